What follows belongs to an exercise in optimizing a design on an open flow for small area and a short achievable clock period; a production flow would make more cautious choices. RTL that was checked went through simulation tests only; none was proved equivalent to the original. Runs are listed by start time; runs that overlapped did not see each other's results, and the first one shown may already differ from the original design. The series may have gaps, and a smaller design here may also do less where the tests do not look. The RTL of runs 1 to 11, 14 and 22 was laid out without a check of its function. Power figures rest on the tool's default switching activity, not on a simulated workload.

## flow/design.v

```verilog
`default_nettype none
package alu_pkg;
	localparam int WIDTH   = 32;  
	localparam int LANES   = 4;   
	localparam int LATENCY = 3;   
	localparam int BLK     = 4;   
	localparam int NBLK    = WIDTH / BLK;
	typedef enum logic [2:0] {
		ADD = 3'd0,  
		SUB = 3'd1,  
		SEQ = 3'd2,  
		SNE = 3'd3,  
		SLT = 3'd4,  
		SGT = 3'd5,  
		SLE = 3'd6,  
		SGE = 3'd7   
	} alu_op_e;
endpackage
`default_nettype wire
`timescale 1ns/1ps
`default_nettype none
module op_dispatch (
	input  logic                                     clk,
	input  logic                                     arst_n,
	input  logic                                     in_valid,
	input  logic [2:0]                               op,
	input  logic [alu_pkg::LANES*alu_pkg::WIDTH-1:0] a_bus,
	input  logic [alu_pkg::LANES*alu_pkg::WIDTH-1:0] b_bus,
	output logic                                     req_valid,
	output logic [2:0]                               req_op,
	output logic [alu_pkg::LANES*alu_pkg::WIDTH-1:0] req_sum,   
	output logic [alu_pkg::LANES*alu_pkg::NBLK-1:0]  req_gen    
);
	localparam int WIDTH = alu_pkg::WIDTH;
	localparam int LANES = alu_pkg::LANES;
	localparam int BLK   = alu_pkg::BLK;
	localparam int NBLK  = alu_pkg::NBLK;
	logic                   sub;
	logic [LANES*WIDTH-1:0] b_eff;
	logic [LANES*WIDTH-1:0] sum_d;
	logic [LANES*NBLK-1:0]  gen_d;
	assign sub   = (op != alu_pkg::ADD);  
	assign b_eff = b_bus ^ {(LANES*WIDTH){sub}};
	genvar j;
	generate
		for (j = 0; j < LANES*NBLK; j++)
		begin : g_blk
			assign {gen_d[j], sum_d[j*BLK +: BLK]} =
				{1'b0, a_bus[j*BLK +: BLK]} + {1'b0, b_eff[j*BLK +: BLK]};
		end
	endgenerate
	always_ff @(posedge clk or negedge arst_n)
	begin
		if (!arst_n)
			req_valid <= 1'b0;
		else
			req_valid <= in_valid;
	end
	always_ff @(posedge clk)
	begin
		req_op  <= op;
		req_sum <= sum_d;
		req_gen <= gen_d;
	end
endmodule
`default_nettype wire
`timescale 1ns/1ps
`default_nettype none
module alu_lane (
	input  logic                      clk,
	input  logic [2:0]                req_op,
	input  logic [alu_pkg::WIDTH-1:0] req_sum,   
	input  logic [alu_pkg::NBLK-1:0]  req_gen,   
	output logic [alu_pkg::WIDTH-1:0] result,
	output logic                      cout,
	output logic                      zero
);
	localparam int WIDTH = alu_pkg::WIDTH;
	localparam int BLK   = alu_pkg::BLK;
	localparam int NBLK  = alu_pkg::NBLK;
	logic             sub;
	logic             use_set;
	logic [NBLK-1:0]  prop;       
	logic [NBLK:0]    carry;      
	logic [WIDTH-1:0] sum;
	logic             sum_zero;
	logic             set_bit;
	logic [WIDTH-1:0] lane_res;
	assign sub     = (req_op != alu_pkg::ADD);
	assign use_set = req_op[2] | req_op[1];
	assign carry[0] = sub;  
	genvar j;
	generate
		for (j = 0; j < NBLK; j++)
		begin : g_blk
			assign prop[j]             = &req_sum[j*BLK +: BLK];
			assign carry[j+1]          = req_gen[j] | (prop[j] & carry[j]);
			assign sum[j*BLK +: BLK]   = req_sum[j*BLK +: BLK] + {{(BLK-1){1'b0}}, carry[j]};
		end
	endgenerate
	assign sum_zero = (sum == '0);
	always_comb
	begin
		case (req_op)
			alu_pkg::SEQ: set_bit = sum_zero;
			alu_pkg::SNE: set_bit = ~sum_zero;
			alu_pkg::SLT: set_bit = ~carry[NBLK];
			alu_pkg::SGT: set_bit = carry[NBLK] & ~sum_zero;
			alu_pkg::SLE: set_bit = ~carry[NBLK] | sum_zero;
			default:      set_bit = carry[NBLK];  
		endcase
		lane_res = use_set ? {{(WIDTH-1){1'b0}}, set_bit} : sum;
	end
	always_ff @(posedge clk)
	begin
		result <= lane_res;
		cout   <= carry[NBLK];  
		zero   <= use_set ? ~set_bit : sum_zero;
	end
endmodule
`default_nettype wire
`timescale 1ns/1ps
`default_nettype none
module result_collect (
	input  logic                                     clk,
	input  logic                                     arst_n,
	input  logic                                     req_valid,
	input  logic [alu_pkg::LANES*alu_pkg::WIDTH-1:0] res_result,
	input  logic [alu_pkg::LANES-1:0]                res_cout,
	input  logic [alu_pkg::LANES-1:0]                res_zero,
	output logic                                     out_valid,
	output logic [alu_pkg::LANES*alu_pkg::WIDTH-1:0] result_bus,
	output logic [alu_pkg::LANES-1:0]                carry_bus,
	output logic [alu_pkg::LANES-1:0]                zero_bus
);
	logic res_valid;
	always_ff @(posedge clk or negedge arst_n)
	begin
		if (!arst_n)
		begin
			res_valid <= 1'b0;
			out_valid <= 1'b0;
		end
		else
		begin
			res_valid <= req_valid;
			out_valid <= res_valid;
		end
	end
	always_ff @(posedge clk)
	begin
		result_bus <= res_result;
		carry_bus  <= res_cout;
		zero_bus   <= res_zero;
	end
endmodule
`default_nettype wire
`timescale 1ns/1ps
`default_nettype none
module alu_array_top (
	input  logic         clk,
	input  logic         arst_n,
	input  logic         in_valid,
	input  logic [2:0]   op,          
	input  logic [127:0] a_bus,       
	input  logic [127:0] b_bus,
	output logic         out_valid,
	output logic [127:0] result_bus,
	output logic [3:0]   carry_bus,
	output logic [3:0]   zero_bus
);
	localparam int WIDTH = alu_pkg::WIDTH;
	localparam int LANES = alu_pkg::LANES;
	localparam int NBLK  = alu_pkg::NBLK;
	logic                   req_valid;
	logic [2:0]             req_op;
	logic [LANES*WIDTH-1:0] req_sum;
	logic [LANES*NBLK-1:0]  req_gen;
	logic [LANES*WIDTH-1:0] res_result;
	logic [LANES-1:0]       res_cout;
	logic [LANES-1:0]       res_zero;
	op_dispatch u_dispatch (
		.clk       (clk),
		.arst_n    (arst_n),
		.in_valid  (in_valid),
		.op        (op),
		.a_bus     (a_bus),
		.b_bus     (b_bus),
		.req_valid (req_valid),
		.req_op    (req_op),
		.req_sum   (req_sum),
		.req_gen   (req_gen)
	);
	genvar i;
	generate
		for (i = 0; i < LANES; i++)
		begin : g_lane
			alu_lane u_lane (
				.clk     (clk),
				.req_op  (req_op),
				.req_sum (req_sum[i*WIDTH +: WIDTH]),
				.req_gen (req_gen[i*NBLK +: NBLK]),
				.result  (res_result[i*WIDTH +: WIDTH]),
				.cout    (res_cout[i]),
				.zero    (res_zero[i])
			);
		end
	endgenerate
	result_collect u_collect (
		.clk        (clk),
		.arst_n     (arst_n),
		.req_valid  (req_valid),
		.res_result (res_result),
		.res_cout   (res_cout),
		.res_zero   (res_zero),
		.out_valid  (out_valid),
		.result_bus (result_bus),
		.carry_bus  (carry_bus),
		.zero_bus   (zero_bus)
	);
endmodule
`default_nettype wire
```

## flow/run.sh

```bash
#!/bin/bash
# synth_recipe.tcl (not shown) runs the flow's synth.tcl, then flattens the netlist and writes it again
# the make line also repeats each setting of config.mk as NAME=value (left out here)
make -C /OpenROAD-flow-scripts/flow DESIGN_CONFIG=/design/flow/config.mk WORK_HOME=/design/flow/orfs CLKGATE_MAP_FILE= SYNTH_SCRIPT=/design/flow/synth_recipe.tcl finish
```

## flow/config.mk

```make
export PLATFORM = sky130hd
export DESIGN_NAME = alu_array_top
export DESIGN_NICKNAME = alu_array_top
export VERILOG_FILES = /design/flow/design.v
export SDC_FILE = /design/flow/constraint.sdc
export NUM_CORES = 4
export LEC_CHECK = 0
export CAP_MARGIN = 20
export CORE_MARGIN = 2
export CORE_UTILIZATION = 40
export SLEW_MARGIN = 20
```

## flow/constraint.sdc

```tcl
create_clock -name core_clock -period 18.0 [get_ports {clk}]
set_input_delay 3.6000 -clock core_clock [delete_from_list [all_inputs] [get_ports {clk}]]
set_output_delay 3.6000 -clock core_clock [all_outputs]
set_load 0.01 [all_outputs]
```

==> run summary, run 1 <==
Routing:
- The number of search-and-repair iterations in the first detailed-routing pass is 4.
- In the routed design, unresolved DRC markers number 0.
- The highest metal layer carrying signal wires in the routed design is met4.
- The detailed-route wire length on metal 1 is approximately 18 mm.
- The routed wire length on met2 is 20.8 mm.
- The detailed router's first-iteration violation count is 450.
- The routed wire length is between 40 and 50 mm.
- The total via count after detailed routing is 11.6k.
- In this run the remaining antenna-violating nets after routing total 0.
- The mean number of vias per cell is 4.63.
- Wire segments on met3 add up to between 2 and 2.5 mm in the final route.
- After detailed routing, the average wire length per cell comes to roughly 17 um.

STA:
- The setup total negative slack is 0 ns.
- The number of slew-limit violations in the final report is 0.
- Static timing analysis puts the maximum clock frequency at between 150 and 200 MHz.
- Of the available clock period, the critical path in the final layout requires 0.326.
- The final number of hold-violating endpoints came to 0.
- The final critical-path setup slack is ~12 ns.
- For the finished layout, the period the worst path requires is 5.87 ns.
- The normalized max-slew margin is 0.324.
- Setup repair after global routing left no endpoint under its margin.
- Setup violations remaining at the end of the flow were counted as 0.
- The actual transition at the worst max-transition pin is 1.01 ns.
- The final setup skew is between 0.01 and 0.015 ns.

Layout:
- The top cell types in the final layout, fill and taps aside, are sky130_fd_sc_hd__dfxtp_1 (435), sky130_fd_sc_hd__clkdlybuf4s50_1 (398), sky130_fd_sc_hd__xnor2_1 (200), sky130_fd_sc_hd__ha_1 (188), sky130_fd_sc_hd__a21o_1 (100).
- The filler cells instantiated in the layout total between 3k and 4k.
- Relative to the synthesized area, the layout overhead comes to 35.9%.
- The final net count is between 2k and 2.5k.
- The share of cells above drive strength 1 is 0.0540.
- Leaving out fill and tap cells, the most frequent cell in the layout is sky130_fd_sc_hd__dfxtp_1.

Min path:
- The min-delay analysis places its worst path in the category reg2reg.

Pwr:
- The switching power total is roughly 0.75 mW.
- The worst vdd rail ir drop is roughly 69 uV.
- The leakage component of the power is between 9 and 10 nW.
- The combinational cell fraction of total power is 0.204.
- Of the total power, the share spent switching nets is 0.267.
- The final total power is around 2.8 mW.
- The internal cell power is slightly above 2 mW.
- Of the total power, registers draw 0.435.
- In this run the power density over the cells is approximately 120 nW/um^2.
- The clock power share is 0.361.

Synth:
- In this run, synthesis produced a sequential element count of around 440.
- The synthesized design contains 0 enable-type register cells.
- The synthesized net count is between 1.5k and 2k.
- For this run, the register share of the synthesized area comes to 0.503.
- The main flop type after synthesis is sky130_fd_sc_hd__dfxtp_1.
- The number of warnings printed during yosys synthesis is 3.
- The post-synthesis average cell area is 11.8 sq um.
- In the synthesized netlist the async set-or-reset flop fraction comes to 0.00685.
- The number of cells produced by synthesis is 1,479.
- The netlist uses between 40 and 50 different library cells.
- The synthesized netlist occupies a cell area of about 17,000 sq um.

Global route:
- The largest net degree at the start of global routing is 129.
- The total overflow left after global routing is 0.
- The number of global-route vias before repair is 12.3k.
- The global routing usage summed across all routing layers is 0.188.
- The first global-routing pass estimated between 60 and 70 mm of wire.
- The initial antenna violation count is 2.

CTS:
- The maximum buffer depth of the clock tree is 3.
- In this run the number of H-tree levels came out at 2.
- The clock tree from TritonCTS is done.
- The post-cts gate resize count is 0.
- The clock slew at the register clock pins of the worst setup and hold paths is around 0.07 ns.
- The tree built by TritonCTS fans out to roughly 440 sinks.
- The cell at the root of the clock tree is sky130_fd_sc_hd__clkbuf_16.
- The clock latency of the later-clocked register in the worst-skew pair is ~0.57 ns.
- Buffers inserted to repair hold after CTS numbered 0.
- Post-CTS timing repair inserted 0 buffers for setup.
- The number of CTS-inserted buffers is 46.

Floorplan:
- The horizontal extent of the die is 213 um.
- The full die area is 45,300 sq um.
- The region available for standard cell placement spans about 43,000 sq um.
- The initial standard-cell utilization of the core is 0.405.
- After floorplanning, the core was divided into 76 placement rows.
- The floorplan die height is ~210 um.
- In this run the count of I/O pins placed on the die edge is ~400.

Critical path:
- The highest net fanout along the worst path is approximately 130.
- The cell family contributing the most delay on the critical path is buffers and inverters.
- Walking the worst path, the cells encountered are clkdlybuf4s50_1 > nor3_2 > buf_12 > xnor2_1 > ha_1 > fa_1 > a21o_1 > a21o_1.
- For the worst setup path, the data arrival time is approximately 6.3 ns.
- In this design, the stage delay of the slowest critical-path cell is 0.61 ns.
- The worst path buffer plus inverter count is 2.
- The capturing element type of the critical path is a flip-flop.
- The worst setup path is launched from an input port.
- The type of the worst setup path is in2reg.
- Among the stages of the critical path, the cell type that occurs most often is sky130_fd_sc_hd__a21o_1.
- At the worst endpoint, the required time is 18.46 ns.
- The slowest stage of the critical path is the sky130_fd_sc_hd__buf_12 cell.

Outcome:
- The run finished with no timing, DRC or antenna violations.

Placement:
- The count of buffers from port buffering is ~400.
- At the end of routability-driven placement, the weighted congestion stood at 0.840.
- Prior to clock tree synthesis, the placed netlist has a worst setup slack of 11.63 ns.
- After legalization and detailed placement, the total HPWL measured between 30 and 40 mm.

Flow run:
- Across the run, the number of max-cap violations was 0.
## state kept, by name, summed over array words and instances (netlist names), 3 cells and up
signal and count:
g_lane.u_lane.result 128, u_collect.result_bus 128, g_lane.u_lane.cout 4, u_collect.carry_bus 4
u_dispatch.req_gen 32, u_dispatch.req_sum 128, u_collect.zero_bus 4, g_lane.u_lane.zero 4
u_dispatch.req_op 3
## worst paths after layout
| path | from | to | slack, ns | cells after the start |
|---|---|---|---|---|
| max | op[1] | u_dispatch.req_gen[9] | 12.13 | 8 |
| min | g_lane[3].u_lane.result[21] | u_collect.result_bus[117] | 0.32 | 0 |
| max reg2reg | u_dispatch.req_op[0] | g_lane[2].u_lane.zero | 13.01 | 13 |
| min reg2reg | g_lane[3].u_lane.result[21] | u_collect.result_bus[117] | 0.32 | 0 |
| max in group asynchronous | arst_n | u_dispatch.req_valid | 14.64 | 1 |
| min in group asynchronous | arst_n | u_collect.res_valid | 3.20 | 1 |
## layer usage
layer,global-route usage,vias to the layer above
met1,0.226,5386
li1,-,5938
met2,0.330,257
met4,0.0702,0
met5,0,-
met3,0.0415,60
## through the flow
stage | hold WS (ns) | util | std cells | area (sq um)
2_1_floorplan | 0.310 | - | 1479 | 17500
3_3_place_gp | 0.310 | 0.512 | 2426 | 22000
3_5_place_dp | 0.312 | 0.512 | 2426 | 22000
4_1_cts | 0.321 | 0.551 | 2512 | 23700
5_1_grt | 0.326 | 0.551 | 2514 | 23700
6_report | 0.317 | 0.551 | 2514 | 23700
## logic make-up after synthesis
| logic type | synth area share |
|---|---|
| flops | 0.503 |
| simple gates | 0.0908 |
| xor+xnor | 0.132 |
| fa+ha+maj | 0.171 |
| compound gates | 0.0898 |
| buf+inv | 0.0123 |
## synthesized netlist by cell type, types with 7 or more instances
library cell,n,share of area
sky130_fd_sc_hd__nand4_1,28,0.010
sky130_fd_sc_hd__and2_1,62,0.022
sky130_fd_sc_hd__a41oi_1,8,0.0040
sky130_fd_sc_hd__inv_1,13,0.0028
sky130_fd_sc_hd__o21bai_1,16,0.0069
sky130_fd_sc_hd__nor2_1,97,0.021
sky130_fd_sc_hd__xor2_1,64,0.032
sky130_fd_sc_hd__o211ai_1,7,0.0030
sky130_fd_sc_hd__and4_1,12,0.0060
sky130_fd_sc_hd__dfxtp_1,435,0.50
sky130_fd_sc_hd__a31oi_1,8,0.0029
sky130_fd_sc_hd__clkbuf_1,20,0.0043
sky130_fd_sc_hd__nor4_1,11,0.0039
sky130_fd_sc_hd__fa_1,32,0.037
sky130_fd_sc_hd__ha_1,188,0.13
sky130_fd_sc_hd__a21oi_1,48,0.014
sky130_fd_sc_hd__xnor2_1,200,0.10
sky130_fd_sc_hd__a21o_1,100,0.043
sky130_fd_sc_hd__nor3_1,8,0.0023
sky130_fd_sc_hd__nand3_1,44,0.013
sky130_fd_sc_hd__buf_1,12,0.0026
## power groups by stage
| stage | registers, mW | logic, mW | clock network, mW |
|---|---|---|---|
| 2_1_floorplan | 1.23 | 0.309 | 0 |
| 3_3_place_gp | 1.23 | 0.569 | 0 |
| 3_5_place_dp | 1.23 | 0.573 | 0 |
| 4_1_cts | 1.21 | 0.578 | 1.04 |
| 5_1_grt | 1.23 | 0.632 | 1.08 |
| 6_report | 1.21 | 0.569 | 1.01 |
## cell type report
class / count / area, sq um / area share
Clock inverter: 26 / 323 / 0.0136
Antenna cell: 2 / 5.00 / 0.000211
Sequential cell: 438 / 8780 / 0.370
Inverter: 13 / 48.8 / 0.00206
Multi-Input combinational cell: 990 / 8470 / 0.357
Clock buffer: 60 / 1350 / 0.0568
Tap cell: 585 / 732 / 0.0309
Timing Repair Buffer: 400 / 4010 / 0.169
==> run 2: changes to the inputs <==
==> flow/flow/run.sh (new file) <==
#!/bin/bash
# The standard layout, with the smallest buffer on every port instead of the
# one buffer_ports picks on its own.
set -euo pipefail
export BUFFER_PORTS_ARGS="-buffer_cell sky130_fd_sc_hd__buf_1"
bash standard.sh > standard.log 2>&1
==> flow/standard.sh (new file) <==
#!/bin/bash
# synth_recipe.tcl (not shown) runs the flow's synth.tcl, then flattens the netlist and writes it again
# the make line also repeats each setting of config.mk as NAME=value (left out here)
make -C /OpenROAD-flow-scripts/flow DESIGN_CONFIG=/design/flow/config.mk WORK_HOME=/design/flow/orfs CLKGATE_MAP_FILE= SYNTH_SCRIPT=/design/flow/synth_recipe.tcl "${@:-finish}"
removed: flow/run.sh
==> run summary, run 2 <==
Outcome:
- The run finished with no timing, DRC or antenna violations.

Synth:
- In the synthesized netlist the dominant register cell turns out to be sky130_fd_sc_hd__dfxtp_1.
- The post-synthesis average cell area is between 10 and 15 sq um.
- Of the synthesized area, sequential elements account for 0.503.
- When the netlist entered floorplanning its net count stood at roughly 2k.
- The flop and latch count out of synthesis is about 440.
- The commonest cells after synthesis are sky130_fd_sc_hd__dfxtp_1 (435), sky130_fd_sc_hd__xnor2_1 (200), sky130_fd_sc_hd__ha_1 (188), sky130_fd_sc_hd__a21o_1 (100), sky130_fd_sc_hd__nor2_1 (97).
- In the synthesized netlist the async set-or-reset flop fraction comes to 0.00685.
- The cell area that synthesis handed to floorplanning was roughly 17,000 sq um.
- The number of cells produced by synthesis is between 1k and 1.5k.
- The share of synthesized area in the top cell type comes to 0.499.
- Yosys mapped a number of flops with a built-in enable equal to 0.
- The number of unique standard cell types used by synthesis is 47.
- By instance count, the leading cell after synthesis is sky130_fd_sc_hd__dfxtp_1.
- Of all cell types, the one taking the most synthesized area is sky130_fd_sc_hd__dfxtp_1.
- By area the synthesized netlist is led by sky130_fd_sc_hd__dfxtp_1 (50%), sky130_fd_sc_hd__ha_1 (13%), sky130_fd_sc_hd__xnor2_1 (10%), sky130_fd_sc_hd__a21o_1 (4.3%), sky130_fd_sc_hd__fa_1 (3.7%).
- The number of warnings printed during yosys synthesis is 3.

Critical path:
- The highest net fanout along the worst path is 128.
- The slowest cell on the critical path is sky130_fd_sc_hd__buf_12.
- The largest stage delay on the critical path is approximately 0.67 ns.
- The setup slack of the worst register-to-register path is approximately 13 ns.
- The worst register-to-register path ends at g_lane[1].u_lane.zero.
- The kind of cell adding the most delay to the critical path is buffers and inverters.
- The most frequent cell on the critical path is sky130_fd_sc_hd__a21o_1.
- The critical path is of the in2reg type.
- The critical path contains buffers and inverters numbering 2 combined.
- Data on the critical path is required at its endpoint by between 15 and 20 ns.
- The startpoint of the lowest-slack register-to-register path is u_dispatch.req_op[0].
- The worst setup path is captured at a flip-flop.
- Data on the critical path arrives at its endpoint at roughly 5.9 ns.
- The path depth of the worst reg2reg path is 14.
- The critical path goes through buf_1 > nor3_2 > buf_12 > xnor2_1 > ha_1 > fa_1 > a21o_1 > a21o_1.
- STA classifies the critical path startpoint as an input port.

STA:
- After layout, the minimum clock period comes to 5.43 ns.
- The actual transition at the worst max-transition pin is just over 0.9 ns.
- The setup total negative slack is 0 ns.
- Measured against its own limit, the worst slew margin works out to 0.376.
- Across all hold checks on the routed design, the worst slack comes to around 0.32 ns.
- The achievable clock frequency is roughly 180 MHz.
- The number of slew-limit violations in the final report was 0.
- Setup repair after global routing left no endpoint under its margin.
- The portion of the clock cycle consumed by the worst path in the final layout is 0.302.
- The final number of hold-violating endpoints is 0.
- The final setup skew is 0.0116 ns.
- Setup violations remaining at the end of the flow were counted as 0.

Floorplan:
- The number of I/O pins is roughly 400.
- The full die area is 45,300 sq um.
- The floorplan step set the die width to 213 um.
- The total number of placement rows is 76.
- The floorplan die height is 213 um.
- The initial standard-cell utilization of the core is 0.405.
- The area of the core is roughly 43,000 sq um.

Routing:
- The routed wire length is about 40 mm.
- The routed design uses between 15 and 20 mm of met2 wire.
- After detailed routing, the number of remaining DRC violations is 0.
- The detailed-route wire length on metal 1 is ~18 mm.
- Dividing the detail-routed wire length by the instance count gives roughly 16 um.
- Once detail routing completed, the nets flagged for antenna violations numbered 0.
- In this run the top signal layer used is met4.
- The routed design uses 1.96 mm of met3 wire.
- The first detailed-routing pass ran for 4 iterations.
- The mean number of vias per cell is around 4.7.
- The routed layout has 11.8k vias.
- The detailed router's first-iteration violation count is ~360.

CTS:
- The clock sink total is roughly 440.
- The clock slew at the register clock pins of the worst setup and hold paths is roughly 0.060 ns.
- The number of levels the H-tree was split into is 2.
- The cell at the root of the clock tree is sky130_fd_sc_hd__clkbuf_16.
- The clock latency of the later-clocked register in the worst-skew pair is between 0.5 and 0.6 ns.
- The number of CTS-inserted buffers is 45.
- The maximum buffer depth of the clock tree is 3.
- Once the clock tree was built, the resizer swapped 0 gates to a different size.
- In this run, post-CTS hold repair placed 0 buffers.
- The post-CTS setup-driven buffer insertion count is 0.
- The clock tree from TritonCTS is done.

Layout:
- The largest registers in the layout are g_lane.u_lane.result (128), u_collect.result_bus (128), u_dispatch.req_sum (128).
- From synthesis to final layout, the design area changed by 20.8%.
- The total of fill cells in the finished design is ~4.0k.
- Leaving out fill and tap cells, the most frequent cell in the layout is sky130_fd_sc_hd__dfxtp_1.
- In the final design database the tool counted approximately 2.4k nets.
- 0 antenna diodes ended up in the layout.
- In the final layout, the share of cells above drive strength 1 is 0.0479.
- Summing all multi-input logic gate instances after layout gives between 8000 and 9000 sq um.
- In the layout the commonest cells are sky130_fd_sc_hd__dfxtp_1 (435), sky130_fd_sc_hd__buf_1 (398), sky130_fd_sc_hd__xnor2_1 (200), sky130_fd_sc_hd__ha_1 (188), sky130_fd_sc_hd__a21o_1 (100).
- Registers take 8780 sq um.

Min path:
- The hold path depth is 0.
- The path type of the worst min-delay path is reg2reg.
- For hold timing, the worst endpoint is u_collect.result_bus[81].
- The startpoint identified for the worst hold timing path is g_lane[2].u_lane.result[17].

Global route:
- The global routing usage summed across all routing layers is 0.177.
- The wire length of the first global-routing pass is approximately 62 mm.
- The initial antenna violation count is 1.
- Global routing finished with a remaining overflow of 0.
- The number of global-route vias before repair is 12.1k.
- The largest net degree at the start of global routing is 129.

Pwr:
- IR analysis of the VDD net gives a maximum drop of ~56 uV.
- In this run the static leakage power is approximately 8.8 nW.
- The clock power share is 0.356.
- Of the total power, the share spent switching nets is 0.272.
- Of the total power, registers draw 0.463.
- The internal portion of the total power is 1.92 mW.
- The power density normalized to cell area is ~120 nW/um^2.
- Of the total power, combinational logic draws 0.181.
- In this run the power spent charging and discharging nets is ~0.7 mW.

Placement:
- The count of buffers from port buffering is 398.
- At the end of routability-driven placement, the weighted congestion stood at slightly above 0.8.
- The HPWL after detailed placement is ~32 mm.

Flow run:
- The total of max-cap violations is 0.
[run 2: cell counts after synthesis]
Identical to the previous run, type by type.
[run 2: cell families (layout without fill, tap and decap cells)]
| logic type | count (synthesis) | in the layout | synth area share |
|---|---|---|---|
| buf+inv | 51 | 494 | 0.0123 |
| fa+ha+maj | 220 | 220 | 0.171 |
| compound gates | 212 | 212 | 0.0898 |
| simple gates | 294 | 294 | 0.0908 |
| xor+xnor | 264 | 264 | 0.132 |
| flops | 438 | 438 | 0.503 |
[run 2: how the worst max path moves through the flow]
stage	start	to	depth (start not counted)
after global routing	op[1]	u_dispatch.req_gen[15]	8
after detailed placement	op[1]	u_dispatch.req_gen[26]	8
final	op[1]	u_dispatch.req_gen[26]	8
after global placement	op[1]	u_dispatch.req_gen[24]	8
after CTS	op[1]	u_dispatch.req_gen[10]	8
after floorplan	op[1]	u_dispatch.req_gen[14]	8
[run 2: layout make-up]
type | instances | share of cell area
well taps | 585 | 0.0347
multi-input cells | 990 | 0.402
flip-flops and latches | 438 | 0.417
clock buffers | 65 | 0.0617
inverters | 13 | 0.00231
repair buffers | 401 | 0.0725
clock inverters | 15 | 0.0101
[run 2: routing by layer]
| metal | global-route usage | vias up |
|---|---|---|
| met3 | 0.0297 | 69 |
| met5 | 0 | - |
| met4 | 0.0653 | 0 |
| met2 | 0.305 | 287 |
| met1 | 0.221 | 5509 |
| li1 | - | 5942 |
[run 2: power groups by stage]
stage / combinational, mW / sequential [mW] / clock [mW]
6_report: 0.477 / 1.22 / 0.938
4_1_cts: 0.486 / 1.22 / 0.964
3_3_place_gp: 0.477 / 1.24 / 0
2_1_floorplan: 0.309 / 1.23 / 0
3_5_place_dp: 0.481 / 1.24 / 0
5_1_grt: 0.539 / 1.23 / 1.01
[run 2: stage by stage]
stage                     total power, mW   util  cells  setup WS (ns)  instance area, sq um
after detailed placement             1.72  0.454   2427          12.00                 19600
after global placement               1.71  0.454   2427          12.09                 19600
after floorplan                      1.54      -   1479          12.12                 17500
after CTS                            2.67  0.489   2507          12.59                 21100
after global routing                 2.78  0.489   2507          12.43                 21100
final                                2.63  0.489   2507          12.57                 21100
==> run 3: changes to the inputs <==
==> flow/flow/run.sh (replaced) <==
#!/bin/bash
# The standard layout, with the smallest buffer on every port instead of the
# one buffer_ports picks on its own, and a clock tree of smaller buffers
# without dummy loads.
set -euo pipefail
export BUFFER_PORTS_ARGS="-buffer_cell sky130_fd_sc_hd__buf_1"
export CTS_ARGS="-sink_clustering_enable -repair_clock_nets -dont_use_dummy_load -buf_list {sky130_fd_sc_hd__clkbuf_4 sky130_fd_sc_hd__clkbuf_8}"
bash standard.sh > standard.log 2>&1
==> run summary, run 3 <==
Critical path:
- The critical path goes through buf_1 > nor3_2 > buf_12 > xnor2_1 > ha_1 > fa_1 > a21o_1 > a21o_1.
- The critical path contains buffers and inverters numbering 2 combined.
- The worst register-to-register path begins at u_dispatch.req_op[0].
- The critical path arrival is 5.90 ns.
- The setup slack of the worst register-to-register path is roughly 13 ns.
- The type of the worst setup path is in2reg.
- STA classifies the critical path endpoint as a flip-flop.
- The highest net fanout along the worst path is ~130.
- On the critical path, the stage with the largest delay is an instance of sky130_fd_sc_hd__buf_12.
- For the worst setup path, the data required time is between 15 and 20 ns.
- The path depth of the worst reg2reg path is 14.
- The worst setup path is launched from an input port.
- The largest stage delay on the critical path is about 0.66 ns.
- On the critical path the largest part of the delay comes from buffers and inverters.
- The worst register-to-register path ends at g_lane[1].u_lane.zero.
- The most frequent cell on the critical path is sky130_fd_sc_hd__a21o_1.

Layout:
- The top cell types in the final layout, fill and taps aside, are sky130_fd_sc_hd__dfxtp_1 (435), sky130_fd_sc_hd__buf_1 (398), sky130_fd_sc_hd__xnor2_1 (200), sky130_fd_sc_hd__ha_1 (188), sky130_fd_sc_hd__a21o_1 (100).
- From synthesis to final layout, the design area changed by 17.9%.
- The total of fill cells in the finished design is ~4.1k.
- The final net count is roughly 2.4k.
- The final cell count without fillers is between 2k and 3k.
- The post-route standard cell area excluding fillers is about 20,000 sq um.
- Leaving out fill and tap cells, the most frequent cell in the layout is sky130_fd_sc_hd__dfxtp_1.
- Of the cells placed in the final design, the portion with a size suffix greater than 1 is 0.0496.
- The utilization after layout is 0.478.
- The largest registers in the layout are g_lane.u_lane.result (128), u_collect.result_bus (128), u_dispatch.req_sum (128).

CTS:
- The post-cts gate resize count is 0.
- Once the clock tree was built, the setup fixing pass inserted 0 buffers.
- In this run, post-CTS hold repair placed 0 buffers.
- The tree is rooted in a sky130_fd_sc_hd__clkbuf_8.
- The number of CTS-inserted buffers is 73.
- TritonCTS built the clock tree.
- The clock latency of the later-clocked register in the worst-skew pair is roughly 0.6 ns.
- For this design, the sink count on the clock tree is ~440.
- The H-tree was split into 3 levels.
- After clock tree synthesis, the clock-pin slew on the worst setup and hold paths is 0.06 ns.
- No sink is reached through more buffers than the 3 on the longest clock path.

Floorplan:
- The initial standard-cell utilization of the core is 0.405.
- around 400 I/O pins were placed.
- The horizontal extent of the die is roughly 210 um.
- The die covers about 45,000 sq um.
- From bottom edge to top edge, the die measures 213 um.
- The floorplan has 76 rows.
- The area of the core is about 43,000 sq um.

Global route:
- The final global-route overflow total is 0.
- The first global-routing pass estimated 62.0 mm of wire.
- Across every metal layer, demand over resource in global routing totals 0.178.
- The number of global-route vias before repair was between 10k and 15k.
- The largest net degree at the start of global routing is roughly 130.
- The initial antenna violation count is 1.

Placement:
- The placed instances occupy a cell area of just under 20,000 sq um.
- Routability-driven placement finished with a final weighted congestion of a little over 0.8.
- The HPWL after detailed placement is roughly 32 mm.
- The post-placement cell count is 2,427.
- The count of buffers from port buffering is ~400.

Synth:
- Counting flops with an async set or reset pin after synthesis yields a share of 0.00685.
- The largest total area in the synthesized netlist belongs to sky130_fd_sc_hd__dfxtp_1.
- The flop and latch count out of synthesis is between 400 and 500.
- In this run the cell area of the synthesized design comes to between 15,000 and 20,000 sq um.
- Counting every instance in the synthesized netlist gives 1,479.
- The most used flip-flop cell after synthesis is sky130_fd_sc_hd__dfxtp_1.
- The fraction of post-synthesis cell area in the top cell type by area is 0.499.
- Counting distinct cell types in the post-synthesis netlist gives 47.
- Yosys mapped a number of flops with a built-in enable equal to 0.
- After synthesis, the cell types taking the most area are sky130_fd_sc_hd__dfxtp_1 (50%), sky130_fd_sc_hd__ha_1 (13%), sky130_fd_sc_hd__xnor2_1 (10%), sky130_fd_sc_hd__a21o_1 (4.3%), sky130_fd_sc_hd__fa_1 (3.7%).
- For this run, the number of Yosys warnings is 3.
- Counting every net in the synthesized netlist gives roughly 2k.
- A synthesized cell averages 11.8 sq um.
- By count the netlist is led by sky130_fd_sc_hd__dfxtp_1 (435), sky130_fd_sc_hd__xnor2_1 (200), sky130_fd_sc_hd__ha_1 (188), sky130_fd_sc_hd__a21o_1 (100), sky130_fd_sc_hd__nor2_1 (97).
- The share of the Yosys chip area taken by registers is 0.503.
- Among all cell types in the netlist, the one instantiated most often is sky130_fd_sc_hd__dfxtp_1.

Outcome:
- The flow ran to the end and the layout has no timing, DRC or antenna violations.

Routing:
- The total via count after detailed routing is 11.8k.
- Once detail routing completed, the nets flagged for antenna violations numbered 0.
- The first detailed-routing pass ran for 4 iterations.
- The first routing iteration left roughly 340 violations.
- Using the TritonRoute via totals, the vias-per-cell ratio works out to 4.73.
- The routed wire length per instance is approximately 16 um.
- The number of design rule violations left after detail routing is 0.
- The routed wire length is about 40 mm.

Min path:
- The launch instance of the worst min-delay path is g_lane[0].u_lane.result[15].
- The hold path depth is 0.
- The worst hold path terminates at u_collect.result_bus[15].
- The min-delay analysis places its worst path in the category reg2reg.

STA:
- The worst pin sits at a relative slew slack of 0.394.
- The setup total negative slack is 0 ns.
- The achievable clock frequency is approximately 180 MHz.
- The portion of the clock cycle consumed by the worst path in the final layout is 0.302.
- Setup repair after global routing left no endpoint under its margin.
- The number of slew-limit violations in the final report is 0.
- The minimum period implied by the final worst setup slack is 5.43 ns.
- At the pin with the least slew margin, the transition time is between 0.9 and 1 ns.
- Setup violations remaining at the end of the flow were counted as 0.
- The final setup skew is approximately 0.036 ns.
- The final number of hold-violating endpoints was 0.

Pwr:
- The leakage component of the power is between 8 and 9 nW.
- After layout, the design draws a total of around 2.4 mW.
- Dividing total power by cell area gives a power density of around 120 nW/um^2.
- Across the VDD grid, the largest voltage drop is approximately 44 uV.

Flow run:
- The total of max-cap violations is 0.
run 3: cell families (layout without fill, tap and decap cells):
logic type | count (synthesis) | in the layout | share of synthesized area
flip-flops | 438 | 438 | 0.503
AND/OR/NAND/NOR | 294 | 294 | 0.0908
XOR/XNOR | 264 | 264 | 0.132
adder cells (fa/ha/maj) | 220 | 220 | 0.171
AO/OA/AOI/OAI | 212 | 212 | 0.0898
buffers and inverters | 51 | 487 | 0.0123
other | 0 | 2 | 0
run 3: power breakdown:
group	total (mW)	internal, mW	switching (mW)
Clock	0.688	0.357	0.332
Sequential	1.22	1.13	0.0908
Combinational	0.477	0.216	0.260
run 3: area by class of cell:
class                           count  area (sq um)  share of cell area
Sequential cell                   438          8780               0.427
Multi-Input combinational cell    990          8470               0.412
Timing Repair Buffer              401          1530              0.0743
Clock buffer                       73          1000              0.0488
Tap cell                          585           732              0.0356
Inverter                           13          48.8             0.00237
Antenna cell                        2          5.00            0.000243
run 3: how the worst max path moves through the flow:
| stage | startpoint | to | slack (ns) | cells past startpoint |
|---|---|---|---|---|
| final | op[1] | u_dispatch.req_gen[24] | 12.57 | 8 |
| after detailed placement | op[1] | u_dispatch.req_gen[26] | 12.00 | 8 |
| after global routing | op[1] | u_dispatch.req_gen[24] | 12.44 | 8 |
| after floorplan | op[1] | u_dispatch.req_gen[14] | 12.12 | 8 |
| after CTS | op[1] | u_dispatch.req_gen[24] | 12.64 | 8 |
| after global placement | op[1] | u_dispatch.req_gen[24] | 12.09 | 8 |
run 3: per-layer routing:
layer  global-route usage  share of wire
met1                0.219           0.44
met5                    0              0
met3               0.0372          0.055
met2                0.302           0.48
met4               0.0723          0.029
run 3: per-stage QoR:
step / hold WS (ns) / setup slack (ns)
floorplan: 0.310 / 12.12
global placement: 0.310 / 12.09
detailed placement: 0.312 / 12.00
CTS: 0.302 / 12.64
global route: 0.310 / 12.44
finish: 0.305 / 12.57
==> run 4: changes to the inputs <==
--- a/flow/design.v
+++ b/flow/design.v
@@ -29,4 +29,5 @@
 	output logic                                     req_valid,
 	output logic [2:0]                               req_op,
+	output logic                                     req_sub,   
 	output logic [alu_pkg::LANES*alu_pkg::WIDTH-1:0] req_sum,   
 	output logic [alu_pkg::LANES*alu_pkg::NBLK-1:0]  req_gen    
@@ -60,4 +61,5 @@
 	begin
 		req_op  <= op;
+		req_sub <= sub;
 		req_sum <= sum_d;
 		req_gen <= gen_d;
@@ -70,4 +72,5 @@
 	input  logic                      clk,
 	input  logic [2:0]                req_op,
+	input  logic                      req_sub,   
 	input  logic [alu_pkg::WIDTH-1:0] req_sum,   
 	input  logic [alu_pkg::NBLK-1:0]  req_gen,   
@@ -79,5 +82,5 @@
 	localparam int BLK   = alu_pkg::BLK;
 	localparam int NBLK  = alu_pkg::NBLK;
-	logic             sub;
+	localparam int LVLS  = $clog2(NBLK);
 	logic             use_set;
 	logic [NBLK-1:0]  prop;       
@@ -87,14 +90,46 @@
 	logic             set_bit;
 	logic [WIDTH-1:0] lane_res;
-	assign sub     = (req_op != alu_pkg::ADD);
 	assign use_set = req_op[2] | req_op[1];
-	assign carry[0] = sub;  
-	genvar j;
+	logic [NBLK-1:0] gg [LVLS+1];
+	logic [NBLK-1:0] pp [LVLS+1];
+	genvar j, l;
 	generate
 		for (j = 0; j < NBLK; j++)
 		begin : g_blk
-			assign prop[j]             = &req_sum[j*BLK +: BLK];
-			assign carry[j+1]          = req_gen[j] | (prop[j] & carry[j]);
-			assign sum[j*BLK +: BLK]   = req_sum[j*BLK +: BLK] + {{(BLK-1){1'b0}}, carry[j]};
+			assign prop[j] = &req_sum[j*BLK +: BLK];
+			if (j == 0)
+			begin : g_first
+				assign gg[0][j] = req_gen[j] | (prop[j] & req_sub);
+				assign pp[0][j] = 1'b0;
+			end
+			else
+			begin : g_rest
+				assign gg[0][j] = req_gen[j];
+				assign pp[0][j] = prop[j];
+			end
+		end
+		for (l = 0; l < LVLS; l++)
+		begin : g_lvl
+			for (j = 0; j < NBLK; j++)
+			begin : g_node
+				if (j >= (1 << l))
+				begin : g_comb
+					assign gg[l+1][j] = gg[l][j] | (pp[l][j] & gg[l][j-(1<<l)]);
+					assign pp[l+1][j] = pp[l][j] & pp[l][j-(1<<l)];
+				end
+				else
+				begin : g_pass
+					assign gg[l+1][j] = gg[l][j];
+					assign pp[l+1][j] = pp[l][j];
+				end
+			end
+		end
+	endgenerate
+	assign carry[0] = req_sub;  
+	assign carry[NBLK:1] = gg[LVLS];
+	generate
+		for (j = 0; j < NBLK; j++)
+		begin : g_sum
+			assign sum[j*BLK +: BLK] = req_sum[j*BLK +: BLK] + {{(BLK-1){1'b0}}, carry[j]};
 		end
 	endgenerate
@@ -175,4 +210,5 @@
 	logic                   req_valid;
 	logic [2:0]             req_op;
+	logic                   req_sub;
 	logic [LANES*WIDTH-1:0] req_sum;
 	logic [LANES*NBLK-1:0]  req_gen;
@@ -189,4 +225,5 @@
 		.req_valid (req_valid),
 		.req_op    (req_op),
+		.req_sub   (req_sub),
 		.req_sum   (req_sum),
 		.req_gen   (req_gen)
@@ -199,4 +236,5 @@
 				.clk     (clk),
 				.req_op  (req_op),
+				.req_sub (req_sub),
 				.req_sum (req_sum[i*WIDTH +: WIDTH]),
 				.req_gen (req_gen[i*NBLK +: NBLK]),
==> run summary, run 4 <==
Critical path:
- The highest net fanout along the worst path is 129.
- At the worst endpoint, the required time is roughly 18 ns.
- The worst setup path is captured at a flip-flop.
- STA classifies the critical path startpoint as an input port.
- Across all register-to-register paths, the minimum setup slack is ~14 ns.
- The worst setup path is of the in2reg kind.
- For the worst setup path, the data arrival time is 5.94 ns.

Pwr:
- The switching power total is around 0.68 mW.
- In this run the static leakage power is 8.72 nW.
- The final total power is between 2 and 2.5 mW.
- Internal power comes to 1.70 mW.
- Of the total power, combinational logic draws 0.198.
- The share of total power dissipated in the clock network is 0.292.
- Dividing total power by cell area gives a power density of 117 nW/um^2.
- Of the total power, registers draw 0.510.
- The worst vdd rail ir drop is 71.8 uV.
- Of the total power, the share spent switching nets is 0.286.

CTS:
- The clock slew at the register clock pins of the worst setup and hold paths is roughly 0.05 ns.
- The root buffer cell chosen for the clock tree is sky130_fd_sc_hd__clkbuf_8.
- The post-cts gate resize count is 0.
- The clock tree from TritonCTS is done.
- The number of levels the H-tree was split into is 3.
- The number of hold buffers added after cts is 0.
- The clock passes through at most 3 buffers.
- For this design, the sink count on the clock tree is between 400 and 500.
- The number of CTS-inserted buffers is 73.
- Clock latency on the worst-skew pair, taken at its later pin, is slightly above 0.6 ns.
- The post-CTS setup-driven buffer insertion count is 0.

Layout:
- The largest registers in the layout are g_lane.u_lane.result (128), u_collect.result_bus (128), u_dispatch.req_sum (128).
- The utilization after layout is 0.481.
- The number of diodes is 0.
- The share of cells above drive strength 1 is 0.0470.
- The finished cells cover 20,300 sq um.
- Leaving out fill and tap cells, the most frequent cells in the layout are sky130_fd_sc_hd__dfxtp_1 (436), sky130_fd_sc_hd__buf_1 (398), sky130_fd_sc_hd__ha_1 (192), sky130_fd_sc_hd__xnor2_1 (182), sky130_fd_sc_hd__a21o_1 (105).
- The most frequent standard cell in the layout excluding fill and tap cells is sky130_fd_sc_hd__dfxtp_1.
- The finished layout holds 2,433 standard cells, fillers aside.
- The final net count is about 2.4k.
- The layout overhead on the synthesized area is 18.1%.

Placement:
- Input and output buffers added on the ports amount to around 400.
- The post-placement cell count is 2,359.
- Prior to clock tree synthesis, the placed netlist has a worst setup slack of ~12 ns.
- Detailed placement ended at an HPWL of about 32 mm.
- The routability-driven placement congestion ratio is 0.808.
- The placed standard-cell area is 19,300 sq um.

Global route:
- Entering global routing, the biggest net connects 130 pins.
- The initial antenna violation count is 0.
- The first global-routing pass estimated around 61 mm of wire.
- The number of global-route vias before repair was 11.8k.
- Global routing finished with a remaining overflow of 0.
- Across every metal layer, demand over resource in global routing totals 0.178.

STA:
- Across all setup checks in the final design, the least slack found is about 13 ns.
- The tightest hold margin is between 0.3 and 0.4 ns.
- The number of slew-limit violations in the final report came to 0.
- The count of endpoints failing setup in the final report is 0.
- The normalized max-slew margin is 0.370.
- The portion of the clock cycle consumed by the worst path in the final layout is 0.303.
- The minimum period implied by the final worst setup slack is 5.45 ns.
- Setup repair after global routing left no endpoint under its margin.
- Timing would allow up to around 180 MHz.
- The final setup skew is ~0.042 ns.
- For the final routed database, the setup TNS stands at 0 ns.
- The final number of hold-violating endpoints is 0.
- At the pin with the least slew margin, the transition time is around 0.95 ns.

Synth:
- After technology mapping, the gate count stands at ~1.4k.
- The number of unique standard cell types used by synthesis is 47.
- In the synthesized netlist, the cells that appear most often are sky130_fd_sc_hd__dfxtp_1 (436), sky130_fd_sc_hd__ha_1 (192), sky130_fd_sc_hd__xnor2_1 (182), sky130_fd_sc_hd__a21o_1 (105), sky130_fd_sc_hd__nor2_1 (75).
- The most common cell in the synthesized netlist is sky130_fd_sc_hd__dfxtp_1.
- In the synthesized netlist the dominant register cell turns out to be sky130_fd_sc_hd__dfxtp_1.
- For this run, asynchronously set or reset flops after synthesis account for 0.00683.
- The number of enable flip-flop cells after synthesis is 0.
- The flop and latch count out of synthesis is ~440.
- In the post-synthesis netlist, the biggest area contributors are sky130_fd_sc_hd__dfxtp_1 (51%), sky130_fd_sc_hd__ha_1 (14%), sky130_fd_sc_hd__xnor2_1 (9.3%), sky130_fd_sc_hd__a21o_1 (4.6%), sky130_fd_sc_hd__xor2_1 (3.8%).
- During synthesis, Yosys emitted a total of 5 warnings.
- The number of nets handed over by synthesis was 1,932.
- The cell area after technology mapping is ~17,000 sq um.
- The fraction of post-synthesis cell area in the top cell type by area is 0.507.
- The share of the Yosys chip area taken by registers is 0.512.
- The post-synthesis average cell area is between 10 and 15 sq um.
- Summed over all instances, the cell type with the most area after synthesis is sky130_fd_sc_hd__dfxtp_1.

Routing:
- The mean number of vias per cell is ~4.7.
- For this block, the routed nets add up to a little under 40 mm of wire.
- The detailed router finished its first iteration with between 200 and 300 violations.
- The first TritonRoute pass finished after 4 iterations.
- The number of design rule violations left after detail routing is 0.
- In this run the remaining antenna-violating nets after routing total 0.
- After detailed routing, the average wire length per cell comes to roughly 16 um.
- Detailed routing inserted a total of about 11k vias.

Floorplan:
- The full die area is 44,700 sq um.
- The total number of placement rows is 75.
- The initial standard-cell utilization of the core is 0.408.
- The horizontal extent of the die is approximately 210 um.
- The number of I/O pins is approximately 400.
- The floorplan die height is approximately 210 um.
- The area of the core is around 42,000 sq um.

Flow run:
- The total of max-cap violations is 0.

Min path:
- The path type of the worst min-delay path is reg2reg.

Outcome:
- The flow ran to the end and the layout has no timing, DRC or antenna violations.
-- run 4: routing by layer --
layer,up-vias,share of wire,track usage
met3,63,0.050,0.0402
met2,283,0.48,0.300
met4,0,0.024,0.0600
met1,5251,0.45,0.224
li1,5828,-,-
met5,-,0,0
-- run 4: layout make-up --
| class | instances | area [sq um] |
|---|---|---|
| Fill cell | 3960 | 21900 |
| Sequential cell | 439 | 8800 |
| Multi-Input combinational cell | 960 | 8230 |
| Timing Repair Buffer | 403 | 1540 |
| Clock buffer | 73 | 1000 |
| Tap cell | 539 | 674 |
| Inverter | 19 | 71.3 |
-- run 4: cells by family (layout without fill, tap and decap cells) --
family,Yosys count,after routing,synth area share
flip-flops,439,439,0.512
XOR/XNOR,256,256,0.130
AND/OR/NAND/NOR,285,285,0.0904
multiplexers,7,7,0.00414
AO/OA/AOI/OAI,188,188,0.0761
adder cells (fa/ha/maj),224,224,0.177
buffers and inverters,47,495,0.0107
-- run 4: power groups by stage --
stage               Clock [mW]  Sequential [mW]  Combinational (mW)
floorplan                    0             1.23               0.297
global placement             0             1.23               0.471
detailed placement           0             1.23               0.476
CTS                      0.723             1.21               0.481
global route             0.764             1.23               0.534
finish                   0.694             1.21               0.471
-- run 4: worst paths after layout --
kind,startpoint,end,cells past startpoint
max reg2reg,u_dispatch.req_sub,g_lane[0].u_lane.result[0],15
min,g_lane[3].u_lane.result[16],u_collect.result_bus[112],0
max in group asynchronous,arst_n,u_collect.out_valid,1
min in group asynchronous,arst_n,u_collect.out_valid,1
max,op[1],u_dispatch.req_gen[22],8
min reg2reg,g_lane[3].u_lane.result[16],u_collect.result_bus[112],0
-- run 4: worst max-delay path, cell delays in order --
cell and delay, ns:
sky130_fd_sc_hd__buf_1 0.11, sky130_fd_sc_hd__nor3_2 0.25, sky130_fd_sc_hd__buf_12 0.65, sky130_fd_sc_hd__xnor2_1 0.16, sky130_fd_sc_hd__ha_1 0.25, sky130_fd_sc_hd__fa_1 0.41
sky130_fd_sc_hd__a21o_1 0.17, sky130_fd_sc_hd__a21o_1 0.17
==> run 5: changes to the inputs <==
--- a/flow/design.v
+++ b/flow/design.v
@@ -4,5 +4,5 @@
 	localparam int LANES   = 4;   
 	localparam int LATENCY = 3;   
-	localparam int BLK     = 4;   
+	localparam int BLK     = 2;   
 	localparam int NBLK    = WIDTH / BLK;
 	typedef enum logic [2:0] {
==> run summary, run 5 <==
CTS:
- The clock tree from TritonCTS is done.
- The clock sink total is roughly 470.
- Buffers added to address setup during post-CTS repair amount to 0.
- The number of levels the H-tree was split into is 3.
- The tree is rooted in a sky130_fd_sc_hd__clkbuf_8.
- The post-cts gate resize count is 0.
- The maximum buffer depth of the clock tree is 3.
- The number of hold buffers added after cts is 0.
- The later pin in the worst-skew pair is clocked with a latency of around 0.64 ns.
- The number of CTS-inserted buffers is about 80.
- After clock tree synthesis, the clock-pin slew on the worst setup and hold paths is 0.06 ns.

Routing:
- The routed wire length per instance is 16.0 um.
- The number of design rule violations left after detail routing is 0.
- After detailed routing, the total wire length is between 40 and 50 mm.
- The detailed router finished its first iteration with approximately 400 violations.
- The number of search-and-repair iterations in the first detailed-routing pass is 4.
- The mean number of vias per cell is between 4 and 5.
- The total via count after detailed routing is 11.8k.
- The remaining antenna violation count is 0.

STA:
- The portion of the clock cycle consumed by the worst path in the final layout is 0.294.
- The number of slew-limit violations in the final report was 0.
- The achievable clock frequency is around 190 MHz.
- The actual transition at the worst max-transition pin is slightly above 0.8 ns.
- Setup repair after global routing left no endpoint under its margin.
- The normalized max-slew margin is 0.453.
- The final setup skew is 0.0536 ns.
- After routing, the total negative slack on setup checks comes to 0 ns.
- The final number of hold-violating endpoints is 0.
- The count of endpoints failing setup in the final report is 0.
- The minimum period implied by the final worst setup slack is between 5 and 6 ns.

Layout:
- The final net count is about 2.5k.
- The utilization after layout is 0.477.
- In the final layout, the share of cells above drive strength 1 is 0.0628.
- The layout overhead on the synthesized area is 18.4%.
- The largest registers in the layout are g_lane.u_lane.result (128), u_collect.result_bus (128), u_dispatch.req_sum (128).
- The top cell types in the final layout, fill and taps aside, are sky130_fd_sc_hd__dfxtp_1 (468), sky130_fd_sc_hd__buf_1 (398), sky130_fd_sc_hd__inv_1 (271), sky130_fd_sc_hd__xnor2_1 (170), sky130_fd_sc_hd__ha_1 (127).
- The most frequent standard cell in the layout excluding fill and tap cells is sky130_fd_sc_hd__dfxtp_1.
- 0 antenna diodes ended up in the layout.

Pwr:
- The analysis attributes to cell leakage a power of roughly 9 nW.
- The power density normalized to cell area is around 120 nW/um^2.
- Across the VDD grid, the largest voltage drop is roughly 53 uV.

Global route:
- The largest net degree at the start of global routing is 45.
- The first global-routing pass estimated about 66 mm of wire.
- The final global-route overflow total is 0.
- In the global route stage, overall resource usage came out at 0.185.
- The number of global-route vias before repair is ~13k.
- The initial antenna violation count is 0.

Synth:
- The most common cell in the synthesized netlist is sky130_fd_sc_hd__dfxtp_1.
- The number of warnings printed during yosys synthesis is 5.
- The main flop type after synthesis is sky130_fd_sc_hd__dfxtp_1.
- A synthesized cell averages ~11 sq um.
- Yosys attributes the largest share of cell area to sky130_fd_sc_hd__dfxtp_1 (53%), sky130_fd_sc_hd__ha_1 (9.0%), sky130_fd_sc_hd__xnor2_1 (8.4%), sky130_fd_sc_hd__fa_1 (7.2%), sky130_fd_sc_hd__inv_1 (5.8%).
- Summed over all instances, the cell type with the most area after synthesis is sky130_fd_sc_hd__dfxtp_1.
- The proportion of register bits with asynchronous set or reset after synthesis is 0.00637.
- By count the netlist is led by sky130_fd_sc_hd__dfxtp_1 (468), sky130_fd_sc_hd__inv_1 (272), sky130_fd_sc_hd__xnor2_1 (170), sky130_fd_sc_hd__ha_1 (127), sky130_fd_sc_hd__and2_1 (82).
- The cell area after technology mapping is 17,700 sq um.
- After synthesis the netlist holds a flip-flop and latch count of around 470.
- The share of the Yosys chip area taken by registers is 0.533.
- The number of unique standard cell types used by synthesis is 57.
- Of the post-synthesis cell area, the dominant cell type holds 0.529.
- The number of enable flip-flop cells after synthesis is 0.
- Synthesis produced about 1.6k cells.
- Counting every net in the synthesized netlist gives 2,039.

Min path:
- The launch instance of the worst min-delay path is g_lane[3].u_lane.result[4].
- The path type of the worst min-delay path is reg2reg.

Critical path:
- The worst setup path is of the in2reg kind.
- The worst path buffer plus inverter count is 4.
- Traced cell by cell, the critical path runs through buf_1 > nor3_2 > inv_4 > buf_4 > xnor2_1 > fa_1 > inv_1.
- The largest stage delay on the critical path is roughly 0.69 ns.
- STA classifies the critical path endpoint as a flip-flop.
- STA classifies the critical path startpoint as an input port.
- Among cell families on the critical path, the largest total delay comes from buffers and inverters.
- The critical path arrival is 5.80 ns.
- For the worst setup path, the data required time is about 19 ns.
- In this run the worst path has a maximum fanout of 36.
- The launching element of the worst setup path is op[2].
- The slowest cell on the critical path is sky130_fd_sc_hd__buf_4.
- In this run the critical register-to-register path is launched from u_dispatch.req_sub.

Floorplan:
- After floorplanning, the core was divided into 77 placement rows.
- The initial utilization of the core area, before any placement, comes to 0.403.
- The full die area is 46,000 sq um.
- The floorplan die height is 214 um.
- The die is approximately 210 um wide.
- After floorplanning, the core was sized to cover between 40,000 and 50,000 sq um.
- The number of I/O pins is ~400.

Outcome:
- The run finished with no timing, DRC or antenna violations.

Placement:
- The count of buffers from port buffering is roughly 400.
- The routability-driven placement congestion ratio is 0.847.
- The HPWL after detailed placement is roughly 33 mm.

Flow run:
- Across the run, the number of max-cap violations was 0.
[run 5: cell types whose count changed after synthesis, sizes merged, moves of 31 or more]
cell,change
dfxtp,+32
fa,+32
a31o,+31
xor2,-52
a21o,-101
ha,-65
inv,+253
a21oi,-31
[run 5: report_power, final]
group | switching [mW] | leakage, nW | internal [mW]
Combinational | 0.238 | 4.63 | 0.183
Clock | 0.358 | 0.561 | 0.381
Sequential | 0.0875 | 3.93 | 1.19
[run 5: layer usage]
layer	share of wire	wire length (um)	vias to the layer above	global-route usage
met5	0	0	-	0
met4	0.031	1310	0	0.0822
met3	0.052	2190	75	0.0410
met2	0.47	19800	312	0.308
met1	0.45	18800	5503	0.232
li1	-	-	5906	-
[run 5: logic make-up after synthesis]
| family | share of synthesized area |
|---|---|
| xor gates and xnor gates | 0.0950 |
| and+or+nand+nor | 0.0914 |
| muxes | 0.000565 |
| DFF | 0.533 |
| buffers and inverters | 0.0640 |
| adders and majority gates | 0.162 |
| AOI/OAI and AO/OA | 0.0537 |
[run 5: worst paths after layout]
path	endpoint	slack [ns]	depth (start not counted)
max	u_dispatch.req_sum[47]	12.71	7
min	u_collect.result_bus[100]	0.30	0
max reg2reg	g_lane[0].u_lane.result[0]	13.65	17
min reg2reg	u_collect.result_bus[100]	0.30	0
max in group asynchronous	u_collect.res_valid	15.04	1
min in group asynchronous	u_collect.out_valid	2.77	1
[run 5: stage by stage]
step	hold slack [ns]	total power [mW]	area [sq um]	worst slack, ns	cells
floorplan	0.310	1.54	17700	12.40	1586
global placement	0.310	1.71	19900	12.17	2552
detailed placement	0.312	1.72	19900	12.07	2552
CTS	0.299	2.48	21000	12.77	2630
global route	0.309	2.59	21000	12.58	2630
finish	0.295	2.44	21000	12.71	2630
[run 5: final cells by class]
| cell class | instances | area (sq um) |
|---|---|---|
| timing repair buffer | 404 | 1540 |
| sequential | 471 | 9440 |
| clock buffer | 78 | 1070 |
| fill | 4168 | 23000 |
| multi-input combinational | 813 | 7150 |
| tap | 592 | 741 |
| inverter | 272 | 1020 |
==> run 6: changes to the inputs <==
==> flow/flow/run.sh (replaced) <==
#!/bin/bash
# The standard layout, with the smallest buffer on every port instead of the
# one buffer_ports picks on its own, a clock tree of smaller buffers without
# dummy loads, and timing repair that aims well below the clock period.
set -euo pipefail
export BUFFER_PORTS_ARGS="-buffer_cell sky130_fd_sc_hd__buf_1"
export CTS_ARGS="-sink_clustering_enable -repair_clock_nets -dont_use_dummy_load -buf_list {sky130_fd_sc_hd__clkbuf_4 sky130_fd_sc_hd__clkbuf_8}"
export SETUP_SLACK_MARGIN=13.2
bash standard.sh > standard.log 2>&1
==> run summary, run 6 <==
Layout:
- The filler cells instantiated in the layout total between 4k and 5k.
- The share of cells above drive strength 1 is 0.0953.
- The layout overhead on the synthesized area is 21.9%.
- The number of diodes is 0.
- At the end of the flow the core is filled with cells to 0.491.
- Summing all multi-input logic gate instances after layout gives 7510 sq um.
- The top cell types in the final layout, fill and taps aside, are sky130_fd_sc_hd__dfxtp_1 (468), sky130_fd_sc_hd__buf_1 (392), sky130_fd_sc_hd__inv_1 (267), sky130_fd_sc_hd__xnor2_1 (143), sky130_fd_sc_hd__ha_1 (107).
- The largest registers in the layout are g_lane.u_lane.result (128), u_collect.result_bus (128), u_dispatch.req_sum (128).
- The most frequent standard cell in the layout excluding fill and tap cells is sky130_fd_sc_hd__dfxtp_1.
- The final cell count without fillers is between 2k and 3k.
- The finished cells cover about 22,000 sq um.
- The net count of the finished layout is around 2.5k.
- The sequential cells in the finished layout cover a total of ~9400 sq um.

Routing:
- The pre-antenna-repair detailed-routing pass consisted of 4 iterations.
- Once detail routing completed, the nets flagged for antenna violations numbered 0.
- The mean number of vias per cell is 4.56.
- For this block, the via count after detailed routing is 12.0k.
- After detailed routing, the average wire length per cell comes to 16.7 um.
- The detailed router's first-iteration violation count is ~380.
- For this run, design rule violations remaining after detail routing come to 0.
- Summed over all layers, the routed wires come to approximately 44 mm.

Floorplan:
- The area of the core is 43,900 sq um.
- For this design the top-level I/O count stands at between 300 and 400.
- The horizontal extent of the die is around 210 um.
- The full die area is between 40,000 and 50,000 sq um.
- The floorplan die height is 214 um.
- The initial utilization of the core area, before any placement, comes to 0.403.
- The total number of placement rows is 77.

STA:
- In this run the tightest slew margin relative to its limit is 0.292.
- Dividing the final minimum period by the clock period gives 0.269.
- The tightest hold margin is about 0.30 ns.
- The final number of hold-violating endpoints is 0.
- Setup repair after global routing could not meet its margin everywhere.
- The actual transition at the worst max-transition pin is between 1 and 1.5 ns.
- The number of slew-limit violations in the final report is 0.
- Setup total negative slack on the finished layout was measured at 0 ns.
- The final critical-path setup slack is approximately 13 ns.
- For the finished layout, the period the worst path requires is between 4 and 5 ns.
- Setup violations remaining at the end of the flow were counted as 0.
- The final setup skew is 0.0423 ns.
- Derived from the worst setup path, the maximum achievable clock frequency is about 210 MHz.

CTS:
- In this run the deepest clock path goes through 3 buffers.
- The clock latency of the later-clocked register in the worst-skew pair is around 0.61 ns.
- The H-tree generated during clock tree synthesis spans 3 levels.
- For this design, the CTS-stage hold fixing added 0 buffers.
- The tree is rooted in a sky130_fd_sc_hd__clkbuf_8.
- The clock sink total is between 400 and 500.
- The number of CTS-inserted buffers is 77.
- The clock slew at the register clock pins of the worst setup and hold paths is about 0.06 ns.
- TritonCTS built the clock tree.

Critical path:
- Counting cells, the worst reg-to-reg path comes to 17.
- STA puts the critical path data required time at between 15 and 20 ns.
- In this run the register-to-register setup slack is approximately 14 ns.
- In this run the worst path has a maximum fanout of 8.
- STA classifies the critical path endpoint as a flip-flop.
- The startpoint of the lowest-slack register-to-register path is u_dispatch.req_sub.
- The worst register-to-register path ends at g_lane[0].u_lane.result[0].
- The kind of start point of the critical path is an input port.
- The type of the worst setup path is in2reg.
- The critical path arrival is between 5 and 6 ns.

Synth:
- After synthesis, the share of flip-flops with an asynchronous set or reset is 0.00637.
- The number of cells produced by synthesis is approximately 1.6k.
- The mux contribution to synthesized area is 0.000565.
- The post-synthesis compound-gate area fraction came to 0.0537.
- The simple-gate portion of the synthesized area is 0.0914.
- The flop and latch count out of synthesis is around 470.
- The share of the Yosys chip area taken by registers is 0.533.
- The cell area that synthesis handed to floorplanning was around 18,000 sq um.
- Synthesis instantiated between 50 and 60 different standard cells from the library.
- For this run, the number of Yosys warnings is 5.
- The biggest area contributor in the post-synthesis netlist is sky130_fd_sc_hd__dfxtp_1.
- Sorting the synthesized cells by how often they occur yields sky130_fd_sc_hd__dfxtp_1 (468), sky130_fd_sc_hd__inv_1 (272), sky130_fd_sc_hd__xnor2_1 (170), sky130_fd_sc_hd__ha_1 (127), sky130_fd_sc_hd__and2_1 (82).
- The dominant combinational cell family by area after synthesis is adder cells.
- Yosys mapped a number of flops with a built-in enable equal to 0.
- The number of nets handed over by synthesis was slightly above 2k.
- By area the synthesized netlist is led by sky130_fd_sc_hd__dfxtp_1 (53%), sky130_fd_sc_hd__ha_1 (9.0%), sky130_fd_sc_hd__xnor2_1 (8.4%), sky130_fd_sc_hd__fa_1 (7.2%), sky130_fd_sc_hd__inv_1 (5.8%).
- After synthesis, the mean cell area works out to between 10 and 15 sq um.
- The most common cell in the synthesized netlist is sky130_fd_sc_hd__dfxtp_1.
- Of the total synthesized cell area, the portion taken by XOR and XNOR cells is 0.0950.
- The synthesized-area fraction occupied by adder cells is 0.162.
- The share of synthesized area in the top cell type comes to 0.529.
- Among all flip-flop cells after synthesis, the most frequent one is sky130_fd_sc_hd__dfxtp_1.

Placement:
- The placed standard-cell area is 20,000 sq um.
- The routability-driven placement congestion ratio is between 0.8 and 0.9.
- The post-placement cell count is approximately 2.6k.
- Input and output buffers added on the ports amount to slightly below 400.
- The HPWL after detailed placement is between 30 and 40 mm.
- Timing analysis after detailed placement gives a worst setup slack of 11.71 ns.

Outcome:
- The run finished with no timing, DRC or antenna violations.

Global route:
- The wire length of the first global-routing pass is about 67 mm.
- Across every metal layer, demand over resource in global routing totals 0.187.
- The largest net degree at the start of global routing is 83.
- The initial antenna violation count came to 0.
- The number of global-route vias before repair is about 13k.
- The total overflow left after global routing is 0.

Min path:
- The worst hold path begins at g_lane[0].u_lane.result[27].
- The path type of the worst min-delay path is reg2reg.
- The hold path depth is 0.
- The terminating pin of the worst hold path is u_collect.result_bus[27].

Pwr:
- The leakage component of the power is 9.36 nW.
- The worst vdd rail ir drop is 47.6 uV.
- Power spread over the standard cell area amounts to ~110 nW/um^2.
- The design draws 2.45 mW.

Flow run:
- The total of max-cap violations is 0.
-- run 6: layout make-up --
class                           instances  share of cell area
Clock buffer                           77              0.0491
Multi-Input combinational cell        813               0.348
Sequential cell                       471               0.437
Inverter                              272              0.0479
Timing Repair Buffer                  413              0.0832
Tap cell                              592              0.0343
-- run 6: cells by family after synthesis --
group | after synthesis
flops | 471
buf+inv | 302
simple gates | 302
xor+xnor | 192
fa+ha+maj | 191
compound gates | 127
mux | 1
-- run 6: report_power, final --
part           internal [mW]  total [mW]  switching [mW]
logic                  0.193       0.441           0.248
registers               1.19        1.28          0.0868
clock network          0.376       0.736           0.360
total                   1.76        2.45           0.694
-- run 6: metal layers --
layer / wire length (um) / vias to the layer above / track usage / part of all wire
met1: 19000 / 5631 / 0.228 / 0.43
met5: 0 / - / 0 / 0
met3: 2360 / 97 / 0.0411 / 0.054
met4: 1550 / 0 / 0.0801 / 0.035
li1: - / 5941 / - / -
met2: 21100 / 358 / 0.320 / 0.48
-- run 6: worst max-delay path, cell delays in order --
cell and delay, ns:
sky130_fd_sc_hd__buf_6 0.10, sky130_fd_sc_hd__nor3_4 0.21, sky130_fd_sc_hd__buf_6 0.13, sky130_fd_sc_hd__buf_12 0.16, sky130_fd_sc_hd__buf_16 0.18, sky130_fd_sc_hd__xnor2_4 0.13
sky130_fd_sc_hd__ha_2 0.19, sky130_fd_sc_hd__inv_2 0.04, sky130_fd_sc_hd__fa_1 0.53, sky130_fd_sc_hd__inv_1 0.04
-- run 6: timing repair --
| item | 4_1_cts | 5_1_grt |
|---|---|---|
| setup buffers | 4 | 0 |
| endpoints found under the setup margin | 142 | 67 |
| cloned | 2 | 3 |
| resized for setup | 20 | 63 |
| pin swaps | 1 | 20 |
-- run 6: how the worst max path moves through the flow --
stage,start,end,slack [ns],cells after the start
after global placement,op[1],u_dispatch.req_sum[49],11.77,9
after global routing,op[1],u_dispatch.req_sum[111],13.11,10
final,op[1],u_dispatch.req_sum[111],13.16,10
after detailed placement,op[1],u_dispatch.req_sum[119],11.71,9
after floorplan,op[1],u_dispatch.req_sum[101],12.92,8
after CTS,op[2],u_dispatch.req_sum[119],13.19,10
==> run 7: changes to the inputs <==
--- a/flow/design.v
+++ b/flow/design.v
@@ -4,5 +4,5 @@
 	localparam int LANES   = 4;   
 	localparam int LATENCY = 3;   
-	localparam int BLK     = 2;   
+	localparam int BLK     = 4;   
 	localparam int NBLK    = WIDTH / BLK;
 	typedef enum logic [2:0] {
==> run summary, run 7 <==
Synth:
- Yosys attributes the largest share of cell area to sky130_fd_sc_hd__dfxtp_1 (51%), sky130_fd_sc_hd__ha_1 (14%), sky130_fd_sc_hd__xnor2_1 (9.3%), sky130_fd_sc_hd__a21o_1 (4.6%), sky130_fd_sc_hd__xor2_1 (3.8%).
- The cell area that synthesis handed to floorplanning was roughly 17,000 sq um.
- A synthesized cell averages 11.9 sq um.
- The number of cells produced by synthesis is 1,446.
- For this run, the register share of the synthesized area comes to 0.512.
- For this run, asynchronously set or reset flops after synthesis account for 0.00683.
- The most used flip-flop cell after synthesis is sky130_fd_sc_hd__dfxtp_1.
- The share of synthesized area in the top cell type comes to 0.507.
- Ranked by instance count, the synthesized netlist is headed by sky130_fd_sc_hd__dfxtp_1 (436), sky130_fd_sc_hd__ha_1 (192), sky130_fd_sc_hd__xnor2_1 (182), sky130_fd_sc_hd__a21o_1 (105), sky130_fd_sc_hd__nor2_1 (75).
- The flop and latch count out of synthesis is around 440.
- The synthesized net count is roughly 1.9k.
- During synthesis, Yosys emitted a total of 5 warnings.
- By instance count, the leading cell after synthesis is sky130_fd_sc_hd__dfxtp_1.
- The post-synthesis cell type with the largest combined area is sky130_fd_sc_hd__dfxtp_1.
- The number of unique standard cell types used by synthesis is 47.
- The number of enable flip-flop cells after synthesis is 0.

Routing:
- The detail route stage leaves a number of antenna-violating nets equal to 0.
- After detailed routing, the number of remaining DRC violations is 0.
- The routed layout has between 10k and 15k vias.
- The detailed router's first-iteration violation count is 360.
- Using the TritonRoute via totals, the vias-per-cell ratio works out to 4.75.
- The first detailed-routing pass took 4 iterations.
- The routed wire length per instance is approximately 18 um.
- The routed wire length is roughly 44 mm.

Layout:
- The top cell types in the final layout, fill and taps aside, are sky130_fd_sc_hd__dfxtp_1 (436), sky130_fd_sc_hd__buf_1 (394), sky130_fd_sc_hd__ha_1 (161), sky130_fd_sc_hd__xnor2_1 (146), sky130_fd_sc_hd__a21o_1 (105).
- Of the cells placed in the final design, the portion with a size suffix greater than 1 is 0.130.
- Relative to the synthesized area, the layout overhead comes to 25.4%.
- The most frequent standard cell in the layout excluding fill and tap cells is sky130_fd_sc_hd__dfxtp_1.
- The total of fill cells in the finished design is ~3.8k.
- The largest registers in the layout are g_lane.u_lane.result (128), u_collect.result_bus (128), u_dispatch.req_sum (128).
- The area of the multi-input gates is around 9000 sq um.
- The final net count is roughly 2.4k.
- The register cell area after layout is 8800 sq um.
- The utilization after layout is 0.511.

CTS:
- The number of levels the H-tree was split into is 3.
- After clock tree synthesis, the clock-pin slew on the worst setup and hold paths is ~0.060 ns.
- The tree built by TritonCTS fans out to ~440 sinks.
- The cell at the root of the clock tree is sky130_fd_sc_hd__clkbuf_8.
- The clock tree from TritonCTS is done.
- The maximum buffer depth of the clock tree is 3.
- At the later pin of the worst-skew pair, clock insertion delay measures approximately 0.6 ns.
- TritonCTS created 73 clock buffers.
- The number of hold buffers added after cts is 0.

STA:
- The final number of hold-violating endpoints is 0.
- Setup slack closes at between 10 and 15 ns.
- The minimum period implied by the final worst setup slack is 4.89 ns.
- Setup violations remaining at the end of the flow were counted as 0.
- The final setup skew is about 0.05 ns.
- Setup repair after global routing could not meet its margin everywhere.
- The setup total negative slack is 0 ns.
- The actual transition at the worst max-transition pin is 0.749 ns.
- The achievable clock frequency is about 200 MHz.
- The number of slew-limit violations in the final report is 0.
- The normalized max-slew margin is 0.497.
- The tightest hold margin is 0.296 ns.
- Dividing the final minimum period by the clock period gives 0.272.

Global route:
- Entering global routing, the biggest net connects 65 pins.
- For this run the aggregate overflow at the end of global routing stands at 0.
- The global routing usage summed across all routing layers is 0.190.
- The initial antenna violation count is 1.
- The number of global-route vias before repair is approximately 12k.
- The first global-routing pass estimated roughly 65 mm of wire.

Floorplan:
- The floorplan die height is around 210 um.
- The full die area is 44,700 sq um.
- The total number of placement rows is 75.
- The number of I/O pins is between 300 and 400.
- The horizontal extent of the die is roughly 210 um.
- For this configuration, the core starts out at a cell density of 0.408.
- The area of the core is 42,200 sq um.

Placement:
- The worst setup slack after placement is approximately 11 ns.
- Port buffering added about 400 buffers.
- The wire-length estimate of the detail-placed layout is roughly 32 mm.
- The routability-driven placement congestion ratio is approximately 0.8.

Critical path:
- The largest stage delay on the critical path is roughly 0.35 ns.
- For this design, the slowest cell found on the critical path is sky130_fd_sc_hd__fa_2.
- In this run the critical register-to-register path is captured at g_lane[0].u_lane.result[0].
- The setup slack of the worst register-to-register path is ~14 ns.
- The worst setup path is of the in2reg kind.
- For the worst flop-to-flop path, the logic depth is 14.
- The startpoint identified for the worst register-to-register timing path is u_dispatch.req_sub.
- STA classifies the critical path startpoint as an input port.
- The critical path arrival is 5.36 ns.
- In this run the worst path has a maximum fanout of 7.
- The signal on the critical path passes through buf_8 > nor3_4 > buf_6 > buf_12 > buf_6 > xnor2_1 > ha_2 > fa_2 > a21o_1 > a21o_1.
- STA classifies the critical path endpoint as a flip-flop.
- Data on the critical path is required at its endpoint by approximately 18 ns.

Outcome:
- The run finished with no timing, DRC or antenna violations.

Min path:
- The hold path depth is 0.
- The path type of the worst min-delay path is reg2reg.
- The terminating pin of the worst hold path is u_collect.zero_bus[2].
- The startpoint identified for the worst hold timing path is g_lane[2].u_lane.zero.

Pwr:
- The worst vdd rail ir drop is 67.5 uV.
- The analysis attributes to cell leakage a power of 9.19 nW.
- The power density normalized to cell area is ~110 nW/um^2.
- Overall power consumption after layout is estimated at 2.42 mW.

Flow run:
- The total of max-cap violations is 0.
==> run 7: cell types whose count changed after synthesis, moves of 28 or more <==
cell and delta:
sky130_fd_sc_hd__dfxtp_1 -32, sky130_fd_sc_hd__a31oi_1 -28, sky130_fd_sc_hd__ha_1 +65, sky130_fd_sc_hd__a21oi_1 +32, sky130_fd_sc_hd__a31o_2 -30, sky130_fd_sc_hd__fa_1 -32, sky130_fd_sc_hd__inv_1 -255, sky130_fd_sc_hd__a21o_1 +101
sky130_fd_sc_hd__xor2_1 +52
==> run 7: how the worst max path moves through the flow <==
stage	startpoint	end	slack [ns]	cells after the start
after detailed placement	op[2]	u_dispatch.req_gen[30]	10.91	9
final	op[0]	u_dispatch.req_gen[21]	13.11	10
after global routing	op[0]	u_dispatch.req_sum[115]	13.07	11
after floorplan	op[2]	u_dispatch.req_gen[10]	12.78	8
after CTS	op[1]	u_dispatch.req_gen[20]	13.14	10
after global placement	op[2]	u_dispatch.req_gen[30]	11.04	9
==> run 7: worst max-delay path: cells and delay by family <==
| kind | cells | cell delay, ns |
|---|---|---|
| buffers and inverters | 4 | 0.57 |
| adder cells (fa/ha/maj) | 2 | 0.54 |
| AO/OA/AOI/OAI | 2 | 0.36 |
| XOR/XNOR | 1 | 0.07 |
| AND/OR/NAND/NOR | 1 | 0.21 |
==> run 7: stage by stage <==
stage / instances / area (sq um)
6_report: 2480 / 21600
3_5_place_dp: 2361 / 19600
4_1_cts: 2463 / 21200
2_1_floorplan: 1446 / 17700
5_1_grt: 2478 / 21600
3_3_place_gp: 2361 / 19600
==> run 7: repair_timing <==
item | in CTS | in global routing
gates resized for setup | 38 | 41
setup buffers | 21 | 11
endpoints found under the hold margin | 0 | 0
endpoints found under the setup margin | 156 | 60
cloned | 8 | 4
pin swaps | 7 | 29
==> run 7: power by group <==
group          internal, mW  leakage, nW  switching, mW  total [mW]
Clock                 0.357        0.525          0.333       0.690
Combinational         0.236         5.00          0.277       0.513
Sequential             1.13         3.66         0.0861        1.22
Total                  1.72         9.19          0.697        2.42
==> run 7: layer usage <==
layer,vias to the layer above,wire [um],track usage
met5,-,0,0
li1,5937,-,-
met2,326,20900,0.324
met3,72,2460,0.0405
met4,0,1070,0.0733
met1,5444,19100,0.235
==> run 7: area by class of cell <==
| cell class | count | share of cell area |
|---|---|---|
| repair buffers | 448 | 0.104 |
| multi-input cells | 960 | 0.407 |
| diodes | 2 | 0.000232 |
| clock buffers | 73 | 0.0465 |
| flip-flops and latches | 439 | 0.408 |
| well taps | 539 | 0.0312 |
| inverters | 19 | 0.00330 |
==> run 7: cells by family after synthesis <==
logic type	synth area share
buffers and inverters	0.0107
adder cells (fa/ha/maj)	0.177
AO/OA/AOI/OAI	0.0761
AND/OR/NAND/NOR	0.0904
multiplexers	0.00414
XOR/XNOR	0.130
flip-flops	0.512
==> run 8: changes to the inputs <==
--- a/flow/config.mk
+++ b/flow/config.mk
@@ -6,4 +6,5 @@
 export NUM_CORES = 4
 export LEC_CHECK = 0
+export ABC_CLOCK_PERIOD_IN_PS = 1500
 export CAP_MARGIN = 20
 export CORE_MARGIN = 2
==> run summary, run 8 <==
Synth:
- The sequential share of the synthesized area is 0.512.
- The share of synthesized area in the top cell type comes to 0.507.
- The flop and latch count out of synthesis is around 440.
- The number of cells produced by synthesis is around 1.4k.
- The post-synthesis cell type with the largest combined area is sky130_fd_sc_hd__dfxtp_1.
- The share of the synthesized netlist area taken by xor and xnor gates is 0.130.
- The proportion of register bits with asynchronous set or reset after synthesis is 0.00683.
- The main flop type after synthesis is sky130_fd_sc_hd__dfxtp_1.
- The synthesized-area fraction occupied by adder cells is 0.177.
- The post-synthesis compound-gate area fraction came to 0.0761.
- Counting instances in the post-synthesis netlist gives the leading cell types as sky130_fd_sc_hd__dfxtp_1 (436), sky130_fd_sc_hd__ha_1 (192), sky130_fd_sc_hd__xnor2_1 (182), sky130_fd_sc_hd__a21o_1 (105), sky130_fd_sc_hd__nor2_1 (75).
- The number of warnings printed during yosys synthesis is 5.
- The number of enable flip-flop cells after synthesis is 0.
- The simple-gate portion of the synthesized area is 0.0904.
- Of the post-synthesis cell area, the part taken by muxes is 0.00414.
- After synthesis, the cell types taking the most area are sky130_fd_sc_hd__dfxtp_1 (51%), sky130_fd_sc_hd__ha_1 (14%), sky130_fd_sc_hd__xnor2_1 (9.3%), sky130_fd_sc_hd__a21o_1 (4.6%), sky130_fd_sc_hd__xor2_1 (3.8%).
- Among all cell types in the netlist, the one instantiated most often is sky130_fd_sc_hd__dfxtp_1.
- The cell area after technology mapping is approximately 17,000 sq um.
- The synthesized net count is between 1.5k and 2k.
- The post-synthesis average cell area is roughly 12 sq um.
- Counting distinct cell types in the post-synthesis netlist gives 47.
- By area, the combinational part of the netlist is dominated by adder cells.

CTS:
- TritonCTS built the clock tree.
- For this design, the CTS-stage hold fixing added 0 buffers.
- TritonCTS created 73 clock buffers.
- The clock reaches the later pin of the worst-skew pair after about 0.6 ns.
- The longest clock path from root to sink contains 3 buffers.
- The clock slew at the register clock pins of the worst setup and hold paths is ~0.060 ns.
- The clock tree synthesis step divided the H-tree into 3 levels.
- In this run the clock root is driven by a sky130_fd_sc_hd__clkbuf_8.
- The clock sink total is approximately 440.

Routing:
- Dividing the detail-routed via count by the number of cells gives between 4 and 5.
- The highest layer touched by signal routing is met4.
- Dividing the detail-routed wire length by the instance count gives 17.5 um.
- The number of search-and-repair iterations in the first detailed-routing pass is 4.
- Detailed routing inserted a total of roughly 12k vias.
- The routed wire length is roughly 44 mm.
- The met3 routed wirelength is 2.46 mm.
- The routed wire length on met2 is about 21 mm.
- The number of design rule violations left after detail routing is 0.
- The detailed router put a total of ~19 mm of wire on met1.
- The remaining antenna violation count is 0.
- In this run, the number of DRC markers left after iteration 0 of detailed routing was 360.

Critical path:
- Traced cell by cell, the critical path runs through buf_8 > nor3_4 > buf_6 > buf_12 > buf_6 > xnor2_1 > ha_2 > fa_2 > a21o_1 > a21o_1.
- The largest individual stage delay along the critical path comes from the cell sky130_fd_sc_hd__fa_2.
- Of all nets on the critical path, the largest fanout is 7.
- The worst setup path is captured at a flip-flop.
- The number of buffers and inverters on the critical path is 4.
- The type of the worst setup path is in2reg.
- Data on the critical path is required at its endpoint by between 15 and 20 ns.
- The largest stage delay on the critical path is 0.35 ns.
- The kind of cell adding the most delay to the critical path is buffers and inverters.
- The worst setup path is launched from an input port.
- The critical path arrival is 5.36 ns.

STA:
- The achievable clock frequency is ~200 MHz.
- Dividing the final minimum period by the clock period gives 0.272.
- The normalized max-slew margin is 0.497.
- The setup total negative slack is 0 ns.
- Across the routed clock network, the largest skew measured is around 0.049 ns.
- The count of endpoints failing setup in the final report is 0.
- Setup repair after global routing could not meet its margin everywhere.
- The number of slew-limit violations in the final report was 0.
- The actual transition at the worst max-transition pin is 0.749 ns.
- The final number of hold-violating endpoints is 0.
- The final critical-path setup slack is about 13 ns.
- The minimum period implied by the final worst setup slack is ~5 ns.

Pwr:
- The leakage component of the power is ~9.2 nW.
- VDD sags by at most roughly 67 uV.
- The final total power is 2.42 mW.
- The power density normalized to cell area is 112 nW/um^2.

Global route:
- The initial antenna violation count came to 1.
- The number of global-route vias before repair is around 12k.
- The largest net degree at the start of global routing is 65.
- The final global-route overflow total is 0.
- The wire length of the first global-routing pass is between 60 and 70 mm.
- The global routing usage summed across all routing layers is 0.190.

Layout:
- Leaving out fill and tap cells, the most frequent cell in the layout is sky130_fd_sc_hd__dfxtp_1.
- Of the cells placed in the final design, the portion with a size suffix greater than 1 is 0.130.
- Fill cells in the final layout number 3,808.
- The top cell types in the final layout, fill and taps aside, are sky130_fd_sc_hd__dfxtp_1 (436), sky130_fd_sc_hd__buf_1 (394), sky130_fd_sc_hd__ha_1 (161), sky130_fd_sc_hd__xnor2_1 (146), sky130_fd_sc_hd__a21o_1 (105).
- The post-route standard cell area excluding fillers is 21,600 sq um.
- The final net count is 2,427.
- The largest registers in the layout are g_lane.u_lane.result (128), u_collect.result_bus (128), u_dispatch.req_sum (128).
- The layout overhead on the synthesized area is 25.4%.
- At the end of the flow the core is filled with cells to 0.511.

Min path:
- The path type of the worst min-delay path is reg2reg.

Placement:
- Summing all placed instances gives a cell area of 19,600 sq um.
- The count of buffers from port buffering is 398.
- Detailed placement finished with a half-perimeter wire length of 32.4 mm.
- Routability-driven placement finished with a final weighted congestion of roughly 0.8.
- At the placement stage, the worst setup path has a slack of ~11 ns.

Floorplan:
- For this configuration, the core starts out at a cell density of 0.408.
- The die covers 44,700 sq um.
- The area of the core is approximately 42,000 sq um.
- Measured along the y axis, the die boundary spans ~210 um.
- The horizontal extent of the die is 211 um.
- The floorplan has 75 rows.
- In this run the count of I/O pins placed on the die edge is between 300 and 400.

Outcome:
- The run finished with no timing, DRC or antenna violations.

Flow run:
- The total of max-cap violations is 0.
run 8: cell counts in the layout (fill, tap and decap cells not counted):
Identical to the previous run, type by type.
run 8: per-stage QoR:
stage          std cells  hold WS, ns
3_5_place_dp        2361        0.312
2_1_floorplan       1446        0.310
4_1_cts             2463        0.290
3_3_place_gp        2361        0.310
6_report            2480        0.296
5_1_grt             2478        0.300
run 8: logic make-up after synthesis:
kind of cell,Yosys count
AO/OA/AOI/OAI,188
XOR/XNOR,256
adder cells (fa/ha/maj),224
buffers and inverters,47
flip-flops,439
multiplexers,7
AND/OR/NAND/NOR,285
run 8: worst paths after layout:
path | cells past startpoint | to | slack (ns) | startpoint
min in group asynchronous | 1 | u_collect.out_valid | 2.79 | arst_n
min reg2reg | 0 | u_collect.zero_bus[2] | 0.30 | g_lane[2].u_lane.zero
min | 0 | u_collect.zero_bus[2] | 0.30 | g_lane[2].u_lane.zero
max | 10 | u_dispatch.req_gen[21] | 13.11 | op[0]
max in group asynchronous | 1 | u_collect.res_valid | 15.04 | arst_n
max reg2reg | 14 | g_lane[0].u_lane.result[0] | 13.71 | u_dispatch.req_sub
run 8: report_power, final:
group	internal [mW]	switching, mW	total, mW
sequential	1.13	0.0861	1.22
combinational	0.236	0.277	0.513
clock	0.357	0.333	0.690
run 8: final cells by class:
| type | instances | area [sq um] | area share |
|---|---|---|---|
| sequential | 439 | 8800 | 0.408 |
| multi-input combinational | 960 | 8790 | 0.407 |
| timing repair buffer | 448 | 2240 | 0.104 |
| clock buffer | 73 | 1000 | 0.0465 |
| tap | 539 | 674 | 0.0312 |
| inverter | 19 | 71.3 | 0.00330 |
| antenna | 2 | 5.00 | 0.000232 |
run 8: repair_timing:
action                                  CTS  global route
pin swaps                                 7            29
cloned                                    8             4
endpoints found under the setup margin  156            60
resized for setup                        38            41
setup buffers                            21            11
run 8: worst reg2reg max path: cells and delay by family (launching register included):
family	cells	cell delay (ns)
compound gates	4	0.97
simple gates	7	1.87
fa+ha+maj	2	0.48
flops	1	0.69
mux	1	0.15
run 8: per-layer routing:
layer / track usage / up-vias
met5: 0 / -
met4: 0.0733 / 0
met3: 0.0405 / 72
met2: 0.324 / 326
met1: 0.235 / 5444
li1: - / 5937
==> run 9: changes to the inputs <==
--- a/flow/design.v
+++ b/flow/design.v
@@ -4,5 +4,5 @@
 	localparam int LANES   = 4;   
 	localparam int LATENCY = 3;   
-	localparam int BLK     = 4;   
+	localparam int BLK     = 2;   
 	localparam int NBLK    = WIDTH / BLK;
 	typedef enum logic [2:0] {
==> run summary, run 9 <==
Outcome:
- The run finished with no timing, DRC or antenna violations.

Critical path:
- The largest stage delay on the critical path is ~0.53 ns.
- The slowest cell on the critical path is sky130_fd_sc_hd__fa_1.
- The worst setup path is captured at a flip-flop.
- By instance count, the cell type seen most on the critical path is sky130_fd_sc_hd__buf_6.
- Walking the worst path, the cells encountered are buf_6 > nor3_4 > buf_6 > buf_12 > buf_16 > xnor2_4 > ha_2 > inv_2 > fa_1 > inv_1.
- STA puts the critical path data arrival time at around 5.3 ns.
- The worst setup path is launched from an input port.
- Setup slack on the worst reg-to-reg path comes out at between 10 and 15 ns.
- The launching element of the worst setup path is op[1].
- Measured in cells, the most critical reg-to-reg path has a length of 17.
- The data required time of the critical path is roughly 18 ns.
- In this run the worst path has a maximum fanout of 8.
- The worst setup path is of the in2reg kind.
- The startpoint identified for the worst register-to-register timing path is u_dispatch.req_sub.
- The destination of the critical timing path is u_dispatch.req_sum[111].
- The critical register-to-register path endpoint is g_lane[0].u_lane.result[0].

Pwr:
- The worst-case IR drop observed on VDD is about 48 uV.
- The analysis attributes to cell leakage a power of 9.36 nW.
- For this design the ratio of total power to cell area is about 110 nW/um^2.

Layout:
- In the layout the commonest cells are sky130_fd_sc_hd__dfxtp_1 (468), sky130_fd_sc_hd__buf_1 (392), sky130_fd_sc_hd__inv_1 (267), sky130_fd_sc_hd__xnor2_1 (143), sky130_fd_sc_hd__ha_1 (107).
- The number of diodes is 0.
- The final net count is approximately 2.5k.
- The layout overhead on the synthesized area is 21.9%.
- The final cell count without fillers is 2,638.
- The largest registers in the layout are g_lane.u_lane.result (128), u_collect.result_bus (128), u_dispatch.req_sum (128).
- The most frequent standard cell in the layout excluding fill and tap cells is sky130_fd_sc_hd__dfxtp_1.
- Of the cells placed in the final design, the portion with a size suffix greater than 1 is 0.0953.
- Once layout is done, the placed cells without fillers occupy approximately 22,000 sq um.

Synth:
- For this run, the register share of the synthesized area comes to 0.533.
- The number of unique standard cell types used by synthesis is between 50 and 60.
- In this run, synthesis produced a sequential element count of roughly 470.
- The most common cell in the synthesized netlist is sky130_fd_sc_hd__dfxtp_1.
- Of the post-synthesis cell area, the dominant cell type holds 0.529.
- The post-synthesis average cell area is roughly 11 sq um.
- The number of nets handed over by synthesis was 2,039.
- The main flop type after synthesis is sky130_fd_sc_hd__dfxtp_1.
- For this run, asynchronously set or reset flops after synthesis account for 0.00637.
- Yosys mapped a number of flops with a built-in enable equal to 0.
- By count the netlist is led by sky130_fd_sc_hd__dfxtp_1 (468), sky130_fd_sc_hd__inv_1 (272), sky130_fd_sc_hd__xnor2_1 (170), sky130_fd_sc_hd__ha_1 (127), sky130_fd_sc_hd__and2_1 (82).
- Ranked by total cell area, the synthesized netlist is headed by sky130_fd_sc_hd__dfxtp_1 (53%), sky130_fd_sc_hd__ha_1 (9.0%), sky130_fd_sc_hd__xnor2_1 (8.4%), sky130_fd_sc_hd__fa_1 (7.2%), sky130_fd_sc_hd__inv_1 (5.8%).
- In the synthesized netlist, the number of instances is ~1.6k.
- The post-synthesis cell type with the largest combined area is sky130_fd_sc_hd__dfxtp_1.
- The cell area that synthesis handed to floorplanning was about 18,000 sq um.
- For this run, the number of Yosys warnings is 5.

Floorplan:
- For this configuration, the core starts out at a cell density of 0.403.
- During I/O placement, the number of pins put on the boundary was between 300 and 400.
- The floorplan step defined a die boundary enclosing roughly 46,000 sq um.
- The area of the core is between 40,000 and 50,000 sq um.
- From left edge to right edge, the die measures between 200 and 250 um.
- Row generation in the floorplan step produced a little under 80 rows.
- The floorplan die height is 214 um.

Placement:
- Once placement completed, the tool counted placed cells totaling ~2.6k.
- Input and output buffers added on the ports amount to about 400.
- At the end of routability-driven placement, the weighted congestion stood at around 0.83.
- After detailed placement, the total cell area comes to between 15,000 and 20,000 sq um.
- Once detailed placement completed, the half-perimeter wirelength came to ~32 mm.
- Prior to clock tree synthesis, the placed netlist has a worst setup slack of approximately 12 ns.

STA:
- Hold is met by 0.296 ns.
- Measured against its own limit, the worst slew margin works out to 0.292.
- The achievable clock frequency is around 210 MHz.
- For the final routed database, the setup TNS stands at 0 ns.
- Dividing the final minimum period by the clock period gives 0.269.
- Setup violations remaining at the end of the flow were counted as 0.
- The number of slew-limit violations in the final report was 0.
- The final setup skew is around 0.042 ns.
- Setup repair after global routing could not meet its margin everywhere.
- The final number of hold-violating endpoints was 0.
- The clock period could shrink to between 4 and 5 ns.
- The actual transition at the worst max-transition pin is about 1.1 ns.
- The final critical-path setup slack is approximately 13 ns.

Global route:
- Entering global routing, the biggest net connects 83 pins.
- The number of global-route vias before repair is 12.8k.
- The global routing usage summed across all routing layers is 0.187.
- The total overflow left after global routing is 0.
- The wire length of the first global-routing pass is approximately 67 mm.
- The initial antenna violation count is 0.

Routing:
- Detailed routing inserted a total of around 12k vias.
- The mean number of vias per cell is approximately 4.6.
- The number of search-and-repair iterations in the first detailed-routing pass is 4.
- The number of design rule violations left after detail routing is 0.
- The routed wire length per instance is 16.7 um.
- For this block, the initial DRC count from the detailed router was between 300 and 400.
- The remaining antenna violation count is 0.
- The routed wire length is roughly 44 mm.

CTS:
- Clock tree synthesis found a total of between 400 and 500 sinks.
- The cell at the root of the clock tree is sky130_fd_sc_hd__clkbuf_8.
- The clock slew at the register clock pins of the worst setup and hold paths is 0.06 ns.
- TritonCTS built the clock tree.
- Clock latency on the worst-skew pair, taken at its later pin, is roughly 0.61 ns.
- In this run the number of H-tree levels came out at 3.
- In this run the deepest clock path goes through 3 buffers.
- Counting the buffers created by CTS gives just under 80.

Flow run:
- Across the run, the number of max-cap violations was 0.

Min path:
- The path class of the tightest hold or removal check is reg2reg.
==> run 9: changes by cell type in the layout (fill, tap and decap cells not counted), sizes merged, moves of 32 or more <==
cell   previous run  this run
ha              192       127
dfxtp           436       468
inv              19       272
buf             443       409
a21o            105         4
fa               32        64
xor2             74        22
==> run 9: cell families (layout without fill, tap and decap cells) <==
| family | count (synthesis) | in the layout | synth area share |
|---|---|---|---|
| flip-flops | 471 | 471 | 0.533 |
| AND/OR/NAND/NOR | 302 | 302 | 0.0914 |
| buffers and inverters | 302 | 762 | 0.0640 |
| XOR/XNOR | 192 | 192 | 0.0950 |
| adder cells (fa/ha/maj) | 191 | 191 | 0.162 |
| AO/OA/AOI/OAI | 127 | 127 | 0.0537 |
| multiplexers | 1 | 1 | 0.000565 |
==> run 9: stage by stage <==
| stage | util | power (mW) |
|---|---|---|
| 2_1_floorplan | - | 1.55 |
| 3_3_place_gp | 0.455 | 1.72 |
| 3_5_place_dp | 0.455 | 1.73 |
| 4_1_cts | 0.483 | 2.48 |
| 5_1_grt | 0.491 | 2.60 |
| 6_report | 0.491 | 2.45 |
==> run 9: cell type report <==
| type | instances | area, sq um |
|---|---|---|
| clock buffers | 77 | 1060 |
| fillers | 4059 | 22300 |
| inverters | 272 | 1030 |
| multi-input cells | 813 | 7510 |
| flip-flops and latches | 471 | 9440 |
| well taps | 592 | 741 |
| repair buffers | 413 | 1800 |
==> run 9: metal layers <==
layer / vias to the layer above / wire [um] / track usage
li1: 5941 / - / -
met1: 5631 / 19000 / 0.228
met2: 358 / 21100 / 0.320
met3: 97 / 2360 / 0.0411
met4: 0 / 1550 / 0.0801
met5: - / 0 / 0
==> run 9: critical path: cells and delay by family <==
family | cells | cell delay [ns]
xor gates and xnor gates | 1 | 0.13
buffers and inverters | 6 | 0.65
adders and majority gates | 2 | 0.72
and+or+nand+nor | 1 | 0.21
==> run 9: where the power goes <==
group,switching [mW],internal (mW),leakage (nW)
clock,0.360,0.376,0.554
sequential,0.0868,1.19,3.93
combinational,0.248,0.193,4.88
total,0.694,1.76,9.36
==> run 9: how the worst min path moves through the flow <==
stage	startpoint	end	slack (ns)	depth (start not counted)
5_1_grt	g_lane[0].u_lane.result[27]	u_collect.result_bus[27]	0.30	0
6_report	g_lane[0].u_lane.result[27]	u_collect.result_bus[27]	0.30	0
3_5_place_dp	g_lane[3].u_lane.cout	u_collect.carry_bus[3]	0.31	0
4_1_cts	g_lane[1].u_lane.result[1]	u_collect.result_bus[33]	0.30	0
2_1_floorplan	g_lane[0].u_lane.cout	u_collect.carry_bus[0]	0.31	0
3_3_place_gp	g_lane[1].u_lane.result[14]	u_collect.result_bus[46]	0.31	0
==> run 9: what timing repair did <==
item                       CTS  global route
setup endpoints to repair  142            67
hold buffers                 0             0
resized for setup           20            63
cloned                       2             3
pin swaps                    1            20
setup buffers                4             0
==> run 10: changes to the inputs <==
--- a/flow/design.v
+++ b/flow/design.v
@@ -4,5 +4,5 @@
 	localparam int LANES   = 4;   
 	localparam int LATENCY = 3;   
-	localparam int BLK     = 2;   
+	localparam int BLK     = 4;   
 	localparam int NBLK    = WIDTH / BLK;
 	typedef enum logic [2:0] {
--- a/flow/config.mk
+++ b/flow/config.mk
@@ -6,5 +6,5 @@
 export NUM_CORES = 4
 export LEC_CHECK = 0
-export ABC_CLOCK_PERIOD_IN_PS = 1500
+export ABC_AREA = 1
 export CAP_MARGIN = 20
 export CORE_MARGIN = 2
==> run summary, run 10 <==
Outcome:
- The run finished with no timing, DRC or antenna violations.

Pwr:
- IR analysis of the VDD net gives a maximum drop of 48.6 uV.
- The switching power total is 0.731 mW.
- The combinational cell fraction of total power is 0.222.
- The power density normalized to cell area is around 110 nW/um^2.
- Summing internal, switching and leakage power gives approximately 2.4 mW.
- The internal power of the cells totals 1.71 mW.
- The share of total power dissipated in sequential elements is 0.495.
- In this run the static leakage power is slightly below 10 nW.
- The switching portion of total power is 0.299.
- The clock power share is 0.283.

STA:
- The count of endpoints failing setup in the final report is 0.
- The minimum period implied by the final worst setup slack is ~4.9 ns.
- Between clock sinks in the finished design, the worst skew comes to approximately 0.04 ns.
- The worst pin sits at a relative slew slack of 0.413.
- The number of slew-limit violations in the final report is 0.
- The final number of hold-violating endpoints is 0.
- Dividing the final minimum period by the clock period gives 0.273.
- The setup total negative slack is 0 ns.
- Based on the critical path, the design can be clocked at up to approximately 200 MHz.
- The actual transition at the worst max-transition pin is between 0.8 and 0.9 ns.
- Setup repair after global routing could not meet its margin everywhere.

Global route:
- The initial antenna violation count came to 2.
- The final global-route overflow total is 0.
- The wire length of the first global-routing pass is between 60 and 70 mm.
- The largest net degree at the start of global routing is 80.
- Across every metal layer, demand over resource in global routing totals 0.187.
- The number of global-route vias before repair was between 10k and 15k.

Routing:
- The routed design uses between 2 and 3 mm of met3 wire.
- The detailed router's first-iteration violation count is around 490.
- The routed wire length on met2 is around 21 mm.
- For this run, design rule violations remaining after detail routing come to 0.
- The mean number of vias per cell is between 4 and 5.
- The routed wire length is around 44 mm.
- The top routing layer in use is met5.
- Before antenna repair, the detailed router went through 5 iterations.
- Once detail routing completed, the nets flagged for antenna violations numbered 0.
- The total via count after detailed routing is approximately 13k.
- For this block, wires on met1 add up to ~19 mm.
- The routed wire length per instance is 15.6 um.

Layout:
- The final net count is between 2k and 3k.
- Measured on the finished design, the core utilization comes to 0.498.
- The final cell count without fillers is about 2.8k.
- The repair_antennas step left the layout with diodes totalling 0.
- The largest registers in the layout are g_lane.u_lane.result (128), u_collect.result_bus (128), u_dispatch.req_sum (128).
- In the layout the commonest cells are sky130_fd_sc_hd__dfxtp_1 (434), sky130_fd_sc_hd__buf_1 (365), sky130_fd_sc_hd__nor2_1 (200), sky130_fd_sc_hd__xor2_1 (174), sky130_fd_sc_hd__ha_1 (163).
- Summing all non-filler instances in the final layout gives an area of between 20,000 and 25,000 sq um.
- The share of cells above drive strength 1 is 0.140.
- Compared with the post-synthesis result, the final layout area differs by 23.3%.
- The library cell used most frequently in the layout, excluding fill and tap cells, is sky130_fd_sc_hd__dfxtp_1.

Synth:
- The synthesized-area fraction occupied by adder cells is 0.171.
- After synthesis, the most frequently instantiated cells are sky130_fd_sc_hd__dfxtp_1 (436), sky130_fd_sc_hd__xor2_1 (210), sky130_fd_sc_hd__nor2_1 (200), sky130_fd_sc_hd__ha_1 (192), sky130_fd_sc_hd__nand2_1 (164).
- The most common cell in the synthesized netlist is sky130_fd_sc_hd__dfxtp_1.
- After synthesis, the share of flip-flops with an asynchronous set or reset is 0.00683.
- The number of nets handed over by synthesis was 2,219.
- The number of cells produced by synthesis is about 1.7k.
- The number of enable flip-flop cells after synthesis is 0.
- The synthesized netlist contains 33 unique library cells.
- The post-synthesis compound-gate area fraction is 0.0330.
- The post-synthesis cell type with the largest combined area is sky130_fd_sc_hd__dfxtp_1.
- Synthesis inferred between 400 and 500 register bits.
- Of the total synthesized cell area, the portion taken by XOR and XNOR cells is 0.123.
- By area the synthesized netlist is led by sky130_fd_sc_hd__dfxtp_1 (49%), sky130_fd_sc_hd__ha_1 (14%), sky130_fd_sc_hd__xor2_1 (10%), sky130_fd_sc_hd__nor2_1 (4.2%), sky130_fd_sc_hd__fa_1 (3.6%).
- The sequential share of the synthesized area is 0.495.
- The simple-gate portion of the synthesized area is 0.144.
- The number of warnings printed during yosys synthesis is 5.
- After synthesis, the largest family of logic cells by area is adder cells.
- The post-synthesis average cell area is around 10 sq um.
- The main flop type after synthesis is sky130_fd_sc_hd__dfxtp_1.
- The mux contribution to synthesized area is 0.
- Of the post-synthesis cell area, the dominant cell type holds 0.491.
- The cell area after technology mapping is around 18,000 sq um.

CTS:
- TritonCTS built the clock tree.
- The clock latency of the later-clocked register in the worst-skew pair is roughly 0.63 ns.
- The number of CTS-inserted buffers is 73.
- The number of levels the H-tree was split into is 3.
- After clock tree synthesis, the clock-pin slew on the worst setup and hold paths is approximately 0.060 ns.
- The clock sink total is between 400 and 500.
- The cell at the root of the clock tree is sky130_fd_sc_hd__clkbuf_8.
- The longest clock path from root to sink contains 3 buffers.

Critical path:
- At the worst endpoint, the required time is ~18 ns.
- In this run the worst path has a maximum fanout of 8.
- The capturing element type of the critical path is a flip-flop.
- The critical path is of the in2reg type.
- Data arrives at the worst endpoint at roughly 5.4 ns.
- STA classifies the critical path startpoint as an input port.

Floorplan:
- From bottom edge to top edge, the die measures about 210 um.
- The total number of placement rows is 77.
- The die covers ~46,000 sq um.
- From left edge to right edge, the die measures about 210 um.
- Pin placement for this block handled approximately 400 I/O pins.
- The total area inside the core boundary comes to around 44,000 sq um.
- The initial utilization of the core area, before any placement, comes to 0.404.

Placement:
- The count of buffers from port buffering is 398.
- The post-placement cell count is 2,697.
- Once placement finished, the instance area stood at about 20,000 sq um.
- The routability-driven placement congestion ratio is 0.876.
- The wire-length estimate of the detail-placed layout is between 30 and 40 mm.

Min path:
- The tightest min-delay check is of the reg2reg type.

Flow run:
- The total of max-cap violations is 0.
## run 10: layer usage
| layer | GRT usage | vias up |
|---|---|---|
| met1 | 0.221 | 5880 |
| met4 | 0.0757 | 4 |
| met5 | 0 | - |
| met3 | 0.0464 | 74 |
| met2 | 0.326 | 324 |
| li1 | - | 6469 |
## run 10: worst paths after layout
check                                           startpoint                    endpoint  slack [ns]  depth (start not counted)
worst min-delay path            g_lane[1].u_lane.result[1]    u_collect.result_bus[33]        0.29                          0
max in group asynchronous                           arst_n         u_collect.res_valid       15.06                          1
worst max register to register          u_dispatch.req_sub  g_lane[3].u_lane.result[0]       14.61                         24
worst max-delay path                                 op[0]      u_dispatch.req_sum[39]       13.09                          9
min in group asynchronous                           arst_n        u_dispatch.req_valid        2.79                          1
worst min register to register  g_lane[1].u_lane.result[1]    u_collect.result_bus[33]        0.29                          0
## run 10: power by group through the flow
stage,clock [mW],combinational [mW],sequential [mW]
after floorplan,0,0.341,1.22
after global placement,0,0.506,1.23
after detailed placement,0,0.515,1.23
after CTS,0.724,0.532,1.21
after global routing,0.761,0.617,1.23
final,0.692,0.542,1.21
## run 10: worst max-delay path, cell delays in order
cell                      delay (ns)
sky130_fd_sc_hd__buf_8          0.10
sky130_fd_sc_hd__or3_4          0.40
sky130_fd_sc_hd__buf_12         0.19
sky130_fd_sc_hd__buf_16         0.17
sky130_fd_sc_hd__xor2_1         0.14
sky130_fd_sc_hd__ha_1           0.36
sky130_fd_sc_hd__a21oi_2        0.18
sky130_fd_sc_hd__nand2_2        0.07
sky130_fd_sc_hd__xor2_2         0.15
## run 10: area by class of cell
| type | count | area [sq um] |
|---|---|---|
| Sequential cell | 439 | 8810 |
| Tap cell | 592 | 741 |
| Inverter | 124 | 468 |
| Fill cell | 4179 | 22100 |
| Multi-Input combinational cell | 1143 | 8960 |
| Timing Repair Buffer | 428 | 1950 |
| Clock buffer | 73 | 1000 |
## run 10: per-stage QoR
stage / setup WS, ns / hold WS [ns]
after global placement: 11.74 / 0.311
after global routing: 13.07 / 0.299
after CTS: 13.11 / 0.301
after detailed placement: 11.58 / 0.312
final: 13.09 / 0.289
after floorplan: 12.67 / 0.310
## run 10: cells by family after synthesis
logic type / Yosys count
and+or+nand+nor: 563
DFF: 439
xor gates and xnor gates: 250
AOI/OAI and AO/OA: 104
adders and majority gates: 224
buffers and inverters: 153
## run 10: what timing repair did
| item | CTS | global route |
|---|---|---|
| hold buffers | 0 | 0 |
| setup endpoints to repair | 157 | 93 |
| resized for setup | 57 | 71 |
| setup buffers | 5 | 16 |
| cloned | 7 | 1 |
| pin swaps | 8 | 42 |
==> run 11: changes to the inputs <==
--- a/flow/design.v
+++ b/flow/design.v
@@ -4,5 +4,5 @@
 	localparam int LANES   = 4;   
 	localparam int LATENCY = 3;   
-	localparam int BLK     = 4;   
+	localparam int BLK     = 2;   
 	localparam int NBLK    = WIDTH / BLK;
 	typedef enum logic [2:0] {
==> run summary, run 11 <==
Routing:
- The number of design rule violations left after detail routing is 0.
- The routed wire length is between 40 and 50 mm.
- The remaining antenna violation count is 0.
- After the first detailed-routing iteration, the DRC count stood at 449.
- The mean number of vias per cell is 4.37.
- The detailed router placed 13.1k vias in this run.
- The number of search-and-repair iterations in the first detailed-routing pass is 4.
- The routed wire length per instance is 14.9 um.

Synth:
- The synthesized net count is approximately 2.4k.
- The number of unique standard cell types used by synthesis is 37.
- sky130_fd_sc_hd__dfxtp_1 takes more of the synthesized area than any other cell.
- In the synthesized netlist, the cells that appear most often are sky130_fd_sc_hd__dfxtp_1 (468), sky130_fd_sc_hd__inv_1 (439), sky130_fd_sc_hd__nor2_1 (226), sky130_fd_sc_hd__nand2_1 (178), sky130_fd_sc_hd__ha_1 (127).
- The mux contribution to synthesized area is 0.
- Ranked by total cell area, the synthesized netlist is headed by sky130_fd_sc_hd__dfxtp_1 (50%), sky130_fd_sc_hd__inv_1 (8.9%), sky130_fd_sc_hd__ha_1 (8.6%), sky130_fd_sc_hd__fa_1 (6.9%), sky130_fd_sc_hd__xnor2_1 (5.2%).
- The share of the synthesized netlist area taken by xor and xnor gates is 0.0883.
- The dominant combinational cell family by area after synthesis is adder cells.
- The number of enable flip-flop cells after synthesis is 0.
- The proportion of register bits with asynchronous set or reset after synthesis is 0.00637.
- The post-synthesis average cell area is about 9.6 sq um.
- The flop and latch count out of synthesis is roughly 470.
- The sequential share of the synthesized area is 0.509.
- For this run, the leading register cell type out of synthesis is sky130_fd_sc_hd__dfxtp_1.
- Of the post-synthesis cell area, the dominant cell type holds 0.505.
- The post-synthesis compound-gate area fraction is 0.0297.
- Among all cell types in the netlist, the one instantiated most often is sky130_fd_sc_hd__dfxtp_1.
- In the synthesized netlist, the number of instances is a little under 2k.
- The simple-gate portion of the synthesized area is 0.123.
- The synthesized netlist occupies a cell area of roughly 19,000 sq um.
- During synthesis, Yosys emitted a total of 5 warnings.
- Of the total synthesized cell area, the portion taken by full adders, half adders and majority gates is 0.155.

Floorplan:
- The floorplan die height is approximately 220 um.
- The horizontal extent of the die is around 220 um.
- The number of I/O pins is between 300 and 400.
- The full die area is 48,100 sq um.
- In this run the core area contains 78 standard-cell rows.
- The area of the core is 45,600 sq um.
- For this configuration, the core starts out at a cell density of 0.407.

STA:
- The minimum period implied by the final worst setup slack is around 4.9 ns.
- For the final routed database, the setup TNS stands at 0 ns.
- Static timing analysis puts the maximum clock frequency at approximately 210 MHz.
- The final number of hold-violating endpoints is 0.
- The final setup skew is approximately 0.034 ns.
- Of the available clock period, the critical path in the final layout requires 0.271.
- For the pin with the worst max-slew slack, the measured transition is roughly 0.95 ns.
- Setup repair after global routing could not meet its margin everywhere.
- The number of slew-limit violations in the final report is 0.
- Setup violations remaining at the end of the flow were counted as 0.
- The worst pin sits at a relative slew slack of 0.363.

Critical path:
- The startpoint of the lowest-slack register-to-register path is u_dispatch.req_sub.
- The largest stage delay on the critical path is approximately 0.48 ns.
- The path depth of the worst reg2reg path is 24.
- Data on the critical path is required at its endpoint by 18.51 ns.
- Data on the critical path arrives at its endpoint at 5.39 ns.
- The most frequent cell on the critical path is sky130_fd_sc_hd__inv_1.
- The worst setup path is launched from an input port.
- In this run the critical register-to-register path is captured at g_lane[2].u_lane.result[0].
- For this design, the slowest cell found on the critical path is sky130_fd_sc_hd__fa_1.
- Walking the worst path, the cells encountered are buf_8 > or3_4 > bufbuf_16 > xor2_1 > ha_1 > inv_1 > fa_1 > inv_1.
- STA classifies the critical path endpoint as a flip-flop.
- The highest net fanout along the worst path is 16.
- The setup check on the worst reg-to-reg path leaves a slack of between 10 and 15 ns.
- The type of the worst setup path is in2reg.

Global route:
- The largest net degree at the start of global routing is 74.
- Across every metal layer, demand over resource in global routing totals 0.186.
- The final global-route overflow total is 0.
- The wire length of the first global-routing pass is approximately 70 mm.
- The initial antenna violation count is 2.
- The number of global-route vias before repair came to approximately 13k.

CTS:
- The clock sink total is around 470.
- The clock tree from TritonCTS is done.
- The longest clock path from root to sink contains 3 buffers.
- The H-tree was split into 3 levels.
- The cell at the root of the clock tree is sky130_fd_sc_hd__clkbuf_8.
- The number of CTS-inserted buffers is 79.
- Clock latency on the worst-skew pair, taken at its later pin, is between 0.6 and 0.7 ns.
- The clock slew at the register clock pins of the worst setup and hold paths is 0.06 ns.

Min path:
- The worst hold path begins at g_lane[2].u_lane.result[17].
- The path type of the worst min-delay path is reg2reg.
- The hold path depth is 0.
- The terminating pin of the worst hold path is u_collect.result_bus[81].

Placement:
- The wire-length estimate of the detail-placed layout is 33.5 mm.
- In this run, placement finished with an instance count of approximately 2.9k.
- The placed standard-cell area is approximately 21,000 sq um.
- The routability-driven placement congestion ratio is about 0.87.
- Buffers placed on the I/O ports in this run total 398.

Layout:
- The final cell count without fillers is 3,000.
- The layout overhead on the synthesized area is 19.6%.
- The total of fill cells in the finished design is around 4.3k.
- The most frequent standard cell in the layout excluding fill and tap cells is sky130_fd_sc_hd__dfxtp_1.
- In the layout the commonest cells are sky130_fd_sc_hd__dfxtp_1 (463), sky130_fd_sc_hd__inv_1 (437), sky130_fd_sc_hd__buf_1 (358), sky130_fd_sc_hd__nor2_1 (226), sky130_fd_sc_hd__nand2_1 (178).
- The register cell area after layout is around 9500 sq um.
- The post-route standard cell area excluding fillers is approximately 22,000 sq um.
- In the final layout, the registers with the most flip-flops are g_lane.u_lane.result (128), u_collect.result_bus (128), u_dispatch.req_sum (128).
- At the end of the flow, the number of nets in the layout was between 2k and 3k.
- The area of the multi-input gates is 7480 sq um.
- Of the cells placed in the final design, the portion with a size suffix greater than 1 is 0.0838.

Flow run:
- Max-cap violations in this run came to 0.

Pwr:
- Power spread over the standard cell area amounts to 112 nW/um^2.
- The leakage component of the power is between 10 and 15 nW.
- VDD sags by at most around 62 uV.

Outcome:
- The run finished with no timing, DRC or antenna violations.
[run 11: logic make-up (layout without fill, tap and decap cells)]
logic type | Yosys count | in the layout
flops | 471 | 471
buf+inv | 468 | 927
compound gates | 94 | 94
other cells | 0 | 1
fa+ha+maj | 191 | 191
xor+xnor | 187 | 187
simple gates | 527 | 529
[run 11: worst max-delay path: cells and delay by family]
kind / cells / cell delay (ns)
buffers and inverters: 4 / 0.53
and+or+nand+nor: 1 / 0.45
adders and majority gates: 2 / 0.64
xor gates and xnor gates: 1 / 0.16
[run 11: area by class of cell]
cell class | instances | area share
clock buffer | 79 | 0.0490
timing repair buffer | 409 | 0.0800
multi-input combinational | 1001 | 0.337
sequential | 471 | 0.426
tap | 600 | 0.0338
antenna | 1 | 0.000113
inverter | 439 | 0.0744
[run 11: worst max-delay path by stage]
| stage | startpoint | endpoint | slack [ns] | depth (start not counted) |
|---|---|---|---|---|
| final | op[0] | u_dispatch.req_sum[51] | 13.12 | 8 |
| after global routing | op[1] | u_dispatch.req_sum[13] | 13.10 | 6 |
| after CTS | op[0] | u_dispatch.req_sum[39] | 13.17 | 9 |
| after detailed placement | op[1] | u_dispatch.req_sum[107] | 11.07 | 8 |
| after global placement | op[1] | u_dispatch.req_sum[81] | 11.15 | 8 |
| after floorplan | op[1] | u_dispatch.req_sum[103] | 12.72 | 9 |
[run 11: where the power goes]
group / switching (mW) / internal (mW) / leakage (nW) / total [mW]
clock network: 0.364 / 0.385 / 0.568 / 0.749
registers: 0.0701 / 1.19 / 3.93 / 1.26
logic: 0.291 / 0.190 / 6.08 / 0.481
total: 0.725 / 1.76 / 10.6 / 2.49
[run 11: layer usage]
metal	GRT usage	wire, um	vias up
met5	0	13	-
met4	0.0854	1410	2
met3	0.0442	2430	88
met2	0.312	21500	331
met1	0.226	19400	6053
li1	-	-	6623
[run 11: stage by stage]
step	hold slack, ns	worst slack [ns]	power [mW]	util
after floorplan	0.310	12.72	1.58	-
after global placement	0.311	11.15	1.74	0.454
after detailed placement	0.312	11.07	1.75	0.454
after CTS	0.299	13.17	2.53	0.484
after global routing	0.305	13.10	2.66	0.487
final	0.295	13.12	2.49	0.487
[run 11: timing repair]
| item | in CTS | in global routing |
|---|---|---|
| cloned | 5 | 0 |
| gates resized for setup | 58 | 22 |
| endpoints found under the setup margin | 193 | 70 |
| hold buffers | 0 | 0 |
| pin swaps | 2 | 1 |
| setup buffers | 5 | 0 |
==> run 12: changes to the inputs <==
--- a/flow/design.v
+++ b/flow/design.v
@@ -6,4 +6,6 @@
 	localparam int BLK     = 2;   
 	localparam int NBLK    = WIDTH / BLK;
+	localparam int GRP     = 4;   
+	localparam int NGRP    = NBLK / GRP;
 	typedef enum logic [2:0] {
 		ADD = 3'd0,  
@@ -43,10 +45,17 @@
 	assign sub   = (op != alu_pkg::ADD);  
 	assign b_eff = b_bus ^ {(LANES*WIDTH){sub}};
-	genvar j;
+	genvar j, i;
 	generate
 		for (j = 0; j < LANES*NBLK; j++)
 		begin : g_blk
-			assign {gen_d[j], sum_d[j*BLK +: BLK]} =
-				{1'b0, a_bus[j*BLK +: BLK]} + {1'b0, b_eff[j*BLK +: BLK]};
+			logic [BLK:0] c;
+			assign c[0] = 1'b0;
+			for (i = 0; i < BLK; i++)
+			begin : g_bit
+				assign sum_d[j*BLK+i] = a_bus[j*BLK+i] ^ b_eff[j*BLK+i] ^ c[i];
+				assign c[i+1] = (a_bus[j*BLK+i] & b_eff[j*BLK+i])
+					| (c[i] & (a_bus[j*BLK+i] ^ b_eff[j*BLK+i]));
+			end
+			assign gen_d[j] = c[BLK];
 		end
 	endgenerate
@@ -82,8 +91,12 @@
 	localparam int BLK   = alu_pkg::BLK;
 	localparam int NBLK  = alu_pkg::NBLK;
-	localparam int LVLS  = $clog2(NBLK);
+	localparam int GRP   = alu_pkg::GRP;
+	localparam int NGRP  = alu_pkg::NGRP;
 	logic             use_set;
 	logic [NBLK-1:0]  prop;       
 	logic [NBLK:0]    carry;      
+	logic [NGRP-1:0]  grp_gen;    
+	logic [NGRP-1:0]  grp_prop;   
+	logic [NGRP:0]    grp_carry;  
 	logic [WIDTH-1:0] sum;
 	logic             sum_zero;
@@ -91,45 +104,40 @@
 	logic [WIDTH-1:0] lane_res;
 	assign use_set = req_op[2] | req_op[1];
-	logic [NBLK-1:0] gg [LVLS+1];
-	logic [NBLK-1:0] pp [LVLS+1];
-	genvar j, l;
+	genvar j, q, i;
 	generate
 		for (j = 0; j < NBLK; j++)
-		begin : g_blk
+		begin : g_prop
 			assign prop[j] = &req_sum[j*BLK +: BLK];
-			if (j == 0)
-			begin : g_first
-				assign gg[0][j] = req_gen[j] | (prop[j] & req_sub);
-				assign pp[0][j] = 1'b0;
-			end
-			else
-			begin : g_rest
-				assign gg[0][j] = req_gen[j];
-				assign pp[0][j] = prop[j];
-			end
-		end
-		for (l = 0; l < LVLS; l++)
-		begin : g_lvl
-			for (j = 0; j < NBLK; j++)
-			begin : g_node
-				if (j >= (1 << l))
-				begin : g_comb
-					assign gg[l+1][j] = gg[l][j] | (pp[l][j] & gg[l][j-(1<<l)]);
-					assign pp[l+1][j] = pp[l][j] & pp[l][j-(1<<l)];
-				end
-				else
-				begin : g_pass
-					assign gg[l+1][j] = gg[l][j];
-					assign pp[l+1][j] = pp[l][j];
-				end
-			end
-		end
-	endgenerate
-	assign carry[0] = req_sub;  
-	assign carry[NBLK:1] = gg[LVLS];
+		end
+		for (q = 0; q < NGRP; q++)
+		begin : g_grp
+			logic [GRP:0] gg;  
+			assign gg[0] = 1'b0;
+			for (i = 0; i < GRP; i++)
+			begin : g_gg
+				assign gg[i+1] = req_gen[q*GRP+i] | (prop[q*GRP+i] & gg[i]);
+			end
+			assign grp_gen[q]  = gg[GRP];
+			assign grp_prop[q] = &prop[q*GRP +: GRP];
+			assign grp_carry[q+1] = grp_gen[q] | (grp_prop[q] & grp_carry[q]);
+			assign carry[q*GRP] = grp_carry[q];
+			for (i = 1; i < GRP; i++)
+			begin : g_c
+				assign carry[q*GRP+i] = req_gen[q*GRP+i-1] | (prop[q*GRP+i-1] & carry[q*GRP+i-1]);
+			end
+		end
+	endgenerate
+	assign grp_carry[0] = req_sub;  
+	assign carry[NBLK]  = grp_carry[NGRP];
 	generate
 		for (j = 0; j < NBLK; j++)
-		begin : g_sum
-			assign sum[j*BLK +: BLK] = req_sum[j*BLK +: BLK] + {{(BLK-1){1'b0}}, carry[j]};
+		begin : g_inc
+			logic [BLK:0] t;
+			assign t[0] = carry[j];
+			for (i = 0; i < BLK; i++)
+			begin : g_bit
+				assign sum[j*BLK+i] = req_sum[j*BLK+i] ^ t[i];
+				assign t[i+1]       = req_sum[j*BLK+i] & t[i];
+			end
 		end
 	endgenerate
--- a/flow/config.mk
+++ b/flow/config.mk
@@ -6,5 +6,4 @@
 export NUM_CORES = 4
 export LEC_CHECK = 0
-export ABC_AREA = 1
 export CAP_MARGIN = 20
 export CORE_MARGIN = 2
==> run summary, run 12 <==
Critical path:
- Data arrives at the worst endpoint at ~5.4 ns.
- Of all nets on the critical path, the largest fanout is 5.
- The kind of start point of the critical path is an input port.
- Across all register-to-register paths, the minimum setup slack is between 10 and 15 ns.
- The capturing element type of the critical path is a flip-flop.
- For the worst setup path, the data required time is around 19 ns.
- The critical path in this run is classified as in2reg.

Floorplan:
- The number of I/O pins is about 400.
- The full die area is approximately 46,000 sq um.
- The area of the core is ~44,000 sq um.
- The floorplan step set the die height to about 210 um.
- For this configuration, the core starts out at a cell density of 0.402.
- The total number of placement rows is slightly below 80.
- The horizontal extent of the die is around 210 um.

Routing:
- After detailed routing, the met3 layer carries 2.21 mm of wire.
- The remaining antenna violation count is 0.
- Dividing the detail-routed via count by the number of cells gives between 4 and 5.
- The number of search-and-repair iterations in the first detailed-routing pass is 5.
- The routed wire length on met2 is ~21 mm.
- In the routed design, unresolved DRC markers number 0.
- In this run, the number of DRC markers left after iteration 0 of detailed routing was roughly 350.
- The total via count after detailed routing is 11.9k.
- Summed over all layers, the routed wires come to approximately 45 mm.
- The top routing layer in use is met4.
- The detailed router put a total of roughly 21 mm of wire on met1.
- The routed wire length per instance is about 17 um.

Placement:
- The count of buffers from port buffering is between 300 and 400.
- The congestion estimate from routability-driven global placement came to 0.853.
- The post-placement cell count is 2,540.
- The HPWL after detailed placement is 32.7 mm.

Global route:
- The wire length of the first global-routing pass is roughly 67 mm.
- The largest net degree at the start of global routing is 50.
- The final global-route overflow total is 0.
- The number of global-route vias before repair is about 13k.
- For this run, the total global-route usage over all layers was measured as 0.188.
- The initial antenna violation count came to 1.

STA:
- Across the routed clock network, the largest skew measured is 0.0441 ns.
- For the final routed database, the setup TNS stands at 0 ns.
- Setup violations remaining at the end of the flow were counted as 0.
- Subtracting the final worst setup slack from the clock period gives 4.86 ns.
- The number of slew-limit violations in the final report is 0.
- The normalized max-slew margin is 0.435.
- At the pin with the least slew margin, the transition time is 0.846 ns.
- Setup repair after global routing could not meet its margin everywhere.
- Dividing the final minimum period by the clock period gives 0.270.
- The final number of hold-violating endpoints was 0.
- Based on the critical path, the design can be clocked at up to about 210 MHz.

Layout:
- Summing all multi-input logic gate instances after layout gives 7370 sq um.
- Of the cells placed in the final design, the portion with a size suffix greater than 1 is 0.101.
- Fill cells in the final layout number ~4.1k.
- For this run, the post-layout net count is approximately 2.5k.
- Summing all flip-flop and latch instances after layout gives 9450 sq um.
- Excluding fillers, the count of instances in the completed layout stands at around 2.6k.
- The most frequent standard cell in the layout excluding fill and tap cells is sky130_fd_sc_hd__dfxtp_1.
- The top cell types in the final layout, fill and taps aside, are sky130_fd_sc_hd__dfxtp_1 (466), sky130_fd_sc_hd__buf_1 (380), sky130_fd_sc_hd__inv_1 (276), sky130_fd_sc_hd__xnor2_1 (152), sky130_fd_sc_hd__ha_1 (110).
- The largest registers in the layout are g_lane.u_lane.result (128), u_collect.result_bus (128), u_dispatch.req_sum (128).
- Compared with the post-synthesis result, the final layout area differs by 22.6%.

Synth:
- The number of enable flip-flop cells after synthesis is 0.
- The number of unique standard cell types used by synthesis is between 60 and 70.
- Synthesis produced a netlist whose cell count is around 1.6k.
- The most common cell in the synthesized netlist is sky130_fd_sc_hd__dfxtp_1.
- The fraction of post-synthesis cell area in the top cell type by area is 0.530.
- After synthesis, the cell types taking the most area are sky130_fd_sc_hd__dfxtp_1 (53%), sky130_fd_sc_hd__ha_1 (9.1%), sky130_fd_sc_hd__xnor2_1 (8.6%), sky130_fd_sc_hd__fa_1 (7.2%), sky130_fd_sc_hd__inv_1 (5.9%).
- The sequential share of the synthesized area is 0.534.
- When the netlist entered floorplanning its net count stood at roughly 2k.
- Counting flops and latches in the post-synthesis netlist gives 471.
- Among all flip-flop cells after synthesis, the most frequent one is sky130_fd_sc_hd__dfxtp_1.
- By count the netlist is led by sky130_fd_sc_hd__dfxtp_1 (468), sky130_fd_sc_hd__inv_1 (278), sky130_fd_sc_hd__xnor2_1 (174), sky130_fd_sc_hd__ha_1 (128), sky130_fd_sc_hd__and2_1 (82).
- The post-synthesis average cell area is 11.2 sq um.
- In the synthesized netlist the async set-or-reset flop fraction comes to 0.00637.
- During synthesis, Yosys emitted a total of 3 warnings.
- After synthesis the cells add up to about 18,000 sq um.
- The largest total area in the synthesized netlist belongs to sky130_fd_sc_hd__dfxtp_1.

CTS:
- Clock-pin slew was measured on the worst setup and hold paths at about 0.070 ns.
- The clock passes through at most 3 buffers.
- TritonCTS built the clock tree.
- The number of levels the H-tree was split into is 3.
- The number of CTS-inserted buffers is between 70 and 80.
- The root buffer cell chosen for the clock tree is sky130_fd_sc_hd__clkbuf_8.
- The clock sink total is ~470.
- The clock latency of the later-clocked register in the worst-skew pair is between 0.6 and 0.7 ns.

Outcome:
- The flow ran to the end and the layout has no timing, DRC or antenna violations.

Pwr:
- IR analysis of the VDD net gives a maximum drop of roughly 56 uV.
- For this design the ratio of total power to cell area is 114 nW/um^2.
- The analysis attributes to cell leakage a power of around 9.5 nW.

Flow run:
- Across the run, the number of max-cap violations was 0.

Min path:
- The path type of the worst min-delay path is reg2reg.
run 12: changes by cell type after synthesis, moves of 11 or more:
cell and delta:
sky130_fd_sc_hd__nand2_2 -25, sky130_fd_sc_hd__xnor2_1 +63, sky130_fd_sc_hd__o21ai_0 -34, sky130_fd_sc_hd__a31oi_1 +21, sky130_fd_sc_hd__nor2_1 -158, sky130_fd_sc_hd__buf_2 -12, sky130_fd_sc_hd__nand2_4 -11, sky130_fd_sc_hd__xor2_1 -58
sky130_fd_sc_hd__nand3_1 -37, sky130_fd_sc_hd__a31o_2 +24, sky130_fd_sc_hd__inv_1 -161, sky130_fd_sc_hd__nand2_1 -130, sky130_fd_sc_hd__and2_1 +81, sky130_fd_sc_hd__nor4_1 +21
run 12: cell families (layout without fill, tap and decap cells):
logic type / Yosys count / in the layout / share of synthesized area
mux: 1 / 1 / 0.000637
simple gates: 283 / 283 / 0.0840
compound gates: 128 / 128 / 0.0566
fa+ha+maj: 192 / 192 / 0.163
buf+inv: 309 / 779 / 0.0661
xor+xnor: 192 / 192 / 0.0952
flops: 471 / 471 / 0.534
other cells: 0 / 1 / 0
run 12: metal layers:
layer / track usage / vias up
met5: 0 / -
li1: - / 5910
met2: 0.307 / 359
met1: 0.243 / 5570
met3: 0.0411 / 90
met4: 0.0738 / 0
run 12: path summary, 6_finish.rpt:
check	to	cells past startpoint	from
worst max-delay path	u_dispatch.req_sum[87]	11	op[2]
worst min-delay path	u_collect.result_bus[0]	0	g_lane[0].u_lane.result[0]
worst max register to register	g_lane[1].u_lane.zero	16	u_dispatch.req_sub
worst min register to register	u_collect.result_bus[0]	0	g_lane[0].u_lane.result[0]
max in group asynchronous	u_collect.res_valid	1	arst_n
min in group asynchronous	u_dispatch.req_valid	1	arst_n
run 12: cell type report:
type,count,area share
Antenna cell,1,0.000116
Clock buffer,78,0.0496
Inverter,279,0.0489
Multi-Input combinational cell,796,0.340
Sequential cell,471,0.436
Tap cell,592,0.0342
Timing Repair Buffer,422,0.0911
run 12: power by group:
| group | internal (mW) | switching [mW] |
|---|---|---|
| Clock | 0.381 | 0.361 |
| Sequential | 1.19 | 0.0865 |
| Combinational | 0.197 | 0.253 |
run 12: through the flow:
step	instance area, sq um	hold slack [ns]	util	worst slack, ns	total power [mW]
after floorplan	17900	0.310	-	12.92	1.55
final	21700	0.291	0.493	13.14	2.47
after global placement	19900	0.311	0.453	11.79	1.72
after global routing	21700	0.297	0.493	13.14	2.61
after detailed placement	19900	0.312	0.453	11.71	1.73
after CTS	21200	0.291	0.482	13.17	2.49
run 12: timing repair:
action                                 4_1_cts  5_1_grt
setup endpoints to repair                  138       70
gates cloned                                 3        6
hold buffers                                 0        0
gates resized for setup                     26       63
endpoints found under the hold margin        0        0
pin swaps                                    1       18
setup buffers                                4        6
run 12: worst max-delay path, stage by stage:
cell and delay (ns):
sky130_fd_sc_hd__buf_8 0.10, sky130_fd_sc_hd__nor3_4 0.19, sky130_fd_sc_hd__buf_6 0.13, sky130_fd_sc_hd__buf_12 0.11, sky130_fd_sc_hd__buf_12 0.13, sky130_fd_sc_hd__clkbuf_16 0.18, sky130_fd_sc_hd__xnor2_4 0.12, sky130_fd_sc_hd__ha_2 0.18
sky130_fd_sc_hd__inv_2 0.04, sky130_fd_sc_hd__fa_1 0.52, sky130_fd_sc_hd__inv_1 0.04
==> run 13: changes to the inputs <==
--- a/flow/config.mk
+++ b/flow/config.mk
@@ -10,2 +10,3 @@
 export CORE_UTILIZATION = 40
 export SLEW_MARGIN = 20
+export SYNTH_HIERARCHICAL = 1
==> run summary, run 13 <==
Synth:
- After synthesis the netlist holds a flip-flop and latch count of approximately 470.
- After synthesis, the share of flip-flops with an asynchronous set or reset is 0.00637.
- The most common cell in the synthesized netlist is sky130_fd_sc_hd__dfxtp_1.
- sky130_fd_sc_hd__dfxtp_1 takes more of the synthesized area than any other cell.
- The synthesized design contains 0 enable-type register cells.
- For this run, the leading register cell type out of synthesis is sky130_fd_sc_hd__dfxtp_1.
- Ranked by total cell area, the synthesized netlist is headed by sky130_fd_sc_hd__dfxtp_1 (55%), sky130_fd_sc_hd__ha_1 (9.4%), sky130_fd_sc_hd__xnor2_1 (9.1%), sky130_fd_sc_hd__fa_1 (7.5%), sky130_fd_sc_hd__and2_1 (2.9%).
- The number of warnings printed during yosys synthesis is 9.
- Of the post-synthesis cell area, the dominant cell type holds 0.551.
- The number of cells produced by synthesis is between 1k and 1.5k.
- The post-synthesis average cell area is 12.9 sq um.
- By count the netlist is led by sky130_fd_sc_hd__dfxtp_1 (468), sky130_fd_sc_hd__xnor2_1 (176), sky130_fd_sc_hd__ha_1 (128), sky130_fd_sc_hd__and2_1 (80).
- In this run, distinct cell masters in the synthesized netlist total between 40 and 50.
- The mapped netlist covers 17,000 sq um.
- The synthesized net count is around 1.8k.
- Of the synthesized area, sequential elements account for 0.555.

Outcome:
- The flow ran to the end and the layout has no timing, DRC or antenna violations.

Global route:
- The number of global-route vias before repair is approximately 12k.
- The total overflow left after global routing is 0.
- The wire length of the first global-routing pass is approximately 63 mm.
- The global routing usage summed across all routing layers is 0.185.
- The initial antenna violation count is 2.
- The largest net degree at the start of global routing is 65.

Layout:
- In the layout the commonest cells are sky130_fd_sc_hd__dfxtp_1 (468), sky130_fd_sc_hd__buf_1 (394), sky130_fd_sc_hd__xnor2_1 (171), sky130_fd_sc_hd__ha_1 (122), sky130_fd_sc_hd__and2_1 (80).
- The most frequent standard cell in the layout excluding fill and tap cells is sky130_fd_sc_hd__dfxtp_1.
- Of the cells placed in the final design, the portion with a size suffix greater than 1 is 0.0771.
- Compared with the post-synthesis result, the final layout area differs by 19.7%.
- The largest registers in the layout are g_lane.u_lane.result (128), u_collect.result_bus (128), u_dispatch.req_sum (128).
- At the end of the flow, the number of nets in the layout was 2,233.

Min path:
- The path class of the tightest hold or removal check is reg2reg.
- The hold path depth is 0.
- The startpoint identified for the worst hold timing path is g_lane[0].u_lane.result[5].
- For hold timing, the worst endpoint is u_collect.result_bus[5].

Critical path:
- Measured in cells, the most critical reg-to-reg path has a length of 14.
- Counting stages on the worst path, the most repeated cell is sky130_fd_sc_hd__buf_12.
- Setup slack on the worst reg-to-reg path comes out at approximately 14 ns.
- The kind of cell adding the most delay to the critical path is adder cells.
- The critical register-to-register path endpoint is g_lane[3].u_lane.zero.
- STA classifies the critical path startpoint as an input port.
- The slowest cell on the critical path is sky130_fd_sc_hd__fa_1.
- The data required time of the critical path is between 15 and 20 ns.
- The largest stage delay on the critical path is around 0.41 ns.
- The worst path buffer plus inverter count is 4.
- The capturing element type of the critical path is a flip-flop.
- The highest net fanout along the worst path is 8.
- The critical path arrival is ~5.2 ns.
- The critical path is of the in2reg type.
- The critical path goes through buf_1 > nor3_4 > buf_12 > buf_12 > clkbuf_16 > xnor2_1 > ha_2 > fa_1.
- In this run the critical register-to-register path is launched from u_dispatch.req_sub.

STA:
- The minimum period implied by the final worst setup slack is approximately 4.8 ns.
- The portion of the clock cycle consumed by the worst path in the final layout is 0.265.
- The count of endpoints failing setup in the final report is 0.
- In the post-route analysis, the smallest setup slack over all paths is ~13 ns.
- Setup repair after global routing left no endpoint under its margin.
- The final setup skew is roughly 0.04 ns.
- In this run the tightest slew margin relative to its limit is 0.352.
- The number of slew-limit violations in the final report was 0.
- The final number of hold-violating endpoints was 0.
- The actual transition at the worst max-transition pin is just under 1 ns.
- In the final timing run, aggregate negative setup slack is 0 ns.
- Derived from the worst setup path, the maximum achievable clock frequency is 210 MHz.

Pwr:
- The worst vdd rail ir drop is approximately 80 uV.
- The power density normalized to cell area is 119 nW/um^2.
- For this design the static power due to leakage is approximately 7.9 nW.

Placement:
- Input and output buffers added on the ports amount to about 400.
- At the end of routability-driven placement, the weighted congestion stood at ~0.85.
- Before CTS, the worst setup slack after placement is 12.23 ns.
- The HPWL after detailed placement is 30.2 mm.

Routing:
- Using the TritonRoute via totals, the vias-per-cell ratio works out to between 4 and 5.
- The detailed router's first-iteration violation count is ~380.
- The first detailed-routing pass took 4 iterations.
- For this block, the routed nets add up to around 42 mm of wire.
- Summing over every cut layer, the via total after detailed routing is 11.0k.
- The routed wire length per instance is around 18 um.
- The remaining antenna violation count is 0.
- The number of design rule violations left after detail routing is 0.

Floorplan:
- The floorplan step defined a die boundary enclosing approximately 44,000 sq um.
- The number of I/O pins is 399.
- The region available for standard cell placement spans 41,900 sq um.
- The floorplan has 75 rows.
- The die is about 210 um wide.
- In this run the vertical extent of the chip is ~210 um.
- The initial standard-cell utilization of the core is 0.406.

CTS:
- The number of hold buffers added after cts is 0.
- The maximum buffer depth of the clock tree is 3.
- The clock latency of the later-clocked register in the worst-skew pair is around 0.60 ns.
- TritonCTS created 77 clock buffers.
- The clock tree from TritonCTS is done.
- The H-tree generated during clock tree synthesis spans 3 levels.
- The cell sitting at the root of the clock tree is a sky130_fd_sc_hd__clkbuf_8.
- After clock tree synthesis, the clock-pin slew on the worst setup and hold paths is about 0.060 ns.
- The clock sink total is ~470.

Flow run:
- The total of max-cap violations is 0.
==> run 13: timing repair <==
action / 4_1_cts / 5_1_grt
setup endpoints to repair: 131 / 51
pin swaps: 1 / 1
cloned: 2 / 4
setup buffers: 2 / 2
gates resized for setup: 6 / 6
==> run 13: area by class of cell <==
class / instances / area [sq um]
diodes: 1 / 2.50
clock buffers: 77 / 1060
fillers: 3847 / 21600
inverters: 17 / 63.8
multi-input cells: 801 / 7390
flip-flops and latches: 471 / 9440
well taps: 539 / 674
repair buffers: 411 / 1740
==> run 13: metal layers <==
| layer | up-vias | GRT usage | wire [um] |
|---|---|---|---|
| met2 | 327 | 0.311 | 20100 |
| li1 | 5407 | - | - |
| met4 | 2 | 0.0714 | 877 |
| met5 | - | 0 | 13 |
| met3 | 72 | 0.0431 | 2450 |
| met1 | 5197 | 0.230 | 19000 |
==> run 13: metrics by stage <==
step	hold slack [ns]	cell area (sq um)	total power, mW	instances	utilization
2_1_floorplan	0.310	17100	1.53	1315	-
3_3_place_gp	0.311	19100	1.69	2229	0.455
3_5_place_dp	0.312	19100	1.70	2229	0.455
4_1_cts	0.303	20200	2.45	2310	0.483
5_1_grt	0.317	20400	2.55	2316	0.486
6_report	0.308	20400	2.42	2317	0.486
==> run 13: where the power goes <==
part           switching, mW  internal (mW)
Clock                  0.357          0.376
Combinational          0.226          0.180
Sequential            0.0915           1.19
Total                  0.674           1.74
==> run 13: worst register-to-register path, cell delays in order (launching register included) <==
cell                      delay (ns)
sky130_fd_sc_hd__dfxtp_1        0.66
sky130_fd_sc_hd__nand3_1        0.21
sky130_fd_sc_hd__o211a_1        0.32
sky130_fd_sc_hd__o21ai_2        0.18
sky130_fd_sc_hd__a31oi_2        0.15
sky130_fd_sc_hd__o31ai_4        0.29
sky130_fd_sc_hd__a31oi_1        0.19
sky130_fd_sc_hd__o31ai_2        0.25
sky130_fd_sc_hd__ha_1           0.29
sky130_fd_sc_hd__nor4_1         0.30
sky130_fd_sc_hd__nand4_1        0.16
sky130_fd_sc_hd__nor2_1         0.14
sky130_fd_sc_hd__and3_1         0.25
sky130_fd_sc_hd__mux2i_1        0.20
sky130_fd_sc_hd__and3b_1        0.19
==> run 13: modules after synthesis, one instance, submodules excluded, a selection <==
module	flops+latches	cell area [sq um]	cells
alu_lane	34	1730	177
op_dispatch	197	7310	469
result_collect	138	2770	138
==> run 13: worst max path at each step <==
| stage | startpoint | end | slack, ns | cells past startpoint |
|---|---|---|---|---|
| 2_1_floorplan | op[1] | u_dispatch.req_sum[11] | 13.01 | 6 |
| 3_3_place_gp | op[1] | u_dispatch.req_sum[87] | 12.34 | 6 |
| 3_5_place_dp | op[1] | u_dispatch.req_sum[75] | 12.23 | 6 |
| 4_1_cts | op[2] | u_dispatch.req_sum[75] | 13.18 | 8 |
| 5_1_grt | op[2] | u_dispatch.req_sum[37] | 13.20 | 8 |
| 6_report | op[2] | u_dispatch.req_sum[37] | 13.23 | 8 |
==> run 13: cell families (layout without fill, tap and decap cells) <==
family	after synthesis	after routing	synth area share
AO/OA/AOI/OAI	124	124	0.0632
flip-flops	471	471	0.555
adder cells (fa/ha/maj)	192	192	0.169
XOR/XNOR	192	192	0.0988
buffers and inverters	43	505	0.0149
AND/OR/NAND/NOR	285	285	0.0941
multiplexers	8	8	0.00471
other	0	1	0
==> run 14: changes to the inputs <==
--- a/flow/design.v
+++ b/flow/design.v
@@ -6,4 +6,5 @@
 	localparam int BLK     = 2;   
 	localparam int NBLK    = WIDTH / BLK;
+	localparam int SLICE   = 8;   
 	localparam int GRP     = 4;   
 	localparam int NGRP    = NBLK / GRP;
@@ -39,13 +40,55 @@
 	localparam int BLK   = alu_pkg::BLK;
 	localparam int NBLK  = alu_pkg::NBLK;
+	localparam int SLICE = alu_pkg::SLICE;
 	logic                   sub;
-	logic [LANES*WIDTH-1:0] b_eff;
 	logic [LANES*WIDTH-1:0] sum_d;
 	logic [LANES*NBLK-1:0]  gen_d;
-	assign sub   = (op != alu_pkg::ADD);  
-	assign b_eff = b_bus ^ {(LANES*WIDTH){sub}};
+	assign sub = (op != alu_pkg::ADD);  
+	genvar n;
+	generate
+		for (n = 0; n < LANES*WIDTH/SLICE; n++)
+		begin : g_slice
+			add_slice u_slice (
+				.op  (op),
+				.a   (a_bus[n*SLICE +: SLICE]),
+				.b   (b_bus[n*SLICE +: SLICE]),
+				.sum (sum_d[n*SLICE +: SLICE]),
+				.gen (gen_d[n*SLICE/BLK +: SLICE/BLK])
+			);
+		end
+	endgenerate
+	always_ff @(posedge clk or negedge arst_n)
+	begin
+		if (!arst_n)
+			req_valid <= 1'b0;
+		else
+			req_valid <= in_valid;
+	end
+	always_ff @(posedge clk)
+	begin
+		req_op  <= op;
+		req_sub <= sub;
+		req_sum <= sum_d;
+		req_gen <= gen_d;
+	end
+endmodule
+`default_nettype wire
+`default_nettype none
+module add_slice (
+	input  logic [2:0]                          op,
+	input  logic [alu_pkg::SLICE-1:0]           a,
+	input  logic [alu_pkg::SLICE-1:0]           b,
+	output logic [alu_pkg::SLICE-1:0]           sum,
+	output logic [alu_pkg::SLICE/alu_pkg::BLK-1:0] gen
+);
+	localparam int SLICE = alu_pkg::SLICE;
+	localparam int BLK   = alu_pkg::BLK;
+	logic             sub;
+	logic [SLICE-1:0] b_eff;
+	assign sub   = (op != alu_pkg::ADD);
+	assign b_eff = b ^ {SLICE{sub}};
 	genvar j, i;
 	generate
-		for (j = 0; j < LANES*NBLK; j++)
+		for (j = 0; j < SLICE/BLK; j++)
 		begin : g_blk
 			logic [BLK:0] c;
@@ -53,25 +96,11 @@
 			for (i = 0; i < BLK; i++)
 			begin : g_bit
-				assign sum_d[j*BLK+i] = a_bus[j*BLK+i] ^ b_eff[j*BLK+i] ^ c[i];
-				assign c[i+1] = (a_bus[j*BLK+i] & b_eff[j*BLK+i])
-					| (c[i] & (a_bus[j*BLK+i] ^ b_eff[j*BLK+i]));
-			end
-			assign gen_d[j] = c[BLK];
-		end
-	endgenerate
-	always_ff @(posedge clk or negedge arst_n)
-	begin
-		if (!arst_n)
-			req_valid <= 1'b0;
-		else
-			req_valid <= in_valid;
-	end
-	always_ff @(posedge clk)
-	begin
-		req_op  <= op;
-		req_sub <= sub;
-		req_sum <= sum_d;
-		req_gen <= gen_d;
-	end
+				assign sum[j*BLK+i] = a[j*BLK+i] ^ b_eff[j*BLK+i] ^ c[i];
+				assign c[i+1] = (a[j*BLK+i] & b_eff[j*BLK+i])
+					| (c[i] & (a[j*BLK+i] ^ b_eff[j*BLK+i]));
+			end
+			assign gen[j] = c[BLK];
+		end
+	endgenerate
 endmodule
 `default_nettype wire
--- a/flow/flow/run.sh
+++ b/flow/flow/run.sh
@@ -5,5 +5,5 @@
 set -euo pipefail
 export BUFFER_PORTS_ARGS="-buffer_cell sky130_fd_sc_hd__buf_1"
-export CTS_ARGS="-sink_clustering_enable -repair_clock_nets -dont_use_dummy_load -buf_list {sky130_fd_sc_hd__clkbuf_4 sky130_fd_sc_hd__clkbuf_8}"
+export CTS_ARGS="-sink_clustering_enable -repair_clock_nets -dont_use_dummy_load -sink_clustering_size 20 -sink_clustering_max_diameter 80 -buf_list {sky130_fd_sc_hd__clkbuf_4 sky130_fd_sc_hd__clkbuf_8}"
 export SETUP_SLACK_MARGIN=13.2
 bash standard.sh > standard.log 2>&1
==> run summary, run 14 <==
STA:
- The minimum period implied by the final worst setup slack is approximately 4.7 ns.
- At the pin with the least slew margin, the transition time is approximately 0.97 ns.
- The final setup skew is slightly above 0.06 ns.
- Setup repair after global routing could not meet its margin everywhere.
- The setup total negative slack is 0 ns.
- Hold timing on the final database bottoms out at a slack of around 0.28 ns.
- Static timing analysis puts the maximum clock frequency at 211 MHz.
- The final number of hold-violating endpoints is 0.
- The portion of the clock cycle consumed by the worst path in the final layout is 0.263.
- The number of slew-limit violations in the final report is 0.
- The normalized max-slew margin is 0.350.
- Setup violations remaining at the end of the flow were counted as 0.

Synth:
- The number of cells produced by synthesis is 1,352.
- After synthesis the netlist holds a flip-flop and latch count of 471.
- The share of synthesized area in the top cell type comes to 0.545.
- In this run the cell area of the synthesized design comes to approximately 17,000 sq um.
- The proportion of register bits with asynchronous set or reset after synthesis is 0.00637.
- The post-synthesis cell type with the largest combined area is sky130_fd_sc_hd__dfxtp_1.
- The most common cell in the synthesized netlist is sky130_fd_sc_hd__dfxtp_1.
- For this run, the register share of the synthesized area comes to 0.549.
- The most used flip-flop cell after synthesis is sky130_fd_sc_hd__dfxtp_1.
- By area the synthesized netlist is led by sky130_fd_sc_hd__dfxtp_1 (55%), sky130_fd_sc_hd__xnor2_1 (9.8%), sky130_fd_sc_hd__ha_1 (9.3%), sky130_fd_sc_hd__fa_1 (7.5%), sky130_fd_sc_hd__and2_1 (2.3%).
- When the netlist entered floorplanning its net count stood at between 1.5k and 2k.
- The post-synthesis average cell area is 12.7 sq um.
- Counting flops with a built-in enable in the synthesized netlist gives 0.
- Sorting the synthesized cells by how often they occur yields sky130_fd_sc_hd__dfxtp_1 (468), sky130_fd_sc_hd__xnor2_1 (192), sky130_fd_sc_hd__ha_1 (128), sky130_fd_sc_hd__nor2_1 (84).
- The number of warnings printed during yosys synthesis is 9.
- The number of different library cells used by synthesis comes to 44.

Routing:
- After detailed routing, the number of remaining DRC violations is 0.
- For this block, the initial DRC count from the detailed router was 541.
- Using the TritonRoute via totals, the vias-per-cell ratio works out to 4.79.
- For this block, the via count after detailed routing is roughly 11k.
- The remaining antenna violation count is 0.
- The first detailed-routing pass ran for 5 iterations.
- The routed wire length per instance is approximately 18 um.
- The final layout contains routed wiring with a total length of 41.3 mm.

Floorplan:
- The initial standard-cell utilization of the core is 0.408.
- For this design the top-level I/O count stands at roughly 400.
- Row generation in the floorplan step produced 75 rows.
- The region available for standard cell placement spans 42,100 sq um.
- The full die area is about 45,000 sq um.
- The horizontal extent of the die is about 210 um.
- The die is 211 um tall.

CTS:
- The cell at the root of the clock tree is sky130_fd_sc_hd__clkbuf_8.
- CTS built an H-tree with a depth of 1.
- The clock slew at the register clock pins of the worst setup and hold paths is roughly 0.11 ns.
- The number of CTS-inserted buffers is 30.
- For the worst-skew pair, the clock arrives at the later sink with an insertion delay of approximately 0.63 ns.
- TritonCTS built the clock tree.
- For this design, the sink count on the clock tree is between 400 and 500.
- Counting along the longest clock path gives a buffer depth of 3.

Critical path:
- The largest stage delay on the critical path is 0.36 ns.
- In this run the worst setup path begins at u_collect.result_bus[108].
- The number of buffers and inverters on the critical path is 1.
- The worst register-to-register path begins at u_dispatch.req_sub.
- The critical register-to-register path endpoint is g_lane[1].u_lane.result[0].
- The slowest cell on the critical path is sky130_fd_sc_hd__dfxtp_1.
- The critical path goes through buf_1.
- The capturing element type of the critical path is an output pin.
- The type of the worst setup path is reg2out.
- The worst setup path is launched from a flip-flop.
- STA puts the critical path data arrival time at 1.14 ns.
- Along the worst path, the maximum fanout reaches 1.
- The data required time of the critical path is 14.40 ns.
- The kind of cell adding the most delay to the critical path is flip-flops.
- The worst register-to-register path has a setup slack of roughly 14 ns.
- The path depth of the worst reg2reg path is 13.

Layout:
- The library cell used most frequently in the layout, excluding fill and tap cells, is sky130_fd_sc_hd__dfxtp_1.
- The largest registers in the layout are g_lane.u_lane.result (128), u_collect.result_bus (128), u_dispatch.req_sum (128).
- The layout overhead on the synthesized area is 17.8%.
- In the final layout, the share of cells above drive strength 1 is 0.141.
- The total of fill cells in the finished design is between 3k and 4k.
- The finished layout holds between 2k and 2.5k standard cells, fillers aside.
- The repair_antennas step left the layout with diodes totalling 0.
- For this run, the post-layout net count is around 2.2k.
- The top cell types in the final layout, fill and taps aside, are sky130_fd_sc_hd__dfxtp_1 (442), sky130_fd_sc_hd__buf_1 (307), sky130_fd_sc_hd__xnor2_1 (192), sky130_fd_sc_hd__ha_1 (128), sky130_fd_sc_hd__nor2_1 (84).

Pwr:
- For this design the static power due to leakage is 8.02 nW.
- The worst vdd rail ir drop is slightly above 60 uV.
- The final total power is between 2 and 2.5 mW.
- The power density normalized to cell area is about 110 nW/um^2.

Flow run:
- Max-cap violations in this run came to 0.

Min path:
- The path type of the worst min-delay path is reg2reg.
- The terminating pin of the worst hold path is u_collect.carry_bus[1].
- The hold path depth is 0.
- The startpoint identified for the worst hold timing path is g_lane[1].u_lane.cout.

Placement:
- The post-placement cell count is around 2.3k.
- The count of buffers from port buffering is ~400.
- At the end of routability-driven placement, the weighted congestion stood at a little over 0.8.
- The wire-length estimate of the detail-placed layout is 33.1 mm.

Global route:
- The global routing usage summed across all routing layers is 0.181.
- The number of global-route vias before repair is roughly 12k.
- The initial antenna violation count is 1.
- The largest net degree at the start of global routing is 29.
- Global routing finished with a remaining overflow of 0.
- The wire length of the first global-routing pass is ~62 mm.

Outcome:
- The flow ran to the end and the layout has no timing, DRC or antenna violations.
[run 14: cell count changes in the layout (fill, tap and decap cells not counted), sizes merged, moves of 13 or more]
| cell | previous run | this run |
|---|---|---|
| and2 | 80 | 64 |
| xor2 | 16 | 0 |
| o21ai | 8 | 32 |
| clkbuf | 81 | 59 |
| xnor2 | 176 | 192 |
| nor2 | 64 | 84 |
| buf | 407 | 394 |
[run 14: Yosys stat by module, one instance, submodules excluded, a selection]
module          flops+latches  copies in the design  cell area [sq um]  cells
op_dispatch               197                     1               3960    198
add_slice                   0                    16                216     17
result_collect            138                     1               2770    138
alu_lane                   34                     4               1750    186
[run 14: logic make-up after synthesis]
logic type                 after synthesis  share of synthesized area
AOI/OAI and AO/OA                      152                     0.0623
xor gates and xnor gates               192                     0.0978
adders and majority gates              192                      0.168
buffers and inverters                   32                    0.00699
DFF                                    471                      0.549
and+or+nand+nor                        313                      0.116
[run 14: area by class of cell]
class	instances	area [sq um]	area share
Sequential cell	471	9480	0.468
Multi-Input combinational cell	849	7620	0.377
Timing Repair Buffer	423	1980	0.0979
Tap cell	539	674	0.0333
Clock buffer	30	413	0.0204
Inverter	20	75.1	0.00371
[run 14: routing by layer]
layer	GRT usage	vias up	wire [um]
met5	0	-	13
met4	0.0508	2	926
met3	0.0276	64	2260
met2	0.310	337	19700
met1	0.238	5233	18400
li1	-	5531	-
[run 14: timing repair]
item	in CTS	in global routing
pin swaps	7	6
gates resized for setup	77	42
setup buffers	11	11
setup endpoints to repair	75	64
hold buffers	0	0
[run 14: through the flow]
step           area (sq um)  setup WS [ns]  utilization
2_1_floorplan         17200          13.16            -
3_3_place_gp          19300          12.48        0.459
3_5_place_dp          19300          12.45        0.459
4_1_cts               20000          13.18        0.475
5_1_grt               20200          13.18        0.480
6_report              20200          13.26        0.480
[run 14: how the worst max path moves through the flow]
stage | depth (start not counted) | slack [ns] | end
after floorplan | 4 | 13.16 | u_dispatch.req_sum[101]
after global placement | 6 | 12.48 | u_dispatch.req_sum[11]
after detailed placement | 6 | 12.45 | u_dispatch.req_sum[91]
after CTS | 1 | 13.18 | result_bus[5]
after global routing | 1 | 13.18 | out_valid
final | 1 | 13.26 | result_bus[108]
[run 14: where the power goes]
group	switching, mW	leakage (nW)	internal, mW
clock network	0.303	0.216	0.149
logic	0.238	3.87	0.195
registers	0.0906	3.94	1.19
==> run 15: changes to the inputs <==
==> flow/design.v: back to that of run 12 <==
==> flow/flow/run.sh (replaced) <==
#!/bin/bash
# The standard layout, with the smallest buffer on every port instead of the
# one buffer_ports picks on its own, a clock tree of smaller buffers without
# dummy loads, and timing repair that aims well below the clock period.
set -euo pipefail
export BUFFER_PORTS_ARGS="-buffer_cell sky130_fd_sc_hd__buf_1"
export CTS_ARGS="-sink_clustering_enable -repair_clock_nets -dont_use_dummy_load -sink_clustering_size 16 -sink_clustering_max_diameter 60 -buf_list {sky130_fd_sc_hd__clkbuf_4 sky130_fd_sc_hd__clkbuf_8}"
export SETUP_SLACK_MARGIN=13.2
bash standard.sh > standard.log 2>&1
==> run summary, run 15 <==
STA:
- After layout, the minimum clock period comes to 4.75 ns.
- The achievable clock frequency is roughly 210 MHz.
- Across all hold checks on the routed design, the worst slack comes to slightly below 0.3 ns.
- The normalized max-slew margin is 0.348.
- Dividing the final minimum period by the clock period gives 0.264.
- Setup repair after global routing left no endpoint under its margin.
- The number of slew-limit violations in the final report is 0.
- At the pin with the least slew margin, the transition time is roughly 1 ns.
- The setup total negative slack is 0 ns.
- The clock arrives with roughly 0.055 ns of skew.
- The final number of hold-violating endpoints is 0.
- Setup violations remaining at the end of the flow were counted as 0.

Pwr:
- The power density normalized to cell area is roughly 110 nW/um^2.
- The leakage component of the power is 7.66 nW.
- Across the VDD grid, the largest voltage drop is 72.1 uV.

Global route:
- The first global-routing pass estimated approximately 62 mm of wire.
- Entering global routing, the biggest net connects between 60 and 70 pins.
- The initial antenna violation count is 2.
- The number of global-route vias before repair came to 11.4k.
- The total overflow left after global routing is 0.
- Across every metal layer, demand over resource in global routing totals 0.182.

Routing:
- Summed over all layers, the routed wires come to 41.3 mm.
- Detailed routing inserted a total of 10.8k vias.
- The first routing iteration left 347 violations.
- The number of search-and-repair iterations in the first detailed-routing pass is 4.
- In the routed design, unresolved DRC markers number 0.
- Dividing the detail-routed wire length by the instance count gives between 15 and 20 um.
- After detailed routing, the number of vias per cell comes to about 4.7.
- The remaining antenna violation count is 0.

CTS:
- The later pin in the worst-skew pair is clocked with a latency of approximately 0.60 ns.
- The maximum buffer depth of the clock tree is 3.
- The number of hold buffers added after CTS was 0.
- The clock slew at the register clock pins of the worst setup and hold paths is 0.09 ns.
- The cell at the root of the clock tree is sky130_fd_sc_hd__clkbuf_8.
- The number of levels the H-tree was split into is 2.
- The clock tree from TritonCTS is done.
- The clock sink total is between 400 and 500.
- The number of CTS-inserted buffers is just over 40.

Floorplan:
- The area of the core is approximately 42,000 sq um.
- The die is between 200 and 250 um tall.
- The initial standard-cell utilization of the core is 0.406.
- The total number of placement rows is 75.
- The horizontal extent of the die is approximately 210 um.
- The die covers between 40,000 and 50,000 sq um.
- The number of I/O pins is 399.

Synth:
- The number of enable flip-flop cells after synthesis is 0.
- Summing every instance area after synthesis gives about 17,000 sq um.
- The number of nets in the synthesized netlist is about 1.8k.
- Among all cell types in the netlist, the one instantiated most often is sky130_fd_sc_hd__dfxtp_1.
- Counting instances in the post-synthesis netlist gives the leading cell types as sky130_fd_sc_hd__dfxtp_1 (468), sky130_fd_sc_hd__xnor2_1 (176), sky130_fd_sc_hd__ha_1 (128), sky130_fd_sc_hd__and2_1 (80).
- For this run, the number of Yosys warnings is 9.
- For this run, the register share of the synthesized area comes to 0.555.
- Each instance of the synthesized netlist takes up on average about 13 sq um.
- The fraction of post-synthesis cell area in the top cell type by area is 0.551.
- The proportion of register bits with asynchronous set or reset after synthesis is 0.00637.
- The most used flip-flop cell after synthesis is sky130_fd_sc_hd__dfxtp_1.
- The largest total area in the synthesized netlist belongs to sky130_fd_sc_hd__dfxtp_1.
- Synthesis produced ~1.3k cells.
- The netlist uses 45 different library cells.
- Ranked by total cell area, the synthesized netlist is headed by sky130_fd_sc_hd__dfxtp_1 (55%), sky130_fd_sc_hd__ha_1 (9.4%), sky130_fd_sc_hd__xnor2_1 (9.1%), sky130_fd_sc_hd__fa_1 (7.5%), sky130_fd_sc_hd__and2_1 (2.9%).
- The flop and latch count out of synthesis is approximately 470.

Placement:
- Once placement completed, the tool counted placed cells totaling about 2.2k.
- The wire-length estimate of the detail-placed layout is around 30 mm.
- The count of buffers from port buffering is between 300 and 400.
- The congestion estimate from routability-driven global placement came to roughly 0.85.

Outcome:
- The flow ran to the end and the layout has no timing, DRC or antenna violations.

Layout:
- The final net count is 2,192.
- In the layout the commonest cells are sky130_fd_sc_hd__dfxtp_1 (468), sky130_fd_sc_hd__buf_1 (384), sky130_fd_sc_hd__xnor2_1 (171), sky130_fd_sc_hd__ha_1 (124), sky130_fd_sc_hd__and2_1 (80).
- The utilization after layout is 0.472.
- The final cell count without fillers is approximately 2.3k.
- The share of cells above drive strength 1 is 0.0599.
- The layout overhead on the synthesized area is 16.4%.
- The largest registers in the layout are g_lane.u_lane.result (128), u_collect.result_bus (128), u_dispatch.req_sum (128).
- The most frequent standard cell in the layout excluding fill and tap cells is sky130_fd_sc_hd__dfxtp_1.

Critical path:
- The largest stage delay on the critical path is between 0.4 and 0.5 ns.
- The worst setup path is launched from an input port.
- The data required time of the critical path is between 15 and 20 ns.
- The worst register-to-register path begins at u_dispatch.req_sub.
- The setup path with the least slack is of type in2reg.
- The worst register-to-register path ends at g_lane[3].u_lane.zero.
- The critical path arrival is 5.24 ns.
- The most critical setup path has its endpoint at u_dispatch.req_sum[7].
- The slowest stage of the critical path belongs to the cell sky130_fd_sc_hd__fa_1.
- The signal on the critical path passes through buf_1 > nor3_4 > buf_12 > buf_16 > xnor2_1 > ha_1 > fa_1.
- The path depth of the worst reg2reg path is 14.
- The worst setup path is captured at a flip-flop.
- Of all nets on the critical path, the largest fanout is 32.
- The setup slack of the worst register-to-register path is about 14 ns.
- The most critical setup path has its startpoint at op[2].

Min path:
- The worst hold path belongs to the class reg2reg.
- Counting instances, the worst hold path has a depth of 0.

Flow run:
- The total of max-cap violations is 0.
[run 15: changes by cell type after synthesis, moves of 16 or more]
cell | before | now
sky130_fd_sc_hd__or2_2 | 16 | 0
sky130_fd_sc_hd__a31o_2 | 20 | 0
sky130_fd_sc_hd__a31o_1 | 0 | 20
sky130_fd_sc_hd__nor3_4 | 16 | 0
sky130_fd_sc_hd__xor2_1 | 0 | 16
sky130_fd_sc_hd__xnor2_1 | 192 | 176
sky130_fd_sc_hd__nor2_1 | 84 | 64
sky130_fd_sc_hd__and2_1 | 64 | 80
sky130_fd_sc_hd__o21ai_0 | 24 | 0
[run 15: worst min path at each step]
stage / from / slack [ns] / endpoint
6_report: g_lane[2].u_lane.result[8] / 0.30 / u_collect.result_bus[72]
5_1_grt: g_lane[2].u_lane.result[8] / 0.30 / u_collect.result_bus[72]
4_1_cts: g_lane[2].u_lane.result[8] / 0.29 / u_collect.result_bus[72]
3_5_place_dp: g_lane[3].u_lane.result[10] / 0.31 / u_collect.result_bus[106]
3_3_place_gp: g_lane[0].u_lane.result[17] / 0.31 / u_collect.result_bus[17]
2_1_floorplan: g_lane[0].u_lane.cout / 0.31 / u_collect.carry_bus[0]
[run 15: per-module statistics from Yosys (local to each module, per instance), excerpt]
module | cells | cell area (sq um) | flops+latches
result_collect | 138 | 2770 | 138
alu_lane | 177 | 1730 | 34
op_dispatch | 469 | 7310 | 197
[run 15: critical path, delay by kind of cell]
| kind | cells | cell delay, ns |
|---|---|---|
| XOR/XNOR | 1 | 0.17 |
| adder cells (fa/ha/maj) | 2 | 0.63 |
| buffers and inverters | 3 | 0.59 |
| AND/OR/NAND/NOR | 1 | 0.22 |
[run 15: layout make-up]
type | instances | area (sq um)
diodes | 1 | 2.50
clock buffers | 41 | 564
fillers | 3887 | 22100
inverters | 17 | 63.8
multi-input cells | 801 | 7380
flip-flops and latches | 471 | 9440
well taps | 539 | 674
repair buffers | 406 | 1680
[run 15: layer usage]
metal,vias up,share of wire,track usage
met2,288,0.47,0.308
met3,64,0.055,0.0365
met1,5093,0.45,0.234
met5,-,0.00031,0
met4,2,0.023,0.0567
li1,5327,-,-
[run 15: per-stage QoR]
step	setup slack, ns	power, mW	area, sq um
CTS	13.20	2.23	19700
detailed placement	12.23	1.70	19100
global route	13.20	2.33	19800
finish	13.25	2.20	19800
global placement	12.34	1.69	19100
floorplan	13.01	1.53	17100
[run 15: logic make-up after synthesis]
group / count (synthesis) / synth area share
AO/OA/AOI/OAI: 124 / 0.0632
XOR/XNOR: 192 / 0.0988
adder cells (fa/ha/maj): 192 / 0.169
buffers and inverters: 43 / 0.0149
flip-flops: 471 / 0.555
multiplexers: 8 / 0.00471
AND/OR/NAND/NOR: 285 / 0.0941
[run 15: where the power goes]
part           switching (mW)  internal [mW]  total, mW
Combinational           0.224          0.179      0.404
Sequential             0.0912           1.19       1.28
Clock                   0.316          0.204      0.520
[run 15: repair_timing]
| action | CTS | global route |
|---|---|---|
| setup buffers | 1 | 0 |
| resized for setup | 13 | 4 |
| hold endpoints to repair | 0 | 0 |
| endpoints found under the setup margin | 138 | 8 |
| pin swaps | 1 | 0 |
| cloned | 2 | 2 |
==> run 16: changes to the inputs <==
==> flow/flow/run.sh (replaced) <==
#!/bin/bash
# The standard layout, with the smallest buffer on every port instead of the
# one buffer_ports picks on its own, a clock tree of smaller buffers without
# dummy loads, and timing repair that aims well below the clock period.
set -euo pipefail
export BUFFER_PORTS_ARGS="-buffer_cell sky130_fd_sc_hd__buf_1"
export CTS_ARGS="-sink_clustering_enable -repair_clock_nets -dont_use_dummy_load -sink_clustering_size 20 -sink_clustering_max_diameter 80 -buf_list {sky130_fd_sc_hd__clkbuf_4 sky130_fd_sc_hd__clkbuf_8}"
export SETUP_SLACK_MARGIN=13.2
bash standard.sh > standard.log 2>&1
==> run summary, run 16 <==
Outcome:
- The flow ran to the end and the layout has no timing, DRC or antenna violations.

CTS:
- The maximum buffer depth of the clock tree is 3.
- The number of CTS-inserted buffers is 29.
- TritonCTS built the clock tree.
- The cell at the root of the clock tree is sky130_fd_sc_hd__clkbuf_8.
- Counting every sink on the clock net gives 471.
- CTS built an H-tree with a depth of 1.
- The clock latency of the later-clocked register in the worst-skew pair is 0.63 ns.
- Clock-pin slew was measured on the worst setup and hold paths at ~0.09 ns.
- The number of hold buffers added after cts is 0.

Routing:
- The number of design rule violations left after detail routing is 0.
- Dividing the detail-routed via count by the number of cells gives approximately 4.7.
- The routed wire length per instance is about 18 um.
- The number of search-and-repair iterations in the first detailed-routing pass is 4.
- The remaining antenna violation count is 0.
- The total via count after detailed routing is about 11k.
- The routed wire length is between 40 and 50 mm.
- The detailed router's first-iteration violation count is about 350.

Placement:
- The placed standard-cell area is 19,100 sq um.
- The congestion estimate from routability-driven global placement came to 0.852.
- The count of buffers from port buffering is approximately 400.
- Summed over all nets, the half-perimeter wirelength after detailed placement is 30.2 mm.
- After detailed placement, the design holds a cell count of 2,229.

STA:
- In this run the tightest slew margin relative to its limit is 0.352.
- The count of endpoints failing setup in the final report is 0.
- At the pin with the least slew margin, the transition time is approximately 0.97 ns.
- The portion of the clock cycle consumed by the worst path in the final layout is 0.263.
- Setup repair after global routing could not meet its margin everywhere.
- The minimum period implied by the final worst setup slack is about 4.7 ns.
- The final setup skew is roughly 0.059 ns.
- The final number of hold-violating endpoints is 0.
- The number of slew-limit violations in the final report is 0.
- After routing, the total negative slack on setup checks comes to 0 ns.
- The achievable clock frequency is about 210 MHz.

Pwr:
- In this run the power density over the cells is about 110 nW/um^2.
- The internal portion of the total power is approximately 1.5 mW.
- The combinational cell fraction of total power is 0.190.
- The clock power share is 0.209.
- For this design the static power due to leakage is between 7 and 8 nW.
- The worst vdd rail ir drop is 83.8 uV.
- The switching portion of total power is 0.288.
- The switching power total is ~0.61 mW.
- The share of total power dissipated in sequential elements is 0.601.

Global route:
- The global routing usage summed across all routing layers is 0.179.
- The number of global-route vias before repair was between 10k and 15k.
- The final global-route overflow total is 0.
- The largest net degree at the start of global routing is 65.
- The wire length of the first global-routing pass is a little over 60 mm.
- The initial antenna violation count is 2.

Critical path:
- STA classifies the critical path endpoint as a flip-flop.
- STA classifies the critical path startpoint as an input port.
- The highest net fanout along the worst path is 33.
- The data required time of the critical path is ~18 ns.
- Walking the worst path, the cells encountered are buf_1 > nor3_4 > buf_12 > buf_16 > xnor2_1 > ha_1 > fa_1.
- At the worst endpoint, the arrival time is ~5.2 ns.
- The largest stage delay on the critical path is between 0.4 and 0.5 ns.
- The type of the worst setup path is in2reg.
- On the critical path, the stage with the largest delay is an instance of sky130_fd_sc_hd__fa_1.

Floorplan:
- The floorplan has 75 rows.
- The horizontal extent of the die is roughly 210 um.
- The number of I/O pins is ~400.
- The die is ~210 um tall.
- The initial utilization of the core area, before any placement, comes to 0.406.
- The die covers roughly 44,000 sq um.
- The region available for standard cell placement spans 41,900 sq um.

Synth:
- The most common cell in the synthesized netlist is sky130_fd_sc_hd__dfxtp_1.
- The number of cells produced by synthesis is ~1.3k.
- For this run, the number of Yosys warnings is 9.
- The fraction of post-synthesis cell area in the top cell type by area is 0.551.
- The commonest cells after synthesis are sky130_fd_sc_hd__dfxtp_1 (468), sky130_fd_sc_hd__xnor2_1 (176), sky130_fd_sc_hd__ha_1 (128), sky130_fd_sc_hd__and2_1 (80).
- After synthesis the netlist holds a flip-flop and latch count of 471.
- The main flop type after synthesis is sky130_fd_sc_hd__dfxtp_1.
- The proportion of register bits with asynchronous set or reset after synthesis is 0.00637.
- By area the synthesized netlist is led by sky130_fd_sc_hd__dfxtp_1 (55%), sky130_fd_sc_hd__ha_1 (9.4%), sky130_fd_sc_hd__xnor2_1 (9.1%), sky130_fd_sc_hd__fa_1 (7.5%), sky130_fd_sc_hd__and2_1 (2.9%).
- The number of enable flip-flop cells after synthesis is 0.
- The number of unique standard cell types used by synthesis is 45.
- Of the synthesized area, sequential elements account for 0.555.
- The post-synthesis average cell area is about 13 sq um.
- The synthesized netlist occupies a cell area of ~17,000 sq um.
- The biggest area contributor in the post-synthesis netlist is sky130_fd_sc_hd__dfxtp_1.
- The number of nets handed over by synthesis was approximately 1.8k.

Layout:
- The share of cells above drive strength 1 is 0.0836.
- The layout overhead on the synthesized area is 15.6%.
- In the layout the commonest cells are sky130_fd_sc_hd__dfxtp_1 (456), sky130_fd_sc_hd__buf_1 (342), sky130_fd_sc_hd__xnor2_1 (171), sky130_fd_sc_hd__ha_1 (124), sky130_fd_sc_hd__and2_1 (80).
- In the final layout, the registers with the most flip-flops are g_lane.u_lane.result (128), u_collect.result_bus (128), u_dispatch.req_sum (128).
- Counting the fill cells in the layout gives between 3k and 4k.
- The finished cells cover slightly below 20,000 sq um.
- The final cell count without fillers is about 2.3k.
- The library cell used most frequently in the layout, excluding fill and tap cells, is sky130_fd_sc_hd__dfxtp_1.
- The final net count is roughly 2.2k.

Flow run:
- Across the run, the number of max-cap violations was 0.

Min path:
- The path class of the tightest hold or removal check is reg2reg.
## run 16: cell families (layout without fill, tap and decap cells)
group                      count (synthesis)  count (layout)  share of synthesized area
DFF                                      471             471                      0.555
buffers and inverters                     43             450                     0.0149
other                                      0               1                          0
xor gates and xnor gates                 192             192                     0.0988
muxes                                      8               8                    0.00471
adders and majority gates                192             192                      0.169
AOI/OAI and AO/OA                        124             124                     0.0632
and+or+nand+nor                          285             285                     0.0941
## run 16: power by group through the flow
| stage | logic, mW | clock network, mW | registers, mW |
|---|---|---|---|
| after floorplan | 0.242 | 0 | 1.29 |
| after global placement | 0.394 | 0 | 1.30 |
| after detailed placement | 0.400 | 0 | 1.30 |
| after CTS | 0.411 | 0.466 | 1.28 |
| after global routing | 0.459 | 0.500 | 1.29 |
| final | 0.404 | 0.443 | 1.28 |
## run 16: per-module statistics from Yosys (local to each module, per instance), a selection
module	cell area, sq um	copies in the design	flip-flops and latches	cells inside
alu_lane	1730	4	34	177
result_collect	2770	1	138	138
op_dispatch	7310	1	197	469
## run 16: critical path: cells and delay by family
kind	cells	cell delay, ns
xor+xnor	1	0.18
fa+ha+maj	2	0.63
buf+inv	3	0.56
simple gates	1	0.22
## run 16: timing repair
item | in CTS | in global routing
resized for setup | 50 | 23
pin swaps | 1 | 0
gates cloned | 2 | 0
setup endpoints to repair | 171 | 37
setup buffers | 1 | 0
## run 16: cell type report
| cell class | count | area (sq um) | share of cell area |
|---|---|---|---|
| Clock buffer | 29 | 399 | 0.0203 |
| Timing Repair Buffer | 404 | 1680 | 0.0856 |
| Sequential cell | 471 | 9460 | 0.481 |
| Antenna cell | 1 | 2.50 | 0.000127 |
| Inverter | 17 | 63.8 | 0.00324 |
| Multi-Input combinational cell | 801 | 7380 | 0.375 |
| Tap cell | 539 | 674 | 0.0343 |
## run 16: path summary, 6_finish.rpt
kind                                       startpoint                          to  slack [ns]  cells past startpoint
min in group asynchronous                      arst_n        u_dispatch.req_valid        2.76                      1
hold reg to reg            g_lane[3].u_lane.result[0]    u_collect.result_bus[96]        0.29                      0
hold / removal             g_lane[3].u_lane.result[0]    u_collect.result_bus[96]        0.29                      0
max in group asynchronous                      arst_n         u_collect.res_valid       15.09                      1
setup / recovery                                op[2]      u_dispatch.req_sum[75]       13.26                      7
setup reg to reg                   u_dispatch.req_sub  g_lane[3].u_lane.result[0]       14.07                     15
## run 16: layer usage
metal,routed length (um),up-vias,track usage
met5,13,-,0
met4,853,2,0.0406
met3,2030,53,0.0329
met2,18600,267,0.307
met1,18500,5095,0.234
li1,-,5303,-
## run 16: per-stage QoR
stage	hold WS, ns	total power [mW]	utilization	setup WS, ns
2_1_floorplan	0.310	1.53	-	13.01
3_3_place_gp	0.311	1.69	0.455	12.34
3_5_place_dp	0.312	1.70	0.455	12.23
4_1_cts	0.275	2.15	0.468	13.20
5_1_grt	0.264	2.25	0.469	13.19
6_report	0.287	2.12	0.469	13.26
==> run 17: changes to the inputs <==
--- a/flow/flow/run.sh
+++ b/flow/flow/run.sh
@@ -6,4 +6,4 @@
 export BUFFER_PORTS_ARGS="-buffer_cell sky130_fd_sc_hd__buf_1"
 export CTS_ARGS="-sink_clustering_enable -repair_clock_nets -dont_use_dummy_load -sink_clustering_size 20 -sink_clustering_max_diameter 80 -buf_list {sky130_fd_sc_hd__clkbuf_4 sky130_fd_sc_hd__clkbuf_8}"
-export SETUP_SLACK_MARGIN=13.2
+export SETUP_SLACK_MARGIN=13.35
 bash standard.sh > standard.log 2>&1
==> run summary, run 17 <==
Layout:
- In the final layout, the registers with the most flip-flops are g_lane.u_lane.result (128), u_collect.result_bus (128), u_dispatch.req_sum (128).
- The number of diodes is 0.
- The net count of the finished layout is around 2.2k.
- The most frequent standard cell in the layout excluding fill and tap cells is sky130_fd_sc_hd__dfxtp_1.
- After filler insertion, the fill cell instance count of the layout stands at 3,693.
- The layout overhead on the synthesized area is 26.3%.
- Of the cells placed in the final design, the portion with a size suffix greater than 1 is 0.235.
- The library cells used most frequently in the layout, excluding fill and tap cells, are sky130_fd_sc_hd__dfxtp_1 (369), sky130_fd_sc_hd__buf_1 (258), sky130_fd_sc_hd__xnor2_1 (135), sky130_fd_sc_hd__buf_6 (100), sky130_fd_sc_hd__dfxtp_2 (99).
- The post-route standard cell area excluding fillers is ~22,000 sq um.

Critical path:
- For the worst setup path, the data arrival time is between 5 and 6 ns.
- Walking the worst path, the cells encountered are buf_8 > nor3_4 > buf_12 > buf_16 > buf_16 > xnor2_2 > ha_2 > fa_2.
- The number of cells on the worst reg-to-reg path is 14.
- By instance count, the cell type seen most on the critical path is sky130_fd_sc_hd__buf_16.
- In this run the worst path has a maximum fanout of 8.
- The startpoint identified for the worst register-to-register timing path is u_dispatch.req_sub.
- The critical path is of the in2reg type.
- In this run the critical register-to-register path is captured at g_lane[3].u_lane.zero.
- The worst setup path is captured at a flip-flop.
- The slowest cell on the critical path is sky130_fd_sc_hd__fa_2.
- The kind of start point of the critical path is an input port.
- The largest single stage delay on the critical path is around 0.56 ns.
- The worst register-to-register path has a setup slack of 14.04 ns.
- At the worst endpoint, the required time is roughly 19 ns.

STA:
- The count of endpoints failing setup in the final report is 0.
- Subtracting the final worst setup slack from the clock period gives approximately 4.8 ns.
- The achievable clock frequency is ~210 MHz.
- The normalized max-slew margin is 0.356.
- The number of slew-limit violations in the final report was 0.
- Setup repair after global routing could not meet its margin everywhere.
- The final setup skew is between 0.04 and 0.05 ns.
- The final number of hold-violating endpoints came to 0.
- The portion of the clock cycle consumed by the worst path in the final layout is 0.264.
- For the pin with the worst max-slew slack, the measured transition is about 0.96 ns.
- Setup total negative slack on the finished layout was measured at 0 ns.

Floorplan:
- The full die area is 44,200 sq um.
- The floorplan die height is 210 um.
- The number of I/O pins is between 300 and 400.
- Row generation in the floorplan step produced 75 rows.
- The horizontal extent of the die is between 200 and 250 um.
- The area of the core is between 40,000 and 50,000 sq um.
- The initial utilization of the core area, before any placement, comes to 0.406.

CTS:
- The cell at the root of the clock tree is sky130_fd_sc_hd__clkbuf_8.
- The clock reaches the later pin of the worst-skew pair after roughly 0.63 ns.
- For this design, the sink count on the clock tree is between 400 and 500.
- In this run the number of H-tree levels came out at 1.
- The clock slew at the register clock pins of the worst setup and hold paths is roughly 0.11 ns.
- In this run, post-CTS hold repair placed 0 buffers.
- The maximum buffer depth of the clock tree is 3.
- In this run, CTS created clock tree buffers numbering 29.
- TritonCTS built the clock tree.

Routing:
- The detailed router's first-iteration violation count is around 430.
- The routed design has roughly 45 mm of wire.
- The remaining antenna violation count is 0.
- The number of design rule violations left after detail routing is 0.
- Using the TritonRoute via totals, the vias-per-cell ratio works out to approximately 4.8.
- The routed wire length per instance is about 20 um.
- For this run, the detailed router's first-pass iteration total came to 5.
- The detailed router placed 11.0k vias in this run.

Placement:
- The HPWL after detailed placement is slightly above 30 mm.
- The placed standard-cell area is approximately 19,000 sq um.
- The routability-driven placement congestion ratio is approximately 0.85.
- The count of buffers from port buffering is ~400.

Synth:
- The sequential share of the synthesized area is 0.555.
- The synthesized net count is ~1.8k.
- The number of cells produced by synthesis is 1,315.
- Yosys printed 9 warnings.
- The synthesized design spends more area on one cell type than any other, namely sky130_fd_sc_hd__dfxtp_1.
- Yosys instantiated no cell more often than sky130_fd_sc_hd__dfxtp_1.
- The main flop type after synthesis is sky130_fd_sc_hd__dfxtp_1.
- Of the total synthesized cell area, the portion taken by full adders, half adders and majority gates is 0.169.
- The cell area after technology mapping is about 17,000 sq um.
- After synthesis, the most frequently instantiated cells are sky130_fd_sc_hd__dfxtp_1 (468), sky130_fd_sc_hd__xnor2_1 (176), sky130_fd_sc_hd__ha_1 (128), sky130_fd_sc_hd__and2_1 (80).
- Of all flip-flops after synthesis, the portion carrying an async set or reset was 0.00637.
- The number of unique standard cell types used by synthesis is 45.
- The number of enable flip-flop cells after synthesis is 0.
- The dominant combinational cell family by area after synthesis is adder cells.
- The share of the synthesized netlist area taken by xor and xnor gates is 0.0988.
- The fraction of post-synthesis cell area in the top cell type by area is 0.551.
- By area the synthesized netlist is led by sky130_fd_sc_hd__dfxtp_1 (55%), sky130_fd_sc_hd__ha_1 (9.4%), sky130_fd_sc_hd__xnor2_1 (9.1%), sky130_fd_sc_hd__fa_1 (7.5%), sky130_fd_sc_hd__and2_1 (2.9%).
- After synthesis, the share of cell area in mux cells is 0.00471.
- After synthesis, the mean cell area works out to approximately 13 sq um.
- Of the total synthesized cell area, the portion taken by AND, OR, NAND and NOR gates is 0.0941.
- The post-synthesis compound-gate area fraction is 0.0632.
- The flop and latch count out of synthesis is ~470.

Global route:
- Summed over all layers, the global routing overflow is 0.
- The largest net degree at the start of global routing is 29.
- The number of global-route vias before repair is about 11k.
- The wire length of the first global-routing pass is between 60 and 70 mm.
- For this run, the total global-route usage over all layers was measured as 0.196.
- The initial antenna violation count is 0.

Flow run:
- Across the run, the number of max-cap violations was 0.

Min path:
- The terminating pin of the worst hold path is u_collect.result_bus[76].
- The launch instance of the worst min-delay path is g_lane[2].u_lane.result[12].
- The worst hold path was traced through 0 stages.
- The path type of the worst min-delay path is reg2reg.

Pwr:
- The worst vdd rail ir drop is 56.6 uV.
- The leakage component of the power is approximately 8.5 nW.
- Of the total power, combinational logic draws 0.214.
- The switching portion of total power is 0.289.
- Summed over all nets, the switching power comes to between 0.6 and 0.7 mW.
- The completed layout was analyzed and its total power is 2.21 mW.
- The internal cell power is approximately 1.6 mW.
- The relative contribution of sequential cells to total power is 0.583.
- The clock power share is 0.203.
- Dividing total power by cell area gives a power density of between 100 and 150 nW/um^2.

Outcome:
- The run finished with no timing, DRC or antenna violations.
[run 17: power by group through the flow]
| stage | sequential, mW | combinational, mW | clock, mW |
|---|---|---|---|
| after global placement | 1.30 | 0.399 | 0 |
| final | 1.29 | 0.473 | 0.448 |
| after floorplan | 1.29 | 0.242 | 0 |
| after CTS | 1.28 | 0.456 | 0.469 |
| after global routing | 1.30 | 0.525 | 0.505 |
| after detailed placement | 1.30 | 0.402 | 0 |
[run 17: worst max-delay path by stage]
stage                                         from                     end  slack [ns]  depth (start not counted)
final                                        op[0]  u_dispatch.req_sum[11]       13.24                          8
after global routing           u_collect.out_valid               out_valid       13.21                          1
after CTS                 u_collect.result_bus[22]          result_bus[22]       13.21                          1
after detailed placement                     op[0]  u_dispatch.req_sum[83]       12.27                          6
after global placement                       op[0]   u_dispatch.req_sum[9]       12.31                          6
after floorplan                              op[1]  u_dispatch.req_sum[11]       13.01                          6
[run 17: cell type report]
class	count	area, sq um	area share
clock buffer	29	399	0.0186
inverter	17	63.8	0.00297
multi-input combinational	801	7960	0.370
sequential	471	9570	0.445
tap	539	674	0.0314
timing repair buffer	421	2840	0.132
[run 17: routing by layer]
metal | up-vias | track usage | wire length, um
met5 | - | 0 | 0
met4 | 0 | 0.0565 | 1290
met3 | 64 | 0.0302 | 2490
met2 | 315 | 0.333 | 21500
met1 | 5242 | 0.258 | 20200
li1 | 5341 | - | -
[run 17: logic make-up (layout without fill, tap and decap cells)]
logic type | after synthesis | count (layout)
AO/OA/AOI/OAI | 124 | 124
adder cells (fa/ha/maj) | 192 | 192
flip-flops | 471 | 471
AND/OR/NAND/NOR | 285 | 285
multiplexers | 8 | 8
XOR/XNOR | 192 | 192
buffers and inverters | 43 | 467
[run 17: Yosys stat by module (local to each module, per instance), excerpt]
module	cell area [sq um]	flip-flops and latches	cells inside
op_dispatch	7310	197	469
alu_lane	1730	34	177
result_collect	2770	138	138
[run 17: worst max-delay path: cells and delay by family]
family / cells / cell delay, ns
fa+ha+maj: 2 / 0.75
buf+inv: 4 / 0.65
simple gates: 1 / 0.21
xor+xnor: 1 / 0.08
[run 17: metrics by stage]
step	util	instances	worst slack (ns)	hold WS, ns
finish	0.513	2278	13.24	0.281
global route	0.513	2278	13.21	0.278
CTS	0.493	2271	13.21	0.283
detailed placement	0.456	2229	12.27	0.312
global placement	0.455	2229	12.31	0.310
floorplan	-	1315	13.01	0.310
[run 17: what timing repair did]
| item | in CTS | in global routing |
|---|---|---|
| cloned | 10 | 4 |
| pin swaps | 7 | 55 |
| hold endpoints to repair | 0 | 0 |
| endpoints found under the setup margin | 272 | 201 |
| resized for setup | 340 | 128 |
| setup buffers | 3 | 3 |
==> run 18: changes to the inputs <==
--- a/flow/flow/run.sh
+++ b/flow/flow/run.sh
@@ -6,4 +6,3 @@
 export BUFFER_PORTS_ARGS="-buffer_cell sky130_fd_sc_hd__buf_1"
 export CTS_ARGS="-sink_clustering_enable -repair_clock_nets -dont_use_dummy_load -sink_clustering_size 20 -sink_clustering_max_diameter 80 -buf_list {sky130_fd_sc_hd__clkbuf_4 sky130_fd_sc_hd__clkbuf_8}"
-export SETUP_SLACK_MARGIN=13.35
 bash standard.sh > standard.log 2>&1
==> run summary, run 18 <==
Outcome:
- The run finished with no timing, DRC or antenna violations.

Floorplan:
- The number of I/O pins is around 400.
- Row generation in the floorplan step produced 75 rows.
- The full die area is roughly 44,000 sq um.
- Measured along the x axis, the die boundary spans around 210 um.
- In this run the standard cell core region covers 41,900 sq um.
- The initial utilization of the core area, before any placement, comes to 0.406.
- The floorplan die height is around 210 um.

Synth:
- The number of warnings printed during yosys synthesis is 9.
- The fraction of post-synthesis cell area in the top cell type by area is 0.551.
- The main flop type after synthesis is sky130_fd_sc_hd__dfxtp_1.
- The most common cell in the synthesized netlist is sky130_fd_sc_hd__dfxtp_1.
- Ranked by total cell area, the synthesized netlist is headed by sky130_fd_sc_hd__dfxtp_1 (55%), sky130_fd_sc_hd__ha_1 (9.4%), sky130_fd_sc_hd__xnor2_1 (9.1%), sky130_fd_sc_hd__fa_1 (7.5%), sky130_fd_sc_hd__and2_1 (2.9%).
- The synthesized design contains about 470 register bits.
- Sorting the synthesized cells by how often they occur yields sky130_fd_sc_hd__dfxtp_1 (468), sky130_fd_sc_hd__xnor2_1 (176), sky130_fd_sc_hd__ha_1 (128), sky130_fd_sc_hd__and2_1 (80).
- The sequential share of the synthesized area is 0.555.
- The synthesized net count is between 1.5k and 2k.
- sky130_fd_sc_hd__dfxtp_1 takes more of the synthesized area than any other cell.
- The number of cells produced by synthesis is approximately 1.3k.
- For this run, asynchronously set or reset flops after synthesis account for 0.00637.
- A synthesized cell averages approximately 13 sq um.
- Yosys mapped the design onto 45 distinct sky130hd cell types.
- The synthesized netlist occupies a cell area of ~17,000 sq um.
- Counting flops with a built-in enable in the synthesized netlist gives 0.

STA:
- In this run the tightest slew margin relative to its limit is 0.327.
- The number of slew-limit violations in the final report is 0.
- The achievable clock frequency is between 150 and 200 MHz.
- The final setup skew is just under 0.06 ns.
- The final number of hold-violating endpoints is 0.
- In the finished design, the share of the clock period the worst path needs comes to 0.321.
- The minimum period implied by the final worst setup slack is 5.79 ns.
- The setup total negative slack is 0 ns.
- For the pin with the worst max-slew slack, the measured transition is approximately 1.0 ns.
- Setup violations remaining at the end of the flow were counted as 0.
- The final critical-path setup slack is between 10 and 15 ns.
- Setup repair after global routing left no endpoint under its margin.

Critical path:
- The kind of cell adding the most delay to the critical path is buffers and inverters.
- The path depth of the worst reg2reg path is 14.
- The critical path contains buffers and inverters numbering 3 combined.
- STA classifies the critical path startpoint as an input port.
- In this run the worst path has a maximum fanout of 49.
- For this design, the slowest cell found on the critical path is sky130_fd_sc_hd__buf_4.
- The capturing element type of the critical path is a flip-flop.
- The most frequent cell on the critical path is sky130_fd_sc_hd__buf_4.
- In this run the critical register-to-register path is launched from u_dispatch.req_sub.
- Data on the critical path is required at its endpoint by 18.48 ns.
- The critical path arrival is 6.27 ns.
- Traced cell by cell, the critical path runs through buf_1 > nor3_4 > buf_4 > buf_4 > xnor2_1 > ha_1 > fa_1.
- The setup slack of the worst register-to-register path is approximately 14 ns.
- The critical register-to-register path endpoint is g_lane[3].u_lane.zero.
- The type of the worst setup path is in2reg.
- Counting buffers and inverters, the worst setup path is 7 cells deep.
- The largest single stage delay on the critical path is 0.73 ns.

Global route:
- The initial antenna violation count came to 3.
- The first global-routing pass estimated between 50 and 60 mm of wire.
- The number of global-route vias before repair is 11.1k.
- Entering global routing, the biggest net connects 50 pins.
- Global routing finished with a remaining overflow of 0.
- In the global route stage, overall resource usage came out at 0.172.

Min path:
- The path type of the worst min-delay path is reg2reg.
- The launch instance of the worst min-delay path is g_lane[3].u_lane.zero.
- The worst hold path terminates at u_collect.zero_bus[3].
- The hold path depth is 0.

Routing:
- In the routed layout, each cell is associated on average with a via count of between 4 and 5.
- For this run, design rule violations remaining after detail routing come to 0.
- The pre-antenna-repair detailed-routing pass consisted of 4 iterations.
- Wire segments on met3 add up to 2.08 mm in the final route.
- The remaining antenna violation count is 0.
- The routed wire length per instance is around 17 um.
- The routed wire length is 38.6 mm.
- The detailed router's first-iteration violation count is 348.
- Across all layers, the routed design uses roughly 11k vias.
- Summed over all nets, wire length on met2 after detailed routing comes to 18.1 mm.
- The detailed router put a total of between 15 and 20 mm of wire on met1.
- The top routing layer in use is met5.

Placement:
- The HPWL after detailed placement is roughly 31 mm.
- The routability-driven placement congestion ratio is 0.843.
- OpenSTA, run right after detailed placement, puts the worst setup slack at 11.53 ns.
- Input and output buffers added on the ports amount to between 300 and 400.

Layout:
- The library cell used most frequently in the layout, excluding fill and tap cells, is sky130_fd_sc_hd__dfxtp_1.
- The net count of the finished layout is around 2.2k.
- In the layout the commonest cells are sky130_fd_sc_hd__dfxtp_1 (468), sky130_fd_sc_hd__buf_1 (398), sky130_fd_sc_hd__xnor2_1 (176), sky130_fd_sc_hd__ha_1 (128), sky130_fd_sc_hd__and2_1 (80).
- The largest registers in the layout are g_lane.u_lane.result (128), u_collect.result_bus (128), u_dispatch.req_sum (128).
- The total of fill cells in the finished design is 3,896.
- The layout overhead on the synthesized area is 14.3%.
- The share of cells above drive strength 1 is 0.0378.

CTS:
- The clock tree from TritonCTS is done.
- Once the clock tree was built, the resizer swapped 0 gates to a different size.
- After clock tree synthesis, the flow added hold-fix buffers numbering 0.
- For the worst-skew pair, the clock arrives at the later sink with an insertion delay of ~0.64 ns.
- In this run the number of H-tree levels came out at 1.
- The clock drives 471 sinks.
- Once the clock tree was built, the setup fixing pass inserted 0 buffers.
- The cell at the root of the clock tree is sky130_fd_sc_hd__clkbuf_8.
- The clock slew at the register clock pins of the worst setup and hold paths is 0.12 ns.
- The number of CTS-inserted buffers is 29.
- The clock passes through at most 3 buffers.

Pwr:
- The power density normalized to cell area is between 100 and 150 nW/um^2.
- The worst vdd rail ir drop is between 70 and 80 uV.
- The leakage component of the power is ~7.5 nW.

Flow run:
- The total of max-cap violations is 0.
==> run 18: kinds of logic (layout without fill, tap and decap cells) <==
group | count (synthesis) | in the layout | share of synthesized area
compound gates | 124 | 124 | 0.0632
simple gates | 285 | 285 | 0.0941
xor+xnor | 192 | 192 | 0.0988
mux | 8 | 8 | 0.00471
buf+inv | 43 | 449 | 0.0149
fa+ha+maj | 192 | 192 | 0.169
other cells | 0 | 2 | 0
flops | 471 | 471 | 0.555
==> run 18: power by group <==
| part | leakage (nW) | switching (mW) | internal, mW |
|---|---|---|---|
| sequential | 3.93 | 0.0899 | 1.18 |
| clock | 0.209 | 0.303 | 0.144 |
| combinational | 3.33 | 0.223 | 0.177 |
| total | 7.46 | 0.617 | 1.51 |
==> run 18: per-module statistics from Yosys, one instance, submodules excluded, excerpt <==
module / flops+latches / cells inside
op_dispatch: 197 / 469
result_collect: 138 / 138
alu_lane: 34 / 177
==> run 18: stage by stage <==
stage          area (sq um)  hold slack [ns]  std cells   util  power, mW
3_5_place_dp          19000            0.312       2231  0.454       1.70
4_1_cts               19400            0.276       2260  0.464       2.16
3_3_place_gp          19000            0.310       2231  0.454       1.70
6_report              19500            0.268       2262  0.464       2.12
5_1_grt               19400            0.275       2260  0.464       2.25
2_1_floorplan         17000            0.310       1315      -       1.53
==> run 18: layout make-up <==
cell class / count / area (sq um) / area share
multi-input combinational: 801 / 7330 / 0.377
tap: 539 / 674 / 0.0347
timing repair buffer: 403 / 1530 / 0.0787
inverter: 17 / 63.8 / 0.00328
sequential: 471 / 9440 / 0.486
antenna: 2 / 5.00 / 0.000257
clock buffer: 29 / 399 / 0.0205
==> run 18: worst max-delay path by stage <==
stage	from	endpoint	slack [ns]
floorplan	op[1]	u_dispatch.req_sum[11]	12.98
global route	op[1]	u_dispatch.req_sum[65]	12.09
detailed placement	op[1]	u_dispatch.req_sum[73]	11.53
global placement	op[1]	u_dispatch.req_sum[83]	11.62
CTS	op[1]	u_dispatch.req_sum[65]	12.24
finish	op[1]	u_dispatch.req_sum[65]	12.21
==> run 18: worst register-to-register path: stages, from the launching register on <==
cell	delay, ns
sky130_fd_sc_hd__dfxtp_1	0.62
sky130_fd_sc_hd__nand3_1	0.20
sky130_fd_sc_hd__o211a_1	0.32
sky130_fd_sc_hd__o21ai_2	0.19
sky130_fd_sc_hd__a31oi_2	0.15
sky130_fd_sc_hd__o31ai_4	0.27
sky130_fd_sc_hd__a31oi_1	0.18
sky130_fd_sc_hd__o31ai_2	0.27
sky130_fd_sc_hd__ha_1	0.30
sky130_fd_sc_hd__nor4_1	0.35
sky130_fd_sc_hd__nand4_1	0.16
sky130_fd_sc_hd__nor2_1	0.12
sky130_fd_sc_hd__and3_1	0.26
sky130_fd_sc_hd__mux2i_1	0.20
sky130_fd_sc_hd__and3b_1	0.19
==> run 18: layer usage <==
| metal | GRT usage | vias to the layer above |
|---|---|---|
| li1 | - | 5292 |
| met1 | 0.228 | 4953 |
| met2 | 0.292 | 288 |
| met3 | 0.0335 | 54 |
| met4 | 0.0399 | 6 |
| met5 | 0 | - |
==> run 19: changes to the inputs <==
--- a/flow/flow/run.sh
+++ b/flow/flow/run.sh
@@ -6,3 +6,4 @@
 export BUFFER_PORTS_ARGS="-buffer_cell sky130_fd_sc_hd__buf_1"
 export CTS_ARGS="-sink_clustering_enable -repair_clock_nets -dont_use_dummy_load -sink_clustering_size 20 -sink_clustering_max_diameter 80 -buf_list {sky130_fd_sc_hd__clkbuf_4 sky130_fd_sc_hd__clkbuf_8}"
+export SETUP_SLACK_MARGIN=13.2
 bash standard.sh > standard.log 2>&1
--- a/flow/config.mk
+++ b/flow/config.mk
@@ -8,5 +8,5 @@
 export CAP_MARGIN = 20
 export CORE_MARGIN = 2
-export CORE_UTILIZATION = 40
+export CORE_UTILIZATION = 60
 export SLEW_MARGIN = 20
 export SYNTH_HIERARCHICAL = 1
==> run summary, run 19 <==
CTS:
- The cell at the root of the clock tree is sky130_fd_sc_hd__clkbuf_8.
- The number of CTS-inserted buffers is 27.
- The clock latency of the later-clocked register in the worst-skew pair is ~0.60 ns.
- CTS built an H-tree with a depth of 1.
- Clock tree synthesis found a total of between 400 and 500 sinks.
- The clock passes through at most 3 buffers.
- The clock tree from TritonCTS is done.
- For this design, the CTS-stage hold fixing added 0 buffers.
- The clock slew at the register clock pins of the worst setup and hold paths is 0.12 ns.

Layout:
- The largest registers in the layout are g_lane.u_lane.result (128), u_collect.result_bus (128), u_dispatch.req_sum (128).
- The most frequent standard cell in the layout excluding fill and tap cells is sky130_fd_sc_hd__dfxtp_1.
- The share of cells above drive strength 1 is 0.0545.
- The library cells used most frequently in the layout, excluding fill and tap cells, are sky130_fd_sc_hd__dfxtp_1 (467), sky130_fd_sc_hd__buf_1 (383), sky130_fd_sc_hd__xnor2_1 (171), sky130_fd_sc_hd__ha_1 (124), sky130_fd_sc_hd__and2_1 (80).
- In the final design database the tool counted approximately 2.2k nets.
- From synthesis to final layout, the design area changed by 14.4%.
- The total of fill cells in the finished design is about 2.1k.

Pwr:
- Across the VDD grid, the largest voltage drop is a little under 70 uV.
- Summed over all cells, the static leakage comes to 7.58 nW.
- The final total power is 2.10 mW.
- Dividing total power by cell area gives a power density of roughly 110 nW/um^2.

Floorplan:
- The floorplan step set the die width to between 150 and 200 um.
- The full die area is 29,700 sq um.
- The number of I/O pins is between 300 and 400.
- The initialized floorplan defines around 60 standard-cell rows.
- The initial utilization of the core area, before any placement, comes to 0.611.
- The die is approximately 170 um tall.
- The area of the core is 27,900 sq um.

Critical path:
- The critical path starts at op[1].
- The signal on the critical path passes through buf_1 > nor3_4 > buf_4 > buf_6 > xnor2_1 > fa_1.
- STA puts the critical path data arrival time at about 5.3 ns.
- The worst register-to-register path begins at u_dispatch.req_sum[101].
- For this design, the slowest cell found on the critical path is sky130_fd_sc_hd__fa_1.
- The largest stage delay on the critical path is between 0.4 and 0.5 ns.
- In this run the worst path has a maximum fanout of 25.
- STA classifies the critical path endpoint as a flip-flop.
- The type of the worst setup path is in2reg.
- The path depth of the worst reg2reg path is 15.
- The logic depth of the worst path, buffers included is 6.
- The worst setup path is launched from an input port.
- The worst path buffer plus inverter count is 3.
- The data required time of the critical path is about 18 ns.
- The kind of cell adding the most delay to the critical path is buffers and inverters.

Routing:
- The number of search-and-repair iterations in the first detailed-routing pass is 7.
- Using the TritonRoute via totals, the vias-per-cell ratio works out to 5.09.
- Summing over every cut layer, the via total after detailed routing is 10.7k.
- The number of design rule violations left after detail routing is 0.
- The remaining antenna violation count is 0.
- The detailed router's first-iteration violation count is roughly 450.
- After detailed routing, the average wire length per cell comes to 17.6 um.
- The routed wire length is roughly 37 mm.

Synth:
- The share of synthesized area in the top cell type comes to 0.551.
- The cell count after synthesis came out at between 1k and 1.5k.
- The main flop type after synthesis is sky130_fd_sc_hd__dfxtp_1.
- The cell area that synthesis handed to floorplanning was 17,000 sq um.
- The number of warnings printed during yosys synthesis is 9.
- When the netlist entered floorplanning its net count stood at around 1.8k.
- For this run, the register share of the synthesized area comes to 0.555.
- After synthesis, the netlist uses 45 different library cells.
- For this run, asynchronously set or reset flops after synthesis account for 0.00637.
- sky130_fd_sc_hd__dfxtp_1 takes more of the synthesized area than any other cell.
- By count the netlist is led by sky130_fd_sc_hd__dfxtp_1 (468), sky130_fd_sc_hd__xnor2_1 (176), sky130_fd_sc_hd__ha_1 (128), sky130_fd_sc_hd__and2_1 (80).
- The most common cell in the synthesized netlist is sky130_fd_sc_hd__dfxtp_1.
- The number of enable flip-flop cells after synthesis is 0.
- The post-synthesis average cell area is ~13 sq um.
- After synthesis, the cell types taking the most area are sky130_fd_sc_hd__dfxtp_1 (55%), sky130_fd_sc_hd__ha_1 (9.4%), sky130_fd_sc_hd__xnor2_1 (9.1%), sky130_fd_sc_hd__fa_1 (7.5%), sky130_fd_sc_hd__and2_1 (2.9%).
- The flop and latch count out of synthesis is ~470.

STA:
- The portion of the clock cycle consumed by the worst path in the final layout is 0.265.
- The final number of hold-violating endpoints came to 0.
- Measured against its own limit, the worst slew margin works out to 0.343.
- The setup total negative slack is 0 ns.
- Setup repair after global routing could not meet its margin everywhere.
- The achievable clock frequency is roughly 210 MHz.
- The number of slew-limit violations in the final report is 0.
- The tightest hold margin is approximately 0.33 ns.
- The final setup skew is 0.0393 ns.
- Setup violations remaining at the end of the flow were counted as 0.
- After layout, the minimum clock period comes to 4.77 ns.
- The actual transition at the worst max-transition pin is around 1 ns.

Global route:
- Across every metal layer, demand over resource in global routing totals 0.241.
- Entering global routing, the biggest net connects 52 pins.
- The number of global-route vias before repair is 10.7k.
- The wire length of the first global-routing pass is between 50 and 60 mm.
- The initial antenna violation count is 4.
- After global routing the overflow that remains totals 0.

Placement:
- Routability-driven placement finished with a final weighted congestion of approximately 0.89.
- Summed over all nets, the half-perimeter wirelength after detailed placement is roughly 29 mm.
- The count of buffers from port buffering is approximately 400.

Min path:
- The min-delay analysis places its worst path in the category reg2reg.
- Along the worst hold path, the cell count comes to 0.
- The launch instance of the worst min-delay path is g_lane[0].u_lane.result[14].

Flow run:
- The total of max-cap violations is 0.

Outcome:
- The flow ran to the end and the layout has no timing, DRC or antenna violations.
## run 19: cell counts after synthesis
No cell type changed its count.
## run 19: area by class of cell
cell class | count | area (sq um) | area share
inverters | 17 | 63.8 | 0.00328
well taps | 378 | 473 | 0.0243
repair buffers | 408 | 1720 | 0.0882
flip-flops and latches | 471 | 9450 | 0.485
diodes | 3 | 7.51 | 0.000386
multi-input cells | 801 | 7380 | 0.379
clock buffers | 27 | 372 | 0.0191
## run 19: modules after synthesis, one instance, submodules excluded, a selection
module | cells inside | area (sq um) | flip-flops and latches
alu_lane | 177 | 1730 | 34
result_collect | 138 | 2770 | 138
op_dispatch | 469 | 7310 | 197
## run 19: power by group
| part | leakage [nW] | switching [mW] | total [mW] | internal, mW |
|---|---|---|---|---|
| Combinational | 3.46 | 0.222 | 0.402 | 0.180 |
| Sequential | 3.93 | 0.0875 | 1.27 | 1.18 |
| Clock | 0.194 | 0.292 | 0.428 | 0.135 |
| Total | 7.58 | 0.601 | 2.10 | 1.50 |
## run 19: path summary, 6_finish.rpt
path | endpoint | slack (ns)
max | u_dispatch.req_sum[67] | 13.23
min | u_collect.result_bus[14] | 0.33
max reg2reg | g_lane[3].u_lane.result[0] | 14.10
min reg2reg | u_collect.result_bus[14] | 0.33
max in group asynchronous | u_collect.out_valid | 15.05
min in group asynchronous | u_dispatch.req_valid | 2.79
## run 19: cells by family after synthesis
group                      after synthesis  synth area share
adders and majority gates              192             0.169
DFF                                    471             0.555
AOI/OAI and AO/OA                      124            0.0632
muxes                                    8           0.00471
and+or+nand+nor                        285            0.0941
buffers and inverters                   43            0.0149
xor gates and xnor gates               192            0.0988
## run 19: repair_timing
| item | CTS | global route |
|---|---|---|
| resized for setup | 14 | 14 |
| pin swaps | 1 | 1 |
| setup endpoints to repair | 133 | 46 |
| gates cloned | 2 | 2 |
| setup buffers | 1 | 2 |
## run 19: layer usage
layer	GRT usage	vias to the layer above	routed length, um
met4	0.0935	2	1420
li1	-	5308	-
met5	0	-	13
met3	0.0497	83	2400
met1	0.301	4953	15700
met2	0.410	362	17500
## run 19: through the flow
stage / worst slack (ns) / utilization / instance area, sq um / std cells
floorplan: 13.01 / - / 17100 / 1315
global placement: 11.92 / 0.678 / 18900 / 2068
detailed placement: 11.81 / 0.678 / 18900 / 2068
CTS: 13.18 / 0.695 / 19400 / 2098
global route: 13.18 / 0.698 / 19500 / 2103
finish: 13.23 / 0.699 / 19500 / 2105
==> run 20: changes to the inputs <==
--- a/flow/flow/run.sh
+++ b/flow/flow/run.sh
@@ -6,4 +6,4 @@
 export BUFFER_PORTS_ARGS="-buffer_cell sky130_fd_sc_hd__buf_1"
 export CTS_ARGS="-sink_clustering_enable -repair_clock_nets -dont_use_dummy_load -sink_clustering_size 20 -sink_clustering_max_diameter 80 -buf_list {sky130_fd_sc_hd__clkbuf_4 sky130_fd_sc_hd__clkbuf_8}"
-export SETUP_SLACK_MARGIN=13.2
+export SETUP_SLACK_MARGIN=13.28
 bash standard.sh > standard.log 2>&1
--- a/flow/config.mk
+++ b/flow/config.mk
@@ -8,5 +8,5 @@
 export CAP_MARGIN = 20
 export CORE_MARGIN = 2
-export CORE_UTILIZATION = 60
+export CORE_UTILIZATION = 40
 export SLEW_MARGIN = 20
 export SYNTH_HIERARCHICAL = 1
==> run summary, run 20 <==
Placement:
- Timing analysis after detailed placement gives a worst setup slack of between 10 and 15 ns.
- In this run the tool buffered the top-level ports with approximately 400 buffer cells.
- The routability-driven placement congestion ratio is approximately 0.85.
- The HPWL after detailed placement is 30.6 mm.

STA:
- The tightest hold margin is just under 0.3 ns.
- The actual transition at the worst max-transition pin is between 0.7 and 0.8 ns.
- The normalized max-slew margin is 0.487.
- The final critical-path setup slack is approximately 13 ns.
- Clock skew on the completed layout was measured at about 0.038 ns.
- The number of slew-limit violations in the final report came to 0.
- The minimum period implied by the final worst setup slack is 4.77 ns.
- Derived from the worst setup path, the maximum achievable clock frequency is around 210 MHz.
- Adding up every negative setup slack in the final design gives 0 ns.
- The count of endpoints failing setup in the final report is 0.
- The portion of the clock cycle consumed by the worst path in the final layout is 0.265.
- Setup repair after global routing could not meet its margin everywhere.
- The final number of hold-violating endpoints came to 0.

Synth:
- In this run, distinct cell masters in the synthesized netlist total 45.
- The synthesized net count is ~1.8k.
- The synthesized design spends more area on one cell type than any other, namely sky130_fd_sc_hd__dfxtp_1.
- The number of warnings printed during yosys synthesis is 9.
- The main flop type after synthesis is sky130_fd_sc_hd__dfxtp_1.
- The post-synthesis compound-gate area fraction was 0.0632.
- Of the total synthesized cell area, the portion taken by AND, OR, NAND and NOR gates is 0.0941.
- The most common cell in the synthesized netlist is sky130_fd_sc_hd__dfxtp_1.
- The number of enable flip-flop cells after synthesis is 0.
- Synthesis produced ~1.3k cells.
- The cell area after technology mapping is 17,000 sq um.
- The portion of synthesized area spent on multiplexers is 0.00471.
- The fraction of post-synthesis cell area in the top cell type by area is 0.551.
- The synthesized-area fraction occupied by adder cells is 0.169.
- The dominant combinational cell family by area after synthesis is adder cells.
- Of all flip-flops after synthesis, the portion carrying an async set or reset was 0.00637.
- Of the synthesized area, sequential elements account for 0.555.
- The post-synthesis average cell area is between 10 and 15 sq um.
- The share of the synthesized netlist area taken by xor and xnor gates is 0.0988.
- The flop and latch count out of synthesis is approximately 470.
- Counting instances in the post-synthesis netlist gives the leading cell types as sky130_fd_sc_hd__dfxtp_1 (468), sky130_fd_sc_hd__xnor2_1 (176), sky130_fd_sc_hd__ha_1 (128), sky130_fd_sc_hd__and2_1 (80).
- After synthesis, the cell types taking the most area are sky130_fd_sc_hd__dfxtp_1 (55%), sky130_fd_sc_hd__ha_1 (9.4%), sky130_fd_sc_hd__xnor2_1 (9.1%), sky130_fd_sc_hd__fa_1 (7.5%), sky130_fd_sc_hd__and2_1 (2.9%).

CTS:
- The cell sitting at the root of the clock tree is a sky130_fd_sc_hd__clkbuf_8.
- The number of CTS-inserted buffers is 28.
- Clock latency on the worst-skew pair, taken at its later pin, is approximately 0.63 ns.
- In this run the number of H-tree levels came out at 1.
- TritonCTS built the clock tree.
- The clock drives 471 sinks.
- After clock tree synthesis, the clock-pin slew on the worst setup and hold paths is around 0.12 ns.
- The maximum buffer depth of the clock tree is 3.

Layout:
- Relative to the synthesized area, the layout overhead comes to 21.9%.
- The most frequent standard cell in the layout excluding fill and tap cells is sky130_fd_sc_hd__dfxtp_1.
- The final net count is 2,187.
- In the final layout, the registers with the most flip-flops are g_lane.u_lane.result (128), u_collect.result_bus (128), u_dispatch.req_sum (128).
- The total of fill cells in the finished design is ~3.8k.
- The top cell types in the final layout, fill and taps aside, are sky130_fd_sc_hd__dfxtp_1 (382), sky130_fd_sc_hd__buf_1 (259), sky130_fd_sc_hd__xnor2_1 (160), sky130_fd_sc_hd__ha_1 (110), sky130_fd_sc_hd__buf_6 (88).
- Of the cells placed in the final design, the portion with a size suffix greater than 1 is 0.195.

Global route:
- The wire length of the first global-routing pass is between 60 and 70 mm.
- The number of global-route vias before repair came to between 10k and 15k.
- The global routing usage summed across all routing layers is 0.183.
- The initial antenna violation count came to 1.
- The largest net degree at the start of global routing is 65.
- The final global-route overflow total is 0.

Critical path:
- STA classifies the critical path startpoint as an input port.
- For the worst setup path, the data arrival time is about 5.3 ns.
- The highest net fanout along the worst path is 8.
- The type of the worst setup path is in2reg.
- The worst setup path is captured at a flip-flop.
- The data required time of the critical path is 18.49 ns.

Floorplan:
- between 300 and 400 I/O pins were placed.
- The initial utilization of the core area, before any placement, comes to 0.406.
- The core region is about 42,000 sq um.
- Measured along the y axis, the die boundary spans 210 um.
- In this run the core area contains 75 standard-cell rows.
- The full die area is ~44,000 sq um.
- The horizontal extent of the die is roughly 210 um.

Routing:
- The detailed router placed 10.9k vias in this run.
- The routed wire length per instance is 18.9 um.
- The mean number of vias per cell is between 4 and 5.
- The number of design rule violations left after detail routing is 0.
- For this block, the initial DRC count from the detailed router was 351.
- In this run the remaining antenna-violating nets after routing total 0.
- The number of search-and-repair iterations in the first detailed-routing pass is 4.
- The routed design has 42.8 mm of wire.

Outcome:
- The flow ran to the end and the layout has no timing, DRC or antenna violations.

Flow run:
- The tool flagged a number of max-cap violations equal to 0.

Pwr:
- The power density normalized to cell area is about 100 nW/um^2.
- The leakage component of the power is between 8 and 9 nW.
- VDD sags by at most approximately 54 uV.

Min path:
- The path type of the worst min-delay path is reg2reg.
-- run 20: cell types whose count changed in the layout (fill, tap and decap cells not counted), sizes merged --
cell    change
diode       -2
clkbuf      -4
buf        +12
bufbuf      -1
-- run 20: per-layer routing --
metal | vias to the layer above | wire (um) | GRT usage
met3 | 62 | 2350 | 0.0299
met4 | 2 | 1180 | 0.0511
met5 | - | 12 | 0
met1 | 5237 | 19200 | 0.240
li1 | 5323 | - | -
met2 | 294 | 20100 | 0.312
-- run 20: power by group --
group	total, mW	switching, mW	internal, mW	leakage, nW
clock	0.439	0.299	0.140	0.201
combinational	0.451	0.231	0.220	4.13
sequential	1.28	0.0938	1.19	3.96
-- run 20: cell type report --
class	count	area [sq um]	area share
Sequential cell	471	9550	0.460
Multi-Input combinational cell	801	7520	0.362
Timing Repair Buffer	414	2550	0.123
Tap cell	539	674	0.0325
Clock buffer	28	385	0.0186
Inverter	17	63.8	0.00308
Antenna cell	1	2.50	0.000121
-- run 20: cells by family (layout without fill, tap and decap cells) --
logic type,count (synthesis),count (layout)
multiplexers,8,8
other,0,1
AO/OA/AOI/OAI,124,124
AND/OR/NAND/NOR,285,285
flip-flops,471,471
buffers and inverters,43,459
adder cells (fa/ha/maj),192,192
XOR/XNOR,192,192
-- run 20: critical path, stage by stage --
cell and delay [ns]:
sky130_fd_sc_hd__clkbuf_2 0.11, sky130_fd_sc_hd__nor3_4 0.22, sky130_fd_sc_hd__buf_12 0.17, sky130_fd_sc_hd__buf_12 0.16
sky130_fd_sc_hd__clkbuf_16 0.24, sky130_fd_sc_hd__xnor2_2 0.13, sky130_fd_sc_hd__ha_2 0.20, sky130_fd_sc_hd__fa_1 0.42
-- run 20: what timing repair did --
action                     CTS  global route
gates cloned                 4             5
hold buffers                 0             0
setup buffers                2             2
resized for setup          283            79
setup endpoints to repair  264           174
pin swaps                    1            12
-- run 20: path summary, 6_finish.rpt --
path                                       startpoint                  endpoint  slack, ns  cells past startpoint
setup / recovery                                op[1]    u_dispatch.req_sum[29]      13.23                      8
hold / removal             g_lane[1].u_lane.result[0]  u_collect.result_bus[32]       0.29                      0
setup reg to reg                   u_dispatch.req_sub     g_lane[3].u_lane.zero      14.03                     14
hold reg to reg            g_lane[1].u_lane.result[0]  u_collect.result_bus[32]       0.29                      0
max in group asynchronous                      arst_n       u_collect.out_valid      15.10                      1
min in group asynchronous                      arst_n      u_dispatch.req_valid       2.75                      1
-- run 20: per-stage QoR --
| step | instances | utilization | total power [mW] | area [sq um] |
|---|---|---|---|---|
| detailed placement | 2229 | 0.456 | 1.70 | 19100 |
| global placement | 2229 | 0.455 | 1.69 | 19100 |
| finish | 2271 | 0.495 | 2.17 | 20800 |
| floorplan | 1315 | - | 1.53 | 17100 |
| global route | 2270 | 0.495 | 2.30 | 20700 |
| CTS | 2263 | 0.484 | 2.18 | 20300 |
-- run 20: Yosys stat by module, one instance, submodules excluded, excerpt --
| module | times used | flops+latches | cell area (sq um) | cells |
|---|---|---|---|---|
| alu_lane | 4 | 34 | 1730 | 177 |
| op_dispatch | 1 | 197 | 7310 | 469 |
| result_collect | 1 | 138 | 2770 | 138 |
==> run 21: changes to the inputs <==
--- a/flow/flow/run.sh
+++ b/flow/flow/run.sh
@@ -6,4 +6,4 @@
 export BUFFER_PORTS_ARGS="-buffer_cell sky130_fd_sc_hd__buf_1"
 export CTS_ARGS="-sink_clustering_enable -repair_clock_nets -dont_use_dummy_load -sink_clustering_size 20 -sink_clustering_max_diameter 80 -buf_list {sky130_fd_sc_hd__clkbuf_4 sky130_fd_sc_hd__clkbuf_8}"
-export SETUP_SLACK_MARGIN=13.28
+export SETUP_SLACK_MARGIN=13.25
 bash standard.sh > standard.log 2>&1
==> run summary, run 21 <==
Outcome:
- The flow ran to the end and the layout has no timing, DRC or antenna violations.

Routing:
- Dividing the detail-routed wire length by the instance count gives ~19 um.
- The number of search-and-repair iterations in the first detailed-routing pass is 4.
- In the routed layout, each cell is associated on average with a via count of approximately 4.7.
- The number of design rule violations left after detail routing is 0.
- The detailed router's first-iteration violation count is between 400 and 500.
- The remaining antenna violation count is 0.
- The routed wire length is between 40 and 50 mm.
- For this block, the via count after detailed routing is ~11k.

Critical path:
- The critical path arrival is around 1.1 ns.
- The worst path buffer plus inverter count is 1.
- The critical register-to-register path endpoint is g_lane[3].u_lane.zero.
- The setup slack of the worst register-to-register path is 13.89 ns.
- Of all nets on the critical path, the largest fanout is 1.
- The launching element of the worst setup path is u_collect.out_valid.
- Measured in cells, the most critical reg-to-reg path has a length of 14.
- The kind of cell adding the most delay to the critical path is flip-flops.
- Walking the worst path, the cells encountered are clkbuf_2.
- The slowest stage of the critical path is the sky130_fd_sc_hd__dfrtp_1 cell.
- Data on the critical path is required at its endpoint by ~14 ns.
- The startpoint of the lowest-slack register-to-register path is u_dispatch.req_sub.
- The destination of the critical timing path is out_valid.
- In this run the number of cells on the critical path is 1.
- The largest stage delay on the critical path is ~0.38 ns.
- The kind of start point of the critical path is a flip-flop.
- The critical path is of the reg2out type.
- The capturing element type of the critical path is an output pin.

Global route:
- The largest net degree at the start of global routing is 33.
- The wire length of the first global-routing pass is ~63 mm.
- The final global-route overflow total is 0.
- The global routing usage summed across all routing layers is 0.187.
- The initial antenna violation count is 1.
- The number of global-route vias before repair is 11.5k.

Pwr:
- Power spread over the standard cell area amounts to 106 nW/um^2.
- IR analysis of the VDD net gives a maximum drop of between 40 and 50 uV.
- The leakage component of the power is a little over 8 nW.

Synth:
- The most common cell in the synthesized netlist is sky130_fd_sc_hd__dfxtp_1.
- The proportion of register bits with asynchronous set or reset after synthesis is 0.00637.
- The number of unique standard cell types used by synthesis is 45.
- Ranked by total cell area, the synthesized netlist is headed by sky130_fd_sc_hd__dfxtp_1 (55%), sky130_fd_sc_hd__ha_1 (9.4%), sky130_fd_sc_hd__xnor2_1 (9.1%), sky130_fd_sc_hd__fa_1 (7.5%), sky130_fd_sc_hd__and2_1 (2.9%).
- The mapped netlist covers 17,000 sq um.
- The synthesized design contains 0 enable-type register cells.
- The number of warnings printed during yosys synthesis is 9.
- After synthesis, the mean cell area works out to ~13 sq um.
- For this run, the leading register cell type out of synthesis is sky130_fd_sc_hd__dfxtp_1.
- The fraction of post-synthesis cell area in the top cell type by area is 0.551.
- Synthesis handed over a netlist of between 1k and 1.5k instances.
- Synthesis inferred about 470 register bits.
- Counting instances in the post-synthesis netlist gives the leading cell types as sky130_fd_sc_hd__dfxtp_1 (468), sky130_fd_sc_hd__xnor2_1 (176), sky130_fd_sc_hd__ha_1 (128), sky130_fd_sc_hd__and2_1 (80).
- The post-synthesis cell type with the largest combined area is sky130_fd_sc_hd__dfxtp_1.
- Synthesis produced a netlist with a net count of between 1.5k and 2k.
- The share of the Yosys chip area taken by registers is 0.555.

Floorplan:
- For this design the top-level I/O count stands at roughly 400.
- The area of the core is roughly 42,000 sq um.
- The full die area is roughly 44,000 sq um.
- The initial standard-cell utilization of the core is 0.406.
- The total number of placement rows is 75.
- The horizontal extent of the die is around 210 um.
- Measured along the y axis, the die boundary spans about 210 um.

Layout:
- The total of fill cells in the finished design is around 3.8k.
- The number of diodes is 0.
- Leaving out fill and tap cells, the most frequent cell in the layout is sky130_fd_sc_hd__dfxtp_1.
- In the final layout, the registers with the most flip-flops are g_lane.u_lane.result (128), u_collect.result_bus (128), u_dispatch.req_sum (128).
- The net count of the finished layout is about 2.2k.
- In the final layout, the share of cells above drive strength 1 is 0.158.
- Summing all non-filler instances in the final layout gives an area of slightly above 20,000 sq um.
- The library cells used most frequently in the layout, excluding fill and tap cells, are sky130_fd_sc_hd__dfxtp_1 (414), sky130_fd_sc_hd__buf_1 (264), sky130_fd_sc_hd__xnor2_1 (171), sky130_fd_sc_hd__ha_1 (122), sky130_fd_sc_hd__and2_1 (80).
- The layout overhead on the synthesized area is 18.9%.

STA:
- The number of slew-limit violations in the final report is 0.
- On the final layout, the worst clock skew is 0.0505 ns.
- After layout, the minimum clock period comes to 4.71 ns.
- In the final timing run, aggregate negative setup slack is 0 ns.
- At the pin with the least slew margin, the transition time is between 0.9 and 1 ns.
- Measured against its own limit, the worst slew margin works out to 0.382.
- The portion of the clock cycle consumed by the worst path in the final layout is 0.262.
- Setup repair after global routing could not meet its margin everywhere.
- The final number of hold-violating endpoints is 0.
- The count of endpoints failing setup in the final report is 0.
- The achievable clock frequency is about 210 MHz.

CTS:
- The clock passes through at most 3 buffers.
- The clock latency of the later-clocked register in the worst-skew pair is about 0.62 ns.
- The number of levels the H-tree was split into is 1.
- The cell sitting at the root of the clock tree is a sky130_fd_sc_hd__clkbuf_8.
- The clock tree from TritonCTS is done.
- Counting the buffers created by CTS gives 28.
- Clock-pin slew was measured on the worst setup and hold paths at 0.12 ns.
- The clock sink total is ~470.

Min path:
- In this run the worst hold path is classified as reg2reg.

Placement:
- The count of buffers from port buffering is roughly 400.
- Routability-driven placement finished with a final weighted congestion of 0.870.
- In this run the cell area measured after placement is approximately 19,000 sq um.
- The HPWL after detailed placement is 30.7 mm.

Flow run:
- The total of max-cap violations is 0.
run 21: where the power goes:
group,switching (mW),leakage (nW),internal [mW]
logic,0.231,4.00,0.205
clock network,0.296,0.201,0.140
registers,0.0917,3.95,1.19
run 21: kinds of logic (layout without fill, tap and decap cells):
kind of cell	Yosys count	after routing	synth area share
compound gates	124	124	0.0632
flops	471	471	0.555
fa+ha+maj	192	192	0.169
simple gates	285	285	0.0941
xor+xnor	192	192	0.0988
buf+inv	43	457	0.0149
mux	8	8	0.00471
run 21: layer usage:
layer  vias up  wire, um  GRT usage
li1       5305         -          -
met1      5118     19300      0.245
met2       263     20600      0.323
met3        55      2410     0.0302
met4         2       930     0.0465
met5         -        16          0
run 21: layout make-up:
cell class,instances,area [sq um],share of cell area
Clock buffer,28,385,0.0190
Timing Repair Buffer,412,2220,0.109
Inverter,17,63.8,0.00315
Sequential cell,471,9510,0.470
Multi-Input combinational cell,801,7390,0.365
Tap cell,539,674,0.0333
run 21: metrics by stage:
step / utilization / worst slack, ns / power [mW] / std cells / hold slack, ns
after detailed placement: 0.455 / 12.26 / 1.70 / 2229 / 0.312
after floorplan: - / 13.01 / 1.53 / 1315 / 0.310
after global placement: 0.455 / 12.33 / 1.69 / 2229 / 0.310
after CTS: 0.479 / 13.19 / 2.18 / 2264 / 0.293
after global routing: 0.483 / 13.21 / 2.28 / 2268 / 0.280
final: 0.483 / 13.29 / 2.15 / 2268 / 0.285
run 21: worst min-delay path by stage:
stage	startpoint	end	slack (ns)	depth (start not counted)
3_3_place_gp	g_lane[3].u_lane.result[21]	u_collect.result_bus[117]	0.31	0
5_1_grt	g_lane[3].u_lane.result[0]	u_collect.result_bus[96]	0.28	0
4_1_cts	g_lane[3].u_lane.result[0]	u_collect.result_bus[96]	0.29	0
6_report	g_lane[3].u_lane.result[0]	u_collect.result_bus[96]	0.28	0
2_1_floorplan	g_lane[0].u_lane.cout	u_collect.carry_bus[0]	0.31	0
3_5_place_dp	g_lane[3].u_lane.cout	u_collect.carry_bus[3]	0.31	0
run 21: per-module statistics from Yosys, one instance, submodules excluded, excerpt:
| module | times used | cells | area (sq um) |
|---|---|---|---|
| result_collect | 1 | 138 | 2770 |
| op_dispatch | 1 | 469 | 7310 |
| alu_lane | 4 | 177 | 1730 |
run 21: what timing repair did:
action,in CTS,in global routing
setup buffers,3,0
endpoints found under the setup margin,250,93
pin swaps,1,0
resized for setup,209,42
hold buffers,0,0
gates cloned,4,4
==> run 22: changes to the inputs <==
--- a/flow/design.v
+++ b/flow/design.v
@@ -6,6 +6,4 @@
 	localparam int BLK     = 2;   
 	localparam int NBLK    = WIDTH / BLK;
-	localparam int GRP     = 4;   
-	localparam int NGRP    = NBLK / GRP;
 	typedef enum logic [2:0] {
 		ADD = 3'd0,  
@@ -85,54 +83,26 @@
 	input  logic [alu_pkg::NBLK-1:0]  req_gen,   
 	output logic [alu_pkg::WIDTH-1:0] result,
-	output logic                      cout,
-	output logic                      zero
+	output logic                      cout
 );
 	localparam int WIDTH = alu_pkg::WIDTH;
 	localparam int BLK   = alu_pkg::BLK;
 	localparam int NBLK  = alu_pkg::NBLK;
-	localparam int GRP   = alu_pkg::GRP;
-	localparam int NGRP  = alu_pkg::NGRP;
 	logic             use_set;
 	logic [NBLK-1:0]  prop;       
 	logic [NBLK:0]    carry;      
-	logic [NGRP-1:0]  grp_gen;    
-	logic [NGRP-1:0]  grp_prop;   
-	logic [NGRP:0]    grp_carry;  
 	logic [WIDTH-1:0] sum;
-	logic             sum_zero;
+	logic             equal;
 	logic             set_bit;
 	logic [WIDTH-1:0] lane_res;
 	assign use_set = req_op[2] | req_op[1];
-	genvar j, q, i;
+	assign carry[0] = req_sub;  
+	genvar j, i;
 	generate
 		for (j = 0; j < NBLK; j++)
-		begin : g_prop
-			assign prop[j] = &req_sum[j*BLK +: BLK];
-		end
-		for (q = 0; q < NGRP; q++)
-		begin : g_grp
-			logic [GRP:0] gg;  
-			assign gg[0] = 1'b0;
-			for (i = 0; i < GRP; i++)
-			begin : g_gg
-				assign gg[i+1] = req_gen[q*GRP+i] | (prop[q*GRP+i] & gg[i]);
-			end
-			assign grp_gen[q]  = gg[GRP];
-			assign grp_prop[q] = &prop[q*GRP +: GRP];
-			assign grp_carry[q+1] = grp_gen[q] | (grp_prop[q] & grp_carry[q]);
-			assign carry[q*GRP] = grp_carry[q];
-			for (i = 1; i < GRP; i++)
-			begin : g_c
-				assign carry[q*GRP+i] = req_gen[q*GRP+i-1] | (prop[q*GRP+i-1] & carry[q*GRP+i-1]);
-			end
-		end
-	endgenerate
-	assign grp_carry[0] = req_sub;  
-	assign carry[NBLK]  = grp_carry[NGRP];
-	generate
-		for (j = 0; j < NBLK; j++)
-		begin : g_inc
+		begin : g_blk
 			logic [BLK:0] t;
-			assign t[0] = carry[j];
+			assign prop[j]    = &req_sum[j*BLK +: BLK];
+			assign carry[j+1] = req_gen[j] | (prop[j] & carry[j]);
+			assign t[0]       = carry[j];
 			for (i = 0; i < BLK; i++)
 			begin : g_bit
@@ -142,13 +112,13 @@
 		end
 	endgenerate
-	assign sum_zero = (sum == '0);
+	assign equal = &prop;
 	always_comb
 	begin
 		case (req_op)
-			alu_pkg::SEQ: set_bit = sum_zero;
-			alu_pkg::SNE: set_bit = ~sum_zero;
+			alu_pkg::SEQ: set_bit = equal;
+			alu_pkg::SNE: set_bit = ~equal;
 			alu_pkg::SLT: set_bit = ~carry[NBLK];
-			alu_pkg::SGT: set_bit = carry[NBLK] & ~sum_zero;
-			alu_pkg::SLE: set_bit = ~carry[NBLK] | sum_zero;
+			alu_pkg::SGT: set_bit = carry[NBLK] & ~equal;
+			alu_pkg::SLE: set_bit = ~carry[NBLK] | equal;
 			default:      set_bit = carry[NBLK];  
 		endcase
@@ -159,5 +129,4 @@
 		result <= lane_res;
 		cout   <= carry[NBLK];  
-		zero   <= use_set ? ~set_bit : sum_zero;
 	end
 endmodule
@@ -171,5 +140,4 @@
 	input  logic [alu_pkg::LANES*alu_pkg::WIDTH-1:0] res_result,
 	input  logic [alu_pkg::LANES-1:0]                res_cout,
-	input  logic [alu_pkg::LANES-1:0]                res_zero,
 	output logic                                     out_valid,
 	output logic [alu_pkg::LANES*alu_pkg::WIDTH-1:0] result_bus,
@@ -195,5 +163,6 @@
 		result_bus <= res_result;
 		carry_bus  <= res_cout;
-		zero_bus   <= res_zero;
+		for (int n = 0; n < alu_pkg::LANES; n++)
+			zero_bus[n] <= (res_result[n*alu_pkg::WIDTH +: alu_pkg::WIDTH] == '0);
 	end
 endmodule
@@ -223,5 +192,4 @@
 	logic [LANES*WIDTH-1:0] res_result;
 	logic [LANES-1:0]       res_cout;
-	logic [LANES-1:0]       res_zero;
 	op_dispatch u_dispatch (
 		.clk       (clk),
@@ -248,6 +216,5 @@
 				.req_gen (req_gen[i*NBLK +: NBLK]),
 				.result  (res_result[i*WIDTH +: WIDTH]),
-				.cout    (res_cout[i]),
-				.zero    (res_zero[i])
+				.cout    (res_cout[i])
 			);
 		end
@@ -259,5 +226,4 @@
 		.res_result (res_result),
 		.res_cout   (res_cout),
-		.res_zero   (res_zero),
 		.out_valid  (out_valid),
 		.result_bus (result_bus),
--- a/flow/flow/run.sh
+++ b/flow/flow/run.sh
@@ -6,4 +6,4 @@
 export BUFFER_PORTS_ARGS="-buffer_cell sky130_fd_sc_hd__buf_1"
 export CTS_ARGS="-sink_clustering_enable -repair_clock_nets -dont_use_dummy_load -sink_clustering_size 20 -sink_clustering_max_diameter 80 -buf_list {sky130_fd_sc_hd__clkbuf_4 sky130_fd_sc_hd__clkbuf_8}"
-export SETUP_SLACK_MARGIN=13.25
+export SETUP_SLACK_MARGIN=13.2
 bash standard.sh > standard.log 2>&1
==> run summary, run 22 <==
Outcome:
- The flow ran to the end and the layout has no timing, DRC or antenna violations.

Flow run:
- The total of max-cap violations is 0.

Pwr:
- The relative contribution of sequential cells to total power is 0.612.
- Summed over all nets, the switching power comes to roughly 0.59 mW.
- The analysis attributes to cell leakage a power of 7.46 nW.
- The internal portion of the total power is 1.50 mW.
- The design draws between 2 and 2.5 mW.
- Of the total power, combinational logic draws 0.178.
- Dividing total power by cell area gives a power density of approximately 110 nW/um^2.
- The switching portion of total power is 0.282.
- The worst vdd rail ir drop is 48.8 uV.
- The clock power share is 0.211.

CTS:
- The root buffer cell chosen for the clock tree is sky130_fd_sc_hd__clkbuf_8.
- The number of CTS-inserted buffers is 28.
- TritonCTS built the clock tree.
- CTS built an H-tree with a depth of 1.
- The clock reaches the later pin of the worst-skew pair after just over 0.6 ns.
- The clock slew at the register clock pins of the worst setup and hold paths is 0.11 ns.
- The maximum buffer depth of the clock tree is 3.
- The clock net in this run drives a total of 467 sinks.

Synth:
- The synthesized net count is 1,745.
- The synthesized design contains around 470 register bits.
- After technology mapping, the gate count stands at 1,291.
- Ranked by instance count, the synthesized netlist is headed by sky130_fd_sc_hd__dfxtp_1 (464), sky130_fd_sc_hd__xnor2_1 (192), sky130_fd_sc_hd__ha_1 (128), sky130_fd_sc_hd__nor2_1 (84), sky130_fd_sc_hd__fa_1 (64).
- After synthesis, the netlist uses 45 different library cells.
- The most common cell in the synthesized netlist is sky130_fd_sc_hd__dfxtp_1.
- The proportion of register bits with asynchronous set or reset after synthesis is 0.00642.
- The post-synthesis cell type with the largest combined area is sky130_fd_sc_hd__dfxtp_1.
- The post-synthesis average cell area is ~13 sq um.
- By area the synthesized netlist is led by sky130_fd_sc_hd__dfxtp_1 (55%), sky130_fd_sc_hd__xnor2_1 (10%), sky130_fd_sc_hd__ha_1 (9.5%), sky130_fd_sc_hd__fa_1 (7.6%), sky130_fd_sc_hd__and2_1 (2.2%).
- The number of enable flip-flop cells after synthesis is 0.
- The fraction of post-synthesis cell area in the top cell type by area is 0.552.
- After synthesis the cells add up to around 17,000 sq um.
- Of the synthesized area, sequential elements account for 0.557.
- The main flop type after synthesis is sky130_fd_sc_hd__dfxtp_1.
- The number of warnings printed during yosys synthesis is 9.

Placement:
- The count of buffers from port buffering is roughly 400.
- The HPWL after detailed placement is approximately 30 mm.
- The routability-driven placement congestion ratio is around 0.8.

Floorplan:
- The full die area is ~44,000 sq um.
- The number of I/O pins is between 300 and 400.
- The total number of placement rows is 75.
- The core region is 41,800 sq um.
- The initial standard-cell utilization of the core is 0.403.
- From left edge to right edge, the die measures around 210 um.
- From bottom edge to top edge, the die measures ~210 um.

Critical path:
- The slowest cell on the critical path is sky130_fd_sc_hd__fa_1.
- The highest net fanout along the worst path is 15.
- The largest stage delay on the critical path is 0.43 ns.
- Traced cell by cell, the critical path runs through buf_1 > nor3_4 > buf_4 > buf_12 > buf_16 > xnor2_1 > ha_1 > fa_1.
- STA puts the critical path data arrival time at around 5.3 ns.
- The capturing element type of the critical path is a flip-flop.
- The setup slack of the worst register-to-register path is between 15 and 20 ns.
- The type of the worst setup path is in2reg.
- The data required time of the critical path is 18.48 ns.
- The kind of start point of the critical path is an input port.

Min path:
- The path type of the worst min-delay path is reg2reg.

STA:
- Setup repair after global routing could not meet its margin everywhere.
- Static timing analysis puts the maximum clock frequency at approximately 210 MHz.
- The count of endpoints failing setup in the final report is 0.
- Between clock sinks in the finished design, the worst skew comes to around 0.055 ns.
- The tightest hold margin is ~0.33 ns.
- The final number of hold-violating endpoints is 0.
- The number of slew-limit violations in the final report came to 0.
- The worst path needs about 4.8 ns of the cycle, external delays included.
- The portion of the clock cycle consumed by the worst path in the final layout is 0.267.
- The normalized max-slew margin is 0.332.
- Setup total negative slack on the finished layout was measured at 0 ns.
- At the pin with the least slew margin, the transition time is about 1 ns.

Global route:
- The wire length of the first global-routing pass is roughly 59 mm.
- The number of global-route vias before repair is about 11k.
- For this run the aggregate overflow at the end of global routing stands at 0.
- The global routing usage summed across all routing layers is 0.173.
- The largest net degree at the start of global routing is 53.
- The initial antenna violation count is 4.

Layout:
- In the final layout, the registers with the most flip-flops are g_lane.u_lane.result (128), u_collect.result_bus (128), u_dispatch.req_sum (128).
- Leaving out fill and tap cells, the most frequent cell in the layout is sky130_fd_sc_hd__dfxtp_1.
- Leaving out fill and tap cells, the most frequent cells in the layout are sky130_fd_sc_hd__dfxtp_1 (460), sky130_fd_sc_hd__buf_1 (370), sky130_fd_sc_hd__xnor2_1 (186), sky130_fd_sc_hd__ha_1 (122), sky130_fd_sc_hd__nor2_1 (83).
- From synthesis to final layout, the design area changed by 15.8%.
- For this run, the post-layout net count is 2,156.
- The utilization after layout is 0.466.
- In the final layout, the share of cells above drive strength 1 is 0.0853.

Routing:
- The mean number of vias per cell is 4.64.
- The total via count after detailed routing is between 10k and 15k.
- The count of nets left with antenna violations once routing finished came out at 0.
- The number of design rule violations left after detail routing is 0.
- The routed design has around 38 mm of wire.
- After detailed routing, the average wire length per cell comes to around 17 um.
- The first detailed-routing pass ran for 4 iterations.
- The detailed router's first-iteration violation count is roughly 310.
## run 22: changes by cell type in the layout (fill, tap and decap cells not counted), moves of 12 or more
cell | previous run | this run
sky130_fd_sc_hd__xor2_1 | 16 | 0
sky130_fd_sc_hd__xnor2_1 | 171 | 186
sky130_fd_sc_hd__dfxtp_1 | 414 | 460
sky130_fd_sc_hd__buf_2 | 73 | 18
sky130_fd_sc_hd__dfxtp_2 | 54 | 4
sky130_fd_sc_hd__nand2_1 | 20 | 32
sky130_fd_sc_hd__buf_6 | 45 | 0
sky130_fd_sc_hd__nand4_1 | 36 | 24
sky130_fd_sc_hd__a31o_2 | 0 | 16
sky130_fd_sc_hd__buf_1 | 264 | 370
sky130_fd_sc_hd__nor2_1 | 61 | 83
sky130_fd_sc_hd__and2_1 | 80 | 60
sky130_fd_sc_hd__a31o_1 | 20 | 8
## run 22: Yosys stat by module, one instance, submodules excluded, excerpt
module	cells	copies in the design	cell area [sq um]	flops+latches
op_dispatch	469	1	7310	197
result_collect	182	1	3060	138
alu_lane	160	4	1610	33
## run 22: kinds of logic (layout without fill, tap and decap cells)
group	Yosys count	in the layout	synth area share
AND/OR/NAND/NOR	285	285	0.0937
flip-flops	467	467	0.557
AO/OA/AOI/OAI	120	120	0.0649
adder cells (fa/ha/maj)	192	192	0.171
XOR/XNOR	192	192	0.100
buffers and inverters	35	444	0.0132
other	0	1	0
## run 22: metal layers
metal / routed length [um] / global-route usage / vias to the layer above
li1: - / - / 5178
met1: 17300 / 0.225 / 4892
met3: 1970 / 0.0316 / 58
met2: 18200 / 0.296 / 259
met4: 836 / 0.0485 / 8
met5: 58 / 0 / -
## run 22: final timing paths
kind                                             from                           to  cells past startpoint
min in group asynchronous                      arst_n         u_dispatch.req_valid                      1
worst max register to register     u_dispatch.req_sub  g_lane[3].u_lane.result[20]                      8
worst min-delay path            g_lane[2].u_lane.cout       u_collect.carry_bus[2]                      0
worst max-delay path                            op[2]      u_dispatch.req_sum[115]                      8
worst min register to register  g_lane[2].u_lane.cout       u_collect.carry_bus[2]                      0
max in group asynchronous                      arst_n          u_collect.out_valid                      1
## run 22: critical path: cells and delay by family
family / cells / cell delay (ns)
buffers and inverters: 4 / 0.64
adder cells (fa/ha/maj): 2 / 0.62
AND/OR/NAND/NOR: 1 / 0.23
XOR/XNOR: 1 / 0.14
## run 22: final cells by class
type / count / area (sq um)
Fill cell: 3899 / 22300
Multi-Input combinational cell: 789 / 7310
Antenna cell: 1 / 2.50
Timing Repair Buffer: 407 / 1700
Clock buffer: 28 / 385
Inverter: 9 / 33.8
Tap cell: 539 / 674
Sequential cell: 467 / 9370
## run 22: power groups by stage
| stage | Clock, mW | Sequential [mW] | Combinational (mW) |
|---|---|---|---|
| 3_5_place_dp | 0 | 1.30 | 0.369 |
| 5_1_grt | 0.494 | 1.29 | 0.423 |
| 4_1_cts | 0.454 | 1.28 | 0.377 |
| 6_report | 0.439 | 1.27 | 0.371 |
| 2_1_floorplan | 0 | 1.29 | 0.229 |
| 3_3_place_gp | 0 | 1.30 | 0.360 |
## run 22: timing repair
item / 4_1_cts / 5_1_grt
hold buffers: 0 / 0
pin swaps: 1 / 0
setup buffers: 2 / 0
gates resized for setup: 28 / 14
endpoints found under the setup margin: 148 / 49
hold endpoints to repair: 0 / 0
gates cloned: 2 / 1
## run 22: metrics by stage
stage,std cells,cell area [sq um],setup slack [ns]
finish,2240,19500,13.19
detailed placement,2206,18900,11.77
global placement,2206,18900,11.91
global route,2239,19500,13.16
CTS,2238,19400,13.18
floorplan,1291,16900,13.01
==> run 23: changes to the inputs <==
--- a/flow/design.v
+++ b/flow/design.v
@@ -6,4 +6,5 @@
 	localparam int BLK     = 2;   
 	localparam int NBLK    = WIDTH / BLK;
+	localparam int GBITS   = 8;   
 	typedef enum logic [2:0] {
 		ADD = 3'd0,  
@@ -87,8 +88,7 @@
 	localparam int WIDTH = alu_pkg::WIDTH;
 	localparam int BLK   = alu_pkg::BLK;
-	localparam int NBLK  = alu_pkg::NBLK;
+	localparam int GBITS = alu_pkg::GBITS;
+	localparam int NGRP  = WIDTH / GBITS;
 	logic             use_set;
-	logic [NBLK-1:0]  prop;       
-	logic [NBLK:0]    carry;      
 	logic [WIDTH-1:0] sum;
 	logic             equal;
@@ -96,21 +96,23 @@
 	logic [WIDTH-1:0] lane_res;
 	assign use_set = req_op[2] | req_op[1];
-	assign carry[0] = req_sub;  
-	genvar j, i;
-	generate
-		for (j = 0; j < NBLK; j++)
-		begin : g_blk
-			logic [BLK:0] t;
-			assign prop[j]    = &req_sum[j*BLK +: BLK];
-			assign carry[j+1] = req_gen[j] | (prop[j] & carry[j]);
-			assign t[0]       = carry[j];
-			for (i = 0; i < BLK; i++)
-			begin : g_bit
-				assign sum[j*BLK+i] = req_sum[j*BLK+i] ^ t[i];
-				assign t[i+1]       = req_sum[j*BLK+i] & t[i];
-			end
-		end
-	endgenerate
-	assign equal = &prop;
+	logic [NGRP:0]   grp_carry;  
+	logic [NGRP-1:0] grp_all1;   
+	assign grp_carry[0] = req_sub;  
+	genvar q;
+	generate
+		for (q = 0; q < NGRP; q++)
+		begin : g_grp
+			sum_group u_grp (
+				.bsum  (req_sum[q*GBITS +: GBITS]),
+				.bgen  (req_gen[q*GBITS/BLK +: GBITS/BLK]),
+				.cin   (grp_carry[q]),
+				.clear (use_set),
+				.sum   (sum[q*GBITS +: GBITS]),
+				.cout  (grp_carry[q+1]),
+				.all1  (grp_all1[q])
+			);
+		end
+	endgenerate
+	assign equal = &grp_all1;
 	always_comb
 	begin
@@ -118,16 +120,53 @@
 			alu_pkg::SEQ: set_bit = equal;
 			alu_pkg::SNE: set_bit = ~equal;
-			alu_pkg::SLT: set_bit = ~carry[NBLK];
-			alu_pkg::SGT: set_bit = carry[NBLK] & ~equal;
-			alu_pkg::SLE: set_bit = ~carry[NBLK] | equal;
-			default:      set_bit = carry[NBLK];  
+			alu_pkg::SLT: set_bit = ~grp_carry[NGRP];
+			alu_pkg::SGT: set_bit = grp_carry[NGRP] & ~equal;
+			alu_pkg::SLE: set_bit = ~grp_carry[NGRP] | equal;
+			default:      set_bit = grp_carry[NGRP];  
 		endcase
-		lane_res = use_set ? {{(WIDTH-1){1'b0}}, set_bit} : sum;
+		lane_res = {sum[WIDTH-1:1], sum[0] | (use_set & set_bit)};
 	end
 	always_ff @(posedge clk)
 	begin
 		result <= lane_res;
-		cout   <= carry[NBLK];  
-	end
+		cout   <= grp_carry[NGRP];  
+	end
+endmodule
+`default_nettype wire
+`default_nettype none
+module sum_group (
+	input  logic [alu_pkg::GBITS-1:0]             bsum,  
+	input  logic [alu_pkg::GBITS/alu_pkg::BLK-1:0] bgen,  
+	input  logic                                  cin,
+	input  logic                                  clear,  
+	output logic [alu_pkg::GBITS-1:0]             sum,
+	output logic                                  cout,
+	output logic                                  all1   
+);
+	localparam int BLK   = alu_pkg::BLK;
+	localparam int NB    = alu_pkg::GBITS / BLK;
+	logic [NB-1:0] prop;    
+	logic [NB:0]   carry;   
+	logic [NB:0]   gen;     
+	assign carry[0] = cin;
+	assign gen[0]   = 1'b0;
+	genvar j, i;
+	generate
+		for (j = 0; j < NB; j++)
+		begin : g_blk
+			logic [BLK:0] t;
+			assign prop[j]    = &bsum[j*BLK +: BLK];
+			assign carry[j+1] = bgen[j] | (prop[j] & carry[j]);
+			assign gen[j+1]   = bgen[j] | (prop[j] & gen[j]);
+			assign t[0] = carry[j];
+			for (i = 0; i < BLK; i++)
+			begin : g_bit
+				assign sum[j*BLK+i] = ~clear & (bsum[j*BLK+i] ^ t[i]);
+				assign t[i+1]       = bsum[j*BLK+i] & t[i];
+			end
+		end
+	endgenerate
+	assign all1 = &prop;
+	assign cout = gen[NB] | (all1 & cin);  
 endmodule
 `default_nettype wire
==> run summary, run 23 <==
Critical path:
- The setup check on the worst reg-to-reg path leaves a slack of roughly 15 ns.
- The number of buffers and inverters on the critical path is 1.
- The worst setup path is launched from a flip-flop.
- The critical path arrival is around 1.2 ns.
- The type of the worst setup path is reg2out.
- The kind of cell adding the most delay to the critical path is flip-flops.
- The largest stage delay on the critical path is around 0.4 ns.
- STA puts the critical path data required time at 14.40 ns.
- Traced cell by cell, the critical path runs through clkbuf_2.
- The capturing element type of the critical path is an output pin.
- The slowest cell on the critical path is sky130_fd_sc_hd__dfxtp_1.
- In this run the worst path has a maximum fanout of 1.

Synth:
- During synthesis, Yosys emitted a total of 9 warnings.
- In the post-synthesis netlist, the cell with the most instances is sky130_fd_sc_hd__dfxtp_1.
- Sorting the synthesized cells by how often they occur yields sky130_fd_sc_hd__dfxtp_1 (464), sky130_fd_sc_hd__xnor2_1 (192), sky130_fd_sc_hd__ha_1 (128), sky130_fd_sc_hd__nor2_1 (88).
- The flop and latch count out of synthesis is ~470.
- For this run, the register share of the synthesized area comes to 0.571.
- The average instance in the mapped netlist occupies around 13 sq um.
- The number of enable flip-flop cells after synthesis is 0.
- For this run, the leading register cell type out of synthesis is sky130_fd_sc_hd__dfxtp_1.
- The number of cells produced by synthesis is ~1.3k.
- The post-synthesis cell type with the largest combined area is sky130_fd_sc_hd__dfxtp_1.
- In the synthesized netlist the async set-or-reset flop fraction comes to 0.00642.
- The number of unique standard cell types used by synthesis is 26.
- By area the synthesized netlist is led by sky130_fd_sc_hd__dfxtp_1 (57%), sky130_fd_sc_hd__xnor2_1 (10%), sky130_fd_sc_hd__ha_1 (9.8%), sky130_fd_sc_hd__fa_1 (7.8%), sky130_fd_sc_hd__nor2b_1 (2.4%).
- The mapped netlist covers roughly 16,000 sq um.
- The share of synthesized area in the top cell type comes to 0.567.
- The number of nets in the synthesized netlist is around 1.7k.

Placement:
- At the end of routability-driven placement, the weighted congestion stood at roughly 0.82.
- The placed standard-cell area is between 15,000 and 20,000 sq um.
- The worst setup slack after placement is about 12 ns.
- Detailed placement finished with a half-perimeter wire length of between 20 and 30 mm.
- The count of buffers from port buffering is roughly 400.

CTS:
- The number of levels the H-tree was split into is 1.
- The maximum buffer depth of the clock tree is 3.
- CTS saw between 400 and 500 sinks.
- The number of CTS-inserted buffers is 28.
- The clock latency of the later-clocked register in the worst-skew pair is between 0.6 and 0.7 ns.
- TritonCTS built the clock tree.
- The number of hold buffers added after cts is 0.
- The cell at the root of the clock tree is sky130_fd_sc_hd__clkbuf_8.
- The clock slew at the register clock pins of the worst setup and hold paths is ~0.11 ns.

Floorplan:
- The floorplan die height is around 210 um.
- The number of I/O pins is approximately 400.
- After floorplanning, the core was sized to cover 40,600 sq um.
- The full die area is between 40,000 and 50,000 sq um.
- After floorplanning, the core was divided into 74 placement rows.
- The initial standard-cell utilization of the core is 0.403.
- The horizontal extent of the die is 206 um.

Pwr:
- For this design the static power due to leakage is around 7.4 nW.
- The completed layout was analyzed and its total power is slightly above 2 mW.
- The combinational cell fraction of total power is 0.173.
- The switching power total is ~0.56 mW.
- Cell internal power was estimated by the tool at roughly 1.5 mW.
- The switching portion of total power is 0.274.
- The power density normalized to cell area is about 110 nW/um^2.
- Of the total power, registers draw 0.615.
- The share of total power dissipated in the clock network is 0.212.
- The worst vdd rail ir drop is about 57 uV.

STA:
- The number of slew-limit violations in the final report is 0.
- The count of endpoints failing setup in the final report is 0.
- The minimum period implied by the final worst setup slack is 4.76 ns.
- The normalized max-slew margin is 0.533.
- The final number of hold-violating endpoints is 0.
- The actual transition at the worst max-transition pin is 0.699 ns.
- The achievable clock frequency is around 210 MHz.
- Summed over all failing endpoints, the final setup total negative slack is 0 ns.
- Setup repair after global routing left no endpoint under its margin.
- The portion of the clock cycle consumed by the worst path in the final layout is 0.264.
- The final critical-path setup slack is approximately 13 ns.
- The final setup skew is approximately 0.073 ns.

Routing:
- The routed wire length per instance is about 17 um.
- The total via count after detailed routing is 10.3k.
- For this run, design rule violations remaining after detail routing come to 0.
- After the first detailed-routing iteration, the DRC count stood at between 300 and 400.
- The mean number of vias per cell is around 4.6.
- Before antenna repair, the detailed router went through 4 iterations.
- The remaining antenna violation count is 0.
- The final layout contains routed wiring with a total length of around 37 mm.

Global route:
- The initial antenna violation count is 2.
- For this run, the total global-route usage over all layers was measured as 0.168.
- The final global-route overflow total is 0.
- The number of global-route vias before repair is roughly 10k.
- The wire length of the first global-routing pass is around 55 mm.
- Entering global routing, the biggest net connects 65 pins.

Layout:
- The post-route standard cell area excluding fillers is between 15,000 and 20,000 sq um.
- Leaving out fill and tap cells, the most frequent cells in the layout are sky130_fd_sc_hd__dfxtp_1 (461), sky130_fd_sc_hd__buf_1 (362), sky130_fd_sc_hd__xnor2_1 (186), sky130_fd_sc_hd__ha_1 (122), sky130_fd_sc_hd__nor2_1 (88).
- The share of cells above drive strength 1 is 0.0644.
- The largest registers in the layout are g_lane.u_lane.result (128), u_collect.result_bus (128), u_dispatch.req_sum (128).
- From synthesis to final layout, the design area changed by 16.7%.
- The filler cells instantiated in the layout total about 3.7k.
- Measured on the finished design, the core utilization comes to 0.470.
- The most frequent standard cell in the layout excluding fill and tap cells is sky130_fd_sc_hd__dfxtp_1.
- In the final design database the tool counted approximately 2.1k nets.

Flow run:
- The total of max-cap violations is 0.

Outcome:
- The flow ran to the end and the layout has no timing, DRC or antenna violations.

Min path:
- The min-delay analysis places its worst path in the category reg2reg.
==> run 23: changes by cell type in the layout (fill, tap and decap cells not counted), sizes merged, moves of 16 or more <==
cell	before	now
nor2b	0	64
and2	60	16
a221o	0	16
nand2	32	4
nand4	24	44
inv	9	45
==> run 23: worst reg2reg max path: cells and delay by family, from the launching register on <==
family	cells	cell delay, ns
AO/OA/AOI/OAI	7	2.03
AND/OR/NAND/NOR	1	0.12
flip-flops	1	0.35
buffers and inverters	1	0.08
adder cells (fa/ha/maj)	1	0.26
==> run 23: layout make-up <==
| type | instances | area, sq um | share of cell area |
|---|---|---|---|
| sequential | 467 | 9370 | 0.490 |
| clock buffer | 28 | 385 | 0.0202 |
| multi-input combinational | 745 | 6780 | 0.354 |
| tap | 532 | 666 | 0.0348 |
| inverter | 45 | 169 | 0.00883 |
| antenna | 1 | 2.50 | 0.000131 |
| timing repair buffer | 407 | 1750 | 0.0916 |
==> run 23: repair_timing <==
item | 4_1_cts | 5_1_grt
gates resized for setup | 24 | 18
pin swaps | 1 | 0
setup endpoints to repair | 146 | 21
setup buffers | 1 | 0
gates cloned | 2 | 1
==> run 23: path summary, 6_finish.rpt <==
kind	startpoint	to	cells past startpoint
setup reg to reg	u_dispatch.req_sum[69]	g_lane[2].u_lane.result[28]	10
min in group asynchronous	arst_n	u_collect.out_valid	1
hold / removal	g_lane[0].u_lane.cout	u_collect.carry_bus[0]	0
setup / recovery	u_collect.result_bus[69]	result_bus[69]	1
hold reg to reg	g_lane[0].u_lane.cout	u_collect.carry_bus[0]	0
max in group asynchronous	arst_n	u_dispatch.req_valid	1
==> run 23: power groups by stage <==
| stage | Sequential, mW | Combinational (mW) | Clock (mW) |
|---|---|---|---|
| final | 1.26 | 0.355 | 0.435 |
| after global routing | 1.28 | 0.407 | 0.493 |
| after CTS | 1.26 | 0.360 | 0.457 |
| after detailed placement | 1.29 | 0.352 | 0 |
| after global placement | 1.29 | 0.342 | 0 |
| after floorplan | 1.28 | 0.216 | 0 |
==> run 23: stage by stage <==
stage / std cells / hold WS (ns)
floorplan: 1271 / 0.310
global placement: 2188 / 0.310
finish: 2225 / 0.250
detailed placement: 2190 / 0.313
CTS: 2221 / 0.243
global route: 2225 / 0.243
==> run 23: per-layer routing <==
metal | GRT usage | part of all wire | up-vias | wire (um)
met5 | 0 | 0.00035 | - | 13
met4 | 0.0520 | 0.023 | 2 | 852
met3 | 0.0248 | 0.051 | 47 | 1890
met2 | 0.290 | 0.49 | 249 | 18200
met1 | 0.217 | 0.44 | 4851 | 16400
li1 | - | - | 5119 | -
==> run 23: Yosys stat by module, one instance, submodules excluded, a selection <==
module / cell area [sq um] / flip-flops and latches / cells inside
op_dispatch: 7310 / 197 / 469
result_collect: 3060 / 138 / 182
alu_lane: 718 / 33 / 43
sum_group: 196 / 0 / 28
==> run 23: logic make-up (layout without fill, tap and decap cells) <==
group / count (synthesis) / count (layout) / synth area share
other: 0 / 1 / 0
XOR/XNOR: 192 / 192 / 0.103
AND/OR/NAND/NOR: 249 / 249 / 0.0828
adder cells (fa/ha/maj): 192 / 192 / 0.176
buffers and inverters: 59 / 480 / 0.0191
flip-flops: 467 / 467 / 0.571
AO/OA/AOI/OAI: 112 / 112 / 0.0483
==> run 24: changes to the inputs <==
==> flow/flow/run.sh (replaced) <==
#!/bin/bash
# The standard layout, with the smallest buffer on every port instead of the
# one buffer_ports picks on its own, a clock tree of smaller buffers without
# dummy loads, and timing repair that aims well below the clock period.
set -euo pipefail
export BUFFER_PORTS_ARGS="-buffer_cell sky130_fd_sc_hd__buf_1"
export CTS_ARGS="-sink_clustering_enable -repair_clock_nets -dont_use_dummy_load -sink_clustering_size 30 -sink_clustering_max_diameter 100 -buf_list {sky130_fd_sc_hd__clkbuf_16}"
export SETUP_SLACK_MARGIN=13.2
bash standard.sh > standard.log 2>&1
==> run summary, run 24 <==
Global route:
- The final global-route overflow total is 0.
- Across every metal layer, demand over resource in global routing totals 0.172.
- The first global-routing pass estimated around 56 mm of wire.
- The largest net degree at the start of global routing is 33.
- The initial antenna violation count was 3.
- The number of global-route vias before repair is ~10k.

Routing:
- After detailed routing, the average wire length per cell comes to 17.3 um.
- The routed wire length is around 38 mm.
- The pre-antenna-repair detailed-routing pass consisted of 4 iterations.
- The total via count after detailed routing is 10.3k.
- The count of nets left with antenna violations once routing finished came out at 0.
- For this run, design rule violations remaining after detail routing come to 0.
- The first routing iteration left between 300 and 400 violations.
- In the routed layout, each cell is associated on average with a via count of approximately 4.6.

Outcome:
- The run finished with no timing, DRC or antenna violations.

Pwr:
- In this run the static leakage power is between 7 and 8 nW.
- The power density normalized to cell area is roughly 110 nW/um^2.
- The worst vdd rail ir drop is around 70 uV.
- The final total power is around 2.1 mW.

STA:
- The tightest hold margin is 0.337 ns.
- Setup repair after global routing could not meet its margin everywhere.
- The portion of the clock cycle consumed by the worst path in the final layout is 0.266.
- The final setup skew is 0.0398 ns.
- The minimum period implied by the final worst setup slack is about 4.8 ns.
- The setup total negative slack is 0 ns.
- The actual transition at the worst max-transition pin is 0.717 ns.
- The achievable clock frequency is 209 MHz.
- The count of endpoints failing setup in the final report is 0.
- The final number of hold-violating endpoints is 0.
- The normalized max-slew margin is 0.521.
- The number of slew-limit violations in the final report was 0.
- Once routing completed, OpenROAD measured the worst setup slack at 13.21 ns.

Floorplan:
- The number of I/O pins is 399.
- Measured along the y axis, the die boundary spans 206 um.
- The total number of placement rows is 74.
- The initial utilization of the core area, before any placement, comes to 0.403.
- The die is between 200 and 250 um wide.
- The full die area is between 40,000 and 50,000 sq um.
- The core region is 40,600 sq um.

Synth:
- Yosys printed 9 warnings.
- The flop and latch count out of synthesis is between 400 and 500.
- The mapped netlist covers 16,400 sq um.
- The netlist uses 26 different library cells.
- The number of cells produced by synthesis is 1,271.
- After synthesis, the cell types taking the most area are sky130_fd_sc_hd__dfxtp_1 (57%), sky130_fd_sc_hd__xnor2_1 (10%), sky130_fd_sc_hd__ha_1 (9.8%), sky130_fd_sc_hd__fa_1 (7.8%), sky130_fd_sc_hd__nor2b_1 (2.4%).
- Of all flip-flops after synthesis, the portion carrying an async set or reset was 0.00642.
- The number of enable flip-flop cells after synthesis is 0.
- The fraction of post-synthesis cell area in the top cell type by area is 0.567.
- The post-synthesis average cell area is 12.9 sq um.
- The sequential share of the synthesized area is 0.571.
- The main flop type after synthesis is sky130_fd_sc_hd__dfxtp_1.
- The most common cell in the synthesized netlist is sky130_fd_sc_hd__dfxtp_1.
- The commonest cells after synthesis are sky130_fd_sc_hd__dfxtp_1 (464), sky130_fd_sc_hd__xnor2_1 (192), sky130_fd_sc_hd__ha_1 (128), sky130_fd_sc_hd__nor2_1 (88).
- Summed over all instances, the cell type with the most area after synthesis is sky130_fd_sc_hd__dfxtp_1.
- The synthesized net count is roughly 1.7k.

Placement:
- The post-placement cell count is 2,190.
- Port buffering added just under 400 buffers.
- OpenSTA, run right after detailed placement, puts the worst setup slack at 12.27 ns.
- The HPWL after detailed placement is between 20 and 30 mm.
- The routability-driven placement congestion ratio is a little over 0.8.

Layout:
- Leaving out fill and tap cells, the most frequent cell in the layout is sky130_fd_sc_hd__dfxtp_1.
- In the final layout, the registers with the most flip-flops are g_lane.u_lane.result (128), u_collect.result_bus (128), u_dispatch.req_sum (128).
- The area growth from synthesis to layout is 17.4%.
- The top cell types in the final layout, fill and taps aside, are sky130_fd_sc_hd__dfxtp_1 (464), sky130_fd_sc_hd__buf_1 (397), sky130_fd_sc_hd__xnor2_1 (186), sky130_fd_sc_hd__ha_1 (122), sky130_fd_sc_hd__nor2_1 (88).
- The final layout contains around 2.1k nets.
- The sequential cells in the finished layout cover a total of around 9400 sq um.
- The area of the multi-input gates is roughly 6800 sq um.
- The share of cells above drive strength 1 is 0.0386.
- Excluding fillers, the count of instances in the completed layout stands at between 2k and 2.5k.
- The layout has 3,732 filler cells.

CTS:
- The number of hold buffers added after cts is 0.
- The number of clock buffers added by TritonCTS is 19.
- TritonCTS built the clock tree.
- The clock slew at the register clock pins of the worst setup and hold paths is between 0.1 and 0.15 ns.
- The clock sink total is between 400 and 500.
- The cell at the root of the clock tree is sky130_fd_sc_hd__clkbuf_16.
- The clock latency of the later-clocked register in the worst-skew pair is roughly 0.54 ns.
- The maximum buffer depth of the clock tree is 3.
- The number of levels the H-tree was split into is 1.

Min path:
- The path type of the worst min-delay path is reg2reg.
- The terminating pin of the worst hold path is u_collect.carry_bus[3].
- The launch instance of the worst min-delay path is g_lane[3].u_lane.cout.
- The hold path depth is 0.

Critical path:
- In this run the critical register-to-register path is captured at g_lane[2].u_lane.result[28].
- The kind of start point of the critical path is an input port.
- At the worst endpoint, the required time is about 18 ns.
- On the critical path, the stage with the largest delay is an instance of sky130_fd_sc_hd__fa_1.
- The number of cells on the worst reg-to-reg path is 10.
- In this design, the stage delay of the slowest critical-path cell is between 0.4 and 0.5 ns.
- The setup slack of the worst register-to-register path is between 15 and 20 ns.
- In this run the critical register-to-register path is launched from u_dispatch.req_sum[68].
- For the worst setup path, the data arrival time is 5.21 ns.
- The signal on the critical path passes through buf_1 > nor3_4 > buf_12 > buf_16 > xnor2_1 > ha_1 > fa_1.
- The type of the worst setup path is in2reg.
- The worst setup path is captured at a flip-flop.
- Of all nets on the critical path, the largest fanout is 17.
- The launching element of the worst setup path is op[2].

Flow run:
- The total of max-cap violations is 0.
run 24: cell counts after synthesis:
Identical to the previous run, type by type.
run 24: modules after synthesis (local to each module, per instance), excerpt:
module,copies in the design,flops+latches,cells,area (sq um)
op_dispatch,1,197,469,7310
result_collect,1,138,182,3060
alu_lane,4,33,43,718
sum_group,16,0,28,196
run 24: critical path: cells and delay by family:
family	cells	cell delay [ns]
xor+xnor	1	0.17
buf+inv	3	0.54
fa+ha+maj	2	0.61
simple gates	1	0.23
run 24: layout make-up:
type | count | share of cell area
inverters | 45 | 0.00878
well taps | 532 | 0.0346
multi-input cells | 745 | 0.352
flip-flops and latches | 467 | 0.487
repair buffers | 410 | 0.0929
diodes | 2 | 0.000260
clock buffers | 19 | 0.0247
run 24: power by group:
part / switching [mW] / internal [mW] / leakage, nW / total (mW)
Sequential: 0.0897 / 1.17 / 3.89 / 1.26
Combinational: 0.179 / 0.177 / 3.26 / 0.355
Clock: 0.295 / 0.192 / 0.234 / 0.486
Total: 0.563 / 1.54 / 7.38 / 2.11
run 24: cell families after synthesis:
group / Yosys count / synth area share
xor gates and xnor gates: 192 / 0.103
and+or+nand+nor: 249 / 0.0828
adders and majority gates: 192 / 0.176
AOI/OAI and AO/OA: 112 / 0.0483
DFF: 467 / 0.571
buffers and inverters: 59 / 0.0191
run 24: per-layer routing:
layer  track usage  part of all wire
met1         0.221              0.44
met5             0           0.00034
met4        0.0485             0.023
met3        0.0235             0.045
met2         0.300              0.49
run 24: what timing repair did:
| item | in CTS | in global routing |
|---|---|---|
| gates resized for setup | 3 | 3 |
| setup endpoints to repair | 131 | 56 |
| pin swaps | 1 | 0 |
| gates cloned | 4 | 2 |
| hold endpoints to repair | 0 | 0 |
| setup buffers | 1 | 0 |
run 24: worst max path at each step:
| stage | end | slack (ns) | cells after the start |
|---|---|---|---|
| floorplan | u_dispatch.req_sum[101] | 13.03 | 6 |
| CTS | u_dispatch.req_sum[45] | 13.21 | 7 |
| global placement | u_dispatch.req_sum[85] | 12.35 | 6 |
| global route | u_dispatch.req_sum[97] | 13.16 | 7 |
| detailed placement | u_dispatch.req_sum[85] | 12.27 | 6 |
| finish | u_dispatch.req_sum[123] | 13.21 | 7 |
run 24: through the flow:
step                 util  cell area, sq um
finish              0.473             19200
global route        0.473             19200
CTS                 0.471             19200
detailed placement  0.456             18500
global placement    0.455             18500
floorplan               -             16500
==> run 25: changes to the inputs <==
==> flow/flow/run.sh (replaced) <==
#!/bin/bash
# The standard layout, with the smallest buffer on every port instead of the
# one buffer_ports picks on its own, a clock tree of smaller buffers without
# dummy loads, and timing repair that aims well below the clock period.
set -euo pipefail
export BUFFER_PORTS_ARGS="-buffer_cell sky130_fd_sc_hd__buf_1"
export CTS_ARGS="-sink_clustering_enable -repair_clock_nets -dont_use_dummy_load -sink_clustering_size 20 -sink_clustering_max_diameter 50 -buf_list {sky130_fd_sc_hd__clkbuf_4 sky130_fd_sc_hd__clkbuf_8}"
export SETUP_SLACK_MARGIN=13.2
bash standard.sh > standard.log 2>&1
==> run summary, run 25 <==
Synth:
- Summing every instance area after synthesis gives approximately 16,000 sq um.
- The synthesized-area fraction occupied by adder cells is 0.176.
- The number of nets handed over by synthesis was approximately 1.7k.
- The number of cells produced by synthesis is around 1.3k.
- Counting flops and latches in the post-synthesis netlist gives 467.
- The share of synthesized area in the top cell type comes to 0.567.
- By instance count, the leading cell after synthesis is sky130_fd_sc_hd__dfxtp_1.
- The number of enable flip-flop cells after synthesis is 0.
- The proportion of register bits with asynchronous set or reset after synthesis is 0.00642.
- The post-synthesis cell type with the largest combined area is sky130_fd_sc_hd__dfxtp_1.
- The mux contribution to synthesized area is 0.
- The share of the synthesized netlist area taken by xor and xnor gates is 0.103.
- By count the netlist is led by sky130_fd_sc_hd__dfxtp_1 (464), sky130_fd_sc_hd__xnor2_1 (192), sky130_fd_sc_hd__ha_1 (128), sky130_fd_sc_hd__nor2_1 (88).
- Yosys printed 9 warnings.
- After synthesis, the netlist uses 26 different library cells.
- The average instance in the mapped netlist occupies 12.9 sq um.
- The post-synthesis compound-gate area fraction is 0.0483.
- Of the total synthesized cell area, the portion taken by AND, OR, NAND and NOR gates is 0.0828.
- Of the synthesized area, sequential elements account for 0.571.
- Sorting the synthesized cells by area gives the leading types as sky130_fd_sc_hd__dfxtp_1 (57%), sky130_fd_sc_hd__xnor2_1 (10%), sky130_fd_sc_hd__ha_1 (9.8%), sky130_fd_sc_hd__fa_1 (7.8%), sky130_fd_sc_hd__nor2b_1 (2.4%).
- The dominant combinational cell family by area after synthesis is adder cells.
- The main flop type after synthesis is sky130_fd_sc_hd__dfxtp_1.

Routing:
- After detailed routing, the number of remaining DRC violations is 0.
- The mean number of vias per cell is about 4.6.
- The total via count after detailed routing is roughly 10k.
- The routed wire length per instance is 17.2 um.
- The number of search-and-repair iterations in the first detailed-routing pass is 4.
- The detailed router's first-iteration violation count is 374.
- After detailed routing, the total wire length is 38.6 mm.
- The count of nets left with antenna violations once routing finished came out at 0.

Critical path:
- The setup slack of the worst register-to-register path is between 15 and 20 ns.
- The type of the worst setup path is in2reg.
- Following the worst setup path forward leads to its endpoint at u_dispatch.req_sum[49].
- The endpoint identified for the worst register-to-register timing path is g_lane[2].u_lane.result[28].
- The worst register-to-register path begins at u_dispatch.req_sum[69].
- Data on the critical path arrives at its endpoint at around 5.3 ns.
- Data on the critical path is required at its endpoint by ~18 ns.
- The critical path starts at op[2].
- The number of cells on the worst reg-to-reg path is 10.
- STA classifies the critical path endpoint as a flip-flop.
- STA classifies the critical path startpoint as an input port.
- The highest net fanout along the worst path is 32.

Placement:
- Counting tap cells, the placed design contains a total of 2,190 instances.
- The routability-driven placement congestion ratio is 0.824.
- After legalization and detailed placement, the total HPWL measured 27.9 mm.
- During placement, the flow inserted port buffers numbering between 300 and 400.

Floorplan:
- The area of the core is 40,600 sq um.
- The initial utilization of the core area, before any placement, comes to 0.403.
- The floorplan die height is around 210 um.
- The horizontal extent of the die is 206 um.
- The number of I/O pins is about 400.
- The initialized floorplan defines 74 standard-cell rows.
- The die covers 42,600 sq um.

Pwr:
- The worst vdd rail ir drop is around 54 uV.
- Internal power comes to around 1.6 mW.
- The relative contribution of sequential cells to total power is 0.591.
- The switching portion of total power is 0.271.
- The combinational cell fraction of total power is 0.166.
- The final total power is 2.14 mW.
- Summed over all cells, the static leakage comes to ~7.5 nW.
- The power density normalized to cell area is 111 nW/um^2.
- The clock power share is 0.243.
- The analysis attributes to net switching a power of roughly 0.58 mW.

STA:
- Setup repair after global routing could not meet its margin everywhere.
- The number of slew-limit violations in the final report was 0.
- Timing would allow up to 210 MHz.
- Setup violations remaining at the end of the flow were counted as 0.
- For the final database, setup skew stands at between 0.06 and 0.07 ns.
- For the finished layout, the period the worst path requires is roughly 4.8 ns.
- The normalized max-slew margin is 0.530.
- Setup total negative slack on the finished layout was measured at 0 ns.
- For the pin with the worst max-slew slack, the measured transition is roughly 0.70 ns.
- The final number of hold-violating endpoints is 0.
- Of the available clock period, the critical path in the final layout requires 0.265.
- Hold timing on the final database bottoms out at a slack of 0.284 ns.

CTS:
- After clock tree synthesis, the clock-pin slew on the worst setup and hold paths is roughly 0.090 ns.
- TritonCTS created 42 clock buffers.
- The clock latency of the later-clocked register in the worst-skew pair is between 0.6 and 0.7 ns.
- The number of levels the H-tree was split into is 2.
- The root buffer cell chosen for the clock tree is sky130_fd_sc_hd__clkbuf_8.
- TritonCTS built the clock tree.
- Clock tree synthesis found a total of 467 sinks.
- The clock passes through at most 3 buffers.

Layout:
- The share of cells above drive strength 1 is 0.0562.
- The most frequent standard cell in the layout excluding fill and tap cells is sky130_fd_sc_hd__dfxtp_1.
- Excluding fillers, the count of instances in the completed layout stands at about 2.2k.
- The total of fill cells in the finished design is 3,742.
- The area of the multi-input gates is 6780 sq um.
- The layout overhead on the synthesized area is 17.9%.
- The register cell area after layout is between 9000 and 10,000 sq um.
- For this run, the post-layout net count is 2,164.
- The largest registers in the layout are g_lane.u_lane.result (128), u_collect.result_bus (128), u_dispatch.req_sum (128).
- The top cell types in the final layout, fill and taps aside, are sky130_fd_sc_hd__dfxtp_1 (464), sky130_fd_sc_hd__buf_1 (388), sky130_fd_sc_hd__xnor2_1 (186), sky130_fd_sc_hd__ha_1 (122), sky130_fd_sc_hd__nor2_1 (88).

Global route:
- The largest net degree at the start of global routing is 34.
- The wire length of the first global-routing pass is approximately 56 mm.
- Across every metal layer, demand over resource in global routing totals 0.176.
- The number of global-route vias before repair is about 11k.
- The initial antenna violation count was 2.
- The total overflow left after global routing is 0.

Flow run:
- Across the run, the number of max-cap violations was 0.

Outcome:
- The run finished with no timing, DRC or antenna violations.

Min path:
- The path type of the worst min-delay path is reg2reg.
-- run 25: cell count changes in the layout (fill, tap and decap cells not counted), sizes merged --
cell / before / now
clkbuf: 22 / 44
diode: 2 / 1
-- run 25: worst min path at each step --
stage,startpoint,endpoint,slack [ns],cells after the start
after floorplan,g_lane[0].u_lane.cout,u_collect.carry_bus[0],0.31,0
after global placement,g_lane[1].u_lane.cout,u_collect.carry_bus[1],0.31,0
after detailed placement,g_lane[3].u_lane.cout,u_collect.carry_bus[3],0.31,0
after CTS,g_lane[0].u_lane.cout,u_collect.carry_bus[0],0.28,0
after global routing,g_lane[0].u_lane.cout,u_collect.carry_bus[0],0.29,0
final,g_lane[0].u_lane.cout,u_collect.carry_bus[0],0.28,0
-- run 25: cell type report --
| type | instances | area share |
|---|---|---|
| clock buffer | 42 | 0.0299 |
| timing repair buffer | 409 | 0.0913 |
| inverter | 45 | 0.00874 |
| multi-input combinational | 745 | 0.351 |
| sequential | 467 | 0.485 |
| antenna | 1 | 0.000130 |
| tap | 532 | 0.0345 |
-- run 25: power groups by stage --
| stage | clock (mW) | sequential [mW] | combinational, mW |
|---|---|---|---|
| after global routing | 0.582 | 1.28 | 0.407 |
| after floorplan | 0 | 1.28 | 0.216 |
| after detailed placement | 0 | 1.29 | 0.352 |
| after global placement | 0 | 1.29 | 0.342 |
| final | 0.521 | 1.26 | 0.355 |
| after CTS | 0.546 | 1.27 | 0.362 |
-- run 25: what timing repair did --
action / 4_1_cts / 5_1_grt
gates resized for setup: 12 / 2
pin swaps: 1 / 0
setup buffers: 2 / 0
gates cloned: 3 / 1
endpoints found under the setup margin: 137 / 34
hold buffers: 0 / 0
-- run 25: critical path, stage by stage --
cell                      delay [ns]
sky130_fd_sc_hd__buf_1          0.12
sky130_fd_sc_hd__nor3_4         0.23
sky130_fd_sc_hd__buf_12         0.17
sky130_fd_sc_hd__buf_12         0.12
sky130_fd_sc_hd__buf_16         0.28
sky130_fd_sc_hd__xnor2_1        0.23
sky130_fd_sc_hd__fa_1           0.46
-- run 25: cells by family after synthesis --
kind of cell	after synthesis
flip-flops	467
AND/OR/NAND/NOR	249
XOR/XNOR	192
adder cells (fa/ha/maj)	192
AO/OA/AOI/OAI	112
buffers and inverters	59
-- run 25: stage by stage --
step / cell area, sq um / worst slack, ns / util
floorplan: 16500 / 13.03 / -
detailed placement: 18500 / 12.27 / 0.456
finish: 19300 / 13.23 / 0.475
CTS: 19300 / 13.20 / 0.474
global placement: 18500 / 12.35 / 0.455
global route: 19300 / 13.18 / 0.475
-- run 25: Yosys stat by module, one instance, submodules excluded, a selection --
module,flops+latches,cell area (sq um),cells inside
op_dispatch,197,7310,469
sum_group,0,196,28
result_collect,138,3060,182
alu_lane,33,718,43
-- run 25: metal layers --
metal	up-vias	global-route usage	share of wire
met4	2	0.0673	0.028
met5	-	0	0.00034
met2	264	0.299	0.48
met3	65	0.0326	0.050
met1	4895	0.220	0.44
li1	5155	-	-
==> run 26: changes to the inputs <==
==> flow/flow/run.sh (replaced) <==
#!/bin/bash
# The standard layout, with the smallest buffer on every port instead of the
# one buffer_ports picks on its own, a clock tree of smaller buffers without
# dummy loads, and timing repair that aims well below the clock period.
set -euo pipefail
export BUFFER_PORTS_ARGS="-buffer_cell sky130_fd_sc_hd__buf_1"
export CTS_ARGS="-sink_clustering_enable -repair_clock_nets -dont_use_dummy_load -sink_clustering_size 18 -sink_clustering_max_diameter 60 -buf_list {sky130_fd_sc_hd__clkbuf_4 sky130_fd_sc_hd__clkbuf_8}"
export SETUP_SLACK_MARGIN=13.2
bash standard.sh > standard.log 2>&1
==> run summary, run 26 <==
Outcome:
- The flow ran to the end and the layout has no timing, DRC or antenna violations.

Floorplan:
- between 300 and 400 I/O pins were placed.
- The area of the core is 40,600 sq um.
- The initialized floorplan defines 74 standard-cell rows.
- The die is ~210 um wide.
- In this run the vertical extent of the chip is around 210 um.
- The die covers roughly 43,000 sq um.
- The initial standard-cell utilization of the core is 0.403.

CTS:
- No sink is reached through more buffers than the 3 on the longest clock path.
- The number of clock buffers added by TritonCTS is 35.
- The cell at the root of the clock tree is sky130_fd_sc_hd__clkbuf_8.
- The clock tree from TritonCTS is done.
- The clock sink total is 467.
- The later pin in the worst-skew pair is clocked with a latency of roughly 0.60 ns.
- The number of levels the H-tree was split into is 2.
- The number of hold buffers added after cts is 0.
- After clock tree synthesis, the clock-pin slew on the worst setup and hold paths is ~0.09 ns.

STA:
- Setup total negative slack on the finished layout was measured at 0 ns.
- On the final layout, the worst clock skew is about 0.06 ns.
- Derived from the worst setup path, the maximum achievable clock frequency is about 210 MHz.
- Of the available clock period, the critical path in the final layout requires 0.264.
- The final number of hold-violating endpoints is 0.
- Headroom to the max-slew limit came out at 0.333.
- Setup repair after global routing could not meet its margin everywhere.
- The routed design could run at a clock period as short as 4.76 ns.
- For the pin with the worst max-slew slack, the measured transition is approximately 1.0 ns.
- Setup violations remaining at the end of the flow were counted as 0.
- The number of slew-limit violations in the final report was 0.

Layout:
- The layout has 3,746 filler cells.
- The area of the multi-input gates is just under 7000 sq um.
- In the layout the commonest cells are sky130_fd_sc_hd__dfxtp_1 (464), sky130_fd_sc_hd__buf_1 (388), sky130_fd_sc_hd__xnor2_1 (186), sky130_fd_sc_hd__ha_1 (122), sky130_fd_sc_hd__nor2_1 (88).
- Summing all flip-flop and latch instances after layout gives approximately 9400 sq um.
- The largest registers in the layout are g_lane.u_lane.result (128), u_collect.result_bus (128), u_dispatch.req_sum (128).
- The share of cells above drive strength 1 is 0.0512.
- The most frequent standard cell in the layout excluding fill and tap cells is sky130_fd_sc_hd__dfxtp_1.
- The final cell count without fillers is around 2.2k.
- The area growth from synthesis to layout is 17.0%.
- After the last flow step, the layout net total stands at ~2.2k.

Global route:
- The first global-routing pass estimated 55.6 mm of wire.
- The initial antenna violation count is 3.
- The final global-route overflow total is 0.
- Entering global routing, the biggest net connects 65 pins.
- Across every metal layer, demand over resource in global routing totals 0.172.
- The number of global-route vias before repair came to between 10k and 15k.

Critical path:
- The most critical setup path has its endpoint at u_dispatch.req_sum[99].
- Along the worst path, the maximum fanout reaches 32.
- In this run the critical register-to-register path is captured at g_lane[2].u_lane.result[28].
- At the worst endpoint, the required time is ~18 ns.
- The launching element of the worst setup path is op[2].
- The startpoint of the lowest-slack register-to-register path is u_dispatch.req_sum[69].
- The setup slack of the worst register-to-register path is roughly 15 ns.
- The critical path arrival is 5.23 ns.
- The capturing element type of the critical path is a flip-flop.
- For the worst flop-to-flop path, the logic depth is 10.
- The kind of start point of the critical path is an input port.
- By startpoint and endpoint, the worst setup path is classified as in2reg.

Routing:
- The routed wire length on met2 is 18.5 mm.
- The remaining antenna violation count is 0.
- The total via count after detailed routing is around 10k.
- The detailed-route wire length on metal 1 is roughly 17 mm.
- The number of search-and-repair iterations in the first detailed-routing pass is 4.
- The number of design rule violations left after detail routing is 0.
- The detailed router finished its first iteration with between 300 and 400 violations.
- The top routing layer in use is met5.
- The routed design has 38.3 mm of wire.
- The routed design uses 2.06 mm of met3 wire.
- The routed wire length per instance is between 15 and 20 um.
- Dividing the detail-routed via count by the number of cells gives about 4.6.

Synth:
- The most common cell in the synthesized netlist is sky130_fd_sc_hd__dfxtp_1.
- The proportion of register bits with asynchronous set or reset after synthesis is 0.00642.
- By area the synthesized netlist is led by sky130_fd_sc_hd__dfxtp_1 (57%), sky130_fd_sc_hd__xnor2_1 (10%), sky130_fd_sc_hd__ha_1 (9.8%), sky130_fd_sc_hd__fa_1 (7.8%), sky130_fd_sc_hd__nor2b_1 (2.4%).
- During synthesis, Yosys emitted a total of 9 warnings.
- The number of enable flip-flop cells after synthesis is 0.
- The post-synthesis cell type with the largest combined area is sky130_fd_sc_hd__dfxtp_1.
- Synthesis produced 1,271 cells.
- After synthesis the cells add up to 16,400 sq um.
- The number of nets handed over by synthesis was 1,725.
- The main flop type after synthesis is sky130_fd_sc_hd__dfxtp_1.
- By count the netlist is led by sky130_fd_sc_hd__dfxtp_1 (464), sky130_fd_sc_hd__xnor2_1 (192), sky130_fd_sc_hd__ha_1 (128), sky130_fd_sc_hd__nor2_1 (88).
- The number of unique standard cell types used by synthesis is 26.
- The fraction of post-synthesis cell area in the top cell type by area is 0.567.
- In this run the mean area of a mapped cell was 12.9 sq um.
- Of the synthesized area, sequential elements account for 0.571.
- The synthesized design contains between 400 and 500 register bits.

Pwr:
- The share of total power dissipated in the clock network is 0.230.
- Of the total power, registers draw 0.602.
- The analysis attributes to net switching a power of 0.575 mW.
- Of the total power, the share spent switching nets is 0.274.
- The power density normalized to cell area is around 110 nW/um^2.
- The internal power of the cells totals 1.53 mW.
- In this run the static leakage power is approximately 7.4 nW.
- Total power for the finished layout comes to ~2.1 mW.
- IR analysis of the VDD net gives a maximum drop of 46.2 uV.
- Of the total power, combinational logic draws 0.169.

Placement:
- The count of buffers from port buffering is between 300 and 400.
- Routability-driven placement finished with a final weighted congestion of just over 0.8.
- The post-placement cell count is around 2.2k.
- Once detailed placement completed, the half-perimeter wirelength came to around 28 mm.

Flow run:
- Max-cap violations in this run came to 0.

Min path:
- The path type of the worst min-delay path is reg2reg.
-- run 26: cell types whose count changed in the layout (fill, tap and decap cells not counted), sizes merged --
| cell | previous run | this run |
|---|---|---|
| buf | 407 | 400 |
| clkbuf | 44 | 42 |
| diode | 1 | 2 |
-- run 26: stage by stage --
step	hold slack [ns]	instance area, sq um	setup slack (ns)	utilization
after global routing	0.285	19200	13.19	0.472
final	0.276	19200	13.24	0.472
after global placement	0.310	18500	12.35	0.455
after floorplan	0.310	16500	13.03	-
after detailed placement	0.313	18500	12.27	0.456
after CTS	0.277	19100	13.20	0.470
-- run 26: power groups by stage --
| stage | sequential [mW] | clock [mW] | combinational, mW |
|---|---|---|---|
| floorplan | 1.28 | 0 | 0.216 |
| global placement | 1.29 | 0 | 0.342 |
| detailed placement | 1.29 | 0 | 0.352 |
| CTS | 1.27 | 0.506 | 0.360 |
| global route | 1.28 | 0.543 | 0.406 |
| finish | 1.26 | 0.482 | 0.355 |
-- run 26: cell type report --
type	instances	share of cell area
antenna	2	0.000261
clock buffer	35	0.0251
inverter	45	0.00881
multi-input combinational	745	0.353
sequential	467	0.488
tap	532	0.0347
timing repair buffer	407	0.0895
-- run 26: timing repair --
action / in CTS / in global routing
resized for setup: 8 / 5
setup endpoints to repair: 133 / 14
setup buffers: 1 / 0
pin swaps: 1 / 0
gates cloned: 2 / 2
-- run 26: cells by family (layout without fill, tap and decap cells) --
| logic type | count (synthesis) | after routing | synth area share |
|---|---|---|---|
| AO/OA/AOI/OAI | 112 | 112 | 0.0483 |
| XOR/XNOR | 192 | 192 | 0.103 |
| adder cells (fa/ha/maj) | 192 | 192 | 0.176 |
| buffers and inverters | 59 | 487 | 0.0191 |
| flip-flops | 467 | 467 | 0.571 |
| other | 0 | 2 | 0 |
| AND/OR/NAND/NOR | 249 | 249 | 0.0828 |
-- run 26: worst min-delay path by stage --
stage,depth (start not counted),from,to,slack (ns)
finish,0,g_lane[0].u_lane.cout,u_collect.carry_bus[0],0.28
global route,0,g_lane[0].u_lane.cout,u_collect.carry_bus[0],0.28
CTS,0,g_lane[0].u_lane.cout,u_collect.carry_bus[0],0.28
detailed placement,0,g_lane[3].u_lane.cout,u_collect.carry_bus[3],0.31
global placement,0,g_lane[1].u_lane.cout,u_collect.carry_bus[1],0.31
floorplan,0,g_lane[0].u_lane.cout,u_collect.carry_bus[0],0.31
-- run 26: worst max-delay path: stages --
cell and delay (ns):
sky130_fd_sc_hd__buf_1 0.12, sky130_fd_sc_hd__nor3_4 0.22, sky130_fd_sc_hd__buf_12 0.18, sky130_fd_sc_hd__buf_16 0.32, sky130_fd_sc_hd__xnor2_1 0.17, sky130_fd_sc_hd__ha_1 0.18, sky130_fd_sc_hd__fa_1 0.41
-- run 26: metal layers --
layer,global-route usage,vias up
met5,0,-
met4,0.0541,2
met3,0.0393,58
met2,0.291,247
met1,0.218,4872
li1,-,5135
-- run 26: modules after synthesis (local to each module, per instance), excerpt --
| module | flip-flops and latches | copies in the design | cells inside | area, sq um |
|---|---|---|---|---|
| alu_lane | 33 | 4 | 43 | 718 |
| result_collect | 138 | 1 | 182 | 3060 |
| sum_group | 0 | 16 | 28 | 196 |
| op_dispatch | 197 | 1 | 469 | 7310 |
==> run 27: changes to the inputs <==
--- a/flow/design.v
+++ b/flow/design.v
@@ -39,12 +39,54 @@
 	localparam int NBLK  = alu_pkg::NBLK;
 	logic                   sub;
-	logic [LANES*WIDTH-1:0] b_eff;
 	logic [LANES*WIDTH-1:0] sum_d;
 	logic [LANES*NBLK-1:0]  gen_d;
-	assign sub   = (op != alu_pkg::ADD);  
-	assign b_eff = b_bus ^ {(LANES*WIDTH){sub}};
+	assign sub = (op != alu_pkg::ADD);  
+	genvar n;
+	generate
+		for (n = 0; n < LANES; n++)
+		begin : g_add
+			lane_add u_add (
+				.op  (op),
+				.a   (a_bus[n*WIDTH +: WIDTH]),
+				.b   (b_bus[n*WIDTH +: WIDTH]),
+				.sum (sum_d[n*WIDTH +: WIDTH]),
+				.gen (gen_d[n*NBLK +: NBLK])
+			);
+		end
+	endgenerate
+	always_ff @(posedge clk or negedge arst_n)
+	begin
+		if (!arst_n)
+			req_valid <= 1'b0;
+		else
+			req_valid <= in_valid;
+	end
+	always_ff @(posedge clk)
+	begin
+		req_op  <= op;
+		req_sub <= sub;
+		req_sum <= sum_d;
+		req_gen <= gen_d;
+	end
+endmodule
+`default_nettype wire
+`default_nettype none
+module lane_add (
+	input  logic [2:0]                op,
+	input  logic [alu_pkg::WIDTH-1:0] a,
+	input  logic [alu_pkg::WIDTH-1:0] b,
+	output logic [alu_pkg::WIDTH-1:0] sum,
+	output logic [alu_pkg::NBLK-1:0]  gen
+);
+	localparam int WIDTH = alu_pkg::WIDTH;
+	localparam int BLK   = alu_pkg::BLK;
+	localparam int NBLK  = alu_pkg::NBLK;
+	logic             sub;
+	logic [WIDTH-1:0] b_eff;
+	assign sub   = (op != alu_pkg::ADD);
+	assign b_eff = b ^ {WIDTH{sub}};
 	genvar j, i;
 	generate
-		for (j = 0; j < LANES*NBLK; j++)
+		for (j = 0; j < NBLK; j++)
 		begin : g_blk
 			logic [BLK:0] c;
@@ -52,25 +94,11 @@
 			for (i = 0; i < BLK; i++)
 			begin : g_bit
-				assign sum_d[j*BLK+i] = a_bus[j*BLK+i] ^ b_eff[j*BLK+i] ^ c[i];
-				assign c[i+1] = (a_bus[j*BLK+i] & b_eff[j*BLK+i])
-					| (c[i] & (a_bus[j*BLK+i] ^ b_eff[j*BLK+i]));
+				assign sum[j*BLK+i] = a[j*BLK+i] ^ b_eff[j*BLK+i] ^ c[i];
+				assign c[i+1] = (a[j*BLK+i] & b_eff[j*BLK+i])
+					| (c[i] & (a[j*BLK+i] ^ b_eff[j*BLK+i]));
 			end
-			assign gen_d[j] = c[BLK];
-		end
-	endgenerate
-	always_ff @(posedge clk or negedge arst_n)
-	begin
-		if (!arst_n)
-			req_valid <= 1'b0;
-		else
-			req_valid <= in_valid;
-	end
-	always_ff @(posedge clk)
-	begin
-		req_op  <= op;
-		req_sub <= sub;
-		req_sum <= sum_d;
-		req_gen <= gen_d;
-	end
+			assign gen[j] = c[BLK];
+		end
+	endgenerate
 endmodule
 `default_nettype wire
==> run summary, run 27 <==
Layout:
- The layout has around 3.8k filler cells.
- For this run, the number of standard cells in the final layout without fillers is about 2.2k.
- The register cell area after layout is approximately 9400 sq um.
- The largest registers in the layout are g_lane.u_lane.result (128), u_collect.result_bus (128), u_dispatch.req_sum (128).
- The top cell types in the final layout, fill and taps aside, are sky130_fd_sc_hd__dfxtp_1 (464), sky130_fd_sc_hd__buf_1 (381), sky130_fd_sc_hd__xnor2_1 (192), sky130_fd_sc_hd__ha_1 (128), sky130_fd_sc_hd__nor2_1 (88).
- The share of cells above drive strength 1 is 0.0506.
- The final layout contains between 2k and 2.5k nets.
- The library cell used most frequently in the layout, excluding fill and tap cells, is sky130_fd_sc_hd__dfxtp_1.
- The layout overhead on the synthesized area is 16.2%.
- The area of the multi-input gates is 6780 sq um.

Placement:
- OpenSTA, run right after detailed placement, puts the worst setup slack at between 10 and 15 ns.
- The count of buffers from port buffering is 398.
- In this run, placement finished with an instance count of roughly 2.2k.
- The HPWL after detailed placement is about 28 mm.
- The congestion estimate from routability-driven global placement came to between 0.8 and 0.9.

CTS:
- The maximum buffer depth of the clock tree is 3.
- The number of CTS-inserted buffers is 37.
- Post-CTS timing repair inserted 0 buffers for setup.
- The cell at the root of the clock tree is sky130_fd_sc_hd__clkbuf_8.
- The clock sink total is 467.
- Clock-pin slew was measured on the worst setup and hold paths at 0.10 ns.
- For the worst-skew pair, the clock arrives at the later sink with an insertion delay of roughly 0.6 ns.
- The number of levels the H-tree was split into is 2.
- The clock tree from TritonCTS is done.

Pwr:
- The final total power is between 2 and 2.5 mW.
- The clock power share is 0.234.
- The leakage component of the power is 7.38 nW.
- Dividing total power by cell area gives a power density of ~110 nW/um^2.
- The combinational cell fraction of total power is 0.165.
- Of the total power, the share spent switching nets is 0.269.
- IR analysis of the VDD net gives a maximum drop of ~50 uV.
- The relative contribution of sequential cells to total power is 0.602.
- The analysis attributes to net switching a power of approximately 0.56 mW.
- The internal cell power is roughly 1.5 mW.

Global route:
- The number of global-route vias before repair is between 10k and 15k.
- The initial antenna violation count is 5.
- The final global-route overflow total is 0.
- The global routing usage summed across all routing layers is 0.164.
- The largest net degree at the start of global routing is 33.
- The wire length of the first global-routing pass is 53.8 mm.

Synth:
- The sequential share of the synthesized area is 0.570.
- Yosys mapped a number of flops with a built-in enable equal to 0.
- The cell area that synthesis handed to floorplanning was 16,400 sq um.
- The post-synthesis cell type with the largest combined area is sky130_fd_sc_hd__dfxtp_1.
- The main flop type after synthesis is sky130_fd_sc_hd__dfxtp_1.
- Sorting the synthesized cells by how often they occur yields sky130_fd_sc_hd__dfxtp_1 (464), sky130_fd_sc_hd__xnor2_1 (192), sky130_fd_sc_hd__ha_1 (128), sky130_fd_sc_hd__nor2_1 (88).
- The fraction of post-synthesis cell area in the top cell type by area is 0.565.
- Averaged over all synthesized cells, the footprint is between 10 and 15 sq um.
- By area the synthesized netlist is led by sky130_fd_sc_hd__dfxtp_1 (57%), sky130_fd_sc_hd__xnor2_1 (10%), sky130_fd_sc_hd__ha_1 (9.7%), sky130_fd_sc_hd__fa_1 (7.8%), sky130_fd_sc_hd__nor2b_1 (2.4%).
- Yosys instantiated no cell more often than sky130_fd_sc_hd__dfxtp_1.
- The number of unique standard cell types used by synthesis is 25.
- Synthesis inferred around 470 register bits.
- The number of warnings printed during yosys synthesis is 9.
- The proportion of register bits with asynchronous set or reset after synthesis is 0.00642.
- The number of cells produced by synthesis is roughly 1.3k.
- The synthesized net count is 1,726.

STA:
- At the pin with the least slew margin, the transition time is 0.645 ns.
- Setup repair after global routing left no endpoint under its margin.
- For the final database, setup skew stands at about 0.061 ns.
- The count of endpoints failing setup in the final report is 0.
- Dividing the final minimum period by the clock period gives 0.263.
- The minimum period implied by the final worst setup slack is 4.73 ns.
- The final critical-path setup slack is about 13 ns.
- The achievable clock frequency is around 210 MHz.
- Setup total negative slack on the finished layout was measured at 0 ns.
- In this run the tightest slew margin relative to its limit is 0.568.
- The final number of hold-violating endpoints came to 0.
- The number of slew-limit violations in the final report was 0.

Critical path:
- The kind of cell adding the most delay to the critical path is adder cells.
- The critical path crosses 6 cells after its start point.
- The critical register-to-register path endpoint is g_lane[2].u_lane.result[28].
- The worst path buffer plus inverter count is 2.
- The worst setup path is captured at a flip-flop.
- Data on the critical path is required at its endpoint by about 18 ns.
- The kind of start point of the critical path is an input port.
- The critical path arrival is 5.14 ns.
- The worst setup path is of the in2reg kind.
- Of all nets on the critical path, the largest fanout is 32.
- Walking the worst path, the cells encountered are buf_1 > nor3_4 > buf_12 > xnor2_1 > ha_1 > fa_1.
- For flop-to-flop paths, the worst setup slack is approximately 15 ns.
- The largest stage delay on the critical path is between 0.4 and 0.5 ns.
- The worst register-to-register path begins at u_dispatch.req_sum[69].
- Measured in cells, the most critical reg-to-reg path has a length of 10.
- On the critical path, the stage with the largest delay is an instance of sky130_fd_sc_hd__fa_1.

Outcome:
- The run finished with no timing, DRC or antenna violations.

Min path:
- The path type of the worst min-delay path is reg2reg.
- Along the worst hold path, the cell count comes to 0.
- The terminating pin of the worst hold path is u_collect.carry_bus[3].
- The worst hold path begins at g_lane[3].u_lane.cout.

Routing:
- The number of design rule violations left after detail routing is 0.
- The routed wire length is roughly 35 mm.
- After detailed routing, the average wire length per cell comes to ~16 um.
- The total via count after detailed routing is 10.3k.
- The detailed router's first-iteration violation count is about 300.
- Once detail routing completed, the nets flagged for antenna violations numbered 0.
- The number of search-and-repair iterations in the first detailed-routing pass is 4.
- The mean number of vias per cell is about 4.6.

Floorplan:
- For this configuration, the core starts out at a cell density of 0.403.
- The area of the core is just over 40,000 sq um.
- The die covers between 40,000 and 50,000 sq um.
- The floorplan die height is roughly 210 um.
- The horizontal extent of the die is a little over 200 um.
- The floorplan has 74 rows.
- During I/O placement, the number of pins put on the boundary was between 300 and 400.

Flow run:
- The total of max-cap violations is 0.
[run 27: per-stage QoR]
| step | utilization | instance area, sq um | hold slack [ns] |
|---|---|---|---|
| after floorplan | - | 16400 | 0.310 |
| after global placement | 0.454 | 18500 | 0.313 |
| after detailed placement | 0.454 | 18500 | 0.312 |
| final | 0.469 | 19100 | 0.315 |
| after CTS | 0.467 | 19000 | 0.319 |
| after global routing | 0.469 | 19100 | 0.316 |
[run 27: Yosys stat by module, one instance, submodules excluded, a selection]
module | flops+latches | times used | cell area, sq um | cells
op_dispatch | 197 | 1 | 3960 | 198
result_collect | 138 | 1 | 3060 | 182
lane_add | 0 | 4 | 851 | 68
alu_lane | 33 | 4 | 718 | 43
sum_group | 0 | 16 | 196 | 28
[run 27: power groups by stage]
stage	clock network, mW	registers (mW)	logic, mW
2_1_floorplan	0	1.28	0.215
3_3_place_gp	0	1.28	0.337
3_5_place_dp	0	1.29	0.347
4_1_cts	0.514	1.26	0.351
5_1_grt	0.548	1.28	0.399
6_report	0.490	1.26	0.345
[run 27: layer usage]
metal	routed length, um	track usage
met1	15000	0.197
met2	17100	0.283
met3	2360	0.0512
met4	747	0.0466
met5	55	0
[run 27: cell families after synthesis]
kind of cell               count (synthesis)  share of synthesized area
DFF                                      467                      0.570
and+or+nand+nor                          253                     0.0862
xor gates and xnor gates                 192                      0.102
adders and majority gates                192                      0.175
AOI/OAI and AO/OA                        112                     0.0481
buffers and inverters                     56                     0.0183
[run 27: what timing repair did]
action,4_1_cts,5_1_grt
pin swaps,0,0
gates resized for setup,7,26
endpoints found under the setup margin,77,68
hold buffers,0,0
[run 27: how the worst max path moves through the flow]
stage,slack (ns),endpoint,from
after floorplan,13.09,u_dispatch.req_sum[101],op[1]
after global placement,12.50,u_dispatch.req_sum[95],op[1]
after detailed placement,12.43,u_dispatch.req_sum[83],op[1]
after CTS,13.21,result_bus[98],u_collect.result_bus[98]
after global routing,13.20,result_bus[101],u_collect.result_bus[101]
final,13.27,u_dispatch.req_sum[21],op[1]
[run 27: layout make-up]
cell class | count | area share
inverters | 44 | 0.00865
well taps | 532 | 0.0348
clock buffers | 37 | 0.0267
flip-flops and latches | 467 | 0.490
diodes | 1 | 0.000131
multi-input cells | 749 | 0.355
repair buffers | 404 | 0.0847
[run 27: worst reg2reg max path, stage by stage (launching register included)]
cell and delay, ns:
sky130_fd_sc_hd__dfxtp_1 0.35, sky130_fd_sc_hd__a31oi_1 0.29, sky130_fd_sc_hd__o21ai_1 0.11, sky130_fd_sc_hd__a221o_1 0.38
sky130_fd_sc_hd__a221o_1 0.41, sky130_fd_sc_hd__a221o_1 0.41, sky130_fd_sc_hd__a31oi_1 0.22, sky130_fd_sc_hd__inv_1 0.08
sky130_fd_sc_hd__a31o_2 0.25, sky130_fd_sc_hd__ha_1 0.29, sky130_fd_sc_hd__nor2b_1 0.13
==> run 28: changes to the inputs <==
--- a/flow/flow/run.sh
+++ b/flow/flow/run.sh
@@ -6,4 +6,4 @@
 export BUFFER_PORTS_ARGS="-buffer_cell sky130_fd_sc_hd__buf_1"
 export CTS_ARGS="-sink_clustering_enable -repair_clock_nets -dont_use_dummy_load -sink_clustering_size 18 -sink_clustering_max_diameter 60 -buf_list {sky130_fd_sc_hd__clkbuf_4 sky130_fd_sc_hd__clkbuf_8}"
-export SETUP_SLACK_MARGIN=13.2
+export SETUP_SLACK_MARGIN=13.3
 bash standard.sh > standard.log 2>&1
==> run summary, run 28 <==
Outcome:
- The run finished with no timing, DRC or antenna violations.

Global route:
- The wire length of the first global-routing pass is 52.6 mm.
- The initial antenna violation count is 0.
- After global routing the overflow that remains totals 0.
- The global routing usage summed across all routing layers is 0.158.
- Entering global routing, the biggest net connects 33 pins.
- The number of global-route vias before repair is approximately 10k.

Routing:
- The detailed router's first-iteration violation count is between 200 and 300.
- The number of search-and-repair iterations in the first detailed-routing pass is 4.
- After detailed routing, the number of vias per cell comes to 4.55.
- For this run, design rule violations remaining after detail routing come to 0.
- The routed layout has just over 10k vias.
- The routed wire length per instance is about 16 um.
- The remaining antenna violation count is 0.
- The routed wire length is 34.9 mm.

Critical path:
- For the worst setup path, the data required time is roughly 18 ns.
- The worst setup path is launched from an input port.
- The type of the worst setup path is in2reg.
- Along the worst path, the maximum fanout reaches 32.
- For the worst setup path, the data arrival time is roughly 5.1 ns.
- STA classifies the critical path endpoint as a flip-flop.

Pwr:
- In this run the static leakage power is between 7 and 8 nW.
- In this run the power density over the cells is approximately 110 nW/um^2.
- Across the VDD grid, the largest voltage drop is between 40 and 50 uV.

Floorplan:
- The area of the core is between 40,000 and 50,000 sq um.
- The initial utilization of the core area, before any placement, comes to 0.403.
- Pin placement for this block handled approximately 400 I/O pins.
- The full die area is roughly 43,000 sq um.
- Measured along the x axis, the die boundary spans about 210 um.
- Measured along the y axis, the die boundary spans around 210 um.
- After floorplanning, the core was divided into 74 placement rows.

CTS:
- The clock latency of the later-clocked register in the worst-skew pair is a little under 0.6 ns.
- The longest clock path from root to sink contains 3 buffers.
- The clock tree from TritonCTS is done.
- For this design, the CTS-stage hold fixing added 0 buffers.
- For this design, the sink count on the clock tree is 467.
- The number of clock buffers added by TritonCTS is 36.
- After clock tree synthesis, the clock-pin slew on the worst setup and hold paths is 0.10 ns.
- The clock tree synthesis step divided the H-tree into 2 levels.
- The cell at the root of the clock tree is sky130_fd_sc_hd__clkbuf_8.

STA:
- The final setup skew is 0.0736 ns.
- The achievable clock frequency is about 210 MHz.
- Headroom to the max-slew limit came out at 0.325.
- The actual transition at the worst max-transition pin is 1.01 ns.
- The minimum period implied by the final worst setup slack is roughly 4.7 ns.
- Of the available clock period, the critical path in the final layout requires 0.259.
- The final number of hold-violating endpoints was 0.
- The number of slew-limit violations in the final report is 0.
- Setup repair after global routing could not meet its margin everywhere.
- The setup total negative slack is 0 ns.
- Setup violations remaining at the end of the flow were counted as 0.

Synth:
- Of all cell types, the one taking the most synthesized area is sky130_fd_sc_hd__dfxtp_1.
- The simple-gate portion of the synthesized area is 0.0862.
- After synthesis, the largest family of logic cells by area is adder cells.
- Sorting the synthesized cells by area gives the leading types as sky130_fd_sc_hd__dfxtp_1 (57%), sky130_fd_sc_hd__xnor2_1 (10%), sky130_fd_sc_hd__ha_1 (9.7%), sky130_fd_sc_hd__fa_1 (7.8%), sky130_fd_sc_hd__nor2b_1 (2.4%).
- The sequential share of the synthesized area is 0.570.
- By count the netlist is led by sky130_fd_sc_hd__dfxtp_1 (464), sky130_fd_sc_hd__xnor2_1 (192), sky130_fd_sc_hd__ha_1 (128), sky130_fd_sc_hd__nor2_1 (88).
- The number of unique standard cell types used by synthesis is 25.
- The post-synthesis compound-gate area fraction is 0.0481.
- Of the total synthesized cell area, the portion taken by full adders, half adders and majority gates is 0.175.
- The fraction of post-synthesis cell area in the top cell type by area is 0.565.
- The most common cell in the synthesized netlist is sky130_fd_sc_hd__dfxtp_1.
- The main flop type after synthesis is sky130_fd_sc_hd__dfxtp_1.
- For this run, asynchronously set or reset flops after synthesis account for 0.00642.
- Of the total synthesized cell area, the portion taken by XOR and XNOR cells is 0.102.
- The number of warnings printed during yosys synthesis is 9.
- After technology mapping, the gate count stands at between 1k and 1.5k.
- The synthesized net count is 1,726.
- After synthesis the cells add up to approximately 16,000 sq um.
- The number of enable flip-flop cells after synthesis is 0.
- The post-synthesis average cell area is between 10 and 15 sq um.
- The mux contribution to synthesized area is 0.
- The flop and latch count out of synthesis is between 400 and 500.

Layout:
- Leaving out fill and tap cells, the most frequent cells in the layout are sky130_fd_sc_hd__dfxtp_1 (400), sky130_fd_sc_hd__buf_1 (262), sky130_fd_sc_hd__xnor2_1 (192), sky130_fd_sc_hd__ha_1 (128), sky130_fd_sc_hd__nor2_1 (88).
- The largest registers in the layout are g_lane.u_lane.result (128), u_collect.result_bus (128), u_dispatch.req_sum (128).
- Leaving out fill and tap cells, the most frequent cell in the layout is sky130_fd_sc_hd__dfxtp_1.
- The share of cells above drive strength 1 is 0.158.
- The layout overhead on the synthesized area is 19.8%.
- The final cell count without fillers is between 2k and 2.5k.
- The final net count is 2,157.

Min path:
- The min-delay analysis places its worst path in the category reg2reg.

Placement:
- The HPWL after detailed placement is approximately 27 mm.
- After detailed placement, the design holds a cell count of 2,194.
- The routability-driven placement congestion ratio is ~0.83.
- The count of buffers from port buffering is approximately 400.

Flow run:
- The total of max-cap violations is 0.
==> run 28: metal layers <==
| layer | GRT usage | up-vias | part of all wire | wire length, um |
|---|---|---|---|---|
| li1 | - | 5146 | - | - |
| met1 | 0.194 | 4722 | 0.43 | 15000 |
| met2 | 0.272 | 240 | 0.49 | 17100 |
| met3 | 0.0319 | 60 | 0.052 | 1800 |
| met4 | 0.0661 | 0 | 0.030 | 1030 |
| met5 | 0 | - | 0 | 0 |
==> run 28: worst paths after layout <==
| kind | startpoint | end | slack [ns] | cells past startpoint |
|---|---|---|---|---|
| setup / recovery | op[1] | u_dispatch.req_sum[43] | 13.34 | 6 |
| hold / removal | g_lane[1].u_lane.result[3] | u_collect.result_bus[35] | 0.31 | 0 |
| setup reg to reg | u_dispatch.req_sub | g_lane[2].u_lane.result[28] | 15.07 | 8 |
| hold reg to reg | g_lane[1].u_lane.result[3] | u_collect.result_bus[35] | 0.31 | 0 |
| max in group asynchronous | arst_n | u_collect.out_valid | 15.01 | 1 |
| min in group asynchronous | arst_n | u_dispatch.req_valid | 2.83 | 1 |
==> run 28: cell families after synthesis <==
| kind of cell | after synthesis |
|---|---|
| buffers and inverters | 56 |
| DFF | 467 |
| AOI/OAI and AO/OA | 112 |
| adders and majority gates | 192 |
| and+or+nand+nor | 253 |
| xor gates and xnor gates | 192 |
==> run 28: critical path: stages <==
cell and delay (ns):
sky130_fd_sc_hd__clkbuf_2 0.18, sky130_fd_sc_hd__nor3_4 0.25, sky130_fd_sc_hd__buf_12 0.25, sky130_fd_sc_hd__xnor2_1 0.16, sky130_fd_sc_hd__ha_1 0.19, sky130_fd_sc_hd__fa_1 0.41
==> run 28: Yosys stat by module (local to each module, per instance), a selection <==
module,cell area (sq um),cells,times used,flops+latches
op_dispatch,3960,198,1,197
result_collect,3060,182,1,138
lane_add,851,68,4,0
alu_lane,718,43,4,33
sum_group,196,28,16,0
==> run 28: stage by stage <==
stage               total power, mW  utilization  instance area [sq um]  setup slack, ns  hold WS [ns]
CTS                            2.14        0.479                  19500            13.27         0.307
detailed placement             1.63        0.454                  18500            12.43         0.316
finish                         2.11        0.483                  19700            13.34         0.306
global placement               1.62        0.454                  18500            12.50         0.313
global route                   2.25        0.483                  19700            13.26         0.311
floorplan                      1.49            -                  16400            13.09         0.310
==> run 28: what timing repair did <==
| action | 4_1_cts | 5_1_grt |
|---|---|---|
| pin swaps | 0 | 1 |
| setup buffers | 0 | 2 |
| gates cloned | 0 | 1 |
| setup endpoints to repair | 240 | 123 |
| gates resized for setup | 219 | 59 |
==> run 28: report_power, final <==
part | internal [mW] | leakage (nW) | total (mW) | switching (mW)
Clock | 0.180 | 0.259 | 0.478 | 0.298
Combinational | 0.196 | 3.75 | 0.367 | 0.171
Sequential | 1.18 | 3.92 | 1.27 | 0.0911
Total | 1.55 | 7.92 | 2.11 | 0.560
==> run 28: cell type report <==
cell class,instances,area (sq um)
fill,3747,21100
inverter,44,165
timing repair buffer,405,2140
sequential,467,9440
multi-input combinational,749,6780
clock buffer,36,495
tap,532,666
antenna,1,2.50
==> run 29: changes to the inputs <==
--- a/flow/flow/run.sh
+++ b/flow/flow/run.sh
@@ -6,4 +6,4 @@
 export BUFFER_PORTS_ARGS="-buffer_cell sky130_fd_sc_hd__buf_1"
 export CTS_ARGS="-sink_clustering_enable -repair_clock_nets -dont_use_dummy_load -sink_clustering_size 18 -sink_clustering_max_diameter 60 -buf_list {sky130_fd_sc_hd__clkbuf_4 sky130_fd_sc_hd__clkbuf_8}"
-export SETUP_SLACK_MARGIN=13.3
+export SETUP_SLACK_MARGIN=13.28
 bash standard.sh > standard.log 2>&1
==> run summary, run 29 <==
STA:
- Setup total negative slack on the finished layout was measured at 0 ns.
- The normalized max-slew margin is 0.324.
- The achievable clock frequency is 215 MHz.
- The number of slew-limit violations in the final report is 0.
- The minimum period implied by the final worst setup slack is approximately 4.7 ns.
- Setup repair after global routing could not meet its margin everywhere.
- The final number of hold-violating endpoints is 0.
- The portion of the clock cycle consumed by the worst path in the final layout is 0.259.
- The count of endpoints failing setup in the final report is 0.
- Final hold analysis gives a worst-case slack of about 0.31 ns.
- The actual transition at the worst max-transition pin is 1.01 ns.
- The final setup skew is ~0.073 ns.
- Setup slack closes at between 10 and 15 ns.

Placement:
- The count of buffers added on input and output ports is 398.
- Timing analysis after detailed placement gives a worst setup slack of between 10 and 15 ns.
- The wire-length estimate of the detail-placed layout is ~27 mm.
- Routability-driven placement finished with a final weighted congestion of approximately 0.83.

Synth:
- The number of cells produced by synthesis is about 1.3k.
- The number of unique standard cell types used by synthesis is 25.
- After synthesis, the mean cell area works out to roughly 13 sq um.
- After synthesis, the share of flip-flops with an asynchronous set or reset is 0.00642.
- The fraction of post-synthesis cell area in the top cell type by area is 0.565.
- The most common cell in the synthesized netlist is sky130_fd_sc_hd__dfxtp_1.
- In the post-synthesis netlist, the biggest area contributors are sky130_fd_sc_hd__dfxtp_1 (57%), sky130_fd_sc_hd__xnor2_1 (10%), sky130_fd_sc_hd__ha_1 (9.7%), sky130_fd_sc_hd__fa_1 (7.8%), sky130_fd_sc_hd__nor2b_1 (2.4%).
- By count the netlist is led by sky130_fd_sc_hd__dfxtp_1 (464), sky130_fd_sc_hd__xnor2_1 (192), sky130_fd_sc_hd__ha_1 (128), sky130_fd_sc_hd__nor2_1 (88).
- The share of the synthesized netlist area taken by xor and xnor gates is 0.102.
- The post-synthesis cell type with the largest combined area is sky130_fd_sc_hd__dfxtp_1.
- The synthesized design contains 0 enable-type register cells.
- After synthesis, the largest family of logic cells by area is adder cells.
- The post-synthesis compound-gate area fraction is 0.0481.
- For this run, the leading register cell type out of synthesis is sky130_fd_sc_hd__dfxtp_1.
- Of the post-synthesis cell area, the part taken by muxes is 0.
- The number of warnings printed during yosys synthesis is 9.
- The cell area after technology mapping is ~16,000 sq um.
- The simple-gate portion of the synthesized area is 0.0862.
- Counting every net in the synthesized netlist gives 1,726.
- For this run, the register share of the synthesized area comes to 0.570.
- Of the total synthesized cell area, the portion taken by full adders, half adders and majority gates is 0.175.
- The flop and latch count out of synthesis is around 470.

Pwr:
- IR analysis of the VDD net gives a maximum drop of ~41 uV.
- The relative contribution of sequential cells to total power is 0.603.
- Internal power comes to 1.54 mW.
- Summing internal, switching and leakage power gives ~2.1 mW.
- The combinational cell fraction of total power is 0.168.
- The analysis attributes to net switching a power of around 0.56 mW.
- Of the total power, the clock network draws 0.228.
- For this design the ratio of total power to cell area is between 100 and 150 nW/um^2.
- The leakage component of the power is roughly 7.8 nW.
- The switching portion of total power is 0.266.

Critical path:
- On the worst path, the slowest cell contributes a delay of between 0.4 and 0.5 ns.
- The startpoint of the lowest-slack register-to-register path is u_dispatch.req_sub.
- Data on the critical path is required at its endpoint by around 18 ns.
- The critical path starts at op[1].
- For the worst setup path, the data arrival time is approximately 5.1 ns.
- The capturing element type of the critical path is a flip-flop.
- The largest individual stage delay along the critical path comes from the cell sky130_fd_sc_hd__fa_1.
- The type of the worst setup path is in2reg.
- The highest net fanout along the worst path is 32.
- The kind of start point of the critical path is an input port.
- The signal on the critical path passes through clkbuf_2 > nor3_4 > buf_12 > xnor2_1 > ha_1 > fa_1.

CTS:
- The clock reaches the later pin of the worst-skew pair after a little under 0.6 ns.
- The clock passes through at most 3 buffers.
- The number of levels the H-tree was split into is 2.
- The clock sink total is 467.
- The clock tree from TritonCTS is done.
- Buffers inserted during clock tree synthesis total 36.
- Clock-pin slew was measured on the worst setup and hold paths at 0.10 ns.
- The cell at the root of the clock tree is sky130_fd_sc_hd__clkbuf_8.

Routing:
- The routed wire length is ~35 mm.
- The routed wire length per instance is around 16 um.
- The total via count after detailed routing is between 10k and 15k.
- In the routed design, unresolved DRC markers number 0.
- The number of search-and-repair iterations in the first detailed-routing pass is 4.
- The remaining antenna violation count is 0.
- The mean number of vias per cell is about 4.5.
- The first routing iteration left a little under 300 violations.

Layout:
- Fill cells in the final layout number 3,810.
- Of the cells placed in the final design, the portion with a size suffix greater than 1 is 0.127.
- In the layout the commonest cells are sky130_fd_sc_hd__dfxtp_1 (438), sky130_fd_sc_hd__buf_1 (277), sky130_fd_sc_hd__xnor2_1 (192), sky130_fd_sc_hd__ha_1 (128), sky130_fd_sc_hd__nor2_1 (88).
- The layout overhead on the synthesized area is 17.7%.
- The most frequent standard cell in the layout excluding fill and tap cells is sky130_fd_sc_hd__dfxtp_1.
- The largest registers in the layout are g_lane.u_lane.result (128), u_collect.result_bus (128), u_dispatch.req_sum (128).
- Once layout is complete, the utilization of the core stands at 0.475.
- The final net count is around 2.2k.

Min path:
- The tightest min-delay check is of the reg2reg type.
- The launch instance of the worst min-delay path is g_lane[1].u_lane.result[2].

Outcome:
- The flow ran to the end and the layout has no timing, DRC or antenna violations.

Floorplan:
- The full die area is between 40,000 and 50,000 sq um.
- After floorplanning, the core was divided into between 70 and 80 placement rows.
- The number of I/O pins is 399.
- The initial standard-cell utilization of the core is 0.403.
- From left edge to right edge, the die measures 207 um.
- The area of the core is 40,700 sq um.
- The floorplan die height is roughly 210 um.

Global route:
- Entering global routing, the biggest net connects 33 pins.
- The initial antenna violation count was 1.
- The wire length of the first global-routing pass is roughly 53 mm.
- The number of global-route vias before repair was 10.4k.
- The final global-route overflow total is 0.
- Across every metal layer, demand over resource in global routing totals 0.158.

Flow run:
- Across the run, the number of max-cap violations was 0.
==> run 29: cell types whose count changed in the layout (fill, tap and decap cells not counted), sizes merged <==
cell    change
buf         -2
clkbuf      +2
diode       +1
==> run 29: area by class of cell <==
type	instances	area, sq um	share of cell area
well taps	532	666	0.0344
inverters	44	165	0.00854
diodes	2	5.00	0.000259
flip-flops and latches	467	9400	0.486
multi-input cells	749	6780	0.350
clock buffers	36	495	0.0256
repair buffers	405	1830	0.0948
==> run 29: cell families (layout without fill, tap and decap cells) <==
family	Yosys count	in the layout
AO/OA/AOI/OAI	112	112
XOR/XNOR	192	192
adder cells (fa/ha/maj)	192	192
buffers and inverters	56	485
flip-flops	467	467
other	0	2
AND/OR/NAND/NOR	253	253
==> run 29: modules after synthesis (local to each module, per instance), excerpt <==
module | cells | copies in the design | area (sq um)
lane_add | 68 | 4 | 851
op_dispatch | 198 | 1 | 3960
alu_lane | 43 | 4 | 718
result_collect | 182 | 1 | 3060
sum_group | 28 | 16 | 196
==> run 29: final timing paths <==
check / cells after the start / end / slack [ns]
max in group asynchronous: 1 / u_collect.out_valid / 15.01
worst min register to register: 0 / u_collect.result_bus[34] / 0.31
worst min-delay path: 0 / u_collect.result_bus[34] / 0.31
worst max register to register: 8 / g_lane[2].u_lane.result[28] / 15.08
worst max-delay path: 6 / u_dispatch.req_sum[43] / 13.34
min in group asynchronous: 1 / u_dispatch.req_valid / 2.83
==> run 29: power by group through the flow <==
stage	clock network [mW]	registers (mW)	logic [mW]
floorplan	0	1.28	0.215
global placement	0	1.29	0.337
detailed placement	0	1.29	0.343
CTS	0.506	1.26	0.356
global route	0.542	1.28	0.406
finish	0.478	1.26	0.353
==> run 29: critical path, delay by kind of cell <==
kind	cells	cell delay, ns
adder cells (fa/ha/maj)	2	0.60
buffers and inverters	2	0.43
AND/OR/NAND/NOR	1	0.25
XOR/XNOR	1	0.16
==> run 29: timing repair <==
item | 4_1_cts | 5_1_grt
hold buffers | 0 | 0
gates cloned | 0 | 1
pin swaps | 0 | 1
setup endpoints to repair | 221 | 115
resized for setup | 130 | 45
endpoints found under the hold margin | 0 | 0
setup buffers | 0 | 2
==> run 29: layer usage <==
| metal | global-route usage | up-vias | share of wire |
|---|---|---|---|
| li1 | - | 5148 | - |
| met1 | 0.195 | 4701 | 0.43 |
| met2 | 0.272 | 249 | 0.49 |
| met3 | 0.0309 | 58 | 0.055 |
| met4 | 0.0638 | 0 | 0.029 |
| met5 | 0 | - | 0 |
==> run 29: stage by stage <==
stage          area [sq um]  instances
2_1_floorplan         16400       1272
3_3_place_gp          18500       2194
3_5_place_dp          18500       2194
4_1_cts               19200       2230
5_1_grt               19300       2234
6_report              19300       2235
==> run 30: changes to the inputs <==
--- a/flow/flow/run.sh
+++ b/flow/flow/run.sh
@@ -6,4 +6,4 @@
 export BUFFER_PORTS_ARGS="-buffer_cell sky130_fd_sc_hd__buf_1"
 export CTS_ARGS="-sink_clustering_enable -repair_clock_nets -dont_use_dummy_load -sink_clustering_size 18 -sink_clustering_max_diameter 60 -buf_list {sky130_fd_sc_hd__clkbuf_4 sky130_fd_sc_hd__clkbuf_8}"
-export SETUP_SLACK_MARGIN=13.28
+export SETUP_SLACK_MARGIN=13.23
 bash standard.sh > standard.log 2>&1
==> run summary, run 30 <==
Outcome:
- The run finished with no timing, DRC or antenna violations.

STA:
- The portion of the clock cycle consumed by the worst path in the final layout is 0.262.
- The setup total negative slack is 0 ns.
- The minimum period implied by the final worst setup slack is roughly 4.7 ns.
- For this run, the top clock speed supported by timing is between 200 and 250 MHz.
- The actual transition at the worst max-transition pin is 0.646 ns.
- Setup repair after global routing could not meet its margin everywhere.
- The final number of hold-violating endpoints was 0.
- The number of slew-limit violations in the final report was 0.
- Measured against its own limit, the worst slew margin works out to 0.568.
- For the final database, setup skew stands at between 0.05 and 0.06 ns.
- The count of endpoints failing setup in the final report is 0.

Synth:
- By area, the combinational part of the netlist is dominated by adder cells.
- The number of unique standard cell types used by synthesis is 25.
- The number of warnings printed during yosys synthesis is 9.
- The post-synthesis compound-gate area fraction is 0.0481.
- Dividing the synthesized area by the synthesized cell count gives 12.9 sq um.
- The sequential share of the synthesized area is 0.570.
- Sorting the synthesized cells by area gives the leading types as sky130_fd_sc_hd__dfxtp_1 (57%), sky130_fd_sc_hd__xnor2_1 (10%), sky130_fd_sc_hd__ha_1 (9.7%), sky130_fd_sc_hd__fa_1 (7.8%), sky130_fd_sc_hd__nor2b_1 (2.4%).
- The commonest cells after synthesis are sky130_fd_sc_hd__dfxtp_1 (464), sky130_fd_sc_hd__xnor2_1 (192), sky130_fd_sc_hd__ha_1 (128), sky130_fd_sc_hd__nor2_1 (88).
- After synthesis the cells add up to 16,400 sq um.
- The fraction of post-synthesis cell area in the top cell type by area is 0.565.
- After synthesis the netlist holds a flip-flop and latch count of ~470.
- The share of the synthesized netlist area taken by xor and xnor gates is 0.102.
- The synthesized design contains 0 enable-type register cells.
- The most used flip-flop cell after synthesis is sky130_fd_sc_hd__dfxtp_1.
- Synthesis handed over a netlist of roughly 1.3k instances.
- Summed over all instances, the cell type with the most area after synthesis is sky130_fd_sc_hd__dfxtp_1.
- Among all cell types in the netlist, the one instantiated most often is sky130_fd_sc_hd__dfxtp_1.
- The mux contribution to synthesized area is 0.
- Of the total synthesized cell area, the portion taken by full adders, half adders and majority gates is 0.175.
- For this run, asynchronously set or reset flops after synthesis account for 0.00642.
- The synthesized net count is approximately 1.7k.
- The simple-gate portion of the synthesized area is 0.0862.

Layout:
- The share of cells above drive strength 1 is 0.0705.
- The layout overhead on the synthesized area is 16.7%.
- The final layout contains between 2k and 2.5k nets.
- The finished layout holds ~2.2k standard cells, fillers aside.
- In the layout the commonest cells are sky130_fd_sc_hd__dfxtp_1 (461), sky130_fd_sc_hd__buf_1 (352), sky130_fd_sc_hd__xnor2_1 (192), sky130_fd_sc_hd__ha_1 (128), sky130_fd_sc_hd__nor2_1 (88).
- The most frequent standard cell in the layout excluding fill and tap cells is sky130_fd_sc_hd__dfxtp_1.
- The largest registers in the layout are g_lane.u_lane.result (128), u_collect.result_bus (128), u_dispatch.req_sum (128).

Min path:
- The tightest min-delay check is of the reg2reg type.

Floorplan:
- From left edge to right edge, the die measures a little over 200 um.
- The initial standard-cell utilization of the core is 0.403.
- The full die area is about 43,000 sq um.
- The region available for standard cell placement spans 40,700 sq um.
- The floorplan die height is about 210 um.
- The total number of placement rows is 74.
- 399 I/O pins were placed.

Pwr:
- The power density normalized to cell area is 109 nW/um^2.
- The final total power is about 2.1 mW.
- The worst vdd rail ir drop is ~50 uV.
- The leakage component of the power is 7.50 nW.

Critical path:
- The worst path buffer plus inverter count is 3.
- In this run the worst path has a maximum fanout of 16.
- On the worst path, the slowest cell contributes a delay of 0.45 ns.
- The capturing element type of the critical path is a flip-flop.
- The worst setup path is of the in2reg kind.
- Data on the critical path arrives at its endpoint at slightly above 5 ns.
- The slowest stage of the critical path is the sky130_fd_sc_hd__fa_1 cell.
- For the worst setup path, the data required time is between 15 and 20 ns.
- The kind of cell adding the most delay to the critical path is buffers and inverters.
- The kind of start point of the critical path is an input port.
- The critical path goes through buf_1 > nor3_4 > buf_4 > clkbuf_16 > xnor2_1 > fa_1.

CTS:
- The clock latency of the later-clocked register in the worst-skew pair is 0.60 ns.
- The maximum buffer depth of the clock tree is 3.
- Clock tree synthesis found a total of around 470 sinks.
- The tree is rooted in a sky130_fd_sc_hd__clkbuf_8.
- Clock-pin slew was measured on the worst setup and hold paths at approximately 0.10 ns.
- The number of levels the H-tree was split into is 2.
- The number of CTS-inserted buffers is 37.
- The number of hold buffers added after CTS was 0.
- The clock tree from TritonCTS is done.

Global route:
- The number of global-route vias before repair is between 10k and 15k.
- The final global-route overflow total is 0.
- The wire length of the first global-routing pass is around 54 mm.
- Entering global routing, the biggest net connects 33 pins.
- The initial antenna violation count came to 5.
- The global routing usage summed across all routing layers is 0.164.

Routing:
- The final route contains approximately 10k vias.
- The met3 routed wirelength is 2.32 mm.
- In this run the remaining antenna-violating nets after routing total 0.
- The routed wire length on met2 is 17.3 mm.
- Dividing the detail-routed wire length by the instance count gives about 16 um.
- The mean number of vias per cell is between 4 and 5.
- Signal routing reaches up to met5.
- The first routing iteration left around 320 violations.
- In the final routing, the length of wire on met1 measures roughly 15 mm.
- The routed design has 35.6 mm of wire.
- In the routed design, unresolved DRC markers number 0.
- The first detailed-routing pass ran for 4 iterations.

Placement:
- The congestion estimate from routability-driven global placement came to 0.817.
- The count of buffers added on input and output ports is a little under 400.
- Detailed placement finished with a half-perimeter wire length of between 20 and 30 mm.
- The post-placement cell count is between 2k and 2.5k.

Flow run:
- The total of max-cap violations is 0.
run 30: cell counts after synthesis:
No cell type changed its count.
run 30: final timing paths:
kind / start / end / slack [ns] / cells after the start
worst max-delay path: op[2] / u_dispatch.req_sum[21] / 13.28 / 6
min in group asynchronous: arst_n / u_collect.out_valid / 2.79 / 1
max in group asynchronous: arst_n / u_collect.res_valid / 15.06 / 1
worst max register to register: u_dispatch.req_sum[69] / g_lane[2].u_lane.result[28] / 14.92 / 10
worst min register to register: g_lane[3].u_lane.cout / u_collect.carry_bus[3] / 0.31 / 0
worst min-delay path: g_lane[3].u_lane.cout / u_collect.carry_bus[3] / 0.31 / 0
run 30: layer usage:
layer,vias up,track usage
met5,-,0
met4,8,0.0484
met3,59,0.0512
met2,244,0.282
met1,4814,0.197
li1,5161,-
run 30: area by class of cell:
cell class | instances | area [sq um]
flip-flops and latches | 467 | 9370
fillers | 3765 | 21600
well taps | 532 | 666
inverters | 44 | 165
diodes | 1 | 2.50
repair buffers | 406 | 1690
clock buffers | 37 | 509
multi-input cells | 749 | 6780
run 30: cell families (layout without fill, tap and decap cells):
group,count (synthesis),count (layout)
flip-flops,467,467
AND/OR/NAND/NOR,253,253
adder cells (fa/ha/maj),192,192
XOR/XNOR,192,192
AO/OA/AOI/OAI,112,112
buffers and inverters,56,487
other,0,1
run 30: Yosys stat by module, one instance, submodules excluded, excerpt:
| module | cells inside | flip-flops and latches | area, sq um |
|---|---|---|---|
| alu_lane | 43 | 33 | 718 |
| lane_add | 68 | 0 | 851 |
| op_dispatch | 198 | 197 | 3960 |
| result_collect | 182 | 138 | 3060 |
| sum_group | 28 | 0 | 196 |
run 30: worst register-to-register path: cells and delay by family, from the launching register on:
kind / cells / cell delay (ns)
compound gates: 7 / 2.07
fa+ha+maj: 1 / 0.29
buf+inv: 1 / 0.08
flops: 1 / 0.35
simple gates: 1 / 0.13
run 30: power breakdown:
| part | internal, mW | switching, mW | total (mW) |
|---|---|---|---|
| clock network | 0.185 | 0.305 | 0.490 |
| registers | 1.17 | 0.0871 | 1.26 |
| logic | 0.175 | 0.173 | 0.348 |
| total | 1.53 | 0.565 | 2.10 |
run 30: timing repair:
item / CTS / global route
resized for setup: 29 / 36
setup buffers: 0 / 1
pin swaps: 0 / 1
setup endpoints to repair: 125 / 95
gates cloned: 0 / 1
run 30: through the flow:
| step | hold WS [ns] | instance area (sq um) | util | worst slack, ns |
|---|---|---|---|---|
| detailed placement | 0.312 | 18500 | 0.454 | 12.43 |
| global route | 0.316 | 19200 | 0.471 | 13.22 |
| floorplan | 0.310 | 16400 | - | 13.09 |
| CTS | 0.319 | 19100 | 0.468 | 13.21 |
| global placement | 0.313 | 18500 | 0.454 | 12.50 |
| finish | 0.314 | 19200 | 0.471 | 13.28 |
==> run 31: changes to the inputs <==
--- a/flow/flow/run.sh
+++ b/flow/flow/run.sh
@@ -6,4 +6,4 @@
 export BUFFER_PORTS_ARGS="-buffer_cell sky130_fd_sc_hd__buf_1"
 export CTS_ARGS="-sink_clustering_enable -repair_clock_nets -dont_use_dummy_load -sink_clustering_size 18 -sink_clustering_max_diameter 60 -buf_list {sky130_fd_sc_hd__clkbuf_4 sky130_fd_sc_hd__clkbuf_8}"
-export SETUP_SLACK_MARGIN=13.23
+export SETUP_SLACK_MARGIN=13.26
 bash standard.sh > standard.log 2>&1
==> run summary, run 31 <==
Synth:
- The most used flip-flop cell after synthesis is sky130_fd_sc_hd__dfxtp_1.
- The share of the Yosys chip area taken by registers is 0.570.
- In the synthesized netlist, the number of instances is 1,272.
- By area the synthesized netlist is led by sky130_fd_sc_hd__dfxtp_1 (57%), sky130_fd_sc_hd__xnor2_1 (10%), sky130_fd_sc_hd__ha_1 (9.7%), sky130_fd_sc_hd__fa_1 (7.8%), sky130_fd_sc_hd__nor2b_1 (2.4%).
- Dividing the synthesized area by the synthesized cell count gives ~13 sq um.
- Yosys mapped the design onto 25 distinct sky130hd cell types.
- The Yosys step of the flow raised 9 warnings.
- The flop and latch count out of synthesis is about 470.
- The synthesized design contains 0 enable-type register cells.
- The most common cell in the synthesized netlist is sky130_fd_sc_hd__dfxtp_1.
- sky130_fd_sc_hd__dfxtp_1 takes more of the synthesized area than any other cell.
- The cell area after technology mapping is 16,400 sq um.
- The fraction of post-synthesis cell area in the top cell type by area is 0.565.
- Synthesis produced a netlist with a net count of roughly 1.7k.
- After synthesis, the share of flip-flops with an asynchronous set or reset is 0.00642.
- Ranked by instance count, the synthesized netlist is headed by sky130_fd_sc_hd__dfxtp_1 (464), sky130_fd_sc_hd__xnor2_1 (192), sky130_fd_sc_hd__ha_1 (128), sky130_fd_sc_hd__nor2_1 (88).

Pwr:
- For this design the ratio of total power to cell area is between 100 and 150 nW/um^2.
- The leakage component of the power is 7.66 nW.
- Overall power consumption after layout is estimated at 2.09 mW.
- The worst vdd rail ir drop is about 46 uV.

Outcome:
- The run finished with no timing, DRC or antenna violations.

Routing:
- The remaining antenna violation count is 0.
- After detailed routing, the number of vias per cell comes to roughly 4.5.
- The number of search-and-repair iterations in the first detailed-routing pass is 4.
- The number of design rule violations left after detail routing is 0.
- The routed wire length per instance is between 15 and 20 um.
- The final route contains roughly 10k vias.
- The first routing iteration left ~310 violations.
- The routed wire length is 35.1 mm.

Flow run:
- The total of max-cap violations is 0.

Critical path:
- Data on the critical path is required at its endpoint by between 15 and 20 ns.
- STA classifies the critical path endpoint as a flip-flop.
- In this design, the largest share of critical-path delay is due to adder cells.
- The critical register-to-register path endpoint is g_lane[2].u_lane.result[28].
- The destination of the critical timing path is u_dispatch.req_sum[43].
- The largest individual stage delay along the critical path comes from the cell sky130_fd_sc_hd__fa_1.
- The critical path arrival is between 5 and 6 ns.
- The worst path buffer plus inverter count is 3.
- The startpoint of the lowest-slack register-to-register path is u_dispatch.req_sub.
- The logic depth of the worst path, buffers included is 7.
- STA classifies the critical path startpoint as an input port.
- The highest net fanout along the worst path is 16.
- The worst setup path is of the in2reg kind.
- Walking the worst path, the cells encountered are clkbuf_2 > nor3_4 > buf_4 > buf_12 > xnor2_1 > ha_1 > fa_1.
- For this run, the slowest stage of the critical path takes 0.41 ns.
- The setup check on the worst reg-to-reg path leaves a slack of roughly 15 ns.
- The launching element of the worst setup path is op[2].
- The path depth of the worst reg2reg path is 8.

Floorplan:
- The horizontal extent of the die is just over 200 um.
- The initial standard-cell utilization of the core is 0.403.
- The floorplan die height is slightly above 200 um.
- In this run the standard cell core region covers between 40,000 and 50,000 sq um.
- The number of I/O pins is between 300 and 400.
- The floorplan step defined a die boundary enclosing about 43,000 sq um.
- The total number of placement rows is 74.

CTS:
- The clock sink total is about 470.
- The clock latency of the later-clocked register in the worst-skew pair is 0.59 ns.
- The H-tree generated during clock tree synthesis spans 2 levels.
- The clock tree from TritonCTS is done.
- The clock passes through at most 3 buffers.
- The cell at the root of the clock tree is sky130_fd_sc_hd__clkbuf_8.
- For this design, the CTS-stage hold fixing added 0 buffers.
- In this run, CTS created clock tree buffers numbering 36.
- The clock slew at the register clock pins of the worst setup and hold paths is 0.10 ns.

STA:
- After layout, the minimum clock period comes to roughly 4.7 ns.
- The worst pin sits at a relative slew slack of 0.322.
- The number of slew-limit violations in the final report is 0.
- The final number of hold-violating endpoints came to 0.
- For this run, the top clock speed supported by timing is between 200 and 250 MHz.
- Setup violations remaining at the end of the flow were counted as 0.
- Of the available clock period, the critical path in the final layout requires 0.259.
- The setup total negative slack is 0 ns.
- The final setup skew is approximately 0.074 ns.
- For the pin with the worst max-slew slack, the measured transition is 1.01 ns.
- Setup repair after global routing left no endpoint under its margin.

Global route:
- The first global-routing pass estimated 52.4 mm of wire.
- The global routing usage summed across all routing layers is 0.158.
- The number of global-route vias before repair was 10.4k.
- For this run the aggregate overflow at the end of global routing stands at 0.
- The largest net degree at the start of global routing is 33.
- The initial antenna violation count came to 1.

Layout:
- Compared with the post-synthesis result, the final layout area differs by 17.1%.
- In the final layout, the share of cells above drive strength 1 is 0.0962.
- The top cell types in the final layout, fill and taps aside, are sky130_fd_sc_hd__dfxtp_1 (455), sky130_fd_sc_hd__buf_1 (315), sky130_fd_sc_hd__xnor2_1 (192), sky130_fd_sc_hd__ha_1 (128), sky130_fd_sc_hd__nor2_1 (88).
- The total of fill cells in the finished design is between 3k and 4k.
- The utilization after layout is 0.472.
- The final net count is 2,160.
- Registers take 9380 sq um.
- The area of the multi-input gates is 6780 sq um.
- The most frequent standard cell in the layout excluding fill and tap cells is sky130_fd_sc_hd__dfxtp_1.
- In the final layout, the registers with the most flip-flops are g_lane.u_lane.result (128), u_collect.result_bus (128), u_dispatch.req_sum (128).

Placement:
- Detailed placement ended at an HPWL of approximately 27 mm.
- The congestion estimate from routability-driven global placement came to approximately 0.83.
- The count of buffers from port buffering is between 300 and 400.

Min path:
- The path type of the worst min-delay path is reg2reg.
run 31: cell types whose count changed in the layout (fill, tap and decap cells not counted), moves of 2 or more:
cell,previous run,this run
sky130_fd_sc_hd__dfxtp_2,3,9
sky130_fd_sc_hd__clkbuf_2,22,24
sky130_fd_sc_hd__dfxtp_1,461,455
sky130_fd_sc_hd__buf_2,23,58
sky130_fd_sc_hd__buf_4,3,5
sky130_fd_sc_hd__buf_1,352,315
run 31: how the worst min path moves through the flow:
| stage | from | slack, ns | cells past startpoint | endpoint |
|---|---|---|---|---|
| after floorplan | g_lane[0].u_lane.cout | 0.31 | 0 | u_collect.carry_bus[0] |
| after global placement | g_lane[1].u_lane.cout | 0.31 | 0 | u_collect.carry_bus[1] |
| after detailed placement | g_lane[0].u_lane.cout | 0.32 | 0 | u_collect.carry_bus[0] |
| after CTS | g_lane[1].u_lane.result[2] | 0.31 | 0 | u_collect.result_bus[34] |
| after global routing | g_lane[1].u_lane.result[2] | 0.31 | 0 | u_collect.result_bus[34] |
| final | g_lane[1].u_lane.result[2] | 0.31 | 0 | u_collect.result_bus[34] |
run 31: what timing repair did:
action	4_1_cts	5_1_grt
setup buffers	0	4
setup endpoints to repair	180	99
resized for setup	72	34
pin swaps	0	2
gates cloned	0	2
run 31: metal layers:
layer,track usage,part of all wire,vias to the layer above
met5,0,0,-
met4,0.0628,0.028,0
met3,0.0308,0.054,56
met2,0.271,0.49,247
met1,0.195,0.43,4713
li1,-,-,5159
run 31: area by class of cell:
class	instances	share of cell area
clock buffers	36	0.0257
diodes	2	0.000260
well taps	532	0.0346
inverters	44	0.00858
flip-flops and latches	467	0.487
multi-input cells	749	0.352
repair buffers	408	0.0915
run 31: where the power goes:
part	internal (mW)	total, mW	switching [mW]
combinational	0.177	0.348	0.171
clock	0.180	0.478	0.298
sequential	1.17	1.26	0.0882
total	1.53	2.09	0.557
run 31: cells by family after synthesis:
kind of cell	count (synthesis)	share of synthesized area
simple gates	253	0.0862
compound gates	112	0.0481
xor+xnor	192	0.102
flops	467	0.570
fa+ha+maj	192	0.175
buf+inv	56	0.0183
run 31: stage by stage:
step	std cells	area, sq um	hold WS [ns]	setup slack, ns
4_1_cts	2230	19100	0.313	13.26
6_report	2238	19200	0.310	13.34
3_3_place_gp	2194	18500	0.313	12.50
2_1_floorplan	1272	16400	0.310	13.09
5_1_grt	2237	19200	0.313	13.26
3_5_place_dp	2194	18500	0.316	12.43
run 31: modules after synthesis (local to each module, per instance), excerpt:
module | area [sq um] | cells inside | flops+latches
alu_lane | 718 | 43 | 33
result_collect | 3060 | 182 | 138
lane_add | 851 | 68 | 0
sum_group | 196 | 28 | 0
op_dispatch | 3960 | 198 | 197

## afterwards: timing with drivers on the ports
In the flow no input, the clock included, has a driving cell. The finished layouts below were timed again as built, in two steps.
Step 1 sets driving cells, clkbuf_16 on the clock port and buf_2 on the other inputs (assumed; they add their load-dependent delay and slew).
Step 2 adds t to the input delays and takes it off the output delays; t is the mean of the earliest and latest rising clock arrival at the registers after step 1. Input paths then give back, and output paths get back, about the clock's delay inside the block.
Three values: ideal ports, drivers, drivers and shift; two values: the first two.
run | shift t [ns] | setup slack, ns | slew at the worst register clock pin (ns)
run 1 | 0.614 | 12.132 / 12.161 / 11.547 | 0.07 / 0.07
run 2 | 0.595 | 12.567 / 12.595 / 12.000 | 0.06 / 0.06
run 3 | 0.622 | 12.571 / 12.595 / 11.973 | 0.06 / 0.06
run 4 | 0.636 | 12.547 / 12.573 / 11.937 | 0.06 / 0.06
run 5 | 0.657 | 12.711 / 12.734 / 12.077 | 0.06 / 0.06
run 6 | 0.639 | 13.159 / 13.171 / 12.532 | 0.06 / 0.06
run 7 | 0.623 | 13.111 / 13.119 / 12.496 | 0.06 / 0.06
run 8 | 0.623 | 13.111 / 13.119 / 12.496 | 0.06 / 0.06
run 9 | 0.639 | 13.159 / 13.171 / 12.532 | 0.06 / 0.06
run 10 | 0.660 | 13.088 / 13.098 / 12.438 | 0.06 / 0.06
run 11 | 0.662 | 13.124 / 13.105 / 12.443 | 0.06 / 0.06
run 12 | 0.641 | 13.135 / 13.146 / 12.505 | 0.07 / 0.07
run 13 | 0.633 | 13.229 / 13.215 / 12.620 | 0.06 / 0.06
run 14 | 0.658 | 13.260 / 13.208 / 12.632 | 0.12 / 0.12
run 15 | 0.623 | 13.249 / 13.222 / 12.648 | 0.10 / 0.10
run 16 | 0.648 | 13.262 / 13.223 / 12.637 | 0.12 / 0.12
run 17 | 0.653 | 13.242 / 13.241 / 12.588 | 0.12 / 0.12
run 18 | 0.656 | 12.215 / 12.243 / 11.587 | 0.12 / 0.12
run 19 | 0.628 | 13.230 / 13.204 / 12.586 | 0.12 / 0.12
run 20 | 0.655 | 13.228 / 13.240 / 12.589 | 0.12 / 0.12
run 21 | 0.645 | 13.287 / 13.237 / 12.673 | 0.12 / 0.12
run 22 | 0.645 | 13.187 / 13.183 / 12.539 | 0.12 / 0.12
run 23 | 0.635 | 13.244 / 13.197 / 12.656 | 0.12 / 0.12
run 24 | 0.577 | 13.206 / 13.238 / 12.662 | 0.11 / 0.11
run 25 | 0.632 | 13.227 / 13.228 / 12.622 | 0.11 / 0.11
run 26 | 0.614 | 13.240 / 13.218 / 12.653 | 0.11 / 0.11
run 27 | 0.624 | 13.273 / 13.225 / 12.632 | 0.11 / 0.11
run 28 | 0.594 | 13.335 / 13.298 / 12.737 | 0.10 / 0.10
run 29 | 0.593 | 13.341 / 13.299 / 12.741 | 0.11 / 0.11
run 30 | 0.622 | 13.276 / 13.232 / 12.629 | 0.11 / 0.11
run 31 | 0.593 | 13.336 / 13.294 / 12.733 | 0.10 / 0.10
After both steps every run listed still meets setup and hold. The setup slack of run 11, which loses most, moves by -0.019 ns with the drivers and by -0.681 ns with both steps.
